This design comes from an exercise in tuning for small area, a short achievable clock period and few clock cycles on the open sky130 flow, not from production work. RTL that was checked went through simulation tests only; none was proved equivalent to the original. The runs stand in the order in which they began. Some may have run side by side, so a run need not build on the results above it, and the first need not be the original design. Not every run is shown, and edits may drop behaviour that the tests do not exercise. Only the layout flow was run in runs 2, 3, 7 to 9 and 21; the RTL was not checked for function there.

$ cat design/flow/design.v
`default_nettype none
package matmul_pkg;
	typedef logic [16-1:0] mm_addr_t;  
	typedef logic [32-1:0] mm_data_t;  
	typedef logic [16-1:0]  mm_dim_t;   
	typedef enum logic [1:0] {
		IDLE   = 2'd0,  
		HEADER = 2'd1,  
		ISSUE  = 2'd2,  
		DRAIN  = 2'd3   
	} seq_state_t;
endpackage
`default_nettype wire
`timescale 1ns/10ps
`default_nettype none
module matmul_sequencer (
	input  logic                clk,
	input  logic                reset_n,
	input  logic                dut_valid,
	output logic                dut_ready,
	output matmul_pkg::mm_addr_t a_rd_addr,
	input  matmul_pkg::mm_data_t a_rd_data,
	output matmul_pkg::mm_addr_t b_rd_addr,
	input  matmul_pkg::mm_data_t b_rd_data,
	output logic                elem_valid,
	output logic                elem_first,
	output logic                elem_last,
	output logic                job_last,
	input  logic                job_done
);
	matmul_pkg::seq_state_t state;
	logic       hdr_wait;  
	matmul_pkg::mm_dim_t m_dim, k_dim, n_dim;
	matmul_pkg::mm_dim_t hdr_m, hdr_k, hdr_n;
	matmul_pkg::mm_dim_t  i_cnt, j_cnt, k_cnt;
	matmul_pkg::mm_addr_t a_row_base;  
	matmul_pkg::mm_addr_t b_col_base;  
	matmul_pkg::mm_dim_t  i_nxt, j_nxt, k_nxt;
	matmul_pkg::mm_addr_t a_nxt, b_nxt;
	matmul_pkg::mm_addr_t a_row_nxt, b_col_nxt;
	logic     last_k, last_j;
	logic     first_nxt, last_nxt, job_last_nxt;
	assign dut_ready = (state == matmul_pkg::IDLE);
	assign hdr_m = a_rd_data[32-1 -: 16];
	assign hdr_k = a_rd_data[16-1:0];
	assign hdr_n = b_rd_data[16-1:0];
	assign last_k = (k_cnt == k_dim - 16'(1));
	assign last_j = (j_cnt == n_dim - 16'(1));
	always_comb begin
		k_nxt     = k_cnt + 16'(1);
		j_nxt     = j_cnt;
		i_nxt     = i_cnt;
		a_nxt     = a_rd_addr + 16'(1);
		b_nxt     = b_rd_addr + 16'(1);
		a_row_nxt = a_row_base;
		b_col_nxt = b_col_base;
		if (last_k) begin
			k_nxt = '0;
			if (last_j) begin
				j_nxt     = '0;
				i_nxt     = i_cnt + 16'(1);
				a_row_nxt = a_row_base + matmul_pkg::mm_addr_t'(k_dim);
				a_nxt     = a_row_nxt;
				b_col_nxt = 16'(1);
				b_nxt     = 16'(1);
			end else begin
				j_nxt     = j_cnt + 16'(1);
				a_nxt     = a_row_base;
				b_col_nxt = b_col_base + matmul_pkg::mm_addr_t'(k_dim);
				b_nxt     = b_col_nxt;
			end
		end
	end
	assign first_nxt    = (k_nxt == '0);
	assign last_nxt     = (k_nxt == k_dim - 16'(1));
	assign job_last_nxt = last_nxt && (j_nxt == n_dim - 16'(1)) &&
		(i_nxt == m_dim - 16'(1));
	always_ff @(posedge clk) begin
		if (state == matmul_pkg::HEADER && !hdr_wait) begin
			m_dim <= hdr_m;
			k_dim <= hdr_k;
			n_dim <= hdr_n;  
		end
	end
	always_ff @(posedge clk or negedge reset_n) begin
		if (!reset_n) begin
			state      <= matmul_pkg::IDLE;
			hdr_wait   <= 1'b0;
			i_cnt      <= '0;
			j_cnt      <= '0;
			k_cnt      <= '0;
			a_row_base <= '0;
			b_col_base <= '0;
			a_rd_addr  <= '0;
			b_rd_addr  <= '0;
			elem_valid <= 1'b0;
			elem_first <= 1'b0;
			elem_last  <= 1'b0;
			job_last   <= 1'b0;
		end else begin
			case (state)
				matmul_pkg::IDLE: begin
					if (dut_valid) begin
						state     <= matmul_pkg::HEADER;
						hdr_wait  <= 1'b1;
						a_rd_addr <= '0;  
						b_rd_addr <= '0;
					end
				end
				matmul_pkg::HEADER: begin
					if (hdr_wait) begin
						hdr_wait <= 1'b0;
					end else begin
						state      <= matmul_pkg::ISSUE;
						i_cnt      <= '0;
						j_cnt      <= '0;
						k_cnt      <= '0;
						a_row_base <= 16'(1);
						b_col_base <= 16'(1);
						a_rd_addr  <= 16'(1);
						b_rd_addr  <= 16'(1);
						elem_valid <= 1'b1;
						elem_first <= 1'b1;
						elem_last  <= (hdr_k == 16'(1));
						job_last   <= (hdr_m == 16'(1)) &&
							(hdr_k == 16'(1)) && (hdr_n == 16'(1));
					end
				end
				matmul_pkg::ISSUE: begin
					if (job_last) begin  
						state      <= matmul_pkg::DRAIN;
						elem_valid <= 1'b0;
						elem_first <= 1'b0;
						elem_last  <= 1'b0;
						job_last   <= 1'b0;
					end else begin
						i_cnt      <= i_nxt;
						j_cnt      <= j_nxt;
						k_cnt      <= k_nxt;
						a_row_base <= a_row_nxt;
						b_col_base <= b_col_nxt;
						a_rd_addr  <= a_nxt;
						b_rd_addr  <= b_nxt;
						elem_first <= first_nxt;
						elem_last  <= last_nxt;
						job_last   <= job_last_nxt;
					end
				end
				matmul_pkg::DRAIN: begin
					if (job_done)
						state <= matmul_pkg::IDLE;
				end
				default: state <= matmul_pkg::IDLE;
			endcase
		end
	end
endmodule
`default_nettype wire
`timescale 1ns/10ps
`default_nettype none
module mac_accumulate (
	input  logic                clk,
	input  logic                reset_n,
	input  matmul_pkg::mm_data_t a_rd_data,
	input  matmul_pkg::mm_data_t b_rd_data,
	input  logic                elem_valid,
	input  logic                elem_first,
	input  logic                elem_last,
	input  logic                job_last,
	output logic                sum_valid,
	output matmul_pkg::mm_data_t sum,
	output logic                sum_final
);
	logic d_valid, d_first, d_last, d_job_last;
	matmul_pkg::mm_data_t prod;
	matmul_pkg::mm_data_t acc;
	matmul_pkg::mm_data_t acc_nxt;
	assign prod    = a_rd_data * b_rd_data;      
	assign acc_nxt = (d_first ? '0 : acc) + prod;  
	always_ff @(posedge clk or negedge reset_n) begin
		if (!reset_n) begin
			d_valid    <= 1'b0;
			d_first    <= 1'b0;
			d_last     <= 1'b0;
			d_job_last <= 1'b0;
			sum_valid  <= 1'b0;
			sum_final  <= 1'b0;
		end else begin
			d_valid    <= elem_valid;
			d_first    <= elem_first;
			d_last     <= elem_last;
			d_job_last <= job_last;
			sum_valid  <= d_valid && d_last;
			sum_final  <= d_valid && d_last && d_job_last;
		end
	end
	always_ff @(posedge clk) begin
		if (d_valid) begin
			acc <= acc_nxt;
			if (d_last)
				sum <= acc_nxt;  
		end
	end
endmodule
`default_nettype wire
`timescale 1ns/10ps
`default_nettype none
module result_writer (
	input  logic                clk,
	input  logic                reset_n,
	input  logic                sum_valid,
	input  matmul_pkg::mm_data_t sum,
	input  logic                sum_final,
	output logic                c_wr_en,
	output matmul_pkg::mm_addr_t c_wr_addr,
	output matmul_pkg::mm_data_t c_wr_data,
	output logic                job_done
);
	matmul_pkg::mm_addr_t wr_ptr;  
	always_ff @(posedge clk or negedge reset_n) begin
		if (!reset_n) begin
			c_wr_en   <= 1'b0;
			c_wr_addr <= '0;
			wr_ptr    <= '0;
			job_done  <= 1'b0;
		end else begin
			c_wr_en  <= sum_valid;
			job_done <= sum_valid && sum_final;  
			if (sum_valid) begin
				c_wr_addr <= wr_ptr;
				if (sum_final)
					wr_ptr <= '0;
				else
					wr_ptr <= wr_ptr + 16'(1);
			end
		end
	end
	always_ff @(posedge clk) begin
		if (sum_valid)
			c_wr_data <= sum;
	end
endmodule
`default_nettype wire
`timescale 1ns/10ps
`default_nettype none
module matmul_top (
	input  logic                clk,
	input  logic                reset_n,
	input  logic                dut_valid,
	output logic                dut_ready,
	output matmul_pkg::mm_addr_t a_rd_addr,
	input  matmul_pkg::mm_data_t a_rd_data,
	output matmul_pkg::mm_addr_t b_rd_addr,
	input  matmul_pkg::mm_data_t b_rd_data,
	output logic                c_wr_en,
	output matmul_pkg::mm_addr_t c_wr_addr,
	output matmul_pkg::mm_data_t c_wr_data
);
	logic     elem_valid;
	logic     elem_first;
	logic     elem_last;
	logic     job_last;
	logic     sum_valid;
	matmul_pkg::mm_data_t sum;
	logic     sum_final;
	logic     job_done;
	matmul_sequencer u_sequencer (
		.clk        (clk),
		.reset_n    (reset_n),
		.dut_valid  (dut_valid),
		.dut_ready  (dut_ready),
		.a_rd_addr  (a_rd_addr),
		.a_rd_data  (a_rd_data),
		.b_rd_addr  (b_rd_addr),
		.b_rd_data  (b_rd_data),
		.elem_valid (elem_valid),
		.elem_first (elem_first),
		.elem_last  (elem_last),
		.job_last   (job_last),
		.job_done   (job_done)
	);
	mac_accumulate u_mac (
		.clk        (clk),
		.reset_n    (reset_n),
		.a_rd_data  (a_rd_data),
		.b_rd_data  (b_rd_data),
		.elem_valid (elem_valid),
		.elem_first (elem_first),
		.elem_last  (elem_last),
		.job_last   (job_last),
		.sum_valid  (sum_valid),
		.sum        (sum),
		.sum_final  (sum_final)
	);
	result_writer u_writer (
		.clk        (clk),
		.reset_n    (reset_n),
		.sum_valid  (sum_valid),
		.sum        (sum),
		.sum_final  (sum_final),
		.c_wr_en    (c_wr_en),
		.c_wr_addr  (c_wr_addr),
		.c_wr_data  (c_wr_data),
		.job_done   (job_done)
	);
endmodule
`default_nettype wire
$ cat design/flow/run.sh
#!/bin/bash
# synth_recipe.tcl (not shown) runs the flow's synth.tcl, then flattens the netlist and writes it again
# the make line also repeats each setting of config.mk as NAME=value (left out here)
make -C /OpenROAD-flow-scripts/flow DESIGN_CONFIG=/design/flow/config.mk WORK_HOME=/design/flow/orfs CLKGATE_MAP_FILE= SYNTH_SCRIPT=/design/flow/synth_recipe.tcl finish
$ cat design/flow/config.mk
export PLATFORM = sky130hd
export DESIGN_NAME = matmul_top
export DESIGN_NICKNAME = matmul_top
export VERILOG_FILES = /design/flow/design.v
export SDC_FILE = /design/flow/constraint.sdc
export NUM_CORES = 4
export LEC_CHECK = 0
export CAP_MARGIN = 20
export CORE_MARGIN = 2
export CORE_UTILIZATION = 40
export SLEW_MARGIN = 20
$ cat design/flow/constraint.sdc
create_clock -name core_clock -period 10.0 [get_ports {clk}]
set_input_delay 2.0000 -clock core_clock [delete_from_list [all_inputs] [get_ports {clk}]]
set_output_delay 2.0000 -clock core_clock [all_outputs]
set_load 0.01 [all_outputs]
==> results.toml, run 1 <==
[routing]
drt_iter0_drc = 2163
vias = 26660
drc_errors = 0
drtAntennaViolNets = 0
first_pass_iters = 5
wl_per_cell_um = 21.11
viasPerCell = 5.376
wl_um = 104700

[final_layout]
final_cell_mix = "inv_1 (554), fa_1 (440), nand2_1 (429)"
finalInstanceArea_um2 = 38740
postLayoutCoreUtil_pct = 45.50
area_growth_pct = 12.91
fillers = 8314
stdcell_count = 4958
nets = 4459
final_common_cell = "inv_1"
drive_above_1_share_pct = 5.980
reg.largest.list = "u_mac.acc: 32 flops, u_mac.sum: 32 flops, u_writer.c_wr_data: 32 flops"

[cts]
clock_sinks = 303
cts_buffer_depth = 3
cts_tree = "built"
cts_setup_buffers = 0
cts_resized = 0
insertion_delay_ps = 590
hold_buffers = 0
cts_root_buffer = "clkbuf_16"
htreeDepth = 2
cts_inserted_buffers = 39
clkTransAtPathRegs_ps = 60

[timing]
finalClockSkew_ps = 28.23
worst_slew_pin_slew_ps = 1021
drv_slew = 0
setup_viol = 0
grt_setup_unrepaired = "no"
hold_violations = 0
period_needed_ps = 9310
finalSetupTns_ps = 0
max_freq_ghz = 0.1074
post-route-period-util_pct = 93.10
slew_headroom_pct = 31.96

[placement]
io_buffer_count = 148
dpl_cell_area_um2 = 37460
dp_hpwl_um = 81410
post-place-cells = 4888
gp_congestion = 0.9566

[logic_synthesis]
netlist_instances = 3672
ys.flop_type = "dfrtp_1"
syn_avg_cell_area_um2 = 9.345
synth_edf_count = 144
synth-warning-count = 3
synth_cell_type_count = 91
seq_area_frac_synth_pct = 24.20
synth_area_um2 = 34320
synth_seq_cells = 303
async_flop_share_pct = 52.48

[global_routing]
grt_usage_pct = 23.93
grt_start_max_net_pins = 98
antenna_found_initial = 6
grt_first_pass_wirelength_um = 163700
gr-total-overflow = 0
grt_pass1_vias = 27280

[worst_setup_path]
worstReg2RegEnd = "u_mac.sum[31]"
crit_arrival_ps = 9610
cp-start-kind = "input port"
r2r_cells = 28
reg2reg_from = "u_mac.d_first"
cp-end-kind = "register"
crit_required_ps = 10300
r2r_slack_ps = 1960
crit_fanout = 13
crit_type = "input port to register"

[die]
coreArea_um2 = 85150
num_io_pins = 149
rows = 107
dieArea_um2 = 88150
die_w_um = 296.9
die_h_um = 296.9
initial_core_util_pct = 40.30

[worst_hold_path]
hp-start = "u_sequencer.elem_first"
min_to = "u_mac.d_first"
hp-class = "register to register"
hold_path_depth = 0

[run_status]
run_status = "no timing/DRC/antenna violations"

[job]
drv_cap = 0
==> worst max-delay path, stage by stage <==
cell             delay, ps
clkdlybuf4s50_1        680
buf_4                  340
and2_1                 170
fa_1                   510
inv_1                   60
fa_1                   480
inv_1                   50
fa_1                   480
inv_1                   60
fa_1                   530
inv_1                   50
fa_1                   490
fa_1                   530
fa_1                   500
inv_1                   50
fa_1                   480
inv_1                   40
ha_1                   320
nand2_1                 90
o21ai_0                130
nor2_1                 160
nor2_1                  70
a221o_1                310
or4_1                  460
nand2_1                130
o2111ai_1              140
a21oi_1                190
xnor2_1                100
==> per-layer routing <==
layer  share of wire [%]  vias up  GRT usage (%)
li1                    -    12110              -
met1                  43    13450          32.89
met2                  46      903          38.10
met3                 7.6      180          4.908
met4                 3.1        8          7.191
met5               0.033        -              0
==> metrics by stage <==
| step | setup WS, ps | hold slack, ps |
|---|---|---|
| detailed placement | 134.0 | 371.1 |
| global placement | 104.2 | 364.0 |
| floorplan | 1037 | 353.5 |
| CTS | 740.2 | 375.9 |
| finish | 689.8 | 378.3 |
| global route | 426.7 | 393.4 |
==> Yosys cell counts, drive strengths merged (9+ instances only) <==
cell	n	share of area, %
o211ai	13	0.28
or4	16	0.36
nor2b	33	0.60
a22o	30	0.77
and2	330	6.0
edfxtp	144	13
o21ai	169	2.5
o31ai	28	0.63
fa	440	26
nand2	431	4.7
nand2b	32	0.58
a21oi	90	1.3
xor2	66	1.7
nand4	28	0.53
or3	24	0.44
buf	16	0.31
inv	554	6.1
nor3	57	0.86
nor2	116	1.3
nand3b	16	0.35
nand3	81	1.2
a21o	21	0.46
a31oi	15	0.27
xnor2	172	4.4
mux2	24	0.79
nor4	33	0.83
nor3b	9	0.23
clkbuf	164	1.8
o22ai	9	0.16
and3	42	0.77
ha	167	6.1
o21bai	12	0.26
dfrtp	159	12
==> cell families after synthesis <==
family | Yosys count | share of synthesized area [%]
AO/OA/AOI/OAI | 485 | 9.203
XOR/XNOR | 243 | 6.403
adder cells (fa/ha/maj) | 607 | 31.76
buffers and inverters | 736 | 8.226
flip-flops | 303 | 24.20
multiplexers | 31 | 0.9918
AND/OR/NAND/NOR | 1267 | 19.22
==> final cells by class <==
cell class | count | area [um2] | share of cell area [%]
diodes | 1 | 2.502 | 0.006459
repair buffers | 253 | 2434 | 6.281
multi-input cells | 2633 | 23210 | 59.90
clock buffers | 53 | 1089 | 2.810
inverters | 555 | 2083 | 5.377
flip-flops and latches | 303 | 8305 | 21.44
well taps | 1144 | 1431 | 3.694
clock inverters | 16 | 190.2 | 0.4909
==> worst max path at each step <==
stage                      start       endpoint  slack, ps  depth (start not counted)
floorplan           a_rd_data[5]  u_mac.acc[29]       1040                         25
global placement    b_rd_data[3]  u_mac.acc[31]        100                         27
detailed placement  b_rd_data[0]  u_mac.sum[31]        130                         28
CTS                 b_rd_data[0]  u_mac.sum[31]        740                         29
global route        b_rd_data[0]  u_mac.acc[29]        430                         28
finish              b_rd_data[3]  u_mac.sum[31]        690                         28
Testbench counts, summed over its fixed seeds: cycles 13,787.
Power of run 1 is not shown: default switching activity piles up to over one toggle a cycle in this logic, so the estimate is an artifact.
==> run 2, diff against run 1 <==
==> design/flow/design.v (replaced) <==
`default_nettype none
package matmul_pkg;
	typedef logic [16-1:0] mm_addr_t;  
	typedef logic [32-1:0] mm_data_t;  
endpackage
`default_nettype wire
`timescale 1ns/10ps
`default_nettype none
module matmul_sequencer (
	input  logic        clk,
	input  logic        reset_n,
	input  logic        dut_valid,
	output logic        dut_ready,
	output logic [6:0]  a_addr,
	input  logic [31:0] a_rd_data,
	output logic [6:0]  b_addr,
	input  logic [31:0] b_rd_data,
	output logic        elem_valid,     
	output logic        elem_first,
	output logic        elem_last,
	output logic        elem_job_last,
	input  logic        job_done        
);
	logic       hdr;       
	logic       run;       
	logic [2:0] km1, nm1, mm1;    
	logic [2:0] k_cnt, j_cnt, i_cnt;
	logic [6:0] a_row;     
	logic [3:0] hk, hn, hm;
	logic       last_k, last_j, last_i, issue;
	assign hm = a_rd_data[19:16];
	assign hk = a_rd_data[3:0];
	assign hn = b_rd_data[3:0];
	assign last_k = hdr ? (hk[3:1] == 3'd0) : (k_cnt == km1);
	assign last_j = hdr ? (hn[3:1] == 3'd0) : (j_cnt == nm1);
	assign last_i = hdr ? (hm[3:1] == 3'd0) : (i_cnt == mm1);
	assign issue  = hdr | run;
	always_ff @(posedge clk) begin
		if (hdr) begin
			km1 <= 3'(hk - 4'd1);
			nm1 <= 3'(hn - 4'd1);
			mm1 <= 3'(hm - 4'd1);
		end
	end
	always_ff @(posedge clk or negedge reset_n) begin
		if (!reset_n) begin
			dut_ready     <= 1'b1;
			hdr           <= 1'b0;
			run           <= 1'b0;
			k_cnt         <= 3'd0;
			j_cnt         <= 3'd0;
			i_cnt         <= 3'd0;
			a_row         <= 7'd1;
			a_addr        <= 7'd0;
			b_addr        <= 7'd0;
			elem_valid    <= 1'b0;
			elem_first    <= 1'b0;
			elem_last     <= 1'b0;
			elem_job_last <= 1'b0;
		end else begin
			elem_valid    <= issue;
			elem_first    <= issue && (hdr || k_cnt == 3'd0);
			elem_last     <= issue && last_k;
			elem_job_last <= issue && last_k && last_j && last_i;
			if (!hdr && !run) begin
				if (job_done)
					dut_ready <= 1'b1;
				if (dut_ready && dut_valid) begin
					dut_ready <= 1'b0;
					hdr       <= 1'b1;
					a_addr    <= 7'd1;
					b_addr    <= 7'd1;
					a_row     <= 7'd1;
					k_cnt     <= 3'd0;
					j_cnt     <= 3'd0;
					i_cnt     <= 3'd0;
				end
			end else begin
				hdr <= 1'b0;
				run <= 1'b1;
				if (!last_k) begin
					k_cnt  <= k_cnt + 3'd1;
					a_addr <= a_addr + 7'd1;
					b_addr <= b_addr + 7'd1;
				end else if (!last_j) begin
					k_cnt  <= 3'd0;
					j_cnt  <= j_cnt + 3'd1;
					a_addr <= a_row;
					b_addr <= b_addr + 7'd1;
				end else if (!last_i) begin
					k_cnt  <= 3'd0;
					j_cnt  <= 3'd0;
					i_cnt  <= i_cnt + 3'd1;
					a_addr <= a_addr + 7'd1;
					a_row  <= a_addr + 7'd1;
					b_addr <= 7'd1;
				end else begin
					run    <= 1'b0;
					a_addr <= 7'd0;
					b_addr <= 7'd0;
				end
			end
		end
	end
endmodule
`default_nettype wire
`timescale 1ns/10ps
`default_nettype none
module mac_accumulate (
	input  logic        clk,
	input  logic        reset_n,
	input  logic [31:0] a_rd_data,
	input  logic [31:0] b_rd_data,
	input  logic        elem_valid,    
	input  logic        elem_first,
	input  logic        elem_last,
	input  logic        elem_job_last,  
	output logic        sum_valid,     
	output logic        sum_final,     
	output logic [31:0] c_wr_data
);
	logic [31:0] aq, bq;               
	logic [15:0] one_d, two_d, one_q, two_q;  
	logic        q_valid, q_first, q_last, q_jl;
	logic        m_valid, m_first, m_last, m_jl;
	logic [31:0] acc_sg;               
	logic [31:0] acc_s_d, acc_c_d;     
	logic [118:0] mid_q;
	logic pp1;
	logic pp2;
	logic pp3;
	logic pp4;
	logic pp5;
	logic pp6;
	logic pp7;
	logic pp8;
	logic pp9;
	logic pp10;
	logic pp11;
	logic pp12;
	logic pp13;
	logic pp14;
	logic pp15;
	logic pp16;
	logic pp17;
	logic pp18;
	logic pp19;
	logic pp20;
	logic pp21;
	logic pp22;
	logic pp23;
	logic pp24;
	logic pp25;
	logic pp26;
	logic pp27;
	logic pp28;
	logic pp29;
	logic pp30;
	logic pp31;
	logic pp32;
	logic pp33;
	logic pp34;
	logic pp35;
	logic pp36;
	logic pp37;
	logic pp38;
	logic pp39;
	logic pp40;
	logic pp41;
	logic pp42;
	logic pp43;
	logic pp44;
	logic pp45;
	logic pp46;
	logic pp47;
	logic pp48;
	logic pp49;
	logic pp50;
	logic pp51;
	logic pp52;
	logic pp53;
	logic pp54;
	logic pp55;
	logic pp56;
	logic pp57;
	logic pp58;
	logic pp59;
	logic pp60;
	logic pp61;
	logic pp62;
	logic pp63;
	logic pp64;
	logic pp65;
	logic pp66;
	logic pp67;
	logic pp68;
	logic pp69;
	logic pp70;
	logic pp71;
	logic pp72;
	logic pp73;
	logic pp74;
	logic pp75;
	logic pp76;
	logic pp77;
	logic pp78;
	logic pp79;
	logic pp80;
	logic pp81;
	logic pp82;
	logic pp83;
	logic pp84;
	logic pp85;
	logic pp86;
	logic pp87;
	logic pp88;
	logic pp89;
	logic pp90;
	logic pp91;
	logic pp92;
	logic pp93;
	logic pp94;
	logic pp95;
	logic pp96;
	logic pp97;
	logic pp98;
	logic pp99;
	logic pp100;
	logic pp101;
	logic pp102;
	logic pp103;
	logic pp104;
	logic pp105;
	logic pp106;
	logic pp107;
	logic pp108;
	logic pp109;
	logic pp110;
	logic pp111;
	logic pp112;
	logic pp113;
	logic pp114;
	logic pp115;
	logic pp116;
	logic pp117;
	logic pp118;
	logic pp119;
	logic pp120;
	logic pp121;
	logic pp122;
	logic pp123;
	logic pp124;
	logic pp125;
	logic pp126;
	logic pp127;
	logic pp128;
	logic pp129;
	logic pp130;
	logic pp131;
	logic pp132;
	logic pp133;
	logic pp134;
	logic pp135;
	logic pp136;
	logic pp137;
	logic pp138;
	logic pp139;
	logic pp140;
	logic pp141;
	logic pp142;
	logic pp143;
	logic pp144;
	logic pp145;
	logic pp146;
	logic pp147;
	logic pp148;
	logic pp149;
	logic pp150;
	logic pp151;
	logic pp152;
	logic pp153;
	logic pp154;
	logic pp155;
	logic pp156;
	logic pp157;
	logic pp158;
	logic pp159;
	logic pp160;
	logic pp161;
	logic pp162;
	logic pp163;
	logic pp164;
	logic pp165;
	logic pp166;
	logic pp167;
	logic pp168;
	logic pp169;
	logic pp170;
	logic pp171;
	logic pp172;
	logic pp173;
	logic pp174;
	logic pp175;
	logic pp176;
	logic pp177;
	logic pp178;
	logic pp179;
	logic pp180;
	logic pp181;
	logic pp182;
	logic pp183;
	logic pp184;
	logic pp185;
	logic pp186;
	logic pp187;
	logic pp188;
	logic pp189;
	logic pp190;
	logic pp191;
	logic pp192;
	logic pp193;
	logic pp194;
	logic pp195;
	logic pp196;
	logic pp197;
	logic pp198;
	logic pp199;
	logic pp200;
	logic pp201;
	logic pp202;
	logic pp203;
	logic pp204;
	logic pp205;
	logic pp206;
	logic pp207;
	logic pp208;
	logic pp209;
	logic pp210;
	logic pp211;
	logic pp212;
	logic pp213;
	logic pp214;
	logic pp215;
	logic pp216;
	logic pp217;
	logic pp218;
	logic pp219;
	logic pp220;
	logic pp221;
	logic pp222;
	logic pp223;
	logic pp224;
	logic pp225;
	logic pp226;
	logic pp227;
	logic pp228;
	logic pp229;
	logic pp230;
	logic pp231;
	logic pp232;
	logic pp233;
	logic pp234;
	logic pp235;
	logic pp236;
	logic pp237;
	logic pp238;
	logic pp239;
	logic pp240;
	logic pp241;
	logic pp242;
	logic pp243;
	logic pp244;
	logic pp245;
	logic pp246;
	logic pp247;
	logic pp248;
	logic pp249;
	logic pp250;
	logic pp251;
	logic pp252;
	logic pp253;
	logic pp254;
	logic pp255;
	logic pp256;
	logic pp257;
	logic pp258;
	logic pp259;
	logic pp260;
	logic pp261;
	logic pp262;
	logic pp263;
	logic pp264;
	logic pp265;
	logic pp266;
	logic pp267;
	logic pp268;
	logic pp269;
	logic pp270;
	logic pp271;
	logic pp272;
	logic hs273;
	logic hc274;
	logic hs275;
	logic hc276;
	logic fs277;
	logic fc278;
	logic hs279;
	logic hc280;
	logic fs281;
	logic fc282;
	logic hs283;
	logic hc284;
	logic fs285;
	logic fc286;
	logic fs287;
	logic fc288;
	logic hs289;
	logic hc290;
	logic fs291;
	logic fc292;
	logic fs293;
	logic fc294;
	logic hs295;
	logic hc296;
	logic fs297;
	logic fc298;
	logic fs299;
	logic fc300;
	logic fs301;
	logic fc302;
	logic hs303;
	logic hc304;
	logic fs305;
	logic fc306;
	logic fs307;
	logic fc308;
	logic fs309;
	logic fc310;
	logic hs311;
	logic hc312;
	logic fs313;
	logic fc314;
	logic fs315;
	logic fc316;
	logic fs317;
	logic fc318;
	logic fs319;
	logic fc320;
	logic hs321;
	logic hc322;
	logic fs323;
	logic fc324;
	logic fs325;
	logic fc326;
	logic fs327;
	logic fc328;
	logic fs329;
	logic fc330;
	logic hs331;
	logic hc332;
	logic fs333;
	logic fc334;
	logic fs335;
	logic fc336;
	logic fs337;
	logic fc338;
	logic fs339;
	logic fc340;
	logic fs341;
	logic fc342;
	logic hs343;
	logic hc344;
	logic fs345;
	logic fc346;
	logic fs347;
	logic fc348;
	logic fs349;
	logic fc350;
	logic fs351;
	logic fc352;
	logic fs353;
	logic fc354;
	logic hs355;
	logic hc356;
	logic fs357;
	logic fc358;
	logic fs359;
	logic fc360;
	logic fs361;
	logic fc362;
	logic fs363;
	logic fc364;
	logic fs365;
	logic fc366;
	logic fs367;
	logic fc368;
	logic hs369;
	logic hc370;
	logic fs371;
	logic fc372;
	logic fs373;
	logic fc374;
	logic fs375;
	logic fc376;
	logic fs377;
	logic fc378;
	logic fs379;
	logic fc380;
	logic fs381;
	logic fc382;
	logic hs383;
	logic hc384;
	logic fs385;
	logic fc386;
	logic fs387;
	logic fc388;
	logic fs389;
	logic fc390;
	logic fs391;
	logic fc392;
	logic fs393;
	logic fc394;
	logic fs395;
	logic fc396;
	logic fs397;
	logic fc398;
	logic hs399;
	logic hc400;
	logic fs401;
	logic fc402;
	logic fs403;
	logic fc404;
	logic fs405;
	logic fc406;
	logic fs407;
	logic fc408;
	logic fs409;
	logic fc410;
	logic fs411;
	logic fc412;
	logic fs413;
	logic fc414;
	logic hs415;
	logic hc416;
	logic fs417;
	logic fc418;
	logic fs419;
	logic fc420;
	logic fs421;
	logic fc422;
	logic fs423;
	logic fc424;
	logic fs425;
	logic fc426;
	logic fs427;
	logic fc428;
	logic fs429;
	logic fc430;
	logic fs431;
	logic fc432;
	logic hs433;
	logic hc434;
	logic fs435;
	logic fc436;
	logic fs437;
	logic fc438;
	logic fs439;
	logic fc440;
	logic fs441;
	logic fc442;
	logic fs443;
	logic fc444;
	logic fs445;
	logic fc446;
	logic fs447;
	logic fc448;
	logic fs449;
	logic fc450;
	logic hs451;
	logic hc452;
	logic fs453;
	logic fc454;
	logic fs455;
	logic fc456;
	logic fs457;
	logic fc458;
	logic fs459;
	logic fc460;
	logic fs461;
	logic fc462;
	logic fs463;
	logic fc464;
	logic fs465;
	logic fc466;
	logic fs467;
	logic fc468;
	logic fs469;
	logic fc470;
	logic hs471;
	logic hc472;
	logic fs473;
	logic fc474;
	logic fs475;
	logic fc476;
	logic fs477;
	logic fc478;
	logic fs479;
	logic fc480;
	logic fs481;
	logic fc482;
	logic fs483;
	logic fc484;
	logic fs485;
	logic fc486;
	logic fs487;
	logic fc488;
	logic fs489;
	logic fc490;
	logic hs491;
	logic hc492;
	logic fs493;
	logic fc494;
	logic fs495;
	logic fc496;
	logic fs497;
	logic fc498;
	logic fs499;
	logic fc500;
	logic fs501;
	logic fc502;
	logic fs503;
	logic fc504;
	logic fs505;
	logic fc506;
	logic fs507;
	logic fc508;
	logic fs509;
	logic fc510;
	logic fs511;
	logic fc512;
	logic hs513;
	logic hc514;
	logic fs515;
	logic fc516;
	logic fs517;
	logic fc518;
	logic fs519;
	logic fc520;
	logic fs521;
	logic fc522;
	logic fs523;
	logic fc524;
	logic fs525;
	logic fc526;
	logic fs527;
	logic fc528;
	logic fs529;
	logic fc530;
	logic fs531;
	logic fc532;
	logic fs533;
	logic fc534;
	logic hs535;
	logic hc536;
	logic fs537;
	logic fc538;
	logic fs539;
	logic fc540;
	logic fs541;
	logic fc542;
	logic fs543;
	logic fc544;
	logic fs545;
	logic fc546;
	logic fs547;
	logic fc548;
	logic fs549;
	logic fc550;
	logic fs551;
	logic fc552;
	logic fs553;
	logic fc554;
	logic fs555;
	logic fc556;
	logic fs557;
	logic fc558;
	logic hs559;
	logic hc560;
	logic fs561;
	logic fc562;
	logic fs563;
	logic fc564;
	logic fs565;
	logic fc566;
	logic fs567;
	logic fc568;
	logic fs569;
	logic fc570;
	logic fs571;
	logic fc572;
	logic fs573;
	logic fc574;
	logic fs575;
	logic fc576;
	logic fs577;
	logic fc578;
	logic fs579;
	logic fc580;
	logic fs581;
	logic fc582;
	logic hs583;
	logic hc584;
	logic fs585;
	logic fc586;
	logic fs587;
	logic fc588;
	logic fs589;
	logic fc590;
	logic fs591;
	logic fc592;
	logic fs593;
	logic fc594;
	logic fs595;
	logic fc596;
	logic fs597;
	logic fc598;
	logic fs599;
	logic fc600;
	logic fs601;
	logic fc602;
	logic fs603;
	logic fc604;
	logic fs605;
	logic fc606;
	logic fs607;
	logic fc608;
	logic hs609;
	logic hc610;
	logic fs611;
	logic fc612;
	logic fs613;
	logic fc614;
	logic fs615;
	logic fc616;
	logic fs617;
	logic fc618;
	logic fs619;
	logic fc620;
	logic fs621;
	logic fc622;
	logic fs623;
	logic fc624;
	logic fs625;
	logic fc626;
	logic fs627;
	logic fc628;
	logic fs629;
	logic fc630;
	logic fs631;
	logic fc632;
	logic fs633;
	logic fc634;
	logic hs635;
	logic hc636;
	logic [118:0] mid_d;
	logic hs637;
	logic hc638;
	logic hs639;
	logic hc640;
	logic fs641;
	logic fc642;
	logic hs643;
	logic hc644;
	logic fs645;
	logic fc646;
	logic hs647;
	logic hc648;
	logic fs649;
	logic fc650;
	logic fs651;
	logic fc652;
	logic hs653;
	logic hc654;
	logic fs655;
	logic fc656;
	logic fs657;
	logic fc658;
	logic hs659;
	logic hc660;
	logic fs661;
	logic fc662;
	logic fs663;
	logic fc664;
	logic fs665;
	logic fc666;
	logic fs667;
	logic fc668;
	logic fs669;
	logic fc670;
	logic fs671;
	logic fc672;
	logic fs673;
	logic fc674;
	logic fs675;
	logic fc676;
	logic fs677;
	logic fc678;
	logic fs679;
	logic fc680;
	logic fs681;
	logic fc682;
	logic fs683;
	logic fc684;
	logic fs685;
	logic fc686;
	logic fs687;
	logic fc688;
	logic fs689;
	logic fc690;
	logic fs691;
	logic fc692;
	logic fs693;
	logic fc694;
	logic fs695;
	logic fc696;
	logic fs697;
	logic fc698;
	logic fs699;
	logic fc700;
	logic fs701;
	logic fc702;
	logic fs703;
	logic fc704;
	logic fs705;
	logic fc706;
	logic fs707;
	logic fc708;
	logic fs709;
	logic fc710;
	logic fs711;
	logic fc712;
	logic fs713;
	logic fc714;
	logic fs715;
	logic fc716;
	logic fs717;
	logic fc718;
	logic fs719;
	logic fc720;
	logic fs721;
	logic fc722;
	logic fs723;
	logic fc724;
	logic fs725;
	logic fc726;
	logic fs727;
	logic fc728;
	logic fs729;
	logic fc730;
	logic fs731;
	logic fc732;
	logic fs733;
	logic fc734;
	logic fs735;
	logic fc736;
	logic fs737;
	logic fc738;
	logic fs739;
	logic fc740;
	logic fs741;
	logic fc742;
	logic fs743;
	logic fc744;
	logic fs745;
	logic fc746;
	logic fs747;
	logic fc748;
	logic fs749;
	logic fc750;
	logic fs751;
	logic fc752;
	logic fs753;
	logic fc754;
	logic fs755;
	logic fc756;
	logic fs757;
	logic fc758;
	logic fs759;
	logic fc760;
	logic fs761;
	logic fc762;
	logic fs763;
	logic fc764;
	logic fs765;
	logic fc766;
	logic fs767;
	logic fc768;
	logic fs769;
	logic fc770;
	logic fs771;
	logic fc772;
	logic fs773;
	logic fc774;
	logic fs775;
	logic fc776;
	logic fs777;
	logic fc778;
	logic fs779;
	logic fc780;
	logic fs781;
	logic fc782;
	logic fs783;
	logic fc784;
	logic fs785;
	logic fc786;
	logic fs787;
	logic fc788;
	logic fs789;
	logic fc790;
	logic fs791;
	logic fc792;
	logic fs793;
	logic fc794;
	logic fs795;
	logic fc796;
	logic fs797;
	logic fc798;
	logic fs799;
	logic fc800;
	logic fs801;
	logic fc802;
	logic fs803;
	logic fc804;
	logic fs805;
	logic fc806;
	logic fs807;
	logic fc808;
	logic fs809;
	logic fc810;
	logic fs811;
	logic fc812;
	logic fs813;
	logic fc814;
	logic fs815;
	logic fc816;
	assign one_d[0] = b_rd_data[0] ^ 1'b0;
	assign two_d[0] = (b_rd_data[1] & ~b_rd_data[0] & ~1'b0) | (~b_rd_data[1] & b_rd_data[0] & 1'b0);
	assign pp1 = ((one_q[0] & aq[0]) | (two_q[0] & 1'b0)) ^ bq[1];
	assign pp2 = ((one_q[0] & aq[1]) | (two_q[0] & aq[0])) ^ bq[1];
	assign pp3 = ((one_q[0] & aq[2]) | (two_q[0] & aq[1])) ^ bq[1];
	assign pp4 = ((one_q[0] & aq[3]) | (two_q[0] & aq[2])) ^ bq[1];
	assign pp5 = ((one_q[0] & aq[4]) | (two_q[0] & aq[3])) ^ bq[1];
	assign pp6 = ((one_q[0] & aq[5]) | (two_q[0] & aq[4])) ^ bq[1];
	assign pp7 = ((one_q[0] & aq[6]) | (two_q[0] & aq[5])) ^ bq[1];
	assign pp8 = ((one_q[0] & aq[7]) | (two_q[0] & aq[6])) ^ bq[1];
	assign pp9 = ((one_q[0] & aq[8]) | (two_q[0] & aq[7])) ^ bq[1];
	assign pp10 = ((one_q[0] & aq[9]) | (two_q[0] & aq[8])) ^ bq[1];
	assign pp11 = ((one_q[0] & aq[10]) | (two_q[0] & aq[9])) ^ bq[1];
	assign pp12 = ((one_q[0] & aq[11]) | (two_q[0] & aq[10])) ^ bq[1];
	assign pp13 = ((one_q[0] & aq[12]) | (two_q[0] & aq[11])) ^ bq[1];
	assign pp14 = ((one_q[0] & aq[13]) | (two_q[0] & aq[12])) ^ bq[1];
	assign pp15 = ((one_q[0] & aq[14]) | (two_q[0] & aq[13])) ^ bq[1];
	assign pp16 = ((one_q[0] & aq[15]) | (two_q[0] & aq[14])) ^ bq[1];
	assign pp17 = ((one_q[0] & aq[16]) | (two_q[0] & aq[15])) ^ bq[1];
	assign pp18 = ((one_q[0] & aq[17]) | (two_q[0] & aq[16])) ^ bq[1];
	assign pp19 = ((one_q[0] & aq[18]) | (two_q[0] & aq[17])) ^ bq[1];
	assign pp20 = ((one_q[0] & aq[19]) | (two_q[0] & aq[18])) ^ bq[1];
	assign pp21 = ((one_q[0] & aq[20]) | (two_q[0] & aq[19])) ^ bq[1];
	assign pp22 = ((one_q[0] & aq[21]) | (two_q[0] & aq[20])) ^ bq[1];
	assign pp23 = ((one_q[0] & aq[22]) | (two_q[0] & aq[21])) ^ bq[1];
	assign pp24 = ((one_q[0] & aq[23]) | (two_q[0] & aq[22])) ^ bq[1];
	assign pp25 = ((one_q[0] & aq[24]) | (two_q[0] & aq[23])) ^ bq[1];
	assign pp26 = ((one_q[0] & aq[25]) | (two_q[0] & aq[24])) ^ bq[1];
	assign pp27 = ((one_q[0] & aq[26]) | (two_q[0] & aq[25])) ^ bq[1];
	assign pp28 = ((one_q[0] & aq[27]) | (two_q[0] & aq[26])) ^ bq[1];
	assign pp29 = ((one_q[0] & aq[28]) | (two_q[0] & aq[27])) ^ bq[1];
	assign pp30 = ((one_q[0] & aq[29]) | (two_q[0] & aq[28])) ^ bq[1];
	assign pp31 = ((one_q[0] & aq[30]) | (two_q[0] & aq[29])) ^ bq[1];
	assign pp32 = ((one_q[0] & aq[31]) | (two_q[0] & aq[30])) ^ bq[1];
	assign one_d[1] = b_rd_data[2] ^ b_rd_data[1];
	assign two_d[1] = (b_rd_data[3] & ~b_rd_data[2] & ~b_rd_data[1]) | (~b_rd_data[3] & b_rd_data[2] & b_rd_data[1]);
	assign pp33 = ((one_q[1] & aq[0]) | (two_q[1] & 1'b0)) ^ bq[3];
	assign pp34 = ((one_q[1] & aq[1]) | (two_q[1] & aq[0])) ^ bq[3];
	assign pp35 = ((one_q[1] & aq[2]) | (two_q[1] & aq[1])) ^ bq[3];
	assign pp36 = ((one_q[1] & aq[3]) | (two_q[1] & aq[2])) ^ bq[3];
	assign pp37 = ((one_q[1] & aq[4]) | (two_q[1] & aq[3])) ^ bq[3];
	assign pp38 = ((one_q[1] & aq[5]) | (two_q[1] & aq[4])) ^ bq[3];
	assign pp39 = ((one_q[1] & aq[6]) | (two_q[1] & aq[5])) ^ bq[3];
	assign pp40 = ((one_q[1] & aq[7]) | (two_q[1] & aq[6])) ^ bq[3];
	assign pp41 = ((one_q[1] & aq[8]) | (two_q[1] & aq[7])) ^ bq[3];
	assign pp42 = ((one_q[1] & aq[9]) | (two_q[1] & aq[8])) ^ bq[3];
	assign pp43 = ((one_q[1] & aq[10]) | (two_q[1] & aq[9])) ^ bq[3];
	assign pp44 = ((one_q[1] & aq[11]) | (two_q[1] & aq[10])) ^ bq[3];
	assign pp45 = ((one_q[1] & aq[12]) | (two_q[1] & aq[11])) ^ bq[3];
	assign pp46 = ((one_q[1] & aq[13]) | (two_q[1] & aq[12])) ^ bq[3];
	assign pp47 = ((one_q[1] & aq[14]) | (two_q[1] & aq[13])) ^ bq[3];
	assign pp48 = ((one_q[1] & aq[15]) | (two_q[1] & aq[14])) ^ bq[3];
	assign pp49 = ((one_q[1] & aq[16]) | (two_q[1] & aq[15])) ^ bq[3];
	assign pp50 = ((one_q[1] & aq[17]) | (two_q[1] & aq[16])) ^ bq[3];
	assign pp51 = ((one_q[1] & aq[18]) | (two_q[1] & aq[17])) ^ bq[3];
	assign pp52 = ((one_q[1] & aq[19]) | (two_q[1] & aq[18])) ^ bq[3];
	assign pp53 = ((one_q[1] & aq[20]) | (two_q[1] & aq[19])) ^ bq[3];
	assign pp54 = ((one_q[1] & aq[21]) | (two_q[1] & aq[20])) ^ bq[3];
	assign pp55 = ((one_q[1] & aq[22]) | (two_q[1] & aq[21])) ^ bq[3];
	assign pp56 = ((one_q[1] & aq[23]) | (two_q[1] & aq[22])) ^ bq[3];
	assign pp57 = ((one_q[1] & aq[24]) | (two_q[1] & aq[23])) ^ bq[3];
	assign pp58 = ((one_q[1] & aq[25]) | (two_q[1] & aq[24])) ^ bq[3];
	assign pp59 = ((one_q[1] & aq[26]) | (two_q[1] & aq[25])) ^ bq[3];
	assign pp60 = ((one_q[1] & aq[27]) | (two_q[1] & aq[26])) ^ bq[3];
	assign pp61 = ((one_q[1] & aq[28]) | (two_q[1] & aq[27])) ^ bq[3];
	assign pp62 = ((one_q[1] & aq[29]) | (two_q[1] & aq[28])) ^ bq[3];
	assign one_d[2] = b_rd_data[4] ^ b_rd_data[3];
	assign two_d[2] = (b_rd_data[5] & ~b_rd_data[4] & ~b_rd_data[3]) | (~b_rd_data[5] & b_rd_data[4] & b_rd_data[3]);
	assign pp63 = ((one_q[2] & aq[0]) | (two_q[2] & 1'b0)) ^ bq[5];
	assign pp64 = ((one_q[2] & aq[1]) | (two_q[2] & aq[0])) ^ bq[5];
	assign pp65 = ((one_q[2] & aq[2]) | (two_q[2] & aq[1])) ^ bq[5];
	assign pp66 = ((one_q[2] & aq[3]) | (two_q[2] & aq[2])) ^ bq[5];
	assign pp67 = ((one_q[2] & aq[4]) | (two_q[2] & aq[3])) ^ bq[5];
	assign pp68 = ((one_q[2] & aq[5]) | (two_q[2] & aq[4])) ^ bq[5];
	assign pp69 = ((one_q[2] & aq[6]) | (two_q[2] & aq[5])) ^ bq[5];
	assign pp70 = ((one_q[2] & aq[7]) | (two_q[2] & aq[6])) ^ bq[5];
	assign pp71 = ((one_q[2] & aq[8]) | (two_q[2] & aq[7])) ^ bq[5];
	assign pp72 = ((one_q[2] & aq[9]) | (two_q[2] & aq[8])) ^ bq[5];
	assign pp73 = ((one_q[2] & aq[10]) | (two_q[2] & aq[9])) ^ bq[5];
	assign pp74 = ((one_q[2] & aq[11]) | (two_q[2] & aq[10])) ^ bq[5];
	assign pp75 = ((one_q[2] & aq[12]) | (two_q[2] & aq[11])) ^ bq[5];
	assign pp76 = ((one_q[2] & aq[13]) | (two_q[2] & aq[12])) ^ bq[5];
	assign pp77 = ((one_q[2] & aq[14]) | (two_q[2] & aq[13])) ^ bq[5];
	assign pp78 = ((one_q[2] & aq[15]) | (two_q[2] & aq[14])) ^ bq[5];
	assign pp79 = ((one_q[2] & aq[16]) | (two_q[2] & aq[15])) ^ bq[5];
	assign pp80 = ((one_q[2] & aq[17]) | (two_q[2] & aq[16])) ^ bq[5];
	assign pp81 = ((one_q[2] & aq[18]) | (two_q[2] & aq[17])) ^ bq[5];
	assign pp82 = ((one_q[2] & aq[19]) | (two_q[2] & aq[18])) ^ bq[5];
	assign pp83 = ((one_q[2] & aq[20]) | (two_q[2] & aq[19])) ^ bq[5];
	assign pp84 = ((one_q[2] & aq[21]) | (two_q[2] & aq[20])) ^ bq[5];
	assign pp85 = ((one_q[2] & aq[22]) | (two_q[2] & aq[21])) ^ bq[5];
	assign pp86 = ((one_q[2] & aq[23]) | (two_q[2] & aq[22])) ^ bq[5];
	assign pp87 = ((one_q[2] & aq[24]) | (two_q[2] & aq[23])) ^ bq[5];
	assign pp88 = ((one_q[2] & aq[25]) | (two_q[2] & aq[24])) ^ bq[5];
	assign pp89 = ((one_q[2] & aq[26]) | (two_q[2] & aq[25])) ^ bq[5];
	assign pp90 = ((one_q[2] & aq[27]) | (two_q[2] & aq[26])) ^ bq[5];
	assign one_d[3] = b_rd_data[6] ^ b_rd_data[5];
	assign two_d[3] = (b_rd_data[7] & ~b_rd_data[6] & ~b_rd_data[5]) | (~b_rd_data[7] & b_rd_data[6] & b_rd_data[5]);
	assign pp91 = ((one_q[3] & aq[0]) | (two_q[3] & 1'b0)) ^ bq[7];
	assign pp92 = ((one_q[3] & aq[1]) | (two_q[3] & aq[0])) ^ bq[7];
	assign pp93 = ((one_q[3] & aq[2]) | (two_q[3] & aq[1])) ^ bq[7];
	assign pp94 = ((one_q[3] & aq[3]) | (two_q[3] & aq[2])) ^ bq[7];
	assign pp95 = ((one_q[3] & aq[4]) | (two_q[3] & aq[3])) ^ bq[7];
	assign pp96 = ((one_q[3] & aq[5]) | (two_q[3] & aq[4])) ^ bq[7];
	assign pp97 = ((one_q[3] & aq[6]) | (two_q[3] & aq[5])) ^ bq[7];
	assign pp98 = ((one_q[3] & aq[7]) | (two_q[3] & aq[6])) ^ bq[7];
	assign pp99 = ((one_q[3] & aq[8]) | (two_q[3] & aq[7])) ^ bq[7];
	assign pp100 = ((one_q[3] & aq[9]) | (two_q[3] & aq[8])) ^ bq[7];
	assign pp101 = ((one_q[3] & aq[10]) | (two_q[3] & aq[9])) ^ bq[7];
	assign pp102 = ((one_q[3] & aq[11]) | (two_q[3] & aq[10])) ^ bq[7];
	assign pp103 = ((one_q[3] & aq[12]) | (two_q[3] & aq[11])) ^ bq[7];
	assign pp104 = ((one_q[3] & aq[13]) | (two_q[3] & aq[12])) ^ bq[7];
	assign pp105 = ((one_q[3] & aq[14]) | (two_q[3] & aq[13])) ^ bq[7];
	assign pp106 = ((one_q[3] & aq[15]) | (two_q[3] & aq[14])) ^ bq[7];
	assign pp107 = ((one_q[3] & aq[16]) | (two_q[3] & aq[15])) ^ bq[7];
	assign pp108 = ((one_q[3] & aq[17]) | (two_q[3] & aq[16])) ^ bq[7];
	assign pp109 = ((one_q[3] & aq[18]) | (two_q[3] & aq[17])) ^ bq[7];
	assign pp110 = ((one_q[3] & aq[19]) | (two_q[3] & aq[18])) ^ bq[7];
	assign pp111 = ((one_q[3] & aq[20]) | (two_q[3] & aq[19])) ^ bq[7];
	assign pp112 = ((one_q[3] & aq[21]) | (two_q[3] & aq[20])) ^ bq[7];
	assign pp113 = ((one_q[3] & aq[22]) | (two_q[3] & aq[21])) ^ bq[7];
	assign pp114 = ((one_q[3] & aq[23]) | (two_q[3] & aq[22])) ^ bq[7];
	assign pp115 = ((one_q[3] & aq[24]) | (two_q[3] & aq[23])) ^ bq[7];
	assign pp116 = ((one_q[3] & aq[25]) | (two_q[3] & aq[24])) ^ bq[7];
	assign one_d[4] = b_rd_data[8] ^ b_rd_data[7];
	assign two_d[4] = (b_rd_data[9] & ~b_rd_data[8] & ~b_rd_data[7]) | (~b_rd_data[9] & b_rd_data[8] & b_rd_data[7]);
	assign pp117 = ((one_q[4] & aq[0]) | (two_q[4] & 1'b0)) ^ bq[9];
	assign pp118 = ((one_q[4] & aq[1]) | (two_q[4] & aq[0])) ^ bq[9];
	assign pp119 = ((one_q[4] & aq[2]) | (two_q[4] & aq[1])) ^ bq[9];
	assign pp120 = ((one_q[4] & aq[3]) | (two_q[4] & aq[2])) ^ bq[9];
	assign pp121 = ((one_q[4] & aq[4]) | (two_q[4] & aq[3])) ^ bq[9];
	assign pp122 = ((one_q[4] & aq[5]) | (two_q[4] & aq[4])) ^ bq[9];
	assign pp123 = ((one_q[4] & aq[6]) | (two_q[4] & aq[5])) ^ bq[9];
	assign pp124 = ((one_q[4] & aq[7]) | (two_q[4] & aq[6])) ^ bq[9];
	assign pp125 = ((one_q[4] & aq[8]) | (two_q[4] & aq[7])) ^ bq[9];
	assign pp126 = ((one_q[4] & aq[9]) | (two_q[4] & aq[8])) ^ bq[9];
	assign pp127 = ((one_q[4] & aq[10]) | (two_q[4] & aq[9])) ^ bq[9];
	assign pp128 = ((one_q[4] & aq[11]) | (two_q[4] & aq[10])) ^ bq[9];
	assign pp129 = ((one_q[4] & aq[12]) | (two_q[4] & aq[11])) ^ bq[9];
	assign pp130 = ((one_q[4] & aq[13]) | (two_q[4] & aq[12])) ^ bq[9];
	assign pp131 = ((one_q[4] & aq[14]) | (two_q[4] & aq[13])) ^ bq[9];
	assign pp132 = ((one_q[4] & aq[15]) | (two_q[4] & aq[14])) ^ bq[9];
	assign pp133 = ((one_q[4] & aq[16]) | (two_q[4] & aq[15])) ^ bq[9];
	assign pp134 = ((one_q[4] & aq[17]) | (two_q[4] & aq[16])) ^ bq[9];
	assign pp135 = ((one_q[4] & aq[18]) | (two_q[4] & aq[17])) ^ bq[9];
	assign pp136 = ((one_q[4] & aq[19]) | (two_q[4] & aq[18])) ^ bq[9];
	assign pp137 = ((one_q[4] & aq[20]) | (two_q[4] & aq[19])) ^ bq[9];
	assign pp138 = ((one_q[4] & aq[21]) | (two_q[4] & aq[20])) ^ bq[9];
	assign pp139 = ((one_q[4] & aq[22]) | (two_q[4] & aq[21])) ^ bq[9];
	assign pp140 = ((one_q[4] & aq[23]) | (two_q[4] & aq[22])) ^ bq[9];
	assign one_d[5] = b_rd_data[10] ^ b_rd_data[9];
	assign two_d[5] = (b_rd_data[11] & ~b_rd_data[10] & ~b_rd_data[9]) | (~b_rd_data[11] & b_rd_data[10] & b_rd_data[9]);
	assign pp141 = ((one_q[5] & aq[0]) | (two_q[5] & 1'b0)) ^ bq[11];
	assign pp142 = ((one_q[5] & aq[1]) | (two_q[5] & aq[0])) ^ bq[11];
	assign pp143 = ((one_q[5] & aq[2]) | (two_q[5] & aq[1])) ^ bq[11];
	assign pp144 = ((one_q[5] & aq[3]) | (two_q[5] & aq[2])) ^ bq[11];
	assign pp145 = ((one_q[5] & aq[4]) | (two_q[5] & aq[3])) ^ bq[11];
	assign pp146 = ((one_q[5] & aq[5]) | (two_q[5] & aq[4])) ^ bq[11];
	assign pp147 = ((one_q[5] & aq[6]) | (two_q[5] & aq[5])) ^ bq[11];
	assign pp148 = ((one_q[5] & aq[7]) | (two_q[5] & aq[6])) ^ bq[11];
	assign pp149 = ((one_q[5] & aq[8]) | (two_q[5] & aq[7])) ^ bq[11];
	assign pp150 = ((one_q[5] & aq[9]) | (two_q[5] & aq[8])) ^ bq[11];
	assign pp151 = ((one_q[5] & aq[10]) | (two_q[5] & aq[9])) ^ bq[11];
	assign pp152 = ((one_q[5] & aq[11]) | (two_q[5] & aq[10])) ^ bq[11];
	assign pp153 = ((one_q[5] & aq[12]) | (two_q[5] & aq[11])) ^ bq[11];
	assign pp154 = ((one_q[5] & aq[13]) | (two_q[5] & aq[12])) ^ bq[11];
	assign pp155 = ((one_q[5] & aq[14]) | (two_q[5] & aq[13])) ^ bq[11];
	assign pp156 = ((one_q[5] & aq[15]) | (two_q[5] & aq[14])) ^ bq[11];
	assign pp157 = ((one_q[5] & aq[16]) | (two_q[5] & aq[15])) ^ bq[11];
	assign pp158 = ((one_q[5] & aq[17]) | (two_q[5] & aq[16])) ^ bq[11];
	assign pp159 = ((one_q[5] & aq[18]) | (two_q[5] & aq[17])) ^ bq[11];
	assign pp160 = ((one_q[5] & aq[19]) | (two_q[5] & aq[18])) ^ bq[11];
	assign pp161 = ((one_q[5] & aq[20]) | (two_q[5] & aq[19])) ^ bq[11];
	assign pp162 = ((one_q[5] & aq[21]) | (two_q[5] & aq[20])) ^ bq[11];
	assign one_d[6] = b_rd_data[12] ^ b_rd_data[11];
	assign two_d[6] = (b_rd_data[13] & ~b_rd_data[12] & ~b_rd_data[11]) | (~b_rd_data[13] & b_rd_data[12] & b_rd_data[11]);
	assign pp163 = ((one_q[6] & aq[0]) | (two_q[6] & 1'b0)) ^ bq[13];
	assign pp164 = ((one_q[6] & aq[1]) | (two_q[6] & aq[0])) ^ bq[13];
	assign pp165 = ((one_q[6] & aq[2]) | (two_q[6] & aq[1])) ^ bq[13];
	assign pp166 = ((one_q[6] & aq[3]) | (two_q[6] & aq[2])) ^ bq[13];
	assign pp167 = ((one_q[6] & aq[4]) | (two_q[6] & aq[3])) ^ bq[13];
	assign pp168 = ((one_q[6] & aq[5]) | (two_q[6] & aq[4])) ^ bq[13];
	assign pp169 = ((one_q[6] & aq[6]) | (two_q[6] & aq[5])) ^ bq[13];
	assign pp170 = ((one_q[6] & aq[7]) | (two_q[6] & aq[6])) ^ bq[13];
	assign pp171 = ((one_q[6] & aq[8]) | (two_q[6] & aq[7])) ^ bq[13];
	assign pp172 = ((one_q[6] & aq[9]) | (two_q[6] & aq[8])) ^ bq[13];
	assign pp173 = ((one_q[6] & aq[10]) | (two_q[6] & aq[9])) ^ bq[13];
	assign pp174 = ((one_q[6] & aq[11]) | (two_q[6] & aq[10])) ^ bq[13];
	assign pp175 = ((one_q[6] & aq[12]) | (two_q[6] & aq[11])) ^ bq[13];
	assign pp176 = ((one_q[6] & aq[13]) | (two_q[6] & aq[12])) ^ bq[13];
	assign pp177 = ((one_q[6] & aq[14]) | (two_q[6] & aq[13])) ^ bq[13];
	assign pp178 = ((one_q[6] & aq[15]) | (two_q[6] & aq[14])) ^ bq[13];
	assign pp179 = ((one_q[6] & aq[16]) | (two_q[6] & aq[15])) ^ bq[13];
	assign pp180 = ((one_q[6] & aq[17]) | (two_q[6] & aq[16])) ^ bq[13];
	assign pp181 = ((one_q[6] & aq[18]) | (two_q[6] & aq[17])) ^ bq[13];
	assign pp182 = ((one_q[6] & aq[19]) | (two_q[6] & aq[18])) ^ bq[13];
	assign one_d[7] = b_rd_data[14] ^ b_rd_data[13];
	assign two_d[7] = (b_rd_data[15] & ~b_rd_data[14] & ~b_rd_data[13]) | (~b_rd_data[15] & b_rd_data[14] & b_rd_data[13]);
	assign pp183 = ((one_q[7] & aq[0]) | (two_q[7] & 1'b0)) ^ bq[15];
	assign pp184 = ((one_q[7] & aq[1]) | (two_q[7] & aq[0])) ^ bq[15];
	assign pp185 = ((one_q[7] & aq[2]) | (two_q[7] & aq[1])) ^ bq[15];
	assign pp186 = ((one_q[7] & aq[3]) | (two_q[7] & aq[2])) ^ bq[15];
	assign pp187 = ((one_q[7] & aq[4]) | (two_q[7] & aq[3])) ^ bq[15];
	assign pp188 = ((one_q[7] & aq[5]) | (two_q[7] & aq[4])) ^ bq[15];
	assign pp189 = ((one_q[7] & aq[6]) | (two_q[7] & aq[5])) ^ bq[15];
	assign pp190 = ((one_q[7] & aq[7]) | (two_q[7] & aq[6])) ^ bq[15];
	assign pp191 = ((one_q[7] & aq[8]) | (two_q[7] & aq[7])) ^ bq[15];
	assign pp192 = ((one_q[7] & aq[9]) | (two_q[7] & aq[8])) ^ bq[15];
	assign pp193 = ((one_q[7] & aq[10]) | (two_q[7] & aq[9])) ^ bq[15];
	assign pp194 = ((one_q[7] & aq[11]) | (two_q[7] & aq[10])) ^ bq[15];
	assign pp195 = ((one_q[7] & aq[12]) | (two_q[7] & aq[11])) ^ bq[15];
	assign pp196 = ((one_q[7] & aq[13]) | (two_q[7] & aq[12])) ^ bq[15];
	assign pp197 = ((one_q[7] & aq[14]) | (two_q[7] & aq[13])) ^ bq[15];
	assign pp198 = ((one_q[7] & aq[15]) | (two_q[7] & aq[14])) ^ bq[15];
	assign pp199 = ((one_q[7] & aq[16]) | (two_q[7] & aq[15])) ^ bq[15];
	assign pp200 = ((one_q[7] & aq[17]) | (two_q[7] & aq[16])) ^ bq[15];
	assign one_d[8] = b_rd_data[16] ^ b_rd_data[15];
	assign two_d[8] = (b_rd_data[17] & ~b_rd_data[16] & ~b_rd_data[15]) | (~b_rd_data[17] & b_rd_data[16] & b_rd_data[15]);
	assign pp201 = ((one_q[8] & aq[0]) | (two_q[8] & 1'b0)) ^ bq[17];
	assign pp202 = ((one_q[8] & aq[1]) | (two_q[8] & aq[0])) ^ bq[17];
	assign pp203 = ((one_q[8] & aq[2]) | (two_q[8] & aq[1])) ^ bq[17];
	assign pp204 = ((one_q[8] & aq[3]) | (two_q[8] & aq[2])) ^ bq[17];
	assign pp205 = ((one_q[8] & aq[4]) | (two_q[8] & aq[3])) ^ bq[17];
	assign pp206 = ((one_q[8] & aq[5]) | (two_q[8] & aq[4])) ^ bq[17];
	assign pp207 = ((one_q[8] & aq[6]) | (two_q[8] & aq[5])) ^ bq[17];
	assign pp208 = ((one_q[8] & aq[7]) | (two_q[8] & aq[6])) ^ bq[17];
	assign pp209 = ((one_q[8] & aq[8]) | (two_q[8] & aq[7])) ^ bq[17];
	assign pp210 = ((one_q[8] & aq[9]) | (two_q[8] & aq[8])) ^ bq[17];
	assign pp211 = ((one_q[8] & aq[10]) | (two_q[8] & aq[9])) ^ bq[17];
	assign pp212 = ((one_q[8] & aq[11]) | (two_q[8] & aq[10])) ^ bq[17];
	assign pp213 = ((one_q[8] & aq[12]) | (two_q[8] & aq[11])) ^ bq[17];
	assign pp214 = ((one_q[8] & aq[13]) | (two_q[8] & aq[12])) ^ bq[17];
	assign pp215 = ((one_q[8] & aq[14]) | (two_q[8] & aq[13])) ^ bq[17];
	assign pp216 = ((one_q[8] & aq[15]) | (two_q[8] & aq[14])) ^ bq[17];
	assign one_d[9] = b_rd_data[18] ^ b_rd_data[17];
	assign two_d[9] = (b_rd_data[19] & ~b_rd_data[18] & ~b_rd_data[17]) | (~b_rd_data[19] & b_rd_data[18] & b_rd_data[17]);
	assign pp217 = ((one_q[9] & aq[0]) | (two_q[9] & 1'b0)) ^ bq[19];
	assign pp218 = ((one_q[9] & aq[1]) | (two_q[9] & aq[0])) ^ bq[19];
	assign pp219 = ((one_q[9] & aq[2]) | (two_q[9] & aq[1])) ^ bq[19];
	assign pp220 = ((one_q[9] & aq[3]) | (two_q[9] & aq[2])) ^ bq[19];
	assign pp221 = ((one_q[9] & aq[4]) | (two_q[9] & aq[3])) ^ bq[19];
	assign pp222 = ((one_q[9] & aq[5]) | (two_q[9] & aq[4])) ^ bq[19];
	assign pp223 = ((one_q[9] & aq[6]) | (two_q[9] & aq[5])) ^ bq[19];
	assign pp224 = ((one_q[9] & aq[7]) | (two_q[9] & aq[6])) ^ bq[19];
	assign pp225 = ((one_q[9] & aq[8]) | (two_q[9] & aq[7])) ^ bq[19];
	assign pp226 = ((one_q[9] & aq[9]) | (two_q[9] & aq[8])) ^ bq[19];
	assign pp227 = ((one_q[9] & aq[10]) | (two_q[9] & aq[9])) ^ bq[19];
	assign pp228 = ((one_q[9] & aq[11]) | (two_q[9] & aq[10])) ^ bq[19];
	assign pp229 = ((one_q[9] & aq[12]) | (two_q[9] & aq[11])) ^ bq[19];
	assign pp230 = ((one_q[9] & aq[13]) | (two_q[9] & aq[12])) ^ bq[19];
	assign one_d[10] = b_rd_data[20] ^ b_rd_data[19];
	assign two_d[10] = (b_rd_data[21] & ~b_rd_data[20] & ~b_rd_data[19]) | (~b_rd_data[21] & b_rd_data[20] & b_rd_data[19]);
	assign pp231 = ((one_q[10] & aq[0]) | (two_q[10] & 1'b0)) ^ bq[21];
	assign pp232 = ((one_q[10] & aq[1]) | (two_q[10] & aq[0])) ^ bq[21];
	assign pp233 = ((one_q[10] & aq[2]) | (two_q[10] & aq[1])) ^ bq[21];
	assign pp234 = ((one_q[10] & aq[3]) | (two_q[10] & aq[2])) ^ bq[21];
	assign pp235 = ((one_q[10] & aq[4]) | (two_q[10] & aq[3])) ^ bq[21];
	assign pp236 = ((one_q[10] & aq[5]) | (two_q[10] & aq[4])) ^ bq[21];
	assign pp237 = ((one_q[10] & aq[6]) | (two_q[10] & aq[5])) ^ bq[21];
	assign pp238 = ((one_q[10] & aq[7]) | (two_q[10] & aq[6])) ^ bq[21];
	assign pp239 = ((one_q[10] & aq[8]) | (two_q[10] & aq[7])) ^ bq[21];
	assign pp240 = ((one_q[10] & aq[9]) | (two_q[10] & aq[8])) ^ bq[21];
	assign pp241 = ((one_q[10] & aq[10]) | (two_q[10] & aq[9])) ^ bq[21];
	assign pp242 = ((one_q[10] & aq[11]) | (two_q[10] & aq[10])) ^ bq[21];
	assign one_d[11] = b_rd_data[22] ^ b_rd_data[21];
	assign two_d[11] = (b_rd_data[23] & ~b_rd_data[22] & ~b_rd_data[21]) | (~b_rd_data[23] & b_rd_data[22] & b_rd_data[21]);
	assign pp243 = ((one_q[11] & aq[0]) | (two_q[11] & 1'b0)) ^ bq[23];
	assign pp244 = ((one_q[11] & aq[1]) | (two_q[11] & aq[0])) ^ bq[23];
	assign pp245 = ((one_q[11] & aq[2]) | (two_q[11] & aq[1])) ^ bq[23];
	assign pp246 = ((one_q[11] & aq[3]) | (two_q[11] & aq[2])) ^ bq[23];
	assign pp247 = ((one_q[11] & aq[4]) | (two_q[11] & aq[3])) ^ bq[23];
	assign pp248 = ((one_q[11] & aq[5]) | (two_q[11] & aq[4])) ^ bq[23];
	assign pp249 = ((one_q[11] & aq[6]) | (two_q[11] & aq[5])) ^ bq[23];
	assign pp250 = ((one_q[11] & aq[7]) | (two_q[11] & aq[6])) ^ bq[23];
	assign pp251 = ((one_q[11] & aq[8]) | (two_q[11] & aq[7])) ^ bq[23];
	assign pp252 = ((one_q[11] & aq[9]) | (two_q[11] & aq[8])) ^ bq[23];
	assign one_d[12] = b_rd_data[24] ^ b_rd_data[23];
	assign two_d[12] = (b_rd_data[25] & ~b_rd_data[24] & ~b_rd_data[23]) | (~b_rd_data[25] & b_rd_data[24] & b_rd_data[23]);
	assign pp253 = ((one_q[12] & aq[0]) | (two_q[12] & 1'b0)) ^ bq[25];
	assign pp254 = ((one_q[12] & aq[1]) | (two_q[12] & aq[0])) ^ bq[25];
	assign pp255 = ((one_q[12] & aq[2]) | (two_q[12] & aq[1])) ^ bq[25];
	assign pp256 = ((one_q[12] & aq[3]) | (two_q[12] & aq[2])) ^ bq[25];
	assign pp257 = ((one_q[12] & aq[4]) | (two_q[12] & aq[3])) ^ bq[25];
	assign pp258 = ((one_q[12] & aq[5]) | (two_q[12] & aq[4])) ^ bq[25];
	assign pp259 = ((one_q[12] & aq[6]) | (two_q[12] & aq[5])) ^ bq[25];
	assign pp260 = ((one_q[12] & aq[7]) | (two_q[12] & aq[6])) ^ bq[25];
	assign one_d[13] = b_rd_data[26] ^ b_rd_data[25];
	assign two_d[13] = (b_rd_data[27] & ~b_rd_data[26] & ~b_rd_data[25]) | (~b_rd_data[27] & b_rd_data[26] & b_rd_data[25]);
	assign pp261 = ((one_q[13] & aq[0]) | (two_q[13] & 1'b0)) ^ bq[27];
	assign pp262 = ((one_q[13] & aq[1]) | (two_q[13] & aq[0])) ^ bq[27];
	assign pp263 = ((one_q[13] & aq[2]) | (two_q[13] & aq[1])) ^ bq[27];
	assign pp264 = ((one_q[13] & aq[3]) | (two_q[13] & aq[2])) ^ bq[27];
	assign pp265 = ((one_q[13] & aq[4]) | (two_q[13] & aq[3])) ^ bq[27];
	assign pp266 = ((one_q[13] & aq[5]) | (two_q[13] & aq[4])) ^ bq[27];
	assign one_d[14] = b_rd_data[28] ^ b_rd_data[27];
	assign two_d[14] = (b_rd_data[29] & ~b_rd_data[28] & ~b_rd_data[27]) | (~b_rd_data[29] & b_rd_data[28] & b_rd_data[27]);
	assign pp267 = ((one_q[14] & aq[0]) | (two_q[14] & 1'b0)) ^ bq[29];
	assign pp268 = ((one_q[14] & aq[1]) | (two_q[14] & aq[0])) ^ bq[29];
	assign pp269 = ((one_q[14] & aq[2]) | (two_q[14] & aq[1])) ^ bq[29];
	assign pp270 = ((one_q[14] & aq[3]) | (two_q[14] & aq[2])) ^ bq[29];
	assign one_d[15] = b_rd_data[30] ^ b_rd_data[29];
	assign two_d[15] = (b_rd_data[31] & ~b_rd_data[30] & ~b_rd_data[29]) | (~b_rd_data[31] & b_rd_data[30] & b_rd_data[29]);
	assign pp271 = ((one_q[15] & aq[0]) | (two_q[15] & 1'b0)) ^ bq[31];
	assign pp272 = ((one_q[15] & aq[1]) | (two_q[15] & aq[0])) ^ bq[31];
	assign hs273 = bq[7] ^ pp37;
	assign hc274 = bq[7] & pp37;
	assign hs275 = pp38 ^ pp66;
	assign hc276 = pp38 & pp66;
	assign fs277 = bq[9] ^ pp117 ^ pp39;
	assign fc278 = (bq[9] & pp117) | (bq[9] & pp39) | (pp117 & pp39);
	assign hs279 = pp67 ^ pp9;
	assign hc280 = pp67 & pp9;
	assign fs281 = pp10 ^ pp118 ^ pp40;
	assign fc282 = (pp10 & pp118) | (pp10 & pp40) | (pp118 & pp40);
	assign hs283 = pp68 ^ pp94;
	assign hc284 = pp68 & pp94;
	assign fs285 = bq[11] ^ pp11 ^ pp119;
	assign fc286 = (bq[11] & pp11) | (bq[11] & pp119) | (pp11 & pp119);
	assign fs287 = pp141 ^ pp41 ^ pp69;
	assign fc288 = (pp141 & pp41) | (pp141 & pp69) | (pp41 & pp69);
	assign hs289 = pp95 ^ hc284;
	assign hc290 = pp95 & hc284;
	assign fs291 = pp12 ^ pp120 ^ pp142;
	assign fc292 = (pp12 & pp120) | (pp12 & pp142) | (pp120 & pp142);
	assign fs293 = pp42 ^ pp70 ^ pp96;
	assign fc294 = (pp42 & pp70) | (pp42 & pp96) | (pp70 & pp96);
	assign hs295 = fc286 ^ fc288;
	assign hc296 = fc286 & fc288;
	assign fs297 = bq[13] ^ pp121 ^ pp13;
	assign fc298 = (bq[13] & pp121) | (bq[13] & pp13) | (pp121 & pp13);
	assign fs299 = pp143 ^ pp163 ^ pp43;
	assign fc300 = (pp143 & pp163) | (pp143 & pp43) | (pp163 & pp43);
	assign fs301 = pp71 ^ pp97 ^ fc292;
	assign fc302 = (pp71 & pp97) | (pp71 & fc292) | (pp97 & fc292);
	assign hs303 = fc294 ^ fs297;
	assign hc304 = fc294 & fs297;
	assign fs305 = pp122 ^ pp14 ^ pp144;
	assign fc306 = (pp122 & pp14) | (pp122 & pp144) | (pp14 & pp144);
	assign fs307 = pp164 ^ pp44 ^ pp72;
	assign fc308 = (pp164 & pp44) | (pp164 & pp72) | (pp44 & pp72);
	assign fs309 = pp98 ^ fc298 ^ fc300;
	assign fc310 = (pp98 & fc298) | (pp98 & fc300) | (fc298 & fc300);
	assign hs311 = fs305 ^ fs307;
	assign hc312 = fs305 & fs307;
	assign fs313 = bq[15] ^ pp123 ^ pp145;
	assign fc314 = (bq[15] & pp123) | (bq[15] & pp145) | (pp123 & pp145);
	assign fs315 = pp15 ^ pp165 ^ pp183;
	assign fc316 = (pp15 & pp165) | (pp15 & pp183) | (pp165 & pp183);
	assign fs317 = pp45 ^ pp73 ^ pp99;
	assign fc318 = (pp45 & pp73) | (pp45 & pp99) | (pp73 & pp99);
	assign fs319 = fc306 ^ fc308 ^ fs313;
	assign fc320 = (fc306 & fc308) | (fc306 & fs313) | (fc308 & fs313);
	assign hs321 = fs315 ^ fs317;
	assign hc322 = fs315 & fs317;
	assign fs323 = pp100 ^ pp124 ^ pp146;
	assign fc324 = (pp100 & pp124) | (pp100 & pp146) | (pp124 & pp146);
	assign fs325 = pp16 ^ pp166 ^ pp184;
	assign fc326 = (pp16 & pp166) | (pp16 & pp184) | (pp166 & pp184);
	assign fs327 = pp46 ^ pp74 ^ fc314;
	assign fc328 = (pp46 & pp74) | (pp46 & fc314) | (pp74 & fc314);
	assign fs329 = fc316 ^ fc318 ^ fs323;
	assign fc330 = (fc316 & fc318) | (fc316 & fs323) | (fc318 & fs323);
	assign hs331 = fs325 ^ hc322;
	assign hc332 = fs325 & hc322;
	assign fs333 = bq[17] ^ pp101 ^ pp125;
	assign fc334 = (bq[17] & pp101) | (bq[17] & pp125) | (pp101 & pp125);
	assign fs335 = pp147 ^ pp167 ^ pp17;
	assign fc336 = (pp147 & pp167) | (pp147 & pp17) | (pp167 & pp17);
	assign fs337 = pp185 ^ pp201 ^ pp47;
	assign fc338 = (pp185 & pp201) | (pp185 & pp47) | (pp201 & pp47);
	assign fs339 = pp75 ^ fc324 ^ fc326;
	assign fc340 = (pp75 & fc324) | (pp75 & fc326) | (fc324 & fc326);
	assign fs341 = fs333 ^ fs335 ^ fs337;
	assign fc342 = (fs333 & fs335) | (fs333 & fs337) | (fs335 & fs337);
	assign hs343 = fc328 ^ fs339;
	assign hc344 = fc328 & fs339;
	assign fs345 = pp102 ^ pp126 ^ pp148;
	assign fc346 = (pp102 & pp126) | (pp102 & pp148) | (pp126 & pp148);
	assign fs347 = pp168 ^ pp18 ^ pp186;
	assign fc348 = (pp168 & pp18) | (pp168 & pp186) | (pp18 & pp186);
	assign fs349 = pp202 ^ pp48 ^ pp76;
	assign fc350 = (pp202 & pp48) | (pp202 & pp76) | (pp48 & pp76);
	assign fs351 = fc334 ^ fc336 ^ fc338;
	assign fc352 = (fc334 & fc336) | (fc334 & fc338) | (fc336 & fc338);
	assign fs353 = fs345 ^ fs347 ^ fs349;
	assign fc354 = (fs345 & fs347) | (fs345 & fs349) | (fs347 & fs349);
	assign hs355 = fc340 ^ fs351;
	assign hc356 = fc340 & fs351;
	assign fs357 = bq[19] ^ pp103 ^ pp127;
	assign fc358 = (bq[19] & pp103) | (bq[19] & pp127) | (pp103 & pp127);
	assign fs359 = pp149 ^ pp169 ^ pp187;
	assign fc360 = (pp149 & pp169) | (pp149 & pp187) | (pp169 & pp187);
	assign fs361 = pp19 ^ pp203 ^ pp217;
	assign fc362 = (pp19 & pp203) | (pp19 & pp217) | (pp203 & pp217);
	assign fs363 = pp49 ^ pp77 ^ fc346;
	assign fc364 = (pp49 & pp77) | (pp49 & fc346) | (pp77 & fc346);
	assign fs365 = fc348 ^ fc350 ^ fs357;
	assign fc366 = (fc348 & fc350) | (fc348 & fs357) | (fc350 & fs357);
	assign fs367 = fs359 ^ fs361 ^ fc352;
	assign fc368 = (fs359 & fs361) | (fs359 & fc352) | (fs361 & fc352);
	assign hs369 = fs363 ^ fc354;
	assign hc370 = fs363 & fc354;
	assign fs371 = pp104 ^ pp128 ^ pp150;
	assign fc372 = (pp104 & pp128) | (pp104 & pp150) | (pp128 & pp150);
	assign fs373 = pp170 ^ pp188 ^ pp20;
	assign fc374 = (pp170 & pp188) | (pp170 & pp20) | (pp188 & pp20);
	assign fs375 = pp204 ^ pp218 ^ pp50;
	assign fc376 = (pp204 & pp218) | (pp204 & pp50) | (pp218 & pp50);
	assign fs377 = pp78 ^ fc358 ^ fc360;
	assign fc378 = (pp78 & fc358) | (pp78 & fc360) | (fc358 & fc360);
	assign fs379 = fc362 ^ fs371 ^ fs373;
	assign fc380 = (fc362 & fs371) | (fc362 & fs373) | (fs371 & fs373);
	assign fs381 = fs375 ^ fc364 ^ fs377;
	assign fc382 = (fs375 & fc364) | (fs375 & fs377) | (fc364 & fs377);
	assign hs383 = fc366 ^ fs379;
	assign hc384 = fc366 & fs379;
	assign fs385 = bq[21] ^ pp105 ^ pp129;
	assign fc386 = (bq[21] & pp105) | (bq[21] & pp129) | (pp105 & pp129);
	assign fs387 = pp151 ^ pp171 ^ pp189;
	assign fc388 = (pp151 & pp171) | (pp151 & pp189) | (pp171 & pp189);
	assign fs389 = pp205 ^ pp21 ^ pp219;
	assign fc390 = (pp205 & pp21) | (pp205 & pp219) | (pp21 & pp219);
	assign fs391 = pp231 ^ pp51 ^ pp79;
	assign fc392 = (pp231 & pp51) | (pp231 & pp79) | (pp51 & pp79);
	assign fs393 = fc372 ^ fc374 ^ fc376;
	assign fc394 = (fc372 & fc374) | (fc372 & fc376) | (fc374 & fc376);
	assign fs395 = fs385 ^ fs387 ^ fs389;
	assign fc396 = (fs385 & fs387) | (fs385 & fs389) | (fs387 & fs389);
	assign fs397 = fs391 ^ fc378 ^ fs393;
	assign fc398 = (fs391 & fc378) | (fs391 & fs393) | (fc378 & fs393);
	assign hs399 = fc380 ^ fs395;
	assign hc400 = fc380 & fs395;
	assign fs401 = pp106 ^ pp130 ^ pp152;
	assign fc402 = (pp106 & pp130) | (pp106 & pp152) | (pp130 & pp152);
	assign fs403 = pp172 ^ pp190 ^ pp206;
	assign fc404 = (pp172 & pp190) | (pp172 & pp206) | (pp190 & pp206);
	assign fs405 = pp22 ^ pp220 ^ pp232;
	assign fc406 = (pp22 & pp220) | (pp22 & pp232) | (pp220 & pp232);
	assign fs407 = pp52 ^ pp80 ^ fc386;
	assign fc408 = (pp52 & pp80) | (pp52 & fc386) | (pp80 & fc386);
	assign fs409 = fc388 ^ fc390 ^ fc392;
	assign fc410 = (fc388 & fc390) | (fc388 & fc392) | (fc390 & fc392);
	assign fs411 = fs401 ^ fs403 ^ fs405;
	assign fc412 = (fs401 & fs403) | (fs401 & fs405) | (fs403 & fs405);
	assign fs413 = fc394 ^ fs407 ^ fs409;
	assign fc414 = (fc394 & fs407) | (fc394 & fs409) | (fs407 & fs409);
	assign hs415 = fc396 ^ fs411;
	assign hc416 = fc396 & fs411;
	assign fs417 = bq[23] ^ pp107 ^ pp131;
	assign fc418 = (bq[23] & pp107) | (bq[23] & pp131) | (pp107 & pp131);
	assign fs419 = pp153 ^ pp173 ^ pp191;
	assign fc420 = (pp153 & pp173) | (pp153 & pp191) | (pp173 & pp191);
	assign fs421 = pp207 ^ pp221 ^ pp23;
	assign fc422 = (pp207 & pp221) | (pp207 & pp23) | (pp221 & pp23);
	assign fs423 = pp233 ^ pp243 ^ pp53;
	assign fc424 = (pp233 & pp243) | (pp233 & pp53) | (pp243 & pp53);
	assign fs425 = pp81 ^ fc402 ^ fc404;
	assign fc426 = (pp81 & fc402) | (pp81 & fc404) | (fc402 & fc404);
	assign fs427 = fc406 ^ fs417 ^ fs419;
	assign fc428 = (fc406 & fs417) | (fc406 & fs419) | (fs417 & fs419);
	assign fs429 = fs421 ^ fs423 ^ fc408;
	assign fc430 = (fs421 & fs423) | (fs421 & fc408) | (fs423 & fc408);
	assign fs431 = fc410 ^ fs425 ^ fc412;
	assign fc432 = (fc410 & fs425) | (fc410 & fc412) | (fs425 & fc412);
	assign hs433 = fs427 ^ hc416;
	assign hc434 = fs427 & hc416;
	assign fs435 = pp108 ^ pp132 ^ pp154;
	assign fc436 = (pp108 & pp132) | (pp108 & pp154) | (pp132 & pp154);
	assign fs437 = pp174 ^ pp192 ^ pp208;
	assign fc438 = (pp174 & pp192) | (pp174 & pp208) | (pp192 & pp208);
	assign fs439 = pp222 ^ pp234 ^ pp24;
	assign fc440 = (pp222 & pp234) | (pp222 & pp24) | (pp234 & pp24);
	assign fs441 = pp244 ^ pp54 ^ pp82;
	assign fc442 = (pp244 & pp54) | (pp244 & pp82) | (pp54 & pp82);
	assign fs443 = fc418 ^ fc420 ^ fc422;
	assign fc444 = (fc418 & fc420) | (fc418 & fc422) | (fc420 & fc422);
	assign fs445 = fc424 ^ fs435 ^ fs437;
	assign fc446 = (fc424 & fs435) | (fc424 & fs437) | (fs435 & fs437);
	assign fs447 = fs439 ^ fs441 ^ fc426;
	assign fc448 = (fs439 & fs441) | (fs439 & fc426) | (fs441 & fc426);
	assign fs449 = fs443 ^ fc428 ^ fs445;
	assign fc450 = (fs443 & fc428) | (fs443 & fs445) | (fc428 & fs445);
	assign hs451 = fc430 ^ fs447;
	assign hc452 = fc430 & fs447;
	assign fs453 = bq[25] ^ pp109 ^ pp133;
	assign fc454 = (bq[25] & pp109) | (bq[25] & pp133) | (pp109 & pp133);
	assign fs455 = pp155 ^ pp175 ^ pp193;
	assign fc456 = (pp155 & pp175) | (pp155 & pp193) | (pp175 & pp193);
	assign fs457 = pp209 ^ pp223 ^ pp235;
	assign fc458 = (pp209 & pp223) | (pp209 & pp235) | (pp223 & pp235);
	assign fs459 = pp245 ^ pp25 ^ pp253;
	assign fc460 = (pp245 & pp25) | (pp245 & pp253) | (pp25 & pp253);
	assign fs461 = pp55 ^ pp83 ^ fc436;
	assign fc462 = (pp55 & pp83) | (pp55 & fc436) | (pp83 & fc436);
	assign fs463 = fc438 ^ fc440 ^ fc442;
	assign fc464 = (fc438 & fc440) | (fc438 & fc442) | (fc440 & fc442);
	assign fs465 = fs453 ^ fs455 ^ fs457;
	assign fc466 = (fs453 & fs455) | (fs453 & fs457) | (fs455 & fs457);
	assign fs467 = fs459 ^ fc444 ^ fs461;
	assign fc468 = (fs459 & fc444) | (fs459 & fs461) | (fc444 & fs461);
	assign fs469 = fs463 ^ fc446 ^ fs465;
	assign fc470 = (fs463 & fc446) | (fs463 & fs465) | (fc446 & fs465);
	assign hs471 = fc448 ^ fs467;
	assign hc472 = fc448 & fs467;
	assign fs473 = pp110 ^ pp134 ^ pp156;
	assign fc474 = (pp110 & pp134) | (pp110 & pp156) | (pp134 & pp156);
	assign fs475 = pp176 ^ pp194 ^ pp210;
	assign fc476 = (pp176 & pp194) | (pp176 & pp210) | (pp194 & pp210);
	assign fs477 = pp224 ^ pp236 ^ pp246;
	assign fc478 = (pp224 & pp236) | (pp224 & pp246) | (pp236 & pp246);
	assign fs479 = pp254 ^ pp26 ^ pp56;
	assign fc480 = (pp254 & pp26) | (pp254 & pp56) | (pp26 & pp56);
	assign fs481 = pp84 ^ fc454 ^ fc456;
	assign fc482 = (pp84 & fc454) | (pp84 & fc456) | (fc454 & fc456);
	assign fs483 = fc458 ^ fc460 ^ fs473;
	assign fc484 = (fc458 & fc460) | (fc458 & fs473) | (fc460 & fs473);
	assign fs485 = fs475 ^ fs477 ^ fs479;
	assign fc486 = (fs475 & fs477) | (fs475 & fs479) | (fs477 & fs479);
	assign fs487 = fc462 ^ fc464 ^ fs481;
	assign fc488 = (fc462 & fc464) | (fc462 & fs481) | (fc464 & fs481);
	assign fs489 = fc466 ^ fs483 ^ fs485;
	assign fc490 = (fc466 & fs483) | (fc466 & fs485) | (fs483 & fs485);
	assign hs491 = fc468 ^ fs487;
	assign hc492 = fc468 & fs487;
	assign fs493 = bq[27] ^ pp111 ^ pp135;
	assign fc494 = (bq[27] & pp111) | (bq[27] & pp135) | (pp111 & pp135);
	assign fs495 = pp157 ^ pp177 ^ pp195;
	assign fc496 = (pp157 & pp177) | (pp157 & pp195) | (pp177 & pp195);
	assign fs497 = pp211 ^ pp225 ^ pp237;
	assign fc498 = (pp211 & pp225) | (pp211 & pp237) | (pp225 & pp237);
	assign fs499 = pp247 ^ pp255 ^ pp261;
	assign fc500 = (pp247 & pp255) | (pp247 & pp261) | (pp255 & pp261);
	assign fs501 = pp27 ^ pp57 ^ pp85;
	assign fc502 = (pp27 & pp57) | (pp27 & pp85) | (pp57 & pp85);
	assign fs503 = fc474 ^ fc476 ^ fc478;
	assign fc504 = (fc474 & fc476) | (fc474 & fc478) | (fc476 & fc478);
	assign fs505 = fc480 ^ fs493 ^ fs495;
	assign fc506 = (fc480 & fs493) | (fc480 & fs495) | (fs493 & fs495);
	assign fs507 = fs497 ^ fs499 ^ fs501;
	assign fc508 = (fs497 & fs499) | (fs497 & fs501) | (fs499 & fs501);
	assign fs509 = fc482 ^ fs503 ^ fc484;
	assign fc510 = (fc482 & fs503) | (fc482 & fc484) | (fs503 & fc484);
	assign fs511 = fc486 ^ fs505 ^ fs507;
	assign fc512 = (fc486 & fs505) | (fc486 & fs507) | (fs505 & fs507);
	assign hs513 = fc488 ^ fc490;
	assign hc514 = fc488 & fc490;
	assign fs515 = pp112 ^ pp136 ^ pp158;
	assign fc516 = (pp112 & pp136) | (pp112 & pp158) | (pp136 & pp158);
	assign fs517 = pp178 ^ pp196 ^ pp212;
	assign fc518 = (pp178 & pp196) | (pp178 & pp212) | (pp196 & pp212);
	assign fs519 = pp226 ^ pp238 ^ pp248;
	assign fc520 = (pp226 & pp238) | (pp226 & pp248) | (pp238 & pp248);
	assign fs521 = pp256 ^ pp262 ^ pp28;
	assign fc522 = (pp256 & pp262) | (pp256 & pp28) | (pp262 & pp28);
	assign fs523 = pp58 ^ pp86 ^ fc494;
	assign fc524 = (pp58 & pp86) | (pp58 & fc494) | (pp86 & fc494);
	assign fs525 = fc496 ^ fc498 ^ fc500;
	assign fc526 = (fc496 & fc498) | (fc496 & fc500) | (fc498 & fc500);
	assign fs527 = fc502 ^ fs515 ^ fs517;
	assign fc528 = (fc502 & fs515) | (fc502 & fs517) | (fs515 & fs517);
	assign fs529 = fs519 ^ fs521 ^ fc504;
	assign fc530 = (fs519 & fs521) | (fs519 & fc504) | (fs521 & fc504);
	assign fs531 = fs523 ^ fs525 ^ fc506;
	assign fc532 = (fs523 & fs525) | (fs523 & fc506) | (fs525 & fc506);
	assign fs533 = fc508 ^ fs527 ^ fs529;
	assign fc534 = (fc508 & fs527) | (fc508 & fs529) | (fs527 & fs529);
	assign hs535 = fc510 ^ fc512;
	assign hc536 = fc510 & fc512;
	assign fs537 = bq[29] ^ pp113 ^ pp137;
	assign fc538 = (bq[29] & pp113) | (bq[29] & pp137) | (pp113 & pp137);
	assign fs539 = pp159 ^ pp179 ^ pp197;
	assign fc540 = (pp159 & pp179) | (pp159 & pp197) | (pp179 & pp197);
	assign fs541 = pp213 ^ pp227 ^ pp239;
	assign fc542 = (pp213 & pp227) | (pp213 & pp239) | (pp227 & pp239);
	assign fs543 = pp249 ^ pp257 ^ pp263;
	assign fc544 = (pp249 & pp257) | (pp249 & pp263) | (pp257 & pp263);
	assign fs545 = pp267 ^ pp29 ^ pp59;
	assign fc546 = (pp267 & pp29) | (pp267 & pp59) | (pp29 & pp59);
	assign fs547 = pp87 ^ fc516 ^ fc518;
	assign fc548 = (pp87 & fc516) | (pp87 & fc518) | (fc516 & fc518);
	assign fs549 = fc520 ^ fc522 ^ fs537;
	assign fc550 = (fc520 & fc522) | (fc520 & fs537) | (fc522 & fs537);
	assign fs551 = fs539 ^ fs541 ^ fs543;
	assign fc552 = (fs539 & fs541) | (fs539 & fs543) | (fs541 & fs543);
	assign fs553 = fs545 ^ fc524 ^ fc526;
	assign fc554 = (fs545 & fc524) | (fs545 & fc526) | (fc524 & fc526);
	assign fs555 = fs547 ^ fc528 ^ fs549;
	assign fc556 = (fs547 & fc528) | (fs547 & fs549) | (fc528 & fs549);
	assign fs557 = fs551 ^ fc530 ^ fs553;
	assign fc558 = (fs551 & fc530) | (fs551 & fs553) | (fc530 & fs553);
	assign hs559 = fc532 ^ fs555;
	assign hc560 = fc532 & fs555;
	assign fs561 = pp114 ^ pp138 ^ pp160;
	assign fc562 = (pp114 & pp138) | (pp114 & pp160) | (pp138 & pp160);
	assign fs563 = pp180 ^ pp198 ^ pp214;
	assign fc564 = (pp180 & pp198) | (pp180 & pp214) | (pp198 & pp214);
	assign fs565 = pp228 ^ pp240 ^ pp250;
	assign fc566 = (pp228 & pp240) | (pp228 & pp250) | (pp240 & pp250);
	assign fs567 = pp258 ^ pp264 ^ pp268;
	assign fc568 = (pp258 & pp264) | (pp258 & pp268) | (pp264 & pp268);
	assign fs569 = pp30 ^ pp60 ^ pp88;
	assign fc570 = (pp30 & pp60) | (pp30 & pp88) | (pp60 & pp88);
	assign fs571 = fc538 ^ fc540 ^ fc542;
	assign fc572 = (fc538 & fc540) | (fc538 & fc542) | (fc540 & fc542);
	assign fs573 = fc544 ^ fc546 ^ fs561;
	assign fc574 = (fc544 & fc546) | (fc544 & fs561) | (fc546 & fs561);
	assign fs575 = fs563 ^ fs565 ^ fs567;
	assign fc576 = (fs563 & fs565) | (fs563 & fs567) | (fs565 & fs567);
	assign fs577 = fs569 ^ fc548 ^ fs571;
	assign fc578 = (fs569 & fc548) | (fs569 & fs571) | (fc548 & fs571);
	assign fs579 = fc550 ^ fc552 ^ fs573;
	assign fc580 = (fc550 & fc552) | (fc550 & fs573) | (fc552 & fs573);
	assign fs581 = fs575 ^ fc554 ^ fs577;
	assign fc582 = (fs575 & fc554) | (fs575 & fs577) | (fc554 & fs577);
	assign hs583 = fc556 ^ fs579;
	assign hc584 = fc556 & fs579;
	assign fs585 = bq[31] ^ pp115 ^ pp139;
	assign fc586 = (bq[31] & pp115) | (bq[31] & pp139) | (pp115 & pp139);
	assign fs587 = pp161 ^ pp181 ^ pp199;
	assign fc588 = (pp161 & pp181) | (pp161 & pp199) | (pp181 & pp199);
	assign fs589 = pp215 ^ pp229 ^ pp241;
	assign fc590 = (pp215 & pp229) | (pp215 & pp241) | (pp229 & pp241);
	assign fs591 = pp251 ^ pp259 ^ pp265;
	assign fc592 = (pp251 & pp259) | (pp251 & pp265) | (pp259 & pp265);
	assign fs593 = pp269 ^ pp271 ^ pp31;
	assign fc594 = (pp269 & pp271) | (pp269 & pp31) | (pp271 & pp31);
	assign fs595 = pp61 ^ pp89 ^ fc562;
	assign fc596 = (pp61 & pp89) | (pp61 & fc562) | (pp89 & fc562);
	assign fs597 = fc564 ^ fc566 ^ fc568;
	assign fc598 = (fc564 & fc566) | (fc564 & fc568) | (fc566 & fc568);
	assign fs599 = fc570 ^ fs585 ^ fs587;
	assign fc600 = (fc570 & fs585) | (fc570 & fs587) | (fs585 & fs587);
	assign fs601 = fs589 ^ fs591 ^ fs593;
	assign fc602 = (fs589 & fs591) | (fs589 & fs593) | (fs591 & fs593);
	assign fs603 = fc572 ^ fs595 ^ fs597;
	assign fc604 = (fc572 & fs595) | (fc572 & fs597) | (fs595 & fs597);
	assign fs605 = fc574 ^ fc576 ^ fs599;
	assign fc606 = (fc574 & fc576) | (fc574 & fs599) | (fc576 & fs599);
	assign fs607 = fs601 ^ fc578 ^ fs603;
	assign fc608 = (fs601 & fc578) | (fs601 & fs603) | (fc578 & fs603);
	assign hs609 = fc580 ^ fs605;
	assign hc610 = fc580 & fs605;
	assign fs611 = pp116 ^ pp140 ^ pp162;
	assign fc612 = (pp116 & pp140) | (pp116 & pp162) | (pp140 & pp162);
	assign fs613 = pp182 ^ pp200 ^ pp216;
	assign fc614 = (pp182 & pp200) | (pp182 & pp216) | (pp200 & pp216);
	assign fs615 = pp230 ^ pp242 ^ pp252;
	assign fc616 = (pp230 & pp242) | (pp230 & pp252) | (pp242 & pp252);
	assign fs617 = pp260 ^ pp266 ^ pp270;
	assign fc618 = (pp260 & pp266) | (pp260 & pp270) | (pp266 & pp270);
	assign fs619 = pp272 ^ pp32 ^ pp62;
	assign fc620 = (pp272 & pp32) | (pp272 & pp62) | (pp32 & pp62);
	assign fs621 = pp90 ^ fc586 ^ fc588;
	assign fc622 = (pp90 & fc586) | (pp90 & fc588) | (fc586 & fc588);
	assign fs623 = fc590 ^ fc592 ^ fc594;
	assign fc624 = (fc590 & fc592) | (fc590 & fc594) | (fc592 & fc594);
	assign fs625 = fs611 ^ fs613 ^ fs615;
	assign fc626 = (fs611 & fs613) | (fs611 & fs615) | (fs613 & fs615);
	assign fs627 = fs617 ^ fs619 ^ fc596;
	assign fc628 = (fs617 & fs619) | (fs617 & fc596) | (fs619 & fc596);
	assign fs629 = fc598 ^ fs621 ^ fs623;
	assign fc630 = (fc598 & fs621) | (fc598 & fs623) | (fs621 & fs623);
	assign fs631 = fc600 ^ fc602 ^ fs625;
	assign fc632 = (fc600 & fc602) | (fc600 & fs625) | (fc602 & fs625);
	assign fs633 = fc604 ^ fs627 ^ fs629;
	assign fc634 = (fc604 & fs627) | (fc604 & fs629) | (fs627 & fs629);
	assign hs635 = fc606 ^ fs631;
	assign hc636 = fc606 & fs631;
	assign mid_d[0] = bq[1];
	assign mid_d[1] = pp1;
	assign mid_d[2] = pp2;
	assign mid_d[3] = bq[3];
	assign mid_d[4] = pp3;
	assign mid_d[5] = pp33;
	assign mid_d[6] = pp34;
	assign mid_d[7] = pp4;
	assign mid_d[8] = bq[5];
	assign mid_d[9] = pp35;
	assign mid_d[10] = pp5;
	assign mid_d[11] = pp63;
	assign mid_d[12] = pp36;
	assign mid_d[13] = pp6;
	assign mid_d[14] = pp64;
	assign mid_d[15] = pp65;
	assign mid_d[16] = pp7;
	assign mid_d[17] = pp91;
	assign mid_d[18] = hs273;
	assign mid_d[19] = pp8;
	assign mid_d[20] = pp92;
	assign mid_d[21] = hc274;
	assign mid_d[22] = hs275;
	assign mid_d[23] = pp93;
	assign mid_d[24] = hc276;
	assign mid_d[25] = fs277;
	assign mid_d[26] = hs279;
	assign mid_d[27] = hc280;
	assign mid_d[28] = fc278;
	assign mid_d[29] = fs281;
	assign mid_d[30] = hs283;
	assign mid_d[31] = fc282;
	assign mid_d[32] = fs285;
	assign mid_d[33] = fs287;
	assign mid_d[34] = hs289;
	assign mid_d[35] = fs291;
	assign mid_d[36] = fs293;
	assign mid_d[37] = hc290;
	assign mid_d[38] = hs295;
	assign mid_d[39] = fs299;
	assign mid_d[40] = hc296;
	assign mid_d[41] = fs301;
	assign mid_d[42] = hs303;
	assign mid_d[43] = hc304;
	assign mid_d[44] = fc302;
	assign mid_d[45] = fs309;
	assign mid_d[46] = hs311;
	assign mid_d[47] = hc312;
	assign mid_d[48] = fc310;
	assign mid_d[49] = fs319;
	assign mid_d[50] = hs321;
	assign mid_d[51] = fs327;
	assign mid_d[52] = fc320;
	assign mid_d[53] = fs329;
	assign mid_d[54] = hs331;
	assign mid_d[55] = fc330;
	assign mid_d[56] = hc332;
	assign mid_d[57] = fs341;
	assign mid_d[58] = hs343;
	assign mid_d[59] = fc342;
	assign mid_d[60] = fs353;
	assign mid_d[61] = hc344;
	assign mid_d[62] = hs355;
	assign mid_d[63] = fs365;
	assign mid_d[64] = hc356;
	assign mid_d[65] = fs367;
	assign mid_d[66] = hs369;
	assign mid_d[67] = hc370;
	assign mid_d[68] = fc368;
	assign mid_d[69] = fs381;
	assign mid_d[70] = hs383;
	assign mid_d[71] = hc384;
	assign mid_d[72] = fc382;
	assign mid_d[73] = fs397;
	assign mid_d[74] = hs399;
	assign mid_d[75] = hc400;
	assign mid_d[76] = fc398;
	assign mid_d[77] = fs413;
	assign mid_d[78] = hs415;
	assign mid_d[79] = fc414;
	assign mid_d[80] = fs429;
	assign mid_d[81] = fs431;
	assign mid_d[82] = hs433;
	assign mid_d[83] = fc432;
	assign mid_d[84] = fs449;
	assign mid_d[85] = hc434;
	assign mid_d[86] = hs451;
	assign mid_d[87] = fc450;
	assign mid_d[88] = fs469;
	assign mid_d[89] = hc452;
	assign mid_d[90] = hs471;
	assign mid_d[91] = fc470;
	assign mid_d[92] = fs489;
	assign mid_d[93] = hc472;
	assign mid_d[94] = hs491;
	assign mid_d[95] = fs509;
	assign mid_d[96] = fs511;
	assign mid_d[97] = hc492;
	assign mid_d[98] = hs513;
	assign mid_d[99] = fs531;
	assign mid_d[100] = hc514;
	assign mid_d[101] = fs533;
	assign mid_d[102] = hs535;
	assign mid_d[103] = hc536;
	assign mid_d[104] = fc534;
	assign mid_d[105] = fs557;
	assign mid_d[106] = hs559;
	assign mid_d[107] = fc558;
	assign mid_d[108] = hc560;
	assign mid_d[109] = fs581;
	assign mid_d[110] = hs583;
	assign mid_d[111] = hc584;
	assign mid_d[112] = fc582;
	assign mid_d[113] = fs607;
	assign mid_d[114] = hs609;
	assign mid_d[115] = hc610;
	assign mid_d[116] = fc608;
	assign mid_d[117] = fs633;
	assign mid_d[118] = hs635;
	assign hs637 = mid_q[0] ^ mid_q[1];
	assign hc638 = mid_q[0] & mid_q[1];
	assign hs639 = mid_q[2] ^ acc_sg[1];
	assign hc640 = mid_q[2] & acc_sg[1];
	assign fs641 = mid_q[3] ^ mid_q[4] ^ mid_q[5];
	assign fc642 = (mid_q[3] & mid_q[4]) | (mid_q[3] & mid_q[5]) | (mid_q[4] & mid_q[5]);
	assign hs643 = acc_sg[2] ^ hc640;
	assign hc644 = acc_sg[2] & hc640;
	assign fs645 = mid_q[6] ^ mid_q[7] ^ acc_sg[3];
	assign fc646 = (mid_q[6] & mid_q[7]) | (mid_q[6] & acc_sg[3]) | (mid_q[7] & acc_sg[3]);
	assign hs647 = fc642 ^ fs645;
	assign hc648 = fc642 & fs645;
	assign fs649 = mid_q[10] ^ mid_q[11] ^ mid_q[8];
	assign fc650 = (mid_q[10] & mid_q[11]) | (mid_q[10] & mid_q[8]) | (mid_q[11] & mid_q[8]);
	assign fs651 = mid_q[9] ^ acc_sg[4] ^ fs649;
	assign fc652 = (mid_q[9] & acc_sg[4]) | (mid_q[9] & fs649) | (acc_sg[4] & fs649);
	assign hs653 = fc646 ^ hc648;
	assign hc654 = fc646 & hc648;
	assign fs655 = mid_q[12] ^ mid_q[13] ^ mid_q[14];
	assign fc656 = (mid_q[12] & mid_q[13]) | (mid_q[12] & mid_q[14]) | (mid_q[13] & mid_q[14]);
	assign fs657 = acc_sg[5] ^ fc650 ^ fs655;
	assign fc658 = (acc_sg[5] & fc650) | (acc_sg[5] & fs655) | (fc650 & fs655);
	assign hs659 = fc652 ^ fs657;
	assign hc660 = fc652 & fs657;
	assign fs661 = mid_q[15] ^ mid_q[16] ^ mid_q[17];
	assign fc662 = (mid_q[15] & mid_q[16]) | (mid_q[15] & mid_q[17]) | (mid_q[16] & mid_q[17]);
	assign fs663 = mid_q[18] ^ acc_sg[6] ^ fc656;
	assign fc664 = (mid_q[18] & acc_sg[6]) | (mid_q[18] & fc656) | (acc_sg[6] & fc656);
	assign fs665 = fs661 ^ fc658 ^ fs663;
	assign fc666 = (fs661 & fc658) | (fs661 & fs663) | (fc658 & fs663);
	assign fs667 = mid_q[19] ^ mid_q[20] ^ mid_q[21];
	assign fc668 = (mid_q[19] & mid_q[20]) | (mid_q[19] & mid_q[21]) | (mid_q[20] & mid_q[21]);
	assign fs669 = mid_q[22] ^ acc_sg[7] ^ fc662;
	assign fc670 = (mid_q[22] & acc_sg[7]) | (mid_q[22] & fc662) | (acc_sg[7] & fc662);
	assign fs671 = fs667 ^ fc664 ^ fs669;
	assign fc672 = (fs667 & fc664) | (fs667 & fs669) | (fc664 & fs669);
	assign fs673 = mid_q[23] ^ mid_q[24] ^ mid_q[25];
	assign fc674 = (mid_q[23] & mid_q[24]) | (mid_q[23] & mid_q[25]) | (mid_q[24] & mid_q[25]);
	assign fs675 = mid_q[26] ^ acc_sg[8] ^ fc668;
	assign fc676 = (mid_q[26] & acc_sg[8]) | (mid_q[26] & fc668) | (acc_sg[8] & fc668);
	assign fs677 = fs673 ^ fc670 ^ fs675;
	assign fc678 = (fs673 & fc670) | (fs673 & fs675) | (fc670 & fs675);
	assign fs679 = mid_q[27] ^ mid_q[28] ^ mid_q[29];
	assign fc680 = (mid_q[27] & mid_q[28]) | (mid_q[27] & mid_q[29]) | (mid_q[28] & mid_q[29]);
	assign fs681 = mid_q[30] ^ acc_sg[9] ^ fc674;
	assign fc682 = (mid_q[30] & acc_sg[9]) | (mid_q[30] & fc674) | (acc_sg[9] & fc674);
	assign fs683 = fs679 ^ fc676 ^ fs681;
	assign fc684 = (fs679 & fc676) | (fs679 & fs681) | (fc676 & fs681);
	assign fs685 = mid_q[31] ^ mid_q[32] ^ mid_q[33];
	assign fc686 = (mid_q[31] & mid_q[32]) | (mid_q[31] & mid_q[33]) | (mid_q[32] & mid_q[33]);
	assign fs687 = mid_q[34] ^ acc_sg[10] ^ fc680;
	assign fc688 = (mid_q[34] & acc_sg[10]) | (mid_q[34] & fc680) | (acc_sg[10] & fc680);
	assign fs689 = fs685 ^ fc682 ^ fs687;
	assign fc690 = (fs685 & fc682) | (fs685 & fs687) | (fc682 & fs687);
	assign fs691 = mid_q[35] ^ mid_q[36] ^ mid_q[37];
	assign fc692 = (mid_q[35] & mid_q[36]) | (mid_q[35] & mid_q[37]) | (mid_q[36] & mid_q[37]);
	assign fs693 = mid_q[38] ^ acc_sg[11] ^ fc686;
	assign fc694 = (mid_q[38] & acc_sg[11]) | (mid_q[38] & fc686) | (acc_sg[11] & fc686);
	assign fs695 = fs691 ^ fc688 ^ fs693;
	assign fc696 = (fs691 & fc688) | (fs691 & fs693) | (fc688 & fs693);
	assign fs697 = mid_q[39] ^ mid_q[40] ^ mid_q[41];
	assign fc698 = (mid_q[39] & mid_q[40]) | (mid_q[39] & mid_q[41]) | (mid_q[40] & mid_q[41]);
	assign fs699 = mid_q[42] ^ acc_sg[12] ^ fc692;
	assign fc700 = (mid_q[42] & acc_sg[12]) | (mid_q[42] & fc692) | (acc_sg[12] & fc692);
	assign fs701 = fs697 ^ fc694 ^ fs699;
	assign fc702 = (fs697 & fc694) | (fs697 & fs699) | (fc694 & fs699);
	assign fs703 = mid_q[43] ^ mid_q[44] ^ mid_q[45];
	assign fc704 = (mid_q[43] & mid_q[44]) | (mid_q[43] & mid_q[45]) | (mid_q[44] & mid_q[45]);
	assign fs705 = mid_q[46] ^ acc_sg[13] ^ fc698;
	assign fc706 = (mid_q[46] & acc_sg[13]) | (mid_q[46] & fc698) | (acc_sg[13] & fc698);
	assign fs707 = fs703 ^ fc700 ^ fs705;
	assign fc708 = (fs703 & fc700) | (fs703 & fs705) | (fc700 & fs705);
	assign fs709 = mid_q[47] ^ mid_q[48] ^ mid_q[49];
	assign fc710 = (mid_q[47] & mid_q[48]) | (mid_q[47] & mid_q[49]) | (mid_q[48] & mid_q[49]);
	assign fs711 = mid_q[50] ^ acc_sg[14] ^ fc704;
	assign fc712 = (mid_q[50] & acc_sg[14]) | (mid_q[50] & fc704) | (acc_sg[14] & fc704);
	assign fs713 = fs709 ^ fc706 ^ fs711;
	assign fc714 = (fs709 & fc706) | (fs709 & fs711) | (fc706 & fs711);
	assign fs715 = mid_q[51] ^ mid_q[52] ^ mid_q[53];
	assign fc716 = (mid_q[51] & mid_q[52]) | (mid_q[51] & mid_q[53]) | (mid_q[52] & mid_q[53]);
	assign fs717 = mid_q[54] ^ acc_sg[15] ^ fc710;
	assign fc718 = (mid_q[54] & acc_sg[15]) | (mid_q[54] & fc710) | (acc_sg[15] & fc710);
	assign fs719 = fs715 ^ fc712 ^ fs717;
	assign fc720 = (fs715 & fc712) | (fs715 & fs717) | (fc712 & fs717);
	assign fs721 = mid_q[55] ^ mid_q[56] ^ mid_q[57];
	assign fc722 = (mid_q[55] & mid_q[56]) | (mid_q[55] & mid_q[57]) | (mid_q[56] & mid_q[57]);
	assign fs723 = mid_q[58] ^ acc_sg[16] ^ fc716;
	assign fc724 = (mid_q[58] & acc_sg[16]) | (mid_q[58] & fc716) | (acc_sg[16] & fc716);
	assign fs725 = fs721 ^ fc718 ^ fs723;
	assign fc726 = (fs721 & fc718) | (fs721 & fs723) | (fc718 & fs723);
	assign fs727 = mid_q[59] ^ mid_q[60] ^ mid_q[61];
	assign fc728 = (mid_q[59] & mid_q[60]) | (mid_q[59] & mid_q[61]) | (mid_q[60] & mid_q[61]);
	assign fs729 = mid_q[62] ^ acc_sg[17] ^ fc722;
	assign fc730 = (mid_q[62] & acc_sg[17]) | (mid_q[62] & fc722) | (acc_sg[17] & fc722);
	assign fs731 = fs727 ^ fc724 ^ fs729;
	assign fc732 = (fs727 & fc724) | (fs727 & fs729) | (fc724 & fs729);
	assign fs733 = mid_q[63] ^ mid_q[64] ^ mid_q[65];
	assign fc734 = (mid_q[63] & mid_q[64]) | (mid_q[63] & mid_q[65]) | (mid_q[64] & mid_q[65]);
	assign fs735 = mid_q[66] ^ acc_sg[18] ^ fc728;
	assign fc736 = (mid_q[66] & acc_sg[18]) | (mid_q[66] & fc728) | (acc_sg[18] & fc728);
	assign fs737 = fs733 ^ fc730 ^ fs735;
	assign fc738 = (fs733 & fc730) | (fs733 & fs735) | (fc730 & fs735);
	assign fs739 = mid_q[67] ^ mid_q[68] ^ mid_q[69];
	assign fc740 = (mid_q[67] & mid_q[68]) | (mid_q[67] & mid_q[69]) | (mid_q[68] & mid_q[69]);
	assign fs741 = mid_q[70] ^ acc_sg[19] ^ fc734;
	assign fc742 = (mid_q[70] & acc_sg[19]) | (mid_q[70] & fc734) | (acc_sg[19] & fc734);
	assign fs743 = fs739 ^ fc736 ^ fs741;
	assign fc744 = (fs739 & fc736) | (fs739 & fs741) | (fc736 & fs741);
	assign fs745 = mid_q[71] ^ mid_q[72] ^ mid_q[73];
	assign fc746 = (mid_q[71] & mid_q[72]) | (mid_q[71] & mid_q[73]) | (mid_q[72] & mid_q[73]);
	assign fs747 = mid_q[74] ^ acc_sg[20] ^ fc740;
	assign fc748 = (mid_q[74] & acc_sg[20]) | (mid_q[74] & fc740) | (acc_sg[20] & fc740);
	assign fs749 = fs745 ^ fc742 ^ fs747;
	assign fc750 = (fs745 & fc742) | (fs745 & fs747) | (fc742 & fs747);
	assign fs751 = mid_q[75] ^ mid_q[76] ^ mid_q[77];
	assign fc752 = (mid_q[75] & mid_q[76]) | (mid_q[75] & mid_q[77]) | (mid_q[76] & mid_q[77]);
	assign fs753 = mid_q[78] ^ acc_sg[21] ^ fc746;
	assign fc754 = (mid_q[78] & acc_sg[21]) | (mid_q[78] & fc746) | (acc_sg[21] & fc746);
	assign fs755 = fs751 ^ fc748 ^ fs753;
	assign fc756 = (fs751 & fc748) | (fs751 & fs753) | (fc748 & fs753);
	assign fs757 = mid_q[79] ^ mid_q[80] ^ mid_q[81];
	assign fc758 = (mid_q[79] & mid_q[80]) | (mid_q[79] & mid_q[81]) | (mid_q[80] & mid_q[81]);
	assign fs759 = mid_q[82] ^ acc_sg[22] ^ fc752;
	assign fc760 = (mid_q[82] & acc_sg[22]) | (mid_q[82] & fc752) | (acc_sg[22] & fc752);
	assign fs761 = fs757 ^ fc754 ^ fs759;
	assign fc762 = (fs757 & fc754) | (fs757 & fs759) | (fc754 & fs759);
	assign fs763 = mid_q[83] ^ mid_q[84] ^ mid_q[85];
	assign fc764 = (mid_q[83] & mid_q[84]) | (mid_q[83] & mid_q[85]) | (mid_q[84] & mid_q[85]);
	assign fs765 = mid_q[86] ^ acc_sg[23] ^ fc758;
	assign fc766 = (mid_q[86] & acc_sg[23]) | (mid_q[86] & fc758) | (acc_sg[23] & fc758);
	assign fs767 = fs763 ^ fc760 ^ fs765;
	assign fc768 = (fs763 & fc760) | (fs763 & fs765) | (fc760 & fs765);
	assign fs769 = mid_q[87] ^ mid_q[88] ^ mid_q[89];
	assign fc770 = (mid_q[87] & mid_q[88]) | (mid_q[87] & mid_q[89]) | (mid_q[88] & mid_q[89]);
	assign fs771 = mid_q[90] ^ acc_sg[24] ^ fc764;
	assign fc772 = (mid_q[90] & acc_sg[24]) | (mid_q[90] & fc764) | (acc_sg[24] & fc764);
	assign fs773 = fs769 ^ fc766 ^ fs771;
	assign fc774 = (fs769 & fc766) | (fs769 & fs771) | (fc766 & fs771);
	assign fs775 = mid_q[91] ^ mid_q[92] ^ mid_q[93];
	assign fc776 = (mid_q[91] & mid_q[92]) | (mid_q[91] & mid_q[93]) | (mid_q[92] & mid_q[93]);
	assign fs777 = mid_q[94] ^ acc_sg[25] ^ fc770;
	assign fc778 = (mid_q[94] & acc_sg[25]) | (mid_q[94] & fc770) | (acc_sg[25] & fc770);
	assign fs779 = fs775 ^ fc772 ^ fs777;
	assign fc780 = (fs775 & fc772) | (fs775 & fs777) | (fc772 & fs777);
	assign fs781 = mid_q[95] ^ mid_q[96] ^ mid_q[97];
	assign fc782 = (mid_q[95] & mid_q[96]) | (mid_q[95] & mid_q[97]) | (mid_q[96] & mid_q[97]);
	assign fs783 = mid_q[98] ^ acc_sg[26] ^ fc776;
	assign fc784 = (mid_q[98] & acc_sg[26]) | (mid_q[98] & fc776) | (acc_sg[26] & fc776);
	assign fs785 = fs781 ^ fc778 ^ fs783;
	assign fc786 = (fs781 & fc778) | (fs781 & fs783) | (fc778 & fs783);
	assign fs787 = mid_q[100] ^ mid_q[101] ^ mid_q[102];
	assign fc788 = (mid_q[100] & mid_q[101]) | (mid_q[100] & mid_q[102]) | (mid_q[101] & mid_q[102]);
	assign fs789 = mid_q[99] ^ acc_sg[27] ^ fc782;
	assign fc790 = (mid_q[99] & acc_sg[27]) | (mid_q[99] & fc782) | (acc_sg[27] & fc782);
	assign fs791 = fs787 ^ fc784 ^ fs789;
	assign fc792 = (fs787 & fc784) | (fs787 & fs789) | (fc784 & fs789);
	assign fs793 = mid_q[103] ^ mid_q[104] ^ mid_q[105];
	assign fc794 = (mid_q[103] & mid_q[104]) | (mid_q[103] & mid_q[105]) | (mid_q[104] & mid_q[105]);
	assign fs795 = mid_q[106] ^ acc_sg[28] ^ fc788;
	assign fc796 = (mid_q[106] & acc_sg[28]) | (mid_q[106] & fc788) | (acc_sg[28] & fc788);
	assign fs797 = fs793 ^ fc790 ^ fs795;
	assign fc798 = (fs793 & fc790) | (fs793 & fs795) | (fc790 & fs795);
	assign fs799 = mid_q[107] ^ mid_q[108] ^ mid_q[109];
	assign fc800 = (mid_q[107] & mid_q[108]) | (mid_q[107] & mid_q[109]) | (mid_q[108] & mid_q[109]);
	assign fs801 = mid_q[110] ^ acc_sg[29] ^ fc794;
	assign fc802 = (mid_q[110] & acc_sg[29]) | (mid_q[110] & fc794) | (acc_sg[29] & fc794);
	assign fs803 = fs799 ^ fc796 ^ fs801;
	assign fc804 = (fs799 & fc796) | (fs799 & fs801) | (fc796 & fs801);
	assign fs805 = mid_q[111] ^ mid_q[112] ^ mid_q[113];
	assign fc806 = (mid_q[111] & mid_q[112]) | (mid_q[111] & mid_q[113]) | (mid_q[112] & mid_q[113]);
	assign fs807 = mid_q[114] ^ acc_sg[30] ^ fc800;
	assign fc808 = (mid_q[114] & acc_sg[30]) | (mid_q[114] & fc800) | (acc_sg[30] & fc800);
	assign fs809 = fs805 ^ fc802 ^ fs807;
	assign fc810 = (fs805 & fc802) | (fs805 & fs807) | (fc802 & fs807);
	assign fs811 = mid_q[115] ^ mid_q[116] ^ mid_q[117];
	assign fc812 = (mid_q[115] & mid_q[116]) | (mid_q[115] & mid_q[117]) | (mid_q[116] & mid_q[117]);
	assign fs813 = mid_q[118] ^ acc_sg[31] ^ fc806;
	assign fc814 = (mid_q[118] & acc_sg[31]) | (mid_q[118] & fc806) | (acc_sg[31] & fc806);
	assign fs815 = fs811 ^ fc808 ^ fs813;
	assign fc816 = (fs811 & fc808) | (fs811 & fs813) | (fc808 & fs813);
	assign acc_s_d[0] = acc_sg[0];
	assign acc_c_d[0] = hs637;
	assign acc_s_d[1] = hc638;
	assign acc_c_d[1] = hs639;
	assign acc_s_d[2] = fs641;
	assign acc_c_d[2] = hs643;
	assign acc_s_d[3] = hc644;
	assign acc_c_d[3] = hs647;
	assign acc_s_d[4] = fs651;
	assign acc_c_d[4] = hs653;
	assign acc_s_d[5] = hc654;
	assign acc_c_d[5] = hs659;
	assign acc_s_d[6] = hc660;
	assign acc_c_d[6] = fs665;
	assign acc_s_d[7] = fc666;
	assign acc_c_d[7] = fs671;
	assign acc_s_d[8] = fc672;
	assign acc_c_d[8] = fs677;
	assign acc_s_d[9] = fc678;
	assign acc_c_d[9] = fs683;
	assign acc_s_d[10] = fc684;
	assign acc_c_d[10] = fs689;
	assign acc_s_d[11] = fc690;
	assign acc_c_d[11] = fs695;
	assign acc_s_d[12] = fc696;
	assign acc_c_d[12] = fs701;
	assign acc_s_d[13] = fc702;
	assign acc_c_d[13] = fs707;
	assign acc_s_d[14] = fc708;
	assign acc_c_d[14] = fs713;
	assign acc_s_d[15] = fc714;
	assign acc_c_d[15] = fs719;
	assign acc_s_d[16] = fc720;
	assign acc_c_d[16] = fs725;
	assign acc_s_d[17] = fc726;
	assign acc_c_d[17] = fs731;
	assign acc_s_d[18] = fc732;
	assign acc_c_d[18] = fs737;
	assign acc_s_d[19] = fc738;
	assign acc_c_d[19] = fs743;
	assign acc_s_d[20] = fc744;
	assign acc_c_d[20] = fs749;
	assign acc_s_d[21] = fc750;
	assign acc_c_d[21] = fs755;
	assign acc_s_d[22] = fc756;
	assign acc_c_d[22] = fs761;
	assign acc_s_d[23] = fc762;
	assign acc_c_d[23] = fs767;
	assign acc_s_d[24] = fc768;
	assign acc_c_d[24] = fs773;
	assign acc_s_d[25] = fc774;
	assign acc_c_d[25] = fs779;
	assign acc_s_d[26] = fc780;
	assign acc_c_d[26] = fs785;
	assign acc_s_d[27] = fc786;
	assign acc_c_d[27] = fs791;
	assign acc_s_d[28] = fc792;
	assign acc_c_d[28] = fs797;
	assign acc_s_d[29] = fc798;
	assign acc_c_d[29] = fs803;
	assign acc_s_d[30] = fc804;
	assign acc_c_d[30] = fs809;
	assign acc_s_d[31] = fc810;
	assign acc_c_d[31] = fs815;
	assign acc_sg = m_first ? 32'd0 : c_wr_data;
	always_ff @(posedge clk or negedge reset_n) begin
		if (!reset_n) begin
			q_valid   <= 1'b0;
			q_first   <= 1'b0;
			q_last    <= 1'b0;
			q_jl      <= 1'b0;
			m_jl      <= 1'b0;
			m_valid   <= 1'b0;
			m_first   <= 1'b0;
			m_last    <= 1'b0;
			sum_valid <= 1'b0;
			sum_final <= 1'b0;
		end else begin
			q_valid   <= elem_valid;
			q_first   <= elem_first;
			q_last    <= elem_last;
			q_jl      <= elem_job_last;
			m_jl      <= q_jl;
			m_valid   <= q_valid;
			m_first   <= q_first;
			m_last    <= q_last;
			sum_valid <= m_valid && m_last;
			sum_final <= m_valid && m_jl;
		end
	end
	always_ff @(posedge clk) begin
		aq        <= a_rd_data;
		bq        <= b_rd_data;
		one_q     <= one_d;
		two_q     <= two_d;
		mid_q     <= mid_d;
		c_wr_data <= acc_s_d + acc_c_d;
	end
endmodule
`default_nettype wire
`timescale 1ns/10ps
`default_nettype none
module result_writer (
	input  logic       clk,
	input  logic       reset_n,
	input  logic       sum_valid,
	input  logic       sum_final,
	output logic       c_wr_en,
	output logic [5:0] c_wr_addr,
	output logic       job_done
);
	assign c_wr_en  = sum_valid;
	assign job_done = sum_valid && sum_final;
	always_ff @(posedge clk or negedge reset_n) begin
		if (!reset_n)
			c_wr_addr <= 6'd0;
		else if (sum_valid)
			c_wr_addr <= sum_final ? 6'd0 : c_wr_addr + 6'd1;
	end
endmodule
`default_nettype wire
`timescale 1ns/10ps
`default_nettype none
module matmul_top (
	input  logic                clk,
	input  logic                reset_n,
	input  logic                dut_valid,
	output logic                dut_ready,
	output matmul_pkg::mm_addr_t a_rd_addr,
	input  matmul_pkg::mm_data_t a_rd_data,
	output matmul_pkg::mm_addr_t b_rd_addr,
	input  matmul_pkg::mm_data_t b_rd_data,
	output logic                c_wr_en,
	output matmul_pkg::mm_addr_t c_wr_addr,
	output matmul_pkg::mm_data_t c_wr_data
);
	logic       elem_valid, elem_first, elem_last, elem_job_last;
	logic       sum_valid, sum_final, job_done;
	logic [6:0] a_addr, b_addr;
	logic [5:0] c_addr;
	assign a_rd_addr = {9'd0, a_addr};
	assign b_rd_addr = {9'd0, b_addr};
	assign c_wr_addr = {10'd0, c_addr};
	matmul_sequencer u_sequencer (
		.clk           (clk),
		.reset_n       (reset_n),
		.dut_valid     (dut_valid),
		.dut_ready     (dut_ready),
		.a_addr        (a_addr),
		.a_rd_data     (a_rd_data),
		.b_addr        (b_addr),
		.b_rd_data     (b_rd_data),
		.elem_valid    (elem_valid),
		.elem_first    (elem_first),
		.elem_last     (elem_last),
		.elem_job_last (elem_job_last),
		.job_done      (job_done)
	);
	mac_accumulate u_mac (
		.clk           (clk),
		.reset_n       (reset_n),
		.a_rd_data     (a_rd_data),
		.b_rd_data     (b_rd_data),
		.elem_valid    (elem_valid),
		.elem_first    (elem_first),
		.elem_last     (elem_last),
		.elem_job_last (elem_job_last),
		.sum_valid     (sum_valid),
		.sum_final     (sum_final),
		.c_wr_data     (c_wr_data)
	);
	result_writer u_writer (
		.clk       (clk),
		.reset_n   (reset_n),
		.sum_valid (sum_valid),
		.sum_final (sum_final),
		.c_wr_en   (c_wr_en),
		.c_wr_addr (c_addr),
		.job_done  (job_done)
	);
endmodule
`default_nettype wire
--- a/design/flow/config.mk
+++ b/design/flow/config.mk
@@ -5,7 +5,9 @@
 export SDC_FILE = /design/flow/constraint.sdc
 export NUM_CORES = 4
 export LEC_CHECK = 0
+export ABC_AREA = 1
 export CAP_MARGIN = 20
 export CORE_MARGIN = 2
 export CORE_UTILIZATION = 40
+export SETUP_SLACK_MARGIN = 5
 export SLEW_MARGIN = 20
==> run 2 against run 1 <==
  * Non-clock buffer count down 119
  * Critical endpoint is now u_mac.mid_q[117]
  * Core utilization up 0.31 points
  * Critical path type is now register to register
  * Register-to-register slack better by 3800 ps
  * Cell area down 37%
==> results.toml, run 2 <==
[global_routing]
antenna_found_initial = 2
grt_pass1_vias = 17270
grt_start_max_net_pins = 54
grt_usage_pct = 23.03
grt_first_pass_wirelength_um = 98950
gr-total-overflow = 0

[worst_setup_path]
crit_fanout = 13
cp-end-kind = "register"
crit_arrival_ps = 4650
crit_required_ps = 10450
crit_type = "register to register"
crit_chain = "clkinv_1, xor2_1, fa_1, fa_1, inv_1, fa_1, xnor2_1, nand2_1, nand2_1, nand2_1, nand2_1, inv_1, nand2_1, nand2_1, nand2_1, nand2_1, nand2_1, nand2_1"
cp-start-kind = "register"
slowest_stage = "clkinv_1"
cpPeakStageDelay_ps = 800
path_common_cell = "nand2_1"

[final_layout]
final_cell_mix = "inv_1 (454), nand2_1 (346), xor2_1 (294)"
multi_input_area_um2 = 12970
register_area_um2 = 6223
drive_above_1_share_pct = 5.100
reg.largest.list = "u_mac.mid_q: 119 flops, u_mac.aq: 32 flops, u_mac.c_wr_data: 32 flops"
nets = 2888
final_common_cell = "inv_1"
fillers = 5232
postLayoutCoreUtil_pct = 45.81
regMostFlops = "u_mac.mid_q"
area_growth_pct = 13.86
largest_reg_flops = 119

[timing]
period_needed_ps = 4199
hold_violations = 0
finalSetupTns_ps = 0
setup_viol = 0
max_freq_ghz = 0.2381
slew_headroom_pct = 23.51
drv_slew = 0
finalClockSkew_ps = 28.87
post-route-period-util_pct = 41.99
worst_slew_pin_slew_ps = 1140
grt_setup_unrepaired = "no"

[routing]
drtAntennaViolNets = 0
drc_errors = 0
drt_iter0_drc = 1339
wl_um = 63660
first_pass_iters = 7
wl_per_cell_um = 19.60
viasPerCell = 5.143
vias = 16700

[logic_synthesis]
synth-warning-count = 3
synth.area.top_cells = "dfxtp_1 (21%), fa_1 (21%), xor2_1 (12%)"
synth_area_um2 = 21570
yosysTopAreaCellShare_pct = 21.44
synth_cell_type_count = 50
synth_seq_cells = 293
synth_edf_count = 9
async_flop_share_pct = 18.09
syn_avg_cell_area_um2 = 8.792
ys.flop_type = "dfxtp_1"
yosysTopAreaCell = "dfxtp_1"
netlist_instances = 2453
synth_common_cells = "inv_1 (454), nand2_1 (346), xor2_1 (294)"
yosysMostFrequentCell = "inv_1"
seq_area_frac_synth_pct = 28.86

[die]
dieArea_um2 = 55790
rows = 85
initial_core_util_pct = 40.23
die_h_um = 236.2
coreArea_um2 = 53600
num_io_pins = 149
die_w_um = 236.2

[worst_hold_path]
hp-class = "register to register"

[job]
drv_cap = 0

[placement]
gp_congestion = 0.9248
io_buffer_count = 120
dp_hpwl_um = 47850

[cts]
cts_inserted_buffers = 36
cts_root_buffer = "clkbuf_16"
htreeDepth = 2
clock_sinks = 293
cts_resized = 0
insertion_delay_ps = 580
cts_setup_buffers = 0
clkTransAtPathRegs_ps = 60
hold_buffers = 0
cts_tree = "built"
cts_buffer_depth = 3

[run_status]
run_status = "no timing/DRC/antenna violations"
[run 2: worst paths after layout]
kind                                           startpoint               endpoint  slack, ps  cells after the start
worst max-delay path                         u_mac.bq[15]       u_mac.mid_q[117]       5800                     18
worst min-delay path            u_sequencer.elem_job_last             u_mac.q_jl        340                      0
worst max register to register               u_mac.bq[15]       u_mac.mid_q[117]       5800                     18
worst min register to register  u_sequencer.elem_job_last             u_mac.q_jl        340                      0
max in group asynchronous                         reset_n  u_writer.c_wr_addr[1]       7970                      2
min in group asynchronous                         reset_n  u_sequencer.a_addr[5]       1540                      2
[run 2: cell type report]
type	instances	share of cell area [%]
repair buffers	134	5.299
inverters	487	7.465
diodes	2	0.02038
flip-flops and latches	293	25.35
clock buffers	43	3.898
well taps	696	3.546
clock inverters	22	1.595
multi-input cells	1570	52.83
[run 2: logic make-up (layout without fill, tap and decap cells)]
kind of cell	count (synthesis)	in the layout	synth area share [%]
buffers and inverters	617	686	11.46
and+or+nand+nor	568	568	11.23
AOI/OAI and AO/OA	348	348	9.811
xor gates and xnor gates	312	312	12.67
adders and majority gates	299	299	25.18
DFF	293	293	28.86
muxes	15	15	0.7774
other	1	30	0.01739
[run 2: metal layers]
layer	track usage (%)	up-vias	part of all wire, %	wire, um
met1	29.66	8057	42	26800
met3	4.494	190	7.4	4708
li1	-	7757	-	-
met5	0	-	0	0
met2	37.72	694	46	29290
met4	10.07	0	4.5	2857
[run 2: worst max-delay path: cells and delay by family, from the launching register on]
family                     cells  cell delay [ps]
adders and majority gates      3             1410
xor gates and xnor gates       2              580
DFF                            1              550
and+or+nand+nor               10              630
buffers and inverters          3              910
[run 2: metrics by stage]
stage | std cells | hold WS [ps] | worst slack [ps] | instance area, um2
5_1_grt | 3247 | 349.6 | 5534 | 24550
3_3_place_gp | 3180 | 333.5 | 5920 | 23200
3_5_place_dp | 3180 | 334.7 | 5857 | 23200
6_report | 3247 | 336.3 | 5801 | 24550
2_1_floorplan | 2480 | 325.8 | 6752 | 21670
4_1_cts | 3245 | 340.2 | 5845 | 24550
Power of run 2 is left out for the same reason.
==> run 3, diff against run 2 <==
--- a/design/flow/config.mk
+++ b/design/flow/config.mk
@@ -8,6 +8,7 @@
 export ABC_AREA = 1
 export CAP_MARGIN = 20
 export CORE_MARGIN = 2
-export CORE_UTILIZATION = 40
+export CORE_UTILIZATION = 65
+export PLACE_DENSITY = 0.8
 export SETUP_SLACK_MARGIN = 5
 export SLEW_MARGIN = 20
==> run 3 against run 2 <==
  * Synthesized area is the same
  * Sequential share of layout area rose by 0.69 points
  * Flip-flop and latch count is the same
  * Cell count decreased by 8.3%
  * Cell area fell by 2.7%
  * First-iteration DRC count increased by 19%
  * Worst setup slack got worse by 90 ps
  * Die area shrank 38%
  * Clock-buffer cell count fell by 4
  * Maximum frequency shrank 2.1%
  * Critical path type unchanged
  * Synthesized cell count stayed put
==> results.toml, run 3 <==
[global_routing]
gr-total-overflow = 0
antenna_found_initial = 0
grt_first_pass_wirelength_um = 95850
grt_pass1_vias = 17920
grt_start_max_net_pins = 54
grt_usage_pct = 36.58

[worst_setup_path]
reg2reg_from = "u_mac.m_first"
crit_type = "register to register"
cpPeakStageDelay_ps = 730
worstReg2RegEnd = "u_mac.c_wr_data[28]"
r2r_slack_ps = 5710
crit_fanout = 17
cp-end-kind = "register"
crit_arrival_ps = 4790
slowest_stage = "o21ai_0"
crit_chain = "buf_4, inv_1, nand2_1, fa_1, inv_1, fa_1, ha_1, nand2_1, o21ai_0, a21oi_1, o21ai_0, nand2_1, nand3_1, nand2_1"
r2r_cells = 14
path_common_cell = "nand2_1"
crit_required_ps = 10500
cp-start-kind = "register"

[cts]
htreeDepth = 1
clock_sinks = 293
cts_resized = 0
insertion_delay_ps = 600
hold_buffers = 0
cts_setup_buffers = 0
cts_inserted_buffers = 31
clkTransAtPathRegs_ps = 70
cts_buffer_depth = 3
cts_root_buffer = "clkbuf_16"
cts_tree = "built"

[placement]
dpl_cell_area_um2 = 22870
gp_congestion = 0.9636
dp_hpwl_um = 44830
io_buffer_count = 120

[routing]
wl_per_cell_um = 20.67
vias = 17330
viasPerCell = 5.818
wl_um = 61570
drc_errors = 0
drt_iter0_drc = 1592
drtAntennaViolNets = 0
first_pass_iters = 9

[logic_synthesis]
yosysTopAreaCell = "dfxtp_1"
ys.flop_type = "dfxtp_1"
yosysMostFrequentCell = "inv_1"
netlist_instances = 2453
syn_avg_cell_area_um2 = 8.792
synth_seq_cells = 293
yosysTopAreaCellShare_pct = 21.44
synth.area.top_cells = "dfxtp_1 (21%), fa_1 (21%), xor2_1 (12%)"
synth-warning-count = 3
synth_common_cells = "inv_1 (454), nand2_1 (346), xor2_1 (294)"
synth_cell_type_count = 50
synth_area_um2 = 21570
seq_area_frac_synth_pct = 28.86
synth_edf_count = 9
async_flop_share_pct = 18.09

[run_status]
run_status = "no timing/DRC/antenna violations"

[worst_hold_path]
hp-start = "u_sequencer.elem_first"
min_to = "u_mac.q_first"
hold_path_depth = 0
hp-class = "register to register"

[die]
die_h_um = 186.2
num_io_pins = 149
die_w_um = 186.2
coreArea_um2 = 32620
rows = 66
dieArea_um2 = 34650
initial_core_util_pct = 66.11

[timing]
drv_slew = 0
grt_setup_unrepaired = "no"
hold_violations = 0
finalClockSkew_ps = 18.63
setup_viol = 0
worst_slew_pin_slew_ps = 1179
slew_headroom_pct = 20.94
post-route-period-util_pct = 42.89
max_freq_ghz = 0.2332
period_needed_ps = 4289
finalSetupTns_ps = 0

[final_layout]
postLayoutCoreUtil_pct = 73.28
nets = 2881
n_antenna_cell = 0
reg.largest.list = "u_mac.mid_q: 119 flops, u_mac.aq: 32 flops, u_mac.c_wr_data: 32 flops"
regMostFlops = "u_mac.mid_q"
largest_reg_flops = 119
area_growth_pct = 10.83
final_common_cell = "inv_1"
final_cell_mix = "inv_1 (452), nand2_1 (346), xor2_1 (294)"
drive_above_1_share_pct = 4.730
finalInstanceArea_um2 = 23900

[job]
drv_cap = 0
-- run 3: cell types whose count changed in the layout (fill, tap and decap cells not counted), moves of 2 or more --
| cell | previous run | this run |
|---|---|---|
| bufinv_16 | 8 | 1 |
| clkinv_2 | 3 | 7 |
| clkinvlp_4 | 0 | 2 |
| inv_6 | 6 | 4 |
| buf_4 | 14 | 12 |
| diode_2 | 2 | 0 |
| clkbuf_16 | 36 | 34 |
| inv_1 | 454 | 452 |
-- run 3: cell families (layout without fill, tap and decap cells) --
| logic type | after synthesis | in the layout | synth area share, % |
|---|---|---|---|
| other cells | 1 | 28 | 0.01739 |
| compound gates | 348 | 348 | 9.811 |
| mux | 15 | 15 | 0.7774 |
| flops | 293 | 293 | 28.86 |
| fa+ha+maj | 299 | 299 | 25.18 |
| xor+xnor | 312 | 312 | 12.67 |
| buf+inv | 617 | 674 | 11.46 |
| simple gates | 568 | 568 | 11.23 |
-- run 3: layer usage --
| layer | part of all wire, % | wire length, um | GRT usage (%) | vias to the layer above |
|---|---|---|---|---|
| li1 | - | - | - | 7751 |
| met1 | 37 | 22860 | 44.72 | 8253 |
| met2 | 47 | 28910 | 60.80 | 1042 |
| met3 | 10 | 6219 | 8.509 | 287 |
| met4 | 5.8 | 3586 | 18.96 | 0 |
| met5 | 0 | 0 | 0 | - |
-- run 3: worst max-delay path by stage --
stage                             start              endpoint  slack (ps)  cells past startpoint
final                     u_mac.m_first   u_mac.c_wr_data[28]        5710                     14
after global routing      u_mac.m_first   u_mac.c_wr_data[28]        5390                     15
after CTS                 u_mac.m_first   u_mac.c_wr_data[28]        5850                     14
after detailed placement   b_rd_data[1]  u_sequencer.i_cnt[2]        5800                     11
after global placement     b_rd_data[1]  u_sequencer.i_cnt[2]        5940                     11
after floorplan            u_mac.aq[16]      u_mac.mid_q[117]        6750                     20
-- run 3: final cells by class --
class	instances	area, um2
sequential	293	6223
timing repair buffer	132	1286
inverter	487	1833
clock inverter	16	143.9
fill	2406	8717
tap	442	553.0
multi-input combinational	1570	12970
clock buffer	39	889.6
-- run 3: stage by stage --
stage          instances  hold WS [ps]  worst slack [ps]
2_1_floorplan       2480         325.8              6752
3_5_place_dp        2924         334.7              5803
5_1_grt             2979         350.1              5389
4_1_cts             2979         347.3              5854
3_3_place_gp        2924         331.3              5943
6_report            2979         346.0              5711
-- run 3: critical path, delay by kind of cell (launching register included) --
family | cells | cell delay, ps
DFF | 1 | 370
adders and majority gates | 3 | 1250
and+or+nand+nor | 5 | 690
AOI/OAI and AO/OA | 3 | 1050
buffers and inverters | 3 | 800
Power of run 3 is left out for the same reason.
==> run 4, diff against run 3 <==
--- a/design/flow/design.v
+++ b/design/flow/design.v
@@ -27,14 +27,17 @@
 	logic [2:0] k_cnt, j_cnt, i_cnt;
 	logic [6:0] a_row;     
 	logic [3:0] hk, hn, hm;
-	logic       last_k, last_j, last_i, issue;
+	logic       k1, n1, m1;        
+	logic       last_k, last_j, last_i;
 	assign hm = a_rd_data[19:16];
 	assign hk = a_rd_data[3:0];
 	assign hn = b_rd_data[3:0];
-	assign last_k = hdr ? (hk[3:1] == 3'd0) : (k_cnt == km1);
-	assign last_j = hdr ? (hn[3:1] == 3'd0) : (j_cnt == nm1);
-	assign last_i = hdr ? (hm[3:1] == 3'd0) : (i_cnt == mm1);
-	assign issue  = hdr | run;
+	assign k1 = (hk[3:1] == 3'd0);
+	assign n1 = (hn[3:1] == 3'd0);
+	assign m1 = (hm[3:1] == 3'd0);
+	assign last_k = (k_cnt == km1);
+	assign last_j = (j_cnt == nm1);
+	assign last_i = (i_cnt == mm1);
 	always_ff @(posedge clk) begin
 		if (hdr) begin
 			km1 <= 3'(hk - 4'd1);
@@ -42,63 +45,69 @@
 			mm1 <= 3'(hm - 4'd1);
 		end
 	end
+	always_ff @(posedge clk) begin
+		elem_first <= hdr || k_cnt == 3'd0;
+		elem_last  <= hdr ? k1 : last_k;
+	end
+	always_ff @(posedge clk) begin
+		if (hdr) begin
+			k_cnt <= {2'd0, !k1};
+			j_cnt <= {2'd0, k1 && !n1};
+			i_cnt <= {2'd0, k1 && n1};
+			a_row <= (k1 && n1) ? 7'd2 : 7'd1;
+		end else if (!last_k) begin
+			k_cnt <= k_cnt + 3'd1;
+		end else if (!last_j) begin
+			k_cnt <= 3'd0;
+			j_cnt <= j_cnt + 3'd1;
+		end else begin
+			k_cnt <= 3'd0;
+			j_cnt <= 3'd0;
+			i_cnt <= i_cnt + 3'd1;
+			a_row <= a_addr + 7'd1;
+		end
+	end
 	always_ff @(posedge clk or negedge reset_n) begin
 		if (!reset_n) begin
 			dut_ready     <= 1'b1;
 			hdr           <= 1'b0;
 			run           <= 1'b0;
-			k_cnt         <= 3'd0;
-			j_cnt         <= 3'd0;
-			i_cnt         <= 3'd0;
-			a_row         <= 7'd1;
 			a_addr        <= 7'd0;
 			b_addr        <= 7'd0;
 			elem_valid    <= 1'b0;
-			elem_first    <= 1'b0;
-			elem_last     <= 1'b0;
 			elem_job_last <= 1'b0;
 		end else begin
-			elem_valid    <= issue;
-			elem_first    <= issue && (hdr || k_cnt == 3'd0);
-			elem_last     <= issue && last_k;
-			elem_job_last <= issue && last_k && last_j && last_i;
-			if (!hdr && !run) begin
-				if (job_done)
-					dut_ready <= 1'b1;
-				if (dut_ready && dut_valid) begin
+			elem_valid    <= hdr || run;
+			elem_job_last <= hdr ? (k1 && n1 && m1) :
+				(run && last_k && last_j && last_i);
+			hdr           <= dut_ready && dut_valid;
+			if (dut_ready) begin
+				if (dut_valid) begin
 					dut_ready <= 1'b0;
-					hdr       <= 1'b1;
 					a_addr    <= 7'd1;
 					b_addr    <= 7'd1;
-					a_row     <= 7'd1;
-					k_cnt     <= 3'd0;
-					j_cnt     <= 3'd0;
-					i_cnt     <= 3'd0;
 				end
-			end else begin
-				hdr <= 1'b0;
-				run <= 1'b1;
+			end else if (hdr) begin
+				run    <= !(k1 && n1 && m1);
+				a_addr <= (k1 && n1 && m1) ? 7'd0 : (k1 && !n1) ? 7'd1 : 7'd2;
+				b_addr <= (k1 && n1 && m1) ? 7'd0 : (k1 && n1) ? 7'd1 : 7'd2;
+			end else if (run) begin
 				if (!last_k) begin
-					k_cnt  <= k_cnt + 3'd1;
 					a_addr <= a_addr + 7'd1;
 					b_addr <= b_addr + 7'd1;
 				end else if (!last_j) begin
-					k_cnt  <= 3'd0;
-					j_cnt  <= j_cnt + 3'd1;
 					a_addr <= a_row;
 					b_addr <= b_addr + 7'd1;
 				end else if (!last_i) begin
-					k_cnt  <= 3'd0;
-					j_cnt  <= 3'd0;
-					i_cnt  <= i_cnt + 3'd1;
 					a_addr <= a_addr + 7'd1;
-					a_row  <= a_addr + 7'd1;
 					b_addr <= 7'd1;
 				end else begin
 					run    <= 1'b0;
 					a_addr <= 7'd0;
 					b_addr <= 7'd0;
 				end
+			end else if (job_done) begin
+				dut_ready <= 1'b1;
 			end
 		end
 	end
@@ -1247,370 +1256,188 @@
 	assign two_d[15] = (b_rd_data[31] & ~b_rd_data[30] & ~b_rd_data[29]) | (~b_rd_data[31] & b_rd_data[30] & b_rd_data[29]);
 	assign pp271 = ((one_q[15] & aq[0]) | (two_q[15] & 1'b0)) ^ bq[31];
 	assign pp272 = ((one_q[15] & aq[1]) | (two_q[15] & aq[0])) ^ bq[31];
-	assign hs273 = bq[7] ^ pp37;
-	assign hc274 = bq[7] & pp37;
-	assign hs275 = pp38 ^ pp66;
-	assign hc276 = pp38 & pp66;
-	assign fs277 = bq[9] ^ pp117 ^ pp39;
-	assign fc278 = (bq[9] & pp117) | (bq[9] & pp39) | (pp117 & pp39);
-	assign hs279 = pp67 ^ pp9;
-	assign hc280 = pp67 & pp9;
-	assign fs281 = pp10 ^ pp118 ^ pp40;
-	assign fc282 = (pp10 & pp118) | (pp10 & pp40) | (pp118 & pp40);
-	assign hs283 = pp68 ^ pp94;
-	assign hc284 = pp68 & pp94;
-	assign fs285 = bq[11] ^ pp11 ^ pp119;
-	assign fc286 = (bq[11] & pp11) | (bq[11] & pp119) | (pp11 & pp119);
-	assign fs287 = pp141 ^ pp41 ^ pp69;
-	assign fc288 = (pp141 & pp41) | (pp141 & pp69) | (pp41 & pp69);
-	assign hs289 = pp95 ^ hc284;
-	assign hc290 = pp95 & hc284;
-	assign fs291 = pp12 ^ pp120 ^ pp142;
-	assign fc292 = (pp12 & pp120) | (pp12 & pp142) | (pp120 & pp142);
-	assign fs293 = pp42 ^ pp70 ^ pp96;
-	assign fc294 = (pp42 & pp70) | (pp42 & pp96) | (pp70 & pp96);
-	assign hs295 = fc286 ^ fc288;
-	assign hc296 = fc286 & fc288;
-	assign fs297 = bq[13] ^ pp121 ^ pp13;
-	assign fc298 = (bq[13] & pp121) | (bq[13] & pp13) | (pp121 & pp13);
-	assign fs299 = pp143 ^ pp163 ^ pp43;
-	assign fc300 = (pp143 & pp163) | (pp143 & pp43) | (pp163 & pp43);
-	assign fs301 = pp71 ^ pp97 ^ fc292;
-	assign fc302 = (pp71 & pp97) | (pp71 & fc292) | (pp97 & fc292);
-	assign hs303 = fc294 ^ fs297;
-	assign hc304 = fc294 & fs297;
-	assign fs305 = pp122 ^ pp14 ^ pp144;
-	assign fc306 = (pp122 & pp14) | (pp122 & pp144) | (pp14 & pp144);
-	assign fs307 = pp164 ^ pp44 ^ pp72;
-	assign fc308 = (pp164 & pp44) | (pp164 & pp72) | (pp44 & pp72);
-	assign fs309 = pp98 ^ fc298 ^ fc300;
-	assign fc310 = (pp98 & fc298) | (pp98 & fc300) | (fc298 & fc300);
-	assign hs311 = fs305 ^ fs307;
-	assign hc312 = fs305 & fs307;
-	assign fs313 = bq[15] ^ pp123 ^ pp145;
-	assign fc314 = (bq[15] & pp123) | (bq[15] & pp145) | (pp123 & pp145);
-	assign fs315 = pp15 ^ pp165 ^ pp183;
-	assign fc316 = (pp15 & pp165) | (pp15 & pp183) | (pp165 & pp183);
-	assign fs317 = pp45 ^ pp73 ^ pp99;
-	assign fc318 = (pp45 & pp73) | (pp45 & pp99) | (pp73 & pp99);
-	assign fs319 = fc306 ^ fc308 ^ fs313;
-	assign fc320 = (fc306 & fc308) | (fc306 & fs313) | (fc308 & fs313);
-	assign hs321 = fs315 ^ fs317;
-	assign hc322 = fs315 & fs317;
-	assign fs323 = pp100 ^ pp124 ^ pp146;
-	assign fc324 = (pp100 & pp124) | (pp100 & pp146) | (pp124 & pp146);
-	assign fs325 = pp16 ^ pp166 ^ pp184;
-	assign fc326 = (pp16 & pp166) | (pp16 & pp184) | (pp166 & pp184);
-	assign fs327 = pp46 ^ pp74 ^ fc314;
-	assign fc328 = (pp46 & pp74) | (pp46 & fc314) | (pp74 & fc314);
-	assign fs329 = fc316 ^ fc318 ^ fs323;
-	assign fc330 = (fc316 & fc318) | (fc316 & fs323) | (fc318 & fs323);
-	assign hs331 = fs325 ^ hc322;
-	assign hc332 = fs325 & hc322;
-	assign fs333 = bq[17] ^ pp101 ^ pp125;
-	assign fc334 = (bq[17] & pp101) | (bq[17] & pp125) | (pp101 & pp125);
-	assign fs335 = pp147 ^ pp167 ^ pp17;
-	assign fc336 = (pp147 & pp167) | (pp147 & pp17) | (pp167 & pp17);
-	assign fs337 = pp185 ^ pp201 ^ pp47;
-	assign fc338 = (pp185 & pp201) | (pp185 & pp47) | (pp201 & pp47);
-	assign fs339 = pp75 ^ fc324 ^ fc326;
-	assign fc340 = (pp75 & fc324) | (pp75 & fc326) | (fc324 & fc326);
-	assign fs341 = fs333 ^ fs335 ^ fs337;
-	assign fc342 = (fs333 & fs335) | (fs333 & fs337) | (fs335 & fs337);
-	assign hs343 = fc328 ^ fs339;
-	assign hc344 = fc328 & fs339;
-	assign fs345 = pp102 ^ pp126 ^ pp148;
-	assign fc346 = (pp102 & pp126) | (pp102 & pp148) | (pp126 & pp148);
-	assign fs347 = pp168 ^ pp18 ^ pp186;
-	assign fc348 = (pp168 & pp18) | (pp168 & pp186) | (pp18 & pp186);
-	assign fs349 = pp202 ^ pp48 ^ pp76;
-	assign fc350 = (pp202 & pp48) | (pp202 & pp76) | (pp48 & pp76);
-	assign fs351 = fc334 ^ fc336 ^ fc338;
-	assign fc352 = (fc334 & fc336) | (fc334 & fc338) | (fc336 & fc338);
-	assign fs353 = fs345 ^ fs347 ^ fs349;
-	assign fc354 = (fs345 & fs347) | (fs345 & fs349) | (fs347 & fs349);
-	assign hs355 = fc340 ^ fs351;
-	assign hc356 = fc340 & fs351;
-	assign fs357 = bq[19] ^ pp103 ^ pp127;
-	assign fc358 = (bq[19] & pp103) | (bq[19] & pp127) | (pp103 & pp127);
-	assign fs359 = pp149 ^ pp169 ^ pp187;
-	assign fc360 = (pp149 & pp169) | (pp149 & pp187) | (pp169 & pp187);
-	assign fs361 = pp19 ^ pp203 ^ pp217;
-	assign fc362 = (pp19 & pp203) | (pp19 & pp217) | (pp203 & pp217);
-	assign fs363 = pp49 ^ pp77 ^ fc346;
-	assign fc364 = (pp49 & pp77) | (pp49 & fc346) | (pp77 & fc346);
-	assign fs365 = fc348 ^ fc350 ^ fs357;
-	assign fc366 = (fc348 & fc350) | (fc348 & fs357) | (fc350 & fs357);
-	assign fs367 = fs359 ^ fs361 ^ fc352;
-	assign fc368 = (fs359 & fs361) | (fs359 & fc352) | (fs361 & fc352);
-	assign hs369 = fs363 ^ fc354;
-	assign hc370 = fs363 & fc354;
-	assign fs371 = pp104 ^ pp128 ^ pp150;
-	assign fc372 = (pp104 & pp128) | (pp104 & pp150) | (pp128 & pp150);
-	assign fs373 = pp170 ^ pp188 ^ pp20;
-	assign fc374 = (pp170 & pp188) | (pp170 & pp20) | (pp188 & pp20);
-	assign fs375 = pp204 ^ pp218 ^ pp50;
-	assign fc376 = (pp204 & pp218) | (pp204 & pp50) | (pp218 & pp50);
-	assign fs377 = pp78 ^ fc358 ^ fc360;
-	assign fc378 = (pp78 & fc358) | (pp78 & fc360) | (fc358 & fc360);
-	assign fs379 = fc362 ^ fs371 ^ fs373;
-	assign fc380 = (fc362 & fs371) | (fc362 & fs373) | (fs371 & fs373);
-	assign fs381 = fs375 ^ fc364 ^ fs377;
-	assign fc382 = (fs375 & fc364) | (fs375 & fs377) | (fc364 & fs377);
-	assign hs383 = fc366 ^ fs379;
-	assign hc384 = fc366 & fs379;
-	assign fs385 = bq[21] ^ pp105 ^ pp129;
-	assign fc386 = (bq[21] & pp105) | (bq[21] & pp129) | (pp105 & pp129);
-	assign fs387 = pp151 ^ pp171 ^ pp189;
-	assign fc388 = (pp151 & pp171) | (pp151 & pp189) | (pp171 & pp189);
-	assign fs389 = pp205 ^ pp21 ^ pp219;
-	assign fc390 = (pp205 & pp21) | (pp205 & pp219) | (pp21 & pp219);
-	assign fs391 = pp231 ^ pp51 ^ pp79;
-	assign fc392 = (pp231 & pp51) | (pp231 & pp79) | (pp51 & pp79);
-	assign fs393 = fc372 ^ fc374 ^ fc376;
-	assign fc394 = (fc372 & fc374) | (fc372 & fc376) | (fc374 & fc376);
-	assign fs395 = fs385 ^ fs387 ^ fs389;
-	assign fc396 = (fs385 & fs387) | (fs385 & fs389) | (fs387 & fs389);
-	assign fs397 = fs391 ^ fc378 ^ fs393;
-	assign fc398 = (fs391 & fc378) | (fs391 & fs393) | (fc378 & fs393);
-	assign hs399 = fc380 ^ fs395;
-	assign hc400 = fc380 & fs395;
-	assign fs401 = pp106 ^ pp130 ^ pp152;
-	assign fc402 = (pp106 & pp130) | (pp106 & pp152) | (pp130 & pp152);
-	assign fs403 = pp172 ^ pp190 ^ pp206;
-	assign fc404 = (pp172 & pp190) | (pp172 & pp206) | (pp190 & pp206);
-	assign fs405 = pp22 ^ pp220 ^ pp232;
-	assign fc406 = (pp22 & pp220) | (pp22 & pp232) | (pp220 & pp232);
-	assign fs407 = pp52 ^ pp80 ^ fc386;
-	assign fc408 = (pp52 & pp80) | (pp52 & fc386) | (pp80 & fc386);
-	assign fs409 = fc388 ^ fc390 ^ fc392;
-	assign fc410 = (fc388 & fc390) | (fc388 & fc392) | (fc390 & fc392);
-	assign fs411 = fs401 ^ fs403 ^ fs405;
-	assign fc412 = (fs401 & fs403) | (fs401 & fs405) | (fs403 & fs405);
-	assign fs413 = fc394 ^ fs407 ^ fs409;
-	assign fc414 = (fc394 & fs407) | (fc394 & fs409) | (fs407 & fs409);
-	assign hs415 = fc396 ^ fs411;
-	assign hc416 = fc396 & fs411;
-	assign fs417 = bq[23] ^ pp107 ^ pp131;
-	assign fc418 = (bq[23] & pp107) | (bq[23] & pp131) | (pp107 & pp131);
-	assign fs419 = pp153 ^ pp173 ^ pp191;
-	assign fc420 = (pp153 & pp173) | (pp153 & pp191) | (pp173 & pp191);
-	assign fs421 = pp207 ^ pp221 ^ pp23;
-	assign fc422 = (pp207 & pp221) | (pp207 & pp23) | (pp221 & pp23);
-	assign fs423 = pp233 ^ pp243 ^ pp53;
-	assign fc424 = (pp233 & pp243) | (pp233 & pp53) | (pp243 & pp53);
-	assign fs425 = pp81 ^ fc402 ^ fc404;
-	assign fc426 = (pp81 & fc402) | (pp81 & fc404) | (fc402 & fc404);
-	assign fs427 = fc406 ^ fs417 ^ fs419;
-	assign fc428 = (fc406 & fs417) | (fc406 & fs419) | (fs417 & fs419);
-	assign fs429 = fs421 ^ fs423 ^ fc408;
-	assign fc430 = (fs421 & fs423) | (fs421 & fc408) | (fs423 & fc408);
-	assign fs431 = fc410 ^ fs425 ^ fc412;
-	assign fc432 = (fc410 & fs425) | (fc410 & fc412) | (fs425 & fc412);
-	assign hs433 = fs427 ^ hc416;
-	assign hc434 = fs427 & hc416;
-	assign fs435 = pp108 ^ pp132 ^ pp154;
-	assign fc436 = (pp108 & pp132) | (pp108 & pp154) | (pp132 & pp154);
-	assign fs437 = pp174 ^ pp192 ^ pp208;
-	assign fc438 = (pp174 & pp192) | (pp174 & pp208) | (pp192 & pp208);
-	assign fs439 = pp222 ^ pp234 ^ pp24;
-	assign fc440 = (pp222 & pp234) | (pp222 & pp24) | (pp234 & pp24);
-	assign fs441 = pp244 ^ pp54 ^ pp82;
-	assign fc442 = (pp244 & pp54) | (pp244 & pp82) | (pp54 & pp82);
-	assign fs443 = fc418 ^ fc420 ^ fc422;
-	assign fc444 = (fc418 & fc420) | (fc418 & fc422) | (fc420 & fc422);
-	assign fs445 = fc424 ^ fs435 ^ fs437;
-	assign fc446 = (fc424 & fs435) | (fc424 & fs437) | (fs435 & fs437);
-	assign fs447 = fs439 ^ fs441 ^ fc426;
-	assign fc448 = (fs439 & fs441) | (fs439 & fc426) | (fs441 & fc426);
-	assign fs449 = fs443 ^ fc428 ^ fs445;
-	assign fc450 = (fs443 & fc428) | (fs443 & fs445) | (fc428 & fs445);
-	assign hs451 = fc430 ^ fs447;
-	assign hc452 = fc430 & fs447;
-	assign fs453 = bq[25] ^ pp109 ^ pp133;
-	assign fc454 = (bq[25] & pp109) | (bq[25] & pp133) | (pp109 & pp133);
-	assign fs455 = pp155 ^ pp175 ^ pp193;
-	assign fc456 = (pp155 & pp175) | (pp155 & pp193) | (pp175 & pp193);
-	assign fs457 = pp209 ^ pp223 ^ pp235;
-	assign fc458 = (pp209 & pp223) | (pp209 & pp235) | (pp223 & pp235);
-	assign fs459 = pp245 ^ pp25 ^ pp253;
-	assign fc460 = (pp245 & pp25) | (pp245 & pp253) | (pp25 & pp253);
-	assign fs461 = pp55 ^ pp83 ^ fc436;
-	assign fc462 = (pp55 & pp83) | (pp55 & fc436) | (pp83 & fc436);
-	assign fs463 = fc438 ^ fc440 ^ fc442;
-	assign fc464 = (fc438 & fc440) | (fc438 & fc442) | (fc440 & fc442);
-	assign fs465 = fs453 ^ fs455 ^ fs457;
-	assign fc466 = (fs453 & fs455) | (fs453 & fs457) | (fs455 & fs457);
-	assign fs467 = fs459 ^ fc444 ^ fs461;
-	assign fc468 = (fs459 & fc444) | (fs459 & fs461) | (fc444 & fs461);
-	assign fs469 = fs463 ^ fc446 ^ fs465;
-	assign fc470 = (fs463 & fc446) | (fs463 & fs465) | (fc446 & fs465);
-	assign hs471 = fc448 ^ fs467;
-	assign hc472 = fc448 & fs467;
-	assign fs473 = pp110 ^ pp134 ^ pp156;
-	assign fc474 = (pp110 & pp134) | (pp110 & pp156) | (pp134 & pp156);
-	assign fs475 = pp176 ^ pp194 ^ pp210;
-	assign fc476 = (pp176 & pp194) | (pp176 & pp210) | (pp194 & pp210);
-	assign fs477 = pp224 ^ pp236 ^ pp246;
-	assign fc478 = (pp224 & pp236) | (pp224 & pp246) | (pp236 & pp246);
-	assign fs479 = pp254 ^ pp26 ^ pp56;
-	assign fc480 = (pp254 & pp26) | (pp254 & pp56) | (pp26 & pp56);
-	assign fs481 = pp84 ^ fc454 ^ fc456;
-	assign fc482 = (pp84 & fc454) | (pp84 & fc456) | (fc454 & fc456);
-	assign fs483 = fc458 ^ fc460 ^ fs473;
-	assign fc484 = (fc458 & fc460) | (fc458 & fs473) | (fc460 & fs473);
-	assign fs485 = fs475 ^ fs477 ^ fs479;
-	assign fc486 = (fs475 & fs477) | (fs475 & fs479) | (fs477 & fs479);
-	assign fs487 = fc462 ^ fc464 ^ fs481;
-	assign fc488 = (fc462 & fc464) | (fc462 & fs481) | (fc464 & fs481);
-	assign fs489 = fc466 ^ fs483 ^ fs485;
-	assign fc490 = (fc466 & fs483) | (fc466 & fs485) | (fs483 & fs485);
-	assign hs491 = fc468 ^ fs487;
-	assign hc492 = fc468 & fs487;
-	assign fs493 = bq[27] ^ pp111 ^ pp135;
-	assign fc494 = (bq[27] & pp111) | (bq[27] & pp135) | (pp111 & pp135);
-	assign fs495 = pp157 ^ pp177 ^ pp195;
-	assign fc496 = (pp157 & pp177) | (pp157 & pp195) | (pp177 & pp195);
-	assign fs497 = pp211 ^ pp225 ^ pp237;
-	assign fc498 = (pp211 & pp225) | (pp211 & pp237) | (pp225 & pp237);
-	assign fs499 = pp247 ^ pp255 ^ pp261;
-	assign fc500 = (pp247 & pp255) | (pp247 & pp261) | (pp255 & pp261);
-	assign fs501 = pp27 ^ pp57 ^ pp85;
-	assign fc502 = (pp27 & pp57) | (pp27 & pp85) | (pp57 & pp85);
-	assign fs503 = fc474 ^ fc476 ^ fc478;
-	assign fc504 = (fc474 & fc476) | (fc474 & fc478) | (fc476 & fc478);
-	assign fs505 = fc480 ^ fs493 ^ fs495;
-	assign fc506 = (fc480 & fs493) | (fc480 & fs495) | (fs493 & fs495);
-	assign fs507 = fs497 ^ fs499 ^ fs501;
-	assign fc508 = (fs497 & fs499) | (fs497 & fs501) | (fs499 & fs501);
-	assign fs509 = fc482 ^ fs503 ^ fc484;
-	assign fc510 = (fc482 & fs503) | (fc482 & fc484) | (fs503 & fc484);
-	assign fs511 = fc486 ^ fs505 ^ fs507;
-	assign fc512 = (fc486 & fs505) | (fc486 & fs507) | (fs505 & fs507);
-	assign hs513 = fc488 ^ fc490;
-	assign hc514 = fc488 & fc490;
-	assign fs515 = pp112 ^ pp136 ^ pp158;
-	assign fc516 = (pp112 & pp136) | (pp112 & pp158) | (pp136 & pp158);
-	assign fs517 = pp178 ^ pp196 ^ pp212;
-	assign fc518 = (pp178 & pp196) | (pp178 & pp212) | (pp196 & pp212);
-	assign fs519 = pp226 ^ pp238 ^ pp248;
-	assign fc520 = (pp226 & pp238) | (pp226 & pp248) | (pp238 & pp248);
-	assign fs521 = pp256 ^ pp262 ^ pp28;
-	assign fc522 = (pp256 & pp262) | (pp256 & pp28) | (pp262 & pp28);
-	assign fs523 = pp58 ^ pp86 ^ fc494;
-	assign fc524 = (pp58 & pp86) | (pp58 & fc494) | (pp86 & fc494);
-	assign fs525 = fc496 ^ fc498 ^ fc500;
-	assign fc526 = (fc496 & fc498) | (fc496 & fc500) | (fc498 & fc500);
-	assign fs527 = fc502 ^ fs515 ^ fs517;
-	assign fc528 = (fc502 & fs515) | (fc502 & fs517) | (fs515 & fs517);
-	assign fs529 = fs519 ^ fs521 ^ fc504;
-	assign fc530 = (fs519 & fs521) | (fs519 & fc504) | (fs521 & fc504);
-	assign fs531 = fs523 ^ fs525 ^ fc506;
-	assign fc532 = (fs523 & fs525) | (fs523 & fc506) | (fs525 & fc506);
-	assign fs533 = fc508 ^ fs527 ^ fs529;
-	assign fc534 = (fc508 & fs527) | (fc508 & fs529) | (fs527 & fs529);
-	assign hs535 = fc510 ^ fc512;
-	assign hc536 = fc510 & fc512;
-	assign fs537 = bq[29] ^ pp113 ^ pp137;
-	assign fc538 = (bq[29] & pp113) | (bq[29] & pp137) | (pp113 & pp137);
-	assign fs539 = pp159 ^ pp179 ^ pp197;
-	assign fc540 = (pp159 & pp179) | (pp159 & pp197) | (pp179 & pp197);
-	assign fs541 = pp213 ^ pp227 ^ pp239;
-	assign fc542 = (pp213 & pp227) | (pp213 & pp239) | (pp227 & pp239);
-	assign fs543 = pp249 ^ pp257 ^ pp263;
-	assign fc544 = (pp249 & pp257) | (pp249 & pp263) | (pp257 & pp263);
-	assign fs545 = pp267 ^ pp29 ^ pp59;
-	assign fc546 = (pp267 & pp29) | (pp267 & pp59) | (pp29 & pp59);
-	assign fs547 = pp87 ^ fc516 ^ fc518;
-	assign fc548 = (pp87 & fc516) | (pp87 & fc518) | (fc516 & fc518);
-	assign fs549 = fc520 ^ fc522 ^ fs537;
-	assign fc550 = (fc520 & fc522) | (fc520 & fs537) | (fc522 & fs537);
-	assign fs551 = fs539 ^ fs541 ^ fs543;
-	assign fc552 = (fs539 & fs541) | (fs539 & fs543) | (fs541 & fs543);
-	assign fs553 = fs545 ^ fc524 ^ fc526;
-	assign fc554 = (fs545 & fc524) | (fs545 & fc526) | (fc524 & fc526);
-	assign fs555 = fs547 ^ fc528 ^ fs549;
-	assign fc556 = (fs547 & fc528) | (fs547 & fs549) | (fc528 & fs549);
-	assign fs557 = fs551 ^ fc530 ^ fs553;
-	assign fc558 = (fs551 & fc530) | (fs551 & fs553) | (fc530 & fs553);
-	assign hs559 = fc532 ^ fs555;
-	assign hc560 = fc532 & fs555;
-	assign fs561 = pp114 ^ pp138 ^ pp160;
-	assign fc562 = (pp114 & pp138) | (pp114 & pp160) | (pp138 & pp160);
-	assign fs563 = pp180 ^ pp198 ^ pp214;
-	assign fc564 = (pp180 & pp198) | (pp180 & pp214) | (pp198 & pp214);
-	assign fs565 = pp228 ^ pp240 ^ pp250;
-	assign fc566 = (pp228 & pp240) | (pp228 & pp250) | (pp240 & pp250);
-	assign fs567 = pp258 ^ pp264 ^ pp268;
-	assign fc568 = (pp258 & pp264) | (pp258 & pp268) | (pp264 & pp268);
-	assign fs569 = pp30 ^ pp60 ^ pp88;
-	assign fc570 = (pp30 & pp60) | (pp30 & pp88) | (pp60 & pp88);
-	assign fs571 = fc538 ^ fc540 ^ fc542;
-	assign fc572 = (fc538 & fc540) | (fc538 & fc542) | (fc540 & fc542);
-	assign fs573 = fc544 ^ fc546 ^ fs561;
-	assign fc574 = (fc544 & fc546) | (fc544 & fs561) | (fc546 & fs561);
-	assign fs575 = fs563 ^ fs565 ^ fs567;
-	assign fc576 = (fs563 & fs565) | (fs563 & fs567) | (fs565 & fs567);
-	assign fs577 = fs569 ^ fc548 ^ fs571;
-	assign fc578 = (fs569 & fc548) | (fs569 & fs571) | (fc548 & fs571);
-	assign fs579 = fc550 ^ fc552 ^ fs573;
-	assign fc580 = (fc550 & fc552) | (fc550 & fs573) | (fc552 & fs573);
-	assign fs581 = fs575 ^ fc554 ^ fs577;
-	assign fc582 = (fs575 & fc554) | (fs575 & fs577) | (fc554 & fs577);
-	assign hs583 = fc556 ^ fs579;
-	assign hc584 = fc556 & fs579;
-	assign fs585 = bq[31] ^ pp115 ^ pp139;
-	assign fc586 = (bq[31] & pp115) | (bq[31] & pp139) | (pp115 & pp139);
-	assign fs587 = pp161 ^ pp181 ^ pp199;
-	assign fc588 = (pp161 & pp181) | (pp161 & pp199) | (pp181 & pp199);
-	assign fs589 = pp215 ^ pp229 ^ pp241;
-	assign fc590 = (pp215 & pp229) | (pp215 & pp241) | (pp229 & pp241);
-	assign fs591 = pp251 ^ pp259 ^ pp265;
-	assign fc592 = (pp251 & pp259) | (pp251 & pp265) | (pp259 & pp265);
-	assign fs593 = pp269 ^ pp271 ^ pp31;
-	assign fc594 = (pp269 & pp271) | (pp269 & pp31) | (pp271 & pp31);
-	assign fs595 = pp61 ^ pp89 ^ fc562;
-	assign fc596 = (pp61 & pp89) | (pp61 & fc562) | (pp89 & fc562);
-	assign fs597 = fc564 ^ fc566 ^ fc568;
-	assign fc598 = (fc564 & fc566) | (fc564 & fc568) | (fc566 & fc568);
-	assign fs599 = fc570 ^ fs585 ^ fs587;
-	assign fc600 = (fc570 & fs585) | (fc570 & fs587) | (fs585 & fs587);
-	assign fs601 = fs589 ^ fs591 ^ fs593;
-	assign fc602 = (fs589 & fs591) | (fs589 & fs593) | (fs591 & fs593);
-	assign fs603 = fc572 ^ fs595 ^ fs597;
-	assign fc604 = (fc572 & fs595) | (fc572 & fs597) | (fs595 & fs597);
-	assign fs605 = fc574 ^ fc576 ^ fs599;
-	assign fc606 = (fc574 & fc576) | (fc574 & fs599) | (fc576 & fs599);
-	assign fs607 = fs601 ^ fc578 ^ fs603;
-	assign fc608 = (fs601 & fc578) | (fs601 & fs603) | (fc578 & fs603);
-	assign hs609 = fc580 ^ fs605;
-	assign hc610 = fc580 & fs605;
-	assign fs611 = pp116 ^ pp140 ^ pp162;
-	assign fc612 = (pp116 & pp140) | (pp116 & pp162) | (pp140 & pp162);
-	assign fs613 = pp182 ^ pp200 ^ pp216;
-	assign fc614 = (pp182 & pp200) | (pp182 & pp216) | (pp200 & pp216);
-	assign fs615 = pp230 ^ pp242 ^ pp252;
-	assign fc616 = (pp230 & pp242) | (pp230 & pp252) | (pp242 & pp252);
-	assign fs617 = pp260 ^ pp266 ^ pp270;
-	assign fc618 = (pp260 & pp266) | (pp260 & pp270) | (pp266 & pp270);
-	assign fs619 = pp272 ^ pp32 ^ pp62;
-	assign fc620 = (pp272 & pp32) | (pp272 & pp62) | (pp32 & pp62);
-	assign fs621 = pp90 ^ fc586 ^ fc588;
-	assign fc622 = (pp90 & fc586) | (pp90 & fc588) | (fc586 & fc588);
-	assign fs623 = fc590 ^ fc592 ^ fc594;
-	assign fc624 = (fc590 & fc592) | (fc590 & fc594) | (fc592 & fc594);
-	assign fs625 = fs611 ^ fs613 ^ fs615;
-	assign fc626 = (fs611 & fs613) | (fs611 & fs615) | (fs613 & fs615);
-	assign fs627 = fs617 ^ fs619 ^ fc596;
-	assign fc628 = (fs617 & fs619) | (fs617 & fc596) | (fs619 & fc596);
-	assign fs629 = fc598 ^ fs621 ^ fs623;
-	assign fc630 = (fc598 & fs621) | (fc598 & fs623) | (fs621 & fs623);
-	assign fs631 = fc600 ^ fc602 ^ fs625;
-	assign fc632 = (fc600 & fc602) | (fc600 & fs625) | (fc602 & fs625);
-	assign fs633 = fc604 ^ fs627 ^ fs629;
-	assign fc634 = (fc604 & fs627) | (fc604 & fs629) | (fs627 & fs629);
-	assign hs635 = fc606 ^ fs631;
-	assign hc636 = fc606 & fs631;
+	mm_ha u_hs273 (.a(bq[7]), .b(pp37), .s(hs273), .co(hc274));
+	mm_ha u_hs275 (.a(pp38), .b(pp66), .s(hs275), .co(hc276));
+	mm_fa u_fs277 (.a(bq[9]), .b(pp117), .c(pp39), .s(fs277), .co(fc278));
+	mm_ha u_hs279 (.a(pp67), .b(pp9), .s(hs279), .co(hc280));
+	mm_fa u_fs281 (.a(pp10), .b(pp118), .c(pp40), .s(fs281), .co(fc282));
+	mm_ha u_hs283 (.a(pp68), .b(pp94), .s(hs283), .co(hc284));
+	mm_fa u_fs285 (.a(bq[11]), .b(pp11), .c(pp119), .s(fs285), .co(fc286));
+	mm_fa u_fs287 (.a(pp141), .b(pp41), .c(pp69), .s(fs287), .co(fc288));
+	mm_ha u_hs289 (.a(pp95), .b(hc284), .s(hs289), .co(hc290));
+	mm_fa u_fs291 (.a(pp12), .b(pp120), .c(pp142), .s(fs291), .co(fc292));
+	mm_fa u_fs293 (.a(pp42), .b(pp70), .c(pp96), .s(fs293), .co(fc294));
+	mm_ha u_hs295 (.a(fc286), .b(fc288), .s(hs295), .co(hc296));
+	mm_fa u_fs297 (.a(bq[13]), .b(pp121), .c(pp13), .s(fs297), .co(fc298));
+	mm_fa u_fs299 (.a(pp143), .b(pp163), .c(pp43), .s(fs299), .co(fc300));
+	mm_fa u_fs301 (.a(pp71), .b(pp97), .c(fc292), .s(fs301), .co(fc302));
+	mm_ha u_hs303 (.a(fc294), .b(fs297), .s(hs303), .co(hc304));
+	mm_fa u_fs305 (.a(pp122), .b(pp14), .c(pp144), .s(fs305), .co(fc306));
+	mm_fa u_fs307 (.a(pp164), .b(pp44), .c(pp72), .s(fs307), .co(fc308));
+	mm_fa u_fs309 (.a(pp98), .b(fc298), .c(fc300), .s(fs309), .co(fc310));
+	mm_ha u_hs311 (.a(fs305), .b(fs307), .s(hs311), .co(hc312));
+	mm_fa u_fs313 (.a(bq[15]), .b(pp123), .c(pp145), .s(fs313), .co(fc314));
+	mm_fa u_fs315 (.a(pp15), .b(pp165), .c(pp183), .s(fs315), .co(fc316));
+	mm_fa u_fs317 (.a(pp45), .b(pp73), .c(pp99), .s(fs317), .co(fc318));
+	mm_fa u_fs319 (.a(fc306), .b(fc308), .c(fs313), .s(fs319), .co(fc320));
+	mm_ha u_hs321 (.a(fs315), .b(fs317), .s(hs321), .co(hc322));
+	mm_fa u_fs323 (.a(pp100), .b(pp124), .c(pp146), .s(fs323), .co(fc324));
+	mm_fa u_fs325 (.a(pp16), .b(pp166), .c(pp184), .s(fs325), .co(fc326));
+	mm_fa u_fs327 (.a(pp46), .b(pp74), .c(fc314), .s(fs327), .co(fc328));
+	mm_fa u_fs329 (.a(fc316), .b(fc318), .c(fs323), .s(fs329), .co(fc330));
+	mm_ha u_hs331 (.a(fs325), .b(hc322), .s(hs331), .co(hc332));
+	mm_fa u_fs333 (.a(bq[17]), .b(pp101), .c(pp125), .s(fs333), .co(fc334));
+	mm_fa u_fs335 (.a(pp147), .b(pp167), .c(pp17), .s(fs335), .co(fc336));
+	mm_fa u_fs337 (.a(pp185), .b(pp201), .c(pp47), .s(fs337), .co(fc338));
+	mm_fa u_fs339 (.a(pp75), .b(fc324), .c(fc326), .s(fs339), .co(fc340));
+	mm_fa u_fs341 (.a(fs333), .b(fs335), .c(fs337), .s(fs341), .co(fc342));
+	mm_ha u_hs343 (.a(fc328), .b(fs339), .s(hs343), .co(hc344));
+	mm_fa u_fs345 (.a(pp102), .b(pp126), .c(pp148), .s(fs345), .co(fc346));
+	mm_fa u_fs347 (.a(pp168), .b(pp18), .c(pp186), .s(fs347), .co(fc348));
+	mm_fa u_fs349 (.a(pp202), .b(pp48), .c(pp76), .s(fs349), .co(fc350));
+	mm_fa u_fs351 (.a(fc334), .b(fc336), .c(fc338), .s(fs351), .co(fc352));
+	mm_fa u_fs353 (.a(fs345), .b(fs347), .c(fs349), .s(fs353), .co(fc354));
+	mm_ha u_hs355 (.a(fc340), .b(fs351), .s(hs355), .co(hc356));
+	mm_fa u_fs357 (.a(bq[19]), .b(pp103), .c(pp127), .s(fs357), .co(fc358));
+	mm_fa u_fs359 (.a(pp149), .b(pp169), .c(pp187), .s(fs359), .co(fc360));
+	mm_fa u_fs361 (.a(pp19), .b(pp203), .c(pp217), .s(fs361), .co(fc362));
+	mm_fa u_fs363 (.a(pp49), .b(pp77), .c(fc346), .s(fs363), .co(fc364));
+	mm_fa u_fs365 (.a(fc348), .b(fc350), .c(fs357), .s(fs365), .co(fc366));
+	mm_fa u_fs367 (.a(fs359), .b(fs361), .c(fc352), .s(fs367), .co(fc368));
+	mm_ha u_hs369 (.a(fs363), .b(fc354), .s(hs369), .co(hc370));
+	mm_fa u_fs371 (.a(pp104), .b(pp128), .c(pp150), .s(fs371), .co(fc372));
+	mm_fa u_fs373 (.a(pp170), .b(pp188), .c(pp20), .s(fs373), .co(fc374));
+	mm_fa u_fs375 (.a(pp204), .b(pp218), .c(pp50), .s(fs375), .co(fc376));
+	mm_fa u_fs377 (.a(pp78), .b(fc358), .c(fc360), .s(fs377), .co(fc378));
+	mm_fa u_fs379 (.a(fc362), .b(fs371), .c(fs373), .s(fs379), .co(fc380));
+	mm_fa u_fs381 (.a(fs375), .b(fc364), .c(fs377), .s(fs381), .co(fc382));
+	mm_ha u_hs383 (.a(fc366), .b(fs379), .s(hs383), .co(hc384));
+	mm_fa u_fs385 (.a(bq[21]), .b(pp105), .c(pp129), .s(fs385), .co(fc386));
+	mm_fa u_fs387 (.a(pp151), .b(pp171), .c(pp189), .s(fs387), .co(fc388));
+	mm_fa u_fs389 (.a(pp205), .b(pp21), .c(pp219), .s(fs389), .co(fc390));
+	mm_fa u_fs391 (.a(pp231), .b(pp51), .c(pp79), .s(fs391), .co(fc392));
+	mm_fa u_fs393 (.a(fc372), .b(fc374), .c(fc376), .s(fs393), .co(fc394));
+	mm_fa u_fs395 (.a(fs385), .b(fs387), .c(fs389), .s(fs395), .co(fc396));
+	mm_fa u_fs397 (.a(fs391), .b(fc378), .c(fs393), .s(fs397), .co(fc398));
+	mm_ha u_hs399 (.a(fc380), .b(fs395), .s(hs399), .co(hc400));
+	mm_fa u_fs401 (.a(pp106), .b(pp130), .c(pp152), .s(fs401), .co(fc402));
+	mm_fa u_fs403 (.a(pp172), .b(pp190), .c(pp206), .s(fs403), .co(fc404));
+	mm_fa u_fs405 (.a(pp22), .b(pp220), .c(pp232), .s(fs405), .co(fc406));
+	mm_fa u_fs407 (.a(pp52), .b(pp80), .c(fc386), .s(fs407), .co(fc408));
+	mm_fa u_fs409 (.a(fc388), .b(fc390), .c(fc392), .s(fs409), .co(fc410));
+	mm_fa u_fs411 (.a(fs401), .b(fs403), .c(fs405), .s(fs411), .co(fc412));
+	mm_fa u_fs413 (.a(fc394), .b(fs407), .c(fs409), .s(fs413), .co(fc414));
+	mm_ha u_hs415 (.a(fc396), .b(fs411), .s(hs415), .co(hc416));
+	mm_fa u_fs417 (.a(bq[23]), .b(pp107), .c(pp131), .s(fs417), .co(fc418));
+	mm_fa u_fs419 (.a(pp153), .b(pp173), .c(pp191), .s(fs419), .co(fc420));
+	mm_fa u_fs421 (.a(pp207), .b(pp221), .c(pp23), .s(fs421), .co(fc422));
+	mm_fa u_fs423 (.a(pp233), .b(pp243), .c(pp53), .s(fs423), .co(fc424));
+	mm_fa u_fs425 (.a(pp81), .b(fc402), .c(fc404), .s(fs425), .co(fc426));
+	mm_fa u_fs427 (.a(fc406), .b(fs417), .c(fs419), .s(fs427), .co(fc428));
+	mm_fa u_fs429 (.a(fs421), .b(fs423), .c(fc408), .s(fs429), .co(fc430));
+	mm_fa u_fs431 (.a(fc410), .b(fs425), .c(fc412), .s(fs431), .co(fc432));
+	mm_ha u_hs433 (.a(fs427), .b(hc416), .s(hs433), .co(hc434));
+	mm_fa u_fs435 (.a(pp108), .b(pp132), .c(pp154), .s(fs435), .co(fc436));
+	mm_fa u_fs437 (.a(pp174), .b(pp192), .c(pp208), .s(fs437), .co(fc438));
+	mm_fa u_fs439 (.a(pp222), .b(pp234), .c(pp24), .s(fs439), .co(fc440));
+	mm_fa u_fs441 (.a(pp244), .b(pp54), .c(pp82), .s(fs441), .co(fc442));
+	mm_fa u_fs443 (.a(fc418), .b(fc420), .c(fc422), .s(fs443), .co(fc444));
+	mm_fa u_fs445 (.a(fc424), .b(fs435), .c(fs437), .s(fs445), .co(fc446));
+	mm_fa u_fs447 (.a(fs439), .b(fs441), .c(fc426), .s(fs447), .co(fc448));
+	mm_fa u_fs449 (.a(fs443), .b(fc428), .c(fs445), .s(fs449), .co(fc450));
+	mm_ha u_hs451 (.a(fc430), .b(fs447), .s(hs451), .co(hc452));
+	mm_fa u_fs453 (.a(bq[25]), .b(pp109), .c(pp133), .s(fs453), .co(fc454));
+	mm_fa u_fs455 (.a(pp155), .b(pp175), .c(pp193), .s(fs455), .co(fc456));
+	mm_fa u_fs457 (.a(pp209), .b(pp223), .c(pp235), .s(fs457), .co(fc458));
+	mm_fa u_fs459 (.a(pp245), .b(pp25), .c(pp253), .s(fs459), .co(fc460));
+	mm_fa u_fs461 (.a(pp55), .b(pp83), .c(fc436), .s(fs461), .co(fc462));
+	mm_fa u_fs463 (.a(fc438), .b(fc440), .c(fc442), .s(fs463), .co(fc464));
+	mm_fa u_fs465 (.a(fs453), .b(fs455), .c(fs457), .s(fs465), .co(fc466));
+	mm_fa u_fs467 (.a(fs459), .b(fc444), .c(fs461), .s(fs467), .co(fc468));
+	mm_fa u_fs469 (.a(fs463), .b(fc446), .c(fs465), .s(fs469), .co(fc470));
+	mm_ha u_hs471 (.a(fc448), .b(fs467), .s(hs471), .co(hc472));
+	mm_fa u_fs473 (.a(pp110), .b(pp134), .c(pp156), .s(fs473), .co(fc474));
+	mm_fa u_fs475 (.a(pp176), .b(pp194), .c(pp210), .s(fs475), .co(fc476));
+	mm_fa u_fs477 (.a(pp224), .b(pp236), .c(pp246), .s(fs477), .co(fc478));
+	mm_fa u_fs479 (.a(pp254), .b(pp26), .c(pp56), .s(fs479), .co(fc480));
+	mm_fa u_fs481 (.a(pp84), .b(fc454), .c(fc456), .s(fs481), .co(fc482));
+	mm_fa u_fs483 (.a(fc458), .b(fc460), .c(fs473), .s(fs483), .co(fc484));
+	mm_fa u_fs485 (.a(fs475), .b(fs477), .c(fs479), .s(fs485), .co(fc486));
+	mm_fa u_fs487 (.a(fc462), .b(fc464), .c(fs481), .s(fs487), .co(fc488));
+	mm_fa u_fs489 (.a(fc466), .b(fs483), .c(fs485), .s(fs489), .co(fc490));
+	mm_ha u_hs491 (.a(fc468), .b(fs487), .s(hs491), .co(hc492));
+	mm_fa u_fs493 (.a(bq[27]), .b(pp111), .c(pp135), .s(fs493), .co(fc494));
+	mm_fa u_fs495 (.a(pp157), .b(pp177), .c(pp195), .s(fs495), .co(fc496));
+	mm_fa u_fs497 (.a(pp211), .b(pp225), .c(pp237), .s(fs497), .co(fc498));
+	mm_fa u_fs499 (.a(pp247), .b(pp255), .c(pp261), .s(fs499), .co(fc500));
+	mm_fa u_fs501 (.a(pp27), .b(pp57), .c(pp85), .s(fs501), .co(fc502));
+	mm_fa u_fs503 (.a(fc474), .b(fc476), .c(fc478), .s(fs503), .co(fc504));
+	mm_fa u_fs505 (.a(fc480), .b(fs493), .c(fs495), .s(fs505), .co(fc506));
+	mm_fa u_fs507 (.a(fs497), .b(fs499), .c(fs501), .s(fs507), .co(fc508));
+	mm_fa u_fs509 (.a(fc482), .b(fs503), .c(fc484), .s(fs509), .co(fc510));
+	mm_fa u_fs511 (.a(fc486), .b(fs505), .c(fs507), .s(fs511), .co(fc512));
+	mm_ha u_hs513 (.a(fc488), .b(fc490), .s(hs513), .co(hc514));
+	mm_fa u_fs515 (.a(pp112), .b(pp136), .c(pp158), .s(fs515), .co(fc516));
+	mm_fa u_fs517 (.a(pp178), .b(pp196), .c(pp212), .s(fs517), .co(fc518));
+	mm_fa u_fs519 (.a(pp226), .b(pp238), .c(pp248), .s(fs519), .co(fc520));
+	mm_fa u_fs521 (.a(pp256), .b(pp262), .c(pp28), .s(fs521), .co(fc522));
+	mm_fa u_fs523 (.a(pp58), .b(pp86), .c(fc494), .s(fs523), .co(fc524));
+	mm_fa u_fs525 (.a(fc496), .b(fc498), .c(fc500), .s(fs525), .co(fc526));
+	mm_fa u_fs527 (.a(fc502), .b(fs515), .c(fs517), .s(fs527), .co(fc528));
+	mm_fa u_fs529 (.a(fs519), .b(fs521), .c(fc504), .s(fs529), .co(fc530));
+	mm_fa u_fs531 (.a(fs523), .b(fs525), .c(fc506), .s(fs531), .co(fc532));
+	mm_fa u_fs533 (.a(fc508), .b(fs527), .c(fs529), .s(fs533), .co(fc534));
+	mm_ha u_hs535 (.a(fc510), .b(fc512), .s(hs535), .co(hc536));
+	mm_fa u_fs537 (.a(bq[29]), .b(pp113), .c(pp137), .s(fs537), .co(fc538));
+	mm_fa u_fs539 (.a(pp159), .b(pp179), .c(pp197), .s(fs539), .co(fc540));
+	mm_fa u_fs541 (.a(pp213), .b(pp227), .c(pp239), .s(fs541), .co(fc542));
+	mm_fa u_fs543 (.a(pp249), .b(pp257), .c(pp263), .s(fs543), .co(fc544));
+	mm_fa u_fs545 (.a(pp267), .b(pp29), .c(pp59), .s(fs545), .co(fc546));
+	mm_fa u_fs547 (.a(pp87), .b(fc516), .c(fc518), .s(fs547), .co(fc548));
+	mm_fa u_fs549 (.a(fc520), .b(fc522), .c(fs537), .s(fs549), .co(fc550));
+	mm_fa u_fs551 (.a(fs539), .b(fs541), .c(fs543), .s(fs551), .co(fc552));
+	mm_fa u_fs553 (.a(fs545), .b(fc524), .c(fc526), .s(fs553), .co(fc554));
+	mm_fa u_fs555 (.a(fs547), .b(fc528), .c(fs549), .s(fs555), .co(fc556));
+	mm_fa u_fs557 (.a(fs551), .b(fc530), .c(fs553), .s(fs557), .co(fc558));
+	mm_ha u_hs559 (.a(fc532), .b(fs555), .s(hs559), .co(hc560));
+	mm_fa u_fs561 (.a(pp114), .b(pp138), .c(pp160), .s(fs561), .co(fc562));
+	mm_fa u_fs563 (.a(pp180), .b(pp198), .c(pp214), .s(fs563), .co(fc564));
+	mm_fa u_fs565 (.a(pp228), .b(pp240), .c(pp250), .s(fs565), .co(fc566));
+	mm_fa u_fs567 (.a(pp258), .b(pp264), .c(pp268), .s(fs567), .co(fc568));
+	mm_fa u_fs569 (.a(pp30), .b(pp60), .c(pp88), .s(fs569), .co(fc570));
+	mm_fa u_fs571 (.a(fc538), .b(fc540), .c(fc542), .s(fs571), .co(fc572));
+	mm_fa u_fs573 (.a(fc544), .b(fc546), .c(fs561), .s(fs573), .co(fc574));
+	mm_fa u_fs575 (.a(fs563), .b(fs565), .c(fs567), .s(fs575), .co(fc576));
+	mm_fa u_fs577 (.a(fs569), .b(fc548), .c(fs571), .s(fs577), .co(fc578));
+	mm_fa u_fs579 (.a(fc550), .b(fc552), .c(fs573), .s(fs579), .co(fc580));
+	mm_fa u_fs581 (.a(fs575), .b(fc554), .c(fs577), .s(fs581), .co(fc582));
+	mm_ha u_hs583 (.a(fc556), .b(fs579), .s(hs583), .co(hc584));
+	mm_fa u_fs585 (.a(bq[31]), .b(pp115), .c(pp139), .s(fs585), .co(fc586));
+	mm_fa u_fs587 (.a(pp161), .b(pp181), .c(pp199), .s(fs587), .co(fc588));
+	mm_fa u_fs589 (.a(pp215), .b(pp229), .c(pp241), .s(fs589), .co(fc590));
+	mm_fa u_fs591 (.a(pp251), .b(pp259), .c(pp265), .s(fs591), .co(fc592));
+	mm_fa u_fs593 (.a(pp269), .b(pp271), .c(pp31), .s(fs593), .co(fc594));
+	mm_fa u_fs595 (.a(pp61), .b(pp89), .c(fc562), .s(fs595), .co(fc596));
+	mm_fa u_fs597 (.a(fc564), .b(fc566), .c(fc568), .s(fs597), .co(fc598));
+	mm_fa u_fs599 (.a(fc570), .b(fs585), .c(fs587), .s(fs599), .co(fc600));
+	mm_fa u_fs601 (.a(fs589), .b(fs591), .c(fs593), .s(fs601), .co(fc602));
+	mm_fa u_fs603 (.a(fc572), .b(fs595), .c(fs597), .s(fs603), .co(fc604));
+	mm_fa u_fs605 (.a(fc574), .b(fc576), .c(fs599), .s(fs605), .co(fc606));
+	mm_fa u_fs607 (.a(fs601), .b(fc578), .c(fs603), .s(fs607), .co(fc608));
+	mm_ha u_hs609 (.a(fc580), .b(fs605), .s(hs609), .co(hc610));
+	mm_fa u_fs611 (.a(pp116), .b(pp140), .c(pp162), .s(fs611), .co(fc612));
+	mm_fa u_fs613 (.a(pp182), .b(pp200), .c(pp216), .s(fs613), .co(fc614));
+	mm_fa u_fs615 (.a(pp230), .b(pp242), .c(pp252), .s(fs615), .co(fc616));
+	mm_fa u_fs617 (.a(pp260), .b(pp266), .c(pp270), .s(fs617), .co(fc618));
+	mm_fa u_fs619 (.a(pp272), .b(pp32), .c(pp62), .s(fs619), .co(fc620));
+	mm_fa u_fs621 (.a(pp90), .b(fc586), .c(fc588), .s(fs621), .co(fc622));
+	mm_fa u_fs623 (.a(fc590), .b(fc592), .c(fc594), .s(fs623), .co(fc624));
+	mm_fa u_fs625 (.a(fs611), .b(fs613), .c(fs615), .s(fs625), .co(fc626));
+	mm_fa u_fs627 (.a(fs617), .b(fs619), .c(fc596), .s(fs627), .co(fc628));
+	mm_fa u_fs629 (.a(fc598), .b(fs621), .c(fs623), .s(fs629), .co(fc630));
+	mm_fa u_fs631 (.a(fc600), .b(fc602), .c(fs625), .s(fs631), .co(fc632));
+	mm_fa u_fs633 (.a(fc604), .b(fs627), .c(fs629), .s(fs633), .co(fc634));
+	mm_ha u_hs635 (.a(fc606), .b(fs631), .s(hs635), .co(hc636));
 	assign mid_d[0] = bq[1];
 	assign mid_d[1] = pp1;
 	assign mid_d[2] = pp2;
@@ -1730,193 +1557,103 @@
 	assign mid_d[116] = fc608;
 	assign mid_d[117] = fs633;
 	assign mid_d[118] = hs635;
-	assign hs637 = mid_q[0] ^ mid_q[1];
-	assign hc638 = mid_q[0] & mid_q[1];
-	assign hs639 = mid_q[2] ^ acc_sg[1];
-	assign hc640 = mid_q[2] & acc_sg[1];
-	assign fs641 = mid_q[3] ^ mid_q[4] ^ mid_q[5];
-	assign fc642 = (mid_q[3] & mid_q[4]) | (mid_q[3] & mid_q[5]) | (mid_q[4] & mid_q[5]);
-	assign hs643 = acc_sg[2] ^ hc640;
-	assign hc644 = acc_sg[2] & hc640;
-	assign fs645 = mid_q[6] ^ mid_q[7] ^ acc_sg[3];
-	assign fc646 = (mid_q[6] & mid_q[7]) | (mid_q[6] & acc_sg[3]) | (mid_q[7] & acc_sg[3]);
-	assign hs647 = fc642 ^ fs645;
-	assign hc648 = fc642 & fs645;
-	assign fs649 = mid_q[10] ^ mid_q[11] ^ mid_q[8];
-	assign fc650 = (mid_q[10] & mid_q[11]) | (mid_q[10] & mid_q[8]) | (mid_q[11] & mid_q[8]);
-	assign fs651 = mid_q[9] ^ acc_sg[4] ^ fs649;
-	assign fc652 = (mid_q[9] & acc_sg[4]) | (mid_q[9] & fs649) | (acc_sg[4] & fs649);
-	assign hs653 = fc646 ^ hc648;
-	assign hc654 = fc646 & hc648;
-	assign fs655 = mid_q[12] ^ mid_q[13] ^ mid_q[14];
-	assign fc656 = (mid_q[12] & mid_q[13]) | (mid_q[12] & mid_q[14]) | (mid_q[13] & mid_q[14]);
-	assign fs657 = acc_sg[5] ^ fc650 ^ fs655;
-	assign fc658 = (acc_sg[5] & fc650) | (acc_sg[5] & fs655) | (fc650 & fs655);
-	assign hs659 = fc652 ^ fs657;
-	assign hc660 = fc652 & fs657;
-	assign fs661 = mid_q[15] ^ mid_q[16] ^ mid_q[17];
-	assign fc662 = (mid_q[15] & mid_q[16]) | (mid_q[15] & mid_q[17]) | (mid_q[16] & mid_q[17]);
-	assign fs663 = mid_q[18] ^ acc_sg[6] ^ fc656;
-	assign fc664 = (mid_q[18] & acc_sg[6]) | (mid_q[18] & fc656) | (acc_sg[6] & fc656);
-	assign fs665 = fs661 ^ fc658 ^ fs663;
-	assign fc666 = (fs661 & fc658) | (fs661 & fs663) | (fc658 & fs663);
-	assign fs667 = mid_q[19] ^ mid_q[20] ^ mid_q[21];
-	assign fc668 = (mid_q[19] & mid_q[20]) | (mid_q[19] & mid_q[21]) | (mid_q[20] & mid_q[21]);
-	assign fs669 = mid_q[22] ^ acc_sg[7] ^ fc662;
-	assign fc670 = (mid_q[22] & acc_sg[7]) | (mid_q[22] & fc662) | (acc_sg[7] & fc662);
-	assign fs671 = fs667 ^ fc664 ^ fs669;
-	assign fc672 = (fs667 & fc664) | (fs667 & fs669) | (fc664 & fs669);
-	assign fs673 = mid_q[23] ^ mid_q[24] ^ mid_q[25];
-	assign fc674 = (mid_q[23] & mid_q[24]) | (mid_q[23] & mid_q[25]) | (mid_q[24] & mid_q[25]);
-	assign fs675 = mid_q[26] ^ acc_sg[8] ^ fc668;
-	assign fc676 = (mid_q[26] & acc_sg[8]) | (mid_q[26] & fc668) | (acc_sg[8] & fc668);
-	assign fs677 = fs673 ^ fc670 ^ fs675;
-	assign fc678 = (fs673 & fc670) | (fs673 & fs675) | (fc670 & fs675);
-	assign fs679 = mid_q[27] ^ mid_q[28] ^ mid_q[29];
-	assign fc680 = (mid_q[27] & mid_q[28]) | (mid_q[27] & mid_q[29]) | (mid_q[28] & mid_q[29]);
-	assign fs681 = mid_q[30] ^ acc_sg[9] ^ fc674;
-	assign fc682 = (mid_q[30] & acc_sg[9]) | (mid_q[30] & fc674) | (acc_sg[9] & fc674);
-	assign fs683 = fs679 ^ fc676 ^ fs681;
-	assign fc684 = (fs679 & fc676) | (fs679 & fs681) | (fc676 & fs681);
-	assign fs685 = mid_q[31] ^ mid_q[32] ^ mid_q[33];
-	assign fc686 = (mid_q[31] & mid_q[32]) | (mid_q[31] & mid_q[33]) | (mid_q[32] & mid_q[33]);
-	assign fs687 = mid_q[34] ^ acc_sg[10] ^ fc680;
-	assign fc688 = (mid_q[34] & acc_sg[10]) | (mid_q[34] & fc680) | (acc_sg[10] & fc680);
-	assign fs689 = fs685 ^ fc682 ^ fs687;
-	assign fc690 = (fs685 & fc682) | (fs685 & fs687) | (fc682 & fs687);
-	assign fs691 = mid_q[35] ^ mid_q[36] ^ mid_q[37];
-	assign fc692 = (mid_q[35] & mid_q[36]) | (mid_q[35] & mid_q[37]) | (mid_q[36] & mid_q[37]);
-	assign fs693 = mid_q[38] ^ acc_sg[11] ^ fc686;
-	assign fc694 = (mid_q[38] & acc_sg[11]) | (mid_q[38] & fc686) | (acc_sg[11] & fc686);
-	assign fs695 = fs691 ^ fc688 ^ fs693;
-	assign fc696 = (fs691 & fc688) | (fs691 & fs693) | (fc688 & fs693);
-	assign fs697 = mid_q[39] ^ mid_q[40] ^ mid_q[41];
-	assign fc698 = (mid_q[39] & mid_q[40]) | (mid_q[39] & mid_q[41]) | (mid_q[40] & mid_q[41]);
-	assign fs699 = mid_q[42] ^ acc_sg[12] ^ fc692;
-	assign fc700 = (mid_q[42] & acc_sg[12]) | (mid_q[42] & fc692) | (acc_sg[12] & fc692);
-	assign fs701 = fs697 ^ fc694 ^ fs699;
-	assign fc702 = (fs697 & fc694) | (fs697 & fs699) | (fc694 & fs699);
-	assign fs703 = mid_q[43] ^ mid_q[44] ^ mid_q[45];
-	assign fc704 = (mid_q[43] & mid_q[44]) | (mid_q[43] & mid_q[45]) | (mid_q[44] & mid_q[45]);
-	assign fs705 = mid_q[46] ^ acc_sg[13] ^ fc698;
-	assign fc706 = (mid_q[46] & acc_sg[13]) | (mid_q[46] & fc698) | (acc_sg[13] & fc698);
-	assign fs707 = fs703 ^ fc700 ^ fs705;
-	assign fc708 = (fs703 & fc700) | (fs703 & fs705) | (fc700 & fs705);
-	assign fs709 = mid_q[47] ^ mid_q[48] ^ mid_q[49];
-	assign fc710 = (mid_q[47] & mid_q[48]) | (mid_q[47] & mid_q[49]) | (mid_q[48] & mid_q[49]);
-	assign fs711 = mid_q[50] ^ acc_sg[14] ^ fc704;
-	assign fc712 = (mid_q[50] & acc_sg[14]) | (mid_q[50] & fc704) | (acc_sg[14] & fc704);
-	assign fs713 = fs709 ^ fc706 ^ fs711;
-	assign fc714 = (fs709 & fc706) | (fs709 & fs711) | (fc706 & fs711);
-	assign fs715 = mid_q[51] ^ mid_q[52] ^ mid_q[53];
-	assign fc716 = (mid_q[51] & mid_q[52]) | (mid_q[51] & mid_q[53]) | (mid_q[52] & mid_q[53]);
-	assign fs717 = mid_q[54] ^ acc_sg[15] ^ fc710;
-	assign fc718 = (mid_q[54] & acc_sg[15]) | (mid_q[54] & fc710) | (acc_sg[15] & fc710);
-	assign fs719 = fs715 ^ fc712 ^ fs717;
-	assign fc720 = (fs715 & fc712) | (fs715 & fs717) | (fc712 & fs717);
-	assign fs721 = mid_q[55] ^ mid_q[56] ^ mid_q[57];
-	assign fc722 = (mid_q[55] & mid_q[56]) | (mid_q[55] & mid_q[57]) | (mid_q[56] & mid_q[57]);
-	assign fs723 = mid_q[58] ^ acc_sg[16] ^ fc716;
-	assign fc724 = (mid_q[58] & acc_sg[16]) | (mid_q[58] & fc716) | (acc_sg[16] & fc716);
-	assign fs725 = fs721 ^ fc718 ^ fs723;
-	assign fc726 = (fs721 & fc718) | (fs721 & fs723) | (fc718 & fs723);
-	assign fs727 = mid_q[59] ^ mid_q[60] ^ mid_q[61];
-	assign fc728 = (mid_q[59] & mid_q[60]) | (mid_q[59] & mid_q[61]) | (mid_q[60] & mid_q[61]);
-	assign fs729 = mid_q[62] ^ acc_sg[17] ^ fc722;
-	assign fc730 = (mid_q[62] & acc_sg[17]) | (mid_q[62] & fc722) | (acc_sg[17] & fc722);
-	assign fs731 = fs727 ^ fc724 ^ fs729;
-	assign fc732 = (fs727 & fc724) | (fs727 & fs729) | (fc724 & fs729);
-	assign fs733 = mid_q[63] ^ mid_q[64] ^ mid_q[65];
-	assign fc734 = (mid_q[63] & mid_q[64]) | (mid_q[63] & mid_q[65]) | (mid_q[64] & mid_q[65]);
-	assign fs735 = mid_q[66] ^ acc_sg[18] ^ fc728;
-	assign fc736 = (mid_q[66] & acc_sg[18]) | (mid_q[66] & fc728) | (acc_sg[18] & fc728);
-	assign fs737 = fs733 ^ fc730 ^ fs735;
-	assign fc738 = (fs733 & fc730) | (fs733 & fs735) | (fc730 & fs735);
-	assign fs739 = mid_q[67] ^ mid_q[68] ^ mid_q[69];
-	assign fc740 = (mid_q[67] & mid_q[68]) | (mid_q[67] & mid_q[69]) | (mid_q[68] & mid_q[69]);
-	assign fs741 = mid_q[70] ^ acc_sg[19] ^ fc734;
-	assign fc742 = (mid_q[70] & acc_sg[19]) | (mid_q[70] & fc734) | (acc_sg[19] & fc734);
-	assign fs743 = fs739 ^ fc736 ^ fs741;
-	assign fc744 = (fs739 & fc736) | (fs739 & fs741) | (fc736 & fs741);
-	assign fs745 = mid_q[71] ^ mid_q[72] ^ mid_q[73];
-	assign fc746 = (mid_q[71] & mid_q[72]) | (mid_q[71] & mid_q[73]) | (mid_q[72] & mid_q[73]);
-	assign fs747 = mid_q[74] ^ acc_sg[20] ^ fc740;
-	assign fc748 = (mid_q[74] & acc_sg[20]) | (mid_q[74] & fc740) | (acc_sg[20] & fc740);
-	assign fs749 = fs745 ^ fc742 ^ fs747;
-	assign fc750 = (fs745 & fc742) | (fs745 & fs747) | (fc742 & fs747);
-	assign fs751 = mid_q[75] ^ mid_q[76] ^ mid_q[77];
-	assign fc752 = (mid_q[75] & mid_q[76]) | (mid_q[75] & mid_q[77]) | (mid_q[76] & mid_q[77]);
-	assign fs753 = mid_q[78] ^ acc_sg[21] ^ fc746;
-	assign fc754 = (mid_q[78] & acc_sg[21]) | (mid_q[78] & fc746) | (acc_sg[21] & fc746);
-	assign fs755 = fs751 ^ fc748 ^ fs753;
-	assign fc756 = (fs751 & fc748) | (fs751 & fs753) | (fc748 & fs753);
-	assign fs757 = mid_q[79] ^ mid_q[80] ^ mid_q[81];
-	assign fc758 = (mid_q[79] & mid_q[80]) | (mid_q[79] & mid_q[81]) | (mid_q[80] & mid_q[81]);
-	assign fs759 = mid_q[82] ^ acc_sg[22] ^ fc752;
-	assign fc760 = (mid_q[82] & acc_sg[22]) | (mid_q[82] & fc752) | (acc_sg[22] & fc752);
-	assign fs761 = fs757 ^ fc754 ^ fs759;
-	assign fc762 = (fs757 & fc754) | (fs757 & fs759) | (fc754 & fs759);
-	assign fs763 = mid_q[83] ^ mid_q[84] ^ mid_q[85];
-	assign fc764 = (mid_q[83] & mid_q[84]) | (mid_q[83] & mid_q[85]) | (mid_q[84] & mid_q[85]);
-	assign fs765 = mid_q[86] ^ acc_sg[23] ^ fc758;
-	assign fc766 = (mid_q[86] & acc_sg[23]) | (mid_q[86] & fc758) | (acc_sg[23] & fc758);
-	assign fs767 = fs763 ^ fc760 ^ fs765;
-	assign fc768 = (fs763 & fc760) | (fs763 & fs765) | (fc760 & fs765);
-	assign fs769 = mid_q[87] ^ mid_q[88] ^ mid_q[89];
-	assign fc770 = (mid_q[87] & mid_q[88]) | (mid_q[87] & mid_q[89]) | (mid_q[88] & mid_q[89]);
-	assign fs771 = mid_q[90] ^ acc_sg[24] ^ fc764;
-	assign fc772 = (mid_q[90] & acc_sg[24]) | (mid_q[90] & fc764) | (acc_sg[24] & fc764);
-	assign fs773 = fs769 ^ fc766 ^ fs771;
-	assign fc774 = (fs769 & fc766) | (fs769 & fs771) | (fc766 & fs771);
-	assign fs775 = mid_q[91] ^ mid_q[92] ^ mid_q[93];
-	assign fc776 = (mid_q[91] & mid_q[92]) | (mid_q[91] & mid_q[93]) | (mid_q[92] & mid_q[93]);
-	assign fs777 = mid_q[94] ^ acc_sg[25] ^ fc770;
-	assign fc778 = (mid_q[94] & acc_sg[25]) | (mid_q[94] & fc770) | (acc_sg[25] & fc770);
-	assign fs779 = fs775 ^ fc772 ^ fs777;
-	assign fc780 = (fs775 & fc772) | (fs775 & fs777) | (fc772 & fs777);
-	assign fs781 = mid_q[95] ^ mid_q[96] ^ mid_q[97];
-	assign fc782 = (mid_q[95] & mid_q[96]) | (mid_q[95] & mid_q[97]) | (mid_q[96] & mid_q[97]);
-	assign fs783 = mid_q[98] ^ acc_sg[26] ^ fc776;
-	assign fc784 = (mid_q[98] & acc_sg[26]) | (mid_q[98] & fc776) | (acc_sg[26] & fc776);
-	assign fs785 = fs781 ^ fc778 ^ fs783;
-	assign fc786 = (fs781 & fc778) | (fs781 & fs783) | (fc778 & fs783);
-	assign fs787 = mid_q[100] ^ mid_q[101] ^ mid_q[102];
-	assign fc788 = (mid_q[100] & mid_q[101]) | (mid_q[100] & mid_q[102]) | (mid_q[101] & mid_q[102]);
-	assign fs789 = mid_q[99] ^ acc_sg[27] ^ fc782;
-	assign fc790 = (mid_q[99] & acc_sg[27]) | (mid_q[99] & fc782) | (acc_sg[27] & fc782);
-	assign fs791 = fs787 ^ fc784 ^ fs789;
-	assign fc792 = (fs787 & fc784) | (fs787 & fs789) | (fc784 & fs789);
-	assign fs793 = mid_q[103] ^ mid_q[104] ^ mid_q[105];
-	assign fc794 = (mid_q[103] & mid_q[104]) | (mid_q[103] & mid_q[105]) | (mid_q[104] & mid_q[105]);
-	assign fs795 = mid_q[106] ^ acc_sg[28] ^ fc788;
-	assign fc796 = (mid_q[106] & acc_sg[28]) | (mid_q[106] & fc788) | (acc_sg[28] & fc788);
-	assign fs797 = fs793 ^ fc790 ^ fs795;
-	assign fc798 = (fs793 & fc790) | (fs793 & fs795) | (fc790 & fs795);
-	assign fs799 = mid_q[107] ^ mid_q[108] ^ mid_q[109];
-	assign fc800 = (mid_q[107] & mid_q[108]) | (mid_q[107] & mid_q[109]) | (mid_q[108] & mid_q[109]);
-	assign fs801 = mid_q[110] ^ acc_sg[29] ^ fc794;
-	assign fc802 = (mid_q[110] & acc_sg[29]) | (mid_q[110] & fc794) | (acc_sg[29] & fc794);
-	assign fs803 = fs799 ^ fc796 ^ fs801;
-	assign fc804 = (fs799 & fc796) | (fs799 & fs801) | (fc796 & fs801);
-	assign fs805 = mid_q[111] ^ mid_q[112] ^ mid_q[113];
-	assign fc806 = (mid_q[111] & mid_q[112]) | (mid_q[111] & mid_q[113]) | (mid_q[112] & mid_q[113]);
-	assign fs807 = mid_q[114] ^ acc_sg[30] ^ fc800;
-	assign fc808 = (mid_q[114] & acc_sg[30]) | (mid_q[114] & fc800) | (acc_sg[30] & fc800);
-	assign fs809 = fs805 ^ fc802 ^ fs807;
-	assign fc810 = (fs805 & fc802) | (fs805 & fs807) | (fc802 & fs807);
-	assign fs811 = mid_q[115] ^ mid_q[116] ^ mid_q[117];
-	assign fc812 = (mid_q[115] & mid_q[116]) | (mid_q[115] & mid_q[117]) | (mid_q[116] & mid_q[117]);
-	assign fs813 = mid_q[118] ^ acc_sg[31] ^ fc806;
-	assign fc814 = (mid_q[118] & acc_sg[31]) | (mid_q[118] & fc806) | (acc_sg[31] & fc806);
-	assign fs815 = fs811 ^ fc808 ^ fs813;
-	assign fc816 = (fs811 & fc808) | (fs811 & fs813) | (fc808 & fs813);
+	mm_ha u_hs637 (.a(mid_q[0]), .b(mid_q[1]), .s(hs637), .co(hc638));
+	mm_ha u_hs639 (.a(mid_q[2]), .b(hc638), .s(hs639), .co(hc640));
+	mm_fa u_fs641 (.a(mid_q[3]), .b(mid_q[4]), .c(mid_q[5]), .s(fs641), .co(fc642));
+	mm_ha u_hs643 (.a(fs641), .b(hc640), .s(hs643), .co(hc644));
+	mm_fa u_fs645 (.a(mid_q[6]), .b(mid_q[7]), .c(fc642), .s(fs645), .co(fc646));
+	mm_ha u_hs647 (.a(acc_sg[3]), .b(hc644), .s(hs647), .co(hc648));
+	mm_fa u_fs649 (.a(mid_q[10]), .b(mid_q[11]), .c(mid_q[8]), .s(fs649), .co(fc650));
+	mm_fa u_fs651 (.a(mid_q[9]), .b(fs649), .c(acc_sg[4]), .s(fs651), .co(fc652));
+	mm_ha u_hs653 (.a(fc646), .b(hc648), .s(hs653), .co(hc654));
+	mm_fa u_fs655 (.a(mid_q[12]), .b(mid_q[13]), .c(mid_q[14]), .s(fs655), .co(fc656));
+	mm_fa u_fs657 (.a(fc650), .b(fs655), .c(acc_sg[5]), .s(fs657), .co(fc658));
+	mm_ha u_hs659 (.a(fc652), .b(fs657), .s(hs659), .co(hc660));
+	mm_fa u_fs661 (.a(mid_q[15]), .b(mid_q[16]), .c(mid_q[17]), .s(fs661), .co(fc662));
+	mm_fa u_fs663 (.a(mid_q[18]), .b(fc656), .c(fs661), .s(fs663), .co(fc664));
+	mm_fa u_fs665 (.a(acc_sg[6]), .b(fs663), .c(fc658), .s(fs665), .co(fc666));
+	mm_fa u_fs667 (.a(mid_q[19]), .b(mid_q[20]), .c(mid_q[21]), .s(fs667), .co(fc668));
+	mm_fa u_fs669 (.a(mid_q[22]), .b(fc662), .c(fs667), .s(fs669), .co(fc670));
+	mm_fa u_fs671 (.a(acc_sg[7]), .b(fc664), .c(fs669), .s(fs671), .co(fc672));
+	mm_fa u_fs673 (.a(mid_q[23]), .b(mid_q[24]), .c(mid_q[25]), .s(fs673), .co(fc674));
+	mm_fa u_fs675 (.a(mid_q[26]), .b(fc668), .c(fs673), .s(fs675), .co(fc676));
+	mm_fa u_fs677 (.a(acc_sg[8]), .b(fc670), .c(fs675), .s(fs677), .co(fc678));
+	mm_fa u_fs679 (.a(mid_q[27]), .b(mid_q[28]), .c(mid_q[29]), .s(fs679), .co(fc680));
+	mm_fa u_fs681 (.a(mid_q[30]), .b(fc674), .c(fs679), .s(fs681), .co(fc682));
+	mm_fa u_fs683 (.a(acc_sg[9]), .b(fc676), .c(fs681), .s(fs683), .co(fc684));
+	mm_fa u_fs685 (.a(mid_q[31]), .b(mid_q[32]), .c(mid_q[33]), .s(fs685), .co(fc686));
+	mm_fa u_fs687 (.a(mid_q[34]), .b(fc680), .c(fs685), .s(fs687), .co(fc688));
+	mm_fa u_fs689 (.a(acc_sg[10]), .b(fc682), .c(fs687), .s(fs689), .co(fc690));
+	mm_fa u_fs691 (.a(mid_q[35]), .b(mid_q[36]), .c(mid_q[37]), .s(fs691), .co(fc692));
+	mm_fa u_fs693 (.a(mid_q[38]), .b(fc686), .c(fs691), .s(fs693), .co(fc694));
+	mm_fa u_fs695 (.a(acc_sg[11]), .b(fc688), .c(fs693), .s(fs695), .co(fc696));
+	mm_fa u_fs697 (.a(mid_q[39]), .b(mid_q[40]), .c(mid_q[41]), .s(fs697), .co(fc698));
+	mm_fa u_fs699 (.a(mid_q[42]), .b(fc692), .c(fs697), .s(fs699), .co(fc700));
+	mm_fa u_fs701 (.a(acc_sg[12]), .b(fc694), .c(fs699), .s(fs701), .co(fc702));
+	mm_fa u_fs703 (.a(mid_q[43]), .b(mid_q[44]), .c(mid_q[45]), .s(fs703), .co(fc704));
+	mm_fa u_fs705 (.a(mid_q[46]), .b(fc698), .c(fs703), .s(fs705), .co(fc706));
+	mm_fa u_fs707 (.a(acc_sg[13]), .b(fc700), .c(fs705), .s(fs707), .co(fc708));
+	mm_fa u_fs709 (.a(mid_q[47]), .b(mid_q[48]), .c(mid_q[49]), .s(fs709), .co(fc710));
+	mm_fa u_fs711 (.a(mid_q[50]), .b(fc704), .c(fs709), .s(fs711), .co(fc712));
+	mm_fa u_fs713 (.a(acc_sg[14]), .b(fc706), .c(fs711), .s(fs713), .co(fc714));
+	mm_fa u_fs715 (.a(mid_q[51]), .b(mid_q[52]), .c(mid_q[53]), .s(fs715), .co(fc716));
+	mm_fa u_fs717 (.a(mid_q[54]), .b(fc710), .c(fs715), .s(fs717), .co(fc718));
+	mm_fa u_fs719 (.a(acc_sg[15]), .b(fc712), .c(fs717), .s(fs719), .co(fc720));
+	mm_fa u_fs721 (.a(mid_q[55]), .b(mid_q[56]), .c(mid_q[57]), .s(fs721), .co(fc722));
+	mm_fa u_fs723 (.a(mid_q[58]), .b(fc716), .c(fs721), .s(fs723), .co(fc724));
+	mm_fa u_fs725 (.a(acc_sg[16]), .b(fc718), .c(fs723), .s(fs725), .co(fc726));
+	mm_fa u_fs727 (.a(mid_q[59]), .b(mid_q[60]), .c(mid_q[61]), .s(fs727), .co(fc728));
+	mm_fa u_fs729 (.a(mid_q[62]), .b(fc722), .c(fs727), .s(fs729), .co(fc730));
+	mm_fa u_fs731 (.a(acc_sg[17]), .b(fc724), .c(fs729), .s(fs731), .co(fc732));
+	mm_fa u_fs733 (.a(mid_q[63]), .b(mid_q[64]), .c(mid_q[65]), .s(fs733), .co(fc734));
+	mm_fa u_fs735 (.a(mid_q[66]), .b(fc728), .c(fs733), .s(fs735), .co(fc736));
+	mm_fa u_fs737 (.a(acc_sg[18]), .b(fc730), .c(fs735), .s(fs737), .co(fc738));
+	mm_fa u_fs739 (.a(mid_q[67]), .b(mid_q[68]), .c(mid_q[69]), .s(fs739), .co(fc740));
+	mm_fa u_fs741 (.a(mid_q[70]), .b(fc734), .c(fs739), .s(fs741), .co(fc742));
+	mm_fa u_fs743 (.a(acc_sg[19]), .b(fc736), .c(fs741), .s(fs743), .co(fc744));
+	mm_fa u_fs745 (.a(mid_q[71]), .b(mid_q[72]), .c(mid_q[73]), .s(fs745), .co(fc746));
+	mm_fa u_fs747 (.a(mid_q[74]), .b(fc740), .c(fs745), .s(fs747), .co(fc748));
+	mm_fa u_fs749 (.a(acc_sg[20]), .b(fc742), .c(fs747), .s(fs749), .co(fc750));
+	mm_fa u_fs751 (.a(mid_q[75]), .b(mid_q[76]), .c(mid_q[77]), .s(fs751), .co(fc752));
+	mm_fa u_fs753 (.a(mid_q[78]), .b(fc746), .c(fs751), .s(fs753), .co(fc754));
+	mm_fa u_fs755 (.a(acc_sg[21]), .b(fc748), .c(fs753), .s(fs755), .co(fc756));
+	mm_fa u_fs757 (.a(mid_q[79]), .b(mid_q[80]), .c(mid_q[81]), .s(fs757), .co(fc758));
+	mm_fa u_fs759 (.a(mid_q[82]), .b(fc752), .c(fs757), .s(fs759), .co(fc760));
+	mm_fa u_fs761 (.a(acc_sg[22]), .b(fc754), .c(fs759), .s(fs761), .co(fc762));
+	mm_fa u_fs763 (.a(mid_q[83]), .b(mid_q[84]), .c(mid_q[85]), .s(fs763), .co(fc764));
+	mm_fa u_fs765 (.a(mid_q[86]), .b(fc758), .c(fs763), .s(fs765), .co(fc766));
+	mm_fa u_fs767 (.a(acc_sg[23]), .b(fc760), .c(fs765), .s(fs767), .co(fc768));
+	mm_fa u_fs769 (.a(mid_q[87]), .b(mid_q[88]), .c(mid_q[89]), .s(fs769), .co(fc770));
+	mm_fa u_fs771 (.a(mid_q[90]), .b(fc764), .c(fs769), .s(fs771), .co(fc772));
+	mm_fa u_fs773 (.a(acc_sg[24]), .b(fc766), .c(fs771), .s(fs773), .co(fc774));
+	mm_fa u_fs775 (.a(mid_q[91]), .b(mid_q[92]), .c(mid_q[93]), .s(fs775), .co(fc776));
+	mm_fa u_fs777 (.a(mid_q[94]), .b(fc770), .c(fs775), .s(fs777), .co(fc778));
+	mm_fa u_fs779 (.a(acc_sg[25]), .b(fc772), .c(fs777), .s(fs779), .co(fc780));
+	mm_fa u_fs781 (.a(mid_q[95]), .b(mid_q[96]), .c(mid_q[97]), .s(fs781), .co(fc782));
+	mm_fa u_fs783 (.a(mid_q[98]), .b(fc776), .c(fs781), .s(fs783), .co(fc784));
+	mm_fa u_fs785 (.a(acc_sg[26]), .b(fc778), .c(fs783), .s(fs785), .co(fc786));
+	mm_fa u_fs787 (.a(mid_q[100]), .b(mid_q[101]), .c(mid_q[102]), .s(fs787), .co(fc788));
+	mm_fa u_fs789 (.a(mid_q[99]), .b(fc782), .c(fs787), .s(fs789), .co(fc790));
+	mm_fa u_fs791 (.a(acc_sg[27]), .b(fc784), .c(fs789), .s(fs791), .co(fc792));
+	mm_fa u_fs793 (.a(mid_q[103]), .b(mid_q[104]), .c(mid_q[105]), .s(fs793), .co(fc794));
+	mm_fa u_fs795 (.a(mid_q[106]), .b(fc788), .c(fs793), .s(fs795), .co(fc796));
+	mm_fa u_fs797 (.a(acc_sg[28]), .b(fc790), .c(fs795), .s(fs797), .co(fc798));
+	mm_fa u_fs799 (.a(mid_q[107]), .b(mid_q[108]), .c(mid_q[109]), .s(fs799), .co(fc800));
+	mm_fa u_fs801 (.a(mid_q[110]), .b(fc794), .c(fs799), .s(fs801), .co(fc802));
+	mm_fa u_fs803 (.a(acc_sg[29]), .b(fc796), .c(fs801), .s(fs803), .co(fc804));
+	mm_fa u_fs805 (.a(mid_q[111]), .b(mid_q[112]), .c(mid_q[113]), .s(fs805), .co(fc806));
+	mm_fa u_fs807 (.a(mid_q[114]), .b(fc800), .c(fs805), .s(fs807), .co(fc808));
+	mm_fa u_fs809 (.a(acc_sg[30]), .b(fc802), .c(fs807), .s(fs809), .co(fc810));
+	mm_fa u_fs811 (.a(mid_q[115]), .b(mid_q[116]), .c(mid_q[117]), .s(fs811), .co(fc812));
+	mm_fa u_fs813 (.a(mid_q[118]), .b(fc806), .c(fs811), .s(fs813), .co(fc814));
+	mm_fa u_fs815 (.a(acc_sg[31]), .b(fc808), .c(fs813), .s(fs815), .co(fc816));
 	assign acc_s_d[0] = acc_sg[0];
 	assign acc_c_d[0] = hs637;
-	assign acc_s_d[1] = hc638;
+	assign acc_s_d[1] = acc_sg[1];
 	assign acc_c_d[1] = hs639;
-	assign acc_s_d[2] = fs641;
+	assign acc_s_d[2] = acc_sg[2];
 	assign acc_c_d[2] = hs643;
-	assign acc_s_d[3] = hc644;
+	assign acc_s_d[3] = fs645;
 	assign acc_c_d[3] = hs647;
 	assign acc_s_d[4] = fs651;
 	assign acc_c_d[4] = hs653;
@@ -2010,6 +1747,27 @@
 	end
 endmodule
 `default_nettype wire
+`default_nettype none
+module mm_fa (
+	input  logic a,
+	input  logic b,
+	input  logic c,
+	output logic s,
+	output logic co
+);
+	assign s  = a ^ b ^ c;
+	assign co = (a & b) | (a & c) | (b & c);
+endmodule
+module mm_ha (
+	input  logic a,
+	input  logic b,
+	output logic s,
+	output logic co
+);
+	assign s  = a ^ b;
+	assign co = a & b;
+endmodule
+`default_nettype wire
 `timescale 1ns/10ps
 `default_nettype none
 module result_writer (
--- a/design/flow/config.mk
+++ b/design/flow/config.mk
@@ -8,7 +8,7 @@
 export ABC_AREA = 1
 export CAP_MARGIN = 20
 export CORE_MARGIN = 2
-export CORE_UTILIZATION = 65
-export PLACE_DENSITY = 0.8
+export CORE_UTILIZATION = 40
 export SETUP_SLACK_MARGIN = 5
 export SLEW_MARGIN = 20
+export SYNTH_HIERARCHICAL = 1
==> run 4 against run 3 <==
  * Synthesized area fell by 3.7%
  * Cell count fell by 0.54%
  * Non-clock buffer count rose by 16
  * Flip-flop and latch count did not move
  * Core utilization fell by 27 points
  * Still clean
  * Largest cell class unchanged
  * Critical path type is now register to output port
  * Clock skew rose by 14 ps
  * Global-route usage fell by 14 points
  * First-iteration DRC count fell by 28%
==> results.toml, run 4 <==
[cts]
clkTransAtPathRegs_ps = 60
cts_setup_buffers = 0
clock_sinks = 293
htreeDepth = 2
insertion_delay_ps = 570
cts_buffer_depth = 3
cts_tree = "built"
hold_buffers = 0
cts_root_buffer = "clkbuf_16"
cts_inserted_buffers = 35
cts_resized = 0

[timing]
drv_slew = 0
post-route-period-util_pct = 37.80
max_freq_ghz = 0.2646
finalSetupTns_ps = 0
worst_slew_pin_slew_ps = 1105
setup_viol = 0
slew_headroom_pct = 26.27
period_needed_ps = 3780
finalClockSkew_ps = 32.30
hold_ws_ps = 328.9
grt_setup_unrepaired = "no"
hold_violations = 0

[worst_setup_path]
r2r_slack_ps = 6260
crit_required_ps = 8000
crit_arrival_ps = 1780
slowest_stage = "dfstp_2"
cp-end-kind = "output port"
cp_num_buf_inv = 1
cp-start-kind = "register"
cpPeakStageDelay_ps = 640
critPathTopFamily = "flip-flops"
crit_type = "register to output port"
cp.depth = 1
crit_fanout = 7
r2r_cells = 7
crit_chain = "clkdlybuf4s50_1"

[logic_synthesis]
yosysMostFrequentCell = "nand2_1"
ys.flop_type = "dfxtp_1"
seq_area_frac_synth_pct = 29.95
yosysTopAreaCellShare_pct = 23.22
async_flop_share_pct = 11.95
synth_common_cells = "nand2_1 (325), xor2_1 (283), o22ai_1 (254)"
synth.area.top_cells = "fa_1 (23%), dfxtp_1 (23%), xor2_1 (12%)"
yosysTopAreaCell = "fa_1"
syn_avg_cell_area_um2 = 9.486
synth_edf_count = 18
synth_seq_cells = 293
netlist_instances = 2190
synth-warning-count = 9
synth_cell_type_count = 48
synth_area_um2 = 20770

[die]
die_w_um = 231.9
initial_core_util_pct = 40.49
num_io_pins = 149
dieArea_um2 = 53770
die_h_um = 231.9
rows = 83
coreArea_um2 = 51300

[routing]
wl_um = 59130
drtAntennaViolNets = 0
drc_errors = 0
vias = 15540
viasPerCell = 5.245
wl_per_cell_um = 19.96
first_pass_iters = 5
drt_iter0_drc = 1154

[global_routing]
globalRouteMet2Util_pct = 35.59
grt_start_max_net_pins = 36
grt_first_pass_wirelength_um = 92580
grt_use_met3_pct = 4.875
top_usage_layer = "met2"
antenna_found_initial = 0
grt_usage_pct = 22.28
gr-total-overflow = 0
use_met1_pct = 29.57
grt_pass1_vias = 16220

[final_layout]
reg.largest.list = "u_mac.mid_q: 119 flops, u_mac.aq: 32 flops, u_mac.c_wr_data: 32 flops"
drive_above_1_share_pct = 6.789
finalInstanceArea_um2 = 23620
nets = 2640
final_common_cell = "nand2_1"
regMostFlops = "u_mac.mid_q"
n_antenna_cell = 0
area_growth_pct = 13.68
final_cell_mix = "nand2_1 (325), xor2_1 (283), o22ai_1 (254)"
postLayoutCoreUtil_pct = 46.03
largest_reg_flops = 119

[placement]
io_buffer_count = 120
dp_hpwl_um = 41900
dpl_cell_area_um2 = 22420
gp_congestion = 0.9062

[worst_hold_path]
hold_path_depth = 0
hp-class = "register to register"

[run_status]
run_status = "no timing/DRC/antenna violations"

[job]
drv_cap = 0
run 4: cell count changes after synthesis, moves of 16 or more:
cell | previous run | this run
buf_2 | 30 | 49
o21ai_0 | 34 | 14
inv_1 | 454 | 240
a21oi_1 | 42 | 25
nor2_1 | 98 | 130
fa_1 | 225 | 241
nand3_1 | 69 | 37
nand2_1 | 346 | 325
dfrtp_1 | 51 | 34
run 4: path summary, 6_finish.rpt:
| path | startpoint | end |
|---|---|---|
| worst max-delay path | u_sequencer.dut_ready | dut_ready |
| worst max register to register | u_mac.aq[7] | u_mac.mid_q[117] |
| max in group asynchronous | reset_n | u_mac.m_first |
| worst min-delay path | u_sequencer.elem_last | u_mac.q_last |
| min in group asynchronous | reset_n | u_sequencer.b_addr[3] |
| worst min register to register | u_sequencer.elem_last | u_mac.q_last |
run 4: logic make-up (layout without fill, tap and decap cells):
| logic type | Yosys count | count (layout) | synth area share [%] |
|---|---|---|---|
| AOI/OAI and AO/OA | 313 | 313 | 9.269 |
| xor gates and xnor gates | 308 | 308 | 13.13 |
| adders and majority gates | 314 | 314 | 27.62 |
| buffers and inverters | 407 | 473 | 8.252 |
| DFF | 293 | 293 | 29.95 |
| muxes | 16 | 16 | 0.8613 |
| other | 1 | 28 | 0.01805 |
| and+or+nand+nor | 538 | 538 | 10.90 |
run 4: through the flow:
stage	cells	setup slack [ps]
CTS	2963	6181
global route	2963	6154
finish	2963	6220
global placement	2901	6257
floorplan	2217	7093
detailed placement	2902	6291
run 4: metal layers:
layer	wire, um	vias up
li1	-	7080
met1	25560	7568
met2	26850	747
met3	4732	145
met4	1989	0
met5	0	-
run 4: layout make-up:
cell class / instances / area (um2)
clock inverters: 18 / 229.0
flip-flops and latches: 293 / 6226
fillers: 4952 / 27690
clock buffers: 43 / 967.2
well taps: 680 / 850.8
multi-input cells: 1517 / 12940
repair buffers: 148 / 1414
inverters: 264 / 991.0
run 4: modules after synthesis (local to each module, per instance):
| module | area (um2) | flip-flops and latches |
|---|---|---|
| mac_accumulate | 12670 | 241 |
| result_writer | 302.8 | 6 |
| mm_fa | 20.02 | 0 |
| matmul_top | 214.0 | 0 |
| matmul_sequencer | 2386 | 46 |
| mm_ha | 12.51 | 0 |
Testbench counts for the RTL of run 4, summed over its fixed seeds: cycles 13,659.
Power of run 4 is left out for the same reason.
==> run 5, diff against run 4 <==
==> design/flow/flow/run.sh (new file) <==
#!/bin/bash
set -euo pipefail
bash standard.sh "BUFFER_PORTS_ARGS=-buffer_cell sky130_fd_sc_hd__buf_2" \
	SETUP_SLACK_MARGIN=6.5 finish > standard.log 2>&1
==> design/flow/standard.sh (new file) <==
#!/bin/bash
# synth_recipe.tcl (not shown) runs the flow's synth.tcl, then flattens the netlist and writes it again
# the make line also repeats each setting of config.mk as NAME=value (left out here)
make -C /OpenROAD-flow-scripts/flow DESIGN_CONFIG=/design/flow/config.mk WORK_HOME=/design/flow/orfs CLKGATE_MAP_FILE= SYNTH_SCRIPT=/design/flow/synth_recipe.tcl "${@:-finish}"
--- a/design/flow/config.mk
+++ b/design/flow/config.mk
@@ -9,6 +9,5 @@
 export CAP_MARGIN = 20
 export CORE_MARGIN = 2
 export CORE_UTILIZATION = 40
-export SETUP_SLACK_MARGIN = 5
 export SLEW_MARGIN = 20
 export SYNTH_HIERARCHICAL = 1
removed: design/flow/run.sh
==> run 5 against run 4 <==
  * Clock-buffer cell count up 1
  * Maximum frequency rose by 11%
  * Non-clock buffer count decreased by 3
  * Wire length decreased by 1.6%
  * Die area did not move
==> results.toml, run 5 <==
[final_layout]
nets = 2637
final_cell_mix = "nand2_1 (325), xor2_1 (283), o22ai_1 (254)"
largest_reg_flops = 119
multi_input_area_um2 = 12940
register_area_um2 = 6227
reg.largest.list = "u_mac.mid_q: 119 flops, u_mac.aq: 32 flops, u_mac.c_wr_data: 32 flops"
area_growth_pct = 11.27
regMostFlops = "u_mac.mid_q"
drive_above_1_share_pct = 12.44
final_common_cell = "nand2_1"
fillers = 4968

[logic_synthesis]
synth_fa_ha_area_share_pct = 27.62
yosysTopAreaCellShare_pct = 23.22
synth_cell_type_count = 48
synth.area.top_cells = "fa_1 (23%), dfxtp_1 (23%), xor2_1 (12%)"
yosysTopAreaCell = "fa_1"
async_flop_share_pct = 11.95
synth_edf_count = 18
netlist_instances = 2190
synth_compound_area_share_pct = 9.269
ys.flop_type = "dfxtp_1"
synth_area_um2 = 20770
synth_seq_cells = 293
seq_area_frac_synth_pct = 29.95
synth_common_cells = "nand2_1 (325), xor2_1 (283), o22ai_1 (254)"
yosysMostFrequentCell = "nand2_1"
synth_xor_area_share_pct = 13.13
synthMuxAreaShare_pct = 0.8613
yosys.area_share.simple_pct = 10.90
syn_avg_cell_area_um2 = 9.486
synth_comb_area_leader = "adder cells"
synth-warning-count = 9

[timing]
drv_slew = 0
finalSetupTns_ps = 0
hold_violations = 0
max_freq_ghz = 0.2938
period_needed_ps = 3404
finalClockSkew_ps = 18.63
post-route-period-util_pct = 34.04
grt_setup_unrepaired = "no"
slew_headroom_pct = 24.52
worst_slew_pin_slew_ps = 1131
setup_viol = 0

[cts]
insertion_delay_ps = 560
clkTransAtPathRegs_ps = 60
htreeDepth = 2
cts_tree = "built"
clock_sinks = 293
cts_root_buffer = "clkbuf_16"
cts_buffer_depth = 3
cts_inserted_buffers = 35
hold_buffers = 0

[placement]
dp_hpwl_um = 41950
io_buffer_count = 120
gp_congestion = 0.9589

[global_routing]
antenna_found_initial = 1
gr-total-overflow = 0
grt_usage_pct = 21.91
grt_first_pass_wirelength_um = 91000
grt_pass1_vias = 15990
grt_start_max_net_pins = 36

[worst_setup_path]
cp-end-kind = "register"
crit_arrival_ps = 3830
crit_required_ps = 10420
crit_type = "register to register"
crit_fanout = 21
cp-start-kind = "register"
r2r_cells = 7

[die]
die_h_um = 231.9
initial_core_util_pct = 40.49
num_io_pins = 149
dieArea_um2 = 53770
coreArea_um2 = 51300
rows = 83
die_w_um = 231.9

[routing]
drtAntennaViolNets = 0
wl_per_cell_um = 19.63
wl_um = 58180
first_pass_iters = 6
vias = 15520
viasPerCell = 5.238
drt_iter0_drc = 1425
drc_errors = 0

[worst_hold_path]
hold_path_depth = 0
hp-class = "register to register"

[job]
drv_cap = 0

[run_status]
run_status = "no timing/DRC/antenna violations"
## run 5: cell counts after synthesis
No cell type changed its count.
## run 5: what timing repair did
action | in CTS | in global routing
resized for setup | 3 | 7
hold endpoints to repair | 0 | 0
setup buffers | 2 | 0
setup endpoints to repair | 13 | 19
## run 5: cell type report
type / count / share of cell area (%)
Tap cell: 680 / 3.681
Clock inverter: 20 / 1.223
Sequential cell: 293 / 26.94
Inverter: 264 / 4.422
Antenna cell: 1 / 0.01083
Timing Repair Buffer: 145 / 3.410
Multi-Input combinational cell: 1517 / 55.97
Clock buffer: 44 / 4.341
## run 5: logic make-up (layout without fill, tap and decap cells)
kind of cell / count (synthesis) / after routing
AO/OA/AOI/OAI: 313 / 313
other: 1 / 29
buffers and inverters: 407 / 473
XOR/XNOR: 308 / 308
AND/OR/NAND/NOR: 538 / 538
multiplexers: 16 / 16
flip-flops: 293 / 293
adder cells (fa/ha/maj): 314 / 314
## run 5: path summary, 6_finish.rpt
check | slack [ps] | start | end
worst max-delay path | 6600 | u_mac.aq[11] | u_mac.mid_q[117]
worst min register to register | 340 | u_sequencer.elem_last | u_mac.q_last
min in group asynchronous | 1540 | reset_n | u_sequencer.b_addr[6]
worst max register to register | 6600 | u_mac.aq[11] | u_mac.mid_q[117]
max in group asynchronous | 7870 | reset_n | u_mac.m_first
worst min-delay path | 340 | u_sequencer.elem_last | u_mac.q_last
## run 5: worst max-delay path, cell delays in order (launching register included)
cell and delay (ps):
dfxtp_1 290, inv_1 600, o22ai_1 220, xor2_1 200, fa_1 490, fa_1 580
fa_1 430, fa_1 440
## run 5: Yosys stat by module, one instance, submodules excluded
module,cell area [um2],times used
matmul_sequencer,2386,1
mm_ha,12.51,32
mm_fa,20.02,240
result_writer,302.8,1
mac_accumulate,12670,1
matmul_top,214.0,1
## run 5: through the flow
stage | hold slack [ps] | util, % | cells | setup slack (ps) | area, um2
floorplan | 316.3 | - | 2217 | 7093 | 20880
global placement | 319.8 | 42.45 | 2897 | 6450 | 21780
detailed placement | 331.6 | 42.45 | 2897 | 6413 | 21780
CTS | 340.7 | 45.00 | 2963 | 6421 | 23090
global route | 344.1 | 45.05 | 2963 | 6505 | 23110
finish | 339.6 | 45.06 | 2964 | 6597 | 23120
## run 5: layer usage
metal	up-vias	wire length [um]	share of wire [%]	global-route usage, %
met1	7532	24490	42	28.91
met3	165	5606	9.6	6.041
li1	7055	-	-	-
met2	772	26200	45	34.48
met5	-	0	0	0
met4	0	1881	3.2	7.772
Power of run 5 is left out for the same reason.
==> run 6, diff against run 5 <==
--- a/design/flow/config.mk
+++ b/design/flow/config.mk
@@ -6,8 +6,8 @@
 export NUM_CORES = 4
 export LEC_CHECK = 0
 export ABC_AREA = 1
-export CAP_MARGIN = 20
+export CAP_MARGIN = 50
 export CORE_MARGIN = 2
 export CORE_UTILIZATION = 40
-export SLEW_MARGIN = 20
+export SLEW_MARGIN = 70
 export SYNTH_HIERARCHICAL = 1
==> run 6 against run 5 <==
  * Cell count unchanged
  * Synthesized cell count unchanged
  * Critical path depth shrank 6
  * Critical path type is now register to output port
  * Largest cell class unchanged
==> results.toml, run 6 <==
[run_status]
run_status = "no timing/DRC/antenna violations"

[die]
num_io_pins = 149
die_w_um = 231.9
rows = 83
initial_core_util_pct = 40.49
dieArea_um2 = 53770
die_h_um = 231.9
coreArea_um2 = 51300

[timing]
max_freq_ghz = 0.2948
hold_violations = 0
setup_viol = 0
grt_setup_unrepaired = "no"
period_needed_ps = 3392
finalSetupTns_ps = 0
post-route-period-util_pct = 33.92
drv_slew = 0
finalClockSkew_ps = 8.850

[routing]
drtAntennaViolNets = 0
wl_per_cell_um = 19.65
wl_um = 58230
vias = 15490
drc_errors = 0
viasPerCell = 5.225
first_pass_iters = 5
drt_iter0_drc = 1253

[cts]
clock_sinks = 293
cts_resized = 0
htreeDepth = 2
cts_root_buffer = "clkbuf_16"
cts_tree = "built"
hold_buffers = 0
cts_inserted_buffers = 35
clkTransAtPathRegs_ps = 60
cts_setup_buffers = 0
insertion_delay_ps = 560
cts_buffer_depth = 3

[logic_synthesis]
synth_cell_type_count = 48
synth.area.top_cells = "fa_1 (23%), dfxtp_1 (23%), xor2_1 (12%)"
syn_avg_cell_area_um2 = 9.486
yosysMostFrequentCell = "nand2_1"
synth_seq_cells = 293
async_flop_share_pct = 11.95
ys.flop_type = "dfxtp_1"
yosysTopAreaCellShare_pct = 23.22
netlist_instances = 2190
yosysTopAreaCell = "fa_1"
seq_area_frac_synth_pct = 29.95
synth_edf_count = 18
synth-warning-count = 9
synth_common_cells = "nand2_1 (325), xor2_1 (283), o22ai_1 (254)"
synth_area_um2 = 20770

[global_routing]
grt_usage_pct = 22.07
antenna_found_initial = 0
gr-total-overflow = 0
grt_start_max_net_pins = 36
grt_first_pass_wirelength_um = 91570
grt_pass1_vias = 16300

[worst_setup_path]
crit_fanout = 7
cp_num_buf_inv = 1
r2r_cells = 7
cp-end-kind = "output port"
cp.depth = 1
slowest_stage = "dfstp_2"
crit_type = "register to output port"
crit_arrival_ps = 1390
cp-start-kind = "register"
critPathTopFamily = "flip-flops"
crit_chain = "buf_2"
crit_required_ps = 8000
cpPeakStageDelay_ps = 660

[placement]
dp_hpwl_um = 42130
gp_congestion = 0.9589
io_buffer_count = 120

[worst_hold_path]
hold_path_depth = 0
hp-class = "register to register"

[final_layout]
final_cell_mix = "nand2_1 (325), xor2_1 (283), o22ai_1 (254)"
nets = 2638
largest_reg_flops = 119
final_common_cell = "nand2_1"
drive_above_1_share_pct = 13.49
regMostFlops = "u_mac.mid_q"
n_antenna_cell = 0
reg.largest.list = "u_mac.mid_q: 119 flops, u_mac.aq: 32 flops, u_mac.c_wr_data: 32 flops"
area_growth_pct = 12.07

[job]
drv_cap = 0
## run 6: layout make-up
class / instances / area, um2
clock buffers: 46 / 1010
clock inverters: 18 / 295.3
fillers: 4897 / 28020
inverters: 264 / 1028
multi-input cells: 1517 / 12960
flip-flops and latches: 293 / 6247
well taps: 680 / 850.8
repair buffers: 146 / 884.6
## run 6: logic make-up (layout without fill, tap and decap cells)
group / after synthesis / in the layout / synth area share (%)
buffers and inverters: 407 / 474 / 8.252
muxes: 16 / 16 / 0.8613
adders and majority gates: 314 / 314 / 27.62
DFF: 293 / 293 / 29.95
other: 1 / 28 / 0.01805
AOI/OAI and AO/OA: 313 / 313 / 9.269
xor gates and xnor gates: 308 / 308 / 13.13
and+or+nand+nor: 538 / 538 / 10.90
## run 6: modules after synthesis, one instance, submodules excluded
module            times used  cells
matmul_sequencer           1    256
result_writer              1     38
mac_accumulate             1   1595
mm_fa                    240      1
matmul_top                 1     29
mm_ha                     32      1
## run 6: path summary, 6_finish.rpt
kind / from / slack, ps / end
worst max-delay path: u_sequencer.dut_ready / 6610 / dut_ready
worst min-delay path: u_sequencer.elem_last / 340 / u_mac.q_last
worst max register to register: u_mac.aq[22] / 6680 / u_mac.mid_q[118]
worst min register to register: u_sequencer.elem_last / 340 / u_mac.q_last
max in group asynchronous: reset_n / 8370 / u_sequencer.dut_ready
min in group asynchronous: reset_n / 1330 / u_sequencer.b_addr[0]
## run 6: through the flow
| step | instance area, um2 | std cells | utilization, % | setup WS, ps | hold WS (ps) |
|---|---|---|---|---|---|
| finish | 23280 | 2964 | 45.38 | 6608 | 339.6 |
| global route | 23280 | 2964 | 45.38 | 6543 | 343.3 |
| CTS | 23210 | 2962 | 45.24 | 6581 | 341.7 |
| detailed placement | 21900 | 2898 | 42.69 | 6726 | 331.6 |
| global placement | 21780 | 2897 | 42.45 | 6450 | 319.8 |
| floorplan | 20880 | 2217 | - | 7093 | 316.3 |
## run 6: layer usage
metal | GRT usage [%] | vias to the layer above | wire, um
met3 | 4.899 | 123 | 5270
li1 | - | 7077 | -
met4 | 8.994 | 0 | 1817
met1 | 29.41 | 7544 | 24730
met2 | 34.74 | 743 | 26410
met5 | 0 | - | 0
Power of run 6 is left out for the same reason.
==> run 7, diff against run 6 <==
--- a/design/flow/design.v
+++ b/design/flow/design.v
@@ -23,6 +23,8 @@
 );
 	logic       hdr;       
 	logic       run;       
+	logic       drain;     
+	logic       accept;    
 	logic [2:0] km1, nm1, mm1;    
 	logic [2:0] k_cnt, j_cnt, i_cnt;
 	logic [6:0] a_row;     
@@ -35,6 +37,7 @@
 	assign k1 = (hk[3:1] == 3'd0);
 	assign n1 = (hn[3:1] == 3'd0);
 	assign m1 = (hm[3:1] == 3'd0);
+	assign accept = !hdr && !run && !drain && dut_valid;
 	assign last_k = (k_cnt == km1);
 	assign last_j = (j_cnt == nm1);
 	assign last_i = (i_cnt == mm1);
@@ -72,6 +75,7 @@
 			dut_ready     <= 1'b1;
 			hdr           <= 1'b0;
 			run           <= 1'b0;
+			drain         <= 1'b0;
 			a_addr        <= 7'd0;
 			b_addr        <= 7'd0;
 			elem_valid    <= 1'b0;
@@ -80,15 +84,14 @@
 			elem_valid    <= hdr || run;
 			elem_job_last <= hdr ? (k1 && n1 && m1) :
 				(run && last_k && last_j && last_i);
-			hdr           <= dut_ready && dut_valid;
-			if (dut_ready) begin
-				if (dut_valid) begin
-					dut_ready <= 1'b0;
-					a_addr    <= 7'd1;
-					b_addr    <= 7'd1;
-				end
+			hdr           <= accept;
+			if (accept) begin
+				dut_ready <= 1'b0;
+				a_addr    <= 7'd1;
+				b_addr    <= 7'd1;
 			end else if (hdr) begin
 				run    <= !(k1 && n1 && m1);
+				drain  <= k1 && n1 && m1;
 				a_addr <= (k1 && n1 && m1) ? 7'd0 : (k1 && !n1) ? 7'd1 : 7'd2;
 				b_addr <= (k1 && n1 && m1) ? 7'd0 : (k1 && n1) ? 7'd1 : 7'd2;
 			end else if (run) begin
@@ -103,10 +106,12 @@
 					b_addr <= 7'd1;
 				end else begin
 					run    <= 1'b0;
+					drain  <= 1'b1;
 					a_addr <= 7'd0;
 					b_addr <= 7'd0;
 				end
-			end else if (job_done) begin
+			end else if (drain && job_done) begin
+				drain     <= 1'b0;
 				dut_ready <= 1'b1;
 			end
 		end
==> run 7 against run 6 <==
  * Still clean on timing, DRC and antenna
  * Maximum frequency rose by 1.9%
  * Register-to-register slack barely moved
  * Die area fell by 0.36%
  * Worst setup slack improved by 62 ps
  * Cell count fell by 0.10%
  * Wire length rose by 2.9%
  * Clock-buffer cell count did not move
  * First-iteration DRC count rose by 8.9%
  * Synthesized cell count fell by 0.18%
  * Cell area fell by 0.54%
==> results.toml, run 7 <==
[logic_synthesis]
synth_edf_count = 18
synth_common_cells = "nand2_1 (321), xor2_1 (283), o22ai_1 (259)"
synth_compound_area_share_pct = 9.316
synth_comb_area_leader = "adder cells"
synth_xor_area_share_pct = 13.07
syn_avg_cell_area_um2 = 9.468
netlist_instances = 2186
synth_cell_type_count = 44
ys.flop_type = "dfxtp_1"
yosysMostFrequentCell = "nand2_1"
yosysTopAreaCellShare_pct = 23.31
synth_seq_cells = 294
synthMuxAreaShare_pct = 0.8645
synth_fa_ha_area_share_pct = 27.72
synth-warning-count = 9
yosys.area_share.simple_pct = 10.54
yosysTopAreaCell = "fa_1"
async_flop_share_pct = 12.24
synth_area_um2 = 20700
synth.area.top_cells = "fa_1 (23%), dfxtp_1 (23%), xor2_1 (12%)"
seq_area_frac_synth_pct = 30.18

[worst_hold_path]
hp-class = "register to register"

[cts]
cts_resized = 0
cts_buffer_depth = 3
insertion_delay_ps = 560
htreeDepth = 2
cts_tree = "built"
clock_sinks = 294
cts_root_buffer = "clkbuf_16"
clkTransAtPathRegs_ps = 60
hold_buffers = 0
cts_setup_buffers = 0
cts_inserted_buffers = 35

[die]
initial_core_util_pct = 40.43
rows = 83
coreArea_um2 = 51200
die_h_um = 231.5
die_w_um = 231.5
dieArea_um2 = 53580
num_io_pins = 149

[final_layout]
finalInstanceArea_um2 = 23150
largest_reg_flops = 119
multi_input_area_um2 = 12870
drive_above_1_share_pct = 12.89
stdcell_count = 2961
reg.largest.list = "u_mac.mid_q: 119 flops, u_mac.aq: 32 flops, u_mac.c_wr_data: 32 flops"
nets = 2636
register_area_um2 = 6275
n_antenna_cell = 0
regMostFlops = "u_mac.mid_q"
final_cell_mix = "nand2_1 (321), xor2_1 (283), o22ai_1 (259)"
final_common_cell = "nand2_1"
area_growth_pct = 11.87
fillers = 4871

[job]
drv_cap = 0

[worst_setup_path]
crit_required_ps = 10420
crit_arrival_ps = 3750
cp-start-kind = "register"
crit_type = "register to register"
cp-end-kind = "register"
crit_fanout = 18

[timing]
post-route-period-util_pct = 33.31
hold_ws_ps = 328.9
finalSetupTns_ps = 0
grt_setup_unrepaired = "no"
max_freq_ghz = 0.3002
finalClockSkew_ps = 16.24
hold_violations = 0
period_needed_ps = 3331
setup_viol = 0
drv_slew = 0

[placement]
post-place-cells = 2897
io_buffer_count = 120
gp_congestion = 0.9193
dp_hpwl_um = 42510
dpl_cell_area_um2 = 21850

[routing]
wl_um = 59910
drtAntennaViolNets = 0
drc_errors = 0
vias = 15550
wl_per_cell_um = 20.23
viasPerCell = 5.253
first_pass_iters = 5
drt_iter0_drc = 1364

[global_routing]
gr-total-overflow = 0
antenna_found_initial = 1
grt_usage_pct = 22.49
grt_start_max_net_pins = 37
grt_pass1_vias = 16370
grt_first_pass_wirelength_um = 93090

[run_status]
run_status = "no timing/DRC/antenna violations"
-- run 7: cell types whose count changed after synthesis, moves of 4 or more --
cell / delta
a21oi_1: +4
o22ai_1: +5
inv_1: +4
nand2_1: -4
buf_2: -4
-- run 7: final cells by class --
class,count,share of cell area (%)
multi-input combinational,1511,55.57
sequential,294,27.10
inverter,265,4.431
clock buffer,46,4.091
timing repair buffer,148,3.842
tap,680,3.674
clock inverter,17,1.297
-- run 7: layer usage --
layer | up-vias | wire length [um] | global-route usage, %
li1 | 7078 | - | -
met1 | 7597 | 25780 | 29.48
met2 | 735 | 26840 | 35.25
met3 | 144 | 5400 | 6.102
met4 | 0 | 1886 | 8.851
met5 | - | 0 | 0
-- run 7: worst max-delay path, stage by stage, from the launching register on --
cell and delay (ps):
dfxtp_1 310, buf_4 300, inv_4 200, o22ai_1 460
xor2_1 170, fa_1 610, fa_1 450, fa_1 390
ha_1 290
-- run 7: path summary, 6_finish.rpt --
| check | endpoint | start | slack (ps) | cells after the start |
|---|---|---|---|---|
| max | u_mac.mid_q[98] | u_mac.aq[0] | 6670 | 8 |
| min | u_mac.q_last | u_sequencer.elem_last | 330 | 0 |
| max reg2reg | u_mac.mid_q[98] | u_mac.aq[0] | 6670 | 8 |
| min reg2reg | u_mac.q_last | u_sequencer.elem_last | 330 | 0 |
| max in group asynchronous | u_mac.m_first | reset_n | 8340 | 1 |
| min in group asynchronous | u_sequencer.b_addr[6] | reset_n | 1340 | 1 |
-- run 7: cell families (layout without fill, tap and decap cells) --
group	Yosys count	count (layout)
compound gates	316	316
xor+xnor	308	308
buf+inv	408	476
mux	16	16
simple gates	529	529
fa+ha+maj	314	314
flops	294	294
other cells	1	28
-- run 7: per-stage QoR --
| step | utilization, % | worst slack, ps |
|---|---|---|
| after global routing | 45.23 | 6517 |
| after detailed placement | 42.67 | 6740 |
| after CTS | 45.11 | 6718 |
| final | 45.23 | 6669 |
| after floorplan | - | 7093 |
| after global placement | 42.44 | 6401 |
-- run 7: Yosys stat by module, one instance, submodules excluded --
| module | cells inside | copies in the design | area (um2) |
|---|---|---|---|
| matmul_sequencer | 252 | 1 | 2315 |
| matmul_top | 29 | 1 | 214.0 |
| result_writer | 38 | 1 | 302.8 |
| mm_fa | 1 | 240 | 20.02 |
| mac_accumulate | 1595 | 1 | 12660 |
| mm_ha | 1 | 32 | 12.51 |
Power of run 7 is left out for the same reason.
==> run 8, diff against run 7 <==
--- a/design/flow/config.mk
+++ b/design/flow/config.mk
@@ -9,5 +9,7 @@
 export CAP_MARGIN = 50
 export CORE_MARGIN = 2
 export CORE_UTILIZATION = 40
+export CTS_BUF_LIST = sky130_fd_sc_hd__clkbuf_8
+export CTS_CLUSTER_SIZE = 30
 export SLEW_MARGIN = 70
 export SYNTH_HIERARCHICAL = 1
==> run 8 against run 7 <==
  * Global-route usage is essentially flat
  * Flip-flop and latch count unchanged
  * Maximum frequency grew 0.20%
  * Cell area about the same
  * Synthesized cell count stayed put
  * Hold slack barely moved
  * Clock skew rose by 16 ps
  * First-iteration DRC count is 1.5% lower
  * Critical path depth unchanged
  * Worst setup slack improved by 6.7 ps
  * Clock-buffer cell count up 18
==> results.toml, run 8 <==
[timing]
finalClockSkew_ps = 32.65
hold_violations = 0
setup_viol = 0
period_needed_ps = 3324
post-route-period-util_pct = 33.24
finalSetupTns_ps = 0
grt_setup_unrepaired = "no"
drv_slew = 0
max_freq_ghz = 0.3008

[cts]
cts_resized = 0
cts_setup_buffers = 0
clkTransAtPathRegs_ps = 60
cts_tree = "built"
htreeDepth = 2
insertion_delay_ps = 650
clock_sinks = 294
cts_inserted_buffers = 53
cts_buffer_depth = 3
cts_root_buffer = "clkbuf_8"
hold_buffers = 0

[global_routing]
gr-total-overflow = 0
antenna_found_initial = 1
grt_start_max_net_pins = 37
grt_usage_pct = 22.51
grt_first_pass_wirelength_um = 93470
grt_pass1_vias = 16520

[logic_synthesis]
yosysMostFrequentCell = "nand2_1"
yosysTopAreaCell = "fa_1"
synth_area_um2 = 20700
yosysTopAreaCellShare_pct = 23.31
async_flop_share_pct = 12.24
netlist_instances = 2186
synth_common_cells = "nand2_1 (321), xor2_1 (283), o22ai_1 (259)"
ys.flop_type = "dfxtp_1"
synth_seq_cells = 294
seq_area_frac_synth_pct = 30.18
synth.area.top_cells = "fa_1 (23%), dfxtp_1 (23%), xor2_1 (12%)"
syn_avg_cell_area_um2 = 9.468
synth_edf_count = 18
synth_cell_type_count = 44
synth-warning-count = 9

[placement]
gp_congestion = 0.9193
dp_hpwl_um = 42510
io_buffer_count = 120

[worst_setup_path]
path_common_cell = "fa_1"
cp-end-kind = "register"
crit_arrival_ps = 3840
crit_required_ps = 10520
crit_fanout = 18
crit_chain = "buf_4, inv_4, o22ai_1, xor2_1, fa_1, fa_1, fa_1, ha_1"
cp_num_buf_inv = 2
cpPeakStageDelay_ps = 610
cp-start-kind = "register"
critPathTopFamily = "adder cells"
crit_type = "register to register"
slowest_stage = "fa_1"

[routing]
drt_iter0_drc = 1344
first_pass_iters = 7
drc_errors = 0
wl_per_cell_um = 20.02
wl_um = 59950
vias = 15680
drtAntennaViolNets = 0
viasPerCell = 5.234

[final_layout]
multi_input_area_um2 = 12860
n_antenna_cell = 0
drive_above_1_share_pct = 13.87
register_area_um2 = 6275
reg.largest.list = "u_mac.mid_q: 119 flops, u_mac.aq: 32 flops, u_mac.c_wr_data: 32 flops"
final_cell_mix = "nand2_1 (321), xor2_1 (283), o22ai_1 (259)"
fillers = 4888
largest_reg_flops = 119
area_growth_pct = 11.78
nets = 2654
final_common_cell = "nand2_1"
regMostFlops = "u_mac.mid_q"

[die]
initial_core_util_pct = 40.43
rows = 83
die_h_um = 231.5
die_w_um = 231.5
coreArea_um2 = 51200
num_io_pins = 149
dieArea_um2 = 53580

[worst_hold_path]
hp-class = "register to register"

[job]
drv_cap = 0

[run_status]
run_status = "no timing/DRC/antenna violations"
[run 8: cell types whose count changed in the layout (fill, tap and decap cells not counted), moves of 2 or more]
cell / previous run / this run
clkbuf_1: 8 / 0
clkbuf_16: 35 / 0
clkinv_2: 14 / 17
inv_16: 2 / 0
clkbuf_8: 3 / 64
inv_1: 225 / 239
[run 8: area by class of cell]
class	instances	area share, %
Inverter	265	4.435
Timing Repair Buffer	148	3.845
Clock buffer	64	3.807
Clock inverter	33	1.531
Sequential cell	294	27.12
Multi-Input combinational cell	1511	55.58
Tap cell	680	3.678
[run 8: worst paths after layout]
path	from	end	slack (ps)	depth (start not counted)
min	u_sequencer.elem_last	u_mac.q_last	330	0
min in group asynchronous	reset_n	u_sequencer.a_addr[3]	1260	1
max	u_mac.aq[0]	u_mac.mid_q[98]	6680	8
max in group asynchronous	reset_n	u_sequencer.hdr	8430	1
min reg2reg	u_sequencer.elem_last	u_mac.q_last	330	0
max reg2reg	u_mac.aq[0]	u_mac.mid_q[98]	6680	8
[run 8: cells by family (layout without fill, tap and decap cells)]
| logic type | count (synthesis) | count (layout) | synth area share [%] |
|---|---|---|---|
| and+or+nand+nor | 529 | 529 | 10.54 |
| buffers and inverters | 408 | 510 | 8.288 |
| AOI/OAI and AO/OA | 316 | 316 | 9.316 |
| adders and majority gates | 314 | 314 | 27.72 |
| xor gates and xnor gates | 308 | 308 | 13.07 |
| DFF | 294 | 294 | 30.18 |
| muxes | 16 | 16 | 0.8645 |
| other | 1 | 28 | 0.01812 |
[run 8: layer usage]
layer	vias up	routed length (um)	GRT usage, %
li1	7117	-	-
met1	7595	25410	29.83
met4	0	2002	9.113
met2	809	26680	35.16
met5	-	0	0
met3	155	5847	5.635
[run 8: modules after synthesis (local to each module, per instance)]
| module | flops+latches | cells |
|---|---|---|
| matmul_sequencer | 47 | 252 |
| mm_ha | 0 | 1 |
| matmul_top | 0 | 29 |
| result_writer | 6 | 38 |
| mm_fa | 0 | 1 |
| mac_accumulate | 241 | 1595 |
[run 8: per-stage QoR]
stage | hold WS [ps] | instance area (um2) | instances | setup WS, ps | utilization, %
floorplan | 316.3 | 20800 | 2213 | 7093 | -
global placement | 321.0 | 21730 | 2896 | 6401 | 42.44
detailed placement | 323.7 | 21850 | 2897 | 6740 | 42.67
CTS | 331.8 | 23080 | 2994 | 6664 | 45.08
global route | 334.0 | 23130 | 2995 | 6526 | 45.19
finish | 328.7 | 23130 | 2995 | 6676 | 45.19
[run 8: worst register-to-register path, stage by stage (launching register included)]
cell and delay (ps):
dfxtp_1 320, buf_4 310, inv_4 210, o22ai_1 450, xor2_1 160, fa_1 610, fa_1 450, fa_1 390
ha_1 300
Power of run 8 is left out for the same reason.
==> run 9: too many edits to list; what changed since run 8 <==
design/flow/design.v: 1857 -> 1821 lines; modules unchanged: 5
  mac_accumulate: edited, 1631 -> 1595 lines, shown in part
==> module mac_accumulate, changes in run 9, first 110 of 1254 lines <==
@@ -17,7 +17,7 @@
 	logic        m_valid, m_first, m_last, m_jl;
 	logic [31:0] acc_sg;               
 	logic [31:0] acc_s_d, acc_c_d;     
-	logic [118:0] mid_q;
+	logic [82:0] mid_q;
 	logic pp1;
 	logic pp2;
 	logic pp3;
@@ -372,8 +372,8 @@
 	logic fc352;
 	logic fs353;
 	logic fc354;
-	logic hs355;
-	logic hc356;
+	logic fs355;
+	logic fc356;
 	logic fs357;
 	logic fc358;
 	logic fs359;
@@ -386,8 +386,8 @@
 	logic fc366;
 	logic fs367;
 	logic fc368;
-	logic hs369;
-	logic hc370;
+	logic fs369;
+	logic fc370;
 	logic fs371;
 	logic fc372;
 	logic fs373;
@@ -400,8 +400,8 @@
 	logic fc380;
 	logic fs381;
 	logic fc382;
-	logic hs383;
-	logic hc384;
+	logic fs383;
+	logic fc384;
 	logic fs385;
 	logic fc386;
 	logic fs387;
@@ -416,8 +416,8 @@
 	logic fc396;
 	logic fs397;
 	logic fc398;
-	logic hs399;
-	logic hc400;
+	logic fs399;
+	logic fc400;
 	logic fs401;
 	logic fc402;
 	logic fs403;
@@ -432,8 +432,8 @@
 	logic fc412;
 	logic fs413;
 	logic fc414;
-	logic hs415;
-	logic hc416;
+	logic fs415;
+	logic fc416;
 	logic fs417;
 	logic fc418;
 	logic fs419;
@@ -450,8 +450,8 @@
 	logic fc430;
 	logic fs431;
 	logic fc432;
-	logic hs433;
-	logic hc434;
+	logic fs433;
+	logic fc434;
 	logic fs435;
 	logic fc436;
 	logic fs437;
@@ -468,10 +468,10 @@
 	logic fc448;
 	logic fs449;
 	logic fc450;
-	logic hs451;
-	logic hc452;
-	logic fs453;
-	logic fc454;
+	logic fs451;
+	logic fc452;
+	logic hs453;
+	logic hc454;
 	logic fs455;
 	logic fc456;
 	logic fs457;
@@ -488,8 +488,8 @@
 	logic fc468;
 	logic fs469;
 	logic fc470;
-	logic hs471;
-	logic hc472;
+	logic fs471;
+	logic fc472;
 	logic fs473;
 	logic fc474;
 	logic fs475;
@@ -508,8 +508,8 @@
 	logic fc488;
 	logic fs489;
 	logic fc490;
-	logic hs491;
-	logic hc492;
+	logic fs491;
+	logic fc492;
 	logic fs493;
--- a/design/flow/config.mk
+++ b/design/flow/config.mk
@@ -9,7 +9,5 @@
 export CAP_MARGIN = 50
 export CORE_MARGIN = 2
 export CORE_UTILIZATION = 40
-export CTS_BUF_LIST = sky130_fd_sc_hd__clkbuf_8
-export CTS_CLUSTER_SIZE = 30
 export SLEW_MARGIN = 70
 export SYNTH_HIERARCHICAL = 1
==> run 9 against run 8 <==
  * Still clean
  * Clock skew is 11 ps lower
  * Synthesized cell count is 1.6% lower
  * First-iteration DRC count shrank 13%
  * Via count shrank 2.7%
  * Maximum frequency decreased by 0.79%
  * Non-clock buffer count is 12 lower
  * Critical path type unchanged
==> results.toml, run 9 <==
[run_status]
run_status = "no timing/DRC/antenna violations"

[timing]
max_freq_ghz = 0.2985
finalSetupTns_ps = 0
setup_viol = 0
period_needed_ps = 3350
drv_slew = 0
post-route-period-util_pct = 33.50
grt_setup_unrepaired = "no"
finalClockSkew_ps = 21.22
hold_violations = 0
final.setup.worst_slack_ps = 6650
hold_ws_ps = 328.7

[worst_setup_path]
r2r_cells = 9
crit_required_ps = 10490
crit_fanout = 30
crit_arrival_ps = 3840
cp-start-kind = "register"
worstReg2RegEnd = "u_mac.mid_q[43]"
reg2reg_from = "u_mac.aq[1]"
r2r_slack_ps = 6650
crit_type = "register to register"
cp-end-kind = "register"

[routing]
drc_errors = 0
first_pass_iters = 5
drt_iter0_drc = 1175
drtAntennaViolNets = 0
vias = 15250
wl_um = 57140
viasPerCell = 5.273
wl_per_cell_um = 19.76

[logic_synthesis]
synth_cell_type_count = 44
ys.flop_type = "dfxtp_1"
yosysMostFrequentCell = "nand2_1"
yosysTopAreaCell = "fa_1"
synth.area.top_cells = "fa_1 (24%), dfxtp_1 (20%), xor2_1 (12%)"
yosysTopAreaCellShare_pct = 24.15
seq_area_frac_synth_pct = 27.67
async_flop_share_pct = 13.95
synth_seq_cells = 258
synth_area_um2 = 19980
syn_avg_cell_area_um2 = 9.291
synth-warning-count = 9
netlist_instances = 2150
synth_common_cells = "nand2_1 (321), xor2_1 (283), o22ai_1 (259)"
synth_edf_count = 18

[final_layout]
regMostFlops = "u_mac.mid_q"
drive_above_1_share_pct = 12.66
reg.largest.list = "u_mac.mid_q: 83 flops, u_mac.aq: 32 flops, u_mac.c_wr_data: 32 flops"
nets = 2584
final_common_cell = "nand2_1"
largest_reg_flops = 83
area_growth_pct = 10.80
n_antenna_cell = 0
stdcell_count = 2892
fillers = 4777
final_cell_mix = "nand2_1 (321), xor2_1 (283), o22ai_1 (259)"

[worst_hold_path]
hp-start = "u_sequencer.elem_first"
hp-class = "register to register"
hold_path_depth = 0
min_to = "u_mac.q_first"

[placement]
gp_congestion = 0.8849
io_buffer_count = 120
dp_hpwl_um = 40870
post-place-cells = 2834
pre_cts_ws_ps = 6661

[cts]
htreeDepth = 1
cts_tree = "built"
cts_resized = 0
insertion_delay_ps = 600
cts_root_buffer = "clkbuf_16"
cts_buffer_depth = 3
clock_sinks = 258
clkTransAtPathRegs_ps = 60
cts_inserted_buffers = 31
hold_buffers = 0
cts_setup_buffers = 0

[die]
die_h_um = 227.5
initial_core_util_pct = 40.64
coreArea_um2 = 49150
num_io_pins = 149
dieArea_um2 = 51740
die_w_um = 227.5
rows = 81

[global_routing]
grt_first_pass_wirelength_um = 89220
gr-total-overflow = 0
grt_usage_pct = 22.46
antenna_found_initial = 0
grt_start_max_net_pins = 37
grt_pass1_vias = 15960

[job]
drv_cap = 0
## run 9: worst max-delay path by stage
stage	startpoint	to	slack, ps	cells after the start
after floorplan	u_mac.mid_q[75]	u_mac.c_wr_data[31]	7010	12
after global placement	u_mac.aq[0]	u_mac.mid_q[37]	6050	7
after detailed placement	u_mac.mid_q[75]	u_mac.c_wr_data[31]	6660	12
after CTS	u_mac.mid_q[75]	u_mac.c_wr_data[31]	6650	12
after global routing	u_mac.mid_q[75]	u_mac.c_wr_data[31]	6510	12
final	u_mac.aq[1]	u_mac.mid_q[43]	6650	9
## run 9: cells by family (layout without fill, tap and decap cells)
group,after synthesis,after routing,share of synthesized area [%]
DFF,258,258,27.67
other,1,28,0.01877
adders and majority gates,314,314,28.72
and+or+nand+nor,529,529,10.92
AOI/OAI and AO/OA,316,316,9.652
muxes,16,16,0.8956
buffers and inverters,408,459,8.587
xor gates and xnor gates,308,308,13.54
## run 9: critical path: stages, from the launching register on
cell and delay (ps):
dfxtp_1 340, inv_1 60, buf_4 390, o22ai_1 170
xor2_1 180, fa_1 450, fa_1 400, fa_1 410
fa_1 490, ha_1 320
## run 9: final cells by class
class,instances,area (um2),share of cell area [%]
Clock buffer,44,864.6,3.906
Clock inverter,14,195.2,0.8819
Inverter,265,1051,4.748
Multi-Input combinational cell,1511,12870,58.13
Sequential cell,258,5558,25.11
Tap cell,664,830.8,3.754
Timing Repair Buffer,136,767.0,3.465
## run 9: stage by stage
step / instance area [um2] / utilization, %
after floorplan: 20080 / -
after global placement: 20910 / 42.54
after detailed placement: 21050 / 42.82
after CTS: 22110 / 44.98
after global routing: 22130 / 45.03
final: 22130 / 45.03
## run 9: routing by layer
layer	GRT usage, %	up-vias	share of wire, %
li1	-	6937	-
met1	29.44	7358	42
met2	36.17	781	45
met3	4.543	174	8.9
met4	9.530	0	4.1
met5	0	-	0
## run 9: Yosys stat by module, one instance, submodules excluded
module | cells | times used
mm_ha | 1 | 32
mac_accumulate | 1559 | 1
result_writer | 38 | 1
matmul_top | 29 | 1
matmul_sequencer | 252 | 1
mm_fa | 1 | 240
Power of run 9 is not shown: the default activity estimate is doubtful for this run.
==> run 10, diff against run 9 <==
--- a/design/flow/design.v
+++ b/design/flow/design.v
@@ -15,8 +15,7 @@
 	input  logic [31:0] a_rd_data,
 	output logic [6:0]  b_addr,
 	input  logic [31:0] b_rd_data,
-	output logic        elem_valid,     
-	output logic        elem_first,
+	output logic        elem_first,     
 	output logic        elem_last,
 	output logic        elem_job_last,
 	input  logic        job_done        
@@ -48,10 +47,8 @@
 			mm1 <= 3'(hm - 4'd1);
 		end
 	end
-	always_ff @(posedge clk) begin
+	always_ff @(posedge clk)
 		elem_first <= hdr || k_cnt == 3'd0;
-		elem_last  <= hdr ? k1 : last_k;
-	end
 	always_ff @(posedge clk) begin
 		if (hdr) begin
 			k_cnt <= {2'd0, !k1};
@@ -78,10 +75,10 @@
 			drain         <= 1'b0;
 			a_addr        <= 7'd0;
 			b_addr        <= 7'd0;
-			elem_valid    <= 1'b0;
+			elem_last     <= 1'b0;
 			elem_job_last <= 1'b0;
 		end else begin
-			elem_valid    <= hdr || run;
+			elem_last     <= hdr ? k1 : (run && last_k);
 			elem_job_last <= hdr ? (k1 && n1 && m1) :
 				(run && last_k && last_j && last_i);
 			hdr           <= accept;
@@ -125,7 +122,6 @@
 	input  logic        reset_n,
 	input  logic [31:0] a_rd_data,
 	input  logic [31:0] b_rd_data,
-	input  logic        elem_valid,    
 	input  logic        elem_first,
 	input  logic        elem_last,
 	input  logic        elem_job_last,  
@@ -135,8 +131,8 @@
 );
 	logic [31:0] aq, bq;               
 	logic [15:0] one_d, two_d, one_q, two_q;  
-	logic        q_valid, q_first, q_last, q_jl;
-	logic        m_valid, m_first, m_last, m_jl;
+	logic        q_first, q_last, q_jl;
+	logic        m_first, m_last, m_jl;
 	logic [31:0] acc_sg;               
 	logic [31:0] acc_s_d, acc_c_d;     
 	logic [82:0] mid_q;
@@ -1683,30 +1679,26 @@
 	assign acc_sg = m_first ? 32'd0 : c_wr_data;
 	always_ff @(posedge clk or negedge reset_n) begin
 		if (!reset_n) begin
-			q_valid   <= 1'b0;
-			q_first   <= 1'b0;
 			q_last    <= 1'b0;
 			q_jl      <= 1'b0;
-			m_jl      <= 1'b0;
-			m_valid   <= 1'b0;
-			m_first   <= 1'b0;
 			m_last    <= 1'b0;
+			m_jl      <= 1'b0;
 			sum_valid <= 1'b0;
 			sum_final <= 1'b0;
 		end else begin
-			q_valid   <= elem_valid;
-			q_first   <= elem_first;
 			q_last    <= elem_last;
 			q_jl      <= elem_job_last;
-			m_jl      <= q_jl;
-			m_valid   <= q_valid;
-			m_first   <= q_first;
 			m_last    <= q_last;
-			sum_valid <= m_valid && m_last;
-			sum_final <= m_valid && m_jl;
+			m_jl      <= q_jl;
+			sum_valid <= m_last;
+			sum_final <= m_jl;
 		end
 	end
 	always_ff @(posedge clk) begin
+		q_first <= elem_first;
+		m_first <= q_first;
+	end
+	always_ff @(posedge clk) begin
 		aq        <= a_rd_data;
 		bq        <= b_rd_data;
 		one_q     <= one_d;
@@ -1773,7 +1765,7 @@
 	output matmul_pkg::mm_addr_t c_wr_addr,
 	output matmul_pkg::mm_data_t c_wr_data
 );
-	logic       elem_valid, elem_first, elem_last, elem_job_last;
+	logic       elem_first, elem_last, elem_job_last;
 	logic       sum_valid, sum_final, job_done;
 	logic [6:0] a_addr, b_addr;
 	logic [5:0] c_addr;
@@ -1789,7 +1781,6 @@
 		.a_rd_data     (a_rd_data),
 		.b_addr        (b_addr),
 		.b_rd_data     (b_rd_data),
-		.elem_valid    (elem_valid),
 		.elem_first    (elem_first),
 		.elem_last     (elem_last),
 		.elem_job_last (elem_job_last),
@@ -1800,7 +1791,6 @@
 		.reset_n       (reset_n),
 		.a_rd_data     (a_rd_data),
 		.b_rd_data     (b_rd_data),
-		.elem_valid    (elem_valid),
 		.elem_first    (elem_first),
 		.elem_last     (elem_last),
 		.elem_job_last (elem_job_last),
==> run 10 against run 9 <==
  * Flip-flop and latch count decreased by 3
  * First-iteration DRC count increased by 13%
  * Global-route usage decreased by 0.16 points
  * Maximum frequency increased by 1.4%
  * Still clean
  * Core utilization increased by 0.24 points
  * Clock-buffer cell count decreased by 5
  * Non-clock buffer count increased by 3
==> results.toml, run 10 <==
[logic_synthesis]
synthMuxAreaShare_pct = 0.8959
synth_area_um2 = 19970
ys.flop_type = "dfxtp_1"
yosysTopAreaCell = "fa_1"
yosysMostFrequentCell = "nand2_1"
netlist_instances = 2141
synth-warning-count = 9
synth_common_cells = "nand2_1 (313), xor2_1 (282), o22ai_1 (257)"
synth_xor_area_share_pct = 13.63
synth_comb_area_leader = "adder cells"
async_flop_share_pct = 12.55
synth_compound_area_share_pct = 9.799
yosysTopAreaCellShare_pct = 24.16
yosys.area_share.simple_pct = 11.12
syn_avg_cell_area_um2 = 9.328
synth.area.top_cells = "fa_1 (24%), dfxtp_1 (21%), xor2_1 (12%)"
seq_area_frac_synth_pct = 27.27
synth_cell_type_count = 51
synth_fa_ha_area_share_pct = 28.73
synth_seq_cells = 255
synth_edf_count = 18

[die]
die_w_um = 227.4
die_h_um = 227.4
initial_core_util_pct = 40.63
dieArea_um2 = 51730
rows = 81
num_io_pins = 149
coreArea_um2 = 49150

[worst_setup_path]
cpPeakStageDelay_ps = 570
crit_chain = "fa_1, fa_1, fa_1, ha_1, ha_1, a21o_1, nor2_1, nand2_1, a21oi_2, nand2_1, nand2_1, nand2_1"
crit_fanout = 4
worstReg2RegEnd = "u_mac.c_wr_data[31]"
r2r_cells = 12
startpoint = "u_mac.mid_q[75]"
endpoint = "u_mac.c_wr_data[31]"
r2r_slack_ps = 6700
cp-start-kind = "register"
crit_arrival_ps = 3820
cp-end-kind = "register"
reg2reg_from = "u_mac.mid_q[75]"
crit_type = "register to register"
slowest_stage = "fa_1"
path_common_cell = "nand2_1"
crit_required_ps = 10520

[cts]
clock_sinks = 255
clkTransAtPathRegs_ps = 70
insertion_delay_ps = 630
cts_tree = "built"
cts_setup_buffers = 0
cts_root_buffer = "clkbuf_16"
htreeDepth = 1
hold_buffers = 0
cts_inserted_buffers = 31
cts_buffer_depth = 3
cts_resized = 0

[timing]
max_freq_ghz = 0.3027
post-route-period-util_pct = 33.04
grt_setup_unrepaired = "no"
finalSetupTns_ps = 0
final.setup.worst_slack_ps = 6696
setup_viol = 0
drv_slew = 0
hold_violations = 0
period_needed_ps = 3304
finalClockSkew_ps = 42.97

[routing]
drtAntennaViolNets = 0
wl_um = 56720
viasPerCell = 5.263
drc_errors = 0
drt_iter0_drc = 1325
vias = 15190
wl_per_cell_um = 19.65
first_pass_iters = 5

[final_layout]
regMostFlops = "u_mac.mid_q"
reg.largest.list = "u_mac.mid_q: 83 flops, u_mac.aq: 32 flops, u_mac.c_wr_data: 32 flops"
nets = 2578
fillers = 4726
largest_reg_flops = 83
final_cell_mix = "nand2_1 (313), xor2_1 (282), o22ai_1 (257)"
final_common_cell = "nand2_1"
area_growth_pct = 11.42
drive_above_1_share_pct = 13.82

[run_status]
run_status = "no timing/DRC/antenna violations"

[global_routing]
gr-total-overflow = 0
grt_usage_pct = 22.29
antenna_found_initial = 1
grt_start_max_net_pins = 34
grt_first_pass_wirelength_um = 88720
grt_pass1_vias = 15570

[placement]
dp_hpwl_um = 40660
gp_congestion = 0.9132
io_buffer_count = 120
pre_cts_ws_ps = 6634

[job]
drv_cap = 0

[worst_hold_path]
hp-class = "register to register"
-- run 10: cell types whose count changed in the layout (fill, tap and decap cells not counted), sizes merged, moves of 2 or more --
cell    change
inv         -5
nand3       +2
clkinv      +2
bufinv      +3
dfrtp       -4
o21ai       -4
o31ai       +3
clkbuf      -5
xnor2       +2
buf         +3
nand2       -4
a21oi       -3
o22ai       -2
nor2        +2
-- run 10: cell families after synthesis --
| kind of cell | after synthesis |
|---|---|
| AO/OA/AOI/OAI | 313 |
| XOR/XNOR | 309 |
| adder cells (fa/ha/maj) | 314 |
| buffers and inverters | 404 |
| flip-flops | 255 |
| multiplexers | 16 |
| other | 1 |
| AND/OR/NAND/NOR | 529 |
-- run 10: Yosys stat by module (local to each module, per instance) --
| module | area, um2 | copies in the design |
|---|---|---|
| mm_ha | 12.51 | 32 |
| matmul_top | 214.0 | 1 |
| mac_accumulate | 11870 | 1 |
| matmul_sequencer | 2380 | 1 |
| mm_fa | 20.02 | 240 |
| result_writer | 302.8 | 1 |
-- run 10: metrics by stage --
step / cell area (um2) / std cells / utilization (%) / hold WS, ps
6_report: 22250 / 2886 / 45.27 / 289.5
5_1_grt: 22250 / 2886 / 45.27 / 324.1
4_1_cts: 22220 / 2885 / 45.21 / 307.2
3_5_place_dp: 21070 / 2828 / 42.87 / 318.5
3_3_place_gp: 20920 / 2827 / 42.56 / 320.4
2_1_floorplan: 20070 / 2168 / - / 309.6
-- run 10: layout make-up --
| cell class | count | area [um2] | area share, % |
|---|---|---|---|
| inverter | 261 | 1040 | 4.673 |
| multi-input combinational | 1509 | 12950 | 58.21 |
| clock inverter | 18 | 294.0 | 1.321 |
| sequential | 255 | 5468 | 24.57 |
| tap | 664 | 830.8 | 3.734 |
| antenna | 1 | 2.502 | 0.01125 |
| timing repair buffer | 139 | 805.8 | 3.621 |
| clock buffer | 39 | 857.1 | 3.852 |
-- run 10: layer usage --
layer	GRT usage [%]	wire, um
met1	29.19	23720
met2	36.60	25960
met3	4.582	5189
met4	7.927	1838
met5	0	0
-- run 10: worst min-delay path by stage --
stage | startpoint | endpoint | slack, ps | cells after the start
6_report | u_sequencer.elem_first | u_mac.q_first | 290 | 0
5_1_grt | u_sequencer.elem_first | u_mac.q_first | 320 | 0
4_1_cts | u_sequencer.elem_first | u_mac.q_first | 310 | 0
3_5_place_dp | u_sequencer.elem_first | u_mac.q_first | 320 | 0
3_3_place_gp | u_sequencer.elem_first | u_mac.q_first | 320 | 0
2_1_floorplan | u_mac.q_first | u_mac.m_first | 310 | 0
-- run 10: worst max-delay path: cells and delay by family, from the launching register on --
family                   cells  cell delay [ps]
AO/OA/AOI/OAI                2              350
adder cells (fa/ha/maj)      5             2180
AND/OR/NAND/NOR              5              340
flip-flops                   1              320
Testbench counts for the RTL of run 10, summed over its fixed seeds: cycles 13,659.
Power of run 10 is not shown: the default activity estimate is doubtful for this run.
==> run 11, diff against run 10 <==
--- a/design/flow/config.mk
+++ b/design/flow/config.mk
@@ -9,5 +9,7 @@
 export CAP_MARGIN = 50
 export CORE_MARGIN = 2
 export CORE_UTILIZATION = 40
+export CTS_CLUSTER_DIAMETER = 60
+export CTS_CLUSTER_SIZE = 16
 export SLEW_MARGIN = 70
 export SYNTH_HIERARCHICAL = 1
==> run 11 against run 10 <==
  * Worst setup slack better by 6.0 ps
  * Register-to-register slack about the same
  * Clock skew decreased by 16 ps
  * Die area did not move
  * Synthesized area stayed put
  * Wire length shrank 0.38%
  * Maximum frequency grew 0.18%
  * Synthesized cell count unchanged
  * Critical path type unchanged
==> results.toml, run 11 <==
[final_layout]
final_cell_mix = "nand2_1 (313), xor2_1 (282), o22ai_1 (257)"
drive_above_1_share_pct = 13.70
stdcell_count = 2884
reg.largest.list = "u_mac.mid_q: 83 flops, u_mac.aq: 32 flops, u_mac.c_wr_data: 32 flops"
area_growth_pct = 10.87
regMostFlops = "u_mac.mid_q"
final_common_cell = "nand2_1"
postLayoutCoreUtil_pct = 45.05
largest_reg_flops = 83
nets = 2577

[logic_synthesis]
netlist_instances = 2141
yosysTopAreaCellShare_pct = 24.16
synth_common_cells = "nand2_1 (313), xor2_1 (282), o22ai_1 (257)"
yosysTopAreaCell = "fa_1"
synth_area_um2 = 19970
ys.flop_type = "dfxtp_1"
seq_area_frac_synth_pct = 27.27
synth_cell_type_count = 51
synth_edf_count = 18
syn_avg_cell_area_um2 = 9.328
synth_seq_cells = 255
async_flop_share_pct = 12.55
synth.area.top_cells = "fa_1 (24%), dfxtp_1 (21%), xor2_1 (12%)"
yosysMostFrequentCell = "nand2_1"
synth-warning-count = 9

[die]
num_io_pins = 149
initial_core_util_pct = 40.63
dieArea_um2 = 51730
die_w_um = 227.4
coreArea_um2 = 49150
die_h_um = 227.4
rows = 81

[worst_setup_path]
cp.depth = 12
endpoint = "u_mac.c_wr_data[31]"
cpPeakStageDelay_ps = 560
crit_fanout = 4
cp-start-kind = "register"
cp-end-kind = "register"
crit_type = "register to register"
crit_arrival_ps = 3800
slowest_stage = "fa_1"
crit_required_ps = 10500
worstReg2RegEnd = "u_mac.c_wr_data[31]"
path_common_cell = "nand2_1"
cp_num_buf_inv = 0
r2r_slack_ps = 6700
reg2reg_from = "u_mac.mid_q[75]"
crit_chain = "fa_1, fa_1, fa_1, ha_1, ha_1, a21o_1, nor2_1, nand2_1, a21oi_2, nand2_1, nand2_1, nand2_1"
critPathTopFamily = "adder cells"
r2r_cells = 12
startpoint = "u_mac.mid_q[75]"

[placement]
gp_congestion = 0.9132
io_buffer_count = 120
dp_hpwl_um = 40660
post-place-cells = 2828

[run_status]
run_status = "no timing/DRC/antenna violations"

[timing]
max_freq_ghz = 0.3032
finalClockSkew_ps = 26.73
finalSetupTns_ps = 0
period_needed_ps = 3298
drv_slew = 0
hold_violations = 0
post-route-period-util_pct = 32.98
grt_setup_unrepaired = "no"
setup_viol = 0

[cts]
cts_buffer_depth = 3
cts_root_buffer = "clkbuf_16"
clock_sinks = 255
htreeDepth = 1
clkTransAtPathRegs_ps = 70
hold_buffers = 0
cts_inserted_buffers = 29
cts_setup_buffers = 0
cts_resized = 0
insertion_delay_ps = 600
cts_tree = "built"

[global_routing]
grt_pass1_vias = 15540
gr-total-overflow = 0
antenna_found_initial = 1
grt_start_max_net_pins = 34
grt_first_pass_wirelength_um = 88510
grt_usage_pct = 22.22

[routing]
wl_um = 56500
vias = 15140
drtAntennaViolNets = 0
first_pass_iters = 5
viasPerCell = 5.250
drc_errors = 0
drt_iter0_drc = 1411
wl_per_cell_um = 19.59

[worst_hold_path]
hp-class = "register to register"

[job]
drv_cap = 0
==> run 11: logic make-up (layout without fill, tap and decap cells) <==
logic type,after synthesis,count (layout),synth area share [%]
other,1,29,0.01878
flip-flops,255,255,27.27
multiplexers,16,16,0.8959
AND/OR/NAND/NOR,529,529,11.12
buffers and inverters,404,455,8.533
AO/OA/AOI/OAI,313,313,9.799
adder cells (fa/ha/maj),314,314,28.73
XOR/XNOR,309,309,13.63
==> run 11: worst min path at each step <==
stage / slack [ps] / from / endpoint / cells after the start
6_report: 340 / u_sequencer.elem_first / u_mac.q_first / 0
4_1_cts: 340 / u_sequencer.elem_first / u_mac.q_first / 0
5_1_grt: 350 / u_sequencer.elem_first / u_mac.q_first / 0
3_3_place_gp: 320 / u_sequencer.elem_first / u_mac.q_first / 0
2_1_floorplan: 310 / u_mac.q_first / u_mac.m_first / 0
3_5_place_dp: 320 / u_sequencer.elem_first / u_mac.q_first / 0
==> run 11: layout make-up <==
type / count / area, um2
fillers: 4729 / 27010
multi-input cells: 1509 / 12950
flip-flops and latches: 255 / 5468
inverters: 261 / 1040
well taps: 664 / 830.8
repair buffers: 140 / 829.5
clock buffers: 36 / 793.3
clock inverters: 18 / 225.2
diodes: 1 / 2.502
==> run 11: through the flow <==
stage | instance area [um2] | hold WS [ps] | setup slack, ps
2_1_floorplan | 20070 | 309.6 | 7011
3_3_place_gp | 20920 | 320.4 | 6223
3_5_place_dp | 21070 | 318.5 | 6634
4_1_cts | 22090 | 335.7 | 6590
5_1_grt | 22140 | 350.8 | 6531
6_report | 22140 | 336.2 | 6702
==> run 11: modules after synthesis, one instance, submodules excluded <==
module            cells inside  area [um2]  flops+latches  copies in the design
matmul_top                  29       214.0              0                     1
result_writer               38       302.8              6                     1
mm_ha                        1       12.51              0                    32
mac_accumulate            1553       11870            203                     1
mm_fa                        1       20.02              0                   240
matmul_sequencer           249        2380             46                     1
==> run 11: layer usage <==
layer  wire length [um]  GRT usage (%)
met5                  0              0
met3               5317          4.595
met1              23620          29.26
met4               2022          7.801
met2              25540          36.31
Power of run 11 is not shown: the default activity estimate is doubtful for this run.
==> run 12, diff against run 11 <==
==> design/flow/flow/run.sh (replaced) <==
#!/bin/bash
set -euo pipefail
bash standard.sh "BUFFER_PORTS_ARGS=-buffer_cell sky130_fd_sc_hd__buf_1" \
	SETUP_SLACK_MARGIN=6.5 finish > standard.log 2>&1
--- a/design/flow/config.mk
+++ b/design/flow/config.mk
@@ -9,7 +9,5 @@
 export CAP_MARGIN = 50
 export CORE_MARGIN = 2
 export CORE_UTILIZATION = 40
-export CTS_CLUSTER_DIAMETER = 60
-export CTS_CLUSTER_SIZE = 16
 export SLEW_MARGIN = 70
 export SYNTH_HIERARCHICAL = 1
==> run 12 against run 11 <==
  * Hold slack got worse by 1.9 ps
  * Global-route usage grew 0.21 points
  * Clock skew fell by 10 ps
  * Wire length rose by 1.2%
  * Worst setup slack worse by 5.8 ps
  * Cell area is 0.41% lower
  * Core utilization down 0.18 points
  * Still clean
  * Via count up 0.17%
  * Largest cell class unchanged
  * Critical path depth is the same
  * Sequential share of layout area is 0.12 points higher
==> results.toml, run 12 <==
[logic_synthesis]
async_flop_share_pct = 12.55
yosysTopAreaCellShare_pct = 24.16
synth_edf_count = 18
yosysMostFrequentCell = "nand2_1"
synth_common_cells = "nand2_1 (313), xor2_1 (282), o22ai_1 (257)"
synth_seq_cells = 255
synth_cell_type_count = 51
syn_avg_cell_area_um2 = 9.328
netlist_instances = 2141
yosysTopAreaCell = "fa_1"
synth.area.top_cells = "fa_1 (24%), dfxtp_1 (21%), xor2_1 (12%)"
seq_area_frac_synth_pct = 27.27
synth_area_um2 = 19970
ys.flop_type = "dfxtp_1"
synth-warning-count = 9

[timing]
drv_slew = 0
finalSetupTns_ps = 0
hold_violations = 0
final.setup.worst_slack_ps = 6696
setup_viol = 0
finalClockSkew_ps = 16.37
max_freq_ghz = 0.3027
post-route-period-util_pct = 33.04
grt_setup_unrepaired = "no"
period_needed_ps = 3304

[cts]
cts_buffer_depth = 3
clock_sinks = 255
clkTransAtPathRegs_ps = 60
insertion_delay_ps = 600
cts_root_buffer = "clkbuf_16"
cts_setup_buffers = 0
hold_buffers = 0
htreeDepth = 1
cts_resized = 0
cts_inserted_buffers = 31
cts_tree = "built"

[final_layout]
area_growth_pct = 10.42
drive_above_1_share_pct = 8.502
n_antenna_cell = 0
reg.largest.list = "u_mac.mid_q: 83 flops, u_mac.aq: 32 flops, u_mac.c_wr_data: 32 flops"
largest_reg_flops = 83
final_cell_mix = "nand2_1 (313), xor2_1 (282), o22ai_1 (257)"
final_common_cell = "nand2_1"
nets = 2579
finalInstanceArea_um2 = 22050
fillers = 4784
regMostFlops = "u_mac.mid_q"

[routing]
wl_um = 57160
drc_errors = 0
drtAntennaViolNets = 0
wl_per_cell_um = 19.80
viasPerCell = 5.253
drt_iter0_drc = 1164
first_pass_iters = 7
vias = 15170

[worst_setup_path]
cp-end-kind = "register"
crit_arrival_ps = 3810
startpoint = "u_mac.mid_q[75]"
crit_type = "register to register"
crit_required_ps = 10500
endpoint = "u_mac.c_wr_data[31]"
r2r_slack_ps = 6700
cp-start-kind = "register"
worstReg2RegEnd = "u_mac.c_wr_data[31]"
r2r_cells = 12
crit_fanout = 4
reg2reg_from = "u_mac.mid_q[75]"

[die]
coreArea_um2 = 49150
dieArea_um2 = 51730
num_io_pins = 149
rows = 81
die_w_um = 227.4
die_h_um = 227.4
initial_core_util_pct = 40.63

[run_status]
run_status = "no timing/DRC/antenna violations"

[global_routing]
gr-total-overflow = 0
grt_usage_pct = 22.43
grt_start_max_net_pins = 34
antenna_found_initial = 0
grt_first_pass_wirelength_um = 89660
grt_pass1_vias = 15890

[placement]
io_buffer_count = 120
dpl_cell_area_um2 = 21000
dp_hpwl_um = 41370
gp_congestion = 0.8691
pre_cts_ws_ps = 6659

[worst_hold_path]
hp-class = "register to register"
hp-start = "u_sequencer.elem_first"

[job]
drv_cap = 0
run 12: cell counts after synthesis:
Identical to the previous run, type by type.
run 12: how the worst min path moves through the flow:
| stage | end | slack (ps) | cells after the start |
|---|---|---|---|
| final | u_mac.q_first | 330 | 0 |
| after global routing | u_mac.q_first | 340 | 0 |
| after CTS | u_mac.q_first | 340 | 0 |
| after detailed placement | u_mac.q_first | 320 | 0 |
| after global placement | u_mac.q_first | 320 | 0 |
| after floorplan | u_mac.m_first | 310 | 0 |
run 12: metal layers:
| layer | global-route usage [%] | up-vias | routed length [um] |
|---|---|---|---|
| met5 | 0 | - | 0 |
| met2 | 36.31 | 781 | 26110 |
| met3 | 4.737 | 141 | 5112 |
| met4 | 8.918 | 0 | 2008 |
| li1 | - | 6916 | - |
| met1 | 29.35 | 7327 | 23930 |
run 12: worst max-delay path, stage by stage (launching register included):
cell and delay [ps]:
dfxtp_1 320, fa_1 490, fa_1 580, fa_1 450, ha_1 310, ha_1 340, a21o_1 190, nor2_1 100
nand2_1 60, a21oi_1 180, nand2_1 80, nand2_1 50, nand2_1 40
run 12: metrics by stage:
stage                     hold WS (ps)  util [%]  std cells
after CTS                        336.8     44.83       2887
after global routing             339.8     44.86       2887
final                            334.3     44.86       2887
after global placement           318.5     42.22       2825
after detailed placement         324.2     42.71       2829
after floorplan                  309.6         -       2168
run 12: cells by family (layout without fill, tap and decap cells):
family,after synthesis,count (layout),share of synthesized area [%]
compound gates,313,313,9.799
xor+xnor,309,309,13.63
fa+ha+maj,314,314,28.73
buf+inv,404,459,8.533
flops,255,255,27.27
mux,16,16,0.8959
other cells,1,28,0.01878
simple gates,529,529,11.12
run 12: layout make-up:
type | instances | area [um2] | area share (%)
sequential | 255 | 5473 | 24.82
clock inverter | 16 | 152.6 | 0.6922
clock buffer | 42 | 888.4 | 4.029
tap | 664 | 830.8 | 3.768
inverter | 261 | 1041 | 4.721
timing repair buffer | 140 | 716.9 | 3.251
multi-input combinational | 1509 | 12950 | 58.72
run 12: modules after synthesis (local to each module, per instance):
module	times used	area, um2	cells inside
mac_accumulate	1	11870	1553
matmul_sequencer	1	2380	249
result_writer	1	302.8	38
matmul_top	1	214.0	29
mm_fa	240	20.02	1
mm_ha	32	12.51	1
Power of run 12 is not shown: the default activity estimate is doubtful for this run.
==> run 13, diff against run 12 <==
==> design/flow/flow/run.sh (replaced) <==
#!/bin/bash
set -euo pipefail
bash standard.sh "BUFFER_PORTS_ARGS=-buffer_cell sky130_fd_sc_hd__buf_2" \
	SETUP_SLACK_MARGIN=6.5 finish > standard.log 2>&1
--- a/design/flow/config.mk
+++ b/design/flow/config.mk
@@ -9,5 +9,7 @@
 export CAP_MARGIN = 50
 export CORE_MARGIN = 2
 export CORE_UTILIZATION = 40
+export CTS_CLUSTER_DIAMETER = 90
+export CTS_CLUSTER_SIZE = 24
 export SLEW_MARGIN = 70
 export SYNTH_HIERARCHICAL = 1
==> run 13 against run 12 <==
  * Still clean
  * Synthesized area unchanged
  * First-iteration DRC count grew 19%
  * Wire length down 1.5%
  * Register-to-register slack got worse by 40 ps
  * Hold slack improved by 7.9 ps
  * Flip-flop and latch count is the same
  * Clock skew is 3.4 ps higher
  * Cell area down 1.8%
  * Core utilization down 0.81 points
  * Critical path type unchanged
==> results.toml, run 13 <==
[run_status]
run_status = "no timing/DRC/antenna violations"

[final_layout]
largest_reg_flops = 83
regMostFlops = "u_mac.mid_q"
reg.largest.list = "u_mac.mid_q: 83 flops, u_mac.aq: 32 flops, u_mac.c_wr_data: 32 flops"
final_common_cell = "nand2_1"
area_growth_pct = 8.427
nets = 2563
final_cell_mix = "nand2_1 (313), xor2_1 (282), o22ai_1 (257)"
drive_above_1_share_pct = 12.68

[routing]
viasPerCell = 5.278
drc_errors = 0
drtAntennaViolNets = 0
wl_um = 56280
drt_iter0_drc = 1380
vias = 15080
wl_per_cell_um = 19.70
first_pass_iters = 7

[timing]
drv_slew = 0
post-route-period-util_pct = 33.48
setup_viol = 0
finalSetupTns_ps = 0
period_needed_ps = 3348
finalClockSkew_ps = 19.74
max_freq_ghz = 0.2987
hold_violations = 0
grt_setup_unrepaired = "no"

[logic_synthesis]
ys.flop_type = "dfxtp_1"
yosysMostFrequentCell = "nand2_1"
synth_area_um2 = 19970
yosysTopAreaCellShare_pct = 24.16
synth-warning-count = 9
seq_area_frac_synth_pct = 27.27
synth_seq_cells = 255
yosysTopAreaCell = "fa_1"
async_flop_share_pct = 12.55
synth_edf_count = 18
netlist_instances = 2141
synth.area.top_cells = "fa_1 (24%), dfxtp_1 (21%), xor2_1 (12%)"
synth_cell_type_count = 51
synth_common_cells = "nand2_1 (313), xor2_1 (282), o22ai_1 (257)"
syn_avg_cell_area_um2 = 9.328

[cts]
cts_buffer_depth = 3
cts_resized = 0
cts_setup_buffers = 0
clkTransAtPathRegs_ps = 90
cts_inserted_buffers = 16
insertion_delay_ps = 530
cts_tree = "built"
hold_buffers = 0
cts_root_buffer = "clkbuf_16"
clock_sinks = 255
htreeDepth = 1

[global_routing]
grt_first_pass_wirelength_um = 87970
antenna_found_initial = 1
top_usage_layer = "met2"
gr-total-overflow = 0
grt_pass1_vias = 15360
use_met1_pct = 29.29
globalRouteMet2Util_pct = 36.53
grt_use_met3_pct = 4.195
grt_start_max_net_pins = 34
grt_usage_pct = 22.08

[worst_hold_path]
hp-class = "register to register"

[die]
initial_core_util_pct = 40.63
num_io_pins = 149
die_h_um = 227.4
die_w_um = 227.4
dieArea_um2 = 51730
coreArea_um2 = 49150
rows = 81

[worst_setup_path]
crit_arrival_ps = 3780
crit_type = "register to register"
cp-start-kind = "register"
cp-end-kind = "register"
crit_required_ps = 10430
crit_fanout = 4

[placement]
gp_congestion = 0.9132
dp_hpwl_um = 40660
io_buffer_count = 120

[job]
drv_cap = 0
==> run 13: cell count changes in the layout (fill, tap and decap cells not counted), sizes merged <==
cell      previous run  this run
buf                139       138
bufinv               1         0
clkbuf              43        25
clkinv              21        20
clkinvlp             3         0
diode                0         1
inv                252       245
==> run 13: final cells by class <==
cell class	count	area (um2)
inverter	261	1040
tap	664	830.8
antenna	1	2.502
clock inverter	4	63.81
fill	4780	27500
multi-input combinational	1509	12950
timing repair buffer	139	802.0
sequential	255	5468
clock buffer	24	494.2
==> run 13: logic make-up (layout without fill, tap and decap cells) <==
logic type	after synthesis	in the layout	share of synthesized area (%)
other cells	1	29	0.01878
compound gates	313	313	9.799
flops	255	255	27.27
fa+ha+maj	314	314	28.73
xor+xnor	309	309	13.63
simple gates	529	529	11.12
mux	16	16	0.8959
buf+inv	404	428	8.533
==> run 13: per-stage QoR <==
step	cell area, um2	hold WS (ps)	cells	setup WS (ps)	util (%)
finish	21650	342.3	2857	6652	44.05
global route	21650	355.0	2857	6523	44.05
CTS	21630	342.1	2856	6577	44.01
detailed placement	21070	318.5	2828	6634	42.87
global placement	20920	320.4	2827	6223	42.56
floorplan	20070	309.6	2168	7011	-
==> run 13: worst max-delay path, stage by stage (launching register included) <==
cell	delay, ps
dfxtp_1	340
fa_1	520
fa_1	590
fa_1	440
ha_1	320
ha_1	340
a21o_1	200
nor2_1	110
nand2_1	70
a21oi_2	150
nand2_1	70
nand2_1	50
nand2_1	40
==> run 13: worst paths after layout <==
kind                                   startpoint               endpoint  slack [ps]  depth (start not counted)
setup / recovery                  u_mac.mid_q[75]    u_mac.c_wr_data[31]        6650                         12
hold / removal             u_sequencer.elem_first          u_mac.q_first         340                          0
setup reg to reg                  u_mac.mid_q[75]    u_mac.c_wr_data[31]        6650                         12
hold reg to reg            u_sequencer.elem_first          u_mac.q_first         340                          0
max in group asynchronous                 reset_n  u_sequencer.dut_ready        8390                          1
min in group asynchronous                 reset_n  u_sequencer.b_addr[4]        1320                          1
==> run 13: modules after synthesis (local to each module, per instance) <==
module | flip-flops and latches | area (um2) | times used
mac_accumulate | 203 | 11870 | 1
matmul_sequencer | 46 | 2380 | 1
matmul_top | 0 | 214.0 | 1
mm_fa | 0 | 20.02 | 240
mm_ha | 0 | 12.51 | 32
result_writer | 6 | 302.8 | 1
==> run 13: routing by layer <==
layer | vias to the layer above | part of all wire, % | wire length (um)
li1 | 6881 | - | -
met4 | 0 | 3.0 | 1696
met1 | 7309 | 43 | 23980
met5 | - | 0 | 0
met3 | 138 | 8.6 | 4812
met2 | 750 | 46 | 25790
Power of run 13 is not shown: the default activity estimate is doubtful for this run.
==> run 14, diff against run 13 <==
==> design/flow/flow/run.sh (replaced) <==
#!/bin/bash
set -euo pipefail
bash standard.sh "BUFFER_PORTS_ARGS=-buffer_cell sky130_fd_sc_hd__buf_1" \
	SETUP_SLACK_MARGIN=7 finish > standard.log 2>&1
--- a/design/flow/config.mk
+++ b/design/flow/config.mk
@@ -9,7 +9,7 @@
 export CAP_MARGIN = 50
 export CORE_MARGIN = 2
 export CORE_UTILIZATION = 40
-export CTS_CLUSTER_DIAMETER = 90
-export CTS_CLUSTER_SIZE = 24
+export CTS_CLUSTER_DIAMETER = 60
+export CTS_CLUSTER_SIZE = 16
 export SLEW_MARGIN = 70
 export SYNTH_HIERARCHICAL = 1
==> run 14 against run 13 <==
  * First-iteration DRC count up 13%
  * Die area unchanged
  * Flip-flop and latch count stayed put
  * Clock skew decreased by 5.4 ps
  * Critical endpoint is now dut_ready
  * Largest cell class unchanged
  * Still clean
  * Critical path depth down 11
  * Synthesized cell count unchanged
  * Cell count rose by 4.3%
==> results.toml, run 14 <==
[cts]
cts_tree = "built"
clock_sinks = 255
cts_buffer_depth = 3
hold_buffers = 0
htreeDepth = 1
cts_inserted_buffers = 29
insertion_delay_ps = 600
clkTransAtPathRegs_ps = 70
cts_root_buffer = "clkbuf_16"

[logic_synthesis]
synth_area_um2 = 19970
async_flop_share_pct = 12.55
synth_cell_type_count = 51
synth.area.top_cells = "fa_1 (24%), dfxtp_1 (21%), xor2_1 (12%)"
syn_avg_cell_area_um2 = 9.328
ys.flop_type = "dfxtp_1"
yosysTopAreaCellShare_pct = 24.16
synth_common_cells = "nand2_1 (313), xor2_1 (282), o22ai_1 (257)"
synth_seq_cells = 255
seq_area_frac_synth_pct = 27.27
synth_edf_count = 18
yosysTopAreaCell = "fa_1"
netlist_instances = 2141
yosysMostFrequentCell = "nand2_1"
synth-warning-count = 9

[run_status]
run_status = "no timing/DRC/antenna violations"

[global_routing]
globalRouteMet2Util_pct = 37.12
use_met1_pct = 30.41
top_usage_layer = "met2"
grt_use_met3_pct = 4.724
grt_pass1_vias = 16330
antenna_found_initial = 0
grt_usage_pct = 23.24
grt_first_pass_wirelength_um = 92730
grt_start_max_net_pins = 34
gr-total-overflow = 0

[timing]
period_needed_ps = 3230
finalSetupTns_ps = 0
grt_setup_unrepaired = "yes"
hold_violations = 0
setup_viol = 0
max_freq_ghz = 0.3096
finalClockSkew_ps = 14.35
drv_slew = 0
post-route-period-util_pct = 32.30

[worst_setup_path]
crit_chain = "buf_6"
crit_arrival_ps = 1230
worstReg2RegEnd = "u_mac.c_wr_data[31]"
slowest_stage = "dfstp_2"
r2r_slack_ps = 6830
endpoint = "dut_ready"
reg2reg_from = "u_mac.mid_q[71]"
cp_num_buf_inv = 1
cp.depth = 1
startpoint = "u_sequencer.dut_ready"
cp-end-kind = "output port"
cpPeakStageDelay_ps = 540
r2r_cells = 13
crit_required_ps = 8000
crit_fanout = 2
critPathTopFamily = "flip-flops"
cp-start-kind = "register"
crit_type = "register to output port"

[routing]
wl_um = 61620
drt_iter0_drc = 1566
viasPerCell = 5.382
drtAntennaViolNets = 0
vias = 16030
first_pass_iters = 5
drc_errors = 0
wl_per_cell_um = 20.68

[placement]
gp_congestion = 0.8691
dp_hpwl_um = 41370
io_buffer_count = 120

[final_layout]
regMostFlops = "u_mac.mid_q"
reg.largest.list = "u_mac.mid_q: 83 flops, u_mac.aq: 32 flops, u_mac.c_wr_data: 32 flops"
nets = 2674
area_growth_pct = 21.21
final_cell_mix = "nand2_1 (297), xor2_1 (272), o22ai_1 (221)"
n_antenna_cell = 0
final_common_cell = "nand2_1"
largest_reg_flops = 83
drive_above_1_share_pct = 23.54

[worst_hold_path]
hold_path_depth = 0
hp-class = "register to register"

[die]
initial_core_util_pct = 40.63
die_w_um = 227.4
coreArea_um2 = 49150
die_h_um = 227.4
num_io_pins = 149
dieArea_um2 = 51730
rows = 81

[job]
drv_cap = 0
==> run 14: cells by family (layout without fill, tap and decap cells) <==
kind of cell    Yosys count  after routing  synth area share, %
other cells               1             28              0.01878
buf+inv                 404            551                8.533
xor+xnor                309            309                13.63
simple gates            529            529                11.12
fa+ha+maj               314            314                28.73
flops                   255            255                27.27
compound gates          313            313                9.799
mux                      16             16               0.8959
==> run 14: area by class of cell <==
type | instances | area (um2)
clock buffers | 36 | 783.3
clock inverters | 17 | 187.7
repair buffers | 226 | 1866
fillers | 4538 | 24950
repair inverters | 11 | 76.32
flip-flops and latches | 255 | 5574
inverters | 261 | 1194
well taps | 664 | 830.8
multi-input cells | 1509 | 13700
==> run 14: metal layers <==
| metal | up-vias | part of all wire (%) |
|---|---|---|
| met5 | - | 0 |
| met4 | 0 | 4.8 |
| met3 | 210 | 10 |
| met2 | 942 | 45 |
| met1 | 7755 | 40 |
| li1 | 7125 | - |
==> run 14: how the worst min path moves through the flow <==
stage | start | endpoint | slack (ps)
floorplan | u_mac.q_first | u_mac.m_first | 310
global placement | u_sequencer.elem_first | u_mac.q_first | 320
detailed placement | u_sequencer.elem_first | u_mac.q_first | 320
CTS | u_sequencer.elem_first | u_mac.q_first | 340
global route | u_sequencer.elem_first | u_mac.q_first | 350
finish | u_sequencer.elem_first | u_mac.q_first | 340
==> run 14: per-stage QoR <==
stage	setup slack (ps)	std cells	hold WS (ps)	cell area (um2)	utilization (%)
global route	6688	2979	351.1	24210	49.25
finish	6770	2979	344.4	24210	49.25
CTS	6747	2932	344.8	23000	46.80
floorplan	7011	2168	309.6	20070	-
global placement	6304	2825	318.5	20750	42.22
detailed placement	6659	2829	324.2	21000	42.71
==> run 14: what timing repair did <==
item | CTS | global route
resized for setup | 183 | 236
pin swaps | 10 | 44
endpoints found under the hold margin | 0 | 0
setup buffers | 44 | 38
setup endpoints to repair | 100 | 101
gates cloned | 6 | 9
==> run 14: Yosys stat by module (local to each module, per instance) <==
module            times used  flops+latches  cells inside  area, um2
mm_fa                    240              0             1      20.02
matmul_sequencer           1             46           249       2380
result_writer              1              6            38      302.8
matmul_top                 1              0            29      214.0
mm_ha                     32              0             1      12.51
mac_accumulate             1            203          1553      11870
Power of run 14 is not shown: the default activity estimate is doubtful for this run.
==> run 15, diff against run 14 <==
==> design/flow/flow/run.sh (replaced) <==
#!/bin/bash
set -euo pipefail
bash standard.sh "BUFFER_PORTS_ARGS=-buffer_cell sky130_fd_sc_hd__buf_1" \
	SETUP_SLACK_MARGIN=6.5 finish > standard.log 2>&1
--- a/design/flow/config.mk
+++ b/design/flow/config.mk
@@ -9,7 +9,7 @@
 export CAP_MARGIN = 50
 export CORE_MARGIN = 2
 export CORE_UTILIZATION = 40
-export CTS_CLUSTER_DIAMETER = 60
-export CTS_CLUSTER_SIZE = 16
+export CTS_CLUSTER_DIAMETER = 90
+export CTS_CLUSTER_SIZE = 24
 export SLEW_MARGIN = 70
 export SYNTH_HIERARCHICAL = 1
==> run 15 against run 14 <==
  * Register-to-register slack got worse by 130 ps
  * Synthesized cell count did not move
  * Via count fell by 5.9%
  * Sequential share of layout area rose by 2.3 points
  * Flip-flop and latch count did not move
  * Die area did not move
  * First-iteration DRC count fell by 22%
  * Cell area fell by 11%
  * Clock skew rose by 12 ps
  * Non-clock buffer count fell by 86
  * Critical path type is now register to register
  * Largest cell class unchanged
==> results.toml, run 15 <==
[job]
drv_cap = 0

[cts]
cts_setup_buffers = 0
clkTransAtPathRegs_ps = 100
clock_sinks = 255
htreeDepth = 1
cts_inserted_buffers = 17
cts_root_buffer = "clkbuf_16"
hold_buffers = 0
cts_resized = 0
insertion_delay_ps = 550
cts_tree = "built"
cts_buffer_depth = 3

[final_layout]
final_cell_mix = "nand2_1 (313), xor2_1 (282), o22ai_1 (257)"
largest_reg_flops = 83
fillers = 4832
final_common_cell = "nand2_1"
register_area_um2 = 5470
finalInstanceArea_um2 = 21560
n_antenna_cell = 0
area_growth_pct = 7.957
nets = 2565
reg.largest.list = "u_mac.mid_q: 83 flops, u_mac.aq: 32 flops, u_mac.c_wr_data: 32 flops"
multi_input_area_um2 = 12950
drive_above_1_share_pct = 7.384
regMostFlops = "u_mac.mid_q"

[timing]
period_needed_ps = 3295
post-route-period-util_pct = 32.95
grt_setup_unrepaired = "no"
finalClockSkew_ps = 26.55
hold_violations = 0
setup_viol = 0
finalSetupTns_ps = 0
drv_slew = 0
max_freq_ghz = 0.3035

[logic_synthesis]
synth.area.top_cells = "fa_1 (24%), dfxtp_1 (21%), xor2_1 (12%)"
netlist_instances = 2141
ys.flop_type = "dfxtp_1"
yosysTopAreaCellShare_pct = 24.16
synth_edf_count = 18
seq_area_frac_synth_pct = 27.27
yosysMostFrequentCell = "nand2_1"
yosysTopAreaCell = "fa_1"
synth_common_cells = "nand2_1 (313), xor2_1 (282), o22ai_1 (257)"
async_flop_share_pct = 12.55
synth_cell_type_count = 51
synth_area_um2 = 19970
synth-warning-count = 9
synth_seq_cells = 255
syn_avg_cell_area_um2 = 9.328

[global_routing]
grt_usage_pct = 22.30
grt_start_max_net_pins = 34
gr-total-overflow = 0
antenna_found_initial = 0
grt_pass1_vias = 15720
grt_first_pass_wirelength_um = 89150

[routing]
routed-wl-met3_um = 5022
wl_um = 56540
drt_iter0_drc = 1214
wl_per_cell_um = 19.78
viasPerCell = 5.277
wl_met2_um = 26010
met1Wirelength_um = 23690
drtAntennaViolNets = 0
routed.top_layer = "met4"
drc_errors = 0
vias = 15080
first_pass_iters = 5

[worst_setup_path]
crit_required_ps = 10460
crit_fanout = 4
cp-start-kind = "register"
worstReg2RegEnd = "u_mac.c_wr_data[31]"
r2r_slack_ps = 6700
startpoint = "u_mac.mid_q[75]"
endpoint = "u_mac.c_wr_data[31]"
reg2reg_from = "u_mac.mid_q[75]"
crit_arrival_ps = 3750
cp-end-kind = "register"
crit_type = "register to register"
r2r_cells = 12

[placement]
dp_hpwl_um = 41370
gp_congestion = 0.8691
io_buffer_count = 120
dpl_cell_area_um2 = 21000

[die]
initial_core_util_pct = 40.63
die_w_um = 227.4
die_h_um = 227.4
num_io_pins = 149
coreArea_um2 = 49150
dieArea_um2 = 51730
rows = 81

[run_status]
run_status = "no timing/DRC/antenna violations"

[worst_hold_path]
hp-class = "register to register"
[run 15: Yosys stat by module, one instance, submodules excluded]
| module | cells inside | cell area (um2) | times used |
|---|---|---|---|
| mac_accumulate | 1553 | 11870 | 1 |
| mm_ha | 1 | 12.51 | 32 |
| result_writer | 38 | 302.8 | 1 |
| matmul_top | 29 | 214.0 | 1 |
| mm_fa | 1 | 20.02 | 240 |
| matmul_sequencer | 249 | 2380 | 1 |
[run 15: per-stage QoR]
step | instances | utilization [%] | setup WS (ps) | hold WS, ps
after floorplan | 2168 | - | 7011 | 309.6
after global placement | 2825 | 42.22 | 6304 | 318.5
after detailed placement | 2829 | 42.71 | 6659 | 324.2
after CTS | 2858 | 43.84 | 6664 | 344.2
after global routing | 2858 | 43.86 | 6514 | 347.1
final | 2858 | 43.86 | 6705 | 342.4
[run 15: final cells by class]
class / count / share of cell area (%)
tap: 664 / 3.854
inverter: 261 / 4.829
sequential: 255 / 25.37
clock inverter: 7 / 0.4991
multi-input combinational: 1509 / 60.06
timing repair buffer: 140 / 3.325
clock buffer: 22 / 2.060
[run 15: kinds of logic after synthesis]
| group | Yosys count | synth area share [%] |
|---|---|---|
| xor gates and xnor gates | 309 | 13.63 |
| and+or+nand+nor | 529 | 11.12 |
| AOI/OAI and AO/OA | 313 | 9.799 |
| muxes | 16 | 0.8959 |
| other | 1 | 0.01878 |
| adders and majority gates | 314 | 28.73 |
| buffers and inverters | 404 | 8.533 |
| DFF | 255 | 27.27 |
[run 15: how the worst min path moves through the flow]
| stage | startpoint | to | cells after the start | slack (ps) |
|---|---|---|---|---|
| floorplan | u_mac.q_first | u_mac.m_first | 0 | 310 |
| global placement | u_sequencer.elem_first | u_mac.q_first | 0 | 320 |
| detailed placement | u_sequencer.elem_first | u_mac.q_first | 0 | 320 |
| CTS | u_sequencer.elem_first | u_mac.q_first | 0 | 340 |
| global route | u_sequencer.elem_first | u_mac.q_first | 0 | 350 |
| finish | u_sequencer.elem_first | u_mac.q_first | 0 | 340 |
[run 15: layer usage]
metal / global-route usage [%] / vias to the layer above
met4: 8.265 / 0
met5: 0 / -
li1: - / 6882
met3: 4.892 / 136
met2: 35.96 / 758
met1: 29.40 / 7306
[run 15: worst max-delay path, cell delays in order (launching register included)]
cell and delay, ps:
dfxtp_1 330, fa_1 490, fa_1 580, fa_1 440
ha_1 310, ha_1 340, a21o_1 190, nor2_1 100
nand2_1 60, a21oi_1 180, nand2_1 80, nand2_1 50
nand2_1 40
Power of run 15 is not shown: the default activity estimate is doubtful for this run.
==> run 16, diff against run 15 <==
--- a/design/flow/config.mk
+++ b/design/flow/config.mk
@@ -6,10 +6,10 @@
 export NUM_CORES = 4
 export LEC_CHECK = 0
 export ABC_AREA = 1
-export CAP_MARGIN = 50
+export CAP_MARGIN = 30
 export CORE_MARGIN = 2
 export CORE_UTILIZATION = 40
 export CTS_CLUSTER_DIAMETER = 90
 export CTS_CLUSTER_SIZE = 24
-export SLEW_MARGIN = 70
+export SLEW_MARGIN = 40
 export SYNTH_HIERARCHICAL = 1
==> run 16 against run 15 <==
  * Worst setup slack worse by 210 ps
  * Critical path depth decreased by 5
  * Maximum frequency is 5.9% lower
  * Clock skew increased by 8.6 ps
  * Clock-buffer cell count unchanged
  * Via count rose by 0.26%
  * First-iteration DRC count rose by 11%
  * Core utilization fell by 0.092 points
  * Register-to-register slack worse by 210 ps
  * Cell count up 0.21%
  * Synthesized area did not move
  * Flip-flop and latch count unchanged
  * Critical path type unchanged
  * Largest cell class unchanged
  * Highest routed layer unchanged
==> results.toml, run 16 <==
[run_status]
run_status = "no timing/DRC/antenna violations"

[die]
initial_core_util_pct = 40.63
rows = 81
dieArea_um2 = 51730
die_w_um = 227.4
coreArea_um2 = 49150
num_io_pins = 149
die_h_um = 227.4

[logic_synthesis]
async_flop_share_pct = 12.55
synth_cell_type_count = 51
synth_seq_cells = 255
ys.flop_type = "dfxtp_1"
yosysTopAreaCellShare_pct = 24.16
synth_common_cells = "nand2_1 (313), xor2_1 (282), o22ai_1 (257)"
synth.area.top_cells = "fa_1 (24%), dfxtp_1 (21%), xor2_1 (12%)"
seq_area_frac_synth_pct = 27.27
synth_area_um2 = 19970
synth_edf_count = 18
yosysTopAreaCell = "fa_1"
yosysMostFrequentCell = "nand2_1"
synth-warning-count = 9
syn_avg_cell_area_um2 = 9.328
netlist_instances = 2141

[global_routing]
grt_start_max_net_pins = 34
grt_usage_pct = 22.39
grt_pass1_vias = 15850
antenna_found_initial = 0
gr-total-overflow = 0
grt_first_pass_wirelength_um = 89380

[timing]
slew_headroom_pct = 47.45
finalClockSkew_ps = 35.11
finalSetupTns_ps = 0
drv_slew = 0
worst_slew_pin_slew_ps = 787.4
setup_viol = 0
grt_setup_unrepaired = "yes"
max_freq_ghz = 0.2855
period_needed_ps = 3503
post-route-period-util_pct = 35.03
hold_violations = 0

[job]
drv_cap = 0

[worst_setup_path]
r2r_slack_ps = 6500
cpPeakStageDelay_ps = 520
path_common_cell = "fa_1"
crit_arrival_ps = 3910
crit_type = "register to register"
cp-start-kind = "register"
endpoint = "u_mac.mid_q[56]"
cp-end-kind = "register"
startpoint = "u_mac.aq[12]"
critPathTopFamily = "adder cells"
r2r_cells = 7
slowest_stage = "fa_1"
cp.depth = 7
crit_fanout = 10
worstReg2RegEnd = "u_mac.mid_q[56]"
cp_num_buf_inv = 1
reg2reg_from = "u_mac.aq[12]"
crit_chain = "clkinvlp_4, o22ai_1, xor2_1, fa_1, fa_1, fa_1, fa_1"
crit_required_ps = 10410

[placement]
dp_hpwl_um = 40990
io_buffer_count = 120
gp_congestion = 0.8691
dpl_cell_area_um2 = 20760

[final_layout]
nets = 2569
reg.largest.list = "u_mac.mid_q: 83 flops, u_mac.aq: 32 flops, u_mac.c_wr_data: 32 flops"
final_cell_mix = "nand2_1 (313), xor2_1 (282), o22ai_1 (257)"
largest_reg_flops = 83
drive_above_1_share_pct = 6.864
area_growth_pct = 7.731
final_common_cell = "nand2_1"
regMostFlops = "u_mac.mid_q"
n_antenna_cell = 0
finalInstanceArea_um2 = 21510

[cts]
hold_buffers = 0
cts_buffer_depth = 3
htreeDepth = 1
insertion_delay_ps = 560
clock_sinks = 255
cts_inserted_buffers = 19
clkTransAtPathRegs_ps = 100
cts_tree = "built"
cts_root_buffer = "clkbuf_16"

[routing]
wl_per_cell_um = 20.03
drtAntennaViolNets = 0
drc_errors = 0
first_pass_iters = 7
vias = 15120
viasPerCell = 5.280
wl_um = 57380
drt_iter0_drc = 1347

[worst_hold_path]
hp-class = "register to register"
hold_path_depth = 0
-- run 16: cell counts after synthesis --
Identical to the previous run, type by type.
-- run 16: final cells by class --
class	count	area (um2)
tap	664	830.8
clock inverter	11	165.2
multi-input combinational	1509	12920
timing repair buffer	140	608.1
inverter	261	1028
clock buffer	22	486.7
sequential	255	5456
fill	4824	27640
timing repair inverter	2	15.01
-- run 16: worst min-delay path by stage --
stage,start,to,slack (ps)
global placement,u_sequencer.elem_first,u_mac.q_first,320
finish,u_sequencer.elem_first,u_mac.q_first,340
floorplan,u_mac.q_first,u_mac.m_first,310
CTS,u_sequencer.elem_first,u_mac.q_first,340
global route,u_sequencer.elem_first,u_mac.q_first,350
detailed placement,u_sequencer.elem_first,u_mac.q_first,320
-- run 16: cell families after synthesis --
group / Yosys count / share of synthesized area [%]
AND/OR/NAND/NOR: 529 / 11.12
other: 1 / 0.01878
adder cells (fa/ha/maj): 314 / 28.73
XOR/XNOR: 309 / 13.63
multiplexers: 16 / 0.8959
AO/OA/AOI/OAI: 313 / 9.799
flip-flops: 255 / 27.27
buffers and inverters: 404 / 8.533
-- run 16: worst register-to-register path: stages, from the launching register on --
cell        delay [ps]
dfxtp_1            510
clkinvlp_4         360
o22ai_1            300
xor2_1             330
fa_1               520
fa_1               490
fa_1               390
fa_1               460
-- run 16: routing by layer --
metal  vias up  wire, um  global-route usage, %
met3       151      5302                  4.827
li1       6883         -                      -
met1      7273     23800                  29.03
met5         -         0                      0
met4         0      1979                  8.729
met2       814     26290                  36.55
-- run 16: per-module statistics from Yosys, one instance, submodules excluded --
| module | times used | area, um2 | flops+latches | cells |
|---|---|---|---|---|
| matmul_sequencer | 1 | 2380 | 46 | 249 |
| mm_fa | 240 | 20.02 | 0 | 1 |
| result_writer | 1 | 302.8 | 6 | 38 |
| matmul_top | 1 | 214.0 | 0 | 29 |
| mm_ha | 32 | 12.51 | 0 | 1 |
| mac_accumulate | 1 | 11870 | 203 | 1553 |
-- run 16: stage by stage --
step	std cells	hold slack, ps	utilization (%)	setup WS, ps
finish	2864	341.9	43.77	6497
global placement	2825	318.5	42.22	6304
floorplan	2168	309.6	-	7011
CTS	2862	344.0	43.64	6518
detailed placement	2825	320.6	42.24	6374
global route	2864	350.7	43.77	6471
-- run 16: repair_timing --
action | 4_1_cts | 5_1_grt
setup buffers | 4 | 0
cloned | 0 | 2
pin swaps | 0 | 0
resized for setup | 3 | 14
hold endpoints to repair | 0 | 0
setup endpoints to repair | 9 | 43
Power of run 16 is not shown: the default activity estimate is doubtful for this run.
==> run 17, diff against run 16 <==
==> design/flow/config.mk (replaced) <==
export PLATFORM = sky130hd
export DESIGN_NAME = matmul_top
export DESIGN_NICKNAME = matmul_top
export VERILOG_FILES = /design/flow/design.v
export SDC_FILE = /design/flow/constraint.sdc
export NUM_CORES = 4
export LEC_CHECK = 0
export ABC_AREA = 1
export CAP_MARGIN = 50
export CORE_MARGIN = 2
export CORE_UTILIZATION = 40
export CTS_CLUSTER_DIAMETER = 110
export CTS_CLUSTER_SIZE = 30
export PLACE_DENSITY = 0.75
export SLEW_MARGIN = 70
export SYNTH_HIERARCHICAL = 1
==> run 17 against run 16 <==
  * Register-to-register slack improved by 150 ps
  * Critical path depth did not move
  * Synthesized cell count did not move
  * Synthesized area did not move
  * First-iteration DRC count fell by 1.4%
  * Maximum frequency rose by 4.4%
  * Hold slack got worse by 0.99 ps
  * Non-clock buffer count fell by 4
  * Die area did not move
  * Global-route usage fell by 0.48 points
  * Wire length fell by 2.0%
  * Clock skew fell by 11 ps
==> results.toml, run 17 <==
[run_status]
run_status = "no timing/DRC/antenna violations"

[placement]
dp_hpwl_um = 40880
gp_congestion = 0.9446
io_buffer_count = 120

[routing]
drtAntennaViolNets = 0
wl_um = 56220
drt_iter0_drc = 1328
vias = 15420
drc_errors = 0
first_pass_iters = 6
wl_per_cell_um = 19.75
viasPerCell = 5.417

[die]
dieArea_um2 = 51730
rows = 81
initial_core_util_pct = 40.63
coreArea_um2 = 49150
die_w_um = 227.4
num_io_pins = 149
die_h_um = 227.4

[final_layout]
largest_reg_flops = 83
register_area_um2 = 5473
drive_above_1_share_pct = 6.917
n_antenna_cell = 0
final_cell_mix = "nand2_1 (313), xor2_1 (282), o22ai_1 (257)"
fillers = 4721
multi_input_area_um2 = 12950
regMostFlops = "u_mac.mid_q"
area_growth_pct = 6.936
reg.largest.list = "u_mac.mid_q: 83 flops, u_mac.aq: 32 flops, u_mac.c_wr_data: 32 flops"
nets = 2557
final_common_cell = "nand2_1"

[timing]
finalClockSkew_ps = 23.88
post-route-period-util_pct = 33.54
max_freq_ghz = 0.2981
hold_violations = 0
finalSetupTns_ps = 0
grt_setup_unrepaired = "no"
setup_viol = 0
drv_slew = 0
period_needed_ps = 3354

[logic_synthesis]
syn_avg_cell_area_um2 = 9.328
netlist_instances = 2141
synth_area_um2 = 19970
seq_area_frac_synth_pct = 27.27
async_flop_share_pct = 12.55
synth-warning-count = 9
yosysMostFrequentCell = "nand2_1"
yosysTopAreaCell = "fa_1"
yosysTopAreaCellShare_pct = 24.16
synth_common_cells = "nand2_1 (313), xor2_1 (282), o22ai_1 (257)"
synth_edf_count = 18
synth_cell_type_count = 51
synth.area.top_cells = "fa_1 (24%), dfxtp_1 (21%), xor2_1 (12%)"
synth_seq_cells = 255
ys.flop_type = "dfxtp_1"

[global_routing]
grt_pass1_vias = 15960
grt_usage_pct = 21.90
grt_first_pass_wirelength_um = 87920
gr-total-overflow = 0
antenna_found_initial = 0
grt_start_max_net_pins = 34

[cts]
clock_sinks = 255
cts_resized = 0
insertion_delay_ps = 520
htreeDepth = 1
cts_inserted_buffers = 13
cts_tree = "built"
hold_buffers = 0
cts_setup_buffers = 0
cts_buffer_depth = 3
clkTransAtPathRegs_ps = 120
cts_root_buffer = "clkbuf_16"

[worst_hold_path]
hp-class = "register to register"

[job]
drv_cap = 0

[worst_setup_path]
crit_required_ps = 10380
crit_fanout = 18
cp-end-kind = "register"
crit_arrival_ps = 3740
cp-start-kind = "register"
crit_type = "register to register"
run 17: cell counts after synthesis:
Identical to the previous run, type by type.
run 17: final cells by class:
type,count,area share [%]
well taps,664,3.890
repair buffers,136,2.982
inverters,261,4.863
multi-input cells,1509,60.63
clock buffers,18,1.658
clock inverters,4,0.3457
flip-flops and latches,255,25.63
run 17: stage by stage:
stage	cells	worst slack, ps	area (um2)	util (%)	hold WS [ps]
after floorplan	2168	7011	20070	-	309.6
after global placement	2824	6199	20750	42.21	312.7
after detailed placement	2824	6704	20880	42.47	312.1
after CTS	2846	6668	21310	43.34	339.6
after global routing	2847	6535	21360	43.45	345.2
final	2847	6646	21360	43.45	340.9
run 17: path summary, 6_finish.rpt:
check	from	endpoint	slack, ps	cells past startpoint
min	u_sequencer.elem_first	u_mac.q_first	340	0
max	u_mac.aq[0]	u_mac.mid_q[62]	6650	7
max reg2reg	u_mac.aq[0]	u_mac.mid_q[62]	6650	7
min in group asynchronous	reset_n	u_sequencer.a_addr[6]	1360	1
max in group asynchronous	reset_n	u_sequencer.dut_ready	8360	1
min reg2reg	u_sequencer.elem_first	u_mac.q_first	340	0
run 17: critical path, stage by stage (launching register included):
cell,delay [ps]
dfxtp_2,600
inv_2,300
o22ai_1,280
xor2_1,230
fa_1,440
fa_1,470
fa_1,420
fa_1,490
run 17: cell families (layout without fill, tap and decap cells):
logic type                 count (synthesis)  count (layout)  synth area share (%)
buffers and inverters                    404             419                 8.533
xor gates and xnor gates                 309             309                 13.63
other                                      1              28               0.01878
adders and majority gates                314             314                 28.73
muxes                                     16              16                0.8959
DFF                                      255             255                 27.27
AOI/OAI and AO/OA                        313             313                 9.799
and+or+nand+nor                          529             529                 11.12
run 17: per-module statistics from Yosys (local to each module, per instance):
module | cells | times used | flops+latches
mm_ha | 1 | 32 | 0
mm_fa | 1 | 240 | 0
mac_accumulate | 1553 | 1 | 203
result_writer | 38 | 1 | 6
matmul_top | 29 | 1 | 0
matmul_sequencer | 249 | 1 | 46
run 17: metal layers:
metal | share of wire (%) | vias up | GRT usage [%]
met2 | 47 | 924 | 36.82
met1 | 39 | 7462 | 27.41
li1 | - | 6852 | -
met3 | 10 | 185 | 5.098
met5 | 0 | - | 0
met4 | 3.9 | 0 | 8.223
Power of run 17 is not shown: the default activity estimate is doubtful for this run.
==> run 18, diff against run 17 <==
--- a/design/flow/config.mk
+++ b/design/flow/config.mk
@@ -9,8 +9,9 @@
 export CAP_MARGIN = 50
 export CORE_MARGIN = 2
 export CORE_UTILIZATION = 40
-export CTS_CLUSTER_DIAMETER = 110
-export CTS_CLUSTER_SIZE = 30
-export PLACE_DENSITY = 0.75
+export CTS_CLUSTER_DIAMETER = 90
+export CTS_CLUSTER_SIZE = 24
+export GPL_ROUTABILITY_DRIVEN = 0
+export GPL_TIMING_DRIVEN = 0
 export SLEW_MARGIN = 70
 export SYNTH_HIERARCHICAL = 1
==> run 18 against run 17 <==
  * Still clean on timing, DRC and antenna
  * Non-clock buffer count increased by 134
  * Maximum frequency shrank 3.2%
  * Register-to-register slack lost 110 ps
  * Clock skew is 12 ps higher
  * Cell count grew 5.0%
==> results.toml, run 18 <==
[logic_synthesis]
yosysMostFrequentCell = "nand2_1"
ys.flop_type = "dfxtp_1"
synthMuxAreaShare_pct = 0.8959
synth_seq_cells = 255
synth_fa_ha_area_share_pct = 28.73
syn_avg_cell_area_um2 = 9.328
yosys.area_share.simple_pct = 11.12
seq_area_frac_synth_pct = 27.27
netlist_instances = 2141
synth_xor_area_share_pct = 13.63
yosysTopAreaCellShare_pct = 24.16
synth-warning-count = 9
synth_common_cells = "nand2_1 (313), xor2_1 (282), o22ai_1 (257)"
async_flop_share_pct = 12.55
yosysTopAreaCell = "fa_1"
synth_compound_area_share_pct = 9.799
synth_edf_count = 18
synth.area.top_cells = "fa_1 (24%), dfxtp_1 (21%), xor2_1 (12%)"
synth_comb_area_leader = "adder cells"
synth_area_um2 = 19970
synth_cell_type_count = 51

[die]
die_h_um = 227.4
num_io_pins = 149
die_w_um = 227.4
rows = 81
dieArea_um2 = 51730
coreArea_um2 = 49150
initial_core_util_pct = 40.63

[timing]
hold_violations = 0
period_needed_ps = 3463
grt_setup_unrepaired = "no"
drv_slew = 0
max_freq_ghz = 0.2887
finalSetupTns_ps = 0
post-route-period-util_pct = 34.63
setup_viol = 0
finalClockSkew_ps = 36.16

[worst_hold_path]
min_to = "u_mac.q_first"
hp-start = "u_sequencer.elem_first"
hold_path_depth = 0
hp-class = "register to register"

[global_routing]
antenna_found_initial = 0
grt_usage_pct = 22.93
grt_pass1_vias = 15680
grt_start_max_net_pins = 26
gr-total-overflow = 0
grt_first_pass_wirelength_um = 89920

[final_layout]
n_antenna_cell = 0
nets = 2695
reg.largest.list = "u_mac.mid_q: 83 flops, u_mac.aq: 32 flops, u_mac.c_wr_data: 32 flops"
area_growth_pct = 10.79
final_cell_mix = "nand2_1 (313), xor2_1 (281), o22ai_1 (257)"
fillers = 4792
final_common_cell = "nand2_1"
regMostFlops = "u_mac.mid_q"
drive_above_1_share_pct = 11.10
largest_reg_flops = 83

[routing]
drc_errors = 0
first_pass_iters = 9
drtAntennaViolNets = 0
viasPerCell = 5.171
wl_um = 58840
wl_per_cell_um = 19.69
drt_iter0_drc = 1452
vias = 15450

[worst_setup_path]
worstReg2RegEnd = "u_mac.mid_q[62]"
r2r_cells = 8
crit_type = "register to register"
crit_arrival_ps = 3890
r2r_slack_ps = 6540
crit_required_ps = 10430
cp-start-kind = "register"
reg2reg_from = "u_mac.one_q[6]"
crit_fanout = 10
cp-end-kind = "register"

[cts]
cts_inserted_buffers = 17
clock_sinks = 255
htreeDepth = 1
insertion_delay_ps = 560
cts_root_buffer = "clkbuf_16"
cts_buffer_depth = 3
hold_buffers = 0
cts_tree = "built"
clkTransAtPathRegs_ps = 90

[placement]
io_buffer_count = 120
dp_hpwl_um = 47630

[run_status]
run_status = "no timing/DRC/antenna violations"

[job]
drv_cap = 0
[run 18: logic make-up (layout without fill, tap and decap cells)]
| group | Yosys count | in the layout |
|---|---|---|
| AO/OA/AOI/OAI | 313 | 313 |
| XOR/XNOR | 309 | 309 |
| adder cells (fa/ha/maj) | 314 | 314 |
| buffers and inverters | 404 | 560 |
| flip-flops | 255 | 255 |
| multiplexers | 16 | 16 |
| other | 1 | 28 |
| AND/OR/NAND/NOR | 529 | 529 |
[run 18: worst max-delay path, stage by stage (launching register included)]
cell	delay, ps
dfxtp_1	390
clkinvlp_4	260
buf_2	280
o22ai_1	250
xor2_1	300
fa_1	510
fa_1	440
fa_1	450
fa_1	460
[run 18: worst max path at each step]
stage / from / endpoint / slack [ps] / cells past startpoint
detailed placement: u_mac.aq[14] / u_mac.mid_q[82] / 6450 / 8
global placement: u_mac.aq[1] / u_mac.mid_q[62] / 6370 / 8
floorplan: u_mac.mid_q[75] / u_mac.c_wr_data[31] / 7010 / 12
finish: u_mac.one_q[6] / u_mac.mid_q[62] / 6540 / 8
global route: u_mac.aq[6] / u_mac.mid_q[43] / 6500 / 9
CTS: u_mac.aq[6] / u_mac.mid_q[65] / 6520 / 8
[run 18: cell type report]
class / count / area, um2 / area share (%)
clock inverters: 7 / 105.1 / 0.4750
repair buffers: 127 / 510.5 / 2.307
multi-input cells: 1509 / 12960 / 58.58
well taps: 664 / 830.8 / 3.755
clock buffers: 22 / 464.2 / 2.098
flip-flops and latches: 255 / 5448 / 24.62
plain buffers: 143 / 793.3 / 3.585
inverters: 261 / 1013 / 4.581
[run 18: layer usage]
layer,vias to the layer above,routed length [um],GRT usage (%)
met1,7313,24280,29.56
li1,7130,-,-
met3,187,5661,5.201
met2,821,25680,36.39
met4,0,3216,11.24
met5,-,0,0
[run 18: modules after synthesis, one instance, submodules excluded]
module | times used | flops+latches | cells inside
mac_accumulate | 1 | 203 | 1553
matmul_sequencer | 1 | 46 | 249
matmul_top | 1 | 0 | 29
mm_fa | 240 | 0 | 1
mm_ha | 32 | 0 | 1
result_writer | 1 | 6 | 38
[run 18: per-stage QoR]
step                      instance area (um2)  setup slack, ps  hold slack [ps]  cells  utilization [%]
after CTS                               22020             6515            338.3   2985            44.80
after detailed placement                21450             6452            315.8   2956            43.64
after global placement                  21350             6368            312.2   2952            43.44
after floorplan                         20070             7011            309.6   2168                -
final                                   22130             6537            335.8   2988            45.01
after global routing                    22130             6502            350.9   2988            45.01
[run 18: timing repair]
action	CTS	global route
resized for setup	1	10
endpoints found under the setup margin	5	12
setup buffers	0	2
Power of run 18 is not shown: the default activity estimate is doubtful for this run.
==> run 19, diff against run 18 <==
==> design/flow/config.mk (replaced) <==
export PLATFORM = sky130hd
export DESIGN_NAME = matmul_top
export DESIGN_NICKNAME = matmul_top
export VERILOG_FILES = /design/flow/design.v
export SDC_FILE = /design/flow/constraint.sdc
export NUM_CORES = 4
export LEC_CHECK = 0
export ABC_AREA = 1
export CAP_MARGIN = 45
export CORE_MARGIN = 2
export CORE_UTILIZATION = 40
export CTS_CLUSTER_DIAMETER = 100
export CTS_CLUSTER_SIZE = 26
export SLEW_MARGIN = 65
export SYNTH_HIERARCHICAL = 1
==> run 19 against run 18 <==
  * Global-route usage is 0.60 points lower
  * Cell area decreased by 3.4%
  * Die area is the same
==> results.toml, run 19 <==
[routing]
wl_um = 56750
viasPerCell = 5.312
vias = 15150
first_pass_iters = 5
drt_iter0_drc = 1243
wl_per_cell_um = 19.90
drc_errors = 0
drtAntennaViolNets = 0

[worst_setup_path]
path_common_cell = "fa_1"
crit_chain = "buf_4, inv_2, o22ai_1, xor2_1, fa_1, fa_1, fa_1, fa_1"
cp-end-kind = "register"
crit_type = "register to register"
crit_arrival_ps = 3790
cpPeakStageDelay_ps = 490
cp-start-kind = "register"
crit_required_ps = 10410
slowest_stage = "fa_1"
crit_fanout = 18

[global_routing]
grt_first_pass_wirelength_um = 89130
antenna_found_initial = 0
grt_pass1_vias = 15920
grt_usage_pct = 22.33
gr-total-overflow = 0
grt_start_max_net_pins = 34

[logic_synthesis]
synth_edf_count = 18
netlist_instances = 2141
synth_seq_cells = 255
synth.area.top_cells = "fa_1 (24%), dfxtp_1 (21%), xor2_1 (12%)"
synth_area_um2 = 19970
yosysTopAreaCellShare_pct = 24.16
synth-warning-count = 9
async_flop_share_pct = 12.55
synth_cell_type_count = 51
yosysMostFrequentCell = "nand2_1"
seq_area_frac_synth_pct = 27.27
yosysTopAreaCell = "fa_1"
syn_avg_cell_area_um2 = 9.328
synth_common_cells = "nand2_1 (313), xor2_1 (282), o22ai_1 (257)"
ys.flop_type = "dfxtp_1"

[cts]
cts_setup_buffers = 0
cts_inserted_buffers = 15
cts_root_buffer = "clkbuf_16"
htreeDepth = 1
cts_buffer_depth = 3
clkTransAtPathRegs_ps = 100
clock_sinks = 255
insertion_delay_ps = 530
cts_tree = "built"
cts_resized = 0
hold_buffers = 0

[placement]
gp_congestion = 0.8691
io_buffer_count = 120
dpl_cell_area_um2 = 20860
dp_hpwl_um = 41120

[timing]
post-route-period-util_pct = 33.80
drv_slew = 0
worst_slew_pin_slew_ps = 525.0
slew_headroom_pct = 64.95
grt_setup_unrepaired = "no"
finalClockSkew_ps = 17.45
hold_ws_ps = 346.3
setup_viol = 0
period_needed_ps = 3380
hold_violations = 0
finalSetupTns_ps = 0
max_freq_ghz = 0.2959

[final_layout]
nets = 2560
largest_reg_flops = 83
final_cell_mix = "nand2_1 (313), xor2_1 (282), o22ai_1 (257)"
final_common_cell = "nand2_1"
area_growth_pct = 7.004
drive_above_1_share_pct = 6.901
finalInstanceArea_um2 = 21370
regMostFlops = "u_mac.mid_q"
reg.largest.list = "u_mac.mid_q: 83 flops, u_mac.aq: 32 flops, u_mac.c_wr_data: 32 flops"
n_antenna_cell = 0

[die]
die_h_um = 227.4
num_io_pins = 149
die_w_um = 227.4
rows = 81
dieArea_um2 = 51730
coreArea_um2 = 49150
initial_core_util_pct = 40.63

[job]
drv_cap = 0

[worst_hold_path]
hp-class = "register to register"

[run_status]
run_status = "no timing/DRC/antenna violations"
## run 19: path summary, 6_finish.rpt
kind	endpoint	startpoint	slack, ps	cells after the start
max	u_mac.mid_q[62]	u_mac.aq[0]	6620	8
min reg2reg	u_mac.q_first	u_sequencer.elem_first	350	0
min	u_mac.q_first	u_sequencer.elem_first	350	0
min in group asynchronous	u_sequencer.drain	reset_n	1330	1
max reg2reg	u_mac.mid_q[62]	u_mac.aq[0]	6620	8
max in group asynchronous	u_sequencer.dut_ready	reset_n	8390	1
## run 19: critical path, delay by kind of cell, from the launching register on
kind | cells | cell delay, ps
xor+xnor | 1 | 270
compound gates | 1 | 290
buf+inv | 2 | 540
flops | 1 | 320
fa+ha+maj | 4 | 1830
## run 19: final cells by class
cell class	count	area [um2]
Fill cell	4862	27780
Inverter	261	1017
Tap cell	664	830.8
Clock inverter	9	97.59
Clock buffer	17	392.9
Sequential cell	255	5470
Timing Repair Buffer	137	616.8
Multi-Input combinational cell	1509	12940
## run 19: logic make-up (layout without fill, tap and decap cells)
logic type / count (synthesis) / in the layout / share of synthesized area, %
DFF: 255 / 255 / 27.27
buffers and inverters: 404 / 424 / 8.533
muxes: 16 / 16 / 0.8959
adders and majority gates: 314 / 314 / 28.73
other: 1 / 28 / 0.01878
and+or+nand+nor: 529 / 529 / 11.12
xor gates and xnor gates: 309 / 309 / 13.63
AOI/OAI and AO/OA: 313 / 313 / 9.799
## run 19: modules after synthesis, one instance, submodules excluded
module | times used | flops+latches | area (um2)
mac_accumulate | 1 | 203 | 11870
matmul_sequencer | 1 | 46 | 2380
matmul_top | 1 | 0 | 214.0
mm_fa | 240 | 0 | 20.02
mm_ha | 32 | 0 | 12.51
result_writer | 1 | 6 | 302.8
## run 19: metal layers
metal  global-route usage (%)  vias to the layer above  wire length, um
met5                        0                        -                0
met4                    8.855                        0             2086
met3                    4.840                      145             5117
met2                    35.97                      779            25700
met1                    29.29                     7365            23840
li1                         -                     6860                -
## run 19: per-stage QoR
step | util, % | cells | setup slack, ps
floorplan | - | 2168 | 7011
global placement | 42.22 | 2825 | 6304
detailed placement | 42.45 | 2826 | 6656
CTS | 43.44 | 2852 | 6645
global route | 43.47 | 2852 | 6515
finish | 43.47 | 2852 | 6620
Power of run 19 is not shown: the default activity estimate is doubtful for this run.
==> run 20, diff against run 19 <==
==> design/flow/config.mk (replaced) <==
export PLATFORM = sky130hd
export DESIGN_NAME = matmul_top
export DESIGN_NICKNAME = matmul_top
export VERILOG_FILES = /design/flow/design.v
export SDC_FILE = /design/flow/constraint.sdc
export NUM_CORES = 4
export LEC_CHECK = 0
export ABC_AREA = 1
export CAP_MARGIN = 50
export CORE_MARGIN = 2
export CORE_UTILIZATION = 40
export CTS_CLUSTER_DIAMETER = 110
export CTS_CLUSTER_SIZE = 30
export SLEW_MARGIN = 70
export SYNTH_HIERARCHICAL = 1
==> run 20 against run 19 <==
  * Sequential share of layout area decreased by 0.059 points
  * Die area unchanged
  * Cell area increased by 0.28%
  * Wire length decreased by 0.97%
  * Maximum frequency increased by 3.2%
  * Critical endpoint is now u_mac.c_wr_data[31]
  * Clock skew increased by 18 ps
  * Cell count about the same
  * Synthesized cell count unchanged
  * First-iteration DRC count decreased by 0.24%
  * Core utilization increased by 0.12 points
==> results.toml, run 20 <==
[run_status]
run_status = "no timing/DRC/antenna violations"

[final_layout]
nets = 2561
reg.largest.list = "u_mac.mid_q: 83 flops, u_mac.aq: 32 flops, u_mac.c_wr_data: 32 flops"
area_growth_pct = 7.299
largest_reg_flops = 83
regMostFlops = "u_mac.mid_q"
stdcell_count = 2851
drive_above_1_share_pct = 7.179
final_cell_mix = "nand2_1 (313), xor2_1 (282), o22ai_1 (257)"
n_antenna_cell = 0
postLayoutCoreUtil_pct = 43.59
final_common_cell = "nand2_1"

[worst_setup_path]
r2r_slack_ps = 6730
crit_arrival_ps = 3680
crit_fanout = 4
worstReg2RegEnd = "u_mac.c_wr_data[31]"
cp-start-kind = "register"
startpoint = "u_mac.mid_q[75]"
crit_type = "register to register"
r2r_cells = 12
crit_required_ps = 10400
cp-end-kind = "register"
reg2reg_from = "u_mac.mid_q[75]"

[timing]
hold_violations = 0
finalClockSkew_ps = 35.09
grt_setup_unrepaired = "no"
final.setup.worst_slack_ps = 6726
post-route-period-util_pct = 32.74
drv_slew = 0
finalSetupTns_ps = 0
max_freq_ghz = 0.3054
setup_viol = 0
period_needed_ps = 3274

[logic_synthesis]
async_flop_share_pct = 12.55
yosysTopAreaCell = "fa_1"
netlist_instances = 2141
synth-warning-count = 9
synth_cell_type_count = 51
synth_area_um2 = 19970
ys.flop_type = "dfxtp_1"
synth_edf_count = 18
synth_seq_cells = 255
yosysMostFrequentCell = "nand2_1"
yosysTopAreaCellShare_pct = 24.16
syn_avg_cell_area_um2 = 9.328
synth_common_cells = "nand2_1 (313), xor2_1 (282), o22ai_1 (257)"
seq_area_frac_synth_pct = 27.27
synth.area.top_cells = "fa_1 (24%), dfxtp_1 (21%), xor2_1 (12%)"

[die]
dieArea_um2 = 51730
num_io_pins = 149
initial_core_util_pct = 40.63
die_w_um = 227.4
coreArea_um2 = 49150
rows = 81
die_h_um = 227.4

[placement]
post-place-cells = 2829
pre_cts_ws_ps = 6659
io_buffer_count = 120
dp_hpwl_um = 41370
gp_congestion = 0.8691

[job]
drv_cap = 0

[cts]
hold_buffers = 0
cts_tree = "built"
clock_sinks = 255
cts_setup_buffers = 0
cts_root_buffer = "clkbuf_16"
cts_resized = 0
htreeDepth = 1
cts_inserted_buffers = 13
clkTransAtPathRegs_ps = 120
cts_buffer_depth = 3
insertion_delay_ps = 530

[worst_hold_path]
min_to = "u_mac.q_first"
hold_path_depth = 0
hp-class = "register to register"
hp-start = "u_sequencer.elem_first"

[routing]
wl_per_cell_um = 19.71
drc_errors = 0
vias = 15030
wl_um = 56200
viasPerCell = 5.272
first_pass_iters = 7
drtAntennaViolNets = 0
drt_iter0_drc = 1240

[global_routing]
grt_first_pass_wirelength_um = 88820
grt_usage_pct = 22.18
antenna_found_initial = 0
grt_start_max_net_pins = 34
gr-total-overflow = 0
grt_pass1_vias = 15690
## run 20: metal layers
layer	share of wire [%]	track usage [%]
met3	8.8	4.375
met2	46	35.93
met5	0	0
met1	42	29.32
met4	3.5	8.455
## run 20: kinds of logic after synthesis
family	count (synthesis)	synth area share, %
flops	255	27.27
xor+xnor	309	13.63
fa+ha+maj	314	28.73
compound gates	313	9.799
other cells	1	0.01878
buf+inv	404	8.533
simple gates	529	11.12
mux	16	0.8959
## run 20: worst max-delay path by stage
stage | to | slack (ps)
finish | u_mac.c_wr_data[31] | 6730
global route | u_mac.c_wr_data[31] | 6510
CTS | u_mac.c_wr_data[31] | 6660
detailed placement | u_sequencer.b_addr[0] | 6660
global placement | u_mac.mid_q[43] | 6300
floorplan | u_mac.c_wr_data[31] | 7010
## run 20: layout make-up
cell class	count	area (um2)
tap	664	830.8
inverter	261	1041
multi-input combinational	1509	12950
fill	4848	27730
clock inverter	5	67.56
timing repair buffer	140	716.9
clock buffer	17	350.3
sequential	255	5473
## run 20: metrics by stage
stage / area, um2 / hold slack, ps
floorplan: 20070 / 309.6
global placement: 20750 / 318.5
detailed placement: 21000 / 324.2
CTS: 21410 / 351.2
global route: 21430 / 353.4
finish: 21430 / 350.5
## run 20: worst max-delay path, stage by stage, from the launching register on
cell,delay [ps]
dfxtp_1,330
fa_1,490
fa_1,570
fa_1,440
ha_1,310
ha_1,340
a21o_1,190
nor2_1,100
nand2_1,60
a21oi_1,180
nand2_1,80
nand2_1,50
nand2_1,40
## run 20: per-module statistics from Yosys (local to each module, per instance)
module | cells inside | times used | flops+latches
matmul_top | 29 | 1 | 0
matmul_sequencer | 249 | 1 | 46
mac_accumulate | 1553 | 1 | 203
result_writer | 38 | 1 | 6
mm_ha | 1 | 32 | 0
mm_fa | 1 | 240 | 0
Power of run 20 is not shown: the default activity estimate is doubtful for this run.
==> run 21, diff against run 20 <==
--- a/design/flow/design.v
+++ b/design/flow/design.v
@@ -135,7 +135,7 @@
 	logic        m_first, m_last, m_jl;
 	logic [31:0] acc_sg;               
 	logic [31:0] acc_s_d, acc_c_d;     
-	logic [82:0] mid_q;
+	logic [79:0] mid_q;
 	logic pp1;
 	logic pp2;
 	logic pp3;
@@ -490,8 +490,8 @@
 	logic fc352;
 	logic fs353;
 	logic fc354;
-	logic fs355;
-	logic fc356;
+	logic hs355;
+	logic hc356;
 	logic fs357;
 	logic fc358;
 	logic fs359;
@@ -504,8 +504,8 @@
 	logic fc366;
 	logic fs367;
 	logic fc368;
-	logic fs369;
-	logic fc370;
+	logic hs369;
+	logic hc370;
 	logic fs371;
 	logic fc372;
 	logic fs373;
@@ -518,8 +518,8 @@
 	logic fc380;
 	logic fs381;
 	logic fc382;
-	logic fs383;
-	logic fc384;
+	logic hs383;
+	logic hc384;
 	logic fs385;
 	logic fc386;
 	logic fs387;
@@ -534,8 +534,8 @@
 	logic fc396;
 	logic fs397;
 	logic fc398;
-	logic fs399;
-	logic fc400;
+	logic hs399;
+	logic hc400;
 	logic fs401;
 	logic fc402;
 	logic fs403;
@@ -550,8 +550,8 @@
 	logic fc412;
 	logic fs413;
 	logic fc414;
-	logic fs415;
-	logic fc416;
+	logic hs415;
+	logic hc416;
 	logic fs417;
 	logic fc418;
 	logic fs419;
@@ -588,8 +588,8 @@
 	logic fc450;
 	logic fs451;
 	logic fc452;
-	logic hs453;
-	logic hc454;
+	logic fs453;
+	logic fc454;
 	logic fs455;
 	logic fc456;
 	logic fs457;
@@ -616,8 +616,8 @@
 	logic fc478;
 	logic fs479;
 	logic fc480;
-	logic fs481;
-	logic fc482;
+	logic hs481;
+	logic hc482;
 	logic fs483;
 	logic fc484;
 	logic fs485;
@@ -654,8 +654,8 @@
 	logic fc516;
 	logic fs517;
 	logic fc518;
-	logic fs519;
-	logic fc520;
+	logic hs519;
+	logic hc520;
 	logic fs521;
 	logic fc522;
 	logic fs523;
@@ -696,8 +696,8 @@
 	logic fc558;
 	logic fs559;
 	logic fc560;
-	logic fs561;
-	logic fc562;
+	logic hs561;
+	logic hc562;
 	logic fs563;
 	logic fc564;
 	logic fs565;
@@ -742,8 +742,8 @@
 	logic fc604;
 	logic fs605;
 	logic fc606;
-	logic fs607;
-	logic fc608;
+	logic hs607;
+	logic hc608;
 	logic fs609;
 	logic fc610;
 	logic fs611;
@@ -818,11 +818,10 @@
 	logic fc680;
 	logic fs681;
 	logic fc682;
-	logic [82:0] mid_d;
-	logic hs683;
-	logic hc684;
-	logic hs685;
-	logic hc686;
+	logic fs683;
+	logic fc684;
+	logic fs685;
+	logic fc686;
 	logic fs687;
 	logic fc688;
 	logic fs689;
@@ -841,46 +840,47 @@
 	logic fc702;
 	logic fs703;
 	logic fc704;
-	logic fs705;
-	logic fc706;
-	logic fs707;
-	logic fc708;
+	logic [79:0] mid_d;
+	logic hs705;
+	logic hc706;
+	logic hs707;
+	logic hc708;
 	logic fs709;
 	logic fc710;
-	logic hs711;
-	logic hc712;
+	logic fs711;
+	logic fc712;
 	logic fs713;
 	logic fc714;
-	logic hs715;
-	logic hc716;
+	logic fs715;
+	logic fc716;
 	logic fs717;
 	logic fc718;
-	logic hs719;
-	logic hc720;
+	logic fs719;
+	logic fc720;
 	logic fs721;
 	logic fc722;
-	logic hs723;
-	logic hc724;
+	logic fs723;
+	logic fc724;
 	logic fs725;
 	logic fc726;
-	logic hs727;
-	logic hc728;
+	logic fs727;
+	logic fc728;
 	logic fs729;
 	logic fc730;
-	logic hs731;
-	logic hc732;
+	logic fs731;
+	logic fc732;
 	logic fs733;
 	logic fc734;
 	logic fs735;
 	logic fc736;
-	logic hs737;
-	logic hc738;
+	logic fs737;
+	logic fc738;
 	logic fs739;
 	logic fc740;
 	logic fs741;
 	logic fc742;
-	logic fs743;
-	logic fc744;
+	logic hs743;
+	logic hc744;
 	logic fs745;
 	logic fc746;
 	logic hs747;
@@ -895,26 +895,26 @@
 	logic fc756;
 	logic fs757;
 	logic fc758;
-	logic hs759;
-	logic hc760;
+	logic fs759;
+	logic fc760;
 	logic fs761;
 	logic fc762;
-	logic fs763;
-	logic fc764;
-	logic hs765;
-	logic hc766;
+	logic hs763;
+	logic hc764;
+	logic fs765;
+	logic fc766;
 	logic fs767;
 	logic fc768;
 	logic fs769;
 	logic fc770;
-	logic hs771;
-	logic hc772;
-	logic fs773;
-	logic fc774;
+	logic fs771;
+	logic fc772;
+	logic hs773;
+	logic hc774;
 	logic fs775;
 	logic fc776;
-	logic hs777;
-	logic hc778;
+	logic fs777;
+	logic fc778;
 	logic fs779;
 	logic fc780;
 	logic fs781;
@@ -927,10 +927,10 @@
 	logic fc788;
 	logic fs789;
 	logic fc790;
-	logic hs791;
-	logic hc792;
-	logic fs793;
-	logic fc794;
+	logic fs791;
+	logic fc792;
+	logic hs793;
+	logic hc794;
 	logic fs795;
 	logic fc796;
 	logic fs797;
@@ -1298,170 +1298,181 @@
 	mm_fa u_fs349 (.a(pp98), .b(fc334), .c(fc336), .s(fs349), .co(fc350));
 	mm_fa u_fs351 (.a(fs345), .b(fs347), .c(fc338), .s(fs351), .co(fc352));
 	mm_fa u_fs353 (.a(fs349), .b(fc340), .c(fs351), .s(fs353), .co(fc354));
-	mm_fa u_fs355 (.a(bq[15]), .b(pp123), .c(pp145), .s(fs355), .co(fc356));
-	mm_fa u_fs357 (.a(pp15), .b(pp165), .c(pp183), .s(fs357), .co(fc358));
-	mm_fa u_fs359 (.a(pp45), .b(pp73), .c(pp99), .s(fs359), .co(fc360));
-	mm_fa u_fs361 (.a(fc346), .b(fc348), .c(fs355), .s(fs361), .co(fc362));
-	mm_fa u_fs363 (.a(fs357), .b(fs359), .c(fc350), .s(fs363), .co(fc364));
-	mm_fa u_fs365 (.a(fs361), .b(fc352), .c(fs363), .s(fs365), .co(fc366));
-	mm_fa u_fs367 (.a(pp100), .b(pp124), .c(pp146), .s(fs367), .co(fc368));
-	mm_fa u_fs369 (.a(pp16), .b(pp166), .c(pp184), .s(fs369), .co(fc370));
-	mm_fa u_fs371 (.a(pp46), .b(pp74), .c(fc356), .s(fs371), .co(fc372));
-	mm_fa u_fs373 (.a(fc358), .b(fc360), .c(fs367), .s(fs373), .co(fc374));
-	mm_fa u_fs375 (.a(fs369), .b(fs371), .c(fc362), .s(fs375), .co(fc376));
-	mm_fa u_fs377 (.a(fs373), .b(fc364), .c(fs375), .s(fs377), .co(fc378));
-	mm_fa u_fs379 (.a(bq[17]), .b(pp101), .c(pp125), .s(fs379), .co(fc380));
-	mm_fa u_fs381 (.a(pp147), .b(pp167), .c(pp17), .s(fs381), .co(fc382));
-	mm_fa u_fs383 (.a(pp185), .b(pp201), .c(pp47), .s(fs383), .co(fc384));
-	mm_fa u_fs385 (.a(pp75), .b(fc368), .c(fc370), .s(fs385), .co(fc386));
-	mm_fa u_fs387 (.a(fs379), .b(fs381), .c(fs383), .s(fs387), .co(fc388));
-	mm_fa u_fs389 (.a(fc372), .b(fs385), .c(fc374), .s(fs389), .co(fc390));
-	mm_fa u_fs391 (.a(fs387), .b(fc376), .c(fs389), .s(fs391), .co(fc392));
-	mm_fa u_fs393 (.a(pp102), .b(pp126), .c(pp148), .s(fs393), .co(fc394));
-	mm_fa u_fs395 (.a(pp168), .b(pp18), .c(pp186), .s(fs395), .co(fc396));
-	mm_fa u_fs397 (.a(pp202), .b(pp48), .c(pp76), .s(fs397), .co(fc398));
-	mm_fa u_fs399 (.a(fc380), .b(fc382), .c(fc384), .s(fs399), .co(fc400));
-	mm_fa u_fs401 (.a(fs393), .b(fs395), .c(fs397), .s(fs401), .co(fc402));
-	mm_fa u_fs403 (.a(fc386), .b(fs399), .c(fc388), .s(fs403), .co(fc404));
-	mm_fa u_fs405 (.a(fs401), .b(fc390), .c(fs403), .s(fs405), .co(fc406));
-	mm_fa u_fs407 (.a(bq[19]), .b(pp103), .c(pp127), .s(fs407), .co(fc408));
-	mm_fa u_fs409 (.a(pp149), .b(pp169), .c(pp187), .s(fs409), .co(fc410));
-	mm_fa u_fs411 (.a(pp19), .b(pp203), .c(pp217), .s(fs411), .co(fc412));
-	mm_fa u_fs413 (.a(pp49), .b(pp77), .c(fc394), .s(fs413), .co(fc414));
-	mm_fa u_fs415 (.a(fc396), .b(fc398), .c(fs407), .s(fs415), .co(fc416));
-	mm_fa u_fs417 (.a(fs409), .b(fs411), .c(fc400), .s(fs417), .co(fc418));
-	mm_fa u_fs419 (.a(fs413), .b(fc402), .c(fs415), .s(fs419), .co(fc420));
-	mm_fa u_fs421 (.a(fs417), .b(fc404), .c(fs419), .s(fs421), .co(fc422));
-	mm_fa u_fs423 (.a(pp104), .b(pp128), .c(pp150), .s(fs423), .co(fc424));
-	mm_fa u_fs425 (.a(pp170), .b(pp188), .c(pp20), .s(fs425), .co(fc426));
-	mm_fa u_fs427 (.a(pp204), .b(pp218), .c(pp50), .s(fs427), .co(fc428));
-	mm_fa u_fs429 (.a(pp78), .b(fc408), .c(fc410), .s(fs429), .co(fc430));
-	mm_fa u_fs431 (.a(fc412), .b(fs423), .c(fs425), .s(fs431), .co(fc432));
-	mm_fa u_fs433 (.a(fs427), .b(fc414), .c(fs429), .s(fs433), .co(fc434));
-	mm_fa u_fs435 (.a(fc416), .b(fs431), .c(fc418), .s(fs435), .co(fc436));
-	mm_fa u_fs437 (.a(bq[21]), .b(pp105), .c(pp129), .s(fs437), .co(fc438));
-	mm_fa u_fs439 (.a(pp151), .b(pp171), .c(pp189), .s(fs439), .co(fc440));
-	mm_fa u_fs441 (.a(pp205), .b(pp21), .c(pp219), .s(fs441), .co(fc442));
-	mm_fa u_fs443 (.a(pp231), .b(pp51), .c(pp79), .s(fs443), .co(fc444));
-	mm_fa u_fs445 (.a(fc424), .b(fc426), .c(fc428), .s(fs445), .co(fc446));
-	mm_fa u_fs447 (.a(fs437), .b(fs439), .c(fs441), .s(fs447), .co(fc448));
-	mm_fa u_fs449 (.a(fs443), .b(fc430), .c(fs445), .s(fs449), .co(fc450));
-	mm_fa u_fs451 (.a(fc432), .b(fs447), .c(fc434), .s(fs451), .co(fc452));
-	mm_ha u_hs453 (.a(fs449), .b(fc436), .s(hs453), .co(hc454));
-	mm_fa u_fs455 (.a(pp106), .b(pp130), .c(pp152), .s(fs455), .co(fc456));
-	mm_fa u_fs457 (.a(pp172), .b(pp190), .c(pp206), .s(fs457), .co(fc458));
-	mm_fa u_fs459 (.a(pp22), .b(pp220), .c(pp232), .s(fs459), .co(fc460));
-	mm_fa u_fs461 (.a(pp52), .b(pp80), .c(fc438), .s(fs461), .co(fc462));
-	mm_fa u_fs463 (.a(fc440), .b(fc442), .c(fc444), .s(fs463), .co(fc464));
-	mm_fa u_fs465 (.a(fs455), .b(fs457), .c(fs459), .s(fs465), .co(fc466));
-	mm_fa u_fs467 (.a(fc446), .b(fs461), .c(fs463), .s(fs467), .co(fc468));
-	mm_fa u_fs469 (.a(fc448), .b(fs465), .c(fc450), .s(fs469), .co(fc470));
-	mm_fa u_fs471 (.a(bq[23]), .b(pp107), .c(pp131), .s(fs471), .co(fc472));
-	mm_fa u_fs473 (.a(pp153), .b(pp173), .c(pp191), .s(fs473), .co(fc474));
-	mm_fa u_fs475 (.a(pp207), .b(pp221), .c(pp23), .s(fs475), .co(fc476));
-	mm_fa u_fs477 (.a(pp233), .b(pp243), .c(pp53), .s(fs477), .co(fc478));
-	mm_fa u_fs479 (.a(pp81), .b(fc456), .c(fc458), .s(fs479), .co(fc480));
-	mm_fa u_fs481 (.a(fc460), .b(fs471), .c(fs473), .s(fs481), .co(fc482));
-	mm_fa u_fs483 (.a(fs475), .b(fs477), .c(fc462), .s(fs483), .co(fc484));
-	mm_fa u_fs485 (.a(fc464), .b(fs479), .c(fc466), .s(fs485), .co(fc486));
-	mm_fa u_fs487 (.a(fs481), .b(fc468), .c(fs483), .s(fs487), .co(fc488));
-	mm_fa u_fs489 (.a(pp108), .b(pp132), .c(pp154), .s(fs489), .co(fc490));
-	mm_fa u_fs491 (.a(pp174), .b(pp192), .c(pp208), .s(fs491), .co(fc492));
-	mm_fa u_fs493 (.a(pp222), .b(pp234), .c(pp24), .s(fs493), .co(fc494));
-	mm_fa u_fs495 (.a(pp244), .b(pp54), .c(pp82), .s(fs495), .co(fc496));
-	mm_fa u_fs497 (.a(fc472), .b(fc474), .c(fc476), .s(fs497), .co(fc498));
-	mm_fa u_fs499 (.a(fc478), .b(fs489), .c(fs491), .s(fs499), .co(fc500));
-	mm_fa u_fs501 (.a(fs493), .b(fs495), .c(fc480), .s(fs501), .co(fc502));
-	mm_fa u_fs503 (.a(fs497), .b(fc482), .c(fs499), .s(fs503), .co(fc504));
-	mm_fa u_fs505 (.a(fc484), .b(fs501), .c(fc486), .s(fs505), .co(fc506));
-	mm_fa u_fs507 (.a(bq[25]), .b(pp109), .c(pp133), .s(fs507), .co(fc508));
-	mm_fa u_fs509 (.a(pp155), .b(pp175), .c(pp193), .s(fs509), .co(fc510));
-	mm_fa u_fs511 (.a(pp209), .b(pp223), .c(pp235), .s(fs511), .co(fc512));
-	mm_fa u_fs513 (.a(pp245), .b(pp25), .c(pp253), .s(fs513), .co(fc514));
-	mm_fa u_fs515 (.a(pp55), .b(pp83), .c(fc490), .s(fs515), .co(fc516));
-	mm_fa u_fs517 (.a(fc492), .b(fc494), .c(fc496), .s(fs517), .co(fc518));
-	mm_fa u_fs519 (.a(fs507), .b(fs509), .c(fs511), .s(fs519), .co(fc520));
-	mm_fa u_fs521 (.a(fs513), .b(fc498), .c(fs515), .s(fs521), .co(fc522));
-	mm_fa u_fs523 (.a(fs517), .b(fc500), .c(fs519), .s(fs523), .co(fc524));
-	mm_fa u_fs525 (.a(fc502), .b(fs521), .c(fc504), .s(fs525), .co(fc526));
-	mm_fa u_fs527 (.a(pp110), .b(pp134), .c(pp156), .s(fs527), .co(fc528));
-	mm_fa u_fs529 (.a(pp176), .b(pp194), .c(pp210), .s(fs529), .co(fc530));
-	mm_fa u_fs531 (.a(pp224), .b(pp236), .c(pp246), .s(fs531), .co(fc532));
-	mm_fa u_fs533 (.a(pp254), .b(pp26), .c(pp56), .s(fs533), .co(fc534));
-	mm_fa u_fs535 (.a(pp84), .b(fc508), .c(fc510), .s(fs535), .co(fc536));
-	mm_fa u_fs537 (.a(fc512), .b(fc514), .c(fs527), .s(fs537), .co(fc538));
-	mm_fa u_fs539 (.a(fs529), .b(fs531), .c(fs533), .s(fs539), .co(fc540));
-	mm_fa u_fs541 (.a(fc516), .b(fc518), .c(fs535), .s(fs541), .co(fc542));
-	mm_fa u_fs543 (.a(fc520), .b(fs537), .c(fs539), .s(fs543), .co(fc544));
-	mm_fa u_fs545 (.a(fc522), .b(fs541), .c(fc524), .s(fs545), .co(fc546));
-	mm_fa u_fs547 (.a(bq[27]), .b(pp111), .c(pp135), .s(fs547), .co(fc548));
-	mm_fa u_fs549 (.a(pp157), .b(pp177), .c(pp195), .s(fs549), .co(fc550));
-	mm_fa u_fs551 (.a(pp211), .b(pp225), .c(pp237), .s(fs551), .co(fc552));
-	mm_fa u_fs553 (.a(pp247), .b(pp255), .c(pp261), .s(fs553), .co(fc554));
-	mm_fa u_fs555 (.a(pp27), .b(pp57), .c(pp85), .s(fs555), .co(fc556));
-	mm_fa u_fs557 (.a(fc528), .b(fc530), .c(fc532), .s(fs557), .co(fc558));
-	mm_fa u_fs559 (.a(fc534), .b(fs547), .c(fs549), .s(fs559), .co(fc560));
-	mm_fa u_fs561 (.a(fs551), .b(fs553), .c(fs555), .s(fs561), .co(fc562));
-	mm_fa u_fs563 (.a(fc536), .b(fs557), .c(fc538), .s(fs563), .co(fc564));
-	mm_fa u_fs565 (.a(fc540), .b(fs559), .c(fs561), .s(fs565), .co(fc566));
-	mm_fa u_fs567 (.a(fc542), .b(fc544), .c(fs563), .s(fs567), .co(fc568));
-	mm_fa u_fs569 (.a(pp112), .b(pp136), .c(pp158), .s(fs569), .co(fc570));
-	mm_fa u_fs571 (.a(pp178), .b(pp196), .c(pp212), .s(fs571), .co(fc572));
-	mm_fa u_fs573 (.a(pp226), .b(pp238), .c(pp248), .s(fs573), .co(fc574));
-	mm_fa u_fs575 (.a(pp256), .b(pp262), .c(pp28), .s(fs575), .co(fc576));
-	mm_fa u_fs577 (.a(pp58), .b(pp86), .c(fc548), .s(fs577), .co(fc578));
-	mm_fa u_fs579 (.a(fc550), .b(fc552), .c(fc554), .s(fs579), .co(fc580));
-	mm_fa u_fs581 (.a(fc556), .b(fs569), .c(fs571), .s(fs581), .co(fc582));
-	mm_fa u_fs583 (.a(fs573), .b(fs575), .c(fc558), .s(fs583), .co(fc584));
-	mm_fa u_fs585 (.a(fs577), .b(fs579), .c(fc560), .s(fs585), .co(fc586));
-	mm_fa u_fs587 (.a(fc562), .b(fs581), .c(fs583), .s(fs587), .co(fc588));
-	mm_fa u_fs589 (.a(fc564), .b(fc566), .c(fs585), .s(fs589), .co(fc590));
-	mm_fa u_fs591 (.a(bq[29]), .b(pp113), .c(pp137), .s(fs591), .co(fc592));
-	mm_fa u_fs593 (.a(pp159), .b(pp179), .c(pp197), .s(fs593), .co(fc594));
-	mm_fa u_fs595 (.a(pp213), .b(pp227), .c(pp239), .s(fs595), .co(fc596));
-	mm_fa u_fs597 (.a(pp249), .b(pp257), .c(pp263), .s(fs597), .co(fc598));
-	mm_fa u_fs599 (.a(pp267), .b(pp29), .c(pp59), .s(fs599), .co(fc600));
-	mm_fa u_fs601 (.a(pp87), .b(fc570), .c(fc572), .s(fs601), .co(fc602));
-	mm_fa u_fs603 (.a(fc574), .b(fc576), .c(fs591), .s(fs603), .co(fc604));
-	mm_fa u_fs605 (.a(fs593), .b(fs595), .c(fs597), .s(fs605), .co(fc606));
-	mm_fa u_fs607 (.a(fs599), .b(fc578), .c(fc580), .s(fs607), .co(fc608));
-	mm_fa u_fs609 (.a(fs601), .b(fc582), .c(fs603), .s(fs609), .co(fc610));
-	mm_fa u_fs611 (.a(fs605), .b(fc584), .c(fs607), .s(fs611), .co(fc612));
-	mm_fa u_fs613 (.a(pp114), .b(pp138), .c(pp160), .s(fs613), .co(fc614));
-	mm_fa u_fs615 (.a(pp180), .b(pp198), .c(pp214), .s(fs615), .co(fc616));
-	mm_fa u_fs617 (.a(pp228), .b(pp240), .c(pp250), .s(fs617), .co(fc618));
-	mm_fa u_fs619 (.a(pp258), .b(pp264), .c(pp268), .s(fs619), .co(fc620));
-	mm_fa u_fs621 (.a(pp30), .b(pp60), .c(pp88), .s(fs621), .co(fc622));
-	mm_fa u_fs623 (.a(fc592), .b(fc594), .c(fc596), .s(fs623), .co(fc624));
-	mm_fa u_fs625 (.a(fc598), .b(fc600), .c(fs613), .s(fs625), .co(fc626));
-	mm_fa u_fs627 (.a(fs615), .b(fs617), .c(fs619), .s(fs627), .co(fc628));
-	mm_fa u_fs629 (.a(fs621), .b(fc602), .c(fs623), .s(fs629), .co(fc630));
-	mm_fa u_fs631 (.a(fc604), .b(fc606), .c(fs625), .s(fs631), .co(fc632));
-	mm_fa u_fs633 (.a(fs627), .b(fc608), .c(fs629), .s(fs633), .co(fc634));
-	mm_fa u_fs635 (.a(bq[31]), .b(pp115), .c(pp139), .s(fs635), .co(fc636));
-	mm_fa u_fs637 (.a(pp161), .b(pp181), .c(pp199), .s(fs637), .co(fc638));
-	mm_fa u_fs639 (.a(pp215), .b(pp229), .c(pp241), .s(fs639), .co(fc640));
-	mm_fa u_fs641 (.a(pp251), .b(pp259), .c(pp265), .s(fs641), .co(fc642));
-	mm_fa u_fs643 (.a(pp269), .b(pp271), .c(pp31), .s(fs643), .co(fc644));
-	mm_fa u_fs645 (.a(pp61), .b(pp89), .c(fc614), .s(fs645), .co(fc646));
-	mm_fa u_fs647 (.a(fc616), .b(fc618), .c(fc620), .s(fs647), .co(fc648));
-	mm_fa u_fs649 (.a(fc622), .b(fs635), .c(fs637), .s(fs649), .co(fc650));
-	mm_fa u_fs651 (.a(fs639), .b(fs641), .c(fs643), .s(fs651), .co(fc652));
-	mm_fa u_fs653 (.a(fc624), .b(fs645), .c(fs647), .s(fs653), .co(fc654));
-	mm_fa u_fs655 (.a(fc626), .b(fc628), .c(fs649), .s(fs655), .co(fc656));
-	mm_fa u_fs657 (.a(fs651), .b(fc630), .c(fs653), .s(fs657), .co(fc658));
-	mm_fa u_fs659 (.a(pp116), .b(pp140), .c(pp162), .s(fs659), .co(fc660));
-	mm_fa u_fs661 (.a(pp182), .b(pp200), .c(pp216), .s(fs661), .co(fc662));
-	mm_fa u_fs663 (.a(pp230), .b(pp242), .c(pp252), .s(fs663), .co(fc664));
-	mm_fa u_fs665 (.a(pp260), .b(pp266), .c(pp270), .s(fs665), .co(fc666));
-	mm_fa u_fs667 (.a(pp272), .b(pp32), .c(pp62), .s(fs667), .co(fc668));
-	mm_fa u_fs669 (.a(pp90), .b(fc636), .c(fc638), .s(fs669), .co(fc670));
-	mm_fa u_fs671 (.a(fc640), .b(fc642), .c(fc644), .s(fs671), .co(fc672));
-	mm_fa u_fs673 (.a(fs659), .b(fs661), .c(fs663), .s(fs673), .co(fc674));
-	mm_fa u_fs675 (.a(fs665), .b(fs667), .c(fc646), .s(fs675), .co(fc676));
-	mm_fa u_fs677 (.a(fc648), .b(fs669), .c(fs671), .s(fs677), .co(fc678));
-	mm_fa u_fs679 (.a(fc650), .b(fc652), .c(fs673), .s(fs679), .co(fc680));
-	mm_fa u_fs681 (.a(fc654), .b(fs675), .c(fs677), .s(fs681), .co(fc682));
+	mm_ha u_hs355 (.a(fc342), .b(hc344), .s(hs355), .co(hc356));
+	mm_fa u_fs357 (.a(bq[15]), .b(pp123), .c(pp145), .s(fs357), .co(fc358));
+	mm_fa u_fs359 (.a(pp15), .b(pp165), .c(pp183), .s(fs359), .co(fc360));
+	mm_fa u_fs361 (.a(pp45), .b(pp73), .c(pp99), .s(fs361), .co(fc362));
+	mm_fa u_fs363 (.a(fc346), .b(fc348), .c(fs357), .s(fs363), .co(fc364));
+	mm_fa u_fs365 (.a(fs359), .b(fs361), .c(fc350), .s(fs365), .co(fc366));
+	mm_fa u_fs367 (.a(fs363), .b(fc352), .c(fs365), .s(fs367), .co(fc368));
+	mm_ha u_hs369 (.a(fc354), .b(fs367), .s(hs369), .co(hc370));
+	mm_fa u_fs371 (.a(pp100), .b(pp124), .c(pp146), .s(fs371), .co(fc372));
+	mm_fa u_fs373 (.a(pp16), .b(pp166), .c(pp184), .s(fs373), .co(fc374));
+	mm_fa u_fs375 (.a(pp46), .b(pp74), .c(fc358), .s(fs375), .co(fc376));
+	mm_fa u_fs377 (.a(fc360), .b(fc362), .c(fs371), .s(fs377), .co(fc378));
+	mm_fa u_fs379 (.a(fs373), .b(fs375), .c(fc364), .s(fs379), .co(fc380));
+	mm_fa u_fs381 (.a(fs377), .b(fc366), .c(fs379), .s(fs381), .co(fc382));
+	mm_ha u_hs383 (.a(fc368), .b(fs381), .s(hs383), .co(hc384));
+	mm_fa u_fs385 (.a(bq[17]), .b(pp101), .c(pp125), .s(fs385), .co(fc386));
+	mm_fa u_fs387 (.a(pp147), .b(pp167), .c(pp17), .s(fs387), .co(fc388));
+	mm_fa u_fs389 (.a(pp185), .b(pp201), .c(pp47), .s(fs389), .co(fc390));
+	mm_fa u_fs391 (.a(pp75), .b(fc372), .c(fc374), .s(fs391), .co(fc392));
+	mm_fa u_fs393 (.a(fs385), .b(fs387), .c(fs389), .s(fs393), .co(fc394));
+	mm_fa u_fs395 (.a(fc376), .b(fs391), .c(fc378), .s(fs395), .co(fc396));
+	mm_fa u_fs397 (.a(fs393), .b(fc380), .c(fs395), .s(fs397), .co(fc398));
+	mm_ha u_hs399 (.a(fc382), .b(fs397), .s(hs399), .co(hc400));
+	mm_fa u_fs401 (.a(pp102), .b(pp126), .c(pp148), .s(fs401), .co(fc402));
+	mm_fa u_fs403 (.a(pp168), .b(pp18), .c(pp186), .s(fs403), .co(fc404));
+	mm_fa u_fs405 (.a(pp202), .b(pp48), .c(pp76), .s(fs405), .co(fc406));
+	mm_fa u_fs407 (.a(fc386), .b(fc388), .c(fc390), .s(fs407), .co(fc408));
+	mm_fa u_fs409 (.a(fs401), .b(fs403), .c(fs405), .s(fs409), .co(fc410));
+	mm_fa u_fs411 (.a(fc392), .b(fs407), .c(fc394), .s(fs411), .co(fc412));
+	mm_fa u_fs413 (.a(fs409), .b(fc396), .c(fs411), .s(fs413), .co(fc414));
+	mm_ha u_hs415 (.a(fc398), .b(fs413), .s(hs415), .co(hc416));
+	mm_fa u_fs417 (.a(bq[19]), .b(pp103), .c(pp127), .s(fs417), .co(fc418));
+	mm_fa u_fs419 (.a(pp149), .b(pp169), .c(pp187), .s(fs419), .co(fc420));
+	mm_fa u_fs421 (.a(pp19), .b(pp203), .c(pp217), .s(fs421), .co(fc422));
+	mm_fa u_fs423 (.a(pp49), .b(pp77), .c(fc402), .s(fs423), .co(fc424));
+	mm_fa u_fs425 (.a(fc404), .b(fc406), .c(fs417), .s(fs425), .co(fc426));
+	mm_fa u_fs427 (.a(fs419), .b(fs421), .c(fc408), .s(fs427), .co(fc428));
+	mm_fa u_fs429 (.a(fs423), .b(fc410), .c(fs425), .s(fs429), .co(fc430));
+	mm_fa u_fs431 (.a(fs427), .b(fc412), .c(fs429), .s(fs431), .co(fc432));
+	mm_fa u_fs433 (.a(pp104), .b(pp128), .c(pp150), .s(fs433), .co(fc434));
+	mm_fa u_fs435 (.a(pp170), .b(pp188), .c(pp20), .s(fs435), .co(fc436));
+	mm_fa u_fs437 (.a(pp204), .b(pp218), .c(pp50), .s(fs437), .co(fc438));
+	mm_fa u_fs439 (.a(pp78), .b(fc418), .c(fc420), .s(fs439), .co(fc440));
+	mm_fa u_fs441 (.a(fc422), .b(fs433), .c(fs435), .s(fs441), .co(fc442));
+	mm_fa u_fs443 (.a(fs437), .b(fc424), .c(fs439), .s(fs443), .co(fc444));
+	mm_fa u_fs445 (.a(fc426), .b(fs441), .c(fc428), .s(fs445), .co(fc446));
+	mm_fa u_fs447 (.a(fs443), .b(fc430), .c(fs445), .s(fs447), .co(fc448));
+	mm_fa u_fs449 (.a(bq[21]), .b(pp105), .c(pp129), .s(fs449), .co(fc450));
+	mm_fa u_fs451 (.a(pp151), .b(pp171), .c(pp189), .s(fs451), .co(fc452));
+	mm_fa u_fs453 (.a(pp205), .b(pp21), .c(pp219), .s(fs453), .co(fc454));
+	mm_fa u_fs455 (.a(pp231), .b(pp51), .c(pp79), .s(fs455), .co(fc456));
+	mm_fa u_fs457 (.a(fc434), .b(fc436), .c(fc438), .s(fs457), .co(fc458));
+	mm_fa u_fs459 (.a(fs449), .b(fs451), .c(fs453), .s(fs459), .co(fc460));
+	mm_fa u_fs461 (.a(fs455), .b(fc440), .c(fs457), .s(fs461), .co(fc462));
+	mm_fa u_fs463 (.a(fc442), .b(fs459), .c(fc444), .s(fs463), .co(fc464));
+	mm_fa u_fs465 (.a(pp106), .b(pp130), .c(pp152), .s(fs465), .co(fc466));
+	mm_fa u_fs467 (.a(pp172), .b(pp190), .c(pp206), .s(fs467), .co(fc468));
+	mm_fa u_fs469 (.a(pp22), .b(pp220), .c(pp232), .s(fs469), .co(fc470));
+	mm_fa u_fs471 (.a(pp52), .b(pp80), .c(fc450), .s(fs471), .co(fc472));
+	mm_fa u_fs473 (.a(fc452), .b(fc454), .c(fc456), .s(fs473), .co(fc474));
+	mm_fa u_fs475 (.a(fs465), .b(fs467), .c(fs469), .s(fs475), .co(fc476));
+	mm_fa u_fs477 (.a(fc458), .b(fs471), .c(fs473), .s(fs477), .co(fc478));
+	mm_fa u_fs479 (.a(fc460), .b(fs475), .c(fc462), .s(fs479), .co(fc480));
+	mm_ha u_hs481 (.a(fs477), .b(fc464), .s(hs481), .co(hc482));
+	mm_fa u_fs483 (.a(bq[23]), .b(pp107), .c(pp131), .s(fs483), .co(fc484));
+	mm_fa u_fs485 (.a(pp153), .b(pp173), .c(pp191), .s(fs485), .co(fc486));
+	mm_fa u_fs487 (.a(pp207), .b(pp221), .c(pp23), .s(fs487), .co(fc488));
+	mm_fa u_fs489 (.a(pp233), .b(pp243), .c(pp53), .s(fs489), .co(fc490));
+	mm_fa u_fs491 (.a(pp81), .b(fc466), .c(fc468), .s(fs491), .co(fc492));
+	mm_fa u_fs493 (.a(fc470), .b(fs483), .c(fs485), .s(fs493), .co(fc494));
+	mm_fa u_fs495 (.a(fs487), .b(fs489), .c(fc472), .s(fs495), .co(fc496));
+	mm_fa u_fs497 (.a(fc474), .b(fs491), .c(fc476), .s(fs497), .co(fc498));
+	mm_fa u_fs499 (.a(fs493), .b(fc478), .c(fs495), .s(fs499), .co(fc500));
+	mm_fa u_fs501 (.a(pp108), .b(pp132), .c(pp154), .s(fs501), .co(fc502));
+	mm_fa u_fs503 (.a(pp174), .b(pp192), .c(pp208), .s(fs503), .co(fc504));
+	mm_fa u_fs505 (.a(pp222), .b(pp234), .c(pp24), .s(fs505), .co(fc506));
+	mm_fa u_fs507 (.a(pp244), .b(pp54), .c(pp82), .s(fs507), .co(fc508));
+	mm_fa u_fs509 (.a(fc484), .b(fc486), .c(fc488), .s(fs509), .co(fc510));
+	mm_fa u_fs511 (.a(fc490), .b(fs501), .c(fs503), .s(fs511), .co(fc512));
+	mm_fa u_fs513 (.a(fs505), .b(fs507), .c(fc492), .s(fs513), .co(fc514));
+	mm_fa u_fs515 (.a(fs509), .b(fc494), .c(fs511), .s(fs515), .co(fc516));
+	mm_fa u_fs517 (.a(fc496), .b(fs513), .c(fc498), .s(fs517), .co(fc518));
+	mm_ha u_hs519 (.a(fs515), .b(fc500), .s(hs519), .co(hc520));
+	mm_fa u_fs521 (.a(bq[25]), .b(pp109), .c(pp133), .s(fs521), .co(fc522));
+	mm_fa u_fs523 (.a(pp155), .b(pp175), .c(pp193), .s(fs523), .co(fc524));
+	mm_fa u_fs525 (.a(pp209), .b(pp223), .c(pp235), .s(fs525), .co(fc526));
+	mm_fa u_fs527 (.a(pp245), .b(pp25), .c(pp253), .s(fs527), .co(fc528));
+	mm_fa u_fs529 (.a(pp55), .b(pp83), .c(fc502), .s(fs529), .co(fc530));
+	mm_fa u_fs531 (.a(fc504), .b(fc506), .c(fc508), .s(fs531), .co(fc532));
+	mm_fa u_fs533 (.a(fs521), .b(fs523), .c(fs525), .s(fs533), .co(fc534));
+	mm_fa u_fs535 (.a(fs527), .b(fc510), .c(fs529), .s(fs535), .co(fc536));
+	mm_fa u_fs537 (.a(fs531), .b(fc512), .c(fs533), .s(fs537), .co(fc538));
+	mm_fa u_fs539 (.a(fc514), .b(fs535), .c(fc516), .s(fs539), .co(fc540));
+	mm_fa u_fs541 (.a(pp110), .b(pp134), .c(pp156), .s(fs541), .co(fc542));
+	mm_fa u_fs543 (.a(pp176), .b(pp194), .c(pp210), .s(fs543), .co(fc544));
+	mm_fa u_fs545 (.a(pp224), .b(pp236), .c(pp246), .s(fs545), .co(fc546));
+	mm_fa u_fs547 (.a(pp254), .b(pp26), .c(pp56), .s(fs547), .co(fc548));
+	mm_fa u_fs549 (.a(pp84), .b(fc522), .c(fc524), .s(fs549), .co(fc550));
+	mm_fa u_fs551 (.a(fc526), .b(fc528), .c(fs541), .s(fs551), .co(fc552));
+	mm_fa u_fs553 (.a(fs543), .b(fs545), .c(fs547), .s(fs553), .co(fc554));
+	mm_fa u_fs555 (.a(fc530), .b(fc532), .c(fs549), .s(fs555), .co(fc556));
+	mm_fa u_fs557 (.a(fc534), .b(fs551), .c(fs553), .s(fs557), .co(fc558));
+	mm_fa u_fs559 (.a(fc536), .b(fs555), .c(fc538), .s(fs559), .co(fc560));
+	mm_ha u_hs561 (.a(fs557), .b(fc540), .s(hs561), .co(hc562));
+	mm_fa u_fs563 (.a(bq[27]), .b(pp111), .c(pp135), .s(fs563), .co(fc564));
+	mm_fa u_fs565 (.a(pp157), .b(pp177), .c(pp195), .s(fs565), .co(fc566));
+	mm_fa u_fs567 (.a(pp211), .b(pp225), .c(pp237), .s(fs567), .co(fc568));
+	mm_fa u_fs569 (.a(pp247), .b(pp255), .c(pp261), .s(fs569), .co(fc570));
+	mm_fa u_fs571 (.a(pp27), .b(pp57), .c(pp85), .s(fs571), .co(fc572));
+	mm_fa u_fs573 (.a(fc542), .b(fc544), .c(fc546), .s(fs573), .co(fc574));
+	mm_fa u_fs575 (.a(fc548), .b(fs563), .c(fs565), .s(fs575), .co(fc576));
+	mm_fa u_fs577 (.a(fs567), .b(fs569), .c(fs571), .s(fs577), .co(fc578));
+	mm_fa u_fs579 (.a(fc550), .b(fs573), .c(fc552), .s(fs579), .co(fc580));
+	mm_fa u_fs581 (.a(fc554), .b(fs575), .c(fs577), .s(fs581), .co(fc582));
+	mm_fa u_fs583 (.a(fc556), .b(fc558), .c(fs579), .s(fs583), .co(fc584));
+	mm_fa u_fs585 (.a(pp112), .b(pp136), .c(pp158), .s(fs585), .co(fc586));
+	mm_fa u_fs587 (.a(pp178), .b(pp196), .c(pp212), .s(fs587), .co(fc588));
+	mm_fa u_fs589 (.a(pp226), .b(pp238), .c(pp248), .s(fs589), .co(fc590));
+	mm_fa u_fs591 (.a(pp256), .b(pp262), .c(pp28), .s(fs591), .co(fc592));
+	mm_fa u_fs593 (.a(pp58), .b(pp86), .c(fc564), .s(fs593), .co(fc594));
+	mm_fa u_fs595 (.a(fc566), .b(fc568), .c(fc570), .s(fs595), .co(fc596));
+	mm_fa u_fs597 (.a(fc572), .b(fs585), .c(fs587), .s(fs597), .co(fc598));
+	mm_fa u_fs599 (.a(fs589), .b(fs591), .c(fc574), .s(fs599), .co(fc600));
+	mm_fa u_fs601 (.a(fs593), .b(fs595), .c(fc576), .s(fs601), .co(fc602));
+	mm_fa u_fs603 (.a(fc578), .b(fs597), .c(fs599), .s(fs603), .co(fc604));
+	mm_fa u_fs605 (.a(fc580), .b(fc582), .c(fs601), .s(fs605), .co(fc606));
+	mm_ha u_hs607 (.a(fs603), .b(fc584), .s(hs607), .co(hc608));
+	mm_fa u_fs609 (.a(bq[29]), .b(pp113), .c(pp137), .s(fs609), .co(fc610));
+	mm_fa u_fs611 (.a(pp159), .b(pp179), .c(pp197), .s(fs611), .co(fc612));
+	mm_fa u_fs613 (.a(pp213), .b(pp227), .c(pp239), .s(fs613), .co(fc614));
+	mm_fa u_fs615 (.a(pp249), .b(pp257), .c(pp263), .s(fs615), .co(fc616));
+	mm_fa u_fs617 (.a(pp267), .b(pp29), .c(pp59), .s(fs617), .co(fc618));
+	mm_fa u_fs619 (.a(pp87), .b(fc586), .c(fc588), .s(fs619), .co(fc620));
+	mm_fa u_fs621 (.a(fc590), .b(fc592), .c(fs609), .s(fs621), .co(fc622));
+	mm_fa u_fs623 (.a(fs611), .b(fs613), .c(fs615), .s(fs623), .co(fc624));
+	mm_fa u_fs625 (.a(fs617), .b(fc594), .c(fc596), .s(fs625), .co(fc626));
+	mm_fa u_fs627 (.a(fs619), .b(fc598), .c(fs621), .s(fs627), .co(fc628));
+	mm_fa u_fs629 (.a(fs623), .b(fc600), .c(fs625), .s(fs629), .co(fc630));
+	mm_fa u_fs631 (.a(fc602), .b(fs627), .c(fc604), .s(fs631), .co(fc632));
+	mm_fa u_fs633 (.a(pp114), .b(pp138), .c(pp160), .s(fs633), .co(fc634));
+	mm_fa u_fs635 (.a(pp180), .b(pp198), .c(pp214), .s(fs635), .co(fc636));
+	mm_fa u_fs637 (.a(pp228), .b(pp240), .c(pp250), .s(fs637), .co(fc638));
+	mm_fa u_fs639 (.a(pp258), .b(pp264), .c(pp268), .s(fs639), .co(fc640));
+	mm_fa u_fs641 (.a(pp30), .b(pp60), .c(pp88), .s(fs641), .co(fc642));
+	mm_fa u_fs643 (.a(fc610), .b(fc612), .c(fc614), .s(fs643), .co(fc644));
+	mm_fa u_fs645 (.a(fc616), .b(fc618), .c(fs633), .s(fs645), .co(fc646));
+	mm_fa u_fs647 (.a(fs635), .b(fs637), .c(fs639), .s(fs647), .co(fc648));
+	mm_fa u_fs649 (.a(fs641), .b(fc620), .c(fs643), .s(fs649), .co(fc650));
+	mm_fa u_fs651 (.a(fc622), .b(fc624), .c(fs645), .s(fs651), .co(fc652));
+	mm_fa u_fs653 (.a(fs647), .b(fc626), .c(fs649), .s(fs653), .co(fc654));
+	mm_fa u_fs655 (.a(fc628), .b(fs651), .c(fc630), .s(fs655), .co(fc656));
+	mm_fa u_fs657 (.a(bq[31]), .b(pp115), .c(pp139), .s(fs657), .co(fc658));
+	mm_fa u_fs659 (.a(pp161), .b(pp181), .c(pp199), .s(fs659), .co(fc660));
+	mm_fa u_fs661 (.a(pp215), .b(pp229), .c(pp241), .s(fs661), .co(fc662));
+	mm_fa u_fs663 (.a(pp251), .b(pp259), .c(pp265), .s(fs663), .co(fc664));
+	mm_fa u_fs665 (.a(pp269), .b(pp271), .c(pp31), .s(fs665), .co(fc666));
+	mm_fa u_fs667 (.a(pp61), .b(pp89), .c(fc634), .s(fs667), .co(fc668));
+	mm_fa u_fs669 (.a(fc636), .b(fc638), .c(fc640), .s(fs669), .co(fc670));
+	mm_fa u_fs671 (.a(fc642), .b(fs657), .c(fs659), .s(fs671), .co(fc672));
+	mm_fa u_fs673 (.a(fs661), .b(fs663), .c(fs665), .s(fs673), .co(fc674));
+	mm_fa u_fs675 (.a(fc644), .b(fs667), .c(fs669), .s(fs675), .co(fc676));
+	mm_fa u_fs677 (.a(fc646), .b(fc648), .c(fs671), .s(fs677), .co(fc678));
+	mm_fa u_fs679 (.a(fs673), .b(fc650), .c(fs675), .s(fs679), .co(fc680));
+	mm_fa u_fs681 (.a(pp116), .b(pp140), .c(pp162), .s(fs681), .co(fc682));
+	mm_fa u_fs683 (.a(pp182), .b(pp200), .c(pp216), .s(fs683), .co(fc684));
+	mm_fa u_fs685 (.a(pp230), .b(pp242), .c(pp252), .s(fs685), .co(fc686));
+	mm_fa u_fs687 (.a(pp260), .b(pp266), .c(pp270), .s(fs687), .co(fc688));
+	mm_fa u_fs689 (.a(pp272), .b(pp32), .c(pp62), .s(fs689), .co(fc690));
+	mm_fa u_fs691 (.a(pp90), .b(fc658), .c(fc660), .s(fs691), .co(fc692));
+	mm_fa u_fs693 (.a(fc662), .b(fc664), .c(fc666), .s(fs693), .co(fc694));
+	mm_fa u_fs695 (.a(fs681), .b(fs683), .c(fs685), .s(fs695), .co(fc696));
+	mm_fa u_fs697 (.a(fs687), .b(fs689), .c(fc668), .s(fs697), .co(fc698));
+	mm_fa u_fs699 (.a(fc670), .b(fs691), .c(fs693), .s(fs699), .co(fc700));
+	mm_fa u_fs701 (.a(fc672), .b(fc674), .c(fs695), .s(fs701), .co(fc702));
+	mm_fa u_fs703 (.a(fc676), .b(fs697), .c(fs699), .s(fs703), .co(fc704));
 	assign mid_d[0] = bq[1];
 	assign mid_d[1] = pp1;
 	assign mid_d[2] = pp2;
@@ -1487,192 +1498,178 @@
 	assign mid_d[22] = hs331;
 	assign mid_d[23] = hc332;
 	assign mid_d[24] = hs343;
-	assign mid_d[25] = fc342;
-	assign mid_d[26] = hc344;
-	assign mid_d[27] = fs353;
-	assign mid_d[28] = fc354;
-	assign mid_d[29] = fs365;
-	assign mid_d[30] = fc366;
-	assign mid_d[31] = fs377;
-	assign mid_d[32] = fc378;
-	assign mid_d[33] = fs391;
-	assign mid_d[34] = fc392;
-	assign mid_d[35] = fs405;
-	assign mid_d[36] = fc406;
-	assign mid_d[37] = fs421;
-	assign mid_d[38] = fs433;
-	assign mid_d[39] = fc420;
-	assign mid_d[40] = fs435;
-	assign mid_d[41] = fc422;
-	assign mid_d[42] = fs451;
-	assign mid_d[43] = hs453;
-	assign mid_d[44] = fs467;
-	assign mid_d[45] = fc452;
-	assign mid_d[46] = fs469;
-	assign mid_d[47] = hc454;
-	assign mid_d[48] = fs485;
-	assign mid_d[49] = fc470;
-	assign mid_d[50] = fs487;
-	assign mid_d[51] = fs503;
-	assign mid_d[52] = fc488;
-	assign mid_d[53] = fs505;
-	assign mid_d[54] = fs523;
-	assign mid_d[55] = fc506;
-	assign mid_d[56] = fs525;
-	assign mid_d[57] = fs543;
-	assign mid_d[58] = fc526;
-	assign mid_d[59] = fs545;
-	assign mid_d[60] = fs565;
-	assign mid_d[61] = fc546;
-	assign mid_d[62] = fs567;
-	assign mid_d[63] = fs587;
-	assign mid_d[64] = fc568;
-	assign mid_d[65] = fs589;
-	assign mid_d[66] = fc586;
-	assign mid_d[67] = fs609;
-	assign mid_d[68] = fc588;
-	assign mid_d[69] = fs611;
-	assign mid_d[70] = fc590;
-	assign mid_d[71] = fc610;
-	assign mid_d[72] = fs631;
-	assign mid_d[73] = fc612;
-	assign mid_d[74] = fs633;
-	assign mid_d[75] = fc632;
-	assign mid_d[76] = fs655;
-	assign mid_d[77] = fc634;
-	assign mid_d[78] = fs657;
-	assign mid_d[79] = fc656;
-	assign mid_d[80] = fs679;
-	assign mid_d[81] = fc658;
-	assign mid_d[82] = fs681;
-	mm_ha u_hs683 (.a(mid_q[0]), .b(mid_q[1]), .s(hs683), .co(hc684));
-	mm_ha u_hs685 (.a(mid_q[2]), .b(hc684), .s(hs685), .co(hc686));
-	mm_fa u_fs687 (.a(mid_q[3]), .b(mid_q[4]), .c(hc686), .s(fs687), .co(fc688));
-	mm_fa u_fs689 (.a(mid_q[5]), .b(mid_q[6]), .c(acc_sg[3]), .s(fs689), .co(fc690));
-	mm_fa u_fs691 (.a(mid_q[7]), .b(mid_q[8]), .c(acc_sg[4]), .s(fs691), .co(fc692));
-	mm_fa u_fs693 (.a(mid_q[10]), .b(mid_q[9]), .c(acc_sg[5]), .s(fs693), .co(fc694));
-	mm_fa u_fs695 (.a(mid_q[11]), .b(mid_q[12]), .c(acc_sg[6]), .s(fs695), .co(fc696));
-	mm_fa u_fs697 (.a(mid_q[13]), .b(mid_q[14]), .c(acc_sg[7]), .s(fs697), .co(fc698));
-	mm_fa u_fs699 (.a(mid_q[15]), .b(mid_q[16]), .c(acc_sg[8]), .s(fs699), .co(fc700));
-	mm_fa u_fs701 (.a(mid_q[17]), .b(mid_q[18]), .c(acc_sg[9]), .s(fs701), .co(fc702));
-	mm_fa u_fs703 (.a(mid_q[19]), .b(mid_q[20]), .c(acc_sg[10]), .s(fs703), .co(fc704));
-	mm_fa u_fs705 (.a(mid_q[21]), .b(mid_q[22]), .c(acc_sg[11]), .s(fs705), .co(fc706));
-	mm_fa u_fs707 (.a(mid_q[23]), .b(mid_q[24]), .c(acc_sg[12]), .s(fs707), .co(fc708));
-	mm_fa u_fs709 (.a(mid_q[25]), .b(mid_q[26]), .c(mid_q[27]), .s(fs709), .co(fc710));
-	mm_ha u_hs711 (.a(fs709), .b(acc_sg[13]), .s(hs711), .co(hc712));
-	mm_fa u_fs713 (.a(mid_q[28]), .b(mid_q[29]), .c(fc710), .s(fs713), .co(fc714));
-	mm_ha u_hs715 (.a(acc_sg[14]), .b(hc712), .s(hs715), .co(hc716));
-	mm_fa u_fs717 (.a(mid_q[30]), .b(mid_q[31]), .c(acc_sg[15]), .s(fs717), .co(fc718));
-	mm_ha u_hs719 (.a(fc714), .b(hc716), .s(hs719), .co(hc720));
-	mm_fa u_fs721 (.a(mid_q[32]), .b(mid_q[33]), .c(acc_sg[16]), .s(fs721), .co(fc722));
-	mm_ha u_hs723 (.a(fc718), .b(fs721), .s(hs723), .co(hc724));
-	mm_fa u_fs725 (.a(mid_q[34]), .b(mid_q[35]), .c(acc_sg[17]), .s(fs725), .co(fc726));
-	mm_ha u_hs727 (.a(fc722), .b(fs725), .s(hs727), .co(hc728));
-	mm_fa u_fs729 (.a(mid_q[36]), .b(mid_q[37]), .c(acc_sg[18]), .s(fs729), .co(fc730));
-	mm_ha u_hs731 (.a(fc726), .b(fs729), .s(hs731), .co(hc732));
-	mm_fa u_fs733 (.a(mid_q[38]), .b(mid_q[39]), .c(mid_q[40]), .s(fs733), .co(fc734));
-	mm_fa u_fs735 (.a(mid_q[41]), .b(fs733), .c(acc_sg[19]), .s(fs735), .co(fc736));
-	mm_ha u_hs737 (.a(fc730), .b(fs735), .s(hs737), .co(hc738));
-	mm_fa u_fs739 (.a(mid_q[42]), .b(mid_q[43]), .c(fc734), .s(fs739), .co(fc740));
-	mm_fa u_fs741 (.a(acc_sg[20]), .b(fs739), .c(fc736), .s(fs741), .co(fc742));
-	mm_fa u_fs743 (.a(mid_q[44]), .b(mid_q[45]), .c(mid_q[46]), .s(fs743), .co(fc744));
-	mm_fa u_fs745 (.a(mid_q[47]), .b(fs743), .c(acc_sg[21]), .s(fs745), .co(fc746));
-	mm_ha u_hs747 (.a(fc740), .b(fs745), .s(hs747), .co(hc748));
-	mm_fa u_fs749 (.a(mid_q[48]), .b(mid_q[49]), .c(mid_q[50]), .s(fs749), .co(fc750));
-	mm_fa u_fs751 (.a(fc744), .b(fs749), .c(acc_sg[22]), .s(fs751), .co(fc752));
-	mm_ha u_hs753 (.a(fc746), .b(fs751), .s(hs753), .co(hc754));
-	mm_fa u_fs755 (.a(mid_q[51]), .b(mid_q[52]), .c(mid_q[53]), .s(fs755), .co(fc756));
-	mm_fa u_fs757 (.a(fc750), .b(fs755), .c(acc_sg[23]), .s(fs757), .co(fc758));
-	mm_ha u_hs759 (.a(fc752), .b(fs757), .s(hs759), .co(hc760));
-	mm_fa u_fs761 (.a(mid_q[54]), .b(mid_q[55]), .c(mid_q[56]), .s(fs761), .co(fc762));
-	mm_fa u_fs763 (.a(fc756), .b(fs761), .c(acc_sg[24]), .s(fs763), .co(fc764));
-	mm_ha u_hs765 (.a(fc758), .b(fs763), .s(hs765), .co(hc766));
-	mm_fa u_fs767 (.a(mid_q[57]), .b(mid_q[58]), .c(mid_q[59]), .s(fs767), .co(fc768));
-	mm_fa u_fs769 (.a(fc762), .b(fs767), .c(acc_sg[25]), .s(fs769), .co(fc770));
-	mm_ha u_hs771 (.a(fc764), .b(fs769), .s(hs771), .co(hc772));
-	mm_fa u_fs773 (.a(mid_q[60]), .b(mid_q[61]), .c(mid_q[62]), .s(fs773), .co(fc774));
-	mm_fa u_fs775 (.a(fc768), .b(fs773), .c(acc_sg[26]), .s(fs775), .co(fc776));
-	mm_ha u_hs777 (.a(fc770), .b(fs775), .s(hs777), .co(hc778));
-	mm_fa u_fs779 (.a(mid_q[63]), .b(mid_q[64]), .c(mid_q[65]), .s(fs779), .co(fc780));
-	mm_fa u_fs781 (.a(fc774), .b(fs779), .c(acc_sg[27]), .s(fs781), .co(fc782));
+	assign mid_d[25] = fs353;
+	assign mid_d[26] = hs355;
+	assign mid_d[27] = hc356;
+	assign mid_d[28] = hs369;
+	assign mid_d[29] = hc370;
+	assign mid_d[30] = hs383;
+	assign mid_d[31] = hc384;
+	assign mid_d[32] = hs399;
+	assign mid_d[33] = hc400;
+	assign mid_d[34] = hs415;
+	assign mid_d[35] = fc414;
+	assign mid_d[36] = fs431;
+	assign mid_d[37] = hc416;
+	assign mid_d[38] = fc432;
+	assign mid_d[39] = fs447;
+	assign mid_d[40] = fs461;
+	assign mid_d[41] = fc446;
+	assign mid_d[42] = fs463;
+	assign mid_d[43] = fc448;
+	assign mid_d[44] = fs479;
+	assign mid_d[45] = hs481;
+	assign mid_d[46] = fs497;
+	assign mid_d[47] = fc480;
+	assign mid_d[48] = fs499;
+	assign mid_d[49] = hc482;
+	assign mid_d[50] = fs517;
+	assign mid_d[51] = hs519;
+	assign mid_d[52] = fs537;
+	assign mid_d[53] = fc518;
+	assign mid_d[54] = fs539;
+	assign mid_d[55] = hc520;
+	assign mid_d[56] = fs559;
+	assign mid_d[57] = hs561;
+	assign mid_d[58] = fs581;
+	assign mid_d[59] = fc560;
+	assign mid_d[60] = fs583;
+	assign mid_d[61] = hc562;
+	assign mid_d[62] = fs605;
+	assign mid_d[63] = hs607;
+	assign mid_d[64] = fs629;
+	assign mid_d[65] = fc606;
+	assign mid_d[66] = hc608;
+	assign mid_d[67] = fs631;
+	assign mid_d[68] = fs653;
+	assign mid_d[69] = fc632;
+	assign mid_d[70] = fs655;
+	assign mid_d[71] = fc652;
+	assign mid_d[72] = fs677;
+	assign mid_d[73] = fc654;
+	assign mid_d[74] = fs679;
+	assign mid_d[75] = fc656;
+	assign mid_d[76] = fc678;
+	assign mid_d[77] = fs701;
+	assign mid_d[78] = fc680;
+	assign mid_d[79] = fs703;
+	mm_ha u_hs705 (.a(mid_q[0]), .b(mid_q[1]), .s(hs705), .co(hc706));
+	mm_ha u_hs707 (.a(mid_q[2]), .b(hc706), .s(hs707), .co(hc708));
+	mm_fa u_fs709 (.a(mid_q[3]), .b(mid_q[4]), .c(hc708), .s(fs709), .co(fc710));
+	mm_fa u_fs711 (.a(mid_q[5]), .b(mid_q[6]), .c(acc_sg[3]), .s(fs711), .co(fc712));
+	mm_fa u_fs713 (.a(mid_q[7]), .b(mid_q[8]), .c(acc_sg[4]), .s(fs713), .co(fc714));
+	mm_fa u_fs715 (.a(mid_q[10]), .b(mid_q[9]), .c(acc_sg[5]), .s(fs715), .co(fc716));
+	mm_fa u_fs717 (.a(mid_q[11]), .b(mid_q[12]), .c(acc_sg[6]), .s(fs717), .co(fc718));
+	mm_fa u_fs719 (.a(mid_q[13]), .b(mid_q[14]), .c(acc_sg[7]), .s(fs719), .co(fc720));
+	mm_fa u_fs721 (.a(mid_q[15]), .b(mid_q[16]), .c(acc_sg[8]), .s(fs721), .co(fc722));
+	mm_fa u_fs723 (.a(mid_q[17]), .b(mid_q[18]), .c(acc_sg[9]), .s(fs723), .co(fc724));
+	mm_fa u_fs725 (.a(mid_q[19]), .b(mid_q[20]), .c(acc_sg[10]), .s(fs725), .co(fc726));
+	mm_fa u_fs727 (.a(mid_q[21]), .b(mid_q[22]), .c(acc_sg[11]), .s(fs727), .co(fc728));
+	mm_fa u_fs729 (.a(mid_q[23]), .b(mid_q[24]), .c(acc_sg[12]), .s(fs729), .co(fc730));
+	mm_fa u_fs731 (.a(mid_q[25]), .b(mid_q[26]), .c(acc_sg[13]), .s(fs731), .co(fc732));
+	mm_fa u_fs733 (.a(mid_q[27]), .b(mid_q[28]), .c(acc_sg[14]), .s(fs733), .co(fc734));
+	mm_fa u_fs735 (.a(mid_q[29]), .b(mid_q[30]), .c(acc_sg[15]), .s(fs735), .co(fc736));
+	mm_fa u_fs737 (.a(mid_q[31]), .b(mid_q[32]), .c(acc_sg[16]), .s(fs737), .co(fc738));
+	mm_fa u_fs739 (.a(mid_q[33]), .b(mid_q[34]), .c(acc_sg[17]), .s(fs739), .co(fc740));
+	mm_fa u_fs741 (.a(mid_q[35]), .b(mid_q[36]), .c(mid_q[37]), .s(fs741), .co(fc742));
+	mm_ha u_hs743 (.a(fs741), .b(acc_sg[18]), .s(hs743), .co(hc744));
+	mm_fa u_fs745 (.a(mid_q[38]), .b(mid_q[39]), .c(fc742), .s(fs745), .co(fc746));
+	mm_ha u_hs747 (.a(acc_sg[19]), .b(hc744), .s(hs747), .co(hc748));
+	mm_fa u_fs749 (.a(mid_q[40]), .b(mid_q[41]), .c(mid_q[42]), .s(fs749), .co(fc750));
+	mm_fa u_fs751 (.a(mid_q[43]), .b(fs749), .c(acc_sg[20]), .s(fs751), .co(fc752));
+	mm_ha u_hs753 (.a(fc746), .b(hc748), .s(hs753), .co(hc754));
+	mm_fa u_fs755 (.a(mid_q[44]), .b(mid_q[45]), .c(fc750), .s(fs755), .co(fc756));
+	mm_fa u_fs757 (.a(acc_sg[21]), .b(fs755), .c(fc752), .s(fs757), .co(fc758));
+	mm_fa u_fs759 (.a(mid_q[46]), .b(mid_q[47]), .c(mid_q[48]), .s(fs759), .co(fc760));
+	mm_fa u_fs761 (.a(mid_q[49]), .b(fs759), .c(acc_sg[22]), .s(fs761), .co(fc762));
+	mm_ha u_hs763 (.a(fc756), .b(fs761), .s(hs763), .co(hc764));
+	mm_fa u_fs765 (.a(mid_q[50]), .b(mid_q[51]), .c(fc760), .s(fs765), .co(fc766));
+	mm_fa u_fs767 (.a(acc_sg[23]), .b(fs765), .c(fc762), .s(fs767), .co(fc768));
+	mm_fa u_fs769 (.a(mid_q[52]), .b(mid_q[53]), .c(mid_q[54]), .s(fs769), .co(fc770));
+	mm_fa u_fs771 (.a(mid_q[55]), .b(fs769), .c(acc_sg[24]), .s(fs771), .co(fc772));
+	mm_ha u_hs773 (.a(fc766), .b(fs771), .s(hs773), .co(hc774));
+	mm_fa u_fs775 (.a(mid_q[56]), .b(mid_q[57]), .c(fc770), .s(fs775), .co(fc776));
+	mm_fa u_fs777 (.a(acc_sg[25]), .b(fs775), .c(fc772), .s(fs777), .co(fc778));
+	mm_fa u_fs779 (.a(mid_q[58]), .b(mid_q[59]), .c(mid_q[60]), .s(fs779), .co(fc780));
+	mm_fa u_fs781 (.a(mid_q[61]), .b(fs779), .c(acc_sg[26]), .s(fs781), .co(fc782));
 	mm_ha u_hs783 (.a(fc776), .b(fs781), .s(hs783), .co(hc784));
-	mm_fa u_fs785 (.a(mid_q[66]), .b(mid_q[67]), .c(mid_q[68]), .s(fs785), .co(fc786));
-	mm_fa u_fs787 (.a(mid_q[69]), .b(mid_q[70]), .c(fc780), .s(fs787), .co(fc788));
-	mm_fa u_fs789 (.a(fs785), .b(acc_sg[28]), .c(fs787), .s(fs789), .co(fc790));
-	mm_ha u_hs791 (.a(fc782), .b(hc784), .s(hs791), .co(hc792));
-	mm_fa u_fs793 (.a(mid_q[71]), .b(mid_q[72]), .c(mid_q[73]), .s(fs793), .co(fc794));
-	mm_fa u_fs795 (.a(mid_q[74]), .b(fc786), .c(fs793), .s(fs795), .co(fc796));
-	mm_fa u_fs797 (.a(acc_sg[29]), .b(fc788), .c(fs795), .s(fs797), .co(fc798));
-	mm_ha u_hs799 (.a(fc790), .b(fs797), .s(hs799), .co(hc800));
-	mm_fa u_fs801 (.a(mid_q[75]), .b(mid_q[76]), .c(mid_q[77]), .s(fs801), .co(fc802));
-	mm_fa u_fs803 (.a(mid_q[78]), .b(fc794), .c(fs801), .s(fs803), .co(fc804));
-	mm_fa u_fs805 (.a(acc_sg[30]), .b(fc796), .c(fs803), .s(fs805), .co(fc806));
-	mm_ha u_hs807 (.a(fc798), .b(fs805), .s(hs807), .co(hc808));
-	mm_fa u_fs809 (.a(mid_q[79]), .b(mid_q[80]), .c(mid_q[81]), .s(fs809), .co(fc810));
-	mm_fa u_fs811 (.a(mid_q[82]), .b(fc802), .c(fs809), .s(fs811), .co(fc812));
+	mm_fa u_fs785 (.a(mid_q[62]), .b(mid_q[63]), .c(fc780), .s(fs785), .co(fc786));
+	mm_fa u_fs787 (.a(acc_sg[27]), .b(fs785), .c(fc782), .s(fs787), .co(fc788));
+	mm_fa u_fs789 (.a(mid_q[64]), .b(mid_q[65]), .c(mid_q[66]), .s(fs789), .co(fc790));
+	mm_fa u_fs791 (.a(mid_q[67]), .b(fs789), .c(acc_sg[28]), .s(fs791), .co(fc792));
+	mm_ha u_hs793 (.a(fc786), .b(fs791), .s(hs793), .co(hc794));
+	mm_fa u_fs795 (.a(mid_q[68]), .b(mid_q[69]), .c(mid_q[70]), .s(fs795), .co(fc796));
+	mm_fa u_fs797 (.a(fc790), .b(fs795), .c(acc_sg[29]), .s(fs797), .co(fc798));
+	mm_ha u_hs799 (.a(fc792), .b(fs797), .s(hs799), .co(hc800));
+	mm_fa u_fs801 (.a(mid_q[71]), .b(mid_q[72]), .c(mid_q[73]), .s(fs801), .co(fc802));
+	mm_fa u_fs803 (.a(mid_q[74]), .b(mid_q[75]), .c(fc796), .s(fs803), .co(fc804));
+	mm_fa u_fs805 (.a(fs801), .b(acc_sg[30]), .c(fs803), .s(fs805), .co(fc806));
+	mm_ha u_hs807 (.a(fc798), .b(hc800), .s(hs807), .co(hc808));
+	mm_fa u_fs809 (.a(mid_q[76]), .b(mid_q[77]), .c(mid_q[78]), .s(fs809), .co(fc810));
+	mm_fa u_fs811 (.a(mid_q[79]), .b(fc802), .c(fs809), .s(fs811), .co(fc812));
 	mm_fa u_fs813 (.a(acc_sg[31]), .b(fc804), .c(fs811), .s(fs813), .co(fc814));
 	mm_ha u_hs815 (.a(fc806), .b(fs813), .s(hs815), .co(hc816));
 	assign acc_s_d[0] = acc_sg[0];
-	assign acc_c_d[0] = hs683;
+	assign acc_c_d[0] = hs705;
 	assign acc_s_d[1] = acc_sg[1];
-	assign acc_c_d[1] = hs685;
+	assign acc_c_d[1] = hs707;
 	assign acc_s_d[2] = acc_sg[2];
-	assign acc_c_d[2] = fs687;
-	assign acc_s_d[3] = fc688;
-	assign acc_c_d[3] = fs689;
-	assign acc_s_d[4] = fc690;
-	assign acc_c_d[4] = fs691;
-	assign acc_s_d[5] = fc692;
-	assign acc_c_d[5] = fs693;
-	assign acc_s_d[6] = fc694;
-	assign acc_c_d[6] = fs695;
-	assign acc_s_d[7] = fc696;
-	assign acc_c_d[7] = fs697;
-	assign acc_s_d[8] = fc698;
-	assign acc_c_d[8] = fs699;
-	assign acc_s_d[9] = fc700;
-	assign acc_c_d[9] = fs701;
-	assign acc_s_d[10] = fc702;
-	assign acc_c_d[10] = fs703;
-	assign acc_s_d[11] = fc704;
-	assign acc_c_d[11] = fs705;
-	assign acc_s_d[12] = fc706;
-	assign acc_c_d[12] = fs707;
-	assign acc_s_d[13] = fc708;
-	assign acc_c_d[13] = hs711;
-	assign acc_s_d[14] = fs713;
-	assign acc_c_d[14] = hs715;
-	assign acc_s_d[15] = fs717;
-	assign acc_c_d[15] = hs719;
-	assign acc_s_d[16] = hc720;
-	assign acc_c_d[16] = hs723;
-	assign acc_s_d[17] = hc724;
-	assign acc_c_d[17] = hs727;
-	assign acc_s_d[18] = hc728;
-	assign acc_c_d[18] = hs731;
-	assign acc_s_d[19] = hc732;
-	assign acc_c_d[19] = hs737;
-	assign acc_s_d[20] = hc738;
-	assign acc_c_d[20] = fs741;
-	assign acc_s_d[21] = fc742;
-	assign acc_c_d[21] = hs747;
-	assign acc_s_d[22] = hc748;
-	assign acc_c_d[22] = hs753;
-	assign acc_s_d[23] = hc754;
-	assign acc_c_d[23] = hs759;
-	assign acc_s_d[24] = hc760;
-	assign acc_c_d[24] = hs765;
-	assign acc_s_d[25] = hc766;
-	assign acc_c_d[25] = hs771;
-	assign acc_s_d[26] = hc772;
-	assign acc_c_d[26] = hs777;
-	assign acc_s_d[27] = hc778;
-	assign acc_c_d[27] = hs783;
-	assign acc_s_d[28] = fs789;
-	assign acc_c_d[28] = hs791;
-	assign acc_s_d[29] = hc792;
+	assign acc_c_d[2] = fs709;
+	assign acc_s_d[3] = fc710;
+	assign acc_c_d[3] = fs711;
+	assign acc_s_d[4] = fc712;
+	assign acc_c_d[4] = fs713;
+	assign acc_s_d[5] = fc714;
+	assign acc_c_d[5] = fs715;
+	assign acc_s_d[6] = fc716;
+	assign acc_c_d[6] = fs717;
+	assign acc_s_d[7] = fc718;
+	assign acc_c_d[7] = fs719;
+	assign acc_s_d[8] = fc720;
+	assign acc_c_d[8] = fs721;
+	assign acc_s_d[9] = fc722;
+	assign acc_c_d[9] = fs723;
+	assign acc_s_d[10] = fc724;
+	assign acc_c_d[10] = fs725;
+	assign acc_s_d[11] = fc726;
+	assign acc_c_d[11] = fs727;
+	assign acc_s_d[12] = fc728;
+	assign acc_c_d[12] = fs729;
+	assign acc_s_d[13] = fc730;
+	assign acc_c_d[13] = fs731;
+	assign acc_s_d[14] = fc732;
+	assign acc_c_d[14] = fs733;
+	assign acc_s_d[15] = fc734;
+	assign acc_c_d[15] = fs735;
+	assign acc_s_d[16] = fc736;
+	assign acc_c_d[16] = fs737;
+	assign acc_s_d[17] = fc738;
+	assign acc_c_d[17] = fs739;
+	assign acc_s_d[18] = fc740;
+	assign acc_c_d[18] = hs743;
+	assign acc_s_d[19] = fs745;
+	assign acc_c_d[19] = hs747;
+	assign acc_s_d[20] = fs751;
+	assign acc_c_d[20] = hs753;
+	assign acc_s_d[21] = hc754;
+	assign acc_c_d[21] = fs757;
+	assign acc_s_d[22] = fc758;
+	assign acc_c_d[22] = hs763;
+	assign acc_s_d[23] = hc764;
+	assign acc_c_d[23] = fs767;
+	assign acc_s_d[24] = fc768;
+	assign acc_c_d[24] = hs773;
+	assign acc_s_d[25] = hc774;
+	assign acc_c_d[25] = fs777;
+	assign acc_s_d[26] = fc778;
+	assign acc_c_d[26] = hs783;
+	assign acc_s_d[27] = hc784;
+	assign acc_c_d[27] = fs787;
+	assign acc_s_d[28] = fc788;
+	assign acc_c_d[28] = hs793;
+	assign acc_s_d[29] = hc794;
 	assign acc_c_d[29] = hs799;
-	assign acc_s_d[30] = hc800;
+	assign acc_s_d[30] = fs805;
 	assign acc_c_d[30] = hs807;
 	assign acc_s_d[31] = hc808;
 	assign acc_c_d[31] = hs815;
==> run 21 against run 20 <==
  * Die area decreased by 0.29%
  * Via count decreased by 0.38%
  * Maximum frequency decreased by 5.1%
  * Hold slack got worse by 11 ps
  * Synthesized cell count decreased by 0.14%
  * Worst setup slack got worse by 180 ps
  * Synthesized area decreased by 0.30%
  * Sequential share of layout area decreased by 0.25 points
  * Global-route usage decreased by 0.28 points
  * Non-clock buffer count decreased by 4
  * Wire length about the same
  * Highest routed layer unchanged
==> results.toml, run 21 <==
[worst_hold_path]
hp-class = "register to register"
min_to = "u_mac.m_first"
hp-start = "u_mac.q_first"
hold_path_depth = 0

[cts]
cts_tree = "built"
clkTransAtPathRegs_ps = 110
cts_buffer_depth = 3
clock_sinks = 252
htreeDepth = 1
cts_setup_buffers = 0
cts_inserted_buffers = 14
cts_root_buffer = "clkbuf_16"
hold_buffers = 0
insertion_delay_ps = 530

[die]
num_io_pins = 149
die_h_um = 227.1
initial_core_util_pct = 40.59
dieArea_um2 = 51580
coreArea_um2 = 49050
rows = 81
die_w_um = 227.1

[worst_setup_path]
crit_arrival_ps = 3870
crit_required_ps = 10420
cp-start-kind = "register"
r2r_slack_ps = 6550
cp-end-kind = "register"
worstReg2RegEnd = "u_mac.mid_q[39]"
crit_fanout = 25
crit_type = "register to register"
reg2reg_from = "u_mac.two_q[3]"
r2r_cells = 8

[logic_synthesis]
yosysTopAreaCell = "fa_1"
yosysMostFrequentCell = "nand2_1"
synth_area_um2 = 19910
yosysTopAreaCellShare_pct = 24.23
synth_seq_cells = 252
seq_area_frac_synth_pct = 27.05
synth_common_cells = "nand2_1 (313), xor2_1 (282), o22ai_1 (257)"
async_flop_share_pct = 12.70
netlist_instances = 2138
synth.area.top_cells = "fa_1 (24%), dfxtp_1 (20%), xor2_1 (12%)"
synth_cell_type_count = 51
synth_edf_count = 18
syn_avg_cell_area_um2 = 9.313
synth-warning-count = 9
ys.flop_type = "dfxtp_1"

[final_layout]
regMostFlops = "u_mac.mid_q"
area_growth_pct = 7.503
largest_reg_flops = 80
drive_above_1_share_pct = 7.329
final_cell_mix = "nand2_1 (313), xor2_1 (282), o22ai_1 (257)"
nets = 2556
n_antenna_cell = 0
final_common_cell = "nand2_1"
reg.largest.list = "u_mac.mid_q: 80 flops, u_mac.aq: 32 flops, u_mac.c_wr_data: 32 flops"

[timing]
max_freq_ghz = 0.2897
period_needed_ps = 3452
grt_setup_unrepaired = "no"
setup_viol = 0
post-route-period-util_pct = 34.52
finalSetupTns_ps = 0
hold_violations = 0
final.setup.worst_slack_ps = 6548
drv_slew = 0
finalClockSkew_ps = 35.46

[placement]
gp_congestion = 0.9332
io_buffer_count = 120
pre_cts_ws_ps = 6399
dp_hpwl_um = 40730

[global_routing]
grt_start_max_net_pins = 34
grt_first_pass_wirelength_um = 87080
gr-total-overflow = 0
antenna_found_initial = 0
grt_pass1_vias = 15400
grt_usage_pct = 21.89

[job]
drv_cap = 0

[routing]
drtAntennaViolNets = 0
drc_errors = 0
vias = 14970
first_pass_iters = 5
wl_um = 56240
drt_iter0_drc = 1176
wl_per_cell_um = 19.76
viasPerCell = 5.260

[run_status]
run_status = "no timing/DRC/antenna violations"
## run 21: cell count changes after synthesis, sizes merged
| cell | previous run | this run |
|---|---|---|
| dfxtp | 205 | 202 |
## run 21: modules after synthesis, one instance, submodules excluded
module	copies in the design	flip-flops and latches	cell area (um2)
mac_accumulate	1	200	11810
matmul_sequencer	1	46	2380
result_writer	1	6	302.8
matmul_top	1	0	214.0
mm_fa	240	0	20.02
mm_ha	32	0	12.51
## run 21: per-stage QoR
| stage | hold WS, ps | instances | cell area, um2 | util [%] |
|---|---|---|---|---|
| after floorplan | 309.6 | 2165 | 20010 | - |
| after global placement | 310.4 | 2821 | 20690 | 42.18 |
| after detailed placement | 312.1 | 2822 | 20840 | 42.49 |
| after CTS | 339.2 | 2846 | 21340 | 43.51 |
| after global routing | 353.6 | 2847 | 21400 | 43.64 |
| final | 339.4 | 2847 | 21400 | 43.64 |
## run 21: cell families (layout without fill, tap and decap cells)
logic type | Yosys count | count (layout) | synth area share [%]
mux | 16 | 16 | 0.8986
xor+xnor | 309 | 309 | 13.67
buf+inv | 404 | 422 | 8.559
fa+ha+maj | 314 | 314 | 28.82
other cells | 1 | 28 | 0.01883
flops | 252 | 252 | 27.05
compound gates | 313 | 313 | 9.828
simple gates | 529 | 529 | 11.15
## run 21: timing repair
item | 4_1_cts | 5_1_grt
cloned | 0 | 1
gates resized for setup | 4 | 21
setup endpoints to repair | 7 | 6
## run 21: worst max path at each step
stage,startpoint,endpoint,slack [ps],depth (start not counted)
floorplan,u_mac.aq[6],u_mac.mid_q[39],6770,9
global placement,u_mac.aq[0],u_mac.mid_q[63],5950,8
detailed placement,u_mac.aq[5],u_mac.mid_q[39],6400,8
CTS,u_mac.aq[1],u_mac.mid_q[39],6510,9
global route,u_mac.aq[8],u_mac.mid_q[39],6500,8
finish,u_mac.two_q[3],u_mac.mid_q[39],6550,8
## run 21: layout make-up
class,count,area [um2]
multi-input combinational,1509,12950
timing repair inverter,1,5.005
tap,664,830.8
clock buffer,17,371.6
timing repair buffer,136,656.9
inverter,261,1067
clock inverter,7,111.4
sequential,252,5413
fill,4861,27650
## run 21: routing by layer
metal,global-route usage (%),wire (um),vias to the layer above
li1,-,-,6846
met2,35.31,25730,736
met3,4.078,4970,139
met5,0,0,-
met4,7.906,1912,0
met1,29.44,23630,7253
## run 21: worst max-delay path, cell delays in order (launching register included)
cell     delay, ps
dfxtp_1        350
inv_4          290
o22ai_1        140
xor2_1         180
fa_1           460
fa_1           500
fa_1           450
fa_1           530
fa_1           420
Power of run 21 is not shown: the default activity estimate is doubtful for this run.
==> run 22, diff against run 21 <==
==> design/flow/design.v: back to that of run 10 <==
==> design/flow/flow/run.sh (replaced) <==
#!/bin/bash
set -euo pipefail
bash standard.sh "BUFFER_PORTS_ARGS=-buffer_cell sky130_fd_sc_hd__buf_1" \
	SETUP_SLACK_MARGIN=6.8 finish > standard.log 2>&1
==> run 22 against run 21 <==
  * Highest routed layer unchanged
  * Register-to-register slack gained 300 ps
  * Global-route usage grew 0.35 points
  * Synthesized area grew 0.30%
  * Critical path type is now register to output port
  * Core utilization grew 0.65 points
  * Critical path depth shrank 7
==> results.toml, run 22 <==
[die]
dieArea_um2 = 51730
rows = 81
die_h_um = 227.4
initial_core_util_pct = 40.63
die_w_um = 227.4
coreArea_um2 = 49150
num_io_pins = 149

[timing]
period_needed_ps = 3184
post-route-period-util_pct = 31.84
finalSetupTns_ps = 0
setup_viol = 0
finalClockSkew_ps = 35.47
max_freq_ghz = 0.3141
grt_setup_unrepaired = "yes"
hold_violations = 0
drv_slew = 0

[logic_synthesis]
yosysMostFrequentCell = "nand2_1"
ys.flop_type = "dfxtp_1"
synth.area.top_cells = "fa_1 (24%), dfxtp_1 (21%), xor2_1 (12%)"
synth_common_cells = "nand2_1 (313), xor2_1 (282), o22ai_1 (257)"
netlist_instances = 2141
synth_cell_type_count = 51
synth_seq_cells = 255
yosysTopAreaCell = "fa_1"
synth_edf_count = 18
synth-warning-count = 9
syn_avg_cell_area_um2 = 9.328
async_flop_share_pct = 12.55
synth_area_um2 = 19970
yosysTopAreaCellShare_pct = 24.16
seq_area_frac_synth_pct = 27.27

[global_routing]
grt_pass1_vias = 15690
grt_start_max_net_pins = 34
grt_usage_pct = 22.24
grt_first_pass_wirelength_um = 89020
gr-total-overflow = 0
antenna_found_initial = 0

[worst_setup_path]
critPathTopFamily = "flip-flops"
endpoint = "dut_ready"
cp-end-kind = "output port"
cp-start-kind = "register"
slowest_stage = "dfstp_2"
r2r_cells = 7
crit_chain = "buf_6"
crit_fanout = 2
worstReg2RegEnd = "u_mac.mid_q[74]"
cp.depth = 1
crit_type = "register to output port"
cp_num_buf_inv = 1
crit_required_ps = 8000
startpoint = "u_sequencer.dut_ready"
reg2reg_from = "u_mac.aq[18]"
r2r_slack_ps = 6850
cpPeakStageDelay_ps = 560
crit_arrival_ps = 1180

[final_layout]
postLayoutCoreUtil_pct = 44.28
reg.largest.list = "u_mac.mid_q: 83 flops, u_mac.aq: 32 flops, u_mac.c_wr_data: 32 flops"
regMostFlops = "u_mac.mid_q"
largest_reg_flops = 83
n_antenna_cell = 0
drive_above_1_share_pct = 9.799
final_common_cell = "nand2_1"
area_growth_pct = 8.991
nets = 2568
final_cell_mix = "nand2_1 (307), xor2_1 (281), o22ai_1 (254)"

[cts]
htreeDepth = 1
cts_inserted_buffers = 13
cts_buffer_depth = 3
hold_buffers = 0
clkTransAtPathRegs_ps = 120
clock_sinks = 255
cts_root_buffer = "clkbuf_16"
insertion_delay_ps = 530
cts_tree = "built"

[routing]
viasPerCell = 5.311
drt_iter0_drc = 1360
wl_um = 56900
first_pass_iters = 5
wl_per_cell_um = 19.91
drc_errors = 0
drtAntennaViolNets = 0
met1Wirelength_um = 23960
routed.top_layer = "met4"
wl_met2_um = 25980
routed-wl-met3_um = 4995
vias = 15180

[run_status]
run_status = "no timing/DRC/antenna violations"

[placement]
dp_hpwl_um = 41370
io_buffer_count = 120
gp_congestion = 0.8691

[worst_hold_path]
hp-start = "u_sequencer.elem_first"
hp-class = "register to register"

[job]
drv_cap = 0
[run 22: cell types whose count changed after synthesis]
cell and delta:
dfxtp_1 +3
[run 22: cell families (layout without fill, tap and decap cells)]
logic type / after synthesis / after routing / share of synthesized area (%)
AOI/OAI and AO/OA: 313 / 313 / 9.799
xor gates and xnor gates: 309 / 309 / 13.63
adders and majority gates: 314 / 314 / 28.73
buffers and inverters: 404 / 430 / 8.533
DFF: 255 / 255 / 27.27
muxes: 16 / 16 / 0.8959
other: 1 / 28 / 0.01878
and+or+nand+nor: 529 / 529 / 11.12
[run 22: worst min-delay path by stage]
stage,end,cells after the start
final,u_mac.q_first,0
after global routing,u_mac.q_first,0
after CTS,u_mac.q_first,0
after detailed placement,u_mac.q_first,0
after global placement,u_mac.q_first,0
after floorplan,u_mac.m_first,0
[run 22: repair_timing]
action                                  in CTS  in global routing
gates resized for setup                     13                 68
endpoints found under the setup margin      15                 36
setup buffers                                0                  5
pin swaps                                    2                 14
gates cloned                                 0                  2
[run 22: Yosys stat by module (local to each module, per instance)]
module | cells | times used | area (um2) | flip-flops and latches
matmul_top | 29 | 1 | 214.0 | 0
result_writer | 38 | 1 | 302.8 | 6
mm_fa | 1 | 240 | 20.02 | 0
mm_ha | 1 | 32 | 12.51 | 0
matmul_sequencer | 249 | 1 | 2380 | 46
mac_accumulate | 1553 | 1 | 11870 | 203
[run 22: layout make-up]
class                           instances  area (um2)
Clock buffer                           17       350.3
Clock inverter                          5       67.56
Fill cell                            4807       27390
Inverter                              261        1060
Multi-Input combinational cell       1509       13170
Sequential cell                       255        5484
Tap cell                              664       830.8
Timing Repair Buffer                  145       792.0
Timing Repair inverter                  2       10.01
[run 22: per-stage QoR]
step / instance area (um2) / instances / hold WS [ps] / setup WS [ps]
detailed placement: 21000 / 2829 / 324.2 / 6659
global placement: 20750 / 2825 / 318.5 / 6304
finish: 21770 / 2858 / 350.2 / 6816
floorplan: 20070 / 2168 / 309.6 / 7011
CTS: 21490 / 2851 / 351.2 / 6789
global route: 21770 / 2858 / 353.4 / 6714
[run 22: per-layer routing]
| metal | up-vias | track usage (%) |
|---|---|---|
| li1 | 6889 | - |
| met1 | 7356 | 29.47 |
| met2 | 796 | 36.01 |
| met3 | 139 | 4.350 |
| met4 | 0 | 8.391 |
| met5 | - | 0 |
Testbench counts for the RTL of run 22, summed over its fixed seeds: cycles 13,659.
Power of run 22 is left out: the tool's default activity adds up to more than one toggle a clock period on the data nets, which glitch-free logic cannot reach.
==> run 23, diff against run 22 <==
==> design/flow/flow/run.sh (replaced) <==
#!/bin/bash
set -euo pipefail
bash standard.sh "BUFFER_PORTS_ARGS=-buffer_cell sky130_fd_sc_hd__buf_1" \
	SETUP_SLACK_MARGIN=6.9 finish > standard.log 2>&1
==> run 23 against run 22 <==
  * Flip-flop and latch count unchanged
  * Largest cell class unchanged
  * Die area stayed put
  * Cell count rose by 1.8%
  * Still clean on timing, DRC and antenna
  * Core utilization grew 1.7 points
==> results.toml, run 23 <==
[worst_setup_path]
crit_arrival_ps = 1180
slowest_stage = "dfstp_2"
cp_num_buf_inv = 1
crit_required_ps = 8000
cpPeakStageDelay_ps = 560
crit_type = "register to output port"
cp-start-kind = "register"
crit_fanout = 2
crit_chain = "buf_6"
cp-end-kind = "output port"
critPathTopFamily = "flip-flops"

[final_layout]
regMostFlops = "u_mac.mid_q"
final_common_cell = "nand2_1"
reg.largest.list = "u_mac.mid_q: 83 flops, u_mac.aq: 32 flops, u_mac.c_wr_data: 32 flops"
largest_reg_flops = 83
nets = 2619
area_growth_pct = 13.09
finalInstanceArea_um2 = 22580
final_cell_mix = "nand2_1 (301), xor2_1 (280), o22ai_1 (241)"
n_antenna_cell = 0
stdcell_count = 2909
drive_above_1_share_pct = 15.77

[placement]
dpl_cell_area_um2 = 21000
gp_congestion = 0.8691
post-place-cells = 2829
dp_hpwl_um = 41370
io_buffer_count = 120

[routing]
wl_per_cell_um = 20.20
drc_errors = 0
viasPerCell = 5.321
first_pass_iters = 6
drtAntennaViolNets = 0
wl_um = 58770
vias = 15480
drt_iter0_drc = 1493

[timing]
finalSetupTns_ps = 0
setup_viol = 0
grt_setup_unrepaired = "yes"
hold_ws_ps = 349.5
drv_slew = 0
hold_violations = 0
max_freq_ghz = 0.3144
period_needed_ps = 3181
post-route-period-util_pct = 31.81
finalClockSkew_ps = 35.12

[job]
drv_cap = 0

[logic_synthesis]
synth_cell_type_count = 51
seq_area_frac_synth_pct = 27.27
yosysTopAreaCellShare_pct = 24.16
netlist_instances = 2141
synth_seq_cells = 255
yosysMostFrequentCell = "nand2_1"
synth_area_um2 = 19970
synth.area.top_cells = "fa_1 (24%), dfxtp_1 (21%), xor2_1 (12%)"
syn_avg_cell_area_um2 = 9.328
synth-warning-count = 9
async_flop_share_pct = 12.55
yosysTopAreaCell = "fa_1"
ys.flop_type = "dfxtp_1"
synth_common_cells = "nand2_1 (313), xor2_1 (282), o22ai_1 (257)"
synth_edf_count = 18

[worst_hold_path]
hp-class = "register to register"

[cts]
clock_sinks = 255
cts_tree = "built"
cts_inserted_buffers = 13
insertion_delay_ps = 530
cts_root_buffer = "clkbuf_16"
hold_buffers = 0
clkTransAtPathRegs_ps = 120
htreeDepth = 1
cts_buffer_depth = 3

[die]
dieArea_um2 = 51730
rows = 81
die_h_um = 227.4
coreArea_um2 = 49150
die_w_um = 227.4
num_io_pins = 149
initial_core_util_pct = 40.63

[run_status]
run_status = "no timing/DRC/antenna violations"

[global_routing]
grt_usage_pct = 22.41
gr-total-overflow = 0
grt_start_max_net_pins = 34
grt_first_pass_wirelength_um = 89720
grt_pass1_vias = 15880
antenna_found_initial = 0
==> run 23: cell types whose count changed in the layout (fill, tap and decap cells not counted), sizes merged <==
cell	change
buf	+23
clkinvlp	+5
clkinv	+1
inv	-4
clkbuf	+26
==> run 23: worst paths after layout <==
kind                                        start                     to  slack [ps]  cells past startpoint
setup / recovery            u_sequencer.dut_ready              dut_ready        6820                      1
hold / removal             u_sequencer.elem_first          u_mac.q_first         350                      0
setup reg to reg                  u_mac.mid_q[75]    u_mac.c_wr_data[31]        6860                     12
hold reg to reg            u_sequencer.elem_first          u_mac.q_first         350                      0
max in group asynchronous                 reset_n  u_sequencer.dut_ready        8380                      1
min in group asynchronous                 reset_n  u_sequencer.b_addr[6]        1350                      1
==> run 23: metal layers <==
layer  vias to the layer above  share of wire, %  global-route usage, %  wire length, um
met4                         0               3.3                  8.412             1964
li1                       6993                 -                      -                -
met3                       151               9.0                  4.440             5287
met1                      7491                42                  29.60            24430
met5                         -                 0                      0                0
met2                       843                46                  36.40            27080
==> run 23: logic make-up (layout without fill, tap and decap cells) <==
group           count (synthesis)  count (layout)  share of synthesized area (%)
compound gates                313             313                          9.799
buf+inv                       404             481                          8.533
fa+ha+maj                     314             314                          28.73
other cells                     1              28                        0.01878
simple gates                  529             529                          11.12
mux                            16              16                         0.8959
flops                         255             255                          27.27
xor+xnor                      309             309                          13.63
==> run 23: layout make-up <==
cell class	count	area, um2
clock buffer	17	350.3
timing repair inverter	4	22.52
fill	4735	26570
timing repair buffer	194	1331
clock inverter	5	67.56
multi-input combinational	1509	13340
tap	664	830.8
inverter	261	1136
sequential	255	5504
==> run 23: stage by stage <==
stage          worst slack (ps)  util, %
5_1_grt                    6714    45.95
2_1_floorplan              7011        -
6_report                   6819    45.95
3_5_place_dp               6659    42.71
3_3_place_gp               6304    42.22
4_1_cts                    6800    44.22
==> run 23: repair_timing <==
item | CTS | global route
pin swaps | 2 | 24
cloned | 0 | 7
setup buffers | 18 | 33
endpoints found under the setup margin | 65 | 63
resized for setup | 51 | 161
==> run 23: per-module statistics from Yosys, one instance, submodules excluded <==
module,times used,cells inside
matmul_sequencer,1,249
mm_fa,240,1
matmul_top,1,29
mac_accumulate,1,1553
result_writer,1,38
mm_ha,32,1
Power of run 23 is left out for the same reason.
==> run 24, diff against run 23 <==
==> design/flow/flow/run.sh (replaced) <==
#!/bin/bash
set -euo pipefail
bash standard.sh "BUFFER_PORTS_ARGS=-buffer_cell sky130_fd_sc_hd__buf_1" \
	SETUP_SLACK_MARGIN=6.8 finish > standard.log 2>&1
--- a/design/flow/config.mk
+++ b/design/flow/config.mk
@@ -9,7 +9,7 @@
 export CAP_MARGIN = 50
 export CORE_MARGIN = 2
 export CORE_UTILIZATION = 40
-export CTS_CLUSTER_DIAMETER = 110
-export CTS_CLUSTER_SIZE = 30
+export CTS_CLUSTER_DIAMETER = 90
+export CTS_CLUSTER_SIZE = 24
 export SLEW_MARGIN = 70
 export SYNTH_HIERARCHICAL = 1
==> run 24 against run 23 <==
  * Cell area decreased by 3.5%
  * Flip-flop and latch count did not move
  * Synthesized cell count stayed put
  * Maximum frequency shrank 0.36%
  * Hold slack worse by 6.9 ps
  * Clock skew decreased by 8.3 ps
  * Clock-buffer cell count increased by 5
  * Wire length fell by 3.5%
  * Global-route usage fell by 0.077 points
  * Register-to-register slack worse by 20 ps
  * Critical endpoint unchanged
==> results.toml, run 24 <==
[cts]
cts_inserted_buffers = 17
clkTransAtPathRegs_ps = 100
cts_buffer_depth = 3
cts_tree = "built"
cts_root_buffer = "clkbuf_16"
hold_buffers = 0
insertion_delay_ps = 560
htreeDepth = 1
clock_sinks = 255

[final_layout]
n_antenna_cell = 0
nets = 2566
reg.largest.list = "u_mac.mid_q: 83 flops, u_mac.aq: 32 flops, u_mac.c_wr_data: 32 flops"
final_common_cell = "nand2_1"
regMostFlops = "u_mac.mid_q"
largest_reg_flops = 83
final_cell_mix = "nand2_1 (309), xor2_1 (281), o22ai_1 (255)"
area_growth_pct = 9.078
drive_above_1_share_pct = 9.248
fillers = 4805

[timing]
hold_violations = 0
period_needed_ps = 3193
post-route-period-util_pct = 31.93
max_freq_ghz = 0.3132
grt_setup_unrepaired = "yes"
drv_slew = 0
setup_viol = 0
finalSetupTns_ps = 0
finalClockSkew_ps = 26.78

[routing]
vias = 15150
wl_per_cell_um = 19.84
drtAntennaViolNets = 0
wl_um = 56730
viasPerCell = 5.299
drt_iter0_drc = 1324
first_pass_iters = 5
drc_errors = 0

[worst_setup_path]
cp-start-kind = "register"
crit_fanout = 2
crit_arrival_ps = 1190
r2r_cells = 13
crit_chain = "buf_6"
crit_required_ps = 8000
cp_num_buf_inv = 1
slowest_stage = "dfstp_2"
cpPeakStageDelay_ps = 550
cp-end-kind = "output port"
crit_type = "register to output port"
cp.depth = 1
critPathTopFamily = "flip-flops"

[logic_synthesis]
synth-warning-count = 9
synth_area_um2 = 19970
async_flop_share_pct = 12.55
synth_comb_area_leader = "adder cells"
synth_compound_area_share_pct = 9.799
synth.area.top_cells = "fa_1 (24%), dfxtp_1 (21%), xor2_1 (12%)"
seq_area_frac_synth_pct = 27.27
yosysTopAreaCell = "fa_1"
synth_xor_area_share_pct = 13.63
yosys.area_share.simple_pct = 11.12
yosysMostFrequentCell = "nand2_1"
yosysTopAreaCellShare_pct = 24.16
synth_edf_count = 18
syn_avg_cell_area_um2 = 9.328
synth_seq_cells = 255
synth_fa_ha_area_share_pct = 28.73
synth_cell_type_count = 51
synth_common_cells = "nand2_1 (313), xor2_1 (282), o22ai_1 (257)"
netlist_instances = 2141
synthMuxAreaShare_pct = 0.8959
ys.flop_type = "dfxtp_1"

[placement]
dp_hpwl_um = 41370
gp_congestion = 0.8691
io_buffer_count = 120

[global_routing]
gr-total-overflow = 0
grt_usage_pct = 22.34
grt_first_pass_wirelength_um = 89270
grt_start_max_net_pins = 34
antenna_found_initial = 0
grt_pass1_vias = 15730

[job]
drv_cap = 0

[worst_hold_path]
hold_path_depth = 0
hp-class = "register to register"

[die]
initial_core_util_pct = 40.63
die_h_um = 227.4
num_io_pins = 149
coreArea_um2 = 49150
rows = 81
die_w_um = 227.4
dieArea_um2 = 51730

[run_status]
run_status = "no timing/DRC/antenna violations"
-- run 24: cell count changes in the layout (fill, tap and decap cells not counted), moves of 8 or more --
cell / previous run / this run
o22ai_1: 241 / 255
dfxtp_1: 180 / 195
o22ai_2: 15 / 2
inv_6: 18 / 2
inv_4: 8 / 22
buf_2: 10 / 0
nand2_1: 301 / 309
buf_4: 53 / 8
buf_1: 81 / 116
dfxtp_2: 17 / 6
clkbuf_2: 25 / 1
-- run 24: path summary, 6_finish.rpt --
kind                                         from  slack [ps]                     to
setup / recovery            u_sequencer.dut_ready        6810              dut_ready
hold / removal             u_sequencer.elem_first         340          u_mac.q_first
setup reg to reg                  u_mac.mid_q[71]        6840    u_mac.c_wr_data[30]
hold reg to reg            u_sequencer.elem_first         340          u_mac.q_first
max in group asynchronous                 reset_n        8400  u_sequencer.dut_ready
min in group asynchronous                 reset_n        1330  u_sequencer.b_addr[6]
-- run 24: routing by layer --
layer	global-route usage (%)	share of wire [%]
met1	29.45	42
met2	36.03	46
met3	4.892	8.7
met4	8.265	3.3
met5	0	0
-- run 24: area by class of cell --
cell class	instances	area (um2)	share of cell area, %
sequential	255	5478	25.15
timing repair buffer	141	759.5	3.486
clock inverter	7	107.6	0.4940
tap	664	830.8	3.814
inverter	261	1047	4.808
multi-input combinational	1509	13120	60.21
clock buffer	22	444.2	2.039
-- run 24: kinds of logic (layout without fill, tap and decap cells) --
kind of cell	after synthesis	in the layout
other	1	28
and+or+nand+nor	529	529
AOI/OAI and AO/OA	313	313
adders and majority gates	314	314
DFF	255	255
xor gates and xnor gates	309	309
muxes	16	16
buffers and inverters	404	431
-- run 24: Yosys stat by module (local to each module, per instance) --
module,flops+latches,cell area [um2]
mac_accumulate,203,11870
mm_ha,0,12.51
mm_fa,0,20.02
matmul_top,0,214.0
result_writer,6,302.8
matmul_sequencer,46,2380
-- run 24: stage by stage --
step | utilization, % | setup WS [ps] | cell area (um2) | hold WS, ps | instances
after detailed placement | 42.71 | 6659 | 21000 | 324.2 | 2829
after floorplan | - | 7011 | 20070 | 309.6 | 2168
after global placement | 42.22 | 6304 | 20750 | 318.5 | 2825
after global routing | 44.32 | 6698 | 21780 | 347.1 | 2859
final | 44.32 | 6807 | 21780 | 342.6 | 2859
after CTS | 43.96 | 6785 | 21610 | 344.2 | 2858
-- run 24: timing repair --
item,in CTS,in global routing
resized for setup,10,49
endpoints found under the setup margin,10,31
setup buffers,0,1
pin swaps,2,16
gates cloned,0,0
Power of run 24 is not shown: the default activity estimate is doubtful for this run.

==> re-timing with driven ports <==
The results above use ideal ports. As a check the final layouts listed here were re-extracted and re-timed, cells and wires unchanged. Step 1: set_driving_cell puts a clkbuf_16 on clk and a buf_2 on each other input, an assumption about the parent block. Step 2 also shifts input and output timing later by t, the mid clock arrival at the registers, as if the neighbouring blocks saw the same clock. Three values: ideal ports, drivers, drivers and shift; two values: the first two.
| run | t (ns) | setup WS [ns] | worst hold slack (ns) |
|---|---|---|---|
| run 1 | 0.647 | 0.690 / 0.653 / 0.006 | 0.378 / 0.378 / 0.378 |
| run 2 | 0.625 | 5.801 / 5.801 / 5.801 | 0.336 / 0.336 / 0.336 |
| run 3 | 0.643 | 5.711 / 5.711 / 5.711 | 0.346 / 0.346 / 0.346 |
| run 4 | 0.613 | 6.220 / 6.162 / 6.262 | 0.329 / 0.329 / 0.329 |
| run 5 | 0.611 | 6.596 / 6.576 / 6.596 | 0.340 / 0.340 / 0.340 |
| run 6 | 0.616 | 6.608 / 6.549 / 6.675 | 0.340 / 0.340 / 0.340 |
| run 7 | 0.604 | 6.669 / 6.669 / 6.669 | 0.329 / 0.329 / 0.329 |
| run 8 | 0.689 | 6.676 / 6.666 / 6.676 | 0.329 / 0.329 / 0.329 |
| run 9 | 0.651 | 6.650 / 6.650 / 6.650 | 0.329 / 0.329 / 0.329 |
| run 10 | 0.665 | 6.696 / 6.692 / 6.642 | 0.290 / 0.290 / 0.290 |
| run 11 | 0.649 | 6.702 / 6.686 / 6.656 | 0.336 / 0.336 / 0.336 |
| run 12 | 0.654 | 6.696 / 6.679 / 6.622 | 0.334 / 0.334 / 0.334 |
| run 13 | 0.581 | 6.652 / 6.652 / 6.652 | 0.342 / 0.342 / 0.342 |
| run 14 | 0.652 | 6.770 / 6.711 / 6.612 | 0.344 / 0.344 / 0.344 |
| run 15 | 0.597 | 6.705 / 6.705 / 6.656 | 0.342 / 0.342 / 0.342 |
| run 16 | 0.601 | 6.497 / 6.497 / 6.497 | 0.342 / 0.342 / 0.342 |
| run 17 | 0.558 | 6.646 / 6.646 / 6.646 | 0.341 / 0.341 / 0.341 |
| run 18 | 0.596 | 6.537 / 6.537 / 6.537 | 0.336 / 0.336 / 0.336 |
| run 19 | 0.586 | 6.620 / 6.620 / 6.620 | 0.346 / 0.346 / 0.346 |
| run 20 | 0.567 | 6.726 / 6.724 / 6.685 | 0.350 / 0.350 / 0.350 |
| run 21 | 0.570 | 6.548 / 6.548 / 6.548 | 0.339 / 0.339 / 0.339 |
| run 22 | 0.569 | 6.816 / 6.760 / 6.692 | 0.350 / 0.350 / 0.350 |
| run 23 | 0.566 | 6.819 / 6.763 / 6.679 | 0.350 / 0.349 / 0.349 |
| run 24 | 0.597 | 6.807 / 6.751 / 6.653 | 0.343 / 0.343 / 0.343 |
After both steps setup and hold are still met in every run listed. The setup slack of run 1, which loses most, moves by -0.037 ns with the drivers and by -0.684 ns with both steps.
